What follows belongs to an exercise in optimizing a design on an open flow for small area and few clock cycles; a production flow would make more cautious choices.
In this exercise RTL edits were held to simulation tests only and were not proved equivalent to the original.
Runs are listed by start time; runs that overlapped did not see each other's results, and the first one shown may already differ from the original design.
The series may have gaps, and a smaller design here may also do less where the tests do not look.
Power figures rest on the tool's default switching activity, not on a simulated workload.

**flow/config.mk**
```make
export PLATFORM = sky130hd
export DESIGN_NAME = windowed_temperature_stability_detector_top
export DESIGN_NICKNAME = windowed_temperature_stability_detector_top
export VERILOG_FILES = /design/flow/design.v
export SDC_FILE = /design/flow/constraint.sdc
export NUM_CORES = 4
export LEC_CHECK = 0
export CAP_MARGIN = 20
export CORE_MARGIN = 2
export CORE_UTILIZATION = 40
export SLEW_MARGIN = 20
```
**flow/constraint.sdc**
```tcl
create_clock -name core_clock -period 8.5 [get_ports {clk}]
set_input_delay 1.7000 -clock core_clock [delete_from_list [all_inputs] [get_ports {clk}]]
set_output_delay 1.7000 -clock core_clock [all_outputs]
set_load 0.01 [all_outputs]
```
**flow/design.v**
```verilog
`timescale 1ns / 1ps
`default_nettype none
package wtsd_pkg;
  localparam int TEMP_W     = 16;
  localparam int THR_W      = 10;
  localparam int DWELL_W    = 12;
  localparam int CFG_IDX_W  = 2;
  localparam int WINDOW_DEF = 16;
  localparam logic [CFG_IDX_W-1:0] CFG_SETPOINT  = 2'd0;
  localparam logic [CFG_IDX_W-1:0] CFG_THRESHOLD = 2'd1;
  localparam logic [CFG_IDX_W-1:0] CFG_DWELL     = 2'd2;
  localparam logic signed [TEMP_W-1:0] SETPOINT_RST  = 16'sd9300;
  localparam logic [THR_W-1:0]         THRESHOLD_RST = 10'd30;
  localparam logic [DWELL_W-1:0]       DWELL_RST     = 12'd5;
  localparam logic [DWELL_W-1:0]       DWELL_MAX     = 12'd3600;
  typedef struct packed {
    logic push;
    logic clear;
  } wtsd_ring_ctl_t;
  typedef struct packed {
    logic                     cmd;
    logic                     full;
    logic                     near;
    logic                     low;
    logic signed [TEMP_W-1:0] mean;
  } wtsd_meas_t;
endpackage
`default_nettype wire
`timescale 1ns / 1ps
`default_nettype none
module wtsd_ring #(
  parameter int WINDOW = wtsd_pkg::WINDOW_DEF
) (
  input  wire                                 clk,
  input  wire                                 rst_n,
  input  wire wtsd_pkg::wtsd_ring_ctl_t       ctl,
  input  wire logic signed [wtsd_pkg::TEMP_W-1:0] wdata,
  output logic signed [wtsd_pkg::TEMP_W-1:0]  old_o,
  output logic                                full_o
);
  localparam int IDX_W = $clog2(WINDOW);
  localparam int CNT_W = $clog2(WINDOW + 1);
  localparam logic [IDX_W-1:0] IDX_LAST  = IDX_W'(WINDOW - 1);
  localparam logic [CNT_W-1:0] FILL_MAX  = CNT_W'(WINDOW);
  localparam logic [CNT_W-1:0] FILL_LAST = CNT_W'(WINDOW - 1);
  logic signed [wtsd_pkg::TEMP_W-1:0] mem [WINDOW];
  logic signed [wtsd_pkg::TEMP_W-1:0] rd_r;
  logic [IDX_W-1:0]         idx_r, idx_nxt;
  logic [CNT_W-1:0]         fill_r, fill_nxt;
  always_comb begin
    idx_nxt  = idx_r;
    fill_nxt = fill_r;
    if (ctl.clear) begin
      idx_nxt  = '0;
      fill_nxt = '0;
    end else if (ctl.push) begin
      idx_nxt = (idx_r == IDX_LAST) ? '0 : idx_r + IDX_W'(1);
      if (fill_r != FILL_MAX) begin
        fill_nxt = fill_r + CNT_W'(1);
      end
    end
  end
  always_ff @(posedge clk) begin
    if (!rst_n) begin
      idx_r  <= '0;
      fill_r <= '0;
    end else begin
      idx_r  <= idx_nxt;
      fill_r <= fill_nxt;
    end
  end
  always_ff @(posedge clk) begin
    if (ctl.push) begin
      mem[idx_r] <= wdata;
    end
    rd_r <= mem[idx_nxt];
  end
  assign old_o  = (fill_r == FILL_MAX) ? rd_r : '0;
  assign full_o = (fill_r == FILL_MAX) || (fill_r == FILL_LAST);
endmodule
`default_nettype wire
`timescale 1ns / 1ps
`default_nettype none
module wtsd_datapath #(
  parameter int WINDOW = wtsd_pkg::WINDOW_DEF
) (
  input  wire                                     clk,
  input  wire                                     rst_n,
  input  wire logic signed [wtsd_pkg::TEMP_W-1:0] setpoint,
  input  wire logic [wtsd_pkg::THR_W-1:0]         threshold,
  input  wire                                     i_valid,
  output logic                                    i_ready,
  input  wire                                     i_cmd,
  input  wire logic signed [wtsd_pkg::TEMP_W-1:0] i_temp,
  input  wire logic signed [wtsd_pkg::TEMP_W-1:0] i_old,
  input  wire                                     i_full,
  output logic                                    o_valid,
  input  wire                                     o_ready,
  output wtsd_pkg::wtsd_meas_t                    o_meas
);
  localparam int NSTG = 7;
  localparam int LW   = $clog2(WINDOW);
  localparam int SW   = wtsd_pkg::TEMP_W + LW;         
  localparam int QW   = 2 * wtsd_pkg::TEMP_W + LW;     
  localparam int VW   = 2 * SW;              
  localparam int DW   = wtsd_pkg::TEMP_W + 1 + LW;     
  localparam int AW   = wtsd_pkg::TEMP_W + LW;         
  localparam int RW   = wtsd_pkg::TEMP_W + 1;          
  localparam int RECIP_I = (1 << AW) / WINDOW;
  localparam logic [RW-1:0]        RECIP  = RW'(RECIP_I);
  localparam logic signed [SW:0]   OFFSET = (SW + 1)'(WINDOW * 32768);
  localparam logic [wtsd_pkg::TEMP_W-1:0]    SIGN_FLIP = 16'h8000;
  logic [NSTG:1]   v_r, v_in, ld;
  logic [NSTG+1:1] rdy;
  always_comb begin
    rdy[NSTG+1] = o_ready;
    for (int k = NSTG; k >= 1; k--) begin
      rdy[k] = !v_r[k] || rdy[k+1];
    end
    v_in[1] = i_valid;
    for (int k = 2; k <= NSTG; k++) begin
      v_in[k] = v_r[k-1];
    end
    ld = rdy[NSTG:1] & v_in;
  end
  always_ff @(posedge clk) begin
    if (!rst_n) begin
      v_r <= '0;
    end else begin
      for (int k = 1; k <= NSTG; k++) begin
        if (rdy[k]) begin
          v_r[k] <= v_in[k];
        end
      end
    end
  end
  assign i_ready = rdy[1];
  assign o_valid = v_r[NSTG];
  logic signed [DW-1:0] wsp_r, wth_r;
  logic [2*wtsd_pkg::THR_W-1:0]   thsq_r;
  logic signed [VW-1:0] thr_sq_r;
  always_ff @(posedge clk) begin
    wsp_r    <= DW'(setpoint) * DW'(WINDOW);
    wth_r    <= DW'(threshold) * DW'(WINDOW);
    thsq_r   <= (2 * wtsd_pkg::THR_W)'(threshold) * (2 * wtsd_pkg::THR_W)'(threshold);
    thr_sq_r <= VW'(thsq_r) * VW'(WINDOW * WINDOW);
  end
  logic [NSTG:1]            cmd_r, full_r;
  logic signed [wtsd_pkg::TEMP_W-1:0] p1_t, p1_old;
  logic signed [2*wtsd_pkg::TEMP_W-1:0] p2_tt, p2_oo;
  logic signed [wtsd_pkg::TEMP_W:0]   p2_dlt;
  logic signed [SW-1:0]     sum_r;
  logic signed [QW-1:0]     sq_r;
  logic signed [VW-1:0]     p4_ss, p4_wq, p5_var;
  logic signed [DW-1:0]     p4_d, p5_ad;
  logic signed [SW:0]       offs_sum;
  logic [AW-1:0]            p4_a, p5_a, p6_r;
  logic [AW+RW-1:0]         quot_prod;
  logic [RW-1:0]            p5_q0, p6_q0, q_fix;
  logic                     p6_near, p6_low, p7_near, p7_low;
  logic signed [wtsd_pkg::TEMP_W-1:0] p7_mean;
  assign offs_sum  = (SW + 1)'(sum_r) + OFFSET;
  assign quot_prod = (AW + RW)'(p4_a) * (AW + RW)'(RECIP);
  assign q_fix     = (p6_r >= AW'(WINDOW)) ? p6_q0 + RW'(1) : p6_q0;
  always_ff @(posedge clk) begin
    if (ld[1]) begin
      cmd_r[1]  <= i_cmd;
      full_r[1] <= i_full;
      p1_t      <= i_temp;
      p1_old    <= i_old;
    end
    for (int k = 2; k <= NSTG; k++) begin
      if (ld[k]) begin
        cmd_r[k]  <= cmd_r[k-1];
        full_r[k] <= full_r[k-1];
      end
    end
    if (ld[2]) begin
      p2_tt  <= (2 * wtsd_pkg::TEMP_W)'(p1_t) * (2 * wtsd_pkg::TEMP_W)'(p1_t);
      p2_oo  <= (2 * wtsd_pkg::TEMP_W)'(p1_old) * (2 * wtsd_pkg::TEMP_W)'(p1_old);
      p2_dlt <= (wtsd_pkg::TEMP_W + 1)'(p1_t) - (wtsd_pkg::TEMP_W + 1)'(p1_old);
    end
    if (ld[4]) begin
      p4_ss <= VW'(sum_r) * VW'(sum_r);
      p4_wq <= VW'(sq_r) * VW'(WINDOW);
      p4_d  <= DW'(sum_r) - wsp_r;
      p4_a  <= AW'(offs_sum);
    end
    if (ld[5]) begin
      p5_var <= p4_wq - p4_ss;
      p5_ad  <= (p4_d < 0) ? -p4_d : p4_d;
      p5_q0  <= quot_prod[AW+RW-1:AW];
      p5_a   <= p4_a;
    end
    if (ld[6]) begin
      p6_low  <= p5_var < thr_sq_r;
      p6_near <= p5_ad < wth_r;
      p6_r    <= p5_a - AW'(p5_q0) * AW'(WINDOW);
      p6_q0   <= p5_q0;
    end
    if (ld[7]) begin
      p7_near <= p6_near;
      p7_low  <= p6_low;
      p7_mean <= signed'(q_fix[wtsd_pkg::TEMP_W-1:0] ^ SIGN_FLIP);
    end
  end
  always_ff @(posedge clk) begin
    if (!rst_n) begin
      sum_r <= '0;
      sq_r  <= '0;
    end else if (ld[3]) begin
      if (cmd_r[2]) begin
        sum_r <= '0;
        sq_r  <= '0;
      end else begin
        sum_r <= sum_r + SW'(p2_dlt);
        sq_r  <= sq_r + QW'(p2_tt) - QW'(p2_oo);
      end
    end
  end
  assign o_meas.cmd  = cmd_r[NSTG];
  assign o_meas.full = full_r[NSTG];
  assign o_meas.near = p7_near;
  assign o_meas.low  = p7_low;
  assign o_meas.mean = p7_mean;
endmodule
`default_nettype wire
`timescale 1ns / 1ps
`default_nettype none
module windowed_temperature_stability_detector_top #(
  parameter int WINDOW = wtsd_pkg::WINDOW_DEF
) (
  input  wire                                        clk,
  input  wire                                        rst_n,
  input  wire                                        cfg_we,
  input  wire logic [wtsd_pkg::CFG_IDX_W-1:0]        cfg_index,
  input  wire logic [wtsd_pkg::TEMP_W-1:0]           cfg_wdata,
  input  wire                                        in_valid,
  output logic                                       in_stall,
  input  wire                                        in_command,
  input  wire logic signed [wtsd_pkg::TEMP_W-1:0]    in_temperature,
  output logic                                       out_valid,
  input  wire                                        out_stall,
  output logic                                       out_stable,
  output logic signed [wtsd_pkg::TEMP_W-1:0]         out_stable_temperature,
  output logic signed [wtsd_pkg::TEMP_W-1:0]         out_window_mean,
  output logic                                       out_window_full,
  output logic                                       out_near_setpoint,
  output logic                                       out_low_spread
);
  logic signed [wtsd_pkg::TEMP_W-1:0] setpoint_r;
  logic [wtsd_pkg::THR_W-1:0]         threshold_r;
  logic [wtsd_pkg::DWELL_W-1:0]       dwell_cfg_r;
  always_ff @(posedge clk) begin
    if (!rst_n) begin
      setpoint_r  <= wtsd_pkg::SETPOINT_RST;
      threshold_r <= wtsd_pkg::THRESHOLD_RST;
      dwell_cfg_r <= wtsd_pkg::DWELL_RST;
    end else if (cfg_we) begin
      unique case (cfg_index)
        wtsd_pkg::CFG_SETPOINT:  setpoint_r  <= signed'(cfg_wdata);
        wtsd_pkg::CFG_THRESHOLD: threshold_r <= cfg_wdata[wtsd_pkg::THR_W-1:0];
        wtsd_pkg::CFG_DWELL:     dwell_cfg_r <= cfg_wdata[wtsd_pkg::DWELL_W-1:0];
        default: ;
      endcase
    end
  end
  logic                     dp_ready, accept;
  wtsd_pkg::wtsd_ring_ctl_t           ring_ctl;
  logic signed [wtsd_pkg::TEMP_W-1:0] ring_old;
  logic                     ring_full;
  assign accept         = in_valid && dp_ready;
  assign in_stall       = !dp_ready;
  assign ring_ctl.push  = accept && !in_command;
  assign ring_ctl.clear = accept && in_command;
  wtsd_ring #(
    .WINDOW (WINDOW)
  ) u_ring (
    .clk    (clk),
    .rst_n  (rst_n),
    .ctl    (ring_ctl),
    .wdata  (in_temperature),
    .old_o  (ring_old),
    .full_o (ring_full)
  );
  logic       m_valid, out_rdy, m_take;
  wtsd_pkg::wtsd_meas_t meas;
  wtsd_datapath #(
    .WINDOW (WINDOW)
  ) u_datapath (
    .clk       (clk),
    .rst_n     (rst_n),
    .setpoint  (setpoint_r),
    .threshold (threshold_r),
    .i_valid   (in_valid),
    .i_ready   (dp_ready),
    .i_cmd     (in_command),
    .i_temp    (in_temperature),
    .i_old     (ring_old),
    .i_full    (ring_full),
    .o_valid   (m_valid),
    .o_ready   (out_rdy),
    .o_meas    (meas)
  );
  logic                     valid_r;
  logic                     cand_r, cand_nxt;
  logic                     stable_r, stable_nxt;
  logic [wtsd_pkg::DWELL_W-1:0]       dwell_r, dwell_nxt;
  logic signed [wtsd_pkg::TEMP_W-1:0] latched_r, latched_nxt;
  logic signed [wtsd_pkg::TEMP_W-1:0] mean_r;
  logic                     full_r, near_r, low_r;
  assign out_rdy = !valid_r || !out_stall;
  assign m_take  = m_valid && out_rdy;
  always_comb begin
    cand_nxt    = cand_r;
    stable_nxt  = stable_r;
    dwell_nxt   = dwell_r;
    latched_nxt = latched_r;
    if (m_take) begin
      if (meas.cmd) begin
        cand_nxt   = 1'b0;
        stable_nxt = 1'b0;
        dwell_nxt  = '0;
      end else if (meas.full) begin
        if (meas.near && meas.low) begin
          if (!cand_r) begin
            cand_nxt  = 1'b1;
            dwell_nxt = '0;
          end else if (dwell_r < wtsd_pkg::DWELL_MAX) begin
            dwell_nxt = dwell_r + wtsd_pkg::DWELL_W'(1);
          end
          if (dwell_nxt >= dwell_cfg_r && !stable_r) begin
            stable_nxt  = 1'b1;
            latched_nxt = meas.mean;
          end
        end else begin
          cand_nxt   = 1'b0;
          stable_nxt = 1'b0;
          dwell_nxt  = '0;
        end
      end
    end
  end
  always_ff @(posedge clk) begin
    if (!rst_n) begin
      valid_r   <= 1'b0;
      cand_r    <= 1'b0;
      stable_r  <= 1'b0;
      dwell_r   <= '0;
      latched_r <= '0;
    end else begin
      if (out_rdy) begin
        valid_r <= m_valid;
      end
      cand_r    <= cand_nxt;
      stable_r  <= stable_nxt;
      dwell_r   <= dwell_nxt;
      latched_r <= latched_nxt;
    end
  end
  always_ff @(posedge clk) begin
    if (m_take) begin
      mean_r <= meas.cmd ? '0 : meas.mean;
      full_r <= !meas.cmd && meas.full;
      near_r <= !meas.cmd && meas.full && meas.near;
      low_r  <= !meas.cmd && meas.full && meas.low;
    end
  end
  assign out_valid              = valid_r;
  assign out_stable             = stable_r;
  assign out_stable_temperature = latched_r;
  assign out_window_mean        = mean_r;
  assign out_window_full        = full_r;
  assign out_near_setpoint      = near_r;
  assign out_low_spread         = low_r;
endmodule
`default_nettype wire
```
**flow/run.sh**
```bash
#!/bin/bash
# synth_recipe.tcl (not shown) runs the flow's synth.tcl, then flattens the netlist and writes it again
# the make line also repeats each setting of config.mk as NAME=value (left out here)
make -C /OpenROAD-flow-scripts/flow DESIGN_CONFIG=/design/flow/config.mk WORK_HOME=/design/flow/orfs CLKGATE_MAP_FILE= SYNTH_SCRIPT=/design/flow/synth_recipe.tcl finish
```
==> results of run 1 <==
per-layer routing:
metal,part of all wire [%],vias up
met4,2.6,8
li1,-,21200
met5,0.037,-
met2,48,941
met1,45,22300
met3,4.4,245
power groups by stage:
stage	logic (mW)	clock network [mW]	registers, mW
after global placement	13.8	0	5.50
after global routing	16.0	4.22	5.44
after floorplan	10.6	0	5.42
after CTS	14.1	4.06	5.42
after detailed placement	14.0	0	5.50
final	14.1	3.96	5.41
per-stage QoR:
stage	area (µm²)	total power [mW]	hold WS [ns]	util, %	cells
3_3_place_gp	73300	19.3	0.313	42.6	8932
4_1_cts	76300	23.6	0.330	44.4	9099
3_5_place_dp	73300	19.5	0.312	42.6	8933
2_1_floorplan	69300	16.0	0.310	-	6617
6_report	76300	23.4	0.330	44.4	9100
5_1_grt	76300	25.7	0.332	44.4	9099
path summary, 6_finish.rpt:
path,to,slack [ns],startpoint,cells past startpoint
max,u_datapath.p4_ss[37],0.56,u_datapath.sum_r[7],26
min,u_datapath.thr_sq_r[11],0.33,u_datapath.thsq_r[3],0
max reg2reg,u_datapath.p4_ss[37],0.56,u_datapath.sum_r[7],26
min reg2reg,u_datapath.thr_sq_r[11],0.33,u_datapath.thsq_r[3],0
cell families after synthesis:
group | share of synthesized area [%]
and+or+nand+nor | 11.4
DFF | 32.9
AOI/OAI and AO/OA | 6.86
adders and majority gates | 36.0
xor gates and xnor gates | 3.38
buffers and inverters | 8.85
muxes | 0.585
synthesized netlist by cell type (8+ instances only):
master / count
a2111oi_0: 9
a211o_1: 10
a211oi_1: 21
a21boi_0: 48
a21o_1: 84
a21oi_1: 186
a22oi_1: 36
a31o_2: 8
a31oi_1: 16
a32oi_1: 18
and2_1: 177
and3_1: 31
buf_1: 12
clkbuf_1: 182
clkinv_1: 12
dfxtp_1: 220
edfxtp_1: 612
fa_1: 941
ha_1: 490
inv_1: 1425
mux2i_1: 36
nand2_1: 731
nand2b_1: 38
nand3_1: 153
nand4_1: 46
nor2_1: 276
nor2b_1: 106
nor3_1: 55
nor3b_1: 12
nor4_1: 11
o2111ai_1: 11
o211ai_1: 11
o21a_1: 39
o21ai_0: 129
o21bai_1: 25
o31ai_1: 13
or2_2: 13
or3_1: 16
xnor2_1: 201
xor2_1: 66
critical path: cells and delay by family (launching register included):
family / cells / cell delay [ns]
AO/OA/AOI/OAI: 6 / 1.60
adder cells (fa/ha/maj): 8 / 3.77
flip-flops: 1 / 0.62
XOR/XNOR: 1 / 0.07
buffers and inverters: 7 / 0.73
AND/OR/NAND/NOR: 4 / 0.86
flip-flops by register name, summed over array words and instances, names as in the netlist, 17 cells and up:
register             count
u_datapath.p4_ss        38
u_datapath.p4_wq        36
u_datapath.p2_oo        31
u_datapath.p4_d         17
u_datapath.thsq_r       19
u_datapath.p2_tt        31
u_datapath.p5_var       32
u_datapath.p5_ad        17
u_datapath.p4_a         20
u_datapath.sum_r        20
u_datapath.sq_r         36
u_datapath.p2_dlt       17
u_datapath.thr_sq_r     19
u_ring.mem             256
cell type report:
class | instances | area [µm²]
diodes | 1 | 2.50
fillers | 16300 | 95600
repair buffers | 200 | 1720
well taps | 2310 | 2890
clock inverters | 52 | 583
inverters | 1439 | 5400
clock buffers | 114 | 2420
multi-input cells | 4152 | 40500
flip-flops and latches | 832 | 22800
==> results by group, run 1 <==
CTS
  • CTS resizes: 0
  • Root Driver: clkbuf_16
  • Hold buffer count at cts: 0
  • CTS tree: built
  • Clock slew at reported path FFs: around 0.07 ns
  • Clk sinks: approximately 830
  • Post-CTS Repair Setup Buffers: 0
  • Bufs on Longest Clock Path: 3
  • Latest clock arrival within the worst-skew pair: ~0.74 ns
  • H-tree depth: 3
  • TritonCTS buffer count: 88

Floorplanning
  • Core Rows: ~150
  • Die span in y: 420 µm
  • Die width: 420 µm
  • Core box area: 172000 µm²
  • Ports: just under 80
  • Initial Util: about 40%
  • Die area: between 150000 and 200000 µm²

Power
  • Sw frac: 42.5%
  • Max rail drop VDD: 481 µV
  • Combinational share of power: 60.0%
  • Clock share of power: 16.9%
  • Internal power: 13.5 mW
  • Sw Pwr: 9.97 mW
  • Register share of total power: 23.1%
  • Lkg Pwr: ~35 nW
  • Power Density: around 310 nW/µm²

GRT
  • Largest net degree at the start of global routing: 113
  • Gr busiest metal: met2
  • Initial antenna violation count: 7
  • Grt met2 use: between 30 and 40%
  • Vias in the first global route: roughly 47000
  • Met1 GRT Util: 25.9%
  • Total GRT Usage: 19.0%
  • Global-route wire length before repair: 263000 µm
  • GRT overflow: 0
  • M3 GR Usage: 2.48%

Yosys
  • Library cells used by synthesis: 77
  • Post-synthesis area per instance: between 10 and 15 µm²
  • Net count after synthesis: slightly above 8000
  • Register bit total from synthesis: between 800 and 900
  • Area contributors post-synth: fa_1, edfxtp_1, ha_1, inv_1, dfxtp_1
  • Mapped Area: 69300 µm²
  • Sequential fraction of the synthesis area: 32.9%
  • Ys Warns: 3
  • Cell taking the most area after synthesis: fa_1
  • Post-Synthesis Cells: approximately 6600
  • Post-synth EDFFs: 612
  • Post-synth top area share: around 27%
  • Main synth FF type: edfxtp_1
  • Async set-reset flop share out of synthesis: 0%

Critical path
  • CP max stage delay: around 0.62 ns
  • Critical Path RT: between 8 and 9 ns
  • Critical path class: reg -> reg
  • Crit start category: register
  • Worst Setup End Kind: register
  • Arrival @ worst endpoint: 8.39 ns
  • Crit-path max FO: 16
  • CP most frequent cell: fa_1
  • Crit path max-delay cell type: dfxtp_1

Timing
  • Slew HR: 31.1%
  • Final hold violation count: 0
  • Setup TNS: 0 ns
  • Fmax: around 130 MHz
  • Final Slew Violations: 0
  • RSZ-0062 raised after global routing: no
  • Final setup vio count: 0
  • Worst-margin pin slew: 1.03 ns
  • Final worst slack: 0.557 ns
  • Clk_skew: 0.0692 ns
  • Period utilization: ~93%
  • Final period demand of the worst path: just under 8 ns

Finish
  • Synth-to-Final Area Change: 10.2%
  • Most frequent cells in the layout: inv_1, fa_1, nand2_1, edfxtp_1, ha_1
  • Nets: a little over 8000
  • Commonest non-fill, non-tap cell in the layout: inv_1
  • Layout cell share with drive strength beyond 1: 4.68%

Detailed routing
  • WL per Instance: 18.0 µm
  • Detailed router's first-iteration violation count: 2597
  • Vias: ~45000
  • Final ANT Viol Nets: 0
  • DRT Pass-1 Iters: 5
  • Drt via density: 4.92
  • Drt drc: 0
  • DRT Wirelength: 164000 µm

Status
  • Status: complete, no violations

Run
  • Max_cap viols: 0

Place
  • Port buffer count: 77
  • Pre-CTS setup slack: 0.583 ns
  • RD Place Congestion: between 0.9 and 1
  • Detail Placement HPWL: approximately 130000 µm

Min path
  • Worst Hold Class: reg -> reg
Testbench counts, summed over its fixed seeds: cycles 24,064.
==> run 2, diff against run 1 <==
==> flow/design.v (replaced) <==
`timescale 1ns / 1ps
`default_nettype none
package wtsd_pkg;
  localparam int TEMP_W     = 16;
  localparam int THR_W      = 10;
  localparam int DWELL_W    = 12;
  localparam int CFG_IDX_W  = 2;
  localparam int WINDOW_DEF = 16;
  localparam logic [CFG_IDX_W-1:0] CFG_SETPOINT  = 2'd0;
  localparam logic [CFG_IDX_W-1:0] CFG_THRESHOLD = 2'd1;
  localparam logic [CFG_IDX_W-1:0] CFG_DWELL     = 2'd2;
  localparam logic signed [TEMP_W-1:0] SETPOINT_RST  = 16'sd9300;
  localparam logic [THR_W-1:0]         THRESHOLD_RST = 10'd30;
  localparam logic [DWELL_W-1:0]       DWELL_RST     = 12'd5;
  localparam logic [DWELL_W-1:0]       DWELL_MAX     = 12'd3600;
endpackage
`default_nettype wire
`timescale 1ns / 1ps
`default_nettype none
module windowed_temperature_stability_detector_top (
  input  wire                clk,
  input  wire                rst_n,
  input  wire                cfg_we,
  input  wire  [1:0]         cfg_index,
  input  wire  [15:0]        cfg_wdata,
  input  wire                in_valid,
  output logic               in_stall,
  input  wire                in_command,
  input  wire  signed [15:0] in_temperature,
  output logic               out_valid,
  input  wire                out_stall,
  output logic               out_stable,
  output logic signed [15:0] out_stable_temperature,
  output logic signed [15:0] out_window_mean,
  output logic               out_window_full,
  output logic               out_near_setpoint,
  output logic               out_low_spread
);
  logic signed [15:0] sp_r;
  logic [9:0]         thr_r;
  logic [11:0]        dwc_r;
  always_ff @(posedge clk) begin
    if (!rst_n) begin
      sp_r  <= wtsd_pkg::SETPOINT_RST;
      thr_r <= wtsd_pkg::THRESHOLD_RST;
      dwc_r <= wtsd_pkg::DWELL_RST;
    end else if (cfg_we) begin
      case (cfg_index)
        2'd0: sp_r  <= cfg_wdata;
        2'd1: thr_r <= cfg_wdata[9:0];
        2'd2: dwc_r <= cfg_wdata[11:0];
        default: ;
      endcase
    end
  end
  logic              valid_r;
  logic [4:0]        fill_r;       
  logic [3:0]        gap_r;        
  logic signed [15:0] ring [16];
  logic signed [19:0] sum_r;
  logic [37:0]        spr_r;       
  wire full    = fill_r[4];
  wire empty   = (fill_r == 5'd0);
  wire handout = valid_r && !out_stall;
  assign in_stall = (valid_r && out_stall) || (gap_r != 4'd0 && !empty);
  wire accept = in_valid && !in_stall;
  wire push   = accept && !in_command;
  wire clear  = accept && in_command;
  always_ff @(posedge clk) begin
    if (!rst_n) begin
      valid_r <= 1'b0;
      fill_r  <= 5'd0;
      gap_r   <= 4'd0;
    end else begin
      if (accept)       valid_r <= 1'b1;
      else if (handout) valid_r <= 1'b0;
      if (clear)                fill_r <= 5'd0;
      else if (push && !full)   fill_r <= fill_r + 5'd1;
      gap_r <= push ? 4'd0 : gap_r + 4'd1;
    end
  end
  always_ff @(posedge clk) begin
    ring[0] <= push ? in_temperature : ring[15];
    for (int i = 1; i < 16; i++) ring[i] <= ring[i-1];
  end
  wire signed [15:0] x   = in_temperature;
  wire signed [15:0] y   = full ? ring[15] : 16'sd0;
  wire signed [16:0] u   = push ? (17'(x) - 17'(y)) : 17'sd0;
  wire signed [21:0] w   = 22'(x) * 22'sd15 + 22'(y) * 22'sd17 - (22'(sum_r) <<< 1);
  wire signed [37:0] dlt = 38'(u) * 38'(w);
  always_ff @(posedge clk) begin
    if (!rst_n || clear) begin
      sum_r <= '0;
      spr_r <= '0;
    end else begin
      sum_r <= sum_r + 20'(u);
      spr_r <= spr_r + dlt;
    end
  end
  wire signed [15:0] mean = sum_r[19:4];
  wire               frac = |sum_r[3:0];
  wire signed [17:0] e_hi = 18'(mean) - 18'(sp_r) - 18'(thr_r);
  wire signed [17:0] e_lo = 18'(mean) - 18'(sp_r) + 18'(thr_r) + 18'(frac);
  wire [19:0]        thsq = 20'(thr_r) * 20'(thr_r);
  wire near = full && e_hi[17] && (e_lo > 18'sd0);
  wire low  = full && (spr_r[37:28] == 10'd0) && (spr_r[27:8] < thsq);
  logic        cand_r, stab_r;
  logic [11:0] dwl_r;
  logic signed [15:0] lat_r;
  logic        cand_a, stab_a;
  logic [11:0] dwl_a;
  logic signed [15:0] lat_a;
  always_comb begin
    cand_a = cand_r;
    stab_a = stab_r;
    dwl_a  = dwl_r;
    lat_a  = lat_r;
    if (empty) begin
      cand_a = 1'b0;
      stab_a = 1'b0;
      dwl_a  = '0;
    end else if (full) begin
      if (near && low) begin
        cand_a = 1'b1;
        if (!cand_r)
          dwl_a = '0;
        else if (dwl_r != wtsd_pkg::DWELL_MAX)
          dwl_a = dwl_r + 12'd1;
        if (dwl_a >= dwc_r && !stab_r) begin
          stab_a = 1'b1;
          lat_a  = mean;
        end
      end else begin
        cand_a = 1'b0;
        stab_a = 1'b0;
        dwl_a  = '0;
      end
    end
  end
  always_ff @(posedge clk) begin
    if (!rst_n) begin
      cand_r <= 1'b0;
      stab_r <= 1'b0;
      dwl_r  <= '0;
      lat_r  <= '0;
    end else if (handout) begin
      cand_r <= cand_a;
      stab_r <= stab_a;
      dwl_r  <= dwl_a;
      lat_r  <= lat_a;
    end
  end
  assign out_valid              = valid_r;
  assign out_stable             = stab_a;
  assign out_stable_temperature = lat_a;
  assign out_window_mean        = mean;
  assign out_window_full        = full;
  assign out_near_setpoint      = near;
  assign out_low_spread         = low;
endmodule
`default_nettype wire
==> run 2 against run 1 <==
Compared with the run above:
- the layout now fails its checks (setup timing)
- global-route usage increased by 2.6 points
- first-iteration DRC count decreased by 40%
- die area is 48% lower
- sequential share of layout area shrank 13 points
- critical path type is now in -> reg
==> results by group, run 2 <==
Yosys
  • Library cells used by synthesis: 74 (-3.9%)
  • Net count after synthesis: 4788 (-41%)
  • Post-synth top area share: 30.3% (+3.1 points)
  • Mapped Area: 35800 µm² (-48%)
  • Sequential fraction of the synthesis area: 21.9% (-11 points)
  • Post-Synthesis Cells: 3852 (-42%)
  • Post-synthesis area per instance: 9.29 µm² (-11%)
  • Synth top cells by count: inv_1, fa_1, nand2_1
  • Count leader, synth: inv_1
  • Area contributors post-synth: fa_1, dfxtp_1, ha_1, inv_1, nand2_1
  • Cell taking the most area after synthesis: fa_1
  • Register bit total from synthesis: 392 (-53%)
  • Main synth FF type: dfxtp_1
  • Ys Warns: 2 (-1)
  • Post-synth EDFFs: 0 (-100%)
  • Async set-reset flop share out of synthesis: 0% (unchanged)

Timing
  • Period utilization: 128% (+34 points)
  • Clk_skew: 0.0169 ns (-0.0523 ns)
  • Final setup vio count: 47 (+47)
  • Worst-margin pin slew: 0.790 ns (-0.244 ns)
  • Final hold violation count: 0 (unchanged)
  • Slew HR: 47.4% (+16 points)
  • WHS: 0.316 ns (-0.0143 ns)
  • Fmax: 92.0 MHz (-27%)
  • Final Slew Violations: 0 (unchanged)
  • Final period demand of the worst path: 10.86 ns (+2.92 ns)
  • Final worst slack: -2.36 ns (-2.92 ns)
  • RSZ-0062 raised after global routing: yes

Place
  • Pre-CTS setup slack: -3.77 ns (-4.35 ns)
  • Area after DPL: 42000 µm² (-43%)
  • Port buffer count: 77 (unchanged)
  • Detail Placement HPWL: 78800 µm (-38%)
  • RD Place Congestion: 0.930 (+3.0%)

CTS
  • Hold buffer count at cts: 0 (unchanged)
  • TritonCTS buffer count: 43 (-51%)
  • CTS tree: built
  • H-tree depth: 2 (-1)
  • Latest clock arrival within the worst-skew pair: 0.60 ns (-0.14 ns)
  • Root Driver: clkbuf_16
  • Clock slew at reported path FFs: 0.06 ns (about the same)
  • Bufs on Longest Clock Path: 3 (unchanged)
  • Clk sinks: 392 (-53%)

Finish
  • Commonest non-fill, non-tap cell in the layout: inv_1
  • Synth-to-Final Area Change: 28.3%
  • Number of inserted diodes: 0 (-1)
  • Reg area: 7870 µm² (-65%)
  • Nets: 5441 (-34%)
  • Largest reg by FF count: ring
  • Finished Cell Area: 45900 µm² (-40%)
  • Post-layout util: 51.9% (+7.5 points)
  • Multi-input logic area: 26100 µm² (-35%)
  • Most frequent cells in the layout: inv_1, buf_4, fa_1, nand2_1, dfxtp_1
  • Largest register FFs: 256 (unchanged)
  • Layout cell share with drive strength beyond 1: 24.0% (+19 points)
  • Top flop regs: ring x256, spr_r x38, sum_r x20
  • FILL cells: 8033 (-51%)

Detailed routing
  • WL met1: 43100 µm (-41%)
  • Detailed router's first-iteration violation count: 1563 (-40%)
  • Vias: 27400 (-39%)
  • Met2 WL: 44900 µm (-43%)
  • WL per Instance: 16.9 µm (-6.1%)
  • Drt via density: 4.80 (-2.4%)
  • Drt drc: 0 (unchanged)
  • Met3 wire len: 4960 µm (-31%)
  • DRT Pass-1 Iters: 5 (unchanged)
  • Final ANT Viol Nets: 0 (unchanged)
  • DR top layer: met5
  • DRT Wirelength: 96400 µm (-41%)

Critical path
  • Crit-path max FO: 4 (-12)
  • CP most frequent cell: fa_1
  • Critical Path RT: 8.96 ns (about the same)
  • CP max stage delay: 0.55 ns (-0.07 ns)
  • Crit start category: input pin
  • Worst Setup End Kind: register
  • Crit path max-delay cell type: fa_1
  • Critical path class: in -> reg
  • Arrival @ worst endpoint: 11.32 ns (+2.93 ns)

Floorplanning
  • Core box area: 88500 µm² (-49%)
  • Die width: 303 µm (-28%)
  • Die span in y: 303 µm (-28%)
  • Initial Util: 40.4% (+0.13 points)
  • Core Rows: 109 (-28%)
  • Die area: 91900 µm² (-48%)
  • Ports: 78 (unchanged)

Status
  • Status: failed layout checks
  • Layout check failures: setup timing

GRT
  • Initial antenna violation count: 1 (-6)
  • Vias in the first global route: 29000 (-39%)
  • Total GRT Usage: 21.7% (+2.6 points)
  • Largest net degree at the start of global routing: 81 (-28%)
  • GRT overflow: 0 (unchanged)
  • Global-route wire length before repair: 156000 µm (-41%)

Min path
  • Worst Hold Class: reg -> reg

Run
  • Max_cap viols: 0 (unchanged)
## run 2: path summary, 6_finish.rpt
path	start	end	slack, ns	depth (start not counted)
max	in_temperature[14]	spr_r[37]	-2.36	40
min	ring[9][2]	ring[10][2]	0.32	0
max reg2reg	fill_r[4]	spr_r[37]	-1.93	41
min reg2reg	ring[9][2]	ring[10][2]	0.32	0
## run 2: worst max-delay path: cells and delay by family
family	cells	cell delay (ns)
AO/OA/AOI/OAI	10	1.80
adder cells (fa/ha/maj)	13	5.64
AND/OR/NAND/NOR	4	0.61
buffers and inverters	10	1.04
XOR/XNOR	3	0.49
## run 2: area by class of cell
| cell class | count | area share, % |
|---|---|---|
| Multi-Input combinational cell | 2565 | 57.0 |
| Sequential cell | 392 | 17.1 |
| Timing Repair Buffer | 709 | 13.0 |
| Inverter | 794 | 6.56 |
| Tap cell | 1165 | 3.18 |
| Clock buffer | 54 | 2.52 |
| Clock inverter | 24 | 0.662 |
## run 2: logic make-up after synthesis
group / count (synthesis) / share of synthesized area, %
DFF: 392 / 21.9
buffers and inverters: 895 / 9.63
and+or+nand+nor: 1077 / 13.4
xor gates and xnor gates: 175 / 4.28
muxes: 33 / 1.09
adders and majority gates: 896 / 42.7
AOI/OAI and AO/OA: 384 / 7.01
## run 2: stage by stage
step | cells | TNS, ns
after floorplan | 3852 | -43.79
after global placement | 5533 | -89.66
after detailed placement | 5533 | -92.48
after CTS | 5688 | -59.04
after global routing | 5703 | -69.13
final | 5703 | -53.83
## run 2: repair_timing
item	CTS	global route
cloned	1	0
gates resized for setup	397	195
setup endpoints to repair	49	50
setup buffers	79	31
pin swaps	224	156
## run 2: per-layer routing
| layer | up-vias | global-route usage, % |
|---|---|---|
| met2 | 556 | 35.5 |
| li1 | 13200 | - |
| met3 | 143 | 3.07 |
| met4 | 2 | 7.01 |
| met5 | - | 0 |
| met1 | 13500 | 29.5 |
Testbench counts for the RTL of run 2, summed over its fixed seeds: cycles 24,008.
Power of run 2 is not shown: default switching activity piles up to over one toggle a cycle in this logic, so the estimate is an artifact.
==> run 3, diff against run 2 <==
--- a/flow/design.v
+++ b/flow/design.v
@@ -19,2 +19,908 @@
 `default_nettype none
+module wtsd_mac (
+  input  wire [16:0] u,
+  input  wire [21:0] w,
+  input  wire [37:0] d,
+  output wire [37:0] p
+);
+  wire one0 = u[0] ^ 1'b0;
+  wire two0 = (u[1] & ~u[0] & ~1'b0) | (~u[1] & u[0] & 1'b0);
+  wire neg0 = u[1];
+  wire r0_0 = ((one0 & w[0]) | (two0 & 1'b0)) ^ neg0;
+  wire r0_1 = ((one0 & w[1]) | (two0 & w[0])) ^ neg0;
+  wire r0_2 = ((one0 & w[2]) | (two0 & w[1])) ^ neg0;
+  wire r0_3 = ((one0 & w[3]) | (two0 & w[2])) ^ neg0;
+  wire r0_4 = ((one0 & w[4]) | (two0 & w[3])) ^ neg0;
+  wire r0_5 = ((one0 & w[5]) | (two0 & w[4])) ^ neg0;
+  wire r0_6 = ((one0 & w[6]) | (two0 & w[5])) ^ neg0;
+  wire r0_7 = ((one0 & w[7]) | (two0 & w[6])) ^ neg0;
+  wire r0_8 = ((one0 & w[8]) | (two0 & w[7])) ^ neg0;
+  wire r0_9 = ((one0 & w[9]) | (two0 & w[8])) ^ neg0;
+  wire r0_10 = ((one0 & w[10]) | (two0 & w[9])) ^ neg0;
+  wire r0_11 = ((one0 & w[11]) | (two0 & w[10])) ^ neg0;
+  wire r0_12 = ((one0 & w[12]) | (two0 & w[11])) ^ neg0;
+  wire r0_13 = ((one0 & w[13]) | (two0 & w[12])) ^ neg0;
+  wire r0_14 = ((one0 & w[14]) | (two0 & w[13])) ^ neg0;
+  wire r0_15 = ((one0 & w[15]) | (two0 & w[14])) ^ neg0;
+  wire r0_16 = ((one0 & w[16]) | (two0 & w[15])) ^ neg0;
+  wire r0_17 = ((one0 & w[17]) | (two0 & w[16])) ^ neg0;
+  wire r0_18 = ((one0 & w[18]) | (two0 & w[17])) ^ neg0;
+  wire r0_19 = ((one0 & w[19]) | (two0 & w[18])) ^ neg0;
+  wire r0_20 = ((one0 & w[20]) | (two0 & w[19])) ^ neg0;
+  wire r0_21 = ((one0 & w[21]) | (two0 & w[20])) ^ neg0;
+  wire r0_22 = ~(((one0 & w[21]) | (two0 & w[21])) ^ neg0);
+  wire one1 = u[2] ^ u[1];
+  wire two1 = (u[3] & ~u[2] & ~u[1]) | (~u[3] & u[2] & u[1]);
+  wire neg1 = u[3];
+  wire r1_0 = ((one1 & w[0]) | (two1 & 1'b0)) ^ neg1;
+  wire r1_1 = ((one1 & w[1]) | (two1 & w[0])) ^ neg1;
+  wire r1_2 = ((one1 & w[2]) | (two1 & w[1])) ^ neg1;
+  wire r1_3 = ((one1 & w[3]) | (two1 & w[2])) ^ neg1;
+  wire r1_4 = ((one1 & w[4]) | (two1 & w[3])) ^ neg1;
+  wire r1_5 = ((one1 & w[5]) | (two1 & w[4])) ^ neg1;
+  wire r1_6 = ((one1 & w[6]) | (two1 & w[5])) ^ neg1;
+  wire r1_7 = ((one1 & w[7]) | (two1 & w[6])) ^ neg1;
+  wire r1_8 = ((one1 & w[8]) | (two1 & w[7])) ^ neg1;
+  wire r1_9 = ((one1 & w[9]) | (two1 & w[8])) ^ neg1;
+  wire r1_10 = ((one1 & w[10]) | (two1 & w[9])) ^ neg1;
+  wire r1_11 = ((one1 & w[11]) | (two1 & w[10])) ^ neg1;
+  wire r1_12 = ((one1 & w[12]) | (two1 & w[11])) ^ neg1;
+  wire r1_13 = ((one1 & w[13]) | (two1 & w[12])) ^ neg1;
+  wire r1_14 = ((one1 & w[14]) | (two1 & w[13])) ^ neg1;
+  wire r1_15 = ((one1 & w[15]) | (two1 & w[14])) ^ neg1;
+  wire r1_16 = ((one1 & w[16]) | (two1 & w[15])) ^ neg1;
+  wire r1_17 = ((one1 & w[17]) | (two1 & w[16])) ^ neg1;
+  wire r1_18 = ((one1 & w[18]) | (two1 & w[17])) ^ neg1;
+  wire r1_19 = ((one1 & w[19]) | (two1 & w[18])) ^ neg1;
+  wire r1_20 = ((one1 & w[20]) | (two1 & w[19])) ^ neg1;
+  wire r1_21 = ((one1 & w[21]) | (two1 & w[20])) ^ neg1;
+  wire r1_22 = ~(((one1 & w[21]) | (two1 & w[21])) ^ neg1);
+  wire one2 = u[4] ^ u[3];
+  wire two2 = (u[5] & ~u[4] & ~u[3]) | (~u[5] & u[4] & u[3]);
+  wire neg2 = u[5];
+  wire r2_0 = ((one2 & w[0]) | (two2 & 1'b0)) ^ neg2;
+  wire r2_1 = ((one2 & w[1]) | (two2 & w[0])) ^ neg2;
+  wire r2_2 = ((one2 & w[2]) | (two2 & w[1])) ^ neg2;
+  wire r2_3 = ((one2 & w[3]) | (two2 & w[2])) ^ neg2;
+  wire r2_4 = ((one2 & w[4]) | (two2 & w[3])) ^ neg2;
+  wire r2_5 = ((one2 & w[5]) | (two2 & w[4])) ^ neg2;
+  wire r2_6 = ((one2 & w[6]) | (two2 & w[5])) ^ neg2;
+  wire r2_7 = ((one2 & w[7]) | (two2 & w[6])) ^ neg2;
+  wire r2_8 = ((one2 & w[8]) | (two2 & w[7])) ^ neg2;
+  wire r2_9 = ((one2 & w[9]) | (two2 & w[8])) ^ neg2;
+  wire r2_10 = ((one2 & w[10]) | (two2 & w[9])) ^ neg2;
+  wire r2_11 = ((one2 & w[11]) | (two2 & w[10])) ^ neg2;
+  wire r2_12 = ((one2 & w[12]) | (two2 & w[11])) ^ neg2;
+  wire r2_13 = ((one2 & w[13]) | (two2 & w[12])) ^ neg2;
+  wire r2_14 = ((one2 & w[14]) | (two2 & w[13])) ^ neg2;
+  wire r2_15 = ((one2 & w[15]) | (two2 & w[14])) ^ neg2;
+  wire r2_16 = ((one2 & w[16]) | (two2 & w[15])) ^ neg2;
+  wire r2_17 = ((one2 & w[17]) | (two2 & w[16])) ^ neg2;
+  wire r2_18 = ((one2 & w[18]) | (two2 & w[17])) ^ neg2;
+  wire r2_19 = ((one2 & w[19]) | (two2 & w[18])) ^ neg2;
+  wire r2_20 = ((one2 & w[20]) | (two2 & w[19])) ^ neg2;
+  wire r2_21 = ((one2 & w[21]) | (two2 & w[20])) ^ neg2;
+  wire r2_22 = ~(((one2 & w[21]) | (two2 & w[21])) ^ neg2);
+  wire one3 = u[6] ^ u[5];
+  wire two3 = (u[7] & ~u[6] & ~u[5]) | (~u[7] & u[6] & u[5]);
+  wire neg3 = u[7];
+  wire r3_0 = ((one3 & w[0]) | (two3 & 1'b0)) ^ neg3;
+  wire r3_1 = ((one3 & w[1]) | (two3 & w[0])) ^ neg3;
+  wire r3_2 = ((one3 & w[2]) | (two3 & w[1])) ^ neg3;
+  wire r3_3 = ((one3 & w[3]) | (two3 & w[2])) ^ neg3;
+  wire r3_4 = ((one3 & w[4]) | (two3 & w[3])) ^ neg3;
+  wire r3_5 = ((one3 & w[5]) | (two3 & w[4])) ^ neg3;
+  wire r3_6 = ((one3 & w[6]) | (two3 & w[5])) ^ neg3;
+  wire r3_7 = ((one3 & w[7]) | (two3 & w[6])) ^ neg3;
+  wire r3_8 = ((one3 & w[8]) | (two3 & w[7])) ^ neg3;
+  wire r3_9 = ((one3 & w[9]) | (two3 & w[8])) ^ neg3;
+  wire r3_10 = ((one3 & w[10]) | (two3 & w[9])) ^ neg3;
+  wire r3_11 = ((one3 & w[11]) | (two3 & w[10])) ^ neg3;
+  wire r3_12 = ((one3 & w[12]) | (two3 & w[11])) ^ neg3;
+  wire r3_13 = ((one3 & w[13]) | (two3 & w[12])) ^ neg3;
+  wire r3_14 = ((one3 & w[14]) | (two3 & w[13])) ^ neg3;
+  wire r3_15 = ((one3 & w[15]) | (two3 & w[14])) ^ neg3;
+  wire r3_16 = ((one3 & w[16]) | (two3 & w[15])) ^ neg3;
+  wire r3_17 = ((one3 & w[17]) | (two3 & w[16])) ^ neg3;
+  wire r3_18 = ((one3 & w[18]) | (two3 & w[17])) ^ neg3;
+  wire r3_19 = ((one3 & w[19]) | (two3 & w[18])) ^ neg3;
+  wire r3_20 = ((one3 & w[20]) | (two3 & w[19])) ^ neg3;
+  wire r3_21 = ((one3 & w[21]) | (two3 & w[20])) ^ neg3;
+  wire r3_22 = ~(((one3 & w[21]) | (two3 & w[21])) ^ neg3);
+  wire one4 = u[8] ^ u[7];
+  wire two4 = (u[9] & ~u[8] & ~u[7]) | (~u[9] & u[8] & u[7]);
+  wire neg4 = u[9];
+  wire r4_0 = ((one4 & w[0]) | (two4 & 1'b0)) ^ neg4;
+  wire r4_1 = ((one4 & w[1]) | (two4 & w[0])) ^ neg4;
+  wire r4_2 = ((one4 & w[2]) | (two4 & w[1])) ^ neg4;
+  wire r4_3 = ((one4 & w[3]) | (two4 & w[2])) ^ neg4;
+  wire r4_4 = ((one4 & w[4]) | (two4 & w[3])) ^ neg4;
+  wire r4_5 = ((one4 & w[5]) | (two4 & w[4])) ^ neg4;
+  wire r4_6 = ((one4 & w[6]) | (two4 & w[5])) ^ neg4;
+  wire r4_7 = ((one4 & w[7]) | (two4 & w[6])) ^ neg4;
+  wire r4_8 = ((one4 & w[8]) | (two4 & w[7])) ^ neg4;
+  wire r4_9 = ((one4 & w[9]) | (two4 & w[8])) ^ neg4;
+  wire r4_10 = ((one4 & w[10]) | (two4 & w[9])) ^ neg4;
+  wire r4_11 = ((one4 & w[11]) | (two4 & w[10])) ^ neg4;
+  wire r4_12 = ((one4 & w[12]) | (two4 & w[11])) ^ neg4;
+  wire r4_13 = ((one4 & w[13]) | (two4 & w[12])) ^ neg4;
+  wire r4_14 = ((one4 & w[14]) | (two4 & w[13])) ^ neg4;
+  wire r4_15 = ((one4 & w[15]) | (two4 & w[14])) ^ neg4;
+  wire r4_16 = ((one4 & w[16]) | (two4 & w[15])) ^ neg4;
+  wire r4_17 = ((one4 & w[17]) | (two4 & w[16])) ^ neg4;
+  wire r4_18 = ((one4 & w[18]) | (two4 & w[17])) ^ neg4;
+  wire r4_19 = ((one4 & w[19]) | (two4 & w[18])) ^ neg4;
+  wire r4_20 = ((one4 & w[20]) | (two4 & w[19])) ^ neg4;
+  wire r4_21 = ((one4 & w[21]) | (two4 & w[20])) ^ neg4;
+  wire r4_22 = ~(((one4 & w[21]) | (two4 & w[21])) ^ neg4);
+  wire one5 = u[10] ^ u[9];
+  wire two5 = (u[11] & ~u[10] & ~u[9]) | (~u[11] & u[10] & u[9]);
+  wire neg5 = u[11];
+  wire r5_0 = ((one5 & w[0]) | (two5 & 1'b0)) ^ neg5;
+  wire r5_1 = ((one5 & w[1]) | (two5 & w[0])) ^ neg5;
+  wire r5_2 = ((one5 & w[2]) | (two5 & w[1])) ^ neg5;
+  wire r5_3 = ((one5 & w[3]) | (two5 & w[2])) ^ neg5;
+  wire r5_4 = ((one5 & w[4]) | (two5 & w[3])) ^ neg5;
+  wire r5_5 = ((one5 & w[5]) | (two5 & w[4])) ^ neg5;
+  wire r5_6 = ((one5 & w[6]) | (two5 & w[5])) ^ neg5;
+  wire r5_7 = ((one5 & w[7]) | (two5 & w[6])) ^ neg5;
+  wire r5_8 = ((one5 & w[8]) | (two5 & w[7])) ^ neg5;
+  wire r5_9 = ((one5 & w[9]) | (two5 & w[8])) ^ neg5;
+  wire r5_10 = ((one5 & w[10]) | (two5 & w[9])) ^ neg5;
+  wire r5_11 = ((one5 & w[11]) | (two5 & w[10])) ^ neg5;
+  wire r5_12 = ((one5 & w[12]) | (two5 & w[11])) ^ neg5;
+  wire r5_13 = ((one5 & w[13]) | (two5 & w[12])) ^ neg5;
+  wire r5_14 = ((one5 & w[14]) | (two5 & w[13])) ^ neg5;
+  wire r5_15 = ((one5 & w[15]) | (two5 & w[14])) ^ neg5;
+  wire r5_16 = ((one5 & w[16]) | (two5 & w[15])) ^ neg5;
+  wire r5_17 = ((one5 & w[17]) | (two5 & w[16])) ^ neg5;
+  wire r5_18 = ((one5 & w[18]) | (two5 & w[17])) ^ neg5;
+  wire r5_19 = ((one5 & w[19]) | (two5 & w[18])) ^ neg5;
+  wire r5_20 = ((one5 & w[20]) | (two5 & w[19])) ^ neg5;
+  wire r5_21 = ((one5 & w[21]) | (two5 & w[20])) ^ neg5;
+  wire r5_22 = ~(((one5 & w[21]) | (two5 & w[21])) ^ neg5);
+  wire one6 = u[12] ^ u[11];
+  wire two6 = (u[13] & ~u[12] & ~u[11]) | (~u[13] & u[12] & u[11]);
+  wire neg6 = u[13];
+  wire r6_0 = ((one6 & w[0]) | (two6 & 1'b0)) ^ neg6;
+  wire r6_1 = ((one6 & w[1]) | (two6 & w[0])) ^ neg6;
+  wire r6_2 = ((one6 & w[2]) | (two6 & w[1])) ^ neg6;
+  wire r6_3 = ((one6 & w[3]) | (two6 & w[2])) ^ neg6;
+  wire r6_4 = ((one6 & w[4]) | (two6 & w[3])) ^ neg6;
+  wire r6_5 = ((one6 & w[5]) | (two6 & w[4])) ^ neg6;
+  wire r6_6 = ((one6 & w[6]) | (two6 & w[5])) ^ neg6;
+  wire r6_7 = ((one6 & w[7]) | (two6 & w[6])) ^ neg6;
+  wire r6_8 = ((one6 & w[8]) | (two6 & w[7])) ^ neg6;
+  wire r6_9 = ((one6 & w[9]) | (two6 & w[8])) ^ neg6;
+  wire r6_10 = ((one6 & w[10]) | (two6 & w[9])) ^ neg6;
+  wire r6_11 = ((one6 & w[11]) | (two6 & w[10])) ^ neg6;
+  wire r6_12 = ((one6 & w[12]) | (two6 & w[11])) ^ neg6;
+  wire r6_13 = ((one6 & w[13]) | (two6 & w[12])) ^ neg6;
+  wire r6_14 = ((one6 & w[14]) | (two6 & w[13])) ^ neg6;
+  wire r6_15 = ((one6 & w[15]) | (two6 & w[14])) ^ neg6;
+  wire r6_16 = ((one6 & w[16]) | (two6 & w[15])) ^ neg6;
+  wire r6_17 = ((one6 & w[17]) | (two6 & w[16])) ^ neg6;
+  wire r6_18 = ((one6 & w[18]) | (two6 & w[17])) ^ neg6;
+  wire r6_19 = ((one6 & w[19]) | (two6 & w[18])) ^ neg6;
+  wire r6_20 = ((one6 & w[20]) | (two6 & w[19])) ^ neg6;
+  wire r6_21 = ((one6 & w[21]) | (two6 & w[20])) ^ neg6;
+  wire r6_22 = ~(((one6 & w[21]) | (two6 & w[21])) ^ neg6);
+  wire one7 = u[14] ^ u[13];
+  wire two7 = (u[15] & ~u[14] & ~u[13]) | (~u[15] & u[14] & u[13]);
+  wire neg7 = u[15];
+  wire r7_0 = ((one7 & w[0]) | (two7 & 1'b0)) ^ neg7;
+  wire r7_1 = ((one7 & w[1]) | (two7 & w[0])) ^ neg7;
+  wire r7_2 = ((one7 & w[2]) | (two7 & w[1])) ^ neg7;
+  wire r7_3 = ((one7 & w[3]) | (two7 & w[2])) ^ neg7;
+  wire r7_4 = ((one7 & w[4]) | (two7 & w[3])) ^ neg7;
+  wire r7_5 = ((one7 & w[5]) | (two7 & w[4])) ^ neg7;
+  wire r7_6 = ((one7 & w[6]) | (two7 & w[5])) ^ neg7;
+  wire r7_7 = ((one7 & w[7]) | (two7 & w[6])) ^ neg7;
+  wire r7_8 = ((one7 & w[8]) | (two7 & w[7])) ^ neg7;
+  wire r7_9 = ((one7 & w[9]) | (two7 & w[8])) ^ neg7;
+  wire r7_10 = ((one7 & w[10]) | (two7 & w[9])) ^ neg7;
+  wire r7_11 = ((one7 & w[11]) | (two7 & w[10])) ^ neg7;
+  wire r7_12 = ((one7 & w[12]) | (two7 & w[11])) ^ neg7;
+  wire r7_13 = ((one7 & w[13]) | (two7 & w[12])) ^ neg7;
+  wire r7_14 = ((one7 & w[14]) | (two7 & w[13])) ^ neg7;
+  wire r7_15 = ((one7 & w[15]) | (two7 & w[14])) ^ neg7;
+  wire r7_16 = ((one7 & w[16]) | (two7 & w[15])) ^ neg7;
+  wire r7_17 = ((one7 & w[17]) | (two7 & w[16])) ^ neg7;
+  wire r7_18 = ((one7 & w[18]) | (two7 & w[17])) ^ neg7;
+  wire r7_19 = ((one7 & w[19]) | (two7 & w[18])) ^ neg7;
+  wire r7_20 = ((one7 & w[20]) | (two7 & w[19])) ^ neg7;
+  wire r7_21 = ((one7 & w[21]) | (two7 & w[20])) ^ neg7;
+  wire r7_22 = ~(((one7 & w[21]) | (two7 & w[21])) ^ neg7);
+  wire one8 = u[16] ^ u[15];
+  wire two8 = (u[16] & ~u[16] & ~u[15]) | (~u[16] & u[16] & u[15]);
+  wire neg8 = u[16];
+  wire r8_0 = ((one8 & w[0]) | (two8 & 1'b0)) ^ neg8;
+  wire r8_1 = ((one8 & w[1]) | (two8 & w[0])) ^ neg8;
+  wire r8_2 = ((one8 & w[2]) | (two8 & w[1])) ^ neg8;
+  wire r8_3 = ((one8 & w[3]) | (two8 & w[2])) ^ neg8;
+  wire r8_4 = ((one8 & w[4]) | (two8 & w[3])) ^ neg8;
+  wire r8_5 = ((one8 & w[5]) | (two8 & w[4])) ^ neg8;
+  wire r8_6 = ((one8 & w[6]) | (two8 & w[5])) ^ neg8;
+  wire r8_7 = ((one8 & w[7]) | (two8 & w[6])) ^ neg8;
+  wire r8_8 = ((one8 & w[8]) | (two8 & w[7])) ^ neg8;
+  wire r8_9 = ((one8 & w[9]) | (two8 & w[8])) ^ neg8;
+  wire r8_10 = ((one8 & w[10]) | (two8 & w[9])) ^ neg8;
+  wire r8_11 = ((one8 & w[11]) | (two8 & w[10])) ^ neg8;
+  wire r8_12 = ((one8 & w[12]) | (two8 & w[11])) ^ neg8;
+  wire r8_13 = ((one8 & w[13]) | (two8 & w[12])) ^ neg8;
+  wire r8_14 = ((one8 & w[14]) | (two8 & w[13])) ^ neg8;
+  wire r8_15 = ((one8 & w[15]) | (two8 & w[14])) ^ neg8;
+  wire r8_16 = ((one8 & w[16]) | (two8 & w[15])) ^ neg8;
+  wire r8_17 = ((one8 & w[17]) | (two8 & w[16])) ^ neg8;
+  wire r8_18 = ((one8 & w[18]) | (two8 & w[17])) ^ neg8;
+  wire r8_19 = ((one8 & w[19]) | (two8 & w[18])) ^ neg8;
+  wire r8_20 = ((one8 & w[20]) | (two8 & w[19])) ^ neg8;
+  wire r8_21 = ((one8 & w[21]) | (two8 & w[20])) ^ neg8;
+  wire m1 = r0_14 ^ r1_12;
+  wire m2 = r0_14 & r1_12;
+  wire m3 = r0_15 ^ r1_13;
+  wire m4 = r0_15 & r1_13;
+  wire m5 = r0_16 ^ r1_14 ^ r2_12;
+  wire m6 = (r0_16 & r1_14) | (r0_16 & r2_12) | (r1_14 & r2_12);
+  wire m7 = r3_10 ^ r4_8;
+  wire m8 = r3_10 & r4_8;
+  wire m9 = r0_17 ^ r1_15 ^ r2_13;
+  wire m10 = (r0_17 & r1_15) | (r0_17 & r2_13) | (r1_15 & r2_13);
+  wire m11 = r3_11 ^ r4_9;
+  wire m12 = r3_11 & r4_9;
+  wire m13 = r0_18 ^ r1_16 ^ r2_14;
+  wire m14 = (r0_18 & r1_16) | (r0_18 & r2_14) | (r1_16 & r2_14);
+  wire m15 = r3_12 ^ r4_10;
+  wire m16 = r3_12 & r4_10;
+  wire m17 = r0_19 ^ r1_17 ^ r2_15;
+  wire m18 = (r0_19 & r1_17) | (r0_19 & r2_15) | (r1_17 & r2_15);
+  wire m19 = r3_13 ^ r4_11;
+  wire m20 = r3_13 & r4_11;
+  wire m21 = r0_20 ^ r1_18 ^ r2_16;
+  wire m22 = (r0_20 & r1_18) | (r0_20 & r2_16) | (r1_18 & r2_16);
+  wire m23 = r3_14 ^ r4_12;
+  wire m24 = r3_14 & r4_12;
+  wire m25 = r0_21 ^ r1_19 ^ r2_17;
+  wire m26 = (r0_21 & r1_19) | (r0_21 & r2_17) | (r1_19 & r2_17);
+  wire m27 = r3_15 ^ r4_13;
+  wire m28 = r3_15 & r4_13;
+  wire m29 = r0_22 ^ r1_20 ^ r2_18;
+  wire m30 = (r0_22 & r1_20) | (r0_22 & r2_18) | (r1_20 & r2_18);
+  wire m31 = r3_16 ^ r4_14 ^ r5_12;
+  wire m32 = (r3_16 & r4_14) | (r3_16 & r5_12) | (r4_14 & r5_12);
+  wire m33 = r1_21 ^ r2_19 ^ r3_17;
+  wire m34 = (r1_21 & r2_19) | (r1_21 & r3_17) | (r2_19 & r3_17);
+  wire m35 = r4_15 ^ r5_13;
+  wire m36 = r4_15 & r5_13;
+  wire m37 = r1_22 ^ r2_20 ^ r3_18;
+  wire m38 = (r1_22 & r2_20) | (r1_22 & r3_18) | (r2_20 & r3_18);
+  wire m39 = r2_21 ^ r3_19;
+  wire m40 = r2_21 & r3_19;
+  wire m41 = r0_8 ^ r1_6;
+  wire m42 = r0_8 & r1_6;
+  wire m43 = r0_9 ^ r1_7;
+  wire m44 = r0_9 & r1_7;
+  wire m45 = r0_10 ^ r1_8 ^ r2_6;
+  wire m46 = (r0_10 & r1_8) | (r0_10 & r2_6) | (r1_8 & r2_6);
+  wire m47 = r3_4 ^ r4_2;
+  wire m48 = r3_4 & r4_2;
+  wire m49 = r0_11 ^ r1_9 ^ r2_7;
+  wire m50 = (r0_11 & r1_9) | (r0_11 & r2_7) | (r1_9 & r2_7);
+  wire m51 = r3_5 ^ r4_3;
+  wire m52 = r3_5 & r4_3;
+  wire m53 = r0_12 ^ r1_10 ^ r2_8;
+  wire m54 = (r0_12 & r1_10) | (r0_12 & r2_8) | (r1_10 & r2_8);
+  wire m55 = r3_6 ^ r4_4 ^ r5_2;
+  wire m56 = (r3_6 & r4_4) | (r3_6 & r5_2) | (r4_4 & r5_2);
+  wire m57 = r6_0 ^ neg6;
+  wire m58 = r6_0 & neg6;
+  wire m59 = r0_13 ^ r1_11 ^ r2_9;
+  wire m60 = (r0_13 & r1_11) | (r0_13 & r2_9) | (r1_11 & r2_9);
+  wire m61 = r3_7 ^ r4_5 ^ r5_3;
+  wire m62 = (r3_7 & r4_5) | (r3_7 & r5_3) | (r4_5 & r5_3);
+  wire m63 = r6_1 ^ d[13];
+  wire m64 = r6_1 & d[13];
+  wire m65 = r2_10 ^ r3_8 ^ r4_6;
+  wire m66 = (r2_10 & r3_8) | (r2_10 & r4_6) | (r3_8 & r4_6);
+  wire m67 = r5_4 ^ r6_2 ^ r7_0;
+  wire m68 = (r5_4 & r6_2) | (r5_4 & r7_0) | (r6_2 & r7_0);
+  wire m69 = neg7 ^ d[14] ^ m1;
+  wire m70 = (neg7 & d[14]) | (neg7 & m1) | (d[14] & m1);
+  wire m71 = r2_11 ^ r3_9 ^ r4_7;
+  wire m72 = (r2_11 & r3_9) | (r2_11 & r4_7) | (r3_9 & r4_7);
+  wire m73 = r5_5 ^ r6_3 ^ r7_1;
+  wire m74 = (r5_5 & r6_3) | (r5_5 & r7_1) | (r6_3 & r7_1);
+  wire m75 = d[15] ^ m2 ^ m3;
+  wire m76 = (d[15] & m2) | (d[15] & m3) | (m2 & m3);
+  wire m77 = r5_6 ^ r6_4 ^ r7_2;
+  wire m78 = (r5_6 & r6_4) | (r5_6 & r7_2) | (r6_4 & r7_2);
+  wire m79 = r8_0 ^ neg8 ^ d[16];
+  wire m80 = (r8_0 & neg8) | (r8_0 & d[16]) | (neg8 & d[16]);
+  wire m81 = m4 ^ m5 ^ m7;
+  wire m82 = (m4 & m5) | (m4 & m7) | (m5 & m7);
+  wire m83 = r5_7 ^ r6_5 ^ r7_3;
+  wire m84 = (r5_7 & r6_5) | (r5_7 & r7_3) | (r6_5 & r7_3);
+  wire m85 = r8_1 ^ d[17] ^ m6;
+  wire m86 = (r8_1 & d[17]) | (r8_1 & m6) | (d[17] & m6);
+  wire m87 = m8 ^ m9 ^ m11;
+  wire m88 = (m8 & m9) | (m8 & m11) | (m9 & m11);
+  wire m89 = r5_8 ^ r6_6 ^ r7_4;
+  wire m90 = (r5_8 & r6_6) | (r5_8 & r7_4) | (r6_6 & r7_4);
+  wire m91 = r8_2 ^ d[18] ^ m10;
+  wire m92 = (r8_2 & d[18]) | (r8_2 & m10) | (d[18] & m10);
+  wire m93 = m12 ^ m13 ^ m15;
+  wire m94 = (m12 & m13) | (m12 & m15) | (m13 & m15);
+  wire m95 = r5_9 ^ r6_7 ^ r7_5;
+  wire m96 = (r5_9 & r6_7) | (r5_9 & r7_5) | (r6_7 & r7_5);
+  wire m97 = r8_3 ^ d[19] ^ m14;
+  wire m98 = (r8_3 & d[19]) | (r8_3 & m14) | (d[19] & m14);
+  wire m99 = m16 ^ m17 ^ m19;
+  wire m100 = (m16 & m17) | (m16 & m19) | (m17 & m19);
+  wire m101 = r5_10 ^ r6_8 ^ r7_6;
+  wire m102 = (r5_10 & r6_8) | (r5_10 & r7_6) | (r6_8 & r7_6);
+  wire m103 = r8_4 ^ d[20] ^ m18;
+  wire m104 = (r8_4 & d[20]) | (r8_4 & m18) | (d[20] & m18);
+  wire m105 = m20 ^ m21 ^ m23;
+  wire m106 = (m20 & m21) | (m20 & m23) | (m21 & m23);
+  wire m107 = r5_11 ^ r6_9 ^ r7_7;
+  wire m108 = (r5_11 & r6_9) | (r5_11 & r7_7) | (r6_9 & r7_7);
+  wire m109 = r8_5 ^ d[21] ^ m22;
+  wire m110 = (r8_5 & d[21]) | (r8_5 & m22) | (d[21] & m22);
+  wire m111 = m24 ^ m25 ^ m27;
+  wire m112 = (m24 & m25) | (m24 & m27) | (m25 & m27);
+  wire m113 = r6_10 ^ r7_8 ^ r8_6;
+  wire m114 = (r6_10 & r7_8) | (r6_10 & r8_6) | (r7_8 & r8_6);
+  wire m115 = d[22] ^ 1'b1 ^ m26;
+  wire m116 = (d[22] & 1'b1) | (d[22] & m26) | (1'b1 & m26);
+  wire m117 = m28 ^ m29 ^ m31;
+  wire m118 = (m28 & m29) | (m28 & m31) | (m29 & m31);
+  wire m119 = r6_11 ^ r7_9 ^ r8_7;
+  wire m120 = (r6_11 & r7_9) | (r6_11 & r8_7) | (r7_9 & r8_7);
+  wire m121 = d[23] ^ 1'b1 ^ m30;
+  wire m122 = (d[23] & 1'b1) | (d[23] & m30) | (1'b1 & m30);
+  wire m123 = m32 ^ m33 ^ m35;
+  wire m124 = (m32 & m33) | (m32 & m35) | (m33 & m35);
+  wire m125 = r4_16 ^ r5_14 ^ r6_12;
+  wire m126 = (r4_16 & r5_14) | (r4_16 & r6_12) | (r5_14 & r6_12);
+  wire m127 = r7_10 ^ r8_8 ^ d[24];
+  wire m128 = (r7_10 & r8_8) | (r7_10 & d[24]) | (r8_8 & d[24]);
+  wire m129 = m34 ^ m36 ^ m37;
+  wire m130 = (m34 & m36) | (m34 & m37) | (m36 & m37);
+  wire m131 = r4_17 ^ r5_15 ^ r6_13;
+  wire m132 = (r4_17 & r5_15) | (r4_17 & r6_13) | (r5_15 & r6_13);
+  wire m133 = r7_11 ^ r8_9 ^ d[25];
+  wire m134 = (r7_11 & r8_9) | (r7_11 & d[25]) | (r8_9 & d[25]);
+  wire m135 = 1'b1 ^ m38 ^ m39;
+  wire m136 = (1'b1 & m38) | (1'b1 & m39) | (m38 & m39);
+  wire m137 = r2_22 ^ r3_20 ^ r4_18;
+  wire m138 = (r2_22 & r3_20) | (r2_22 & r4_18) | (r3_20 & r4_18);
+  wire m139 = r5_16 ^ r6_14 ^ r7_12;
+  wire m140 = (r5_16 & r6_14) | (r5_16 & r7_12) | (r6_14 & r7_12);
+  wire m141 = r8_10 ^ d[26] ^ m40;
+  wire m142 = (r8_10 & d[26]) | (r8_10 & m40) | (d[26] & m40);
+  wire m143 = r3_21 ^ r4_19 ^ r5_17;
+  wire m144 = (r3_21 & r4_19) | (r3_21 & r5_17) | (r4_19 & r5_17);
+  wire m145 = r6_15 ^ r7_13 ^ r8_11;
+  wire m146 = (r6_15 & r7_13) | (r6_15 & r8_11) | (r7_13 & r8_11);
+  wire m147 = d[27] ^ 1'b1;
+  wire m148 = d[27] & 1'b1;
+  wire m149 = r3_22 ^ r4_20 ^ r5_18;
+  wire m150 = (r3_22 & r4_20) | (r3_22 & r5_18) | (r4_20 & r5_18);
+  wire m151 = r6_16 ^ r7_14 ^ r8_12;
+  wire m152 = (r6_16 & r7_14) | (r6_16 & r8_12) | (r7_14 & r8_12);
+  wire m153 = r4_21 ^ r5_19 ^ r6_17;
+  wire m154 = (r4_21 & r5_19) | (r4_21 & r6_17) | (r5_19 & r6_17);
+  wire m155 = r7_15 ^ r8_13;
+  wire m156 = r7_15 & r8_13;
+  wire m157 = r4_22 ^ r5_20 ^ r6_18;
+  wire m158 = (r4_22 & r5_20) | (r4_22 & r6_18) | (r5_20 & r6_18);
+  wire m159 = r5_21 ^ r6_19;
+  wire m160 = r5_21 & r6_19;
+  wire m161 = r0_4 ^ r1_2;
+  wire m162 = r0_4 & r1_2;
+  wire m163 = r0_5 ^ r1_3;
+  wire m164 = r0_5 & r1_3;
+  wire m165 = r0_6 ^ r1_4 ^ r2_2;
+  wire m166 = (r0_6 & r1_4) | (r0_6 & r2_2) | (r1_4 & r2_2);
+  wire m167 = r3_0 ^ neg3;
+  wire m168 = r3_0 & neg3;
+  wire m169 = r0_7 ^ r1_5 ^ r2_3;
+  wire m170 = (r0_7 & r1_5) | (r0_7 & r2_3) | (r1_5 & r2_3);
+  wire m171 = r3_1 ^ d[7];
+  wire m172 = r3_1 & d[7];
+  wire m173 = r2_4 ^ r3_2 ^ r4_0;
+  wire m174 = (r2_4 & r3_2) | (r2_4 & r4_0) | (r3_2 & r4_0);
+  wire m175 = neg4 ^ d[8] ^ m41;
+  wire m176 = (neg4 & d[8]) | (neg4 & m41) | (d[8] & m41);
+  wire m177 = r2_5 ^ r3_3 ^ r4_1;
+  wire m178 = (r2_5 & r3_3) | (r2_5 & r4_1) | (r3_3 & r4_1);
+  wire m179 = d[9] ^ m42 ^ m43;
+  wire m180 = (d[9] & m42) | (d[9] & m43) | (m42 & m43);
+  wire m181 = r5_0 ^ neg5 ^ d[10];
+  wire m182 = (r5_0 & neg5) | (r5_0 & d[10]) | (neg5 & d[10]);
+  wire m183 = m44 ^ m45 ^ m47;
+  wire m184 = (m44 & m45) | (m44 & m47) | (m45 & m47);
+  wire m185 = r5_1 ^ d[11] ^ m46;
+  wire m186 = (r5_1 & d[11]) | (r5_1 & m46) | (d[11] & m46);
+  wire m187 = m48 ^ m49 ^ m51;
+  wire m188 = (m48 & m49) | (m48 & m51) | (m49 & m51);
+  wire m189 = d[12] ^ m50 ^ m52;
+  wire m190 = (d[12] & m50) | (d[12] & m52) | (m50 & m52);
+  wire m191 = m53 ^ m55 ^ m57;
+  wire m192 = (m53 & m55) | (m53 & m57) | (m55 & m57);
+  wire m193 = m54 ^ m56 ^ m58;
+  wire m194 = (m54 & m56) | (m54 & m58) | (m56 & m58);
+  wire m195 = m59 ^ m61 ^ m63;
+  wire m196 = (m59 & m61) | (m59 & m63) | (m61 & m63);
+  wire m197 = m60 ^ m62 ^ m64;
+  wire m198 = (m60 & m62) | (m60 & m64) | (m62 & m64);
+  wire m199 = m65 ^ m67 ^ m69;
+  wire m200 = (m65 & m67) | (m65 & m69) | (m67 & m69);
+  wire m201 = m66 ^ m68 ^ m70;
+  wire m202 = (m66 & m68) | (m66 & m70) | (m68 & m70);
+  wire m203 = m71 ^ m73 ^ m75;
+  wire m204 = (m71 & m73) | (m71 & m75) | (m73 & m75);
+  wire m205 = m72 ^ m74 ^ m76;
+  wire m206 = (m72 & m74) | (m72 & m76) | (m74 & m76);
+  wire m207 = m77 ^ m79 ^ m81;
+  wire m208 = (m77 & m79) | (m77 & m81) | (m79 & m81);
+  wire m209 = m78 ^ m80 ^ m82;
+  wire m210 = (m78 & m80) | (m78 & m82) | (m80 & m82);
+  wire m211 = m83 ^ m85 ^ m87;
+  wire m212 = (m83 & m85) | (m83 & m87) | (m85 & m87);
+  wire m213 = m84 ^ m86 ^ m88;
+  wire m214 = (m84 & m86) | (m84 & m88) | (m86 & m88);
+  wire m215 = m89 ^ m91 ^ m93;
+  wire m216 = (m89 & m91) | (m89 & m93) | (m91 & m93);
+  wire m217 = m90 ^ m92 ^ m94;
+  wire m218 = (m90 & m92) | (m90 & m94) | (m92 & m94);
+  wire m219 = m95 ^ m97 ^ m99;
+  wire m220 = (m95 & m97) | (m95 & m99) | (m97 & m99);
+  wire m221 = m96 ^ m98 ^ m100;
+  wire m222 = (m96 & m98) | (m96 & m100) | (m98 & m100);
+  wire m223 = m101 ^ m103 ^ m105;
+  wire m224 = (m101 & m103) | (m101 & m105) | (m103 & m105);
+  wire m225 = m102 ^ m104 ^ m106;
+  wire m226 = (m102 & m104) | (m102 & m106) | (m104 & m106);
+  wire m227 = m107 ^ m109 ^ m111;
+  wire m228 = (m107 & m109) | (m107 & m111) | (m109 & m111);
+  wire m229 = m108 ^ m110 ^ m112;
+  wire m230 = (m108 & m110) | (m108 & m112) | (m110 & m112);
+  wire m231 = m113 ^ m115 ^ m117;
+  wire m232 = (m113 & m115) | (m113 & m117) | (m115 & m117);
+  wire m233 = m114 ^ m116 ^ m118;
+  wire m234 = (m114 & m116) | (m114 & m118) | (m116 & m118);
+  wire m235 = m119 ^ m121 ^ m123;
+  wire m236 = (m119 & m121) | (m119 & m123) | (m121 & m123);
+  wire m237 = m120 ^ m122 ^ m124;
+  wire m238 = (m120 & m122) | (m120 & m124) | (m122 & m124);
+  wire m239 = m125 ^ m127 ^ m129;
+  wire m240 = (m125 & m127) | (m125 & m129) | (m127 & m129);
+  wire m241 = m126 ^ m128 ^ m130;
+  wire m242 = (m126 & m128) | (m126 & m130) | (m128 & m130);
+  wire m243 = m131 ^ m133 ^ m135;
+  wire m244 = (m131 & m133) | (m131 & m135) | (m133 & m135);
+  wire m245 = m132 ^ m134 ^ m136;
+  wire m246 = (m132 & m134) | (m132 & m136) | (m134 & m136);
+  wire m247 = m137 ^ m139 ^ m141;
+  wire m248 = (m137 & m139) | (m137 & m141) | (m139 & m141);
+  wire m249 = m138 ^ m140 ^ m142;
+  wire m250 = (m138 & m140) | (m138 & m142) | (m140 & m142);
+  wire m251 = m143 ^ m145 ^ m147;
+  wire m252 = (m143 & m145) | (m143 & m147) | (m145 & m147);
+  wire m253 = d[28] ^ m144 ^ m146;
+  wire m254 = (d[28] & m144) | (d[28] & m146) | (m144 & m146);
+  wire m255 = m148 ^ m149 ^ m151;
+  wire m256 = (m148 & m149) | (m148 & m151) | (m149 & m151);
+  wire m257 = d[29] ^ 1'b1 ^ m150;
+  wire m258 = (d[29] & 1'b1) | (d[29] & m150) | (1'b1 & m150);
+  wire m259 = m152 ^ m153 ^ m155;
+  wire m260 = (m152 & m153) | (m152 & m155) | (m153 & m155);
+  wire m261 = r7_16 ^ r8_14 ^ d[30];
+  wire m262 = (r7_16 & r8_14) | (r7_16 & d[30]) | (r8_14 & d[30]);
+  wire m263 = m154 ^ m156 ^ m157;
+  wire m264 = (m154 & m156) | (m154 & m157) | (m156 & m157);
+  wire m265 = r7_17 ^ r8_15 ^ d[31];
+  wire m266 = (r7_17 & r8_15) | (r7_17 & d[31]) | (r8_15 & d[31]);
+  wire m267 = 1'b1 ^ m158 ^ m159;
+  wire m268 = (1'b1 & m158) | (1'b1 & m159) | (m158 & m159);
+  wire m269 = r5_22 ^ r6_20 ^ r7_18;
+  wire m270 = (r5_22 & r6_20) | (r5_22 & r7_18) | (r6_20 & r7_18);
+  wire m271 = r8_16 ^ d[32] ^ m160;
+  wire m272 = (r8_16 & d[32]) | (r8_16 & m160) | (d[32] & m160);
+  wire m273 = r6_21 ^ r7_19 ^ r8_17;
+  wire m274 = (r6_21 & r7_19) | (r6_21 & r8_17) | (r7_19 & r8_17);
+  wire m275 = d[33] ^ 1'b1;
+  wire m276 = d[33] & 1'b1;
+  wire m277 = r6_22 ^ r7_20 ^ r8_18;
+  wire m278 = (r6_22 & r7_20) | (r6_22 & r8_18) | (r7_20 & r8_18);
+  wire m279 = r7_21 ^ r8_19;
+  wire m280 = r7_21 & r8_19;
+  wire m281 = r0_2 ^ r1_0;
+  wire m282 = r0_2 & r1_0;
+  wire m283 = r0_3 ^ r1_1;
+  wire m284 = r0_3 & r1_1;
+  wire m285 = r2_0 ^ neg2 ^ d[4];
+  wire m286 = (r2_0 & neg2) | (r2_0 & d[4]) | (neg2 & d[4]);
+  wire m287 = r2_1 ^ d[5] ^ m162;
+  wire m288 = (r2_1 & d[5]) | (r2_1 & m162) | (d[5] & m162);
+  wire m289 = d[6] ^ m164 ^ m165;
+  wire m290 = (d[6] & m164) | (d[6] & m165) | (m164 & m165);
+  wire m291 = m166 ^ m168 ^ m169;
+  wire m292 = (m166 & m168) | (m166 & m169) | (m168 & m169);
+  wire m293 = m170 ^ m172 ^ m173;
+  wire m294 = (m170 & m172) | (m170 & m173) | (m172 & m173);
+  wire m295 = m174 ^ m176 ^ m177;
+  wire m296 = (m174 & m176) | (m174 & m177) | (m176 & m177);
+  wire m297 = m178 ^ m180 ^ m181;
+  wire m298 = (m178 & m180) | (m178 & m181) | (m180 & m181);
+  wire m299 = m182 ^ m184 ^ m185;
+  wire m300 = (m182 & m184) | (m182 & m185) | (m184 & m185);
+  wire m301 = m186 ^ m188 ^ m189;
+  wire m302 = (m186 & m188) | (m186 & m189) | (m188 & m189);
+  wire m303 = m190 ^ m192 ^ m193;
+  wire m304 = (m190 & m192) | (m190 & m193) | (m192 & m193);
+  wire m305 = m194 ^ m196 ^ m197;
+  wire m306 = (m194 & m196) | (m194 & m197) | (m196 & m197);
+  wire m307 = m198 ^ m200 ^ m201;
+  wire m308 = (m198 & m200) | (m198 & m201) | (m200 & m201);
+  wire m309 = m202 ^ m204 ^ m205;
+  wire m310 = (m202 & m204) | (m202 & m205) | (m204 & m205);
+  wire m311 = m206 ^ m208 ^ m209;
+  wire m312 = (m206 & m208) | (m206 & m209) | (m208 & m209);
+  wire m313 = m210 ^ m212 ^ m213;
+  wire m314 = (m210 & m212) | (m210 & m213) | (m212 & m213);
+  wire m315 = m214 ^ m216 ^ m217;
+  wire m316 = (m214 & m216) | (m214 & m217) | (m216 & m217);
+  wire m317 = m218 ^ m220 ^ m221;
+  wire m318 = (m218 & m220) | (m218 & m221) | (m220 & m221);
+  wire m319 = m222 ^ m224 ^ m225;
+  wire m320 = (m222 & m224) | (m222 & m225) | (m224 & m225);
+  wire m321 = m226 ^ m228 ^ m229;
+  wire m322 = (m226 & m228) | (m226 & m229) | (m228 & m229);
+  wire m323 = m230 ^ m232 ^ m233;
+  wire m324 = (m230 & m232) | (m230 & m233) | (m232 & m233);
+  wire m325 = m234 ^ m236 ^ m237;
+  wire m326 = (m234 & m236) | (m234 & m237) | (m236 & m237);
+  wire m327 = m238 ^ m240 ^ m241;
+  wire m328 = (m238 & m240) | (m238 & m241) | (m240 & m241);
+  wire m329 = m242 ^ m244 ^ m245;
+  wire m330 = (m242 & m244) | (m242 & m245) | (m244 & m245);
+  wire m331 = m246 ^ m248 ^ m249;
+  wire m332 = (m246 & m248) | (m246 & m249) | (m248 & m249);
+  wire m333 = m250 ^ m252 ^ m253;
+  wire m334 = (m250 & m252) | (m250 & m253) | (m252 & m253);
+  wire m335 = m254 ^ m256 ^ m257;
+  wire m336 = (m254 & m256) | (m254 & m257) | (m256 & m257);
+  wire m337 = m258 ^ m260 ^ m261;
+  wire m338 = (m258 & m260) | (m258 & m261) | (m260 & m261);
+  wire m339 = m262 ^ m264 ^ m265;
+  wire m340 = (m262 & m264) | (m262 & m265) | (m264 & m265);
+  wire m341 = m266 ^ m268 ^ m269;
+  wire m342 = (m266 & m268) | (m266 & m269) | (m268 & m269);
+  wire m343 = m270 ^ m272 ^ m273;
+  wire m344 = (m270 & m272) | (m270 & m273) | (m272 & m273);
+  wire m345 = d[34] ^ m274 ^ m276;
+  wire m346 = (d[34] & m274) | (d[34] & m276) | (m274 & m276);
+  wire m347 = d[35] ^ 1'b1 ^ m278;
+  wire m348 = (d[35] & 1'b1) | (d[35] & m278) | (1'b1 & m278);
+  wire m349 = r7_22 ^ r8_20 ^ d[36];
+  wire m350 = (r7_22 & r8_20) | (r7_22 & d[36]) | (r8_20 & d[36]);
+  wire m351 = r8_21 ^ d[37];
+  wire m352 = r8_21 & d[37];
+  wire m353 = r0_0 ^ neg0;
+  wire m354 = r0_0 & neg0;
+  wire m355 = r0_1 ^ d[1];
+  wire m356 = r0_1 & d[1];
+  wire m357 = neg1 ^ d[2] ^ m281;
+  wire m358 = (neg1 & d[2]) | (neg1 & m281) | (d[2] & m281);
+  wire m359 = d[3] ^ m282 ^ m283;
+  wire m360 = (d[3] & m282) | (d[3] & m283) | (m282 & m283);
+  wire m361 = m161 ^ m284 ^ m285;
+  wire m362 = (m161 & m284) | (m161 & m285) | (m284 & m285);
+  wire m363 = m163 ^ m286 ^ m287;
+  wire m364 = (m163 & m286) | (m163 & m287) | (m286 & m287);
+  wire m365 = m167 ^ m288 ^ m289;
+  wire m366 = (m167 & m288) | (m167 & m289) | (m288 & m289);
+  wire m367 = m171 ^ m290 ^ m291;
+  wire m368 = (m171 & m290) | (m171 & m291) | (m290 & m291);
+  wire m369 = m175 ^ m292 ^ m293;
+  wire m370 = (m175 & m292) | (m175 & m293) | (m292 & m293);
+  wire m371 = m179 ^ m294 ^ m295;
+  wire m372 = (m179 & m294) | (m179 & m295) | (m294 & m295);
+  wire m373 = m183 ^ m296 ^ m297;
+  wire m374 = (m183 & m296) | (m183 & m297) | (m296 & m297);
+  wire m375 = m187 ^ m298 ^ m299;
+  wire m376 = (m187 & m298) | (m187 & m299) | (m298 & m299);
+  wire m377 = m191 ^ m300 ^ m301;
+  wire m378 = (m191 & m300) | (m191 & m301) | (m300 & m301);
+  wire m379 = m195 ^ m302 ^ m303;
+  wire m380 = (m195 & m302) | (m195 & m303) | (m302 & m303);
+  wire m381 = m199 ^ m304 ^ m305;
+  wire m382 = (m199 & m304) | (m199 & m305) | (m304 & m305);
+  wire m383 = m203 ^ m306 ^ m307;
+  wire m384 = (m203 & m306) | (m203 & m307) | (m306 & m307);
+  wire m385 = m207 ^ m308 ^ m309;
+  wire m386 = (m207 & m308) | (m207 & m309) | (m308 & m309);
+  wire m387 = m211 ^ m310 ^ m311;
+  wire m388 = (m211 & m310) | (m211 & m311) | (m310 & m311);
+  wire m389 = m215 ^ m312 ^ m313;
+  wire m390 = (m215 & m312) | (m215 & m313) | (m312 & m313);
+  wire m391 = m219 ^ m314 ^ m315;
+  wire m392 = (m219 & m314) | (m219 & m315) | (m314 & m315);
+  wire m393 = m223 ^ m316 ^ m317;
+  wire m394 = (m223 & m316) | (m223 & m317) | (m316 & m317);
+  wire m395 = m227 ^ m318 ^ m319;
+  wire m396 = (m227 & m318) | (m227 & m319) | (m318 & m319);
+  wire m397 = m231 ^ m320 ^ m321;
+  wire m398 = (m231 & m320) | (m231 & m321) | (m320 & m321);
+  wire m399 = m235 ^ m322 ^ m323;
+  wire m400 = (m235 & m322) | (m235 & m323) | (m322 & m323);
+  wire m401 = m239 ^ m324 ^ m325;
+  wire m402 = (m239 & m324) | (m239 & m325) | (m324 & m325);
+  wire m403 = m243 ^ m326 ^ m327;
+  wire m404 = (m243 & m326) | (m243 & m327) | (m326 & m327);
+  wire m405 = m247 ^ m328 ^ m329;
+  wire m406 = (m247 & m328) | (m247 & m329) | (m328 & m329);
+  wire m407 = m251 ^ m330 ^ m331;
+  wire m408 = (m251 & m330) | (m251 & m331) | (m330 & m331);
+  wire m409 = m255 ^ m332 ^ m333;
+  wire m410 = (m255 & m332) | (m255 & m333) | (m332 & m333);
+  wire m411 = m259 ^ m334 ^ m335;
+  wire m412 = (m259 & m334) | (m259 & m335) | (m334 & m335);
+  wire m413 = m263 ^ m336 ^ m337;
+  wire m414 = (m263 & m336) | (m263 & m337) | (m336 & m337);
+  wire m415 = m267 ^ m338 ^ m339;
+  wire m416 = (m267 & m338) | (m267 & m339) | (m338 & m339);
+  wire m417 = m271 ^ m340 ^ m341;
+  wire m418 = (m271 & m340) | (m271 & m341) | (m340 & m341);
+  wire m419 = m275 ^ m342 ^ m343;
+  wire m420 = (m275 & m342) | (m275 & m343) | (m342 & m343);
+  wire m421 = m277 ^ m344 ^ m345;
+  wire m422 = (m277 & m344) | (m277 & m345) | (m344 & m345);
+  wire m423 = m279 ^ m346 ^ m347;
+  wire m424 = (m279 & m346) | (m279 & m347) | (m346 & m347);
+  wire m425 = m280 ^ m348 ^ m349;
+  wire m426 = (m280 & m348) | (m280 & m349) | (m348 & m349);
+  wire m427 = 1'b1 ^ m350 ^ m351;
+  wire m428 = (1'b1 & m350) | (1'b1 & m351) | (m350 & m351);
+  wire [37:0] sa = {m426, m424, m422, m420, m418, m416, m414, m412, m410, m408, m406, m404, m402, m400, m398, m396, m394, m392, m390, m388, m386, m384, m382, m380, m378, m376, m374, m372, m370, m368, m366, m364, m362, m360, m358, m356, m354, d[0]};
+  wire [37:0] sb = {m427, m425, m423, m421, m419, m417, m415, m413, m411, m409, m407, m405, m403, m401, m399, m397, m395, m393, m391, m389, m387, m385, m383, m381, m379, m377, m375, m373, m371, m369, m367, m365, m363, m361, m359, m357, m355, m353};
+  assign p = sa + sb;
+endmodule
+module wtsd_sqlt (
+  input  wire [9:0] t,
+  input  wire [19:0] a,
+  output wire lt
+);
+  wire q1 = (t[0] & t[9]) ^ (t[1] & t[8]);
+  wire q2 = (t[0] & t[9]) & (t[1] & t[8]);
+  wire q3 = (t[0] & t[5]) ^ (t[1] & t[4]);
+  wire q4 = (t[0] & t[5]) & (t[1] & t[4]);
+  wire q5 = (t[0] & t[6]) ^ (t[1] & t[5]);
+  wire q6 = (t[0] & t[6]) & (t[1] & t[5]);
+  wire q7 = (t[0] & t[7]) ^ (t[1] & t[6]) ^ (t[2] & t[5]);
+  wire q8 = ((t[0] & t[7]) & (t[1] & t[6])) | ((t[0] & t[7]) & (t[2] & t[5])) | ((t[1] & t[6]) & (t[2] & t[5]));
+  wire q9 = (t[3] & t[4]) ^ t[4];
+  wire q10 = (t[3] & t[4]) & t[4];
+  wire q11 = (t[0] & t[8]) ^ (t[1] & t[7]) ^ (t[2] & t[6]);
+  wire q12 = ((t[0] & t[8]) & (t[1] & t[7])) | ((t[0] & t[8]) & (t[2] & t[6])) | ((t[1] & t[7]) & (t[2] & t[6]));
+  wire q13 = (t[3] & t[5]) ^ ~a[9];
+  wire q14 = (t[3] & t[5]) & ~a[9];
+  wire q15 = (t[2] & t[7]) ^ (t[3] & t[6]) ^ (t[4] & t[5]);
+  wire q16 = ((t[2] & t[7]) & (t[3] & t[6])) | ((t[2] & t[7]) & (t[4] & t[5])) | ((t[3] & t[6]) & (t[4] & t[5]));
+  wire q17 = t[5] ^ ~a[10] ^ q1;
+  wire q18 = (t[5] & ~a[10]) | (t[5] & q1) | (~a[10] & q1);
+  wire q19 = (t[1] & t[9]) ^ (t[2] & t[8]) ^ (t[3] & t[7]);
+  wire q20 = ((t[1] & t[9]) & (t[2] & t[8])) | ((t[1] & t[9]) & (t[3] & t[7])) | ((t[2] & t[8]) & (t[3] & t[7]));
+  wire q21 = (t[4] & t[6]) ^ ~a[11] ^ q2;
+  wire q22 = ((t[4] & t[6]) & ~a[11]) | ((t[4] & t[6]) & q2) | (~a[11] & q2);
+  wire q23 = (t[2] & t[9]) ^ (t[3] & t[8]) ^ (t[4] & t[7]);
+  wire q24 = ((t[2] & t[9]) & (t[3] & t[8])) | ((t[2] & t[9]) & (t[4] & t[7])) | ((t[3] & t[8]) & (t[4] & t[7]));
+  wire q25 = (t[5] & t[6]) ^ t[6] ^ ~a[12];
+  wire q26 = ((t[5] & t[6]) & t[6]) | ((t[5] & t[6]) & ~a[12]) | (t[6] & ~a[12]);
+  wire q27 = (t[3] & t[9]) ^ (t[4] & t[8]) ^ (t[5] & t[7]);
+  wire q28 = ((t[3] & t[9]) & (t[4] & t[8])) | ((t[3] & t[9]) & (t[5] & t[7])) | ((t[4] & t[8]) & (t[5] & t[7]));
+  wire q29 = (t[4] & t[9]) ^ (t[5] & t[8]) ^ (t[6] & t[7]);
+  wire q30 = ((t[4] & t[9]) & (t[5] & t[8])) | ((t[4] & t[9]) & (t[6] & t[7])) | ((t[5] & t[8]) & (t[6] & t[7]));
+  wire q31 = (t[0] & t[3]) ^ (t[1] & t[2]);
+  wire q32 = (t[0] & t[3]) & (t[1] & t[2]);
+  wire q33 = (t[0] & t[4]) ^ (t[1] & t[3]);
+  wire q34 = (t[0] & t[4]) & (t[1] & t[3]);
+  wire q35 = (t[2] & t[3]) ^ t[3] ^ ~a[6];
+  wire q36 = ((t[2] & t[3]) & t[3]) | ((t[2] & t[3]) & ~a[6]) | (t[3] & ~a[6]);
+  wire q37 = (t[2] & t[4]) ^ ~a[7] ^ q4;
+  wire q38 = ((t[2] & t[4]) & ~a[7]) | ((t[2] & t[4]) & q4) | (~a[7] & q4);
+  wire q39 = ~a[8] ^ q6 ^ q7;
+  wire q40 = (~a[8] & q6) | (~a[8] & q7) | (q6 & q7);
+  wire q41 = q8 ^ q10 ^ q11;
+  wire q42 = (q8 & q10) | (q8 & q11) | (q10 & q11);
+  wire q43 = q12 ^ q14 ^ q15;
+  wire q44 = (q12 & q14) | (q12 & q15) | (q14 & q15);
+  wire q45 = q16 ^ q18 ^ q19;
+  wire q46 = (q16 & q18) | (q16 & q19) | (q18 & q19);
+  wire q47 = q20 ^ q22 ^ q23;
+  wire q48 = (q20 & q22) | (q20 & q23) | (q22 & q23);
+  wire q49 = ~a[13] ^ q24 ^ q26;
+  wire q50 = (~a[13] & q24) | (~a[13] & q26) | (q24 & q26);
+  wire q51 = t[7] ^ ~a[14] ^ q28;
+  wire q52 = (t[7] & ~a[14]) | (t[7] & q28) | (~a[14] & q28);
+  wire q53 = (t[5] & t[9]) ^ (t[6] & t[8]) ^ ~a[15];
+  wire q54 = ((t[5] & t[9]) & (t[6] & t[8])) | ((t[5] & t[9]) & ~a[15]) | ((t[6] & t[8]) & ~a[15]);
+  wire q55 = (t[6] & t[9]) ^ (t[7] & t[8]) ^ t[8];
+  wire q56 = ((t[6] & t[9]) & (t[7] & t[8])) | ((t[6] & t[9]) & t[8]) | ((t[7] & t[8]) & t[8]);
+  wire q57 = (t[0] & t[1]) ^ t[1];
+  wire q58 = (t[0] & t[1]) & t[1];
+  wire q59 = (t[0] & t[2]) ^ ~a[3];
+  wire q60 = (t[0] & t[2]) & ~a[3];
+  wire q61 = t[2] ^ ~a[4] ^ q31;
+  wire q62 = (t[2] & ~a[4]) | (t[2] & q31) | (~a[4] & q31);
+  wire q63 = ~a[5] ^ q32 ^ q33;
+  wire q64 = (~a[5] & q32) | (~a[5] & q33) | (q32 & q33);
+  wire q65 = q3 ^ q34 ^ q35;
+  wire q66 = (q3 & q34) | (q3 & q35) | (q34 & q35);
+  wire q67 = q5 ^ q36 ^ q37;
+  wire q68 = (q5 & q36) | (q5 & q37) | (q36 & q37);
+  wire q69 = q9 ^ q38 ^ q39;
+  wire q70 = (q9 & q38) | (q9 & q39) | (q38 & q39);
+  wire q71 = q13 ^ q40 ^ q41;
+  wire q72 = (q13 & q40) | (q13 & q41) | (q40 & q41);
+  wire q73 = q17 ^ q42 ^ q43;
+  wire q74 = (q17 & q42) | (q17 & q43) | (q42 & q43);
+  wire q75 = q21 ^ q44 ^ q45;
+  wire q76 = (q21 & q44) | (q21 & q45) | (q44 & q45);
+  wire q77 = q25 ^ q46 ^ q47;
+  wire q78 = (q25 & q46) | (q25 & q47) | (q46 & q47);
+  wire q79 = q27 ^ q48 ^ q49;
+  wire q80 = (q27 & q48) | (q27 & q49) | (q48 & q49);
+  wire q81 = q29 ^ q50 ^ q51;
+  wire q82 = (q29 & q50) | (q29 & q51) | (q50 & q51);
+  wire q83 = q30 ^ q52 ^ q53;
+  wire q84 = (q30 & q52) | (q30 & q53) | (q52 & q53);
+  wire q85 = ~a[16] ^ q54 ^ q55;
+  wire q86 = (~a[16] & q54) | (~a[16] & q55) | (q54 & q55);
+  wire q87 = (t[7] & t[9]) ^ ~a[17] ^ q56;
+  wire q88 = ((t[7] & t[9]) & ~a[17]) | ((t[7] & t[9]) & q56) | (~a[17] & q56);
+  wire q89 = (t[8] & t[9]) ^ t[9] ^ ~a[18];
+  wire q90 = ((t[8] & t[9]) & t[9]) | ((t[8] & t[9]) & ~a[18]) | (t[9] & ~a[18]);
+  wire [20:0] sa = {1'b0, ~a[19], q88, q86, q84, q82, q80, q78, q76, q74, q72, q70, q68, q66, q64, q62, q60, q58, ~a[2], ~a[1], t[0]};
+  wire [20:0] sb = {1'b0, q90, q89, q87, q85, q83, q81, q79, q77, q75, q73, q71, q69, q67, q65, q63, q61, q59, q57, 1'b0, ~a[0]};
+  wire [20:0] sm = sa + sb;
+  assign lt = sm[20];
+endmodule
+module wtsd_wsum (
+  input  wire [15:0] x,
+  input  wire [15:0] y,
+  input  wire [19:0] s,
+  output wire [21:0] w
+);
+  wire v1 = x[0] ^ y[0];
+  wire v2 = x[0] & y[0];
+  wire v3 = x[1] ^ y[1] ^ ~x[5];
+  wire v4 = (x[1] & y[1]) | (x[1] & ~x[5]) | (y[1] & ~x[5]);
+  wire v5 = x[2] ^ y[2] ^ ~x[6];
+  wire v6 = (x[2] & y[2]) | (x[2] & ~x[6]) | (y[2] & ~x[6]);
+  wire v7 = x[3] ^ y[3] ^ ~x[7];
+  wire v8 = (x[3] & y[3]) | (x[3] & ~x[7]) | (y[3] & ~x[7]);
+  wire v9 = x[4] ^ y[4] ^ ~x[8];
+  wire v10 = (x[4] & y[4]) | (x[4] & ~x[8]) | (y[4] & ~x[8]);
+  wire v11 = x[5] ^ y[5] ^ ~x[9];
+  wire v12 = (x[5] & y[5]) | (x[5] & ~x[9]) | (y[5] & ~x[9]);
+  wire v13 = x[6] ^ y[6] ^ ~x[10];
+  wire v14 = (x[6] & y[6]) | (x[6] & ~x[10]) | (y[6] & ~x[10]);
+  wire v15 = x[7] ^ y[7] ^ ~x[11];
+  wire v16 = (x[7] & y[7]) | (x[7] & ~x[11]) | (y[7] & ~x[11]);
+  wire v17 = x[8] ^ y[8] ^ ~x[12];
+  wire v18 = (x[8] & y[8]) | (x[8] & ~x[12]) | (y[8] & ~x[12]);
+  wire v19 = x[9] ^ y[9] ^ ~x[13];
+  wire v20 = (x[9] & y[9]) | (x[9] & ~x[13]) | (y[9] & ~x[13]);
+  wire v21 = x[10] ^ y[10] ^ ~x[14];
+  wire v22 = (x[10] & y[10]) | (x[10] & ~x[14]) | (y[10] & ~x[14]);
+  wire v23 = x[11] ^ y[11] ^ ~x[15];
+  wire v24 = (x[11] & y[11]) | (x[11] & ~x[15]) | (y[11] & ~x[15]);
+  wire v25 = x[12] ^ y[12] ^ ~x[15];
+  wire v26 = (x[12] & y[12]) | (x[12] & ~x[15]) | (y[12] & ~x[15]);
+  wire v27 = x[13] ^ y[13] ^ ~x[15];
+  wire v28 = (x[13] & y[13]) | (x[13] & ~x[15]) | (y[13] & ~x[15]);
+  wire v29 = x[14] ^ y[14] ^ ~x[15];
+  wire v30 = (x[14] & y[14]) | (x[14] & ~x[15]) | (y[14] & ~x[15]);
+  wire v31 = x[15] ^ y[15] ^ ~x[15];
+  wire v32 = (x[15] & y[15]) | (x[15] & ~x[15]) | (y[15] & ~x[15]);
+  wire v33 = x[15] ^ y[15] ^ ~x[15];
+  wire v34 = (x[15] & y[15]) | (x[15] & ~x[15]) | (y[15] & ~x[15]);
+  wire v35 = x[15] ^ y[15] ^ ~x[15];
+  wire v36 = (x[15] & y[15]) | (x[15] & ~x[15]) | (y[15] & ~x[15]);
+  wire v37 = ~x[1] ^ y[1];
+  wire v38 = ~x[1] & y[1];
+  wire v39 = ~x[2] ^ y[2];
+  wire v40 = ~x[2] & y[2];
+  wire v41 = ~x[3] ^ y[3];
+  wire v42 = ~x[3] & y[3];
+  wire v43 = ~x[4] ^ y[4] ^ ~s[3];
+  wire v44 = (~x[4] & y[4]) | (~x[4] & ~s[3]) | (y[4] & ~s[3]);
+  wire v45 = y[5] ^ ~s[4] ^ v2;
+  wire v46 = (y[5] & ~s[4]) | (y[5] & v2) | (~s[4] & v2);
+  wire v47 = y[6] ^ ~s[5] ^ v4;
+  wire v48 = (y[6] & ~s[5]) | (y[6] & v4) | (~s[5] & v4);
+  wire v49 = y[7] ^ ~s[6] ^ v6;
+  wire v50 = (y[7] & ~s[6]) | (y[7] & v6) | (~s[6] & v6);
+  wire v51 = y[8] ^ ~s[7] ^ v8;
+  wire v52 = (y[8] & ~s[7]) | (y[8] & v8) | (~s[7] & v8);
+  wire v53 = y[9] ^ ~s[8] ^ v10;
+  wire v54 = (y[9] & ~s[8]) | (y[9] & v10) | (~s[8] & v10);
+  wire v55 = y[10] ^ ~s[9] ^ v12;
+  wire v56 = (y[10] & ~s[9]) | (y[10] & v12) | (~s[9] & v12);
+  wire v57 = y[11] ^ ~s[10] ^ v14;
+  wire v58 = (y[11] & ~s[10]) | (y[11] & v14) | (~s[10] & v14);
+  wire v59 = y[12] ^ ~s[11] ^ v16;
+  wire v60 = (y[12] & ~s[11]) | (y[12] & v16) | (~s[11] & v16);
+  wire v61 = y[13] ^ ~s[12] ^ v18;
+  wire v62 = (y[13] & ~s[12]) | (y[13] & v18) | (~s[12] & v18);
+  wire v63 = y[14] ^ ~s[13] ^ v20;
+  wire v64 = (y[14] & ~s[13]) | (y[14] & v20) | (~s[13] & v20);
+  wire v65 = y[15] ^ ~s[14] ^ v22;
+  wire v66 = (y[15] & ~s[14]) | (y[15] & v22) | (~s[14] & v22);
+  wire v67 = y[15] ^ ~s[15] ^ v24;
+  wire v68 = (y[15] & ~s[15]) | (y[15] & v24) | (~s[15] & v24);
+  wire v69 = y[15] ^ ~s[16] ^ v26;
+  wire v70 = (y[15] & ~s[16]) | (y[15] & v26) | (~s[16] & v26);
+  wire v71 = y[15] ^ ~s[17] ^ v28;
+  wire v72 = (y[15] & ~s[17]) | (y[15] & v28) | (~s[17] & v28);
+  wire v73 = y[15] ^ ~s[18] ^ v30;
+  wire v74 = (y[15] & ~s[18]) | (y[15] & v30) | (~s[18] & v30);
+  wire v75 = y[15] ^ ~s[19] ^ v32;
+  wire v76 = (y[15] & ~s[19]) | (y[15] & v32) | (~s[19] & v32);
+  wire v77 = y[15] ^ ~s[19] ^ v34;
+  wire v78 = (y[15] & ~s[19]) | (y[15] & v34) | (~s[19] & v34);
+  wire v79 = ~x[0] ^ y[0];
+  wire v80 = ~x[0] & y[0];
+  wire v81 = ~s[0] ^ 1'b1 ^ v37;
+  wire v82 = (~s[0] & 1'b1) | (~s[0] & v37) | (1'b1 & v37);
+  wire v83 = ~s[1] ^ v38 ^ v39;
+  wire v84 = (~s[1] & v38) | (~s[1] & v39) | (v38 & v39);
+  wire v85 = ~s[2] ^ v40 ^ v41;
+  wire v86 = (~s[2] & v40) | (~s[2] & v41) | (v40 & v41);
+  wire v87 = v1 ^ v42 ^ v43;
+  wire v88 = (v1 & v42) | (v1 & v43) | (v42 & v43);
+  wire v89 = v3 ^ v44 ^ v45;
+  wire v90 = (v3 & v44) | (v3 & v45) | (v44 & v45);
+  wire v91 = v5 ^ v46 ^ v47;
+  wire v92 = (v5 & v46) | (v5 & v47) | (v46 & v47);
+  wire v93 = v7 ^ v48 ^ v49;
+  wire v94 = (v7 & v48) | (v7 & v49) | (v48 & v49);
+  wire v95 = v9 ^ v50 ^ v51;
+  wire v96 = (v9 & v50) | (v9 & v51) | (v50 & v51);
+  wire v97 = v11 ^ v52 ^ v53;
+  wire v98 = (v11 & v52) | (v11 & v53) | (v52 & v53);
+  wire v99 = v13 ^ v54 ^ v55;
+  wire v100 = (v13 & v54) | (v13 & v55) | (v54 & v55);
+  wire v101 = v15 ^ v56 ^ v57;
+  wire v102 = (v15 & v56) | (v15 & v57) | (v56 & v57);
+  wire v103 = v17 ^ v58 ^ v59;
+  wire v104 = (v17 & v58) | (v17 & v59) | (v58 & v59);
+  wire v105 = v19 ^ v60 ^ v61;
+  wire v106 = (v19 & v60) | (v19 & v61) | (v60 & v61);
+  wire v107 = v21 ^ v62 ^ v63;
+  wire v108 = (v21 & v62) | (v21 & v63) | (v62 & v63);
+  wire v109 = v23 ^ v64 ^ v65;
+  wire v110 = (v23 & v64) | (v23 & v65) | (v64 & v65);
+  wire v111 = v25 ^ v66 ^ v67;
+  wire v112 = (v25 & v66) | (v25 & v67) | (v66 & v67);
+  wire v113 = v27 ^ v68 ^ v69;
+  wire v114 = (v27 & v68) | (v27 & v69) | (v68 & v69);
+  wire v115 = v29 ^ v70 ^ v71;
+  wire v116 = (v29 & v70) | (v29 & v71) | (v70 & v71);
+  wire v117 = v31 ^ v72 ^ v73;
+  wire v118 = (v31 & v72) | (v31 & v73) | (v72 & v73);
+  wire v119 = v33 ^ v74 ^ v75;
+  wire v120 = (v33 & v74) | (v33 & v75) | (v74 & v75);
+  wire v121 = v35 ^ v76 ^ v77;
+  wire v122 = (v35 & v76) | (v35 & v77) | (v76 & v77);
+  wire [21:0] sa = {v120, v118, v116, v114, v112, v110, v108, v106, v104, v102, v100, v98, v96, v94, v92, v90, v88, v86, v84, v82, v80, 1'b1};
+  wire [21:0] sb = {v121, v119, v117, v115, v113, v111, v109, v107, v105, v103, v101, v99, v97, v95, v93, v91, v89, v87, v85, v83, v81, v79};
+  assign w = sa + sb;
+endmodule
+`default_nettype wire
+`timescale 1ns / 1ps
+`default_nettype none
 module windowed_temperature_stability_detector_top (
@@ -55,6 +961,8 @@
   end
-  logic              valid_r;
+  logic              valid_r;      
+  logic              pend_r;       
+  logic              pcmd_r;       
   logic [4:0]        fill_r;       
-  logic [3:0]        gap_r;        
-  logic signed [15:0] ring [16];
+  logic [4:0]        gap_r;
+  logic signed [15:0] ring [17];
   logic signed [19:0] sum_r;
@@ -64,6 +972,10 @@
   wire handout = valid_r && !out_stall;
-  assign in_stall = (valid_r && out_stall) || (gap_r != 4'd0 && !empty);
-  wire accept = in_valid && !in_stall;
-  wire push   = accept && !in_command;
-  wire clear  = accept && in_command;
+  wire slot0   = (gap_r == 5'd0);
+  wire proc    = pend_r && (!valid_r || !out_stall) && (pcmd_r || slot0);
+  wire take    = (!pend_r || proc) && (slot0 || empty || pcmd_r);
+  assign in_stall = !take;
+  wire accept = in_valid && take;
+  wire ins    = accept && !in_command;
+  wire push   = proc && !pcmd_r;
+  wire clear  = proc && pcmd_r;
   always_ff @(posedge clk) begin
@@ -71,10 +983,14 @@
       valid_r <= 1'b0;
+      pend_r  <= 1'b0;
       fill_r  <= 5'd0;
-      gap_r   <= 4'd0;
+      gap_r   <= 5'd0;
     end else begin
-      if (accept)       valid_r <= 1'b1;
+      if (proc)         valid_r <= 1'b1;
       else if (handout) valid_r <= 1'b0;
+      if (accept)       pend_r <= 1'b1;
+      else if (proc)    pend_r <= 1'b0;
       if (clear)                fill_r <= 5'd0;
       else if (push && !full)   fill_r <= fill_r + 5'd1;
-      gap_r <= push ? 4'd0 : gap_r + 4'd1;
+      if (ins || gap_r == 5'd16) gap_r <= 5'd0;
+      else                       gap_r <= gap_r + 5'd1;
     end
@@ -82,18 +998,38 @@
   always_ff @(posedge clk) begin
-    ring[0] <= push ? in_temperature : ring[15];
-    for (int i = 1; i < 16; i++) ring[i] <= ring[i-1];
+    if (accept) pcmd_r <= in_command;
   end
-  wire signed [15:0] x   = in_temperature;
-  wire signed [15:0] y   = full ? ring[15] : 16'sd0;
-  wire signed [16:0] u   = push ? (17'(x) - 17'(y)) : 17'sd0;
-  wire signed [21:0] w   = 22'(x) * 22'sd15 + 22'(y) * 22'sd17 - (22'(sum_r) <<< 1);
-  wire signed [37:0] dlt = 38'(u) * 38'(w);
-  always_ff @(posedge clk) begin
-    if (!rst_n || clear) begin
-      sum_r <= '0;
-      spr_r <= '0;
-    end else begin
-      sum_r <= sum_r + 20'(u);
-      spr_r <= spr_r + dlt;
-    end
+  always_ff @(posedge clk) begin
+    ring[0] <= ins ? in_temperature : ring[16];
+    for (int i = 1; i < 17; i++) ring[i] <= ring[i-1];
+  end
+  wire signed [15:0] x_n    = ins ? in_temperature : ring[16];
+  wire               full_n = !clear && (full || (push && fill_r == 5'd15));
+  wire signed [15:0] y_n    = full_n ? ring[15] : 16'sd0;
+  logic signed [16:0] u_r;
+  logic        [21:0] w_r;
+  wire signed [19:0] sum_n;
+  wire        [21:0] w_n;
+  wire        [37:0] spr_n;
+  wire signed [16:0] u = push ? u_r : 17'sd0;
+  assign sum_n = (!rst_n || clear) ? 20'sd0 : sum_r + 20'(u);
+  wtsd_wsum u_wsum (
+    .x (x_n),
+    .y (y_n),
+    .s (sum_n),
+    .w (w_n)
+  );
+  always_ff @(posedge clk) begin
+    u_r <= 17'(x_n) - 17'(y_n);
+    w_r <= w_n;
+  end
+  wtsd_mac u_mac (
+    .u (u),
+    .w (w_r),
+    .d (spr_r),
+    .p (spr_n)
+  );
+  always_ff @(posedge clk) begin
+    sum_r <= sum_n;
+    if (!rst_n || clear) spr_r <= '0;
+    else                 spr_r <= spr_n;
   end
@@ -103,5 +1039,10 @@
   wire signed [17:0] e_lo = 18'(mean) - 18'(sp_r) + 18'(thr_r) + 18'(frac);
-  wire [19:0]        thsq = 20'(thr_r) * 20'(thr_r);
+  wire               sq_lt;
+  wtsd_sqlt u_sqlt (
+    .t  (thr_r),
+    .a  (spr_r[27:8]),
+    .lt (sq_lt)
+  );
   wire near = full && e_hi[17] && (e_lo > 18'sd0);
-  wire low  = full && (spr_r[37:28] == 10'd0) && (spr_r[27:8] < thsq);
+  wire low  = full && (spr_r[37:28] == 10'd0) && sq_lt;
   logic        cand_r, stab_r;
==> run 3 against run 2 <==
Compared with the run above:
- wire length grew 3.2%
- worst setup slack improved by 2.8 ns
- sequential share of layout area is 7.4 points higher
- synthesized area down 6.6%
- sequential cell count is 57 higher
- via count up 2.3%
- count of clock-buffer cells in the layout is 5 higher
- the run now finishes clean
- critical path type is now reg -> out
==> results by group, run 3 <==
Timing
  • Clk_skew: 0.0446 ns (+0.0277 ns)
  • Final hold violation count: 0 (unchanged)
  • Setup TNS: 0 ns (+53.83 ns)
  • Period utilization: 95.4% (-32 points)
  • Final period demand of the worst path: 8.11 ns (-2.75 ns)
  • Final setup vio count: 0 (-100%)
  • Fmax: 123 MHz (+34%)
  • Final Slew Violations: 0 (unchanged)
  • Worst-margin pin slew: 1.13 ns (+0.341 ns)
  • RSZ-0062 raised after global routing: no
  • Slew HR: 23.9% (-23 points)

Critical path
  • Critical Path RT: 6.80 ns (-2.16 ns)
  • Critical path class: reg -> out
  • Reg2reg start: u_r[8]
  • Crit-path max FO: 16 (+12)
  • Worst Setup End Kind: primary output
  • Arrival @ worst endpoint: 6.41 ns (-4.91 ns)
  • Critical Path Source: sum_r[4]
  • Crit start category: register

Finish
  • Number of inserted diodes: 0 (unchanged)
  • Multi-input logic area: 21700 µm² (-17%)
  • Nets: 4473 (-18%)
  • Largest reg by FF count: ring
  • Synth-to-Final Area Change: 9.72%
  • Top flop regs: ring x272, spr_r x38, w_r x22
  • Reg area: 9010 µm² (+15%)
  • FILL cells: 8101 (+0.85%)
  • Largest register FFs: 272 (+6.3%)
  • Commonest non-fill, non-tap cell in the layout: nand2_1
  • Layout cell share with drive strength beyond 1: 5.86% (-18 points)
  • Most frequent cells in the layout: nand2_1, dfxtp_1, inv_1, o21ai_0, nor2_1

Yosys
  • Ys Warns: 2 (unchanged)
  • Synth top cells by count: nand2_1, dfxtp_1, inv_1
  • Post-synth top area share: 26.8% (-3.4 points)
  • Xor-xnor portion of the synthesized cell area: 4.27% (-0.012 points)
  • Post-Synthesis Cells: 4058 (+5.3%)
  • Area contributors post-synth: dfxtp_1, fa_1, ha_1, o21ai_0, nand2_1
  • Cell taking the most area after synthesis: dfxtp_1
  • Largest family of logic cells by synthesized area: adder cells
  • Post-synthesis simple-gate area fraction: 15.2% (+1.8 points)
  • Main synth FF type: dfxtp_1
  • Mapped Area: 33400 µm² (-6.6%)
  • Register bit total from synthesis: 449 (+15%)
  • Net count after synthesis: 4561 (-4.7%)
  • Count leader, synth: nand2_1
  • Async set-reset flop share out of synthesis: 0% (unchanged)
  • Adder-cell share of the synthesized area: 24.8% (-18 points)
  • Compound-cell area share of the yosys netlist: 18.7% (+12 points)
  • Sequential fraction of the synthesis area: 26.9% (+5.0 points)
  • Post-synthesis area per instance: 8.23 µm² (-11%)
  • Post-synth EDFFs: 1 (+1)
  • Library cells used by synthesis: 93 (+26%)
  • Mux contribution to synthesized area: 1.73% (+0.64 points)

Power
  • Combinational share of power: between 50% and 60%
  • Lkg Pwr: ~16 nW
  • Max rail drop VDD: between 200 and 250 µV
  • Power Density: 300 nW/µm²
  • Register share of total power: 26.2%
  • Pwr Total: 11.0 mW
  • Sw Pwr: slightly above 5 mW
  • Clock share of power: 19.6%
  • Sw frac: between 40% and 50%
  • Internal power: 5.95 mW

CTS
  • Latest clock arrival within the worst-skew pair: 0.63 ns (+0.03 ns)
  • Clock slew at reported path FFs: 0.06 ns (about the same)
  • Bufs on Longest Clock Path: 3 (unchanged)
  • CTS resizes: 0 (-100%)
  • Clk sinks: 449 (+15%)
  • TritonCTS buffer count: 47 (+9.3%)
  • CTS tree: built
  • H-tree depth: 2 (unchanged)
  • Post-CTS Repair Setup Buffers: 0 (-100%)
  • Root Driver: clkbuf_16
  • Hold buffer count at cts: 0 (unchanged)

Detailed routing
  • Drt drc: 0 (unchanged)
  • Detailed router's first-iteration violation count: 2834 (+81%)
  • Vias: 28000 (+2.3%)
  • WL per Instance: 19.6 µm (+16%)
  • Drt via density: 5.52 (+15%)
  • DRT Pass-1 Iters: 10 (+5)
  • DRT Wirelength: 99500 µm (+3.2%)
  • Final ANT Viol Nets: 0 (unchanged)

Min path
  • Worst Hold Class: reg -> reg
  • Hold path startpoint: ring[5][6]

GRT
  • Initial antenna violation count: 2 (+1)
  • Total GRT Usage: 23.1% (+1.4 points)
  • Vias in the first global route: 26900 (-7.1%)
  • GRT overflow: 0 (unchanged)
  • Largest net degree at the start of global routing: 59 (-27%)
  • Global-route wire length before repair: 156000 µm (about the same)

Place
  • RD Place Congestion: 0.932 (+0.23%)
  • Port buffer count: 77 (unchanged)
  • Detail Placement HPWL: 74800 µm (-5.0%)

Floorplanning
  • Core Rows: 105 (-3.7%)
  • Initial Util: 40.6% (+0.15 points)
  • Ports: 78 (unchanged)
  • Die width: 293 µm (-3.3%)
  • Core box area: 82400 µm² (-6.9%)
  • Die area: 85900 µm² (-6.5%)
  • Die span in y: 293 µm (-3.3%)

Status
  • Status: complete, no violations

Run
  • Max_cap viols: 0 (unchanged)
[run 3: cell types whose count changed after synthesis, sizes merged, moves of 37 or more]
| cell | change |
|---|---|
| ha | -152 |
| o311ai | +50 |
| nor2 | -37 |
| a22oi | +85 |
| fa | -281 |
| nand2 | +88 |
| o21ai | +320 |
| maj3 | +55 |
| inv | -364 |
| clkbuf | +175 |
| dfxtp | +56 |
| a21oi | +144 |
| nand3b | +37 |
[run 3: area by class of cell]
class,count,area share [%]
clock buffers,59,3.52
clock inverters,27,0.942
inverters,424,4.34
multi-input cells,2885,59.1
flip-flops and latches,449,24.6
well taps,1070,3.65
repair buffers,163,3.90
[run 3: logic make-up (layout without fill, tap and decap cells)]
logic type                 count (synthesis)  in the layout
and+or+nand+nor                         1129           1129
AOI/OAI and AO/OA                       1023           1023
buffers and inverters                    724            673
adders and majority gates                518            518
DFF                                      449            449
xor gates and xnor gates                 163            163
muxes                                     52             52
[run 3: worst paths after layout]
path                           endpoint  slack (ns)  cells past startpoint
max          out_stable_temperature[12]        0.39                     23
min                          ring[6][6]        0.29                      0
min reg2reg                  ring[6][6]        0.29                      0
max reg2reg                   spr_r[30]        1.22                     24
[run 3: per-stage QoR]
| stage | setup WS [ns] | instance area, µm² | hold slack, ns | std cells | utilization [%] |
|---|---|---|---|---|---|
| 2_1_floorplan | 0.511 | 33400 | 0.310 | 4058 | - |
| 3_3_place_gp | 0.279 | 35000 | 0.310 | 4990 | 42.5 |
| 6_report | 0.388 | 36700 | 0.290 | 5077 | 44.5 |
| 4_1_cts | 0.389 | 36600 | 0.297 | 5076 | 44.5 |
| 3_5_place_dp | 0.184 | 35000 | 0.312 | 4990 | 42.5 |
| 5_1_grt | 0.0785 | 36700 | 0.305 | 5077 | 44.5 |
[run 3: critical path: stages (launching register included)]
cell and delay, ns:
dfxtp_1 0.30, buf_4 0.19, inv_1 0.26, ha_1 0.22
inv_1 0.06, fa_1 0.40, a21o_1 0.21, a21o_4 0.23
a211o_1 0.31, a21o_1 0.19, a21oi_1 0.17, xnor2_1 0.20
ha_1 0.32, inv_1 0.13, a41oi_1 0.19, nor2_1 0.14
o21a_1 0.13, and2_1 0.15, or3b_4 0.40, a311oi_4 0.44
nor3_4 0.07, buf_4 0.24, mux2_2 0.26, clkdlybuf4s50_1 0.58
[run 3: power groups by stage]
| stage | Combinational (mW) | Clock [mW] | Sequential (mW) |
|---|---|---|---|
| 2_1_floorplan | 4.60 | 0 | 2.56 |
| 4_1_cts | 5.88 | 2.22 | 2.86 |
| 6_report | 5.96 | 2.16 | 2.88 |
| 3_3_place_gp | 5.81 | 0 | 2.90 |
| 5_1_grt | 6.66 | 2.30 | 2.91 |
| 3_5_place_dp | 5.84 | 0 | 2.90 |
[run 3: layer usage]
| metal | part of all wire, % | wire length [µm] | vias up | GRT usage [%] |
|---|---|---|---|---|
| li1 | - | - | 13300 | - |
| met1 | 44 | 43700 | 13400 | 31.5 |
| met2 | 44 | 43600 | 1064 | 36.1 |
| met3 | 7.6 | 7540 | 208 | 3.61 |
| met4 | 4.6 | 4620 | 4 | 10.3 |
| met5 | 0.034 | 34 | - | 0 |
Testbench counts for the RTL of run 3, summed over its fixed seeds: cycles 24,016.
==> run 4, diff against run 3 <==
--- a/flow/design.v
+++ b/flow/design.v
@@ -686,5 +686,250 @@
   wire m428 = (1'b1 & m350) | (1'b1 & m351) | (m350 & m351);
-  wire [37:0] sa = {m426, m424, m422, m420, m418, m416, m414, m412, m410, m408, m406, m404, m402, m400, m398, m396, m394, m392, m390, m388, m386, m384, m382, m380, m378, m376, m374, m372, m370, m368, m366, m364, m362, m360, m358, m356, m354, d[0]};
-  wire [37:0] sb = {m427, m425, m423, m421, m419, m417, m415, m413, m411, m409, m407, m405, m403, m401, m399, m397, m395, m393, m391, m389, m387, m385, m383, m381, m379, m377, m375, m373, m371, m369, m367, m365, m363, m361, m359, m357, m355, m353};
-  assign p = sa + sb;
+  wire fp0 = d[0] ^ m353;
+  wire fg0 = d[0] & m353;
+  wire fp1 = m354 ^ m355;
+  wire fg1 = m354 & m355;
+  wire fp2 = m356 ^ m357;
+  wire fg2 = m356 & m357;
+  wire fp3 = m358 ^ m359;
+  wire fg3 = m358 & m359;
+  wire fp4 = m360 ^ m361;
+  wire fg4 = m360 & m361;
+  wire fp5 = m362 ^ m363;
+  wire fg5 = m362 & m363;
+  wire fp6 = m364 ^ m365;
+  wire fg6 = m364 & m365;
+  wire fp7 = m366 ^ m367;
+  wire fg7 = m366 & m367;
+  wire fp8 = m368 ^ m369;
+  wire fg8 = m368 & m369;
+  wire fp9 = m370 ^ m371;
+  wire fg9 = m370 & m371;
+  wire fp10 = m372 ^ m373;
+  wire fg10 = m372 & m373;
+  wire fp11 = m374 ^ m375;
+  wire fg11 = m374 & m375;
+  wire fp12 = m376 ^ m377;
+  wire fg12 = m376 & m377;
+  wire fp13 = m378 ^ m379;
+  wire fg13 = m378 & m379;
+  wire fp14 = m380 ^ m381;
+  wire fg14 = m380 & m381;
+  wire fp15 = m382 ^ m383;
+  wire fg15 = m382 & m383;
+  wire fp16 = m384 ^ m385;
+  wire fg16 = m384 & m385;
+  wire fp17 = m386 ^ m387;
+  wire fg17 = m386 & m387;
+  wire fp18 = m388 ^ m389;
+  wire fg18 = m388 & m389;
+  wire fp19 = m390 ^ m391;
+  wire fg19 = m390 & m391;
+  wire fp20 = m392 ^ m393;
+  wire fg20 = m392 & m393;
+  wire fp21 = m394 ^ m395;
+  wire fg21 = m394 & m395;
+  wire fp22 = m396 ^ m397;
+  wire fg22 = m396 & m397;
+  wire fp23 = m398 ^ m399;
+  wire fg23 = m398 & m399;
+  wire fp24 = m400 ^ m401;
+  wire fg24 = m400 & m401;
+  wire fp25 = m402 ^ m403;
+  wire fg25 = m402 & m403;
+  wire fp26 = m404 ^ m405;
+  wire fg26 = m404 & m405;
+  wire fp27 = m406 ^ m407;
+  wire fg27 = m406 & m407;
+  wire fp28 = m408 ^ m409;
+  wire fg28 = m408 & m409;
+  wire fp29 = m410 ^ m411;
+  wire fg29 = m410 & m411;
+  wire fp30 = m412 ^ m413;
+  wire fg30 = m412 & m413;
+  wire fp31 = m414 ^ m415;
+  wire fg31 = m414 & m415;
+  wire fp32 = m416 ^ m417;
+  wire fg32 = m416 & m417;
+  wire fp33 = m418 ^ m419;
+  wire fg33 = m418 & m419;
+  wire fp34 = m420 ^ m421;
+  wire fg34 = m420 & m421;
+  wire fp35 = m422 ^ m423;
+  wire fg35 = m422 & m423;
+  wire fp36 = m424 ^ m425;
+  wire fg36 = m424 & m425;
+  wire fp37 = m426 ^ m427;
+  wire fg37 = m426 & m427;
+  wire fG1 = fg1 | (fp1 & fg0);
+  wire fP1 = fp1 & fp0;
+  wire fG2 = fg3 | (fp3 & fg2);
+  wire fP2 = fp3 & fp2;
+  wire fG3 = fg5 | (fp5 & fg4);
+  wire fP3 = fp5 & fp4;
+  wire fG4 = fg7 | (fp7 & fg6);
+  wire fP4 = fp7 & fp6;
+  wire fG5 = fg9 | (fp9 & fg8);
+  wire fP5 = fp9 & fp8;
+  wire fG6 = fg11 | (fp11 & fg10);
+  wire fP6 = fp11 & fp10;
+  wire fG7 = fg13 | (fp13 & fg12);
+  wire fP7 = fp13 & fp12;
+  wire fG8 = fg15 | (fp15 & fg14);
+  wire fP8 = fp15 & fp14;
+  wire fG9 = fg17 | (fp17 & fg16);
+  wire fP9 = fp17 & fp16;
+  wire fG10 = fg19 | (fp19 & fg18);
+  wire fP10 = fp19 & fp18;
+  wire fG11 = fg21 | (fp21 & fg20);
+  wire fP11 = fp21 & fp20;
+  wire fG12 = fg23 | (fp23 & fg22);
+  wire fP12 = fp23 & fp22;
+  wire fG13 = fg25 | (fp25 & fg24);
+  wire fP13 = fp25 & fp24;
+  wire fG14 = fg27 | (fp27 & fg26);
+  wire fP14 = fp27 & fp26;
+  wire fG15 = fg29 | (fp29 & fg28);
+  wire fP15 = fp29 & fp28;
+  wire fG16 = fg31 | (fp31 & fg30);
+  wire fP16 = fp31 & fp30;
+  wire fG17 = fg33 | (fp33 & fg32);
+  wire fP17 = fp33 & fp32;
+  wire fG18 = fg35 | (fp35 & fg34);
+  wire fP18 = fp35 & fp34;
+  wire fG19 = fg37 | (fp37 & fg36);
+  wire fP19 = fp37 & fp36;
+  wire fG20 = fG2 | (fP2 & fG1);
+  wire fP20 = fP2 & fP1;
+  wire fG21 = fG4 | (fP4 & fG3);
+  wire fP21 = fP4 & fP3;
+  wire fG22 = fG6 | (fP6 & fG5);
+  wire fP22 = fP6 & fP5;
+  wire fG23 = fG8 | (fP8 & fG7);
+  wire fP23 = fP8 & fP7;
+  wire fG24 = fG10 | (fP10 & fG9);
+  wire fP24 = fP10 & fP9;
+  wire fG25 = fG12 | (fP12 & fG11);
+  wire fP25 = fP12 & fP11;
+  wire fG26 = fG14 | (fP14 & fG13);
+  wire fP26 = fP14 & fP13;
+  wire fG27 = fG16 | (fP16 & fG15);
+  wire fP27 = fP16 & fP15;
+  wire fG28 = fG18 | (fP18 & fG17);
+  wire fP28 = fP18 & fP17;
+  wire fG29 = fG21 | (fP21 & fG20);
+  wire fP29 = fP21 & fP20;
+  wire fG30 = fG23 | (fP23 & fG22);
+  wire fP30 = fP23 & fP22;
+  wire fG31 = fG25 | (fP25 & fG24);
+  wire fP31 = fP25 & fP24;
+  wire fG32 = fG27 | (fP27 & fG26);
+  wire fP32 = fP27 & fP26;
+  wire fG33 = fG30 | (fP30 & fG29);
+  wire fP33 = fP30 & fP29;
+  wire fG34 = fG32 | (fP32 & fG31);
+  wire fP34 = fP32 & fP31;
+  wire fG35 = fG34 | (fP34 & fG33);
+  wire fP35 = fP34 & fP33;
+  wire fG36 = fG31 | (fP31 & fG33);
+  wire fP36 = fP31 & fP33;
+  wire fG37 = fG22 | (fP22 & fG29);
+  wire fP37 = fP22 & fP29;
+  wire fG38 = fG24 | (fP24 & fG33);
+  wire fP38 = fP24 & fP33;
+  wire fG39 = fG26 | (fP26 & fG36);
+  wire fP39 = fP26 & fP36;
+  wire fG40 = fG28 | (fP28 & fG35);
+  wire fP40 = fP28 & fP35;
+  wire fG41 = fG3 | (fP3 & fG20);
+  wire fP41 = fP3 & fP20;
+  wire fG42 = fG5 | (fP5 & fG29);
+  wire fP42 = fP5 & fP29;
+  wire fG43 = fG7 | (fP7 & fG37);
+  wire fP43 = fP7 & fP37;
+  wire fG44 = fG9 | (fP9 & fG33);
+  wire fP44 = fP9 & fP33;
+  wire fG45 = fG11 | (fP11 & fG38);
+  wire fP45 = fP11 & fP38;
+  wire fG46 = fG13 | (fP13 & fG36);
+  wire fP46 = fP13 & fP36;
+  wire fG47 = fG15 | (fP15 & fG39);
+  wire fP47 = fP15 & fP39;
+  wire fG48 = fG17 | (fP17 & fG35);
+  wire fP48 = fP17 & fP35;
+  wire fG49 = fG19 | (fP19 & fG40);
+  wire fP49 = fP19 & fP40;
+  wire fG50 = fg2 | (fp2 & fG1);
+  wire fP50 = fp2 & fP1;
+  wire fG51 = fg4 | (fp4 & fG20);
+  wire fP51 = fp4 & fP20;
+  wire fG52 = fg6 | (fp6 & fG41);
+  wire fP52 = fp6 & fP41;
+  wire fG53 = fg8 | (fp8 & fG29);
+  wire fP53 = fp8 & fP29;
+  wire fG54 = fg10 | (fp10 & fG42);
+  wire fP54 = fp10 & fP42;
+  wire fG55 = fg12 | (fp12 & fG37);
+  wire fP55 = fp12 & fP37;
+  wire fG56 = fg14 | (fp14 & fG43);
+  wire fP56 = fp14 & fP43;
+  wire fG57 = fg16 | (fp16 & fG33);
+  wire fP57 = fp16 & fP33;
+  wire fG58 = fg18 | (fp18 & fG44);
+  wire fP58 = fp18 & fP44;
+  wire fG59 = fg20 | (fp20 & fG38);
+  wire fP59 = fp20 & fP38;
+  wire fG60 = fg22 | (fp22 & fG45);
+  wire fP60 = fp22 & fP45;
+  wire fG61 = fg24 | (fp24 & fG36);
+  wire fP61 = fp24 & fP36;
+  wire fG62 = fg26 | (fp26 & fG46);
+  wire fP62 = fp26 & fP46;
+  wire fG63 = fg28 | (fp28 & fG39);
+  wire fP63 = fp28 & fP39;
+  wire fG64 = fg30 | (fp30 & fG47);
+  wire fP64 = fp30 & fP47;
+  wire fG65 = fg32 | (fp32 & fG35);
+  wire fP65 = fp32 & fP35;
+  wire fG66 = fg34 | (fp34 & fG48);
+  wire fP66 = fp34 & fP48;
+  wire fG67 = fg36 | (fp36 & fG40);
+  wire fP67 = fp36 & fP40;
+  assign p[0] = fp0;
+  assign p[1] = fp1 ^ fg0;
+  assign p[2] = fp2 ^ fG1;
+  assign p[3] = fp3 ^ fG50;
+  assign p[4] = fp4 ^ fG20;
+  assign p[5] = fp5 ^ fG51;
+  assign p[6] = fp6 ^ fG41;
+  assign p[7] = fp7 ^ fG52;
+  assign p[8] = fp8 ^ fG29;
+  assign p[9] = fp9 ^ fG53;
+  assign p[10] = fp10 ^ fG42;
+  assign p[11] = fp11 ^ fG54;
+  assign p[12] = fp12 ^ fG37;
+  assign p[13] = fp13 ^ fG55;
+  assign p[14] = fp14 ^ fG43;
+  assign p[15] = fp15 ^ fG56;
+  assign p[16] = fp16 ^ fG33;
+  assign p[17] = fp17 ^ fG57;
+  assign p[18] = fp18 ^ fG44;
+  assign p[19] = fp19 ^ fG58;
+  assign p[20] = fp20 ^ fG38;
+  assign p[21] = fp21 ^ fG59;
+  assign p[22] = fp22 ^ fG45;
+  assign p[23] = fp23 ^ fG60;
+  assign p[24] = fp24 ^ fG36;
+  assign p[25] = fp25 ^ fG61;
+  assign p[26] = fp26 ^ fG46;
+  assign p[27] = fp27 ^ fG62;
+  assign p[28] = fp28 ^ fG39;
+  assign p[29] = fp29 ^ fG63;
+  assign p[30] = fp30 ^ fG47;
+  assign p[31] = fp31 ^ fG64;
+  assign p[32] = fp32 ^ fG35;
+  assign p[33] = fp33 ^ fG65;
+  assign p[34] = fp34 ^ fG48;
+  assign p[35] = fp35 ^ fG66;
+  assign p[36] = fp36 ^ fG40;
+  assign p[37] = fp37 ^ fG67;
 endmodule
@@ -785,5 +1030,134 @@
   wire q90 = ((t[8] & t[9]) & t[9]) | ((t[8] & t[9]) & ~a[18]) | (t[9] & ~a[18]);
-  wire [20:0] sa = {1'b0, ~a[19], q88, q86, q84, q82, q80, q78, q76, q74, q72, q70, q68, q66, q64, q62, q60, q58, ~a[2], ~a[1], t[0]};
-  wire [20:0] sb = {1'b0, q90, q89, q87, q85, q83, q81, q79, q77, q75, q73, q71, q69, q67, q65, q63, q61, q59, q57, 1'b0, ~a[0]};
-  wire [20:0] sm = sa + sb;
+  wire fp0 = t[0] ^ ~a[0];
+  wire fg0 = t[0] & ~a[0];
+  wire fp1 = ~a[1] ^ 1'b0;
+  wire fg1 = ~a[1] & 1'b0;
+  wire fp2 = ~a[2] ^ q57;
+  wire fg2 = ~a[2] & q57;
+  wire fp3 = q58 ^ q59;
+  wire fg3 = q58 & q59;
+  wire fp4 = q60 ^ q61;
+  wire fg4 = q60 & q61;
+  wire fp5 = q62 ^ q63;
+  wire fg5 = q62 & q63;
+  wire fp6 = q64 ^ q65;
+  wire fg6 = q64 & q65;
+  wire fp7 = q66 ^ q67;
+  wire fg7 = q66 & q67;
+  wire fp8 = q68 ^ q69;
+  wire fg8 = q68 & q69;
+  wire fp9 = q70 ^ q71;
+  wire fg9 = q70 & q71;
+  wire fp10 = q72 ^ q73;
+  wire fg10 = q72 & q73;
+  wire fp11 = q74 ^ q75;
+  wire fg11 = q74 & q75;
+  wire fp12 = q76 ^ q77;
+  wire fg12 = q76 & q77;
+  wire fp13 = q78 ^ q79;
+  wire fg13 = q78 & q79;
+  wire fp14 = q80 ^ q81;
+  wire fg14 = q80 & q81;
+  wire fp15 = q82 ^ q83;
+  wire fg15 = q82 & q83;
+  wire fp16 = q84 ^ q85;
+  wire fg16 = q84 & q85;
+  wire fp17 = q86 ^ q87;
+  wire fg17 = q86 & q87;
+  wire fp18 = q88 ^ q89;
+  wire fg18 = q88 & q89;
+  wire fp19 = ~a[19] ^ q90;
+  wire fg19 = ~a[19] & q90;
+  wire fp20 = 1'b0 ^ 1'b0;
+  wire fg20 = 1'b0 & 1'b0;
+  wire fG1 = fg1 | (fp1 & fg0);
+  wire fP1 = fp1 & fp0;
+  wire fG2 = fg3 | (fp3 & fg2);
+  wire fP2 = fp3 & fp2;
+  wire fG3 = fg5 | (fp5 & fg4);
+  wire fP3 = fp5 & fp4;
+  wire fG4 = fg7 | (fp7 & fg6);
+  wire fP4 = fp7 & fp6;
+  wire fG5 = fg9 | (fp9 & fg8);
+  wire fP5 = fp9 & fp8;
+  wire fG6 = fg11 | (fp11 & fg10);
+  wire fP6 = fp11 & fp10;
+  wire fG7 = fg13 | (fp13 & fg12);
+  wire fP7 = fp13 & fp12;
+  wire fG8 = fg15 | (fp15 & fg14);
+  wire fP8 = fp15 & fp14;
+  wire fG9 = fg17 | (fp17 & fg16);
+  wire fP9 = fp17 & fp16;
+  wire fG10 = fg19 | (fp19 & fg18);
+  wire fP10 = fp19 & fp18;
+  wire fG11 = fG2 | (fP2 & fG1);
+  wire fP11 = fP2 & fP1;
+  wire fG12 = fG4 | (fP4 & fG3);
+  wire fP12 = fP4 & fP3;
+  wire fG13 = fG6 | (fP6 & fG5);
+  wire fP13 = fP6 & fP5;
+  wire fG14 = fG8 | (fP8 & fG7);
+  wire fP14 = fP8 & fP7;
+  wire fG15 = fG10 | (fP10 & fG9);
+  wire fP15 = fP10 & fP9;
+  wire fG16 = fG12 | (fP12 & fG11);
+  wire fP16 = fP12 & fP11;
+  wire fG17 = fG14 | (fP14 & fG13);
+  wire fP17 = fP14 & fP13;
+  wire fG18 = fG17 | (fP17 & fG16);
+  wire fP18 = fP17 & fP16;
+  wire fG19 = fG13 | (fP13 & fG16);
+  wire fP19 = fP13 & fP16;
+  wire fG20 = fG15 | (fP15 & fG18);
+  wire fP20 = fP15 & fP18;
+  wire fG21 = fG3 | (fP3 & fG11);
+  wire fP21 = fP3 & fP11;
+  wire fG22 = fG5 | (fP5 & fG16);
+  wire fP22 = fP5 & fP16;
+  wire fG23 = fG7 | (fP7 & fG19);
+  wire fP23 = fP7 & fP19;
+  wire fG24 = fG9 | (fP9 & fG18);
+  wire fP24 = fP9 & fP18;
+  wire fG25 = fg2 | (fp2 & fG1);
+  wire fP25 = fp2 & fP1;
+  wire fG26 = fg4 | (fp4 & fG11);
+  wire fP26 = fp4 & fP11;
+  wire fG27 = fg6 | (fp6 & fG21);
+  wire fP27 = fp6 & fP21;
+  wire fG28 = fg8 | (fp8 & fG16);
+  wire fP28 = fp8 & fP16;
+  wire fG29 = fg10 | (fp10 & fG22);
+  wire fP29 = fp10 & fP22;
+  wire fG30 = fg12 | (fp12 & fG19);
+  wire fP30 = fp12 & fP19;
+  wire fG31 = fg14 | (fp14 & fG23);
+  wire fP31 = fp14 & fP23;
+  wire fG32 = fg16 | (fp16 & fG18);
+  wire fP32 = fp16 & fP18;
+  wire fG33 = fg18 | (fp18 & fG24);
+  wire fP33 = fp18 & fP24;
+  wire fG34 = fg20 | (fp20 & fG20);
+  wire fP34 = fp20 & fP20;
+  wire [20:0] sm;
+  assign sm[0] = fp0;
+  assign sm[1] = fp1 ^ fg0;
+  assign sm[2] = fp2 ^ fG1;
+  assign sm[3] = fp3 ^ fG25;
+  assign sm[4] = fp4 ^ fG11;
+  assign sm[5] = fp5 ^ fG26;
+  assign sm[6] = fp6 ^ fG21;
+  assign sm[7] = fp7 ^ fG27;
+  assign sm[8] = fp8 ^ fG16;
+  assign sm[9] = fp9 ^ fG28;
+  assign sm[10] = fp10 ^ fG22;
+  assign sm[11] = fp11 ^ fG29;
+  assign sm[12] = fp12 ^ fG19;
+  assign sm[13] = fp13 ^ fG30;
+  assign sm[14] = fp14 ^ fG23;
+  assign sm[15] = fp15 ^ fG31;
+  assign sm[16] = fp16 ^ fG18;
+  assign sm[17] = fp17 ^ fG32;
+  assign sm[18] = fp18 ^ fG24;
+  assign sm[19] = fp19 ^ fG33;
+  assign sm[20] = fp20 ^ fG20;
   assign lt = sm[20];
@@ -918,5 +1292,711 @@
   wire v122 = (v35 & v76) | (v35 & v77) | (v76 & v77);
-  wire [21:0] sa = {v120, v118, v116, v114, v112, v110, v108, v106, v104, v102, v100, v98, v96, v94, v92, v90, v88, v86, v84, v82, v80, 1'b1};
-  wire [21:0] sb = {v121, v119, v117, v115, v113, v111, v109, v107, v105, v103, v101, v99, v97, v95, v93, v91, v89, v87, v85, v83, v81, v79};
-  assign w = sa + sb;
+  wire fp0 = 1'b1 ^ v79;
+  wire fg0 = 1'b1 & v79;
+  wire fp1 = v80 ^ v81;
+  wire fg1 = v80 & v81;
+  wire fp2 = v82 ^ v83;
+  wire fg2 = v82 & v83;
+  wire fp3 = v84 ^ v85;
+  wire fg3 = v84 & v85;
+  wire fp4 = v86 ^ v87;
+  wire fg4 = v86 & v87;
+  wire fp5 = v88 ^ v89;
+  wire fg5 = v88 & v89;
+  wire fp6 = v90 ^ v91;
+  wire fg6 = v90 & v91;
+  wire fp7 = v92 ^ v93;
+  wire fg7 = v92 & v93;
+  wire fp8 = v94 ^ v95;
+  wire fg8 = v94 & v95;
+  wire fp9 = v96 ^ v97;
+  wire fg9 = v96 & v97;
+  wire fp10 = v98 ^ v99;
+  wire fg10 = v98 & v99;
+  wire fp11 = v100 ^ v101;
+  wire fg11 = v100 & v101;
+  wire fp12 = v102 ^ v103;
+  wire fg12 = v102 & v103;
+  wire fp13 = v104 ^ v105;
+  wire fg13 = v104 & v105;
+  wire fp14 = v106 ^ v107;
+  wire fg14 = v106 & v107;
+  wire fp15 = v108 ^ v109;
+  wire fg15 = v108 & v109;
+  wire fp16 = v110 ^ v111;
+  wire fg16 = v110 & v111;
+  wire fp17 = v112 ^ v113;
+  wire fg17 = v112 & v113;
+  wire fp18 = v114 ^ v115;
+  wire fg18 = v114 & v115;
+  wire fp19 = v116 ^ v117;
+  wire fg19 = v116 & v117;
+  wire fp20 = v118 ^ v119;
+  wire fg20 = v118 & v119;
+  wire fp21 = v120 ^ v121;
+  wire fg21 = v120 & v121;
+  wire fG1 = fg1 | (fp1 & fg0);
+  wire fP1 = fp1 & fp0;
+  wire fG2 = fg3 | (fp3 & fg2);
+  wire fP2 = fp3 & fp2;
+  wire fG3 = fg5 | (fp5 & fg4);
+  wire fP3 = fp5 & fp4;
+  wire fG4 = fg7 | (fp7 & fg6);
+  wire fP4 = fp7 & fp6;
+  wire fG5 = fg9 | (fp9 & fg8);
+  wire fP5 = fp9 & fp8;
+  wire fG6 = fg11 | (fp11 & fg10);
+  wire fP6 = fp11 & fp10;
+  wire fG7 = fg13 | (fp13 & fg12);
+  wire fP7 = fp13 & fp12;
+  wire fG8 = fg15 | (fp15 & fg14);
+  wire fP8 = fp15 & fp14;
+  wire fG9 = fg17 | (fp17 & fg16);
+  wire fP9 = fp17 & fp16;
+  wire fG10 = fg19 | (fp19 & fg18);
+  wire fP10 = fp19 & fp18;
+  wire fG11 = fg21 | (fp21 & fg20);
+  wire fP11 = fp21 & fp20;
+  wire fG12 = fG2 | (fP2 & fG1);
+  wire fP12 = fP2 & fP1;
+  wire fG13 = fG4 | (fP4 & fG3);
+  wire fP13 = fP4 & fP3;
+  wire fG14 = fG6 | (fP6 & fG5);
+  wire fP14 = fP6 & fP5;
+  wire fG15 = fG8 | (fP8 & fG7);
+  wire fP15 = fP8 & fP7;
+  wire fG16 = fG10 | (fP10 & fG9);
+  wire fP16 = fP10 & fP9;
+  wire fG17 = fG13 | (fP13 & fG12);
+  wire fP17 = fP13 & fP12;
+  wire fG18 = fG15 | (fP15 & fG14);
+  wire fP18 = fP15 & fP14;
+  wire fG19 = fG18 | (fP18 & fG17);
+  wire fP19 = fP18 & fP17;
+  wire fG20 = fG14 | (fP14 & fG17);
+  wire fP20 = fP14 & fP17;
+  wire fG21 = fG16 | (fP16 & fG19);
+  wire fP21 = fP16 & fP19;
+  wire fG22 = fG3 | (fP3 & fG12);
+  wire fP22 = fP3 & fP12;
+  wire fG23 = fG5 | (fP5 & fG17);
+  wire fP23 = fP5 & fP17;
+  wire fG24 = fG7 | (fP7 & fG20);
+  wire fP24 = fP7 & fP20;
+  wire fG25 = fG9 | (fP9 & fG19);
+  wire fP25 = fP9 & fP19;
+  wire fG26 = fG11 | (fP11 & fG21);
+  wire fP26 = fP11 & fP21;
+  wire fG27 = fg2 | (fp2 & fG1);
+  wire fP27 = fp2 & fP1;
+  wire fG28 = fg4 | (fp4 & fG12);
+  wire fP28 = fp4 & fP12;
+  wire fG29 = fg6 | (fp6 & fG22);
+  wire fP29 = fp6 & fP22;
+  wire fG30 = fg8 | (fp8 & fG17);
+  wire fP30 = fp8 & fP17;
+  wire fG31 = fg10 | (fp10 & fG23);
+  wire fP31 = fp10 & fP23;
+  wire fG32 = fg12 | (fp12 & fG20);
+  wire fP32 = fp12 & fP20;
+  wire fG33 = fg14 | (fp14 & fG24);
+  wire fP33 = fp14 & fP24;
+  wire fG34 = fg16 | (fp16 & fG19);
+  wire fP34 = fp16 & fP19;
+  wire fG35 = fg18 | (fp18 & fG25);
+  wire fP35 = fp18 & fP25;
+  wire fG36 = fg20 | (fp20 & fG21);
+  wire fP36 = fp20 & fP21;
+  assign w[0] = fp0;
+  assign w[1] = fp1 ^ fg0;
+  assign w[2] = fp2 ^ fG1;
+  assign w[3] = fp3 ^ fG27;
+  assign w[4] = fp4 ^ fG12;
+  assign w[5] = fp5 ^ fG28;
+  assign w[6] = fp6 ^ fG22;
+  assign w[7] = fp7 ^ fG29;
+  assign w[8] = fp8 ^ fG17;
+  assign w[9] = fp9 ^ fG30;
+  assign w[10] = fp10 ^ fG23;
+  assign w[11] = fp11 ^ fG31;
+  assign w[12] = fp12 ^ fG20;
+  assign w[13] = fp13 ^ fG32;
+  assign w[14] = fp14 ^ fG24;
+  assign w[15] = fp15 ^ fG33;
+  assign w[16] = fp16 ^ fG19;
+  assign w[17] = fp17 ^ fG34;
+  assign w[18] = fp18 ^ fG25;
+  assign w[19] = fp19 ^ fG35;
+  assign w[20] = fp20 ^ fG21;
+  assign w[21] = fp21 ^ fG36;
+endmodule
+module wtsd_sub17 (
+  input  wire [15:0] a,
+  input  wire [15:0] b,
+  output wire [16:0] d
+);
+  wire kp0 = a[0] ^ ~b[0];
+  wire kg0 = a[0] & ~b[0];
+  wire kp1 = a[1] ^ ~b[1];
+  wire kg1 = a[1] & ~b[1];
+  wire kp2 = a[2] ^ ~b[2];
+  wire kg2 = a[2] & ~b[2];
+  wire kp3 = a[3] ^ ~b[3];
+  wire kg3 = a[3] & ~b[3];
+  wire kp4 = a[4] ^ ~b[4];
+  wire kg4 = a[4] & ~b[4];
+  wire kp5 = a[5] ^ ~b[5];
+  wire kg5 = a[5] & ~b[5];
+  wire kp6 = a[6] ^ ~b[6];
+  wire kg6 = a[6] & ~b[6];
+  wire kp7 = a[7] ^ ~b[7];
+  wire kg7 = a[7] & ~b[7];
+  wire kp8 = a[8] ^ ~b[8];
+  wire kg8 = a[8] & ~b[8];
+  wire kp9 = a[9] ^ ~b[9];
+  wire kg9 = a[9] & ~b[9];
+  wire kp10 = a[10] ^ ~b[10];
+  wire kg10 = a[10] & ~b[10];
+  wire kp11 = a[11] ^ ~b[11];
+  wire kg11 = a[11] & ~b[11];
+  wire kp12 = a[12] ^ ~b[12];
+  wire kg12 = a[12] & ~b[12];
+  wire kp13 = a[13] ^ ~b[13];
+  wire kg13 = a[13] & ~b[13];
+  wire kp14 = a[14] ^ ~b[14];
+  wire kg14 = a[14] & ~b[14];
+  wire kp15 = a[15] ^ ~b[15];
+  wire kg15 = a[15] & ~b[15];
+  wire kp16 = a[15] ^ ~b[15];
+  wire kg16 = a[15] & ~b[15];
+  wire kc0 = kg0 | (kp0 & 1'b1);
+  wire kG1 = kg1 | (kp1 & kc0);
+  wire kP1 = kp1 & kp0;
+  wire kG2 = kg3 | (kp3 & kg2);
+  wire kP2 = kp3 & kp2;
+  wire kG3 = kg5 | (kp5 & kg4);
+  wire kP3 = kp5 & kp4;
+  wire kG4 = kg7 | (kp7 & kg6);
+  wire kP4 = kp7 & kp6;
+  wire kG5 = kg9 | (kp9 & kg8);
+  wire kP5 = kp9 & kp8;
+  wire kG6 = kg11 | (kp11 & kg10);
+  wire kP6 = kp11 & kp10;
+  wire kG7 = kg13 | (kp13 & kg12);
+  wire kP7 = kp13 & kp12;
+  wire kG8 = kg15 | (kp15 & kg14);
+  wire kP8 = kp15 & kp14;
+  wire kG9 = kG2 | (kP2 & kG1);
+  wire kP9 = kP2 & kP1;
+  wire kG10 = kG4 | (kP4 & kG3);
+  wire kP10 = kP4 & kP3;
+  wire kG11 = kG6 | (kP6 & kG5);
+  wire kP11 = kP6 & kP5;
+  wire kG12 = kG8 | (kP8 & kG7);
+  wire kP12 = kP8 & kP7;
+  wire kG13 = kG10 | (kP10 & kG9);
+  wire kP13 = kP10 & kP9;
+  wire kG14 = kG12 | (kP12 & kG11);
+  wire kP14 = kP12 & kP11;
+  wire kG15 = kG14 | (kP14 & kG13);
+  wire kP15 = kP14 & kP13;
+  wire kG16 = kG11 | (kP11 & kG13);
+  wire kP16 = kP11 & kP13;
+  wire kG17 = kG3 | (kP3 & kG9);
+  wire kP17 = kP3 & kP9;
+  wire kG18 = kG5 | (kP5 & kG13);
+  wire kP18 = kP5 & kP13;
+  wire kG19 = kG7 | (kP7 & kG16);
+  wire kP19 = kP7 & kP16;
+  wire kG20 = kg2 | (kp2 & kG1);
+  wire kP20 = kp2 & kP1;
+  wire kG21 = kg4 | (kp4 & kG9);
+  wire kP21 = kp4 & kP9;
+  wire kG22 = kg6 | (kp6 & kG17);
+  wire kP22 = kp6 & kP17;
+  wire kG23 = kg8 | (kp8 & kG13);
+  wire kP23 = kp8 & kP13;
+  wire kG24 = kg10 | (kp10 & kG18);
+  wire kP24 = kp10 & kP18;
+  wire kG25 = kg12 | (kp12 & kG16);
+  wire kP25 = kp12 & kP16;
+  wire kG26 = kg14 | (kp14 & kG19);
+  wire kP26 = kp14 & kP19;
+  wire kG27 = kg16 | (kp16 & kG15);
+  wire kP27 = kp16 & kP15;
+  assign d[0] = kp0 ^ 1'b1;
+  assign d[1] = kp1 ^ kc0;
+  assign d[2] = kp2 ^ kG1;
+  assign d[3] = kp3 ^ kG20;
+  assign d[4] = kp4 ^ kG9;
+  assign d[5] = kp5 ^ kG21;
+  assign d[6] = kp6 ^ kG17;
+  assign d[7] = kp7 ^ kG22;
+  assign d[8] = kp8 ^ kG13;
+  assign d[9] = kp9 ^ kG23;
+  assign d[10] = kp10 ^ kG18;
+  assign d[11] = kp11 ^ kG24;
+  assign d[12] = kp12 ^ kG16;
+  assign d[13] = kp13 ^ kG25;
+  assign d[14] = kp14 ^ kG19;
+  assign d[15] = kp15 ^ kG26;
+  assign d[16] = kp16 ^ kG15;
+endmodule
+module wtsd_add20 (
+  input  wire [19:0] a,
+  input  wire [16:0] b,
+  output wire [19:0] s
+);
+  wire kp0 = a[0] ^ b[0];
+  wire kg0 = a[0] & b[0];
+  wire kp1 = a[1] ^ b[1];
+  wire kg1 = a[1] & b[1];
+  wire kp2 = a[2] ^ b[2];
+  wire kg2 = a[2] & b[2];
+  wire kp3 = a[3] ^ b[3];
+  wire kg3 = a[3] & b[3];
+  wire kp4 = a[4] ^ b[4];
+  wire kg4 = a[4] & b[4];
+  wire kp5 = a[5] ^ b[5];
+  wire kg5 = a[5] & b[5];
+  wire kp6 = a[6] ^ b[6];
+  wire kg6 = a[6] & b[6];
+  wire kp7 = a[7] ^ b[7];
+  wire kg7 = a[7] & b[7];
+  wire kp8 = a[8] ^ b[8];
+  wire kg8 = a[8] & b[8];
+  wire kp9 = a[9] ^ b[9];
+  wire kg9 = a[9] & b[9];
+  wire kp10 = a[10] ^ b[10];
+  wire kg10 = a[10] & b[10];
+  wire kp11 = a[11] ^ b[11];
+  wire kg11 = a[11] & b[11];
+  wire kp12 = a[12] ^ b[12];
+  wire kg12 = a[12] & b[12];
+  wire kp13 = a[13] ^ b[13];
+  wire kg13 = a[13] & b[13];
+  wire kp14 = a[14] ^ b[14];
+  wire kg14 = a[14] & b[14];
+  wire kp15 = a[15] ^ b[15];
+  wire kg15 = a[15] & b[15];
+  wire kp16 = a[16] ^ b[16];
+  wire kg16 = a[16] & b[16];
+  wire kp17 = a[17] ^ b[16];
+  wire kg17 = a[17] & b[16];
+  wire kp18 = a[18] ^ b[16];
+  wire kg18 = a[18] & b[16];
+  wire kp19 = a[19] ^ b[16];
+  wire kg19 = a[19] & b[16];
+  wire kG1 = kg1 | (kp1 & kg0);
+  wire kP1 = kp1 & kp0;
+  wire kG2 = kg3 | (kp3 & kg2);
+  wire kP2 = kp3 & kp2;
+  wire kG3 = kg5 | (kp5 & kg4);
+  wire kP3 = kp5 & kp4;
+  wire kG4 = kg7 | (kp7 & kg6);
+  wire kP4 = kp7 & kp6;
+  wire kG5 = kg9 | (kp9 & kg8);
+  wire kP5 = kp9 & kp8;
+  wire kG6 = kg11 | (kp11 & kg10);
+  wire kP6 = kp11 & kp10;
+  wire kG7 = kg13 | (kp13 & kg12);
+  wire kP7 = kp13 & kp12;
+  wire kG8 = kg15 | (kp15 & kg14);
+  wire kP8 = kp15 & kp14;
+  wire kG9 = kg17 | (kp17 & kg16);
+  wire kP9 = kp17 & kp16;
+  wire kG10 = kg19 | (kp19 & kg18);
+  wire kP10 = kp19 & kp18;
+  wire kG11 = kG2 | (kP2 & kG1);
+  wire kP11 = kP2 & kP1;
+  wire kG12 = kG4 | (kP4 & kG3);
+  wire kP12 = kP4 & kP3;
+  wire kG13 = kG6 | (kP6 & kG5);
+  wire kP13 = kP6 & kP5;
+  wire kG14 = kG8 | (kP8 & kG7);
+  wire kP14 = kP8 & kP7;
+  wire kG15 = kG10 | (kP10 & kG9);
+  wire kP15 = kP10 & kP9;
+  wire kG16 = kG12 | (kP12 & kG11);
+  wire kP16 = kP12 & kP11;
+  wire kG17 = kG14 | (kP14 & kG13);
+  wire kP17 = kP14 & kP13;
+  wire kG18 = kG17 | (kP17 & kG16);
+  wire kP18 = kP17 & kP16;
+  wire kG19 = kG13 | (kP13 & kG16);
+  wire kP19 = kP13 & kP16;
+  wire kG20 = kG15 | (kP15 & kG18);
+  wire kP20 = kP15 & kP18;
+  wire kG21 = kG3 | (kP3 & kG11);
+  wire kP21 = kP3 & kP11;
+  wire kG22 = kG5 | (kP5 & kG16);
+  wire kP22 = kP5 & kP16;
+  wire kG23 = kG7 | (kP7 & kG19);
+  wire kP23 = kP7 & kP19;
+  wire kG24 = kG9 | (kP9 & kG18);
+  wire kP24 = kP9 & kP18;
+  wire kG25 = kg2 | (kp2 & kG1);
+  wire kP25 = kp2 & kP1;
+  wire kG26 = kg4 | (kp4 & kG11);
+  wire kP26 = kp4 & kP11;
+  wire kG27 = kg6 | (kp6 & kG21);
+  wire kP27 = kp6 & kP21;
+  wire kG28 = kg8 | (kp8 & kG16);
+  wire kP28 = kp8 & kP16;
+  wire kG29 = kg10 | (kp10 & kG22);
+  wire kP29 = kp10 & kP22;
+  wire kG30 = kg12 | (kp12 & kG19);
+  wire kP30 = kp12 & kP19;
+  wire kG31 = kg14 | (kp14 & kG23);
+  wire kP31 = kp14 & kP23;
+  wire kG32 = kg16 | (kp16 & kG18);
+  wire kP32 = kp16 & kP18;
+  wire kG33 = kg18 | (kp18 & kG24);
+  wire kP33 = kp18 & kP24;
+  assign s[0] = kp0;
+  assign s[1] = kp1 ^ kg0;
+  assign s[2] = kp2 ^ kG1;
+  assign s[3] = kp3 ^ kG25;
+  assign s[4] = kp4 ^ kG11;
+  assign s[5] = kp5 ^ kG26;
+  assign s[6] = kp6 ^ kG21;
+  assign s[7] = kp7 ^ kG27;
+  assign s[8] = kp8 ^ kG16;
+  assign s[9] = kp9 ^ kG28;
+  assign s[10] = kp10 ^ kG22;
+  assign s[11] = kp11 ^ kG29;
+  assign s[12] = kp12 ^ kG19;
+  assign s[13] = kp13 ^ kG30;
+  assign s[14] = kp14 ^ kG23;
+  assign s[15] = kp15 ^ kG31;
+  assign s[16] = kp16 ^ kG18;
+  assign s[17] = kp17 ^ kG32;
+  assign s[18] = kp18 ^ kG24;
+  assign s[19] = kp19 ^ kG33;
+endmodule
+module wtsd_near (
+  input  wire [15:0] m,
+  input  wire [15:0] sp,
+  input  wire [9:0] thr,
+  input  wire f,
+  output wire hi,
+  output wire lo
+);
+  wire ht1 = m[1] ^ ~sp[1];
+  wire ht2 = m[1] & ~sp[1];
+  wire ht3 = m[2] ^ ~sp[2];
+  wire ht4 = m[2] & ~sp[2];
+  wire ht5 = m[3] ^ ~sp[3];
+  wire ht6 = m[3] & ~sp[3];
+  wire ht7 = m[4] ^ ~sp[4];
+  wire ht8 = m[4] & ~sp[4];
+  wire ht9 = m[5] ^ ~sp[5];
+  wire ht10 = m[5] & ~sp[5];
+  wire ht11 = m[6] ^ ~sp[6];
+  wire ht12 = m[6] & ~sp[6];
+  wire ht13 = m[7] ^ ~sp[7];
+  wire ht14 = m[7] & ~sp[7];
+  wire ht15 = m[8] ^ ~sp[8];
+  wire ht16 = m[8] & ~sp[8];
+  wire ht17 = m[9] ^ ~sp[9];
+  wire ht18 = m[9] & ~sp[9];
+  wire ht19 = m[10] ^ ~sp[10];
+  wire ht20 = m[10] & ~sp[10];
+  wire ht21 = m[11] ^ ~sp[11];
+  wire ht22 = m[11] & ~sp[11];
+  wire ht23 = m[12] ^ ~sp[12];
+  wire ht24 = m[12] & ~sp[12];
+  wire ht25 = m[13] ^ ~sp[13];
+  wire ht26 = m[13] & ~sp[13];
+  wire ht27 = m[14] ^ ~sp[14];
+  wire ht28 = m[14] & ~sp[14];
+  wire ht29 = m[15] ^ ~sp[15];
+  wire ht30 = m[15] & ~sp[15];
+  wire ht31 = m[15] ^ ~sp[15];
+  wire ht32 = m[15] & ~sp[15];
+  wire ht33 = m[15] ^ ~sp[15];
+  wire ht34 = m[15] & ~sp[15];
+  wire ht35 = m[0] ^ ~sp[0];
+  wire ht36 = m[0] & ~sp[0];
+  wire ht37 = ~thr[1] ^ 1'b1 ^ ht1;
+  wire ht38 = (~thr[1] & 1'b1) | (~thr[1] & ht1) | (1'b1 & ht1);
+  wire ht39 = ~thr[2] ^ ht2 ^ ht3;
+  wire ht40 = (~thr[2] & ht2) | (~thr[2] & ht3) | (ht2 & ht3);
+  wire ht41 = ~thr[3] ^ ht4 ^ ht5;
+  wire ht42 = (~thr[3] & ht4) | (~thr[3] & ht5) | (ht4 & ht5);
+  wire ht43 = ~thr[4] ^ ht6 ^ ht7;
+  wire ht44 = (~thr[4] & ht6) | (~thr[4] & ht7) | (ht6 & ht7);
+  wire ht45 = ~thr[5] ^ ht8 ^ ht9;
+  wire ht46 = (~thr[5] & ht8) | (~thr[5] & ht9) | (ht8 & ht9);
+  wire ht47 = ~thr[6] ^ ht10 ^ ht11;
+  wire ht48 = (~thr[6] & ht10) | (~thr[6] & ht11) | (ht10 & ht11);
+  wire ht49 = ~thr[7] ^ ht12 ^ ht13;
+  wire ht50 = (~thr[7] & ht12) | (~thr[7] & ht13) | (ht12 & ht13);
+  wire ht51 = ~thr[8] ^ ht14 ^ ht15;
+  wire ht52 = (~thr[8] & ht14) | (~thr[8] & ht15) | (ht14 & ht15);
+  wire ht53 = ~thr[9] ^ ht16 ^ ht17;
+  wire ht54 = (~thr[9] & ht16) | (~thr[9] & ht17) | (ht16 & ht17);
+  wire ht55 = 1'b1 ^ ht18 ^ ht19;
+  wire ht56 = (1'b1 & ht18) | (1'b1 & ht19) | (ht18 & ht19);
+  wire ht57 = 1'b1 ^ ht20 ^ ht21;
+  wire ht58 = (1'b1 & ht20) | (1'b1 & ht21) | (ht20 & ht21);
+  wire ht59 = 1'b1 ^ ht22 ^ ht23;
+  wire ht60 = (1'b1 & ht22) | (1'b1 & ht23) | (ht22 & ht23);
+  wire ht61 = 1'b1 ^ ht24 ^ ht25;
+  wire ht62 = (1'b1 & ht24) | (1'b1 & ht25) | (ht24 & ht25);
+  wire ht63 = 1'b1 ^ ht26 ^ ht27;
+  wire ht64 = (1'b1 & ht26) | (1'b1 & ht27) | (ht26 & ht27);
+  wire ht65 = 1'b1 ^ ht28 ^ ht29;
+  wire ht66 = (1'b1 & ht28) | (1'b1 & ht29) | (ht28 & ht29);
+  wire ht67 = 1'b1 ^ ht30 ^ ht31;
+  wire ht68 = (1'b1 & ht30) | (1'b1 & ht31) | (ht30 & ht31);
+  wire ht69 = 1'b1 ^ ht32 ^ ht33;
+  wire ht70 = (1'b1 & ht32) | (1'b1 & ht33) | (ht32 & ht33);
+  wire hkp0 = ~thr[0] ^ ht35;
+  wire hkg0 = ~thr[0] & ht35;
+  wire hkp1 = ht36 ^ ht37;
+  wire hkg1 = ht36 & ht37;
+  wire hkp2 = ht38 ^ ht39;
+  wire hkg2 = ht38 & ht39;
+  wire hkp3 = ht40 ^ ht41;
+  wire hkg3 = ht40 & ht41;
+  wire hkp4 = ht42 ^ ht43;
+  wire hkg4 = ht42 & ht43;
+  wire hkp5 = ht44 ^ ht45;
+  wire hkg5 = ht44 & ht45;
+  wire hkp6 = ht46 ^ ht47;
+  wire hkg6 = ht46 & ht47;
+  wire hkp7 = ht48 ^ ht49;
+  wire hkg7 = ht48 & ht49;
+  wire hkp8 = ht50 ^ ht51;
+  wire hkg8 = ht50 & ht51;
+  wire hkp9 = ht52 ^ ht53;
+  wire hkg9 = ht52 & ht53;
+  wire hkp10 = ht54 ^ ht55;
+  wire hkg10 = ht54 & ht55;
+  wire hkp11 = ht56 ^ ht57;
+  wire hkg11 = ht56 & ht57;
+  wire hkp12 = ht58 ^ ht59;
+  wire hkg12 = ht58 & ht59;
+  wire hkp13 = ht60 ^ ht61;
+  wire hkg13 = ht60 & ht61;
+  wire hkp14 = ht62 ^ ht63;
+  wire hkg14 = ht62 & ht63;
+  wire hkp15 = ht64 ^ ht65;
+  wire hkg15 = ht64 & ht65;
+  wire hkp16 = ht66 ^ ht67;
+  wire hkg16 = ht66 & ht67;
+  wire hkp17 = ht68 ^ ht69;
+  wire hkg17 = ht68 & ht69;
+  wire hkG1 = hkg1 | (hkp1 & hkg0);
+  wire hkP1 = hkp1 & hkp0;
+  wire hkG2 = hkg3 | (hkp3 & hkg2);
+  wire hkP2 = hkp3 & hkp2;
+  wire hkG3 = hkg5 | (hkp5 & hkg4);
+  wire hkP3 = hkp5 & hkp4;
+  wire hkG4 = hkg7 | (hkp7 & hkg6);
+  wire hkP4 = hkp7 & hkp6;
+  wire hkG5 = hkg9 | (hkp9 & hkg8);
+  wire hkP5 = hkp9 & hkp8;
+  wire hkG6 = hkg11 | (hkp11 & hkg10);
+  wire hkP6 = hkp11 & hkp10;
+  wire hkG7 = hkg13 | (hkp13 & hkg12);
+  wire hkP7 = hkp13 & hkp12;
+  wire hkG8 = hkg15 | (hkp15 & hkg14);
+  wire hkP8 = hkp15 & hkp14;
+  wire hkG9 = hkg17 | (hkp17 & hkg16);
+  wire hkP9 = hkp17 & hkp16;
+  wire hkG10 = hkG2 | (hkP2 & hkG1);
+  wire hkP10 = hkP2 & hkP1;
+  wire hkG11 = hkG4 | (hkP4 & hkG3);
+  wire hkP11 = hkP4 & hkP3;
+  wire hkG12 = hkG6 | (hkP6 & hkG5);
+  wire hkP12 = hkP6 & hkP5;
+  wire hkG13 = hkG8 | (hkP8 & hkG7);
+  wire hkP13 = hkP8 & hkP7;
+  wire hkG14 = hkG11 | (hkP11 & hkG10);
+  wire hkP14 = hkP11 & hkP10;
+  wire hkG15 = hkG13 | (hkP13 & hkG12);
+  wire hkP15 = hkP13 & hkP12;
+  wire hkG16 = hkG15 | (hkP15 & hkG14);
+  wire hkP16 = hkP15 & hkP14;
+  wire hkG17 = hkG12 | (hkP12 & hkG14);
+  wire hkP17 = hkP12 & hkP14;
+  wire hkG18 = hkG3 | (hkP3 & hkG10);
+  wire hkP18 = hkP3 & hkP10;
+  wire hkG19 = hkG5 | (hkP5 & hkG14);
+  wire hkP19 = hkP5 & hkP14;
+  wire hkG20 = hkG7 | (hkP7 & hkG17);
+  wire hkP20 = hkP7 & hkP17;
+  wire hkG21 = hkG9 | (hkP9 & hkG16);
+  wire hkP21 = hkP9 & hkP16;
+  wire hkG22 = hkg2 | (hkp2 & hkG1);
+  wire hkP22 = hkp2 & hkP1;
+  wire hkG23 = hkg4 | (hkp4 & hkG10);
+  wire hkP23 = hkp4 & hkP10;
+  wire hkG24 = hkg6 | (hkp6 & hkG18);
+  wire hkP24 = hkp6 & hkP18;
+  wire hkG25 = hkg8 | (hkp8 & hkG14);
+  wire hkP25 = hkp8 & hkP14;
+  wire hkG26 = hkg10 | (hkp10 & hkG19);
+  wire hkP26 = hkp10 & hkP19;
+  wire hkG27 = hkg12 | (hkp12 & hkG17);
+  wire hkP27 = hkp12 & hkP17;
+  wire hkG28 = hkg14 | (hkp14 & hkG20);
+  wire hkP28 = hkp14 & hkP20;
+  wire hkG29 = hkg16 | (hkp16 & hkG16);
+  wire hkP29 = hkp16 & hkP16;
+  wire hsign = hkp17 ^ hkG29;
+  wire lt1 = m[0] ^ ~sp[0];
+  wire lt2 = m[0] & ~sp[0];
+  wire lt3 = m[1] ^ ~sp[1];
+  wire lt4 = m[1] & ~sp[1];
+  wire lt5 = m[2] ^ ~sp[2];
+  wire lt6 = m[2] & ~sp[2];
+  wire lt7 = m[3] ^ ~sp[3];
+  wire lt8 = m[3] & ~sp[3];
+  wire lt9 = m[4] ^ ~sp[4];
+  wire lt10 = m[4] & ~sp[4];
+  wire lt11 = m[5] ^ ~sp[5];
+  wire lt12 = m[5] & ~sp[5];
+  wire lt13 = m[6] ^ ~sp[6];
+  wire lt14 = m[6] & ~sp[6];
+  wire lt15 = m[7] ^ ~sp[7];
+  wire lt16 = m[7] & ~sp[7];
+  wire lt17 = m[8] ^ ~sp[8];
+  wire lt18 = m[8] & ~sp[8];
+  wire lt19 = m[9] ^ ~sp[9];
+  wire lt20 = m[9] & ~sp[9];
+  wire lt21 = thr[0] ^ f;
+  wire lt22 = thr[0] & f;
+  wire lt23 = thr[1] ^ lt2 ^ lt3;
+  wire lt24 = (thr[1] & lt2) | (thr[1] & lt3) | (lt2 & lt3);
+  wire lt25 = thr[2] ^ lt4 ^ lt5;
+  wire lt26 = (thr[2] & lt4) | (thr[2] & lt5) | (lt4 & lt5);
+  wire lt27 = thr[3] ^ lt6 ^ lt7;
+  wire lt28 = (thr[3] & lt6) | (thr[3] & lt7) | (lt6 & lt7);
+  wire lt29 = thr[4] ^ lt8 ^ lt9;
+  wire lt30 = (thr[4] & lt8) | (thr[4] & lt9) | (lt8 & lt9);
+  wire lt31 = thr[5] ^ lt10 ^ lt11;
+  wire lt32 = (thr[5] & lt10) | (thr[5] & lt11) | (lt10 & lt11);
+  wire lt33 = thr[6] ^ lt12 ^ lt13;
+  wire lt34 = (thr[6] & lt12) | (thr[6] & lt13) | (lt12 & lt13);
+  wire lt35 = thr[7] ^ lt14 ^ lt15;
+  wire lt36 = (thr[7] & lt14) | (thr[7] & lt15) | (lt14 & lt15);
+  wire lt37 = thr[8] ^ lt16 ^ lt17;
+  wire lt38 = (thr[8] & lt16) | (thr[8] & lt17) | (lt16 & lt17);
+  wire lt39 = thr[9] ^ lt18 ^ lt19;
+  wire lt40 = (thr[9] & lt18) | (thr[9] & lt19) | (lt18 & lt19);
+  wire lt41 = m[10] ^ ~sp[10] ^ lt20;
+  wire lt42 = (m[10] & ~sp[10]) | (m[10] & lt20) | (~sp[10] & lt20);
+  wire lt43 = m[11] ^ ~sp[11];
+  wire lt44 = m[11] & ~sp[11];
+  wire lt45 = m[12] ^ ~sp[12];
+  wire lt46 = m[12] & ~sp[12];
+  wire lt47 = m[13] ^ ~sp[13];
+  wire lt48 = m[13] & ~sp[13];
+  wire lt49 = m[14] ^ ~sp[14];
+  wire lt50 = m[14] & ~sp[14];
+  wire lt51 = m[15] ^ ~sp[15];
+  wire lt52 = m[15] & ~sp[15];
+  wire lt53 = m[15] ^ ~sp[15];
+  wire lt54 = m[15] & ~sp[15];
+  wire lt55 = m[15] ^ ~sp[15];
+  wire lt56 = m[15] & ~sp[15];
+  wire lkp0 = lt1 ^ lt21;
+  wire lkg0 = lt1 & lt21;
+  wire lkp1 = lt22 ^ lt23;
+  wire lkg1 = lt22 & lt23;
+  wire lkp2 = lt24 ^ lt25;
+  wire lkg2 = lt24 & lt25;
+  wire lkp3 = lt26 ^ lt27;
+  wire lkg3 = lt26 & lt27;
+  wire lkp4 = lt28 ^ lt29;
+  wire lkg4 = lt28 & lt29;
+  wire lkp5 = lt30 ^ lt31;
+  wire lkg5 = lt30 & lt31;
+  wire lkp6 = lt32 ^ lt33;
+  wire lkg6 = lt32 & lt33;
+  wire lkp7 = lt34 ^ lt35;
+  wire lkg7 = lt34 & lt35;
+  wire lkp8 = lt36 ^ lt37;
+  wire lkg8 = lt36 & lt37;
+  wire lkp9 = lt38 ^ lt39;
+  wire lkg9 = lt38 & lt39;
+  wire lkp10 = lt40 ^ lt41;
+  wire lkg10 = lt40 & lt41;
+  wire lkp11 = lt42 ^ lt43;
+  wire lkg11 = lt42 & lt43;
+  wire lkp12 = lt44 ^ lt45;
+  wire lkg12 = lt44 & lt45;
+  wire lkp13 = lt46 ^ lt47;
+  wire lkg13 = lt46 & lt47;
+  wire lkp14 = lt48 ^ lt49;
+  wire lkg14 = lt48 & lt49;
+  wire lkp15 = lt50 ^ lt51;
+  wire lkg15 = lt50 & lt51;
+  wire lkp16 = lt52 ^ lt53;
+  wire lkg16 = lt52 & lt53;
+  wire lkp17 = lt54 ^ lt55;
+  wire lkg17 = lt54 & lt55;
+  wire lkG1 = lkg1 | (lkp1 & lkg0);
+  wire lkP1 = lkp1 & lkp0;
+  wire lkG2 = lkg3 | (lkp3 & lkg2);
+  wire lkP2 = lkp3 & lkp2;
+  wire lkG3 = lkg5 | (lkp5 & lkg4);
+  wire lkP3 = lkp5 & lkp4;
+  wire lkG4 = lkg7 | (lkp7 & lkg6);
+  wire lkP4 = lkp7 & lkp6;
+  wire lkG5 = lkg9 | (lkp9 & lkg8);
+  wire lkP5 = lkp9 & lkp8;
+  wire lkG6 = lkg11 | (lkp11 & lkg10);
+  wire lkP6 = lkp11 & lkp10;
+  wire lkG7 = lkg13 | (lkp13 & lkg12);
+  wire lkP7 = lkp13 & lkp12;
+  wire lkG8 = lkg15 | (lkp15 & lkg14);
+  wire lkP8 = lkp15 & lkp14;
+  wire lkG9 = lkg17 | (lkp17 & lkg16);
+  wire lkP9 = lkp17 & lkp16;
+  wire lkG10 = lkG2 | (lkP2 & lkG1);
+  wire lkP10 = lkP2 & lkP1;
+  wire lkG11 = lkG4 | (lkP4 & lkG3);
+  wire lkP11 = lkP4 & lkP3;
+  wire lkG12 = lkG6 | (lkP6 & lkG5);
+  wire lkP12 = lkP6 & lkP5;
+  wire lkG13 = lkG8 | (lkP8 & lkG7);
+  wire lkP13 = lkP8 & lkP7;
+  wire lkG14 = lkG11 | (lkP11 & lkG10);
+  wire lkP14 = lkP11 & lkP10;
+  wire lkG15 = lkG13 | (lkP13 & lkG12);
+  wire lkP15 = lkP13 & lkP12;
+  wire lkG16 = lkG15 | (lkP15 & lkG14);
+  wire lkP16 = lkP15 & lkP14;
+  wire lkG17 = lkG12 | (lkP12 & lkG14);
+  wire lkP17 = lkP12 & lkP14;
+  wire lkG18 = lkG3 | (lkP3 & lkG10);
+  wire lkP18 = lkP3 & lkP10;
+  wire lkG19 = lkG5 | (lkP5 & lkG14);
+  wire lkP19 = lkP5 & lkP14;
+  wire lkG20 = lkG7 | (lkP7 & lkG17);
+  wire lkP20 = lkP7 & lkP17;
+  wire lkG21 = lkG9 | (lkP9 & lkG16);
+  wire lkP21 = lkP9 & lkP16;
+  wire lkG22 = lkg2 | (lkp2 & lkG1);
+  wire lkP22 = lkp2 & lkP1;
+  wire lkG23 = lkg4 | (lkp4 & lkG10);
+  wire lkP23 = lkp4 & lkP10;
+  wire lkG24 = lkg6 | (lkp6 & lkG18);
+  wire lkP24 = lkp6 & lkP18;
+  wire lkG25 = lkg8 | (lkp8 & lkG14);
+  wire lkP25 = lkp8 & lkP14;
+  wire lkG26 = lkg10 | (lkp10 & lkG19);
+  wire lkP26 = lkp10 & lkP19;
+  wire lkG27 = lkg12 | (lkp12 & lkG17);
+  wire lkP27 = lkp12 & lkP17;
+  wire lkG28 = lkg14 | (lkp14 & lkG20);
+  wire lkP28 = lkp14 & lkP20;
+  wire lkG29 = lkg16 | (lkp16 & lkG16);
+  wire lkP29 = lkp16 & lkP16;
+  wire lsign = lkp17 ^ lkG29;
+  assign hi = hsign;
+  assign lo = lsign;
 endmodule
@@ -1013,3 +2093,9 @@
   wire signed [16:0] u = push ? u_r : 17'sd0;
-  assign sum_n = (!rst_n || clear) ? 20'sd0 : sum_r + 20'(u);
+  wire        [19:0] sum_a;
+  wtsd_add20 u_add (
+    .a (sum_r),
+    .b (u),
+    .s (sum_a)
+  );
+  assign sum_n = (!rst_n || clear) ? 20'sd0 : sum_a;
   wtsd_wsum u_wsum (
@@ -1020,4 +2106,10 @@
   );
+  wire        [16:0] u_n;
+  wtsd_sub17 u_sub (
+    .a (x_n),
+    .b (y_n),
+    .d (u_n)
+  );
   always_ff @(posedge clk) begin
-    u_r <= 17'(x_n) - 17'(y_n);
+    u_r <= u_n;
     w_r <= w_n;
@@ -1037,4 +2129,11 @@
   wire               frac = |sum_r[3:0];
-  wire signed [17:0] e_hi = 18'(mean) - 18'(sp_r) - 18'(thr_r);
-  wire signed [17:0] e_lo = 18'(mean) - 18'(sp_r) + 18'(thr_r) + 18'(frac);
+  wire               n_hi, n_lo;
+  wtsd_near u_near (
+    .m   (mean),
+    .sp  (sp_r),
+    .thr (thr_r),
+    .f   (frac),
+    .hi  (n_hi),
+    .lo  (n_lo)
+  );
   wire               sq_lt;
@@ -1045,3 +2144,3 @@
   );
-  wire near = full && e_hi[17] && (e_lo > 18'sd0);
+  wire near = full && n_hi && !n_lo;
   wire low  = full && (spr_r[37:28] == 10'd0) && sq_lt;
@@ -1058,2 +2157,6 @@
     lat_a  = lat_r;
+    if (!cand_r)
+      dwl_a = '0;
+    else if (dwl_r != wtsd_pkg::DWELL_MAX)
+      dwl_a = dwl_r + 12'd1;
     if (empty) begin
@@ -1061,3 +2164,2 @@
       stab_a = 1'b0;
-      dwl_a  = '0;
     end else if (full) begin
@@ -1065,6 +2167,2 @@
         cand_a = 1'b1;
-        if (!cand_r)
-          dwl_a = '0;
-        else if (dwl_r != wtsd_pkg::DWELL_MAX)
-          dwl_a = dwl_r + 12'd1;
         if (dwl_a >= dwc_r && !stab_r) begin
@@ -1076,3 +2174,2 @@
         stab_a = 1'b0;
-        dwl_a  = '0;
       end
@@ -1084,3 +2181,2 @@
       stab_r <= 1'b0;
-      dwl_r  <= '0;
       lat_r  <= '0;
@@ -1089,3 +2185,2 @@
       stab_r <= stab_a;
-      dwl_r  <= dwl_a;
       lat_r  <= lat_a;
@@ -1093,2 +2188,5 @@
   end
+  always_ff @(posedge clk) begin
+    if (handout) dwl_r <= dwl_a;
+  end
   assign out_valid              = valid_r;
--- a/flow/config.mk
+++ b/flow/config.mk
@@ -7,5 +7,6 @@
 export LEC_CHECK = 0
+export ABC_AREA = 1
 export CAP_MARGIN = 20
 export CORE_MARGIN = 2
-export CORE_UTILIZATION = 40
+export CORE_UTILIZATION = 65
 export SLEW_MARGIN = 20
==> run 4 against run 3 <==
Compared with the run above:
- power increased by 18%
- critical path depth decreased by 7
- register-to-register slack improved by 0.11 ns
- fmax decreased by 0.31%
- count of clock-buffer cells in the layout decreased by 2
- still clean
- combinational power increased by 37%
- largest cell class unchanged
- first-iteration DRC count decreased by 44%
- highest routed layer unchanged
==> results by group, run 4 <==
Floorplanning
  • Core Rows: 77 (-27%)
  • Die area: 46900 µm² (-45%)
  • Ports: 78 (unchanged)
  • Core box area: 44400 µm² (-46%)
  • Die span in y: 217 µm (-26%)
  • Initial Util: 66.1% (+26 points)
  • Die width: 217 µm (-26%)

CTS
  • Root Driver: clkbuf_16
  • Latest clock arrival within the worst-skew pair: 0.60 ns (-0.03 ns)
  • Clock slew at reported path FFs: 0.06 ns (about the same)
  • TritonCTS buffer count: 45 (-4.3%)
  • CTS tree: built
  • Bufs on Longest Clock Path: 3 (unchanged)
  • Clk sinks: 449 (unchanged)
  • H-tree depth: 2 (unchanged)
  • Hold buffer count at cts: 0 (unchanged)

Power
  • Power Density: 398 nW/µm² (+32%)
  • Sw Pwr: 5.82 mW (+15%)
  • Combinational share of power: 63.0% (+8.8 points)
  • Sw frac: 44.9% (-1.1 points)
  • Max rail drop VDD: 348 µV (+62%)
  • Internal power: 7.15 mW (+20%)
  • Clock share of power: 16.2% (-3.4 points)
  • Lkg Pwr: 16.3 nW (+2.8%)
  • Register share of total power: 20.8% (-5.4 points)

Detailed routing
  • WL per Instance: 18.3 µm (-6.5%)
  • Drt drc: 0 (unchanged)
  • DRT Wirelength: 73300 µm (-26%)
  • DRT Pass-1 Iters: 6 (-4)
  • Final ANT Viol Nets: 0 (unchanged)
  • Detailed router's first-iteration violation count: 1588 (-44%)
  • Vias: 21800 (-22%)
  • Drt via density: 5.44 (-1.4%)

Place
  • Cells after DPL: 3919 (-21%)
  • Detail Placement HPWL: 55200 µm (-26%)
  • Area after DPL: 30900 µm² (-12%)
  • Port buffer count: 77 (unchanged)
  • RD Place Congestion: 0.930 (-0.16%)

Yosys
  • Post-synthesis area per instance: 8.90 µm² (+8.0%)
  • Net count after synthesis: 3882 (-15%)
  • Library cells used by synthesis: 46 (-51%)
  • Cell taking the most area after synthesis: dfxtp_1
  • Synth top cells by count: inv_1, dfxtp_1, nand2_1
  • Sequential fraction of the synthesis area: 31.0% (+4.1 points)
  • Post-synth EDFFs: 13 (+12)
  • Count leader, synth: inv_1
  • Async set-reset flop share out of synthesis: 0% (unchanged)
  • Mapped Area: 29400 µm² (-12%)
  • Area contributors post-synth: dfxtp_1, fa_1, ha_1, inv_1, xor2_1
  • Register bit total from synthesis: 449 (unchanged)
  • Post-Synthesis Cells: 3301 (-19%)
  • Ys Warns: 2 (unchanged)
  • Post-synth top area share: 29.7% (+2.9 points)
  • Main synth FF type: dfxtp_1

Timing
  • Slew HR: 30.8% (+6.9 points)
  • WHS: 0.320 ns (+0.0300 ns)
  • Setup TNS: 0 ns (unchanged)
  • RSZ-0062 raised after global routing: no
  • Period utilization: 95.7% (+0.29 points)
  • Final period demand of the worst path: 8.14 ns (+0.0248 ns)
  • Final Slew Violations: 0 (unchanged)
  • Final hold violation count: 0 (unchanged)
  • Final setup vio count: 0 (unchanged)
  • Worst-margin pin slew: 1.03 ns (-0.101 ns)
  • Clk_skew: 0.0255 ns (-0.0191 ns)
  • Fmax: 123 MHz (-0.31%)

Finish
  • Largest register FFs: 272 (unchanged)
  • Largest reg by FF count: ring
  • Most frequent cells in the layout: inv_1, dfxtp_1, nand2_1, fa_1, ha_1
  • Top flop regs: ring x272, spr_r x38, w_r x22
  • Synth-to-Final Area Change: 11.0%
  • Nets: 3959 (-11%)
  • Number of inserted diodes: 0 (unchanged)
  • Post-layout util: 73.4% (+29 points)
  • Finished Cell Area: 32600 µm² (-11%)
  • Final Non-Filler Cells: 4004 (-21%)
  • Layout cell share with drive strength beyond 1: 6.13% (+0.26 points)
  • Commonest non-fill, non-tap cell in the layout: inv_1

Min path
  • Hold Crit Depth: 0 (unchanged)
  • Worst Hold Class: reg -> reg
  • Worst min-delay path endpoint: ring[12][4]
  • Hold path startpoint: ring[11][4]

GRT
  • Vias in the first global route: 22700 (-16%)
  • Global-route wire length before repair: 119000 µm (-24%)
  • Initial antenna violation count: 1 (-1)
  • Largest net degree at the start of global routing: 49 (-17%)
  • GRT overflow: 0 (unchanged)
  • Total GRT Usage: 32.1% (+9.0 points)

Critical path
  • Critical path class: reg -> out
  • R2r setup slk: 1.33 ns (+0.11 ns)
  • Critical R2R Capture: spr_r[37]
  • Arrival @ worst endpoint: 6.44 ns (+0.03 ns)
  • Reg2Reg Depth: 37 (+54%)
  • Critical Path RT: 6.80 ns (about the same)
  • Crit-path max FO: 17 (+1)
  • Crit start category: register
  • Reg2reg start: gap_r[0]
  • Worst Setup End Kind: primary output

Run
  • Max_cap viols: 0 (unchanged)

Status
  • Status: complete, no violations
[run 4: through the flow]
stage / setup WS [ns] / total power, mW
finish: 0.363 / 13.0
global route: 0.00167 / 14.4
global placement: -0.0249 / 10.3
CTS: 0.386 / 12.9
floorplan: 0.726 / 8.74
detailed placement: -0.191 / 10.7
[run 4: worst max-delay path by stage]
stage | from | end | cells past startpoint
finish | thr_r[7] | out_stable_temperature[3] | 16
detailed placement | out_stall | spr_r[37] | 37
CTS | out_stall | spr_r[37] | 34
floorplan | out_stall | spr_r[37] | 36
global placement | out_stall | spr_r[37] | 37
global route | out_stall | spr_r[37] | 36
[run 4: final cells by class]
cell class	count	area, µm²
fill	3188	11800
inverter	775	2910
sequential	449	9120
tap	592	741
timing repair buffer	161	1450
clock inverter	24	342
multi-input combinational	1946	16800
clock buffer	57	1240
[run 4: cell families after synthesis]
group                      Yosys count  share of synthesized area (%)
DFF                                449                           31.0
adders and majority gates          541                           31.1
and+or+nand+nor                    715                           10.1
xor gates and xnor gates           228                           6.80
AOI/OAI and AO/OA                  462                           9.08
buffers and inverters              906                           11.9
[run 4: power groups by stage]
| stage | sequential, mW | combinational [mW] | clock, mW |
|---|---|---|---|
| global route | 2.72 | 9.44 | 2.21 |
| detailed placement | 2.73 | 7.99 | 0 |
| CTS | 2.69 | 8.07 | 2.14 |
| finish | 2.70 | 8.17 | 2.10 |
| global placement | 2.72 | 7.56 | 0 |
| floorplan | 2.63 | 6.11 | 0 |
[run 4: repair_timing]
item | in CTS | in global routing
setup endpoints to repair | 0 | 1
gates resized for setup | 0 | 6
setup buffers | 0 | 3
[run 4: critical path, cell delays in order (launching register included)]
cell,delay [ns]
dfxtp_1,0.70
nand2_1,0.19
fa_1,0.56
inv_1,0.05
fa_1,0.49
fa_1,0.44
ha_1,0.31
nand2_1,0.05
o21bai_1,0.16
a21oi_1,0.08
nand2_1,0.14
nand2_1,0.17
a21oi_2,0.75
nand4_1,0.83
nand2_1,0.32
nand2_1,0.10
clkdlybuf4s50_1,0.49
[run 4: per-layer routing]
layer | vias to the layer above | track usage [%] | wire (µm)
li1 | 10300 | - | -
met3 | 139 | 4.59 | 4910
met5 | - | 0 | 13
met1 | 10600 | 42.3 | 30900
met2 | 789 | 54.7 | 35300
met4 | 2 | 10.9 | 2180
Testbench counts for the RTL of run 4, summed over its fixed seeds: cycles 24,016.
==> run 5, diff against run 4 <==
--- a/flow/design.v
+++ b/flow/design.v
@@ -1167,2 +1167,3 @@
   input  wire [15:0] y,
+  input  wire [16:0] u,
   input  wire [19:0] s,
@@ -1172,166 +1173,122 @@
   wire v2 = x[0] & y[0];
-  wire v3 = x[1] ^ y[1] ^ ~x[5];
-  wire v4 = (x[1] & y[1]) | (x[1] & ~x[5]) | (y[1] & ~x[5]);
-  wire v5 = x[2] ^ y[2] ^ ~x[6];
-  wire v6 = (x[2] & y[2]) | (x[2] & ~x[6]) | (y[2] & ~x[6]);
-  wire v7 = x[3] ^ y[3] ^ ~x[7];
-  wire v8 = (x[3] & y[3]) | (x[3] & ~x[7]) | (y[3] & ~x[7]);
-  wire v9 = x[4] ^ y[4] ^ ~x[8];
-  wire v10 = (x[4] & y[4]) | (x[4] & ~x[8]) | (y[4] & ~x[8]);
-  wire v11 = x[5] ^ y[5] ^ ~x[9];
-  wire v12 = (x[5] & y[5]) | (x[5] & ~x[9]) | (y[5] & ~x[9]);
-  wire v13 = x[6] ^ y[6] ^ ~x[10];
-  wire v14 = (x[6] & y[6]) | (x[6] & ~x[10]) | (y[6] & ~x[10]);
-  wire v15 = x[7] ^ y[7] ^ ~x[11];
-  wire v16 = (x[7] & y[7]) | (x[7] & ~x[11]) | (y[7] & ~x[11]);
-  wire v17 = x[8] ^ y[8] ^ ~x[12];
-  wire v18 = (x[8] & y[8]) | (x[8] & ~x[12]) | (y[8] & ~x[12]);
-  wire v19 = x[9] ^ y[9] ^ ~x[13];
-  wire v20 = (x[9] & y[9]) | (x[9] & ~x[13]) | (y[9] & ~x[13]);
-  wire v21 = x[10] ^ y[10] ^ ~x[14];
-  wire v22 = (x[10] & y[10]) | (x[10] & ~x[14]) | (y[10] & ~x[14]);
-  wire v23 = x[11] ^ y[11] ^ ~x[15];
-  wire v24 = (x[11] & y[11]) | (x[11] & ~x[15]) | (y[11] & ~x[15]);
-  wire v25 = x[12] ^ y[12] ^ ~x[15];
-  wire v26 = (x[12] & y[12]) | (x[12] & ~x[15]) | (y[12] & ~x[15]);
-  wire v27 = x[13] ^ y[13] ^ ~x[15];
-  wire v28 = (x[13] & y[13]) | (x[13] & ~x[15]) | (y[13] & ~x[15]);
-  wire v29 = x[14] ^ y[14] ^ ~x[15];
-  wire v30 = (x[14] & y[14]) | (x[14] & ~x[15]) | (y[14] & ~x[15]);
-  wire v31 = x[15] ^ y[15] ^ ~x[15];
-  wire v32 = (x[15] & y[15]) | (x[15] & ~x[15]) | (y[15] & ~x[15]);
-  wire v33 = x[15] ^ y[15] ^ ~x[15];
-  wire v34 = (x[15] & y[15]) | (x[15] & ~x[15]) | (y[15] & ~x[15]);
-  wire v35 = x[15] ^ y[15] ^ ~x[15];
-  wire v36 = (x[15] & y[15]) | (x[15] & ~x[15]) | (y[15] & ~x[15]);
-  wire v37 = ~x[1] ^ y[1];
-  wire v38 = ~x[1] & y[1];
-  wire v39 = ~x[2] ^ y[2];
-  wire v40 = ~x[2] & y[2];
-  wire v41 = ~x[3] ^ y[3];
-  wire v42 = ~x[3] & y[3];
-  wire v43 = ~x[4] ^ y[4] ^ ~s[3];
-  wire v44 = (~x[4] & y[4]) | (~x[4] & ~s[3]) | (y[4] & ~s[3]);
-  wire v45 = y[5] ^ ~s[4] ^ v2;
-  wire v46 = (y[5] & ~s[4]) | (y[5] & v2) | (~s[4] & v2);
-  wire v47 = y[6] ^ ~s[5] ^ v4;
-  wire v48 = (y[6] & ~s[5]) | (y[6] & v4) | (~s[5] & v4);
-  wire v49 = y[7] ^ ~s[6] ^ v6;
-  wire v50 = (y[7] & ~s[6]) | (y[7] & v6) | (~s[6] & v6);
-  wire v51 = y[8] ^ ~s[7] ^ v8;
-  wire v52 = (y[8] & ~s[7]) | (y[8] & v8) | (~s[7] & v8);
-  wire v53 = y[9] ^ ~s[8] ^ v10;
-  wire v54 = (y[9] & ~s[8]) | (y[9] & v10) | (~s[8] & v10);
-  wire v55 = y[10] ^ ~s[9] ^ v12;
-  wire v56 = (y[10] & ~s[9]) | (y[10] & v12) | (~s[9] & v12);
-  wire v57 = y[11] ^ ~s[10] ^ v14;
-  wire v58 = (y[11] & ~s[10]) | (y[11] & v14) | (~s[10] & v14);
-  wire v59 = y[12] ^ ~s[11] ^ v16;
-  wire v60 = (y[12] & ~s[11]) | (y[12] & v16) | (~s[11] & v16);
-  wire v61 = y[13] ^ ~s[12] ^ v18;
-  wire v62 = (y[13] & ~s[12]) | (y[13] & v18) | (~s[12] & v18);
-  wire v63 = y[14] ^ ~s[13] ^ v20;
-  wire v64 = (y[14] & ~s[13]) | (y[14] & v20) | (~s[13] & v20);
-  wire v65 = y[15] ^ ~s[14] ^ v22;
-  wire v66 = (y[15] & ~s[14]) | (y[15] & v22) | (~s[14] & v22);
-  wire v67 = y[15] ^ ~s[15] ^ v24;
-  wire v68 = (y[15] & ~s[15]) | (y[15] & v24) | (~s[15] & v24);
-  wire v69 = y[15] ^ ~s[16] ^ v26;
-  wire v70 = (y[15] & ~s[16]) | (y[15] & v26) | (~s[16] & v26);
-  wire v71 = y[15] ^ ~s[17] ^ v28;
-  wire v72 = (y[15] & ~s[17]) | (y[15] & v28) | (~s[17] & v28);
-  wire v73 = y[15] ^ ~s[18] ^ v30;
-  wire v74 = (y[15] & ~s[18]) | (y[15] & v30) | (~s[18] & v30);
-  wire v75 = y[15] ^ ~s[19] ^ v32;
-  wire v76 = (y[15] & ~s[19]) | (y[15] & v32) | (~s[19] & v32);
-  wire v77 = y[15] ^ ~s[19] ^ v34;
-  wire v78 = (y[15] & ~s[19]) | (y[15] & v34) | (~s[19] & v34);
-  wire v79 = ~x[0] ^ y[0];
-  wire v80 = ~x[0] & y[0];
-  wire v81 = ~s[0] ^ 1'b1 ^ v37;
-  wire v82 = (~s[0] & 1'b1) | (~s[0] & v37) | (1'b1 & v37);
-  wire v83 = ~s[1] ^ v38 ^ v39;
-  wire v84 = (~s[1] & v38) | (~s[1] & v39) | (v38 & v39);
-  wire v85 = ~s[2] ^ v40 ^ v41;
-  wire v86 = (~s[2] & v40) | (~s[2] & v41) | (v40 & v41);
-  wire v87 = v1 ^ v42 ^ v43;
-  wire v88 = (v1 & v42) | (v1 & v43) | (v42 & v43);
-  wire v89 = v3 ^ v44 ^ v45;
-  wire v90 = (v3 & v44) | (v3 & v45) | (v44 & v45);
-  wire v91 = v5 ^ v46 ^ v47;
-  wire v92 = (v5 & v46) | (v5 & v47) | (v46 & v47);
-  wire v93 = v7 ^ v48 ^ v49;
-  wire v94 = (v7 & v48) | (v7 & v49) | (v48 & v49);
-  wire v95 = v9 ^ v50 ^ v51;
-  wire v96 = (v9 & v50) | (v9 & v51) | (v50 & v51);
-  wire v97 = v11 ^ v52 ^ v53;
-  wire v98 = (v11 & v52) | (v11 & v53) | (v52 & v53);
-  wire v99 = v13 ^ v54 ^ v55;
-  wire v100 = (v13 & v54) | (v13 & v55) | (v54 & v55);
-  wire v101 = v15 ^ v56 ^ v57;
-  wire v102 = (v15 & v56) | (v15 & v57) | (v56 & v57);
-  wire v103 = v17 ^ v58 ^ v59;
-  wire v104 = (v17 & v58) | (v17 & v59) | (v58 & v59);
-  wire v105 = v19 ^ v60 ^ v61;
-  wire v106 = (v19 & v60) | (v19 & v61) | (v60 & v61);
-  wire v107 = v21 ^ v62 ^ v63;
-  wire v108 = (v21 & v62) | (v21 & v63) | (v62 & v63);
-  wire v109 = v23 ^ v64 ^ v65;
-  wire v110 = (v23 & v64) | (v23 & v65) | (v64 & v65);
-  wire v111 = v25 ^ v66 ^ v67;
-  wire v112 = (v25 & v66) | (v25 & v67) | (v66 & v67);
-  wire v113 = v27 ^ v68 ^ v69;
-  wire v114 = (v27 & v68) | (v27 & v69) | (v68 & v69);
-  wire v115 = v29 ^ v70 ^ v71;
-  wire v116 = (v29 & v70) | (v29 & v71) | (v70 & v71);
-  wire v117 = v31 ^ v72 ^ v73;
-  wire v118 = (v31 & v72) | (v31 & v73) | (v72 & v73);
-  wire v119 = v33 ^ v74 ^ v75;
-  wire v120 = (v33 & v74) | (v33 & v75) | (v74 & v75);
-  wire v121 = v35 ^ v76 ^ v77;
-  wire v122 = (v35 & v76) | (v35 & v77) | (v76 & v77);
-  wire fp0 = 1'b1 ^ v79;
-  wire fg0 = 1'b1 & v79;
-  wire fp1 = v80 ^ v81;
-  wire fg1 = v80 & v81;
-  wire fp2 = v82 ^ v83;
-  wire fg2 = v82 & v83;
-  wire fp3 = v84 ^ v85;
-  wire fg3 = v84 & v85;
-  wire fp4 = v86 ^ v87;
-  wire fg4 = v86 & v87;
-  wire fp5 = v88 ^ v89;
-  wire fg5 = v88 & v89;
-  wire fp6 = v90 ^ v91;
-  wire fg6 = v90 & v91;
-  wire fp7 = v92 ^ v93;
-  wire fg7 = v92 & v93;
-  wire fp8 = v94 ^ v95;
-  wire fg8 = v94 & v95;
-  wire fp9 = v96 ^ v97;
-  wire fg9 = v96 & v97;
-  wire fp10 = v98 ^ v99;
-  wire fg10 = v98 & v99;
-  wire fp11 = v100 ^ v101;
-  wire fg11 = v100 & v101;
-  wire fp12 = v102 ^ v103;
-  wire fg12 = v102 & v103;
-  wire fp13 = v104 ^ v105;
-  wire fg13 = v104 & v105;
-  wire fp14 = v106 ^ v107;
-  wire fg14 = v106 & v107;
-  wire fp15 = v108 ^ v109;
-  wire fg15 = v108 & v109;
-  wire fp16 = v110 ^ v111;
-  wire fg16 = v110 & v111;
-  wire fp17 = v112 ^ v113;
-  wire fg17 = v112 & v113;
-  wire fp18 = v114 ^ v115;
-  wire fg18 = v114 & v115;
-  wire fp19 = v116 ^ v117;
-  wire fg19 = v116 & v117;
-  wire fp20 = v118 ^ v119;
-  wire fg20 = v118 & v119;
-  wire fp21 = v120 ^ v121;
-  wire fg21 = v120 & v121;
+  wire v3 = x[1] ^ y[1] ^ ~u[5];
+  wire v4 = (x[1] & y[1]) | (x[1] & ~u[5]) | (y[1] & ~u[5]);
+  wire v5 = x[2] ^ y[2] ^ ~u[6];
+  wire v6 = (x[2] & y[2]) | (x[2] & ~u[6]) | (y[2] & ~u[6]);
+  wire v7 = x[3] ^ y[3] ^ ~u[7];
+  wire v8 = (x[3] & y[3]) | (x[3] & ~u[7]) | (y[3] & ~u[7]);
+  wire v9 = x[4] ^ y[4] ^ ~u[8];
+  wire v10 = (x[4] & y[4]) | (x[4] & ~u[8]) | (y[4] & ~u[8]);
+  wire v11 = x[5] ^ y[5] ^ ~u[9];
+  wire v12 = (x[5] & y[5]) | (x[5] & ~u[9]) | (y[5] & ~u[9]);
+  wire v13 = x[6] ^ y[6] ^ ~u[10];
+  wire v14 = (x[6] & y[6]) | (x[6] & ~u[10]) | (y[6] & ~u[10]);
+  wire v15 = x[7] ^ y[7] ^ ~u[11];
+  wire v16 = (x[7] & y[7]) | (x[7] & ~u[11]) | (y[7] & ~u[11]);
+  wire v17 = x[8] ^ y[8] ^ ~u[12];
+  wire v18 = (x[8] & y[8]) | (x[8] & ~u[12]) | (y[8] & ~u[12]);
+  wire v19 = x[9] ^ y[9] ^ ~u[13];
+  wire v20 = (x[9] & y[9]) | (x[9] & ~u[13]) | (y[9] & ~u[13]);
+  wire v21 = x[10] ^ y[10] ^ ~u[14];
+  wire v22 = (x[10] & y[10]) | (x[10] & ~u[14]) | (y[10] & ~u[14]);
+  wire v23 = x[11] ^ y[11] ^ ~u[15];
+  wire v24 = (x[11] & y[11]) | (x[11] & ~u[15]) | (y[11] & ~u[15]);
+  wire v25 = x[12] ^ y[12] ^ ~u[16];
+  wire v26 = (x[12] & y[12]) | (x[12] & ~u[16]) | (y[12] & ~u[16]);
+  wire v27 = x[13] ^ y[13] ^ ~u[16];
+  wire v28 = (x[13] & y[13]) | (x[13] & ~u[16]) | (y[13] & ~u[16]);
+  wire v29 = x[14] ^ y[14] ^ ~u[16];
+  wire v30 = (x[14] & y[14]) | (x[14] & ~u[16]) | (y[14] & ~u[16]);
+  wire v31 = x[15] ^ y[15] ^ ~u[16];
+  wire v32 = (x[15] & y[15]) | (x[15] & ~u[16]) | (y[15] & ~u[16]);
+  wire v33 = x[15] ^ y[15] ^ ~u[16];
+  wire v34 = (x[15] & y[15]) | (x[15] & ~u[16]) | (y[15] & ~u[16]);
+  wire v35 = x[15] ^ y[15] ^ ~u[16];
+  wire v36 = (x[15] & y[15]) | (x[15] & ~u[16]) | (y[15] & ~u[16]);
+  wire v37 = ~u[1] ^ ~s[0];
+  wire v38 = ~u[1] & ~s[0];
+  wire v39 = ~u[2] ^ ~s[1];
+  wire v40 = ~u[2] & ~s[1];
+  wire v41 = ~u[3] ^ ~s[2];
+  wire v42 = ~u[3] & ~s[2];
+  wire v43 = ~u[4] ^ ~s[3] ^ v1;
+  wire v44 = (~u[4] & ~s[3]) | (~u[4] & v1) | (~s[3] & v1);
+  wire v45 = ~s[4] ^ v2 ^ v3;
+  wire v46 = (~s[4] & v2) | (~s[4] & v3) | (v2 & v3);
+  wire v47 = ~s[5] ^ v4 ^ v5;
+  wire v48 = (~s[5] & v4) | (~s[5] & v5) | (v4 & v5);
+  wire v49 = ~s[6] ^ v6 ^ v7;
+  wire v50 = (~s[6] & v6) | (~s[6] & v7) | (v6 & v7);
+  wire v51 = ~s[7] ^ v8 ^ v9;
+  wire v52 = (~s[7] & v8) | (~s[7] & v9) | (v8 & v9);
+  wire v53 = ~s[8] ^ v10 ^ v11;
+  wire v54 = (~s[8] & v10) | (~s[8] & v11) | (v10 & v11);
+  wire v55 = ~s[9] ^ v12 ^ v13;
+  wire v56 = (~s[9] & v12) | (~s[9] & v13) | (v12 & v13);
+  wire v57 = ~s[10] ^ v14 ^ v15;
+  wire v58 = (~s[10] & v14) | (~s[10] & v15) | (v14 & v15);
+  wire v59 = ~s[11] ^ v16 ^ v17;
+  wire v60 = (~s[11] & v16) | (~s[11] & v17) | (v16 & v17);
+  wire v61 = ~s[12] ^ v18 ^ v19;
+  wire v62 = (~s[12] & v18) | (~s[12] & v19) | (v18 & v19);
+  wire v63 = ~s[13] ^ v20 ^ v21;
+  wire v64 = (~s[13] & v20) | (~s[13] & v21) | (v20 & v21);
+  wire v65 = ~s[14] ^ v22 ^ v23;
+  wire v66 = (~s[14] & v22) | (~s[14] & v23) | (v22 & v23);
+  wire v67 = ~s[15] ^ v24 ^ v25;
+  wire v68 = (~s[15] & v24) | (~s[15] & v25) | (v24 & v25);
+  wire v69 = ~s[16] ^ v26 ^ v27;
+  wire v70 = (~s[16] & v26) | (~s[16] & v27) | (v26 & v27);
+  wire v71 = ~s[17] ^ v28 ^ v29;
+  wire v72 = (~s[17] & v28) | (~s[17] & v29) | (v28 & v29);
+  wire v73 = ~s[18] ^ v30 ^ v31;
+  wire v74 = (~s[18] & v30) | (~s[18] & v31) | (v30 & v31);
+  wire v75 = ~s[19] ^ v32 ^ v33;
+  wire v76 = (~s[19] & v32) | (~s[19] & v33) | (v32 & v33);
+  wire v77 = ~s[19] ^ v34 ^ v35;
+  wire v78 = (~s[19] & v34) | (~s[19] & v35) | (v34 & v35);
+  wire fp0 = ~u[0] ^ 1'b1;
+  wire fg0 = ~u[0] & 1'b1;
+  wire fp1 = 1'b1 ^ v37;
+  wire fg1 = 1'b1 & v37;
+  wire fp2 = v38 ^ v39;
+  wire fg2 = v38 & v39;
+  wire fp3 = v40 ^ v41;
+  wire fg3 = v40 & v41;
+  wire fp4 = v42 ^ v43;
+  wire fg4 = v42 & v43;
+  wire fp5 = v44 ^ v45;
+  wire fg5 = v44 & v45;
+  wire fp6 = v46 ^ v47;
+  wire fg6 = v46 & v47;
+  wire fp7 = v48 ^ v49;
+  wire fg7 = v48 & v49;
+  wire fp8 = v50 ^ v51;
+  wire fg8 = v50 & v51;
+  wire fp9 = v52 ^ v53;
+  wire fg9 = v52 & v53;
+  wire fp10 = v54 ^ v55;
+  wire fg10 = v54 & v55;
+  wire fp11 = v56 ^ v57;
+  wire fg11 = v56 & v57;
+  wire fp12 = v58 ^ v59;
+  wire fg12 = v58 & v59;
+  wire fp13 = v60 ^ v61;
+  wire fg13 = v60 & v61;
+  wire fp14 = v62 ^ v63;
+  wire fg14 = v62 & v63;
+  wire fp15 = v64 ^ v65;
+  wire fg15 = v64 & v65;
+  wire fp16 = v66 ^ v67;
+  wire fg16 = v66 & v67;
+  wire fp17 = v68 ^ v69;
+  wire fg17 = v68 & v69;
+  wire fp18 = v70 ^ v71;
+  wire fg18 = v70 & v71;
+  wire fp19 = v72 ^ v73;
+  wire fg19 = v72 & v73;
+  wire fp20 = v74 ^ v75;
+  wire fg20 = v74 & v75;
+  wire fp21 = v76 ^ v77;
+  wire fg21 = v76 & v77;
   wire fG1 = fg1 | (fp1 & fg0);
@@ -2103,2 +2060,3 @@
     .y (y_n),
+    .u (u_n),
     .s (sum_n),
@@ -2129,11 +2087,12 @@
   wire               frac = |sum_r[3:0];
-  wire               n_hi, n_lo;
-  wtsd_near u_near (
-    .m   (mean),
-    .sp  (sp_r),
-    .thr (thr_r),
-    .f   (frac),
-    .hi  (n_hi),
-    .lo  (n_lo)
+  wire [16:0] e;
+  wire [10:0] e_t = 11'(e[9:0]) + 11'(thr_r) + 11'(frac);
+  wtsd_sub17 u_esub (
+    .a (mean),
+    .b (sp_r),
+    .d (e)
   );
+  wire n_hi = e[16] || (e[15:10] == 6'd0 && e[9:0] < thr_r);
+  wire n_lo = e[16] ? (e[15:10] == 6'h3f && e_t[10] && e_t[9:0] != 10'd0)
+                    : (e[15:0] != 16'd0 || thr_r != 10'd0 || frac);
   wire               sq_lt;
@@ -2144,3 +2103,3 @@
   );
-  wire near = full && n_hi && !n_lo;
+  wire near = full && n_hi && n_lo;
   wire low  = full && (spr_r[37:28] == 10'd0) && sq_lt;
--- a/flow/config.mk
+++ b/flow/config.mk
@@ -11,2 +11,5 @@
 export CORE_UTILIZATION = 65
+export CTS_BUF_LIST = sky130_fd_sc_hd__clkbuf_8
+export CTS_CLUSTER_DIAMETER = 60
+export CTS_CLUSTER_SIZE = 15
 export SLEW_MARGIN = 20
==> run 5 against run 4 <==
Compared with the run above:
- still clean
- clock skew rose by 0.014 ns
- synthesized area is 2.1% lower
- global-route usage barely moved
- highest routed layer unchanged
==> results by group, run 5 <==
Critical path
  • CP max stage delay: 0.50 ns (-0.33 ns)
  • Arrival @ worst endpoint: 8.77 ns (+2.33 ns)
  • Critical path class: in -> reg
  • Worst Setup End Kind: register
  • Crit-path max FO: 7 (-10)
  • CP most frequent cell: inv_1
  • Crit start category: input pin
  • Critical Path RT: 9.04 ns (+2.24 ns)
  • Crit path max-delay cell type: fa_1

Timing
  • Slew HR: 37.9% (+7.1 points)
  • Setup TNS: 0 ns (unchanged)
  • Final period demand of the worst path: 8.23 ns (+0.0892 ns)
  • Fmax: 122 MHz (-1.1%)
  • Final setup vio count: 0 (unchanged)
  • Final Slew Violations: 0 (unchanged)
  • Worst-margin pin slew: 0.929 ns (-0.101 ns)
  • Clk_skew: 0.0394 ns (+0.0139 ns)
  • Period utilization: 96.8% (+1.0 points)
  • Final hold violation count: 0 (unchanged)

Yosys
  • Ys Warns: 2 (unchanged)
  • Post-synth EDFFs: 13 (unchanged)
  • Register bit total from synthesis: 449 (unchanged)
  • Post-synthesis area per instance: 8.93 µm² (+0.39%)
  • Library cells used by synthesis: 53 (+15%)
  • Async set-reset flop share out of synthesis: 0% (unchanged)
  • Net count after synthesis: 3748 (-3.5%)
  • Count leader, synth: inv_1
  • Mapped Area: 28800 µm² (-2.1%)
  • Cell taking the most area after synthesis: dfxtp_1
  • Post-Synthesis Cells: 3219 (-2.5%)
  • Synth top cells by count: inv_1, dfxtp_1, nand2_1
  • Sequential fraction of the synthesis area: 31.7% (+0.67 points)
  • Main synth FF type: dfxtp_1
  • Post-synth top area share: 30.4% (+0.64 points)
  • Area contributors post-synth: dfxtp_1, fa_1, ha_1, inv_1, xor2_1

Finish
  • Largest register FFs: 272 (unchanged)
  • Largest reg by FF count: ring
  • Top flop regs: ring x272, spr_r x38, w_r x22
  • Most frequent cells in the layout: inv_1, dfxtp_1, nand2_1, fa_1, ha_1
  • Number of inserted diodes: 0 (unchanged)
  • Nets: 3889 (-1.8%)
  • FILL cells: 3385 (+6.2%)
  • Synth-to-Final Area Change: 10.3%
  • Commonest non-fill, non-tap cell in the layout: inv_1
  • Layout cell share with drive strength beyond 1: 8.54% (+2.4 points)

CTS
  • CTS tree: built
  • Clk sinks: 449 (unchanged)
  • Bufs on Longest Clock Path: 3 (unchanged)
  • H-tree depth: 2 (unchanged)
  • Clock slew at reported path FFs: 0.09 ns (+0.03 ns)
  • Latest clock arrival within the worst-skew pair: 0.65 ns (+0.05 ns)
  • TritonCTS buffer count: 40 (-11%)
  • Hold buffer count at cts: 0 (unchanged)
  • Root Driver: clkbuf_8

Floorplanning
  • Die width: 214 µm (-1.0%)
  • Core box area: 43900 µm² (-1.1%)
  • Die area: 45900 µm² (-2.1%)
  • Core Rows: 77 (unchanged)
  • Ports: 78 (unchanged)
  • Die span in y: 214 µm (-1.0%)
  • Initial Util: 65.4% (-0.68 points)

Detailed routing
  • Vias: 21700 (-0.49%)
  • WL per Instance: 18.2 µm (-0.72%)
  • Drt via density: 5.47 (+0.49%)
  • Final ANT Viol Nets: 0 (unchanged)
  • DRT Wirelength: 72100 µm (-1.7%)
  • Detailed router's first-iteration violation count: 1357 (-15%)
  • DRT Pass-1 Iters: 6 (unchanged)
  • Drt drc: 0 (unchanged)

Place
  • RD Place Congestion: 0.911 (-2.1%)
  • Detail Placement HPWL: 56900 µm (+3.0%)
  • Port buffer count: 77 (unchanged)

GRT
  • GRT overflow: 0 (unchanged)
  • Initial antenna violation count: 1 (unchanged)
  • Total GRT Usage: 32.1% (about the same)
  • Global-route wire length before repair: 118000 µm (-1.1%)
  • Largest net degree at the start of global routing: 50 (+2.0%)
  • Vias in the first global route: 22600 (-0.45%)

Status
  • Status: complete, no violations

Run
  • Max_cap viols: 0 (unchanged)

Min path
  • Worst Hold Class: reg -> reg
==> run 5: changes by cell type in the layout (fill, tap and decap cells not counted), moves of 8 or more <==
cell / before / now
o22ai_1: 165 / 143
clkinv_2: 8 / 0
buf_4: 80 / 145
o22ai_2: 0 / 20
inv_1: 754 / 639
clkbuf_8: 7 / 40
o21ai_0: 112 / 103
ha_1: 227 / 201
nand2_1: 399 / 420
fa_1: 314 / 287
clkbuf_16: 45 / 0
nand3_1: 57 / 91
==> run 5: final timing paths <==
| check | startpoint | to | slack (ns) | depth (start not counted) |
|---|---|---|---|---|
| worst min register to register | ring[13][2] | ring[14][2] | 0.29 | 0 |
| worst min-delay path | ring[13][2] | ring[14][2] | 0.29 | 0 |
| worst max register to register | gap_r[0] | spr_r[37] | 1.28 | 38 |
| worst max-delay path | out_stall | spr_r[37] | 0.27 | 38 |
==> run 5: layout make-up <==
type	instances	area, µm²	area share [%]
flip-flops and latches	449	9120	28.7
clock buffers	40	551	1.74
clock inverters	15	231	0.730
well taps	592	741	2.34
multi-input cells	1979	16600	52.3
inverters	660	2480	7.82
repair buffers	230	2020	6.37
==> run 5: stage by stage <==
stage / cell area, µm² / cells / hold WS (ns) / utilization [%] / setup slack (ns)
floorplan: 28800 / 3219 / 0.310 / - / 0.619
finish: 31700 / 3965 / 0.295 / 72.2 / 0.274
global route: 31700 / 3965 / 0.289 / 72.2 / -0.0223
global placement: 30800 / 3905 / 0.311 / 70.2 / -0.214
detailed placement: 30800 / 3905 / 0.312 / 70.2 / -0.409
CTS: 31600 / 3960 / 0.297 / 72.0 / 0.226
==> run 5: critical path: cells and delay by family <==
family	cells	cell delay (ns)
adders and majority gates	6	2.64
buffers and inverters	14	2.02
and+or+nand+nor	8	0.85
xor gates and xnor gates	3	0.49
AOI/OAI and AO/OA	7	1.04
==> run 5: what timing repair did <==
item | 4_1_cts | 5_1_grt
setup endpoints to repair | 0 | 6
setup buffers | 0 | 4
resized for setup | 0 | 13
==> run 5: cell families after synthesis <==
kind of cell,Yosys count,share of synthesized area [%]
muxes,3,0.117
and+or+nand+nor,784,11.5
xor gates and xnor gates,231,7.04
adders and majority gates,489,28.8
AOI/OAI and AO/OA,472,10.0
DFF,449,31.7
buffers and inverters,791,10.8
==> run 5: metal layers <==
layer	share of wire [%]	global-route usage (%)
met2	47	53.1
met1	42	41.6
met3	6.5	5.26
met5	0.017	0
met4	5.2	15.0
Testbench counts for the RTL of run 5, summed over its fixed seeds: cycles 24,016.
Power of run 5 is not shown: the default activity estimate is doubtful for this run.
==> run 6, diff against run 5 <==
==> flow/flow/run.sh (new file) <==
#!/bin/bash
# Own layout flow: the standard flow, with two changes.
#  1. After the standard synthesis, faflip.py flips the polarity of full-adder
#     cells where that removes inverters (a full adder is self-dual), leaving
#     every register and every port function as synthesized.
#  2. Port buffers use buf_1 and the clock tree skips dummy loads.
# Each step writes its full output to a log file in this folder.
set -euo pipefail
RES=$PWD/orfs/results/$FLOW_PLATFORM/windowed_temperature_stability_detector_top/base
bash standard.sh "$RES/1_2_yosys.v" > 1_synth.log 2>&1
cp "$RES/1_2_yosys.v" 1_2_yosys_standard.v
python3 flow/faflip.py 1_2_yosys_standard.v "$RES/1_2_yosys.v" > faflip.log 2>&1
touch "$RES/1_2_yosys.v"
bash standard.sh \
  "BUFFER_PORTS_ARGS=-buffer_cell sky130_fd_sc_hd__buf_1" \
  "CTS_ARGS=-sink_clustering_enable -repair_clock_nets -buf_list sky130_fd_sc_hd__clkbuf_8 -sink_clustering_size 15 -sink_clustering_max_diameter 60 -dont_use_dummy_load" \
  finish > 2_layout.log 2>&1
==> flow/flow/faflip.py (new file) <==
#!/usr/bin/env python3
"""Flip the polarity of full-adder cells in a mapped netlist to cut inverters.

A full adder is self-dual: FA(~a, ~b, ~c) = (~sum, ~cout). For each fa cell we
may take the complemented inputs and treat its outputs as complemented; a
choice is kept when it lowers the number of inverters the netlist needs. The
logic function of every port and register input is unchanged.

usage: faflip.py in.v out.v
"""
import re
import sys
from collections import defaultdict

src = open(sys.argv[1]).read()
PRE = "sky130_fd_sc_hd__"
cell_re = re.compile(r"^  (" + PRE + r"\w+) +(\\\S+ |\S+) *\((.*?)\n  \);\n", re.S | re.M)
pin_re = re.compile(r"\.(\w+)\((.*?)\)(?:,|\s*$)", re.S | re.M)

m = re.search(r"^module (\S+)\(", src, re.M)
body_start = src.index(";", m.end()) + 1
cells = []
for cm in cell_re.finditer(src):
    typ, name, pins = cm.group(1), cm.group(2).strip(), cm.group(3)
    pl = [(p, n.strip()) for p, n in pin_re.findall(pins)]
    cells.append([typ, name, pl, cm.start(), cm.end()])
assert len(cells) == src.count("  " + PRE), (len(cells), src.count("  " + PRE))
first = cells[0][3]
last = cells[-1][4]
head = src[:first]
tail = src[last:]
assert "assign" not in src[first:last]
between = cell_re.sub("", src[first:last]).strip()
assert between == "", between[:200]

ports = set()
for pm in re.finditer(r"^\s*(input|output)\s+(\[[^\]]*\]\s*)?(\S+);", head, re.M):
    ports.add(pm.group(3))
def is_port(net):
    base = net.split("[")[0].lstrip("\\").strip()
    return base in ports or net in ports

OUTP = {"X", "Y", "Q", "Q_N", "SUM", "COUT"}
def is_inv(t):
    return re.match(PRE + r"(inv|clkinv)_\d+$", t) is not None
FA = PRE + "fa_1"

driver = {}
for i, c in enumerate(cells):
    for p, n in c[2]:
        if p in OUTP:
            driver[n] = (i, p)

inv_of = {}   # output net -> input net
for i, c in enumerate(cells):
    if is_inv(c[0]):
        d = dict(c[2])
        if not is_port(d["Y"]):
            inv_of[d["Y"]] = (i, d["A"])

def root_of(net):
    pol = 0
    while net in inv_of:
        pol ^= 1
        net = inv_of[net][1]
    return net, pol

# consumers: (cell index, pin) of every non-removable-inverter cell input
uses = defaultdict(list)   # root -> list of (cell idx, pin, pol)
for i, c in enumerate(cells):
    if is_inv(c[0]) and dict(c[2])["Y"] in inv_of:
        continue
    for p, n in c[2]:
        if p in OUTP:
            continue
        if re.match(r"^\d+'", n):
            continue
        r, pol = root_of(n)
        uses[r].append((i, p, pol))

fa_idx = [i for i, c in enumerate(cells) if c[0] == FA]
flippable = set()
for i in fa_idx:
    d = dict(cells[i][2])
    if not is_port(d["SUM"]) and not is_port(d["COUT"]):
        flippable.add(i)
flip = defaultdict(int)

def rootdrv(r):
    d = driver.get(r)
    if d and d[0] in flippable:
        return d[0]
    return None

roots_of_fa = defaultdict(set)
for r, us in uses.items():
    d = rootdrv(r)
    if d is not None:
        roots_of_fa[d].add(r)
    for i, p, pol in us:
        if i in flippable:
            roots_of_fa[i].add(r)
# roots with no users (nets driven but unused)
def need(r):
    d = rootdrv(r)
    q = flip[d] if d is not None else 0
    s = set()
    for i, p, pol in uses.get(r, []):
        want = pol ^ (flip[i] if i in flippable else 0)
        s.add(want ^ q)
    return s

def local_cost(i):
    return sum(1 for r in roots_of_fa[i] if 1 in need(r))

before = sum(1 for r in uses if 1 in need(r))
for it in range(30):
    changed = False
    for i in fa_idx:
        if i not in flippable:
            continue
        a = local_cost(i)
        flip[i] ^= 1
        b = local_cost(i)
        if b < a:
            changed = True
        else:
            flip[i] ^= 1
    if not changed:
        break
after = sum(1 for r in uses if 1 in need(r))

def esc(n):
    return n + " " if n.startswith("\\") else n


# rebuild connections
newcells = []
ninv = 0
inv_net = {}
def inv_name(r):
    global ninv
    if r not in inv_net:
        ninv += 1
        inv_net[r] = f"_faflip_n{ninv}_"
    return inv_net[r]
conn = {}  # (cell idx, pin) -> net
for r, us in uses.items():
    d = rootdrv(r)
    q = flip[d] if d is not None else 0
    for i, p, pol in us:
        want = pol ^ (flip[i] if i in flippable else 0)
        conn[(i, p)] = inv_name(r) if want ^ q else r
removed = set(i for i, c in enumerate(cells) if is_inv(c[0]) and dict(c[2])["Y"] in inv_of)

out = [head.rstrip("\n") + "\n"]
decl = []
for r, n in inv_net.items():
    decl.append(f"  wire {n};\n")
# declarations go before the first cell
out.append("".join(decl))
for i, c in enumerate(cells):
    if i in removed:
        continue
    pl = []
    for p, n in c[2]:
        if p not in OUTP and (i, p) in conn:
            n = conn[(i, p)]
        pl.append(f"    .{p}({esc(n)})")
    out.append(f"  {c[0]} {esc(c[1])} (\n" + ",\n".join(pl) + "\n  );\n")
for k, (r, n) in enumerate(inv_net.items()):
    out.append(f"  {PRE}inv_1 _faflip_i{k+1}_ (\n    .A({esc(r)}),\n    .Y({n})\n  );\n")
out.append(tail)
open(sys.argv[2], "w").write("".join(out))
nflip = sum(flip[i] for i in fa_idx)
print(f"faflip: {len(fa_idx)} fa cells, {nflip} flipped; inverters {len(removed)} removed, {len(inv_net)} added "
      f"(model {before} -> {after})")
==> flow/standard.sh (new file) <==
#!/bin/bash
# synth_recipe.tcl (not shown) runs the flow's synth.tcl, then flattens the netlist and writes it again
# the make line also repeats each setting of config.mk as NAME=value (left out here)
make -C /OpenROAD-flow-scripts/flow DESIGN_CONFIG=/design/flow/config.mk WORK_HOME=/design/flow/orfs CLKGATE_MAP_FILE= SYNTH_SCRIPT=/design/flow/synth_recipe.tcl "${@:-finish}"
removed: flow/run.sh
==> run 6 against run 5 <==
Compared with the run above:
- sequential cell count is the same
- clock skew grew 0.017 ns
- fmax increased by 2.9%
- first-iteration DRC count grew 9.4%
- register-to-register slack worse by 0.14 ns
- hold slack improved by 0.013 ns
- die area fell by 1.9%
==> results by group, run 6 <==
Timing
  • Final setup vio count: 0 (unchanged)
  • Final hold violation count: 0 (unchanged)
  • Slew HR: 47.7% (+9.8 points)
  • Clk_skew: 0.0565 ns (+0.0170 ns)
  • Period utilization: 94.0% (-2.7 points)
  • RSZ-0062 raised after global routing: no
  • Fmax: 125 MHz (+2.9%)
  • Final Slew Violations: 0 (unchanged)
  • Final period demand of the worst path: 7.99 ns (-0.233 ns)
  • Worst-margin pin slew: 0.784 ns (-0.145 ns)

Critical path
  • Arrival @ worst endpoint: 8.51 ns (-0.26 ns)
  • Crit path max-delay cell type: fa_1
  • Critical Path RT: 9.01 ns (-0.03 ns)
  • Critical R2R Capture: spr_r[37]
  • Worst Setup End Kind: register
  • Crit start category: input pin
  • Crit-path max FO: 13 (+6)
  • CP max stage delay: 0.62 ns (+0.12 ns)
  • Critical path class: in -> reg
  • R2r setup slk: 1.14 ns (-0.14 ns)
  • Reg2reg start: gap_r[0]
  • Reg2Reg Depth: 34 (-11%)

Place
  • Port buffer count: 77 (unchanged)
  • RD Place Congestion: 0.921 (+1.1%)
  • Detail Placement HPWL: 53500 µm (-5.9%)
  • Cells after DPL: 3683 (-5.7%)

Finish
  • Largest reg by FF count: ring
  • Nets: 3670 (-5.6%)
  • Synth-to-Final Area Change: 5.67%
  • Number of inserted diodes: 0 (unchanged)
  • FILL cells: 3477 (+2.7%)
  • Post-layout util: 69.3% (-2.9 points)
  • Final Non-Filler Cells: 3724 (-6.1%)
  • Commonest non-fill, non-tap cell in the layout: inv_1
  • Layout cell share with drive strength beyond 1: 5.73% (-2.8 points)
  • Top flop regs: ring x272, spr_r x38, w_r x22
  • Most frequent cells in the layout: inv_1, dfxtp_1, nand2_1, fa_1, ha_1
  • Largest register FFs: 272 (unchanged)

Floorplanning
  • Core box area: 43000 µm² (-2.2%)
  • Ports: 78 (unchanged)
  • Die area: 45100 µm² (-1.9%)
  • Die width: 212 µm (-0.94%)
  • Die span in y: 212 µm (-0.94%)
  • Core Rows: 76 (-1.3%)
  • Initial Util: 65.6% (+0.17 points)

Yosys
  • Ys Warns: 2 (unchanged)
  • Post-Synthesis Cells: 3073 (-4.5%)
  • Post-synthesis area per instance: 9.18 µm² (+2.7%)
  • Mapped Area: 28200 µm² (-1.9%)
  • Net count after synthesis: 3602 (-3.9%)

CTS
  • Latest clock arrival within the worst-skew pair: 0.61 ns (-0.04 ns)
  • Post-CTS Repair Setup Buffers: 0 (unchanged)
  • Clock slew at reported path FFs: 0.08 ns (about the same)
  • TritonCTS buffer count: 40 (unchanged)
  • CTS tree: built
  • Bufs on Longest Clock Path: 3 (unchanged)
  • Root Driver: clkbuf_8
  • H-tree depth: 2 (unchanged)
  • Clk sinks: 449 (unchanged)

Min path
  • Worst min-delay path endpoint: ring[15][6]
  • Hold path startpoint: ring[14][6]
  • Worst Hold Class: reg -> reg
  • Hold Crit Depth: 0 (unchanged)

GRT
  • Global-route wire length before repair: 109000 µm (-7.1%)
  • GRT overflow: 0 (unchanged)
  • Vias in the first global route: 21000 (-6.9%)
  • Total GRT Usage: 31.3% (-0.85 points)
  • Largest net degree at the start of global routing: 51 (+2.0%)
  • Initial antenna violation count: 1 (unchanged)

Detailed routing
  • Drt drc: 0 (unchanged)
  • WL per Instance: 18.3 µm (+0.40%)
  • Final ANT Viol Nets: 0 (unchanged)
  • Vias: 20500 (-5.5%)
  • DRT Pass-1 Iters: 8 (+2)
  • Drt via density: 5.50 (+0.60%)
  • Detailed router's first-iteration violation count: 1484 (+9.4%)
  • DRT Wirelength: 68000 µm (-5.7%)

Run
  • Max_cap viols: 0 (unchanged)

Status
  • Status: complete, no violations
-- run 6: final cells by class --
class	instances	area [µm²]	share of cell area, %
timing repair buffer	157	928	3.12
multi-input combinational	1979	16500	55.5
sequential	449	9120	30.6
tap	585	732	2.46
clock buffer	40	551	1.85
inverter	514	1930	6.47
-- run 6: worst max-delay path by stage --
stage / cells after the start / start / to / slack (ns)
CTS: 33 / out_stall / spr_r[37] / 0.41
floorplan: 33 / out_stall / w_r[21] / 0.59
finish: 34 / out_stall / spr_r[37] / 0.51
detailed placement: 33 / out_stall / spr_r[37] / -0.23
global route: 34 / out_stall / spr_r[37] / 0.009
global placement: 35 / out_stall / spr_r[37] / -0.14
-- run 6: per-stage QoR --
| step | area [µm²] | worst slack (ns) | TNS, ns | hold WS (ns) |
|---|---|---|---|---|
| floorplan | 28200 | 0.591 | 0 | 0.310 |
| global placement | 29200 | -0.136 | -0.136 | 0.310 |
| detailed placement | 29200 | -0.226 | -0.415 | 0.312 |
| CTS | 29800 | 0.409 | 0 | 0.313 |
| global route | 29800 | 0.00898 | 0 | 0.315 |
| finish | 29800 | 0.507 | 0 | 0.308 |
-- run 6: what timing repair did --
action	4_1_cts	5_1_grt
resized for setup	0	4
hold buffers	0	0
setup endpoints to repair	0	2
-- run 6: critical path, delay by kind of cell --
family / cells / cell delay [ns]
adder cells (fa/ha/maj): 6 / 2.72
AO/OA/AOI/OAI: 9 / 1.49
buffers and inverters: 10 / 1.33
AND/OR/NAND/NOR: 6 / 0.66
XOR/XNOR: 3 / 0.57
-- run 6: metal layers --
layer | global-route usage [%] | routed length (µm)
met1 | 41.0 | 28800
met2 | 51.6 | 31800
met3 | 6.90 | 5210
met4 | 10.6 | 2240
met5 | 0 | 0
Power of run 6 is not shown: the default activity estimate is doubtful for this run.
==> run 7, diff against run 6 <==
--- a/flow/flow/faflip.py
+++ b/flow/flow/faflip.py
@@ -3,3 +3,4 @@
 
-A full adder is self-dual: FA(~a, ~b, ~c) = (~sum, ~cout). For each fa cell we
+A full adder is self-dual: FA(~a, ~b, ~c) = (~sum, ~cout), and an xor2 cell
+takes an inverted input or output by becoming xnor2. For each such cell we
 may take the complemented inputs and treat its outputs as complemented; a
@@ -46,2 +47,6 @@
 FA = PRE + "fa_1"
+XOR_T = {PRE + "xor2_1": PRE + "xnor2_1", PRE + "xnor2_1": PRE + "xor2_1",
+         PRE + "xor2_2": PRE + "xnor2_2", PRE + "xnor2_2": PRE + "xor2_2",
+         PRE + "xor2_4": PRE + "xnor2_4", PRE + "xnor2_4": PRE + "xor2_4",
+         }
 
@@ -81,2 +86,3 @@
 fa_idx = [i for i, c in enumerate(cells) if c[0] == FA]
+xor_idx = set(i for i, c in enumerate(cells) if c[0] in XOR_T)
 flippable = set()
@@ -86,2 +92,7 @@
         flippable.add(i)
+for i in xor_idx:
+    d = dict(cells[i][2])
+    outn = [n for p, n in cells[i][2] if p in OUTP][0]
+    if not is_port(outn):
+        flippable.add(i)
 flip = defaultdict(int)
@@ -93,2 +104,3 @@
     return None
+
 
@@ -108,2 +120,4 @@
     for i, p, pol in uses.get(r, []):
+        if i in xor_idx:
+            continue
         want = pol ^ (flip[i] if i in flippable else 0)
@@ -118,3 +132,3 @@
     changed = False
-    for i in fa_idx:
+    for i in list(fa_idx) + sorted(xor_idx):
         if i not in flippable:
@@ -147,2 +161,3 @@
 conn = {}  # (cell idx, pin) -> net
+xpar = defaultdict(int)  # xor cells: parity of inverted inputs taken
 for r, us in uses.items():
@@ -151,4 +166,14 @@
     for i, p, pol in us:
+        if i in xor_idx:
+            conn[(i, p)] = r
+            xpar[i] ^= pol ^ q
+            continue
         want = pol ^ (flip[i] if i in flippable else 0)
         conn[(i, p)] = inv_name(r) if want ^ q else r
+ntog = 0
+for i in xor_idx:
+    if xpar[i] ^ (flip[i] if i in flippable else 0):
+        cells[i][0] = XOR_T[cells[i][0]]
+        cells[i][2] = [({"X": "Y", "Y": "X"}.get(p, p), n) for p, n in cells[i][2]]
+        ntog += 1
 removed = set(i for i, c in enumerate(cells) if is_inv(c[0]) and dict(c[2])["Y"] in inv_of)
@@ -175,2 +200,3 @@
 nflip = sum(flip[i] for i in fa_idx)
+print(f"faflip: {len(xor_idx)} xor cells, {ntog} changed type")
 print(f"faflip: {len(fa_idx)} fa cells, {nflip} flipped; inverters {len(removed)} removed, {len(inv_net)} added "
==> run 7 against run 6 <==
Compared with the run above:
- sequential cell count unchanged
- wire length up 3.1%
- register-to-register slack worse by 0.10 ns
- core utilization up 0.095 points
- sequential share of layout area about the same
- clock skew up 0.036 ns
- critical endpoint unchanged
- non-clock buffer count down 8
- synthesized cell count down 0.65%
- critical path depth down 2
- fmax down 0.11%
==> results by group, run 7 <==
Status
  • Status: complete, no violations

CTS
  • TritonCTS buffer count: 45 (+13%)
  • Post-CTS Repair Setup Buffers: 0 (unchanged)
  • Hold buffer count at cts: 0 (unchanged)
  • CTS resizes: 0 (unchanged)
  • Bufs on Longest Clock Path: 3 (unchanged)
  • CTS tree: built
  • H-tree depth: 2 (unchanged)
  • Clk sinks: 449 (unchanged)
  • Root Driver: clkbuf_8
  • Clock slew at reported path FFs: 0.09 ns (about the same)
  • Latest clock arrival within the worst-skew pair: 0.65 ns (+0.04 ns)

Timing
  • RSZ-0062 raised after global routing: no
  • Clk_skew: 0.0923 ns (+0.0358 ns)
  • Final Slew Violations: 0 (unchanged)
  • Final setup vio count: 0 (unchanged)
  • Final hold violation count: 0 (unchanged)
  • Setup TNS: 0 ns (unchanged)
  • WHS: 0.304 ns (-0.00370 ns)
  • Fmax: 125 MHz (-0.11%)
  • Final period demand of the worst path: 8.00 ns (+0.00852 ns)
  • Period utilization: 94.1% (+0.10 points)
  • Worst-margin pin slew: 0.940 ns (+0.156 ns)
  • Slew HR: 37.3% (-10 points)

Critical path
  • CP max stage delay: 0.54 ns (-0.08 ns)
  • Critical path class: in -> reg
  • Arrival @ worst endpoint: 8.52 ns (about the same)
  • Worst Setup End Kind: register
  • Crit start category: input pin
  • Crit path max-delay cell type: fa_1
  • Crit-path max FO: 13 (unchanged)
  • Critical Path RT: 9.02 ns (about the same)
  • Reg2Reg Depth: 32 (-5.9%)

Finish
  • Synth-to-Final Area Change: 5.86%
  • Multi-input logic area: 16500 µm² (about the same)
  • Nets: 3647 (-0.63%)
  • Post-layout util: 69.4% (+0.095 points)
  • Commonest non-fill, non-tap cell in the layout: inv_1
  • Most frequent cells in the layout: inv_1, dfxtp_1, nand2_1, fa_1, ha_1
  • Largest register FFs: 272 (unchanged)
  • Number of inserted diodes: 0 (unchanged)
  • Largest reg by FF count: ring
  • Layout cell share with drive strength beyond 1: 5.65% (-0.086 points)
  • Reg area: 9120 µm² (unchanged)
  • Finished Cell Area: 29800 µm² (about the same)
  • Top flop regs: ring x272, spr_r x38, w_r x22
  • FILL cells: 3388 (-2.6%)

Place
  • RD Place Congestion: 0.945 (+2.6%)
  • Detail Placement HPWL: 54400 µm (+1.7%)
  • Area after DPL: 29100 µm² (-0.28%)
  • Port buffer count: 77 (unchanged)

Min path
  • Hold Crit Depth: 0 (unchanged)
  • Worst Hold Class: reg -> reg

Floorplanning
  • Die width: 212 µm (-0.13%)
  • Ports: 78 (unchanged)
  • Core Rows: 76 (unchanged)
  • Die span in y: 212 µm (-0.13%)
  • Initial Util: 65.6% (about the same)
  • Die area: 45000 µm² (-0.26%)
  • Core box area: 42900 µm² (-0.22%)

Yosys
  • Post-Synthesis Cells: 3053 (-0.65%)
  • Net count after synthesis: 3582 (-0.56%)
  • Ys Warns: 2 (unchanged)
  • Mapped Area: 28100 µm² (-0.27%)
  • Post-synthesis area per instance: 9.21 µm² (+0.39%)

Detailed routing
  • WL per Instance: 18.9 µm (+3.7%)
  • Drt drc: 0 (unchanged)
  • Drt via density: 5.60 (+1.8%)
  • Vias: 20700 (+1.1%)
  • Final ANT Viol Nets: 0 (unchanged)
  • Detailed router's first-iteration violation count: 1573 (+6.0%)
  • DRT Pass-1 Iters: 6 (-2)
  • DRT Wirelength: 70100 µm (+3.1%)

GRT
  • Initial antenna violation count: 0 (-1)
  • GRT overflow: 0 (unchanged)
  • Total GRT Usage: 32.5% (+1.2 points)
  • Global-route wire length before repair: 113000 µm (+3.1%)
  • Largest net degree at the start of global routing: 50 (-2.0%)
  • Vias in the first global route: 21300 (+1.3%)

Run
  • Max_cap viols: 0 (unchanged)
run 7: final timing paths:
path	from	endpoint	slack, ns
max reg2reg	gap_r[0]	spr_r[37]	1.04
min	ring[4][4]	ring[5][4]	0.30
min reg2reg	ring[4][4]	ring[5][4]	0.30
max	out_stall	spr_r[37]	0.50
run 7: critical path, delay by kind of cell:
kind | cells | cell delay [ns]
xor gates and xnor gates | 3 | 0.59
adders and majority gates | 7 | 2.88
and+or+nand+nor | 8 | 0.83
AOI/OAI and AO/OA | 8 | 1.44
buffers and inverters | 6 | 1.07
run 7: metrics by stage:
| step | std cells | worst slack [ns] |
|---|---|---|
| after detailed placement | 3655 | 0.0344 |
| after global routing | 3701 | 0.116 |
| after CTS | 3700 | 0.656 |
| final | 3701 | 0.499 |
| after global placement | 3655 | 0.0750 |
| after floorplan | 3053 | 0.446 |
run 7: final cells by class:
| type | instances | area share (%) |
|---|---|---|
| clock buffers | 45 | 2.08 |
| inverters | 494 | 6.23 |
| multi-input cells | 1979 | 55.6 |
| flip-flops and latches | 449 | 30.6 |
| well taps | 585 | 2.46 |
| repair buffers | 149 | 3.04 |
run 7: metal layers:
layer / track usage, % / wire (µm)
met3: 5.66 / 4580
met1: 42.1 / 29000
met4: 15.6 / 3590
met5: 0 / 0
met2: 53.1 / 33000
Power of run 7 is not shown: the default activity estimate is doubtful for this run.
==> run 8, diff against run 7 <==
--- a/flow/config.mk
+++ b/flow/config.mk
@@ -8,3 +8,3 @@
 export ABC_AREA = 1
-export CAP_MARGIN = 20
+export CAP_MARGIN = 0
 export CORE_MARGIN = 2
@@ -14,2 +14,3 @@
 export CTS_CLUSTER_SIZE = 15
-export SLEW_MARGIN = 20
+export GPL_TIMING_DRIVEN = 0
+export SLEW_MARGIN = 0
==> run 8 against run 7 <==
Compared with the run above:
- design area increased by 1.1%
- largest cell class unchanged
- fmax shrank 3.0%
- non-clock buffer count rose by 72
- critical endpoint unchanged
- critical path depth shrank 2
==> results by group, run 8 <==
Floorplanning
  • Core Rows: 76 (unchanged)
  • Die span in y: 212 µm (unchanged)
  • Core box area: 42900 µm² (unchanged)
  • Initial Util: 65.6% (unchanged)
  • Ports: 78 (unchanged)
  • Die width: 212 µm (unchanged)
  • Die area: 45000 µm² (unchanged)

Detailed routing
  • Final ANT Viol Nets: 0 (unchanged)
  • DRT Wirelength: 79600 µm (+14%)
  • WL per Instance: 21.1 µm (+11%)
  • DRT Pass-1 Iters: 7 (+1)
  • Drt drc: 0 (unchanged)
  • Drt via density: 5.77 (+3.2%)
  • Vias: 21800 (+5.1%)
  • Detailed router's first-iteration violation count: 1849 (+18%)

Timing
  • Final hold violation count: 0 (unchanged)
  • Final Slew Violations: 0 (unchanged)
  • Setup TNS: 0 ns (unchanged)
  • Worst-margin pin slew: 1.23 ns (+0.290 ns)
  • Period utilization: 97.0% (+2.9 points)
  • Fmax: 121 MHz (-3.0%)
  • Final setup vio count: 0 (unchanged)
  • Final period demand of the worst path: 8.25 ns (+0.248 ns)
  • RSZ-0062 raised after global routing: yes
  • Clk_skew: 0.0690 ns (-0.0233 ns)
  • Final worst slack: 0.251 ns (-0.248 ns)
  • Slew HR: 17.3% (-20 points)

Place
  • Pre-CTS setup slack: -2.03 ns (-2.06 ns)
  • Detail Placement HPWL: 62600 µm (+15%)
  • Port buffer count: 76 (-1.3%)
  • RD Place Congestion: 1.02 (+8.3%)

GRT
  • Vias in the first global route: 22000 (+3.4%)
  • Total GRT Usage: 36.1% (+3.6 points)
  • Global-route wire length before repair: 122000 µm (+8.6%)
  • Largest net degree at the start of global routing: 22 (-56%)
  • GRT overflow: 0 (unchanged)
  • Initial antenna violation count: 1 (+1)

Critical path
  • Critical Path RT: 9.02 ns (about the same)
  • Critical path class: in -> reg
  • Crit-path max FO: 10 (-3)
  • Arrival @ worst endpoint: 8.77 ns (+0.25 ns)
  • Crit start category: input pin
  • Worst Setup End Kind: register
  • Crit path max-delay cell type: fa_1
  • CP most frequent cell: fa_1
  • CP max stage delay: 0.56 ns (+0.02 ns)

CTS
  • Latest clock arrival within the worst-skew pair: 0.63 ns (-0.02 ns)
  • Bufs on Longest Clock Path: 3 (unchanged)
  • Clk sinks: 449 (unchanged)
  • TritonCTS buffer count: 42 (-6.7%)
  • Hold buffer count at cts: 0 (unchanged)
  • Root Driver: clkbuf_8
  • CTS tree: built
  • H-tree depth: 2 (unchanged)
  • Clock slew at reported path FFs: 0.08 ns (about the same)

Finish
  • Multi-input logic area: 16700 µm² (+0.95%)
  • Commonest non-fill, non-tap cell in the layout: inv_1
  • Synth-to-Final Area Change: 7.02%
  • Most frequent cells in the layout: inv_1, dfxtp_1, nand2_1, fa_1, ha_1
  • FILL cells: 3292 (-2.8%)
  • Layout cell share with drive strength beyond 1: 6.59% (+0.95 points)
  • Largest reg by FF count: ring
  • Reg area: 9120 µm² (unchanged)
  • Number of inserted diodes: 0 (unchanged)
  • Top flop regs: ring x272, spr_r x38, w_r x22
  • Largest register FFs: 272 (unchanged)
  • Nets: 3716 (+1.9%)

Yosys
  • Mapped Area: 28100 µm² (unchanged)
  • Net count after synthesis: 3582 (unchanged)
  • Post-Synthesis Cells: 3053 (unchanged)
  • Ys Warns: 2 (unchanged)
  • Post-synthesis area per instance: 9.21 µm² (unchanged)

Min path
  • Worst Hold Class: reg -> reg

Run
  • Max_cap viols: 0 (unchanged)

Status
  • Status: complete, no violations
## run 8: cell types whose count changed in the layout (fill, tap and decap cells not counted), sizes merged
| cell | previous run | this run |
|---|---|---|
| buf | 148 | 149 |
| clkbuf | 46 | 114 |
| clkinvlp | 0 | 2 |
| inv | 494 | 492 |
## run 8: worst max-delay path: cells and delay by family
family                   cells  cell delay [ns]
AND/OR/NAND/NOR              5             0.92
XOR/XNOR                     3             0.57
AO/OA/AOI/OAI                9             1.61
adder cells (fa/ha/maj)      7             3.14
buffers and inverters        6             0.81
## run 8: area by class of cell
cell class | instances | area share (%)
buffer | 130 | 2.27
clock buffer | 42 | 1.92
inverter | 494 | 6.18
multi-input combinational | 1979 | 55.5
sequential | 449 | 30.3
tap | 585 | 2.43
timing repair buffer | 91 | 1.42
## run 8: per-layer routing
layer / track usage, % / up-vias / share of wire, %
met5: 0 / - / 0.016
met3: 6.79 / 261 / 7.9
met2: 58.8 / 966 / 47
met4: 18.6 / 2 / 6.0
met1: 46.0 / 10600 / 40
li1: - / 9951 / -
## run 8: timing repair
item,4_1_cts,5_1_grt
pin swaps,1,7
resized for setup,22,61
setup buffers,2,13
setup endpoints to repair,16,14
## run 8: worst paths after layout
path | startpoint | to | slack [ns] | depth (start not counted)
setup reg to reg | gap_r[0] | spr_r[37] | 0.84 | 35
hold reg to reg | ring[0][2] | ring[1][2] | 0.31 | 0
setup / recovery | out_stall | spr_r[37] | 0.25 | 30
hold / removal | ring[0][2] | ring[1][2] | 0.31 | 0
## run 8: stage by stage
step           cells  util (%)  hold slack, ns  area, µm²
2_1_floorplan   3053         -           0.310      28100
3_3_place_gp    3714      68.0           0.310      29100
3_5_place_dp    3714      68.0           0.312      29100
4_1_cts         3758      69.5           0.307      29800
5_1_grt         3770      70.2           0.302      30100
6_report        3770      70.2           0.308      30100
Power of run 8 is not shown: the default activity estimate is doubtful for this run.
==> run 9, diff against run 8 <==
--- a/flow/flow/faflip.py
+++ b/flow/flow/faflip.py
@@ -3,7 +3,9 @@
 
-A full adder is self-dual: FA(~a, ~b, ~c) = (~sum, ~cout), and an xor2 cell
-takes an inverted input or output by becoming xnor2. For each such cell we
+A full adder is self-dual: FA(~a, ~b, ~c) = (~sum, ~cout). For each fa cell we
 may take the complemented inputs and treat its outputs as complemented; a
 choice is kept when it lowers the number of inverters the netlist needs. The
-logic function of every port and register input is unchanged.
+logic function of every port and register input is unchanged. The choice is
+made greedily and then improved by simulated annealing (fixed seed). Last, an
+inverting gate whose only load is an inverter becomes the matching
+non-inverting gate.
 
@@ -144,2 +146,27 @@
         break
+after = sum(1 for r in uses if 1 in need(r))
+# simulated annealing from the greedy result (deterministic seed)
+import random
+rng = random.Random(12345)
+cand = [i for i in list(fa_idx) + sorted(xor_idx) if i in flippable]
+best = dict(flip)
+cur = after
+bestc = after
+T = 2.0
+for step in range(200000):
+    i = cand[rng.randrange(len(cand))]
+    a = local_cost(i)
+    flip[i] ^= 1
+    b = local_cost(i)
+    dlt = b - a
+    if dlt <= 0 or rng.random() < pow(2.718, -dlt / T):
+        cur += dlt
+        if cur < bestc:
+            bestc = cur
+            best = dict(flip)
+    else:
+        flip[i] ^= 1
+    T = max(0.05, T * 0.99997)
+flip.clear()
+flip.update(best)
 after = sum(1 for r in uses if 1 in need(r))
@@ -180,2 +207,39 @@
 
+# an inverting gate whose only load is an inverter becomes the
+# non-inverting gate of the same inputs, driving the inverter's net
+MERGE = {"nand2_1": "and2_0", "nor2_1": "or2_0", "nand3_1": "and3_1",
+         "nor3_1": "or3_1", "o21ai_0": "o21a_1", "a21oi_1": "a21o_1",
+         "o22ai_1": "o22a_1", "a22oi_1": "a22o_1", "nand4_1": "and4_1"}
+newinv = []  # (A net, Y net) of the inverters added above
+for k, (r, n) in enumerate(inv_net.items()):
+    newinv.append([r, n])
+loads2 = defaultdict(int)
+for i, c in enumerate(cells):
+    if i in removed:
+        continue
+    for p, n in c[2]:
+        if p not in OUTP:
+            loads2[conn.get((i, p), n)] += 1
+for a, y in newinv:
+    loads2[a] += 1
+drv2 = {}
+for i, c in enumerate(cells):
+    if i in removed:
+        continue
+    for p, n in c[2]:
+        if p in OUTP:
+            drv2[n] = i
+nmerge = 0
+for k, (a, y) in enumerate(newinv):
+    i = drv2.get(a)
+    if i is None or loads2[a] != 1 or is_port(a):
+        continue
+    t = cells[i][0][len(PRE):]
+    if t not in MERGE:
+        continue
+    cells[i][0] = PRE + MERGE[t]
+    cells[i][2] = [(("X" if p == "Y" else p), (y if p == "Y" else n)) for p, n in cells[i][2]]
+    newinv[k] = None
+    nmerge += 1
+
 out = [head.rstrip("\n") + "\n"]
@@ -195,4 +259,8 @@
     out.append(f"  {c[0]} {esc(c[1])} (\n" + ",\n".join(pl) + "\n  );\n")
-for k, (r, n) in enumerate(inv_net.items()):
+for k, e in enumerate(newinv):
+    if e is None:
+        continue
+    r, n = e
     out.append(f"  {PRE}inv_1 _faflip_i{k+1}_ (\n    .A({esc(r)}),\n    .Y({n})\n  );\n")
+print(f"faflip: {nmerge} inverting gates merged with their inverter")
 out.append(tail)
--- a/flow/config.mk
+++ b/flow/config.mk
@@ -8,3 +8,3 @@
 export ABC_AREA = 1
-export CAP_MARGIN = 0
+export CAP_MARGIN = 20
 export CORE_MARGIN = 2
@@ -14,3 +14,2 @@
 export CTS_CLUSTER_SIZE = 15
-export GPL_TIMING_DRIVEN = 0
-export SLEW_MARGIN = 0
+export SLEW_MARGIN = 20
==> run 9 against run 8 <==
Compared with the run above:
- still clean
- design area is 2.2% lower
- wire length shrank 13%
- via count is 6.5% lower
- non-clock buffer count down 59
- hold slack gained 0.0076 ns
- cell count is 6.2% lower
- largest cell class unchanged
==> results by group, run 9 <==
Timing
  • Final period demand of the worst path: 8.07 ns (-0.176 ns)
  • Final worst slack: 0.427 ns (+0.176 ns)
  • Final Slew Violations: 0 (unchanged)
  • Worst-margin pin slew: 1.08 ns (-0.145 ns)
  • Final setup vio count: 0 (unchanged)
  • Final hold violation count: 0 (unchanged)
  • Fmax: 124 MHz (+2.2%)
  • Slew HR: 27.1% (+9.8 points)
  • Setup TNS: 0 ns (unchanged)
  • Clk_skew: 0.0675 ns (-0.00158 ns)
  • RSZ-0062 raised after global routing: no
  • Period utilization: 95.0% (-2.1 points)

Critical path
  • Worst Path Buf+Inv: 6 (unchanged)
  • Arrival @ worst endpoint: 8.63 ns (-0.14 ns)
  • CP most frequent cell: fa_1
  • Critical Path RT: 9.05 ns (+0.03 ns)
  • Critical path class: in -> reg
  • Crit path max-delay cell type: fa_1
  • Delay-heaviest family, CP: adder cells
  • Worst Setup End Kind: register
  • Crit-path max FO: 9 (-1)
  • Crit start category: input pin
  • CP max stage delay: 0.53 ns (-0.03 ns)

CTS
  • Clock slew at reported path FFs: 0.08 ns (about the same)
  • Clk sinks: 449 (unchanged)
  • H-tree depth: 2 (unchanged)
  • Post-CTS Repair Setup Buffers: 0 (-2)
  • CTS tree: built
  • TritonCTS buffer count: 44 (+4.8%)
  • Root Driver: clkbuf_8
  • Latest clock arrival within the worst-skew pair: 0.64 ns (about the same)
  • Hold buffer count at cts: 0 (unchanged)
  • Bufs on Longest Clock Path: 3 (unchanged)

Detailed routing
  • Vias: 20400 (-6.5%)
  • WL met1: 28900 µm (-8.3%)
  • Detailed router's first-iteration violation count: 1701 (-8.0%)
  • DRT Wirelength: 69200 µm (-13%)
  • Drt drc: 0 (unchanged)
  • DRT Pass-1 Iters: 6 (-1)
  • Met3 wire len: 4590 µm (-27%)
  • Met2 WL: 32300 µm (-13%)
  • DR top layer: met4
  • Final ANT Viol Nets: 0 (unchanged)
  • Drt via density: 5.75 (-0.35%)
  • WL per Instance: 19.6 µm (-7.3%)

Place
  • Area after DPL: 28800 µm² (-1.1%)
  • Pre-CTS setup slack: -0.271 ns (+1.76 ns)
  • Port buffer count: 77 (+1.3%)
  • Detail Placement HPWL: 53900 µm (-14%)
  • RD Place Congestion: 0.965 (-5.7%)

Finish
  • Largest register FFs: 272 (unchanged)
  • Most frequent cells in the layout: dfxtp_1, nand2_1, inv_1, fa_1, ha_1
  • Top flop regs: ring x272, spr_r x38, w_r x22
  • Layout cell share with drive strength beyond 1: 6.34% (-0.26 points)
  • Synth-to-Final Area Change: 5.95%
  • Commonest non-fill, non-tap cell in the layout: dfxtp_1
  • Largest reg by FF count: ring
  • Finished Cell Area: 29500 µm² (-2.2%)
  • Nets: 3529 (-5.0%)

Floorplanning
  • Die area: 44400 µm² (-1.1%)
  • Core box area: 42000 µm² (-2.0%)
  • Die width: 211 µm (-0.57%)
  • Core Rows: 75 (-1.3%)
  • Initial Util: 66.1% (+0.54 points)
  • Die span in y: 211 µm (-0.57%)
  • Ports: 78 (unchanged)

Run
  • Max_cap viols: 0 (unchanged)

GRT
  • Largest net degree at the start of global routing: 51 (+130%)
  • Total GRT Usage: 32.0% (-4.1 points)
  • Global-route wire length before repair: 111000 µm (-9.6%)
  • Initial antenna violation count: 1 (unchanged)
  • Vias in the first global route: 20900 (-5.2%)
  • GRT overflow: 0 (unchanged)

Yosys
  • Net count after synthesis: 3452 (-3.6%)
  • Post-synthesis area per instance: 9.51 µm² (+3.2%)
  • Post-Synthesis Cells: 2923 (-4.3%)
  • Mapped Area: 27800 µm² (-1.2%)
  • Ys Warns: 2 (unchanged)

Status
  • Status: complete, no violations

Min path
  • Worst Hold Class: reg -> reg
## run 9: changes by cell type in the layout (fill, tap and decap cells not counted), moves of 5 or more
cell,previous run,this run
inv_1,490,363
clkbuf_2,8,1
buf_2,26,0
buf_4,35,81
xor2_1,171,149
xnor2_1,58,82
nand2_1,413,373
o21ai_0,101,96
buf_6,8,0
clkbuf_1,60,0
nand2_2,9,4
and2_0,0,47
o21a_1,4,14
## run 9: metal layers
layer	vias to the layer above	global-route usage [%]
met5	-	0
met4	0	15.4
met3	191	5.56
met2	744	52.0
met1	9864	41.7
li1	9557	-
## run 9: worst paths after layout
kind | from | end | slack (ns) | depth (start not counted)
worst min-delay path | ring[5][12] | ring[6][12] | 0.32 | 0
worst max register to register | gap_r[0] | spr_r[37] | 1.20 | 33
worst max-delay path | out_stall | spr_r[37] | 0.43 | 32
worst min register to register | ring[5][12] | ring[6][12] | 0.32 | 0
## run 9: timing repair
action / CTS / global route
resized for setup: 0 / 2
setup endpoints to repair: 0 / 1
hold endpoints to repair: 0 / 0
## run 9: through the flow
| stage | util (%) | hold WS [ns] | instances |
|---|---|---|---|
| 6_report | 70.1 | 0.315 | 3538 |
| 5_1_grt | 70.1 | 0.323 | 3538 |
| 4_1_cts | 70.0 | 0.318 | 3536 |
| 3_5_place_dp | 68.6 | 0.312 | 3492 |
| 3_3_place_gp | 68.6 | 0.311 | 3492 |
| 2_1_floorplan | - | 0.310 | 2923 |
## run 9: final cells by class
cell class,instances,area [µm²]
diodes,1,2.50
clock buffers,44,606
well taps,539,674
multi-input cells,1979,16700
flip-flops and latches,449,9120
inverters,364,1370
repair buffers,162,978
fillers,3236,12600
Power of run 9 is not shown: the default activity estimate is doubtful for this run.
==> run 10, diff against run 9 <==
--- a/flow/config.mk
+++ b/flow/config.mk
@@ -10,3 +10,3 @@
 export CORE_MARGIN = 2
-export CORE_UTILIZATION = 65
+export CORE_UTILIZATION = 80
 export CTS_BUF_LIST = sky130_fd_sc_hd__clkbuf_8
==> run 10 against run 9 <==
Compared with the run above:
- now fails the layout checks on setup timing
- sequential cell count stayed put
- register-to-register slack worse by 0.72 ns
- clock skew increased by 0.0025 ns
- worst setup slack got worse by 0.48 ns
- non-clock buffer count decreased by 23
- count of clock-buffer cells in the layout decreased by 3
- critical path depth decreased by 1
- core utilization is 15 points higher
- synthesized area did not move
- die area down 18%
- largest cell class unchanged
- highest routed layer unchanged
==> results by group, run 10 <==
Status
  • Status: failed layout checks
  • Layout check failures: setup timing

CTS
  • Bufs on Longest Clock Path: 3 (unchanged)
  • Clk sinks: 449 (unchanged)
  • H-tree depth: 2 (unchanged)
  • Latest clock arrival within the worst-skew pair: 0.66 ns (+0.02 ns)
  • CTS tree: built
  • Hold buffer count at cts: 0 (unchanged)
  • TritonCTS buffer count: 41 (-6.8%)
  • Clock slew at reported path FFs: 0.09 ns (about the same)
  • Root Driver: clkbuf_8

Yosys
  • Ys Warns: 2 (unchanged)
  • Net count after synthesis: 3452 (unchanged)
  • Post-Synthesis Cells: 2923 (unchanged)
  • Post-synthesis area per instance: 9.51 µm² (unchanged)
  • Mapped Area: 27800 µm² (unchanged)

Timing
  • Final Slew Violations: 0 (unchanged)
  • Period utilization: 101% (+5.6 points)
  • Final period demand of the worst path: 8.55 ns (+0.477 ns)
  • Setup TNS: -0.0688 ns (-0.0688 ns)
  • Final worst slack: -0.0508 ns (-0.477 ns)
  • Clk_skew: 0.0700 ns (+0.00254 ns)
  • Worst-margin pin slew: 0.983 ns (-0.101 ns)
  • Fmax: 117 MHz (-5.6%)
  • Final setup vio count: 2 (+2)
  • WHS: 0.289 ns (-0.0260 ns)
  • RSZ-0062 raised after global routing: no
  • Slew HR: 34.2% (+7.1 points)
  • Final hold violation count: 0 (unchanged)

Run
  • Max_cap viols: 0 (unchanged)

Finish
  • Synth-to-Final Area Change: 4.94%
  • Multi-input logic area: 16800 µm² (+0.27%)
  • Nets: 3503 (-0.74%)
  • Reg area: 9120 µm² (unchanged)
  • Layout cell share with drive strength beyond 1: 5.92% (-0.42 points)
  • Post-layout util: 84.9% (+15 points)
  • Finished Cell Area: 29200 µm² (-0.96%)
  • Largest reg by FF count: ring
  • Top flop regs: ring x272, spr_r x38, w_r x22
  • Number of inserted diodes: 0 (-1)
  • FILL cells: 1820 (-44%)
  • Most frequent cells in the layout: dfxtp_1, nand2_1, inv_1, fa_1, ha_1
  • Largest register FFs: 272 (unchanged)
  • Commonest non-fill, non-tap cell in the layout: dfxtp_1

Detailed routing
  • WL per Instance: 23.7 µm (+21%)
  • DRT Wirelength: 81400 µm (+18%)
  • Drt drc: 0 (unchanged)
  • DRT Pass-1 Iters: 6 (unchanged)
  • Final ANT Viol Nets: 0 (unchanged)
  • Drt via density: 6.51 (+13%)
  • Detailed router's first-iteration violation count: 2550 (+50%)
  • Vias: 22300 (+9.6%)

Critical path
  • Worst Setup End Kind: register
  • Arrival @ worst endpoint: 9.08 ns (+0.45 ns)
  • Crit-path max FO: 17 (+8)
  • Crit start category: input pin
  • Critical path class: in -> reg
  • CP most frequent cell: nand2_1
  • Crit path max-delay cell type: fa_1
  • CP max stage delay: 0.52 ns (about the same)
  • Critical Path RT: 9.03 ns (-0.02 ns)

Floorplanning
  • Die area: 36300 µm² (-18%)
  • Initial Util: 80.9% (+15 points)
  • Die span in y: 190 µm (-9.7%)
  • Core Rows: 68 (-9.3%)
  • Ports: 78 (unchanged)
  • Die width: 190 µm (-9.7%)
  • Core box area: 34400 µm² (-18%)

GRT
  • Vias in the first global route: 23500 (+13%)
  • Initial antenna violation count: 0 (-1)
  • Global-route wire length before repair: 127000 µm (+14%)
  • Largest net degree at the start of global routing: 50 (-2.0%)
  • Total GRT Usage: 45.7% (+14 points)
  • GRT overflow: 0 (unchanged)

Place
  • Port buffer count: 77 (unchanged)
  • RD Place Congestion: 1.03 (+6.4%)
  • Detail Placement HPWL: 57900 µm (+7.4%)
  • Area after DPL: 28500 µm² (-1.0%)

Min path
  • Worst Hold Class: reg -> reg
run 10: repair_timing:
action,in CTS,in global routing
setup buffers,0,0
gates resized for setup,12,14
endpoints found under the setup margin,6,8
run 10: worst paths after layout:
check | start | endpoint | slack [ns] | cells after the start
setup / recovery | out_stall | w_r[19] | -0.05 | 31
hold / removal | ring[6][12] | ring[7][12] | 0.29 | 0
setup reg to reg | fill_r[4] | w_r[19] | 0.48 | 27
hold reg to reg | ring[6][12] | ring[7][12] | 0.29 | 0
run 10: routing by layer:
| layer | vias to the layer above | wire length, µm | global-route usage, % |
|---|---|---|---|
| met3 | 570 | 8260 | 10.4 |
| met4 | 0 | 7590 | 36.2 |
| met2 | 1622 | 37300 | 73.1 |
| li1 | 9524 | - | - |
| met5 | - | 0 | 0 |
| met1 | 10600 | 28200 | 53.3 |
run 10: area by class of cell:
type	instances	area share, %
clock buffers	41	1.93
inverters	364	4.71
well taps	455	1.95
multi-input cells	1979	57.4
flip-flops and latches	449	31.3
repair buffers	139	2.72
run 10: critical path: cells and delay by family:
family	cells	cell delay (ns)
adders and majority gates	6	2.61
AOI/OAI and AO/OA	8	2.22
and+or+nand+nor	10	1.51
buffers and inverters	5	0.51
xor gates and xnor gates	2	0.50
run 10: metrics by stage:
| step | instances | setup WS, ns |
|---|---|---|
| final | 3427 | -0.0508 |
| after CTS | 3426 | 0.000978 |
| after global routing | 3427 | 0.00847 |
| after detailed placement | 3385 | -0.499 |
| after floorplan | 2923 | 0.512 |
| after global placement | 3384 | 0.0459 |
Power of run 10 is not shown: the default activity estimate is doubtful for this run.
==> run 11, diff against run 10 <==
--- a/flow/design.v
+++ b/flow/design.v
@@ -25,235 +25,233 @@
 );
-  wire one0 = u[0] ^ 1'b0;
-  wire two0 = (u[1] & ~u[0] & ~1'b0) | (~u[1] & u[0] & 1'b0);
-  wire neg0 = u[1];
-  wire r0_0 = ((one0 & w[0]) | (two0 & 1'b0)) ^ neg0;
-  wire r0_1 = ((one0 & w[1]) | (two0 & w[0])) ^ neg0;
-  wire r0_2 = ((one0 & w[2]) | (two0 & w[1])) ^ neg0;
-  wire r0_3 = ((one0 & w[3]) | (two0 & w[2])) ^ neg0;
-  wire r0_4 = ((one0 & w[4]) | (two0 & w[3])) ^ neg0;
-  wire r0_5 = ((one0 & w[5]) | (two0 & w[4])) ^ neg0;
-  wire r0_6 = ((one0 & w[6]) | (two0 & w[5])) ^ neg0;
-  wire r0_7 = ((one0 & w[7]) | (two0 & w[6])) ^ neg0;
-  wire r0_8 = ((one0 & w[8]) | (two0 & w[7])) ^ neg0;
-  wire r0_9 = ((one0 & w[9]) | (two0 & w[8])) ^ neg0;
-  wire r0_10 = ((one0 & w[10]) | (two0 & w[9])) ^ neg0;
-  wire r0_11 = ((one0 & w[11]) | (two0 & w[10])) ^ neg0;
-  wire r0_12 = ((one0 & w[12]) | (two0 & w[11])) ^ neg0;
-  wire r0_13 = ((one0 & w[13]) | (two0 & w[12])) ^ neg0;
-  wire r0_14 = ((one0 & w[14]) | (two0 & w[13])) ^ neg0;
-  wire r0_15 = ((one0 & w[15]) | (two0 & w[14])) ^ neg0;
-  wire r0_16 = ((one0 & w[16]) | (two0 & w[15])) ^ neg0;
-  wire r0_17 = ((one0 & w[17]) | (two0 & w[16])) ^ neg0;
-  wire r0_18 = ((one0 & w[18]) | (two0 & w[17])) ^ neg0;
-  wire r0_19 = ((one0 & w[19]) | (two0 & w[18])) ^ neg0;
-  wire r0_20 = ((one0 & w[20]) | (two0 & w[19])) ^ neg0;
-  wire r0_21 = ((one0 & w[21]) | (two0 & w[20])) ^ neg0;
-  wire r0_22 = ~(((one0 & w[21]) | (two0 & w[21])) ^ neg0);
-  wire one1 = u[2] ^ u[1];
-  wire two1 = (u[3] & ~u[2] & ~u[1]) | (~u[3] & u[2] & u[1]);
-  wire neg1 = u[3];
-  wire r1_0 = ((one1 & w[0]) | (two1 & 1'b0)) ^ neg1;
-  wire r1_1 = ((one1 & w[1]) | (two1 & w[0])) ^ neg1;
-  wire r1_2 = ((one1 & w[2]) | (two1 & w[1])) ^ neg1;
-  wire r1_3 = ((one1 & w[3]) | (two1 & w[2])) ^ neg1;
-  wire r1_4 = ((one1 & w[4]) | (two1 & w[3])) ^ neg1;
-  wire r1_5 = ((one1 & w[5]) | (two1 & w[4])) ^ neg1;
-  wire r1_6 = ((one1 & w[6]) | (two1 & w[5])) ^ neg1;
-  wire r1_7 = ((one1 & w[7]) | (two1 & w[6])) ^ neg1;
-  wire r1_8 = ((one1 & w[8]) | (two1 & w[7])) ^ neg1;
-  wire r1_9 = ((one1 & w[9]) | (two1 & w[8])) ^ neg1;
-  wire r1_10 = ((one1 & w[10]) | (two1 & w[9])) ^ neg1;
-  wire r1_11 = ((one1 & w[11]) | (two1 & w[10])) ^ neg1;
-  wire r1_12 = ((one1 & w[12]) | (two1 & w[11])) ^ neg1;
-  wire r1_13 = ((one1 & w[13]) | (two1 & w[12])) ^ neg1;
-  wire r1_14 = ((one1 & w[14]) | (two1 & w[13])) ^ neg1;
-  wire r1_15 = ((one1 & w[15]) | (two1 & w[14])) ^ neg1;
-  wire r1_16 = ((one1 & w[16]) | (two1 & w[15])) ^ neg1;
-  wire r1_17 = ((one1 & w[17]) | (two1 & w[16])) ^ neg1;
-  wire r1_18 = ((one1 & w[18]) | (two1 & w[17])) ^ neg1;
-  wire r1_19 = ((one1 & w[19]) | (two1 & w[18])) ^ neg1;
-  wire r1_20 = ((one1 & w[20]) | (two1 & w[19])) ^ neg1;
-  wire r1_21 = ((one1 & w[21]) | (two1 & w[20])) ^ neg1;
-  wire r1_22 = ~(((one1 & w[21]) | (two1 & w[21])) ^ neg1);
-  wire one2 = u[4] ^ u[3];
-  wire two2 = (u[5] & ~u[4] & ~u[3]) | (~u[5] & u[4] & u[3]);
-  wire neg2 = u[5];
-  wire r2_0 = ((one2 & w[0]) | (two2 & 1'b0)) ^ neg2;
-  wire r2_1 = ((one2 & w[1]) | (two2 & w[0])) ^ neg2;
-  wire r2_2 = ((one2 & w[2]) | (two2 & w[1])) ^ neg2;
-  wire r2_3 = ((one2 & w[3]) | (two2 & w[2])) ^ neg2;
-  wire r2_4 = ((one2 & w[4]) | (two2 & w[3])) ^ neg2;
-  wire r2_5 = ((one2 & w[5]) | (two2 & w[4])) ^ neg2;
-  wire r2_6 = ((one2 & w[6]) | (two2 & w[5])) ^ neg2;
-  wire r2_7 = ((one2 & w[7]) | (two2 & w[6])) ^ neg2;
-  wire r2_8 = ((one2 & w[8]) | (two2 & w[7])) ^ neg2;
-  wire r2_9 = ((one2 & w[9]) | (two2 & w[8])) ^ neg2;
-  wire r2_10 = ((one2 & w[10]) | (two2 & w[9])) ^ neg2;
-  wire r2_11 = ((one2 & w[11]) | (two2 & w[10])) ^ neg2;
-  wire r2_12 = ((one2 & w[12]) | (two2 & w[11])) ^ neg2;
-  wire r2_13 = ((one2 & w[13]) | (two2 & w[12])) ^ neg2;
-  wire r2_14 = ((one2 & w[14]) | (two2 & w[13])) ^ neg2;
-  wire r2_15 = ((one2 & w[15]) | (two2 & w[14])) ^ neg2;
-  wire r2_16 = ((one2 & w[16]) | (two2 & w[15])) ^ neg2;
-  wire r2_17 = ((one2 & w[17]) | (two2 & w[16])) ^ neg2;
-  wire r2_18 = ((one2 & w[18]) | (two2 & w[17])) ^ neg2;
-  wire r2_19 = ((one2 & w[19]) | (two2 & w[18])) ^ neg2;
-  wire r2_20 = ((one2 & w[20]) | (two2 & w[19])) ^ neg2;
-  wire r2_21 = ((one2 & w[21]) | (two2 & w[20])) ^ neg2;
-  wire r2_22 = ~(((one2 & w[21]) | (two2 & w[21])) ^ neg2);
-  wire one3 = u[6] ^ u[5];
-  wire two3 = (u[7] & ~u[6] & ~u[5]) | (~u[7] & u[6] & u[5]);
-  wire neg3 = u[7];
-  wire r3_0 = ((one3 & w[0]) | (two3 & 1'b0)) ^ neg3;
-  wire r3_1 = ((one3 & w[1]) | (two3 & w[0])) ^ neg3;
-  wire r3_2 = ((one3 & w[2]) | (two3 & w[1])) ^ neg3;
-  wire r3_3 = ((one3 & w[3]) | (two3 & w[2])) ^ neg3;
-  wire r3_4 = ((one3 & w[4]) | (two3 & w[3])) ^ neg3;
-  wire r3_5 = ((one3 & w[5]) | (two3 & w[4])) ^ neg3;
-  wire r3_6 = ((one3 & w[6]) | (two3 & w[5])) ^ neg3;
-  wire r3_7 = ((one3 & w[7]) | (two3 & w[6])) ^ neg3;
-  wire r3_8 = ((one3 & w[8]) | (two3 & w[7])) ^ neg3;
-  wire r3_9 = ((one3 & w[9]) | (two3 & w[8])) ^ neg3;
-  wire r3_10 = ((one3 & w[10]) | (two3 & w[9])) ^ neg3;
-  wire r3_11 = ((one3 & w[11]) | (two3 & w[10])) ^ neg3;
-  wire r3_12 = ((one3 & w[12]) | (two3 & w[11])) ^ neg3;
-  wire r3_13 = ((one3 & w[13]) | (two3 & w[12])) ^ neg3;
-  wire r3_14 = ((one3 & w[14]) | (two3 & w[13])) ^ neg3;
-  wire r3_15 = ((one3 & w[15]) | (two3 & w[14])) ^ neg3;
-  wire r3_16 = ((one3 & w[16]) | (two3 & w[15])) ^ neg3;
-  wire r3_17 = ((one3 & w[17]) | (two3 & w[16])) ^ neg3;
-  wire r3_18 = ((one3 & w[18]) | (two3 & w[17])) ^ neg3;
-  wire r3_19 = ((one3 & w[19]) | (two3 & w[18])) ^ neg3;
-  wire r3_20 = ((one3 & w[20]) | (two3 & w[19])) ^ neg3;
-  wire r3_21 = ((one3 & w[21]) | (two3 & w[20])) ^ neg3;
-  wire r3_22 = ~(((one3 & w[21]) | (two3 & w[21])) ^ neg3);
-  wire one4 = u[8] ^ u[7];
-  wire two4 = (u[9] & ~u[8] & ~u[7]) | (~u[9] & u[8] & u[7]);
-  wire neg4 = u[9];
-  wire r4_0 = ((one4 & w[0]) | (two4 & 1'b0)) ^ neg4;
-  wire r4_1 = ((one4 & w[1]) | (two4 & w[0])) ^ neg4;
-  wire r4_2 = ((one4 & w[2]) | (two4 & w[1])) ^ neg4;
-  wire r4_3 = ((one4 & w[3]) | (two4 & w[2])) ^ neg4;
-  wire r4_4 = ((one4 & w[4]) | (two4 & w[3])) ^ neg4;
-  wire r4_5 = ((one4 & w[5]) | (two4 & w[4])) ^ neg4;
-  wire r4_6 = ((one4 & w[6]) | (two4 & w[5])) ^ neg4;
-  wire r4_7 = ((one4 & w[7]) | (two4 & w[6])) ^ neg4;
-  wire r4_8 = ((one4 & w[8]) | (two4 & w[7])) ^ neg4;
-  wire r4_9 = ((one4 & w[9]) | (two4 & w[8])) ^ neg4;
-  wire r4_10 = ((one4 & w[10]) | (two4 & w[9])) ^ neg4;
-  wire r4_11 = ((one4 & w[11]) | (two4 & w[10])) ^ neg4;
-  wire r4_12 = ((one4 & w[12]) | (two4 & w[11])) ^ neg4;
-  wire r4_13 = ((one4 & w[13]) | (two4 & w[12])) ^ neg4;
-  wire r4_14 = ((one4 & w[14]) | (two4 & w[13])) ^ neg4;
-  wire r4_15 = ((one4 & w[15]) | (two4 & w[14])) ^ neg4;
-  wire r4_16 = ((one4 & w[16]) | (two4 & w[15])) ^ neg4;
-  wire r4_17 = ((one4 & w[17]) | (two4 & w[16])) ^ neg4;
-  wire r4_18 = ((one4 & w[18]) | (two4 & w[17])) ^ neg4;
-  wire r4_19 = ((one4 & w[19]) | (two4 & w[18])) ^ neg4;
-  wire r4_20 = ((one4 & w[20]) | (two4 & w[19])) ^ neg4;
-  wire r4_21 = ((one4 & w[21]) | (two4 & w[20])) ^ neg4;
-  wire r4_22 = ~(((one4 & w[21]) | (two4 & w[21])) ^ neg4);
-  wire one5 = u[10] ^ u[9];
-  wire two5 = (u[11] & ~u[10] & ~u[9]) | (~u[11] & u[10] & u[9]);
-  wire neg5 = u[11];
-  wire r5_0 = ((one5 & w[0]) | (two5 & 1'b0)) ^ neg5;
-  wire r5_1 = ((one5 & w[1]) | (two5 & w[0])) ^ neg5;
-  wire r5_2 = ((one5 & w[2]) | (two5 & w[1])) ^ neg5;
-  wire r5_3 = ((one5 & w[3]) | (two5 & w[2])) ^ neg5;
-  wire r5_4 = ((one5 & w[4]) | (two5 & w[3])) ^ neg5;
-  wire r5_5 = ((one5 & w[5]) | (two5 & w[4])) ^ neg5;
-  wire r5_6 = ((one5 & w[6]) | (two5 & w[5])) ^ neg5;
-  wire r5_7 = ((one5 & w[7]) | (two5 & w[6])) ^ neg5;
-  wire r5_8 = ((one5 & w[8]) | (two5 & w[7])) ^ neg5;
-  wire r5_9 = ((one5 & w[9]) | (two5 & w[8])) ^ neg5;
-  wire r5_10 = ((one5 & w[10]) | (two5 & w[9])) ^ neg5;
-  wire r5_11 = ((one5 & w[11]) | (two5 & w[10])) ^ neg5;
-  wire r5_12 = ((one5 & w[12]) | (two5 & w[11])) ^ neg5;
-  wire r5_13 = ((one5 & w[13]) | (two5 & w[12])) ^ neg5;
-  wire r5_14 = ((one5 & w[14]) | (two5 & w[13])) ^ neg5;
-  wire r5_15 = ((one5 & w[15]) | (two5 & w[14])) ^ neg5;
-  wire r5_16 = ((one5 & w[16]) | (two5 & w[15])) ^ neg5;
-  wire r5_17 = ((one5 & w[17]) | (two5 & w[16])) ^ neg5;
-  wire r5_18 = ((one5 & w[18]) | (two5 & w[17])) ^ neg5;
-  wire r5_19 = ((one5 & w[19]) | (two5 & w[18])) ^ neg5;
-  wire r5_20 = ((one5 & w[20]) | (two5 & w[19])) ^ neg5;
-  wire r5_21 = ((one5 & w[21]) | (two5 & w[20])) ^ neg5;
-  wire r5_22 = ~(((one5 & w[21]) | (two5 & w[21])) ^ neg5);
-  wire one6 = u[12] ^ u[11];
-  wire two6 = (u[13] & ~u[12] & ~u[11]) | (~u[13] & u[12] & u[11]);
-  wire neg6 = u[13];
-  wire r6_0 = ((one6 & w[0]) | (two6 & 1'b0)) ^ neg6;
-  wire r6_1 = ((one6 & w[1]) | (two6 & w[0])) ^ neg6;
-  wire r6_2 = ((one6 & w[2]) | (two6 & w[1])) ^ neg6;
-  wire r6_3 = ((one6 & w[3]) | (two6 & w[2])) ^ neg6;
-  wire r6_4 = ((one6 & w[4]) | (two6 & w[3])) ^ neg6;
-  wire r6_5 = ((one6 & w[5]) | (two6 & w[4])) ^ neg6;
-  wire r6_6 = ((one6 & w[6]) | (two6 & w[5])) ^ neg6;
-  wire r6_7 = ((one6 & w[7]) | (two6 & w[6])) ^ neg6;
-  wire r6_8 = ((one6 & w[8]) | (two6 & w[7])) ^ neg6;
-  wire r6_9 = ((one6 & w[9]) | (two6 & w[8])) ^ neg6;
-  wire r6_10 = ((one6 & w[10]) | (two6 & w[9])) ^ neg6;
-  wire r6_11 = ((one6 & w[11]) | (two6 & w[10])) ^ neg6;
-  wire r6_12 = ((one6 & w[12]) | (two6 & w[11])) ^ neg6;
-  wire r6_13 = ((one6 & w[13]) | (two6 & w[12])) ^ neg6;
-  wire r6_14 = ((one6 & w[14]) | (two6 & w[13])) ^ neg6;
-  wire r6_15 = ((one6 & w[15]) | (two6 & w[14])) ^ neg6;
-  wire r6_16 = ((one6 & w[16]) | (two6 & w[15])) ^ neg6;
-  wire r6_17 = ((one6 & w[17]) | (two6 & w[16])) ^ neg6;
-  wire r6_18 = ((one6 & w[18]) | (two6 & w[17])) ^ neg6;
-  wire r6_19 = ((one6 & w[19]) | (two6 & w[18])) ^ neg6;
-  wire r6_20 = ((one6 & w[20]) | (two6 & w[19])) ^ neg6;
-  wire r6_21 = ((one6 & w[21]) | (two6 & w[20])) ^ neg6;
-  wire r6_22 = ~(((one6 & w[21]) | (two6 & w[21])) ^ neg6);
-  wire one7 = u[14] ^ u[13];
-  wire two7 = (u[15] & ~u[14] & ~u[13]) | (~u[15] & u[14] & u[13]);
-  wire neg7 = u[15];
-  wire r7_0 = ((one7 & w[0]) | (two7 & 1'b0)) ^ neg7;
-  wire r7_1 = ((one7 & w[1]) | (two7 & w[0])) ^ neg7;
-  wire r7_2 = ((one7 & w[2]) | (two7 & w[1])) ^ neg7;
-  wire r7_3 = ((one7 & w[3]) | (two7 & w[2])) ^ neg7;
-  wire r7_4 = ((one7 & w[4]) | (two7 & w[3])) ^ neg7;
-  wire r7_5 = ((one7 & w[5]) | (two7 & w[4])) ^ neg7;
-  wire r7_6 = ((one7 & w[6]) | (two7 & w[5])) ^ neg7;
-  wire r7_7 = ((one7 & w[7]) | (two7 & w[6])) ^ neg7;
-  wire r7_8 = ((one7 & w[8]) | (two7 & w[7])) ^ neg7;
-  wire r7_9 = ((one7 & w[9]) | (two7 & w[8])) ^ neg7;
-  wire r7_10 = ((one7 & w[10]) | (two7 & w[9])) ^ neg7;
-  wire r7_11 = ((one7 & w[11]) | (two7 & w[10])) ^ neg7;
-  wire r7_12 = ((one7 & w[12]) | (two7 & w[11])) ^ neg7;
-  wire r7_13 = ((one7 & w[13]) | (two7 & w[12])) ^ neg7;
-  wire r7_14 = ((one7 & w[14]) | (two7 & w[13])) ^ neg7;
-  wire r7_15 = ((one7 & w[15]) | (two7 & w[14])) ^ neg7;
-  wire r7_16 = ((one7 & w[16]) | (two7 & w[15])) ^ neg7;
-  wire r7_17 = ((one7 & w[17]) | (two7 & w[16])) ^ neg7;
-  wire r7_18 = ((one7 & w[18]) | (two7 & w[17])) ^ neg7;
-  wire r7_19 = ((one7 & w[19]) | (two7 & w[18])) ^ neg7;
-  wire r7_20 = ((one7 & w[20]) | (two7 & w[19])) ^ neg7;
-  wire r7_21 = ((one7 & w[21]) | (two7 & w[20])) ^ neg7;
-  wire r7_22 = ~(((one7 & w[21]) | (two7 & w[21])) ^ neg7);
-  wire one8 = u[16] ^ u[15];
-  wire two8 = (u[16] & ~u[16] & ~u[15]) | (~u[16] & u[16] & u[15]);
-  wire neg8 = u[16];
-  wire r8_0 = ((one8 & w[0]) | (two8 & 1'b0)) ^ neg8;
-  wire r8_1 = ((one8 & w[1]) | (two8 & w[0])) ^ neg8;
-  wire r8_2 = ((one8 & w[2]) | (two8 & w[1])) ^ neg8;
-  wire r8_3 = ((one8 & w[3]) | (two8 & w[2])) ^ neg8;
-  wire r8_4 = ((one8 & w[4]) | (two8 & w[3])) ^ neg8;
-  wire r8_5 = ((one8 & w[5]) | (two8 & w[4])) ^ neg8;
-  wire r8_6 = ((one8 & w[6]) | (two8 & w[5])) ^ neg8;
-  wire r8_7 = ((one8 & w[7]) | (two8 & w[6])) ^ neg8;
-  wire r8_8 = ((one8 & w[8]) | (two8 & w[7])) ^ neg8;
-  wire r8_9 = ((one8 & w[9]) | (two8 & w[8])) ^ neg8;
-  wire r8_10 = ((one8 & w[10]) | (two8 & w[9])) ^ neg8;
-  wire r8_11 = ((one8 & w[11]) | (two8 & w[10])) ^ neg8;
-  wire r8_12 = ((one8 & w[12]) | (two8 & w[11])) ^ neg8;
-  wire r8_13 = ((one8 & w[13]) | (two8 & w[12])) ^ neg8;
-  wire r8_14 = ((one8 & w[14]) | (two8 & w[13])) ^ neg8;
-  wire r8_15 = ((one8 & w[15]) | (two8 & w[14])) ^ neg8;
-  wire r8_16 = ((one8 & w[16]) | (two8 & w[15])) ^ neg8;
-  wire r8_17 = ((one8 & w[17]) | (two8 & w[16])) ^ neg8;
-  wire r8_18 = ((one8 & w[18]) | (two8 & w[17])) ^ neg8;
-  wire r8_19 = ((one8 & w[19]) | (two8 & w[18])) ^ neg8;
-  wire r8_20 = ((one8 & w[20]) | (two8 & w[19])) ^ neg8;
-  wire r8_21 = ((one8 & w[21]) | (two8 & w[20])) ^ neg8;
+  wire one0 = w[0] ^ 1'b0;
+  wire two0 = (w[1] & ~w[0] & ~1'b0) | (~w[1] & w[0] & 1'b0);
+  wire neg0 = w[1];
+  wire r0_0 = ((one0 & u[0]) | (two0 & 1'b0)) ^ neg0;
+  wire r0_1 = ((one0 & u[1]) | (two0 & u[0])) ^ neg0;
+  wire r0_2 = ((one0 & u[2]) | (two0 & u[1])) ^ neg0;
+  wire r0_3 = ((one0 & u[3]) | (two0 & u[2])) ^ neg0;
+  wire r0_4 = ((one0 & u[4]) | (two0 & u[3])) ^ neg0;
+  wire r0_5 = ((one0 & u[5]) | (two0 & u[4])) ^ neg0;
+  wire r0_6 = ((one0 & u[6]) | (two0 & u[5])) ^ neg0;
+  wire r0_7 = ((one0 & u[7]) | (two0 & u[6])) ^ neg0;
+  wire r0_8 = ((one0 & u[8]) | (two0 & u[7])) ^ neg0;
+  wire r0_9 = ((one0 & u[9]) | (two0 & u[8])) ^ neg0;
+  wire r0_10 = ((one0 & u[10]) | (two0 & u[9])) ^ neg0;
+  wire r0_11 = ((one0 & u[11]) | (two0 & u[10])) ^ neg0;
+  wire r0_12 = ((one0 & u[12]) | (two0 & u[11])) ^ neg0;
+  wire r0_13 = ((one0 & u[13]) | (two0 & u[12])) ^ neg0;
+  wire r0_14 = ((one0 & u[14]) | (two0 & u[13])) ^ neg0;
+  wire r0_15 = ((one0 & u[15]) | (two0 & u[14])) ^ neg0;
+  wire r0_16 = ((one0 & u[16]) | (two0 & u[15])) ^ neg0;
+  wire r0_17 = ~(((one0 & u[16]) | (two0 & u[16])) ^ neg0);
+  wire one1 = w[2] ^ w[1];
+  wire two1 = (w[3] & ~w[2] & ~w[1]) | (~w[3] & w[2] & w[1]);
+  wire neg1 = w[3];
+  wire r1_0 = ((one1 & u[0]) | (two1 & 1'b0)) ^ neg1;
+  wire r1_1 = ((one1 & u[1]) | (two1 & u[0])) ^ neg1;
+  wire r1_2 = ((one1 & u[2]) | (two1 & u[1])) ^ neg1;
+  wire r1_3 = ((one1 & u[3]) | (two1 & u[2])) ^ neg1;
+  wire r1_4 = ((one1 & u[4]) | (two1 & u[3])) ^ neg1;
+  wire r1_5 = ((one1 & u[5]) | (two1 & u[4])) ^ neg1;
+  wire r1_6 = ((one1 & u[6]) | (two1 & u[5])) ^ neg1;
+  wire r1_7 = ((one1 & u[7]) | (two1 & u[6])) ^ neg1;
+  wire r1_8 = ((one1 & u[8]) | (two1 & u[7])) ^ neg1;
+  wire r1_9 = ((one1 & u[9]) | (two1 & u[8])) ^ neg1;
+  wire r1_10 = ((one1 & u[10]) | (two1 & u[9])) ^ neg1;
+  wire r1_11 = ((one1 & u[11]) | (two1 & u[10])) ^ neg1;
+  wire r1_12 = ((one1 & u[12]) | (two1 & u[11])) ^ neg1;
+  wire r1_13 = ((one1 & u[13]) | (two1 & u[12])) ^ neg1;
+  wire r1_14 = ((one1 & u[14]) | (two1 & u[13])) ^ neg1;
+  wire r1_15 = ((one1 & u[15]) | (two1 & u[14])) ^ neg1;
+  wire r1_16 = ((one1 & u[16]) | (two1 & u[15])) ^ neg1;
+  wire r1_17 = ~(((one1 & u[16]) | (two1 & u[16])) ^ neg1);
+  wire one2 = w[4] ^ w[3];
+  wire two2 = (w[5] & ~w[4] & ~w[3]) | (~w[5] & w[4] & w[3]);
+  wire neg2 = w[5];
+  wire r2_0 = ((one2 & u[0]) | (two2 & 1'b0)) ^ neg2;
+  wire r2_1 = ((one2 & u[1]) | (two2 & u[0])) ^ neg2;
+  wire r2_2 = ((one2 & u[2]) | (two2 & u[1])) ^ neg2;
+  wire r2_3 = ((one2 & u[3]) | (two2 & u[2])) ^ neg2;
+  wire r2_4 = ((one2 & u[4]) | (two2 & u[3])) ^ neg2;
+  wire r2_5 = ((one2 & u[5]) | (two2 & u[4])) ^ neg2;
+  wire r2_6 = ((one2 & u[6]) | (two2 & u[5])) ^ neg2;
+  wire r2_7 = ((one2 & u[7]) | (two2 & u[6])) ^ neg2;
+  wire r2_8 = ((one2 & u[8]) | (two2 & u[7])) ^ neg2;
+  wire r2_9 = ((one2 & u[9]) | (two2 & u[8])) ^ neg2;
+  wire r2_10 = ((one2 & u[10]) | (two2 & u[9])) ^ neg2;
+  wire r2_11 = ((one2 & u[11]) | (two2 & u[10])) ^ neg2;
+  wire r2_12 = ((one2 & u[12]) | (two2 & u[11])) ^ neg2;
+  wire r2_13 = ((one2 & u[13]) | (two2 & u[12])) ^ neg2;
+  wire r2_14 = ((one2 & u[14]) | (two2 & u[13])) ^ neg2;
+  wire r2_15 = ((one2 & u[15]) | (two2 & u[14])) ^ neg2;
+  wire r2_16 = ((one2 & u[16]) | (two2 & u[15])) ^ neg2;
+  wire r2_17 = ~(((one2 & u[16]) | (two2 & u[16])) ^ neg2);
+  wire one3 = w[6] ^ w[5];
+  wire two3 = (w[7] & ~w[6] & ~w[5]) | (~w[7] & w[6] & w[5]);
+  wire neg3 = w[7];
+  wire r3_0 = ((one3 & u[0]) | (two3 & 1'b0)) ^ neg3;
+  wire r3_1 = ((one3 & u[1]) | (two3 & u[0])) ^ neg3;
+  wire r3_2 = ((one3 & u[2]) | (two3 & u[1])) ^ neg3;
+  wire r3_3 = ((one3 & u[3]) | (two3 & u[2])) ^ neg3;
+  wire r3_4 = ((one3 & u[4]) | (two3 & u[3])) ^ neg3;
+  wire r3_5 = ((one3 & u[5]) | (two3 & u[4])) ^ neg3;
+  wire r3_6 = ((one3 & u[6]) | (two3 & u[5])) ^ neg3;
+  wire r3_7 = ((one3 & u[7]) | (two3 & u[6])) ^ neg3;
+  wire r3_8 = ((one3 & u[8]) | (two3 & u[7])) ^ neg3;
+  wire r3_9 = ((one3 & u[9]) | (two3 & u[8])) ^ neg3;
+  wire r3_10 = ((one3 & u[10]) | (two3 & u[9])) ^ neg3;
+  wire r3_11 = ((one3 & u[11]) | (two3 & u[10])) ^ neg3;
+  wire r3_12 = ((one3 & u[12]) | (two3 & u[11])) ^ neg3;
+  wire r3_13 = ((one3 & u[13]) | (two3 & u[12])) ^ neg3;
+  wire r3_14 = ((one3 & u[14]) | (two3 & u[13])) ^ neg3;
+  wire r3_15 = ((one3 & u[15]) | (two3 & u[14])) ^ neg3;
+  wire r3_16 = ((one3 & u[16]) | (two3 & u[15])) ^ neg3;
+  wire r3_17 = ~(((one3 & u[16]) | (two3 & u[16])) ^ neg3);
+  wire one4 = w[8] ^ w[7];
+  wire two4 = (w[9] & ~w[8] & ~w[7]) | (~w[9] & w[8] & w[7]);
+  wire neg4 = w[9];
+  wire r4_0 = ((one4 & u[0]) | (two4 & 1'b0)) ^ neg4;
+  wire r4_1 = ((one4 & u[1]) | (two4 & u[0])) ^ neg4;
+  wire r4_2 = ((one4 & u[2]) | (two4 & u[1])) ^ neg4;
+  wire r4_3 = ((one4 & u[3]) | (two4 & u[2])) ^ neg4;
+  wire r4_4 = ((one4 & u[4]) | (two4 & u[3])) ^ neg4;
+  wire r4_5 = ((one4 & u[5]) | (two4 & u[4])) ^ neg4;
+  wire r4_6 = ((one4 & u[6]) | (two4 & u[5])) ^ neg4;
+  wire r4_7 = ((one4 & u[7]) | (two4 & u[6])) ^ neg4;
+  wire r4_8 = ((one4 & u[8]) | (two4 & u[7])) ^ neg4;
+  wire r4_9 = ((one4 & u[9]) | (two4 & u[8])) ^ neg4;
+  wire r4_10 = ((one4 & u[10]) | (two4 & u[9])) ^ neg4;
+  wire r4_11 = ((one4 & u[11]) | (two4 & u[10])) ^ neg4;
+  wire r4_12 = ((one4 & u[12]) | (two4 & u[11])) ^ neg4;
+  wire r4_13 = ((one4 & u[13]) | (two4 & u[12])) ^ neg4;
+  wire r4_14 = ((one4 & u[14]) | (two4 & u[13])) ^ neg4;
+  wire r4_15 = ((one4 & u[15]) | (two4 & u[14])) ^ neg4;
+  wire r4_16 = ((one4 & u[16]) | (two4 & u[15])) ^ neg4;
+  wire r4_17 = ~(((one4 & u[16]) | (two4 & u[16])) ^ neg4);
+  wire one5 = w[10] ^ w[9];
+  wire two5 = (w[11] & ~w[10] & ~w[9]) | (~w[11] & w[10] & w[9]);
+  wire neg5 = w[11];
+  wire r5_0 = ((one5 & u[0]) | (two5 & 1'b0)) ^ neg5;
+  wire r5_1 = ((one5 & u[1]) | (two5 & u[0])) ^ neg5;
+  wire r5_2 = ((one5 & u[2]) | (two5 & u[1])) ^ neg5;
+  wire r5_3 = ((one5 & u[3]) | (two5 & u[2])) ^ neg5;
+  wire r5_4 = ((one5 & u[4]) | (two5 & u[3])) ^ neg5;
+  wire r5_5 = ((one5 & u[5]) | (two5 & u[4])) ^ neg5;
+  wire r5_6 = ((one5 & u[6]) | (two5 & u[5])) ^ neg5;
+  wire r5_7 = ((one5 & u[7]) | (two5 & u[6])) ^ neg5;
+  wire r5_8 = ((one5 & u[8]) | (two5 & u[7])) ^ neg5;
+  wire r5_9 = ((one5 & u[9]) | (two5 & u[8])) ^ neg5;
+  wire r5_10 = ((one5 & u[10]) | (two5 & u[9])) ^ neg5;
+  wire r5_11 = ((one5 & u[11]) | (two5 & u[10])) ^ neg5;
+  wire r5_12 = ((one5 & u[12]) | (two5 & u[11])) ^ neg5;
+  wire r5_13 = ((one5 & u[13]) | (two5 & u[12])) ^ neg5;
+  wire r5_14 = ((one5 & u[14]) | (two5 & u[13])) ^ neg5;
+  wire r5_15 = ((one5 & u[15]) | (two5 & u[14])) ^ neg5;
+  wire r5_16 = ((one5 & u[16]) | (two5 & u[15])) ^ neg5;
+  wire r5_17 = ~(((one5 & u[16]) | (two5 & u[16])) ^ neg5);
+  wire one6 = w[12] ^ w[11];
+  wire two6 = (w[13] & ~w[12] & ~w[11]) | (~w[13] & w[12] & w[11]);
+  wire neg6 = w[13];
+  wire r6_0 = ((one6 & u[0]) | (two6 & 1'b0)) ^ neg6;
+  wire r6_1 = ((one6 & u[1]) | (two6 & u[0])) ^ neg6;
+  wire r6_2 = ((one6 & u[2]) | (two6 & u[1])) ^ neg6;
+  wire r6_3 = ((one6 & u[3]) | (two6 & u[2])) ^ neg6;
+  wire r6_4 = ((one6 & u[4]) | (two6 & u[3])) ^ neg6;
+  wire r6_5 = ((one6 & u[5]) | (two6 & u[4])) ^ neg6;
+  wire r6_6 = ((one6 & u[6]) | (two6 & u[5])) ^ neg6;
+  wire r6_7 = ((one6 & u[7]) | (two6 & u[6])) ^ neg6;
+  wire r6_8 = ((one6 & u[8]) | (two6 & u[7])) ^ neg6;
+  wire r6_9 = ((one6 & u[9]) | (two6 & u[8])) ^ neg6;
+  wire r6_10 = ((one6 & u[10]) | (two6 & u[9])) ^ neg6;
+  wire r6_11 = ((one6 & u[11]) | (two6 & u[10])) ^ neg6;
+  wire r6_12 = ((one6 & u[12]) | (two6 & u[11])) ^ neg6;
+  wire r6_13 = ((one6 & u[13]) | (two6 & u[12])) ^ neg6;
+  wire r6_14 = ((one6 & u[14]) | (two6 & u[13])) ^ neg6;
+  wire r6_15 = ((one6 & u[15]) | (two6 & u[14])) ^ neg6;
+  wire r6_16 = ((one6 & u[16]) | (two6 & u[15])) ^ neg6;
+  wire r6_17 = ~(((one6 & u[16]) | (two6 & u[16])) ^ neg6);
+  wire one7 = w[14] ^ w[13];
+  wire two7 = (w[15] & ~w[14] & ~w[13]) | (~w[15] & w[14] & w[13]);
+  wire neg7 = w[15];
+  wire r7_0 = ((one7 & u[0]) | (two7 & 1'b0)) ^ neg7;
+  wire r7_1 = ((one7 & u[1]) | (two7 & u[0])) ^ neg7;
+  wire r7_2 = ((one7 & u[2]) | (two7 & u[1])) ^ neg7;
+  wire r7_3 = ((one7 & u[3]) | (two7 & u[2])) ^ neg7;
+  wire r7_4 = ((one7 & u[4]) | (two7 & u[3])) ^ neg7;
+  wire r7_5 = ((one7 & u[5]) | (two7 & u[4])) ^ neg7;
+  wire r7_6 = ((one7 & u[6]) | (two7 & u[5])) ^ neg7;
+  wire r7_7 = ((one7 & u[7]) | (two7 & u[6])) ^ neg7;
+  wire r7_8 = ((one7 & u[8]) | (two7 & u[7])) ^ neg7;
+  wire r7_9 = ((one7 & u[9]) | (two7 & u[8])) ^ neg7;
+  wire r7_10 = ((one7 & u[10]) | (two7 & u[9])) ^ neg7;
+  wire r7_11 = ((one7 & u[11]) | (two7 & u[10])) ^ neg7;
+  wire r7_12 = ((one7 & u[12]) | (two7 & u[11])) ^ neg7;
+  wire r7_13 = ((one7 & u[13]) | (two7 & u[12])) ^ neg7;
+  wire r7_14 = ((one7 & u[14]) | (two7 & u[13])) ^ neg7;
+  wire r7_15 = ((one7 & u[15]) | (two7 & u[14])) ^ neg7;
+  wire r7_16 = ((one7 & u[16]) | (two7 & u[15])) ^ neg7;
+  wire r7_17 = ~(((one7 & u[16]) | (two7 & u[16])) ^ neg7);
+  wire one8 = w[16] ^ w[15];
+  wire two8 = (w[17] & ~w[16] & ~w[15]) | (~w[17] & w[16] & w[15]);
+  wire neg8 = w[17];
+  wire r8_0 = ((one8 & u[0]) | (two8 & 1'b0)) ^ neg8;
+  wire r8_1 = ((one8 & u[1]) | (two8 & u[0])) ^ neg8;
+  wire r8_2 = ((one8 & u[2]) | (two8 & u[1])) ^ neg8;
+  wire r8_3 = ((one8 & u[3]) | (two8 & u[2])) ^ neg8;
+  wire r8_4 = ((one8 & u[4]) | (two8 & u[3])) ^ neg8;
+  wire r8_5 = ((one8 & u[5]) | (two8 & u[4])) ^ neg8;
+  wire r8_6 = ((one8 & u[6]) | (two8 & u[5])) ^ neg8;
+  wire r8_7 = ((one8 & u[7]) | (two8 & u[6])) ^ neg8;
+  wire r8_8 = ((one8 & u[8]) | (two8 & u[7])) ^ neg8;
+  wire r8_9 = ((one8 & u[9]) | (two8 & u[8])) ^ neg8;
+  wire r8_10 = ((one8 & u[10]) | (two8 & u[9])) ^ neg8;
+  wire r8_11 = ((one8 & u[11]) | (two8 & u[10])) ^ neg8;
+  wire r8_12 = ((one8 & u[12]) | (two8 & u[11])) ^ neg8;
+  wire r8_13 = ((one8 & u[13]) | (two8 & u[12])) ^ neg8;
+  wire r8_14 = ((one8 & u[14]) | (two8 & u[13])) ^ neg8;
+  wire r8_15 = ((one8 & u[15]) | (two8 & u[14])) ^ neg8;
+  wire r8_16 = ((one8 & u[16]) | (two8 & u[15])) ^ neg8;
+  wire r8_17 = ~(((one8 & u[16]) | (two8 & u[16])) ^ neg8);
+  wire one9 = w[18] ^ w[17];
+  wire two9 = (w[19] & ~w[18] & ~w[17]) | (~w[19] & w[18] & w[17]);
+  wire neg9 = w[19];
+  wire r9_0 = ((one9 & u[0]) | (two9 & 1'b0)) ^ neg9;
+  wire r9_1 = ((one9 & u[1]) | (two9 & u[0])) ^ neg9;
+  wire r9_2 = ((one9 & u[2]) | (two9 & u[1])) ^ neg9;
+  wire r9_3 = ((one9 & u[3]) | (two9 & u[2])) ^ neg9;
+  wire r9_4 = ((one9 & u[4]) | (two9 & u[3])) ^ neg9;
+  wire r9_5 = ((one9 & u[5]) | (two9 & u[4])) ^ neg9;
+  wire r9_6 = ((one9 & u[6]) | (two9 & u[5])) ^ neg9;
+  wire r9_7 = ((one9 & u[7]) | (two9 & u[6])) ^ neg9;
+  wire r9_8 = ((one9 & u[8]) | (two9 & u[7])) ^ neg9;
+  wire r9_9 = ((one9 & u[9]) | (two9 & u[8])) ^ neg9;
+  wire r9_10 = ((one9 & u[10]) | (two9 & u[9])) ^ neg9;
+  wire r9_11 = ((one9 & u[11]) | (two9 & u[10])) ^ neg9;
+  wire r9_12 = ((one9 & u[12]) | (two9 & u[11])) ^ neg9;
+  wire r9_13 = ((one9 & u[13]) | (two9 & u[12])) ^ neg9;
+  wire r9_14 = ((one9 & u[14]) | (two9 & u[13])) ^ neg9;
+  wire r9_15 = ((one9 & u[15]) | (two9 & u[14])) ^ neg9;
+  wire r9_16 = ((one9 & u[16]) | (two9 & u[15])) ^ neg9;
+  wire r9_17 = ~(((one9 & u[16]) | (two9 & u[16])) ^ neg9);
+  wire one10 = w[20] ^ w[19];
+  wire two10 = (w[21] & ~w[20] & ~w[19]) | (~w[21] & w[20] & w[19]);
+  wire neg10 = w[21];
+  wire r10_0 = ((one10 & u[0]) | (two10 & 1'b0)) ^ neg10;
+  wire r10_1 = ((one10 & u[1]) | (two10 & u[0])) ^ neg10;
+  wire r10_2 = ((one10 & u[2]) | (two10 & u[1])) ^ neg10;
+  wire r10_3 = ((one10 & u[3]) | (two10 & u[2])) ^ neg10;
+  wire r10_4 = ((one10 & u[4]) | (two10 & u[3])) ^ neg10;
+  wire r10_5 = ((one10 & u[5]) | (two10 & u[4])) ^ neg10;
+  wire r10_6 = ((one10 & u[6]) | (two10 & u[5])) ^ neg10;
+  wire r10_7 = ((one10 & u[7]) | (two10 & u[6])) ^ neg10;
+  wire r10_8 = ((one10 & u[8]) | (two10 & u[7])) ^ neg10;
+  wire r10_9 = ((one10 & u[9]) | (two10 & u[8])) ^ neg10;
+  wire r10_10 = ((one10 & u[10]) | (two10 & u[9])) ^ neg10;
+  wire r10_11 = ((one10 & u[11]) | (two10 & u[10])) ^ neg10;
+  wire r10_12 = ((one10 & u[12]) | (two10 & u[11])) ^ neg10;
+  wire r10_13 = ((one10 & u[13]) | (two10 & u[12])) ^ neg10;
+  wire r10_14 = ((one10 & u[14]) | (two10 & u[13])) ^ neg10;
+  wire r10_15 = ((one10 & u[15]) | (two10 & u[14])) ^ neg10;
+  wire r10_16 = ((one10 & u[16]) | (two10 & u[15])) ^ neg10;
+  wire r10_17 = ~(((one10 & u[16]) | (two10 & u[16])) ^ neg10);
   wire m1 = r0_14 ^ r1_12;
@@ -268,32 +266,32 @@
   wire m10 = (r0_17 & r1_15) | (r0_17 & r2_13) | (r1_15 & r2_13);
-  wire m11 = r3_11 ^ r4_9;
-  wire m12 = r3_11 & r4_9;
-  wire m13 = r0_18 ^ r1_16 ^ r2_14;
-  wire m14 = (r0_18 & r1_16) | (r0_18 & r2_14) | (r1_16 & r2_14);
-  wire m15 = r3_12 ^ r4_10;
-  wire m16 = r3_12 & r4_10;
-  wire m17 = r0_19 ^ r1_17 ^ r2_15;
-  wire m18 = (r0_19 & r1_17) | (r0_19 & r2_15) | (r1_17 & r2_15);
-  wire m19 = r3_13 ^ r4_11;
-  wire m20 = r3_13 & r4_11;
-  wire m21 = r0_20 ^ r1_18 ^ r2_16;
-  wire m22 = (r0_20 & r1_18) | (r0_20 & r2_16) | (r1_18 & r2_16);
-  wire m23 = r3_14 ^ r4_12;
-  wire m24 = r3_14 & r4_12;
-  wire m25 = r0_21 ^ r1_19 ^ r2_17;
-  wire m26 = (r0_21 & r1_19) | (r0_21 & r2_17) | (r1_19 & r2_17);
-  wire m27 = r3_15 ^ r4_13;
-  wire m28 = r3_15 & r4_13;
-  wire m29 = r0_22 ^ r1_20 ^ r2_18;
-  wire m30 = (r0_22 & r1_20) | (r0_22 & r2_18) | (r1_20 & r2_18);
-  wire m31 = r3_16 ^ r4_14 ^ r5_12;
-  wire m32 = (r3_16 & r4_14) | (r3_16 & r5_12) | (r4_14 & r5_12);
-  wire m33 = r1_21 ^ r2_19 ^ r3_17;
-  wire m34 = (r1_21 & r2_19) | (r1_21 & r3_17) | (r2_19 & r3_17);
-  wire m35 = r4_15 ^ r5_13;
-  wire m36 = r4_15 & r5_13;
-  wire m37 = r1_22 ^ r2_20 ^ r3_18;
-  wire m38 = (r1_22 & r2_20) | (r1_22 & r3_18) | (r2_20 & r3_18);
-  wire m39 = r2_21 ^ r3_19;
-  wire m40 = r2_21 & r3_19;
+  wire m11 = r3_11 ^ r4_9 ^ r5_7;
+  wire m12 = (r3_11 & r4_9) | (r3_11 & r5_7) | (r4_9 & r5_7);
+  wire m13 = r1_16 ^ r2_14 ^ r3_12;
+  wire m14 = (r1_16 & r2_14) | (r1_16 & r3_12) | (r2_14 & r3_12);
+  wire m15 = r4_10 ^ r5_8 ^ r6_6;
+  wire m16 = (r4_10 & r5_8) | (r4_10 & r6_6) | (r5_8 & r6_6);
+  wire m17 = r7_4 ^ r8_2;
+  wire m18 = r7_4 & r8_2;
+  wire m19 = r1_17 ^ r2_15 ^ r3_13;
+  wire m20 = (r1_17 & r2_15) | (r1_17 & r3_13) | (r2_15 & r3_13);
+  wire m21 = r4_11 ^ r5_9 ^ r6_7;
+  wire m22 = (r4_11 & r5_9) | (r4_11 & r6_7) | (r5_9 & r6_7);
+  wire m23 = r2_16 ^ r3_14 ^ r4_12;
+  wire m24 = (r2_16 & r3_14) | (r2_16 & r4_12) | (r3_14 & r4_12);
+  wire m25 = r5_10 ^ r6_8 ^ r7_6;
+  wire m26 = (r5_10 & r6_8) | (r5_10 & r7_6) | (r6_8 & r7_6);
+  wire m27 = r8_4 ^ r9_2;
+  wire m28 = r8_4 & r9_2;
+  wire m29 = r2_17 ^ r3_15 ^ r4_13;
+  wire m30 = (r2_17 & r3_15) | (r2_17 & r4_13) | (r3_15 & r4_13);
+  wire m31 = r5_11 ^ r6_9 ^ r7_7;
+  wire m32 = (r5_11 & r6_9) | (r5_11 & r7_7) | (r6_9 & r7_7);
+  wire m33 = r3_16 ^ r4_14 ^ r5_12;
+  wire m34 = (r3_16 & r4_14) | (r3_16 & r5_12) | (r4_14 & r5_12);
+  wire m35 = r6_10 ^ r7_8;
+  wire m36 = r6_10 & r7_8;
+  wire m37 = r3_17 ^ r4_15 ^ r5_13;
+  wire m38 = (r3_17 & r4_15) | (r3_17 & r5_13) | (r4_15 & r5_13);
+  wire m39 = r4_16 ^ r5_14;
+  wire m40 = r4_16 & r5_14;
   wire m41 = r0_8 ^ r1_6;
@@ -340,424 +338,412 @@
   wire m82 = (m4 & m5) | (m4 & m7) | (m5 & m7);
-  wire m83 = r5_7 ^ r6_5 ^ r7_3;
-  wire m84 = (r5_7 & r6_5) | (r5_7 & r7_3) | (r6_5 & r7_3);
-  wire m85 = r8_1 ^ d[17] ^ m6;
-  wire m86 = (r8_1 & d[17]) | (r8_1 & m6) | (d[17] & m6);
+  wire m83 = r6_5 ^ r7_3 ^ r8_1;
+  wire m84 = (r6_5 & r7_3) | (r6_5 & r8_1) | (r7_3 & r8_1);
+  wire m85 = d[17] ^ 1'b1 ^ m6;
+  wire m86 = (d[17] & 1'b1) | (d[17] & m6) | (1'b1 & m6);
   wire m87 = m8 ^ m9 ^ m11;
   wire m88 = (m8 & m9) | (m8 & m11) | (m9 & m11);
-  wire m89 = r5_8 ^ r6_6 ^ r7_4;
-  wire m90 = (r5_8 & r6_6) | (r5_8 & r7_4) | (r6_6 & r7_4);
-  wire m91 = r8_2 ^ d[18] ^ m10;
-  wire m92 = (r8_2 & d[18]) | (r8_2 & m10) | (d[18] & m10);
-  wire m93 = m12 ^ m13 ^ m15;
-  wire m94 = (m12 & m13) | (m12 & m15) | (m13 & m15);
-  wire m95 = r5_9 ^ r6_7 ^ r7_5;
-  wire m96 = (r5_9 & r6_7) | (r5_9 & r7_5) | (r6_7 & r7_5);
-  wire m97 = r8_3 ^ d[19] ^ m14;
-  wire m98 = (r8_3 & d[19]) | (r8_3 & m14) | (d[19] & m14);
-  wire m99 = m16 ^ m17 ^ m19;
-  wire m100 = (m16 & m17) | (m16 & m19) | (m17 & m19);
-  wire m101 = r5_10 ^ r6_8 ^ r7_6;
-  wire m102 = (r5_10 & r6_8) | (r5_10 & r7_6) | (r6_8 & r7_6);
-  wire m103 = r8_4 ^ d[20] ^ m18;
-  wire m104 = (r8_4 & d[20]) | (r8_4 & m18) | (d[20] & m18);
-  wire m105 = m20 ^ m21 ^ m23;
-  wire m106 = (m20 & m21) | (m20 & m23) | (m21 & m23);
-  wire m107 = r5_11 ^ r6_9 ^ r7_7;
-  wire m108 = (r5_11 & r6_9) | (r5_11 & r7_7) | (r6_9 & r7_7);
-  wire m109 = r8_5 ^ d[21] ^ m22;
-  wire m110 = (r8_5 & d[21]) | (r8_5 & m22) | (d[21] & m22);
-  wire m111 = m24 ^ m25 ^ m27;
-  wire m112 = (m24 & m25) | (m24 & m27) | (m25 & m27);
-  wire m113 = r6_10 ^ r7_8 ^ r8_6;
-  wire m114 = (r6_10 & r7_8) | (r6_10 & r8_6) | (r7_8 & r8_6);
-  wire m115 = d[22] ^ 1'b1 ^ m26;
-  wire m116 = (d[22] & 1'b1) | (d[22] & m26) | (1'b1 & m26);
-  wire m117 = m28 ^ m29 ^ m31;
-  wire m118 = (m28 & m29) | (m28 & m31) | (m29 & m31);
+  wire m89 = r9_0 ^ neg9 ^ d[18];
+  wire m90 = (r9_0 & neg9) | (r9_0 & d[18]) | (neg9 & d[18]);
+  wire m91 = 1'b1 ^ m10 ^ m12;
+  wire m92 = (1'b1 & m10) | (1'b1 & m12) | (m10 & m12);
+  wire m93 = m13 ^ m15 ^ m17;
+  wire m94 = (m13 & m15) | (m13 & m17) | (m15 & m17);
+  wire m95 = r7_5 ^ r8_3 ^ r9_1;
+  wire m96 = (r7_5 & r8_3) | (r7_5 & r9_1) | (r8_3 & r9_1);
+  wire m97 = d[19] ^ m14 ^ m16;
+  wire m98 = (d[19] & m14) | (d[19] & m16) | (m14 & m16);
+  wire m99 = m18 ^ m19 ^ m21;
+  wire m100 = (m18 & m19) | (m18 & m21) | (m19 & m21);
+  wire m101 = r10_0 ^ neg10 ^ d[20];
+  wire m102 = (r10_0 & neg10) | (r10_0 & d[20]) | (neg10 & d[20]);
+  wire m103 = 1'b1 ^ m20 ^ m22;
+  wire m104 = (1'b1 & m20) | (1'b1 & m22) | (m20 & m22);
+  wire m105 = m23 ^ m25 ^ m27;
+  wire m106 = (m23 & m25) | (m23 & m27) | (m25 & m27);
+  wire m107 = r8_5 ^ r9_3 ^ r10_1;
+  wire m108 = (r8_5 & r9_3) | (r8_5 & r10_1) | (r9_3 & r10_1);
+  wire m109 = d[21] ^ m24 ^ m26;
+  wire m110 = (d[21] & m24) | (d[21] & m26) | (m24 & m26);
+  wire m111 = m28 ^ m29 ^ m31;
+  wire m112 = (m28 & m29) | (m28 & m31) | (m29 & m31);
+  wire m113 = r8_6 ^ r9_4 ^ r10_2;
+  wire m114 = (r8_6 & r9_4) | (r8_6 & r10_2) | (r9_4 & r10_2);
+  wire m115 = d[22] ^ 1'b1 ^ m30;
+  wire m116 = (d[22] & 1'b1) | (d[22] & m30) | (1'b1 & m30);
+  wire m117 = m32 ^ m33 ^ m35;
+  wire m118 = (m32 & m33) | (m32 & m35) | (m33 & m35);
   wire m119 = r6_11 ^ r7_9 ^ r8_7;
   wire m120 = (r6_11 & r7_9) | (r6_11 & r8_7) | (r7_9 & r8_7);
-  wire m121 = d[23] ^ 1'b1 ^ m30;
-  wire m122 = (d[23] & 1'b1) | (d[23] & m30) | (1'b1 & m30);
-  wire m123 = m32 ^ m33 ^ m35;
-  wire m124 = (m32 & m33) | (m32 & m35) | (m33 & m35);
-  wire m125 = r4_16 ^ r5_14 ^ r6_12;
-  wire m126 = (r4_16 & r5_14) | (r4_16 & r6_12) | (r5_14 & r6_12);
-  wire m127 = r7_10 ^ r8_8 ^ d[24];
-  wire m128 = (r7_10 & r8_8) | (r7_10 & d[24]) | (r8_8 & d[24]);
-  wire m129 = m34 ^ m36 ^ m37;
-  wire m130 = (m34 & m36) | (m34 & m37) | (m36 & m37);
+  wire m121 = r9_5 ^ r10_3 ^ d[23];
+  wire m122 = (r9_5 & r10_3) | (r9_5 & d[23]) | (r10_3 & d[23]);
+  wire m123 = m34 ^ m36 ^ m37;
+  wire m124 = (m34 & m36) | (m34 & m37) | (m36 & m37);
+  wire m125 = r6_12 ^ r7_10 ^ r8_8;
+  wire m126 = (r6_12 & r7_10) | (r6_12 & r8_8) | (r7_10 & r8_8);
+  wire m127 = r9_6 ^ r10_4 ^ d[24];
+  wire m128 = (r9_6 & r10_4) | (r9_6 & d[24]) | (r10_4 & d[24]);
+  wire m129 = 1'b1 ^ m38 ^ m39;
+  wire m130 = (1'b1 & m38) | (1'b1 & m39) | (m38 & m39);
   wire m131 = r4_17 ^ r5_15 ^ r6_13;
   wire m132 = (r4_17 & r5_15) | (r4_17 & r6_13) | (r5_15 & r6_13);
-  wire m133 = r7_11 ^ r8_9 ^ d[25];
-  wire m134 = (r7_11 & r8_9) | (r7_11 & d[25]) | (r8_9 & d[25]);
-  wire m135 = 1'b1 ^ m38 ^ m39;
-  wire m136 = (1'b1 & m38) | (1'b1 & m39) | (m38 & m39);
-  wire m137 = r2_22 ^ r3_20 ^ r4_18;
-  wire m138 = (r2_22 & r3_20) | (r2_22 & r4_18) | (r3_20 & r4_18);
-  wire m139 = r5_16 ^ r6_14 ^ r7_12;
-  wire m140 = (r5_16 & r6_14) | (r5_16 & r7_12) | (r6_14 & r7_12);
-  wire m141 = r8_10 ^ d[26] ^ m40;
-  wire m142 = (r8_10 & d[26]) | (r8_10 & m40) | (d[26] & m40);
-  wire m143 = r3_21 ^ r4_19 ^ r5_17;
-  wire m144 = (r3_21 & r4_19) | (r3_21 & r5_17) | (r4_19 & r5_17);
-  wire m145 = r6_15 ^ r7_13 ^ r8_11;
-  wire m146 = (r6_15 & r7_13) | (r6_15 & r8_11) | (r7_13 & r8_11);
-  wire m147 = d[27] ^ 1'b1;
-  wire m148 = d[27] & 1'b1;
-  wire m149 = r3_22 ^ r4_20 ^ r5_18;
-  wire m150 = (r3_22 & r4_20) | (r3_22 & r5_18) | (r4_20 & r5_18);
-  wire m151 = r6_16 ^ r7_14 ^ r8_12;
-  wire m152 = (r6_16 & r7_14) | (r6_16 & r8_12) | (r7_14 & r8_12);
-  wire m153 = r4_21 ^ r5_19 ^ r6_17;
-  wire m154 = (r4_21 & r5_19) | (r4_21 & r6_17) | (r5_19 & r6_17);
-  wire m155 = r7_15 ^ r8_13;
-  wire m156 = r7_15 & r8_13;
-  wire m157 = r4_22 ^ r5_20 ^ r6_18;
-  wire m158 = (r4_22 & r5_20) | (r4_22 & r6_18) | (r5_20 & r6_18);
-  wire m159 = r5_21 ^ r6_19;
-  wire m160 = r5_21 & r6_19;
-  wire m161 = r0_4 ^ r1_2;
-  wire m162 = r0_4 & r1_2;
-  wire m163 = r0_5 ^ r1_3;
-  wire m164 = r0_5 & r1_3;
-  wire m165 = r0_6 ^ r1_4 ^ r2_2;
-  wire m166 = (r0_6 & r1_4) | (r0_6 & r2_2) | (r1_4 & r2_2);
-  wire m167 = r3_0 ^ neg3;
-  wire m168 = r3_0 & neg3;
-  wire m169 = r0_7 ^ r1_5 ^ r2_3;
-  wire m170 = (r0_7 & r1_5) | (r0_7 & r2_3) | (r1_5 & r2_3);
-  wire m171 = r3_1 ^ d[7];
-  wire m172 = r3_1 & d[7];
-  wire m173 = r2_4 ^ r3_2 ^ r4_0;
-  wire m174 = (r2_4 & r3_2) | (r2_4 & r4_0) | (r3_2 & r4_0);
-  wire m175 = neg4 ^ d[8] ^ m41;
-  wire m176 = (neg4 & d[8]) | (neg4 & m41) | (d[8] & m41);
-  wire m177 = r2_5 ^ r3_3 ^ r4_1;
-  wire m178 = (r2_5 & r3_3) | (r2_5 & r4_1) | (r3_3 & r4_1);
-  wire m179 = d[9] ^ m42 ^ m43;
-  wire m180 = (d[9] & m42) | (d[9] & m43) | (m42 & m43);
-  wire m181 = r5_0 ^ neg5 ^ d[10];
-  wire m182 = (r5_0 & neg5) | (r5_0 & d[10]) | (neg5 & d[10]);
-  wire m183 = m44 ^ m45 ^ m47;
-  wire m184 = (m44 & m45) | (m44 & m47) | (m45 & m47);
-  wire m185 = r5_1 ^ d[11] ^ m46;
-  wire m186 = (r5_1 & d[11]) | (r5_1 & m46) | (d[11] & m46);
-  wire m187 = m48 ^ m49 ^ m51;
-  wire m188 = (m48 & m49) | (m48 & m51) | (m49 & m51);
-  wire m189 = d[12] ^ m50 ^ m52;
-  wire m190 = (d[12] & m50) | (d[12] & m52) | (m50 & m52);
-  wire m191 = m53 ^ m55 ^ m57;
-  wire m192 = (m53 & m55) | (m53 & m57) | (m55 & m57);
-  wire m193 = m54 ^ m56 ^ m58;
-  wire m194 = (m54 & m56) | (m54 & m58) | (m56 & m58);
-  wire m195 = m59 ^ m61 ^ m63;
-  wire m196 = (m59 & m61) | (m59 & m63) | (m61 & m63);
-  wire m197 = m60 ^ m62 ^ m64;
-  wire m198 = (m60 & m62) | (m60 & m64) | (m62 & m64);
-  wire m199 = m65 ^ m67 ^ m69;
-  wire m200 = (m65 & m67) | (m65 & m69) | (m67 & m69);
-  wire m201 = m66 ^ m68 ^ m70;
-  wire m202 = (m66 & m68) | (m66 & m70) | (m68 & m70);
-  wire m203 = m71 ^ m73 ^ m75;
-  wire m204 = (m71 & m73) | (m71 & m75) | (m73 & m75);
-  wire m205 = m72 ^ m74 ^ m76;
-  wire m206 = (m72 & m74) | (m72 & m76) | (m74 & m76);
-  wire m207 = m77 ^ m79 ^ m81;
-  wire m208 = (m77 & m79) | (m77 & m81) | (m79 & m81);
-  wire m209 = m78 ^ m80 ^ m82;
-  wire m210 = (m78 & m80) | (m78 & m82) | (m80 & m82);
-  wire m211 = m83 ^ m85 ^ m87;
-  wire m212 = (m83 & m85) | (m83 & m87) | (m85 & m87);
-  wire m213 = m84 ^ m86 ^ m88;
-  wire m214 = (m84 & m86) | (m84 & m88) | (m86 & m88);
-  wire m215 = m89 ^ m91 ^ m93;
-  wire m216 = (m89 & m91) | (m89 & m93) | (m91 & m93);
-  wire m217 = m90 ^ m92 ^ m94;
-  wire m218 = (m90 & m92) | (m90 & m94) | (m92 & m94);
-  wire m219 = m95 ^ m97 ^ m99;
-  wire m220 = (m95 & m97) | (m95 & m99) | (m97 & m99);
-  wire m221 = m96 ^ m98 ^ m100;
-  wire m222 = (m96 & m98) | (m96 & m100) | (m98 & m100);
-  wire m223 = m101 ^ m103 ^ m105;
-  wire m224 = (m101 & m103) | (m101 & m105) | (m103 & m105);
-  wire m225 = m102 ^ m104 ^ m106;
-  wire m226 = (m102 & m104) | (m102 & m106) | (m104 & m106);
-  wire m227 = m107 ^ m109 ^ m111;
-  wire m228 = (m107 & m109) | (m107 & m111) | (m109 & m111);
-  wire m229 = m108 ^ m110 ^ m112;
-  wire m230 = (m108 & m110) | (m108 & m112) | (m110 & m112);
-  wire m231 = m113 ^ m115 ^ m117;
-  wire m232 = (m113 & m115) | (m113 & m117) | (m115 & m117);
-  wire m233 = m114 ^ m116 ^ m118;
-  wire m234 = (m114 & m116) | (m114 & m118) | (m116 & m118);
-  wire m235 = m119 ^ m121 ^ m123;
-  wire m236 = (m119 & m121) | (m119 & m123) | (m121 & m123);
-  wire m237 = m120 ^ m122 ^ m124;
-  wire m238 = (m120 & m122) | (m120 & m124) | (m122 & m124);
-  wire m239 = m125 ^ m127 ^ m129;
-  wire m240 = (m125 & m127) | (m125 & m129) | (m127 & m129);
-  wire m241 = m126 ^ m128 ^ m130;
-  wire m242 = (m126 & m128) | (m126 & m130) | (m128 & m130);
-  wire m243 = m131 ^ m133 ^ m135;
-  wire m244 = (m131 & m133) | (m131 & m135) | (m133 & m135);
-  wire m245 = m132 ^ m134 ^ m136;
-  wire m246 = (m132 & m134) | (m132 & m136) | (m134 & m136);
-  wire m247 = m137 ^ m139 ^ m141;
-  wire m248 = (m137 & m139) | (m137 & m141) | (m139 & m141);
-  wire m249 = m138 ^ m140 ^ m142;
-  wire m250 = (m138 & m140) | (m138 & m142) | (m140 & m142);
-  wire m251 = m143 ^ m145 ^ m147;
-  wire m252 = (m143 & m145) | (m143 & m147) | (m145 & m147);
-  wire m253 = d[28] ^ m144 ^ m146;
-  wire m254 = (d[28] & m144) | (d[28] & m146) | (m144 & m146);
-  wire m255 = m148 ^ m149 ^ m151;
-  wire m256 = (m148 & m149) | (m148 & m151) | (m149 & m151);
-  wire m257 = d[29] ^ 1'b1 ^ m150;
-  wire m258 = (d[29] & 1'b1) | (d[29] & m150) | (1'b1 & m150);
-  wire m259 = m152 ^ m153 ^ m155;
-  wire m260 = (m152 & m153) | (m152 & m155) | (m153 & m155);
-  wire m261 = r7_16 ^ r8_14 ^ d[30];
-  wire m262 = (r7_16 & r8_14) | (r7_16 & d[30]) | (r8_14 & d[30]);
-  wire m263 = m154 ^ m156 ^ m157;
-  wire m264 = (m154 & m156) | (m154 & m157) | (m156 & m157);
-  wire m265 = r7_17 ^ r8_15 ^ d[31];
-  wire m266 = (r7_17 & r8_15) | (r7_17 & d[31]) | (r8_15 & d[31]);
-  wire m267 = 1'b1 ^ m158 ^ m159;
-  wire m268 = (1'b1 & m158) | (1'b1 & m159) | (m158 & m159);
-  wire m269 = r5_22 ^ r6_20 ^ r7_18;
-  wire m270 = (r5_22 & r6_20) | (r5_22 & r7_18) | (r6_20 & r7_18);
-  wire m271 = r8_16 ^ d[32] ^ m160;
-  wire m272 = (r8_16 & d[32]) | (r8_16 & m160) | (d[32] & m160);
-  wire m273 = r6_21 ^ r7_19 ^ r8_17;
-  wire m274 = (r6_21 & r7_19) | (r6_21 & r8_17) | (r7_19 & r8_17);
-  wire m275 = d[33] ^ 1'b1;
-  wire m276 = d[33] & 1'b1;
-  wire m277 = r6_22 ^ r7_20 ^ r8_18;
-  wire m278 = (r6_22 & r7_20) | (r6_22 & r8_18) | (r7_20 & r8_18);
-  wire m279 = r7_21 ^ r8_19;
-  wire m280 = r7_21 & r8_19;
-  wire m281 = r0_2 ^ r1_0;
-  wire m282 = r0_2 & r1_0;
-  wire m283 = r0_3 ^ r1_1;
-  wire m284 = r0_3 & r1_1;
-  wire m285 = r2_0 ^ neg2 ^ d[4];
-  wire m286 = (r2_0 & neg2) | (r2_0 & d[4]) | (neg2 & d[4]);
-  wire m287 = r2_1 ^ d[5] ^ m162;
-  wire m288 = (r2_1 & d[5]) | (r2_1 & m162) | (d[5] & m162);
-  wire m289 = d[6] ^ m164 ^ m165;
-  wire m290 = (d[6] & m164) | (d[6] & m165) | (m164 & m165);
-  wire m291 = m166 ^ m168 ^ m169;
-  wire m292 = (m166 & m168) | (m166 & m169) | (m168 & m169);
-  wire m293 = m170 ^ m172 ^ m173;
-  wire m294 = (m170 & m172) | (m170 & m173) | (m172 & m173);
-  wire m295 = m174 ^ m176 ^ m177;
-  wire m296 = (m174 & m176) | (m174 & m177) | (m176 & m177);
-  wire m297 = m178 ^ m180 ^ m181;
-  wire m298 = (m178 & m180) | (m178 & m181) | (m180 & m181);
-  wire m299 = m182 ^ m184 ^ m185;
-  wire m300 = (m182 & m184) | (m182 & m185) | (m184 & m185);
-  wire m301 = m186 ^ m188 ^ m189;
-  wire m302 = (m186 & m188) | (m186 & m189) | (m188 & m189);
-  wire m303 = m190 ^ m192 ^ m193;
-  wire m304 = (m190 & m192) | (m190 & m193) | (m192 & m193);
-  wire m305 = m194 ^ m196 ^ m197;
-  wire m306 = (m194 & m196) | (m194 & m197) | (m196 & m197);
-  wire m307 = m198 ^ m200 ^ m201;
-  wire m308 = (m198 & m200) | (m198 & m201) | (m200 & m201);
-  wire m309 = m202 ^ m204 ^ m205;
-  wire m310 = (m202 & m204) | (m202 & m205) | (m204 & m205);
-  wire m311 = m206 ^ m208 ^ m209;
-  wire m312 = (m206 & m208) | (m206 & m209) | (m208 & m209);
-  wire m313 = m210 ^ m212 ^ m213;
-  wire m314 = (m210 & m212) | (m210 & m213) | (m212 & m213);
-  wire m315 = m214 ^ m216 ^ m217;
-  wire m316 = (m214 & m216) | (m214 & m217) | (m216 & m217);
-  wire m317 = m218 ^ m220 ^ m221;
-  wire m318 = (m218 & m220) | (m218 & m221) | (m220 & m221);
-  wire m319 = m222 ^ m224 ^ m225;
-  wire m320 = (m222 & m224) | (m222 & m225) | (m224 & m225);
-  wire m321 = m226 ^ m228 ^ m229;
-  wire m322 = (m226 & m228) | (m226 & m229) | (m228 & m229);
-  wire m323 = m230 ^ m232 ^ m233;
-  wire m324 = (m230 & m232) | (m230 & m233) | (m232 & m233);
-  wire m325 = m234 ^ m236 ^ m237;
-  wire m326 = (m234 & m236) | (m234 & m237) | (m236 & m237);
-  wire m327 = m238 ^ m240 ^ m241;
-  wire m328 = (m238 & m240) | (m238 & m241) | (m240 & m241);
-  wire m329 = m242 ^ m244 ^ m245;
-  wire m330 = (m242 & m244) | (m242 & m245) | (m244 & m245);
-  wire m331 = m246 ^ m248 ^ m249;
-  wire m332 = (m246 & m248) | (m246 & m249) | (m248 & m249);
-  wire m333 = m250 ^ m252 ^ m253;
-  wire m334 = (m250 & m252) | (m250 & m253) | (m252 & m253);
-  wire m335 = m254 ^ m256 ^ m257;
-  wire m336 = (m254 & m256) | (m254 & m257) | (m256 & m257);
-  wire m337 = m258 ^ m260 ^ m261;
-  wire m338 = (m258 & m260) | (m258 & m261) | (m260 & m261);
-  wire m339 = m262 ^ m264 ^ m265;
-  wire m340 = (m262 & m264) | (m262 & m265) | (m264 & m265);
-  wire m341 = m266 ^ m268 ^ m269;
-  wire m342 = (m266 & m268) | (m266 & m269) | (m268 & m269);
-  wire m343 = m270 ^ m272 ^ m273;
-  wire m344 = (m270 & m272) | (m270 & m273) | (m272 & m273);
-  wire m345 = d[34] ^ m274 ^ m276;
-  wire m346 = (d[34] & m274) | (d[34] & m276) | (m274 & m276);
-  wire m347 = d[35] ^ 1'b1 ^ m278;
-  wire m348 = (d[35] & 1'b1) | (d[35] & m278) | (1'b1 & m278);
-  wire m349 = r7_22 ^ r8_20 ^ d[36];
-  wire m350 = (r7_22 & r8_20) | (r7_22 & d[36]) | (r8_20 & d[36]);
-  wire m351 = r8_21 ^ d[37];
-  wire m352 = r8_21 & d[37];
-  wire m353 = r0_0 ^ neg0;
-  wire m354 = r0_0 & neg0;
-  wire m355 = r0_1 ^ d[1];
-  wire m356 = r0_1 & d[1];
-  wire m357 = neg1 ^ d[2] ^ m281;
-  wire m358 = (neg1 & d[2]) | (neg1 & m281) | (d[2] & m281);
-  wire m359 = d[3] ^ m282 ^ m283;
-  wire m360 = (d[3] & m282) | (d[3] & m283) | (m282 & m283);
-  wire m361 = m161 ^ m284 ^ m285;
-  wire m362 = (m161 & m284) | (m161 & m285) | (m284 & m285);
-  wire m363 = m163 ^ m286 ^ m287;
-  wire m364 = (m163 & m286) | (m163 & m287) | (m286 & m287);
-  wire m365 = m167 ^ m288 ^ m289;
-  wire m366 = (m167 & m288) | (m167 & m289) | (m288 & m289);
-  wire m367 = m171 ^ m290 ^ m291;
-  wire m368 = (m171 & m290) | (m171 & m291) | (m290 & m291);
-  wire m369 = m175 ^ m292 ^ m293;
-  wire m370 = (m175 & m292) | (m175 & m293) | (m292 & m293);
-  wire m371 = m179 ^ m294 ^ m295;
-  wire m372 = (m179 & m294) | (m179 & m295) | (m294 & m295);
-  wire m373 = m183 ^ m296 ^ m297;
-  wire m374 = (m183 & m296) | (m183 & m297) | (m296 & m297);
-  wire m375 = m187 ^ m298 ^ m299;
-  wire m376 = (m187 & m298) | (m187 & m299) | (m298 & m299);
-  wire m377 = m191 ^ m300 ^ m301;
-  wire m378 = (m191 & m300) | (m191 & m301) | (m300 & m301);
-  wire m379 = m195 ^ m302 ^ m303;
-  wire m380 = (m195 & m302) | (m195 & m303) | (m302 & m303);
-  wire m381 = m199 ^ m304 ^ m305;
-  wire m382 = (m199 & m304) | (m199 & m305) | (m304 & m305);
-  wire m383 = m203 ^ m306 ^ m307;
-  wire m384 = (m203 & m306) | (m203 & m307) | (m306 & m307);
-  wire m385 = m207 ^ m308 ^ m309;
-  wire m386 = (m207 & m308) | (m207 & m309) | (m308 & m309);
-  wire m387 = m211 ^ m310 ^ m311;
-  wire m388 = (m211 & m310) | (m211 & m311) | (m310 & m311);
-  wire m389 = m215 ^ m312 ^ m313;
-  wire m390 = (m215 & m312) | (m215 & m313) | (m312 & m313);
-  wire m391 = m219 ^ m314 ^ m315;
-  wire m392 = (m219 & m314) | (m219 & m315) | (m314 & m315);
-  wire m393 = m223 ^ m316 ^ m317;
-  wire m394 = (m223 & m316) | (m223 & m317) | (m316 & m317);
-  wire m395 = m227 ^ m318 ^ m319;
-  wire m396 = (m227 & m318) | (m227 & m319) | (m318 & m319);
-  wire m397 = m231 ^ m320 ^ m321;
-  wire m398 = (m231 & m320) | (m231 & m321) | (m320 & m321);
-  wire m399 = m235 ^ m322 ^ m323;
-  wire m400 = (m235 & m322) | (m235 & m323) | (m322 & m323);
-  wire m401 = m239 ^ m324 ^ m325;
-  wire m402 = (m239 & m324) | (m239 & m325) | (m324 & m325);
-  wire m403 = m243 ^ m326 ^ m327;
-  wire m404 = (m243 & m326) | (m243 & m327) | (m326 & m327);
-  wire m405 = m247 ^ m328 ^ m329;
-  wire m406 = (m247 & m328) | (m247 & m329) | (m328 & m329);
-  wire m407 = m251 ^ m330 ^ m331;
-  wire m408 = (m251 & m330) | (m251 & m331) | (m330 & m331);
-  wire m409 = m255 ^ m332 ^ m333;
-  wire m410 = (m255 & m332) | (m255 & m333) | (m332 & m333);
-  wire m411 = m259 ^ m334 ^ m335;
-  wire m412 = (m259 & m334) | (m259 & m335) | (m334 & m335);
-  wire m413 = m263 ^ m336 ^ m337;
-  wire m414 = (m263 & m336) | (m263 & m337) | (m336 & m337);
-  wire m415 = m267 ^ m338 ^ m339;
-  wire m416 = (m267 & m338) | (m267 & m339) | (m338 & m339);
-  wire m417 = m271 ^ m340 ^ m341;
-  wire m418 = (m271 & m340) | (m271 & m341) | (m340 & m341);
-  wire m419 = m275 ^ m342 ^ m343;
-  wire m420 = (m275 & m342) | (m275 & m343) | (m342 & m343);
-  wire m421 = m277 ^ m344 ^ m345;
-  wire m422 = (m277 & m344) | (m277 & m345) | (m344 & m345);
-  wire m423 = m279 ^ m346 ^ m347;
-  wire m424 = (m279 & m346) | (m279 & m347) | (m346 & m347);
-  wire m425 = m280 ^ m348 ^ m349;
-  wire m426 = (m280 & m348) | (m280 & m349) | (m348 & m349);
-  wire m427 = 1'b1 ^ m350 ^ m351;
-  wire m428 = (1'b1 & m350) | (1'b1 & m351) | (m350 & m351);
-  wire fp0 = d[0] ^ m353;
-  wire fg0 = d[0] & m353;
-  wire fp1 = m354 ^ m355;
-  wire fg1 = m354 & m355;
-  wire fp2 = m356 ^ m357;
-  wire fg2 = m356 & m357;
-  wire fp3 = m358 ^ m359;
-  wire fg3 = m358 & m359;
-  wire fp4 = m360 ^ m361;
-  wire fg4 = m360 & m361;
-  wire fp5 = m362 ^ m363;
-  wire fg5 = m362 & m363;
-  wire fp6 = m364 ^ m365;
-  wire fg6 = m364 & m365;
-  wire fp7 = m366 ^ m367;
-  wire fg7 = m366 & m367;
-  wire fp8 = m368 ^ m369;
-  wire fg8 = m368 & m369;
-  wire fp9 = m370 ^ m371;
-  wire fg9 = m370 & m371;
-  wire fp10 = m372 ^ m373;
-  wire fg10 = m372 & m373;
-  wire fp11 = m374 ^ m375;
-  wire fg11 = m374 & m375;
-  wire fp12 = m376 ^ m377;
-  wire fg12 = m376 & m377;
-  wire fp13 = m378 ^ m379;
-  wire fg13 = m378 & m379;
-  wire fp14 = m380 ^ m381;
-  wire fg14 = m380 & m381;
-  wire fp15 = m382 ^ m383;
-  wire fg15 = m382 & m383;
-  wire fp16 = m384 ^ m385;
-  wire fg16 = m384 & m385;
-  wire fp17 = m386 ^ m387;
-  wire fg17 = m386 & m387;
-  wire fp18 = m388 ^ m389;
-  wire fg18 = m388 & m389;
-  wire fp19 = m390 ^ m391;
-  wire fg19 = m390 & m391;
-  wire fp20 = m392 ^ m393;
-  wire fg20 = m392 & m393;
-  wire fp21 = m394 ^ m395;
-  wire fg21 = m394 & m395;
-  wire fp22 = m396 ^ m397;
-  wire fg22 = m396 & m397;
-  wire fp23 = m398 ^ m399;
-  wire fg23 = m398 & m399;
-  wire fp24 = m400 ^ m401;
-  wire fg24 = m400 & m401;
-  wire fp25 = m402 ^ m403;
-  wire fg25 = m402 & m403;
-  wire fp26 = m404 ^ m405;
-  wire fg26 = m404 & m405;
-  wire fp27 = m406 ^ m407;
-  wire fg27 = m406 & m407;
-  wire fp28 = m408 ^ m409;
-  wire fg28 = m408 & m409;
-  wire fp29 = m410 ^ m411;
-  wire fg29 = m410 & m411;
-  wire fp30 = m412 ^ m413;
-  wire fg30 = m412 & m413;
-  wire fp31 = m414 ^ m415;
-  wire fg31 = m414 & m415;
-  wire fp32 = m416 ^ m417;
-  wire fg32 = m416 & m417;
-  wire fp33 = m418 ^ m419;
-  wire fg33 = m418 & m419;
-  wire fp34 = m420 ^ m421;
-  wire fg34 = m420 & m421;
-  wire fp35 = m422 ^ m423;
-  wire fg35 = m422 & m423;
-  wire fp36 = m424 ^ m425;
-  wire fg36 = m424 & m425;
-  wire fp37 = m426 ^ m427;
-  wire fg37 = m426 & m427;
+  wire m133 = r7_11 ^ r8_9 ^ r9_7;
+  wire m134 = (r7_11 & r8_9) | (r7_11 & r9_7) | (r8_9 & r9_7);
+  wire m135 = r10_5 ^ d[25] ^ m40;
+  wire m136 = (r10_5 & d[25]) | (r10_5 & m40) | (d[25] & m40);
+  wire m137 = r5_16 ^ r6_14 ^ r7_12;
+  wire m138 = (r5_16 & r6_14) | (r5_16 & r7_12) | (r6_14 & r7_12);
+  wire m139 = r8_10 ^ r9_8 ^ r10_6;
+  wire m140 = (r8_10 & r9_8) | (r8_10 & r10_6) | (r9_8 & r10_6);
+  wire m141 = d[26] ^ 1'b1;
+  wire m142 = d[26] & 1'b1;
+  wire m143 = r5_17 ^ r6_15 ^ r7_13;
+  wire m144 = (r5_17 & r6_15) | (r5_17 & r7_13) | (r6_15 & r7_13);
+  wire m145 = r8_11 ^ r9_9 ^ r10_7;
+  wire m146 = (r8_11 & r9_9) | (r8_11 & r10_7) | (r9_9 & r10_7);
+  wire m147 = r6_16 ^ r7_14 ^ r8_12;
+  wire m148 = (r6_16 & r7_14) | (r6_16 & r8_12) | (r7_14 & r8_12);
+  wire m149 = r9_10 ^ r10_8;
+  wire m150 = r9_10 & r10_8;
+  wire m151 = r6_17 ^ r7_15 ^ r8_13;
+  wire m152 = (r6_17 & r7_15) | (r6_17 & r8_13) | (r7_15 & r8_13);
+  wire m153 = r7_16 ^ r8_14;
+  wire m154 = r7_16 & r8_14;
+  wire m155 = r0_4 ^ r1_2;
+  wire m156 = r0_4 & r1_2;
+  wire m157 = r0_5 ^ r1_3;
+  wire m158 = r0_5 & r1_3;
+  wire m159 = r0_6 ^ r1_4 ^ r2_2;
+  wire m160 = (r0_6 & r1_4) | (r0_6 & r2_2) | (r1_4 & r2_2);
+  wire m161 = r3_0 ^ neg3;
+  wire m162 = r3_0 & neg3;
+  wire m163 = r0_7 ^ r1_5 ^ r2_3;
+  wire m164 = (r0_7 & r1_5) | (r0_7 & r2_3) | (r1_5 & r2_3);
+  wire m165 = r3_1 ^ d[7];
+  wire m166 = r3_1 & d[7];
+  wire m167 = r2_4 ^ r3_2 ^ r4_0;
+  wire m168 = (r2_4 & r3_2) | (r2_4 & r4_0) | (r3_2 & r4_0);
+  wire m169 = neg4 ^ d[8] ^ m41;
+  wire m170 = (neg4 & d[8]) | (neg4 & m41) | (d[8] & m41);
+  wire m171 = r2_5 ^ r3_3 ^ r4_1;
+  wire m172 = (r2_5 & r3_3) | (r2_5 & r4_1) | (r3_3 & r4_1);
+  wire m173 = d[9] ^ m42 ^ m43;
+  wire m174 = (d[9] & m42) | (d[9] & m43) | (m42 & m43);
+  wire m175 = r5_0 ^ neg5 ^ d[10];
+  wire m176 = (r5_0 & neg5) | (r5_0 & d[10]) | (neg5 & d[10]);
+  wire m177 = m44 ^ m45 ^ m47;
+  wire m178 = (m44 & m45) | (m44 & m47) | (m45 & m47);
+  wire m179 = r5_1 ^ d[11] ^ m46;
+  wire m180 = (r5_1 & d[11]) | (r5_1 & m46) | (d[11] & m46);
+  wire m181 = m48 ^ m49 ^ m51;
+  wire m182 = (m48 & m49) | (m48 & m51) | (m49 & m51);
+  wire m183 = d[12] ^ m50 ^ m52;
+  wire m184 = (d[12] & m50) | (d[12] & m52) | (m50 & m52);
+  wire m185 = m53 ^ m55 ^ m57;
+  wire m186 = (m53 & m55) | (m53 & m57) | (m55 & m57);
+  wire m187 = m54 ^ m56 ^ m58;
+  wire m188 = (m54 & m56) | (m54 & m58) | (m56 & m58);
+  wire m189 = m59 ^ m61 ^ m63;
+  wire m190 = (m59 & m61) | (m59 & m63) | (m61 & m63);
+  wire m191 = m60 ^ m62 ^ m64;
+  wire m192 = (m60 & m62) | (m60 & m64) | (m62 & m64);
+  wire m193 = m65 ^ m67 ^ m69;
+  wire m194 = (m65 & m67) | (m65 & m69) | (m67 & m69);
+  wire m195 = m66 ^ m68 ^ m70;
+  wire m196 = (m66 & m68) | (m66 & m70) | (m68 & m70);
+  wire m197 = m71 ^ m73 ^ m75;
+  wire m198 = (m71 & m73) | (m71 & m75) | (m73 & m75);
+  wire m199 = m72 ^ m74 ^ m76;
+  wire m200 = (m72 & m74) | (m72 & m76) | (m74 & m76);
+  wire m201 = m77 ^ m79 ^ m81;
+  wire m202 = (m77 & m79) | (m77 & m81) | (m79 & m81);
+  wire m203 = m78 ^ m80 ^ m82;
+  wire m204 = (m78 & m80) | (m78 & m82) | (m80 & m82);
+  wire m205 = m83 ^ m85 ^ m87;
+  wire m206 = (m83 & m85) | (m83 & m87) | (m85 & m87);
+  wire m207 = m84 ^ m86 ^ m88;
+  wire m208 = (m84 & m86) | (m84 & m88) | (m86 & m88);
+  wire m209 = m89 ^ m91 ^ m93;
+  wire m210 = (m89 & m91) | (m89 & m93) | (m91 & m93);
+  wire m211 = m90 ^ m92 ^ m94;
+  wire m212 = (m90 & m92) | (m90 & m94) | (m92 & m94);
+  wire m213 = m95 ^ m97 ^ m99;
+  wire m214 = (m95 & m97) | (m95 & m99) | (m97 & m99);
+  wire m215 = m96 ^ m98 ^ m100;
+  wire m216 = (m96 & m98) | (m96 & m100) | (m98 & m100);
+  wire m217 = m101 ^ m103 ^ m105;
+  wire m218 = (m101 & m103) | (m101 & m105) | (m103 & m105);
+  wire m219 = m102 ^ m104 ^ m106;
+  wire m220 = (m102 & m104) | (m102 & m106) | (m104 & m106);
+  wire m221 = m107 ^ m109 ^ m111;
+  wire m222 = (m107 & m109) | (m107 & m111) | (m109 & m111);
+  wire m223 = m108 ^ m110 ^ m112;
+  wire m224 = (m108 & m110) | (m108 & m112) | (m110 & m112);
+  wire m225 = m113 ^ m115 ^ m117;
+  wire m226 = (m113 & m115) | (m113 & m117) | (m115 & m117);
+  wire m227 = m114 ^ m116 ^ m118;
+  wire m228 = (m114 & m116) | (m114 & m118) | (m116 & m118);
+  wire m229 = m119 ^ m121 ^ m123;
+  wire m230 = (m119 & m121) | (m119 & m123) | (m121 & m123);
+  wire m231 = m120 ^ m122 ^ m124;
+  wire m232 = (m120 & m122) | (m120 & m124) | (m122 & m124);
+  wire m233 = m125 ^ m127 ^ m129;
+  wire m234 = (m125 & m127) | (m125 & m129) | (m127 & m129);
+  wire m235 = m126 ^ m128 ^ m130;
+  wire m236 = (m126 & m128) | (m126 & m130) | (m128 & m130);
+  wire m237 = m131 ^ m133 ^ m135;
+  wire m238 = (m131 & m133) | (m131 & m135) | (m133 & m135);
+  wire m239 = m132 ^ m134 ^ m136;
+  wire m240 = (m132 & m134) | (m132 & m136) | (m134 & m136);
+  wire m241 = m137 ^ m139 ^ m141;
+  wire m242 = (m137 & m139) | (m137 & m141) | (m139 & m141);
+  wire m243 = d[27] ^ m138 ^ m140;
+  wire m244 = (d[27] & m138) | (d[27] & m140) | (m138 & m140);
+  wire m245 = m142 ^ m143 ^ m145;
+  wire m246 = (m142 & m143) | (m142 & m145) | (m143 & m145);
+  wire m247 = d[28] ^ 1'b1 ^ m144;
+  wire m248 = (d[28] & 1'b1) | (d[28] & m144) | (1'b1 & m144);
+  wire m249 = m146 ^ m147 ^ m149;
+  wire m250 = (m146 & m147) | (m146 & m149) | (m147 & m149);
+  wire m251 = r9_11 ^ r10_9 ^ d[29];
+  wire m252 = (r9_11 & r10_9) | (r9_11 & d[29]) | (r10_9 & d[29]);
+  wire m253 = m148 ^ m150 ^ m151;
+  wire m254 = (m148 & m150) | (m148 & m151) | (m150 & m151);
+  wire m255 = r9_12 ^ r10_10 ^ d[30];
+  wire m256 = (r9_12 & r10_10) | (r9_12 & d[30]) | (r10_10 & d[30]);
+  wire m257 = 1'b1 ^ m152 ^ m153;
+  wire m258 = (1'b1 & m152) | (1'b1 & m153) | (m152 & m153);
+  wire m259 = r7_17 ^ r8_15 ^ r9_13;
+  wire m260 = (r7_17 & r8_15) | (r7_17 & r9_13) | (r8_15 & r9_13);
+  wire m261 = r10_11 ^ d[31] ^ m154;
+  wire m262 = (r10_11 & d[31]) | (r10_11 & m154) | (d[31] & m154);
+  wire m263 = r8_16 ^ r9_14 ^ r10_12;
+  wire m264 = (r8_16 & r9_14) | (r8_16 & r10_12) | (r9_14 & r10_12);
+  wire m265 = d[32] ^ 1'b1;
+  wire m266 = d[32] & 1'b1;
+  wire m267 = r8_17 ^ r9_15 ^ r10_13;
+  wire m268 = (r8_17 & r9_15) | (r8_17 & r10_13) | (r9_15 & r10_13);
+  wire m269 = r9_16 ^ r10_14;
+  wire m270 = r9_16 & r10_14;
+  wire m271 = r0_2 ^ r1_0;
+  wire m272 = r0_2 & r1_0;
+  wire m273 = r0_3 ^ r1_1;
+  wire m274 = r0_3 & r1_1;
+  wire m275 = r2_0 ^ neg2 ^ d[4];
+  wire m276 = (r2_0 & neg2) | (r2_0 & d[4]) | (neg2 & d[4]);
+  wire m277 = r2_1 ^ d[5] ^ m156;
+  wire m278 = (r2_1 & d[5]) | (r2_1 & m156) | (d[5] & m156);
+  wire m279 = d[6] ^ m158 ^ m159;
+  wire m280 = (d[6] & m158) | (d[6] & m159) | (m158 & m159);
+  wire m281 = m160 ^ m162 ^ m163;
+  wire m282 = (m160 & m162) | (m160 & m163) | (m162 & m163);
+  wire m283 = m164 ^ m166 ^ m167;
+  wire m284 = (m164 & m166) | (m164 & m167) | (m166 & m167);
+  wire m285 = m168 ^ m170 ^ m171;
+  wire m286 = (m168 & m170) | (m168 & m171) | (m170 & m171);
+  wire m287 = m172 ^ m174 ^ m175;
+  wire m288 = (m172 & m174) | (m172 & m175) | (m174 & m175);
+  wire m289 = m176 ^ m178 ^ m179;
+  wire m290 = (m176 & m178) | (m176 & m179) | (m178 & m179);
+  wire m291 = m180 ^ m182 ^ m183;
+  wire m292 = (m180 & m182) | (m180 & m183) | (m182 & m183);
+  wire m293 = m184 ^ m186 ^ m187;
+  wire m294 = (m184 & m186) | (m184 & m187) | (m186 & m187);
+  wire m295 = m188 ^ m190 ^ m191;
+  wire m296 = (m188 & m190) | (m188 & m191) | (m190 & m191);
+  wire m297 = m192 ^ m194 ^ m195;
+  wire m298 = (m192 & m194) | (m192 & m195) | (m194 & m195);
+  wire m299 = m196 ^ m198 ^ m199;
+  wire m300 = (m196 & m198) | (m196 & m199) | (m198 & m199);
+  wire m301 = m200 ^ m202 ^ m203;
+  wire m302 = (m200 & m202) | (m200 & m203) | (m202 & m203);
+  wire m303 = m204 ^ m206 ^ m207;
+  wire m304 = (m204 & m206) | (m204 & m207) | (m206 & m207);
+  wire m305 = m208 ^ m210 ^ m211;
+  wire m306 = (m208 & m210) | (m208 & m211) | (m210 & m211);
+  wire m307 = m212 ^ m214 ^ m215;
+  wire m308 = (m212 & m214) | (m212 & m215) | (m214 & m215);
+  wire m309 = m216 ^ m218 ^ m219;
+  wire m310 = (m216 & m218) | (m216 & m219) | (m218 & m219);
+  wire m311 = m220 ^ m222 ^ m223;
+  wire m312 = (m220 & m222) | (m220 & m223) | (m222 & m223);
+  wire m313 = m224 ^ m226 ^ m227;
+  wire m314 = (m224 & m226) | (m224 & m227) | (m226 & m227);
+  wire m315 = m228 ^ m230 ^ m231;
+  wire m316 = (m228 & m230) | (m228 & m231) | (m230 & m231);
+  wire m317 = m232 ^ m234 ^ m235;
+  wire m318 = (m232 & m234) | (m232 & m235) | (m234 & m235);
+  wire m319 = m236 ^ m238 ^ m239;
+  wire m320 = (m236 & m238) | (m236 & m239) | (m238 & m239);
+  wire m321 = m240 ^ m242 ^ m243;
+  wire m322 = (m240 & m242) | (m240 & m243) | (m242 & m243);
+  wire m323 = m244 ^ m246 ^ m247;
+  wire m324 = (m244 & m246) | (m244 & m247) | (m246 & m247);
+  wire m325 = m248 ^ m250 ^ m251;
+  wire m326 = (m248 & m250) | (m248 & m251) | (m250 & m251);
+  wire m327 = m252 ^ m254 ^ m255;
+  wire m328 = (m252 & m254) | (m252 & m255) | (m254 & m255);
+  wire m329 = m256 ^ m258 ^ m259;
+  wire m330 = (m256 & m258) | (m256 & m259) | (m258 & m259);
+  wire m331 = m260 ^ m262 ^ m263;
+  wire m332 = (m260 & m262) | (m260 & m263) | (m262 & m263);
+  wire m333 = d[33] ^ m264 ^ m266;
+  wire m334 = (d[33] & m264) | (d[33] & m266) | (m264 & m266);
+  wire m335 = d[34] ^ 1'b1 ^ m268;
+  wire m336 = (d[34] & 1'b1) | (d[34] & m268) | (1'b1 & m268);
+  wire m337 = r9_17 ^ r10_15 ^ d[35];
+  wire m338 = (r9_17 & r10_15) | (r9_17 & d[35]) | (r10_15 & d[35]);
+  wire m339 = r10_16 ^ d[36];
+  wire m340 = r10_16 & d[36];
+  wire m341 = r0_0 ^ neg0;
+  wire m342 = r0_0 & neg0;
+  wire m343 = r0_1 ^ d[1];
+  wire m344 = r0_1 & d[1];
+  wire m345 = neg1 ^ d[2] ^ m271;
+  wire m346 = (neg1 & d[2]) | (neg1 & m271) | (d[2] & m271);
+  wire m347 = d[3] ^ m272 ^ m273;
+  wire m348 = (d[3] & m272) | (d[3] & m273) | (m272 & m273);
+  wire m349 = m155 ^ m274 ^ m275;
+  wire m350 = (m155 & m274) | (m155 & m275) | (m274 & m275);
+  wire m351 = m157 ^ m276 ^ m277;
+  wire m352 = (m157 & m276) | (m157 & m277) | (m276 & m277);
+  wire m353 = m161 ^ m278 ^ m279;
+  wire m354 = (m161 & m278) | (m161 & m279) | (m278 & m279);
+  wire m355 = m165 ^ m280 ^ m281;
+  wire m356 = (m165 & m280) | (m165 & m281) | (m280 & m281);
+  wire m357 = m169 ^ m282 ^ m283;
+  wire m358 = (m169 & m282) | (m169 & m283) | (m282 & m283);
+  wire m359 = m173 ^ m284 ^ m285;
+  wire m360 = (m173 & m284) | (m173 & m285) | (m284 & m285);
+  wire m361 = m177 ^ m286 ^ m287;
+  wire m362 = (m177 & m286) | (m177 & m287) | (m286 & m287);
+  wire m363 = m181 ^ m288 ^ m289;
+  wire m364 = (m181 & m288) | (m181 & m289) | (m288 & m289);
+  wire m365 = m185 ^ m290 ^ m291;
+  wire m366 = (m185 & m290) | (m185 & m291) | (m290 & m291);
+  wire m367 = m189 ^ m292 ^ m293;
+  wire m368 = (m189 & m292) | (m189 & m293) | (m292 & m293);
+  wire m369 = m193 ^ m294 ^ m295;
+  wire m370 = (m193 & m294) | (m193 & m295) | (m294 & m295);
+  wire m371 = m197 ^ m296 ^ m297;
+  wire m372 = (m197 & m296) | (m197 & m297) | (m296 & m297);
+  wire m373 = m201 ^ m298 ^ m299;
+  wire m374 = (m201 & m298) | (m201 & m299) | (m298 & m299);
+  wire m375 = m205 ^ m300 ^ m301;
+  wire m376 = (m205 & m300) | (m205 & m301) | (m300 & m301);
+  wire m377 = m209 ^ m302 ^ m303;
+  wire m378 = (m209 & m302) | (m209 & m303) | (m302 & m303);
+  wire m379 = m213 ^ m304 ^ m305;
+  wire m380 = (m213 & m304) | (m213 & m305) | (m304 & m305);
+  wire m381 = m217 ^ m306 ^ m307;
+  wire m382 = (m217 & m306) | (m217 & m307) | (m306 & m307);
+  wire m383 = m221 ^ m308 ^ m309;
+  wire m384 = (m221 & m308) | (m221 & m309) | (m308 & m309);
+  wire m385 = m225 ^ m310 ^ m311;
+  wire m386 = (m225 & m310) | (m225 & m311) | (m310 & m311);
+  wire m387 = m229 ^ m312 ^ m313;
+  wire m388 = (m229 & m312) | (m229 & m313) | (m312 & m313);
+  wire m389 = m233 ^ m314 ^ m315;
+  wire m390 = (m233 & m314) | (m233 & m315) | (m314 & m315);
+  wire m391 = m237 ^ m316 ^ m317;
+  wire m392 = (m237 & m316) | (m237 & m317) | (m316 & m317);
+  wire m393 = m241 ^ m318 ^ m319;
+  wire m394 = (m241 & m318) | (m241 & m319) | (m318 & m319);
+  wire m395 = m245 ^ m320 ^ m321;
+  wire m396 = (m245 & m320) | (m245 & m321) | (m320 & m321);
+  wire m397 = m249 ^ m322 ^ m323;
+  wire m398 = (m249 & m322) | (m249 & m323) | (m322 & m323);
+  wire m399 = m253 ^ m324 ^ m325;
+  wire m400 = (m253 & m324) | (m253 & m325) | (m324 & m325);
+  wire m401 = m257 ^ m326 ^ m327;
+  wire m402 = (m257 & m326) | (m257 & m327) | (m326 & m327);
+  wire m403 = m261 ^ m328 ^ m329;
+  wire m404 = (m261 & m328) | (m261 & m329) | (m328 & m329);
+  wire m405 = m265 ^ m330 ^ m331;
+  wire m406 = (m265 & m330) | (m265 & m331) | (m330 & m331);
+  wire m407 = m267 ^ m332 ^ m333;
+  wire m408 = (m267 & m332) | (m267 & m333) | (m332 & m333);
+  wire m409 = m269 ^ m334 ^ m335;
+  wire m410 = (m269 & m334) | (m269 & m335) | (m334 & m335);
+  wire m411 = m270 ^ m336 ^ m337;
+  wire m412 = (m270 & m336) | (m270 & m337) | (m336 & m337);
+  wire m413 = 1'b1 ^ m338 ^ m339;
+  wire m414 = (1'b1 & m338) | (1'b1 & m339) | (m338 & m339);
+  wire m415 = r10_17 ^ d[37] ^ m340;
+  wire m416 = (r10_17 & d[37]) | (r10_17 & m340) | (d[37] & m340);
+  wire fp0 = d[0] ^ m341;
+  wire fg0 = d[0] & m341;
+  wire fp1 = m342 ^ m343;
+  wire fg1 = m342 & m343;
+  wire fp2 = m344 ^ m345;
+  wire fg2 = m344 & m345;
+  wire fp3 = m346 ^ m347;
+  wire fg3 = m346 & m347;
+  wire fp4 = m348 ^ m349;
+  wire fg4 = m348 & m349;
+  wire fp5 = m350 ^ m351;
+  wire fg5 = m350 & m351;
+  wire fp6 = m352 ^ m353;
+  wire fg6 = m352 & m353;
+  wire fp7 = m354 ^ m355;
+  wire fg7 = m354 & m355;
+  wire fp8 = m356 ^ m357;
+  wire fg8 = m356 & m357;
+  wire fp9 = m358 ^ m359;
+  wire fg9 = m358 & m359;
+  wire fp10 = m360 ^ m361;
+  wire fg10 = m360 & m361;
+  wire fp11 = m362 ^ m363;
+  wire fg11 = m362 & m363;
+  wire fp12 = m364 ^ m365;
+  wire fg12 = m364 & m365;
+  wire fp13 = m366 ^ m367;
+  wire fg13 = m366 & m367;
+  wire fp14 = m368 ^ m369;
+  wire fg14 = m368 & m369;
+  wire fp15 = m370 ^ m371;
+  wire fg15 = m370 & m371;
+  wire fp16 = m372 ^ m373;
+  wire fg16 = m372 & m373;
+  wire fp17 = m374 ^ m375;
+  wire fg17 = m374 & m375;
+  wire fp18 = m376 ^ m377;
+  wire fg18 = m376 & m377;
+  wire fp19 = m378 ^ m379;
+  wire fg19 = m378 & m379;
+  wire fp20 = m380 ^ m381;
+  wire fg20 = m380 & m381;
+  wire fp21 = m382 ^ m383;
+  wire fg21 = m382 & m383;
+  wire fp22 = m384 ^ m385;
+  wire fg22 = m384 & m385;
+  wire fp23 = m386 ^ m387;
+  wire fg23 = m386 & m387;
+  wire fp24 = m388 ^ m389;
+  wire fg24 = m388 & m389;
+  wire fp25 = m390 ^ m391;
+  wire fg25 = m390 & m391;
+  wire fp26 = m392 ^ m393;
+  wire fg26 = m392 & m393;
+  wire fp27 = m394 ^ m395;
+  wire fg27 = m394 & m395;
+  wire fp28 = m396 ^ m397;
+  wire fg28 = m396 & m397;
+  wire fp29 = m398 ^ m399;
+  wire fg29 = m398 & m399;
+  wire fp30 = m400 ^ m401;
+  wire fg30 = m400 & m401;
+  wire fp31 = m402 ^ m403;
+  wire fg31 = m402 & m403;
+  wire fp32 = m404 ^ m405;
+  wire fg32 = m404 & m405;
+  wire fp33 = m406 ^ m407;
+  wire fg33 = m406 & m407;
+  wire fp34 = m408 ^ m409;
+  wire fg34 = m408 & m409;
+  wire fp35 = m410 ^ m411;
+  wire fg35 = m410 & m411;
+  wire fp36 = m412 ^ m413;
+  wire fg36 = m412 & m413;
+  wire fp37 = m414 ^ m415;
+  wire fg37 = m414 & m415;
   wire fG1 = fg1 | (fp1 & fg0);
--- a/flow/config.mk
+++ b/flow/config.mk
@@ -10,3 +10,3 @@
 export CORE_MARGIN = 2
-export CORE_UTILIZATION = 80
+export CORE_UTILIZATION = 65
 export CTS_BUF_LIST = sky130_fd_sc_hd__clkbuf_8
==> run 11 against run 10 <==
Compared with the run above:
- the run now finishes clean
- register-to-register slack gained 0.85 ns
- count of clock-buffer cells in the layout unchanged
- wire length fell by 21%
- first-iteration DRC count down 35%
- sequential cell count is the same
- global-route usage shrank 16 points
- design area decreased by 0.87%
- fmax is 10% higher
- non-clock buffer count down 20
- synthesized cell count fell by 1.8%
- largest cell class unchanged
==> results by group, run 11 <==
Status
  • Status: complete, no violations

Critical path
  • CP max stage delay: 0.53 ns (about the same)
  • Critical Path RT: 9.03 ns (about the same)
  • CP most frequent cell: fa_1
  • Delay-heaviest family, CP: adder cells
  • Worst Setup End Kind: register
  • R2r setup slk: 1.33 ns (+0.85 ns)
  • Crit start category: input pin
  • Worst Path Buf+Inv: 4 (-1)
  • Crit path max-delay cell type: fa_1
  • Critical path class: in -> reg
  • Arrival @ worst endpoint: 8.31 ns (-0.77 ns)
  • Crit-path max FO: 13 (-4)

CTS
  • Root Driver: clkbuf_8
  • TritonCTS buffer count: 41 (unchanged)
  • CTS tree: built
  • H-tree depth: 2 (unchanged)
  • CTS resizes: 0 (-12)
  • Bufs on Longest Clock Path: 3 (unchanged)
  • Post-CTS Repair Setup Buffers: 0 (unchanged)
  • Clock slew at reported path FFs: 0.10 ns (about the same)
  • Latest clock arrival within the worst-skew pair: 0.63 ns (-0.03 ns)
  • Clk sinks: 449 (unchanged)
  • Hold buffer count at cts: 0 (unchanged)

Timing
  • RSZ-0062 raised after global routing: no
  • Fmax: 129 MHz (+10%)
  • Final period demand of the worst path: 7.78 ns (-0.776 ns)
  • Setup TNS: 0 ns (+0.0688 ns)
  • Final Slew Violations: 0 (unchanged)
  • Final setup vio count: 0 (-2)
  • Clk_skew: 0.0860 ns (+0.0160 ns)
  • Period utilization: 91.5% (-9.1 points)
  • Final worst slack: 0.725 ns (+0.776 ns)
  • Worst-margin pin slew: 1.13 ns (+0.151 ns)
  • Slew HR: 24.4% (-9.9 points)
  • Final hold violation count: 0 (unchanged)

Finish
  • Largest register FFs: 272 (unchanged)
  • Final Non-Filler Cells: 3430 (+0.088%)
  • Synth-to-Final Area Change: 4.16%
  • Nets: 3424 (-2.3%)
  • Layout cell share with drive strength beyond 1: 5.22% (-0.70 points)
  • Top flop regs: ring x272, spr_r x38, w_r x22
  • Finished Cell Area: 28900 µm² (-0.87%)
  • Commonest non-fill, non-tap cell in the layout: dfxtp_1
  • Largest reg by FF count: ring
  • Most frequent cells in the layout: dfxtp_1, inv_1, nand2_1, fa_1, ha_1

Floorplanning
  • Die area: 44400 µm² (+22%)
  • Die width: 211 µm (+11%)
  • Ports: 78 (unchanged)
  • Core Rows: 75 (+10%)
  • Core box area: 42000 µm² (+22%)
  • Die span in y: 211 µm (+11%)
  • Initial Util: 66.0% (-15 points)

Yosys
  • Post-Synthesis Cells: 2869 (-1.8%)
  • Ys Warns: 2 (unchanged)
  • Post-synthesis area per instance: 9.68 µm² (+1.7%)
  • Mapped Area: 27800 µm² (-0.13%)
  • Net count after synthesis: 3401 (-1.5%)

Detailed routing
  • Drt drc: 0 (unchanged)
  • DRT Pass-1 Iters: 7 (+1)
  • WL per Instance: 18.7 µm (-21%)
  • Final ANT Viol Nets: 0 (unchanged)
  • DRT Wirelength: 64200 µm (-21%)
  • Detailed router's first-iteration violation count: 1666 (-35%)
  • Drt via density: 5.71 (-12%)
  • Vias: 19600 (-12%)

GRT
  • Total GRT Usage: 30.0% (-16 points)
  • Global-route wire length before repair: 105000 µm (-17%)
  • Initial antenna violation count: 2 (+2)
  • Largest net degree at the start of global routing: 49 (-2.0%)
  • GRT overflow: 0 (unchanged)
  • Vias in the first global route: 20200 (-14%)

Place
  • Port buffer count: 77 (unchanged)
  • Cells after DPL: 3387 (+0.059%)
  • RD Place Congestion: 0.905 (-12%)
  • Area after DPL: 28300 µm² (-0.67%)
  • Detail Placement HPWL: 50200 µm (-13%)
  • Pre-CTS setup slack: 0.151 ns (+0.650 ns)

Run
  • Max_cap viols: 0 (unchanged)

Min path
  • Worst Hold Class: reg -> reg
[run 11: layout make-up]
type,count,area [µm²]
Timing Repair Buffer,119,631
Sequential cell,449,9120
Clock buffer,41,564
Fill cell,3250,13100
Antenna cell,1,2.50
Inverter,355,1330
Multi-Input combinational cell,1926,16600
Tap cell,539,674
[run 11: worst paths after layout]
kind / startpoint / endpoint / cells after the start
max: out_stall / spr_r[37] / 28
min: ring[14][9] / ring[15][9] / 0
max reg2reg: w_r[7] / spr_r[37] / 25
min reg2reg: ring[14][9] / ring[15][9] / 0
[run 11: per-stage QoR]
step / util [%] / hold WS, ns
finish: 68.8 / 0.271
global placement: 67.4 / 0.310
global route: 68.8 / 0.288
floorplan: - / 0.310
detailed placement: 67.4 / 0.312
CTS: 68.7 / 0.280
[run 11: per-layer routing]
layer	global-route usage (%)	vias to the layer above	share of wire (%)
li1	-	9313	-
met1	40.3	9440	43
met2	48.9	685	46
met3	5.28	157	7.1
met4	11.6	0	3.6
met5	0	-	0
[run 11: worst reg2reg max path, cell delays in order (launching register included)]
cell	delay, ns
dfxtp_1	0.32
buf_4	0.34
nand2_1	0.16
inv_1	0.07
or2_0	0.85
o22ai_1	0.24
xor2_1	0.20
fa_1	0.49
fa_1	0.52
fa_1	0.42
fa_1	0.55
fa_1	0.42
ha_1	0.35
and2_0	0.17
nand3_1	0.11
o221ai_1	0.18
a21oi_1	0.10
inv_1	0.12
a21o_1	0.21
nand2_1	0.08
and2_0	0.15
fa_1	0.39
xnor2_1	0.23
xnor2_1	0.16
o21ai_0	0.12
a21oi_1	0.13
Testbench counts for the RTL of run 11, summed over its fixed seeds: cycles 24,016.
Power of run 11 is not shown: default switching activity piles up to over one toggle a cycle in this logic, so the estimate is an artifact.
==> run 12, diff against run 11 <==
==> flow/design.v: back to that of run 5 <==
--- a/flow/config.mk
+++ b/flow/config.mk
@@ -14,2 +14,3 @@
 export CTS_CLUSTER_SIZE = 15
+export GPL_TIMING_DRIVEN = 0
 export SLEW_MARGIN = 20
==> run 12 against run 11 <==
Compared with the run above:
- highest routed layer unchanged
- still clean
- largest cell class unchanged
- sequential share of layout area down 0.85 points
- via count up 9.9%
- cell count up 5.1%
- critical endpoint unchanged
- clock skew up 0.029 ns
- sequential cell count unchanged
- non-clock buffer count up 111
- design area up 2.8%
- fmax down 6.4%
==> results by group, run 12 <==
Status
  • Status: complete, no violations

Place
  • Cells after DPL: 3539 (+4.5%)
  • Port buffer count: 76 (-1.3%)
  • RD Place Congestion: 1.01 (+11%)
  • Pre-CTS setup slack: -2.01 ns (-2.16 ns)
  • Detail Placement HPWL: 63000 µm (+26%)

Detailed routing
  • Drt via density: 5.97 (+4.6%)
  • Met3 wire len: 6210 µm (+37%)
  • Final ANT Viol Nets: 0 (unchanged)
  • Met2 WL: 37400 µm (+25%)
  • WL met1: 31500 µm (+15%)
  • WL per Instance: 22.4 µm (+20%)
  • Vias: 21500 (+9.9%)
  • DRT Wirelength: 80800 µm (+26%)
  • Drt drc: 0 (unchanged)
  • DR top layer: met4
  • Detailed router's first-iteration violation count: 2027 (+22%)
  • DRT Pass-1 Iters: 7 (unchanged)

CTS
  • TritonCTS buffer count: 42 (+2.4%)
  • Hold buffer count at cts: 0 (unchanged)
  • Clock slew at reported path FFs: 0.10 ns (about the same)
  • Root Driver: clkbuf_8
  • CTS tree: built
  • Clk sinks: 449 (unchanged)
  • Latest clock arrival within the worst-skew pair: 0.67 ns (+0.04 ns)
  • Bufs on Longest Clock Path: 3 (unchanged)
  • H-tree depth: 2 (unchanged)

Yosys
  • Mapped Area: 27800 µm² (+0.13%)
  • Net count after synthesis: 3452 (+1.5%)
  • Post-Synthesis Cells: 2923 (+1.9%)
  • Post-synthesis area per instance: 9.51 µm² (-1.7%)
  • Ys Warns: 2 (unchanged)

Finish
  • Most frequent cells in the layout: dfxtp_1, nand2_1, inv_1, fa_1, ha_1
  • Top flop regs: ring x272, spr_r x38, w_r x22
  • Synth-to-Final Area Change: 6.90%
  • Largest reg by FF count: ring
  • FILL cells: 3124 (-3.9%)
  • Final Non-Filler Cells: 3604 (+5.1%)
  • Commonest non-fill, non-tap cell in the layout: dfxtp_1
  • Nets: 3595 (+5.0%)
  • Layout cell share with drive strength beyond 1: 6.72% (+1.5 points)
  • Post-layout util: 70.7% (+1.9 points)
  • Largest register FFs: 272 (unchanged)

Floorplanning
  • Die area: 44400 µm² (+0.13%)
  • Core Rows: 75 (unchanged)
  • Core box area: 42000 µm² (unchanged)
  • Initial Util: 66.1% (+0.086 points)
  • Ports: 78 (unchanged)
  • Die width: 211 µm (about the same)
  • Die span in y: 211 µm (about the same)

GRT
  • Largest net degree at the start of global routing: 22 (-55%)
  • Global-route wire length before repair: 125000 µm (+19%)
  • GRT overflow: 0 (unchanged)
  • Initial antenna violation count: 2 (unchanged)
  • Total GRT Usage: 37.1% (+7.0 points)
  • Vias in the first global route: 22400 (+11%)

Critical path
  • Critical Path RT: 9.09 ns (+0.06 ns)
  • Crit-path max FO: 9 (-4)
  • Crit start category: input pin
  • CP most frequent cell: fa_1
  • CP max stage delay: 0.54 ns (about the same)
  • Worst Path Buf+Inv: 5 (+1)
  • Arrival @ worst endpoint: 8.90 ns (+0.59 ns)
  • Critical path class: in -> reg
  • Worst Setup End Kind: register
  • Crit path max-delay cell type: fa_1
  • Delay-heaviest family, CP: adder cells

Min path
  • Worst Hold Class: reg -> reg

Timing
  • Slew HR: 35.5% (+11 points)
  • Period utilization: 97.7% (+6.2 points)
  • WHS: 0.269 ns (-0.00184 ns)
  • Final worst slack: 0.196 ns (-0.529 ns)
  • Clk_skew: 0.115 ns (+0.0292 ns)
  • Final period demand of the worst path: 8.30 ns (+0.529 ns)
  • Final Slew Violations: 0 (unchanged)
  • Final hold violation count: 0 (unchanged)
  • Final setup vio count: 0 (unchanged)
  • RSZ-0062 raised after global routing: yes
  • Worst-margin pin slew: 0.960 ns (-0.175 ns)
  • Fmax: 120 MHz (-6.4%)

Run
  • Max_cap viols: 0 (unchanged)
run 12: metal layers:
metal	GRT usage (%)	up-vias
met4	22.6	0
li1	-	9702
met2	59.8	1035
met1	46.9	10500
met3	6.36	317
met5	0	-
run 12: worst register-to-register path, delay by kind of cell (launching register included):
family	cells	cell delay [ns]
AOI/OAI and AO/OA	10	1.81
buffers and inverters	6	0.91
and+or+nand+nor	4	0.51
adders and majority gates	8	3.35
DFF	1	0.41
xor gates and xnor gates	3	0.63
run 12: path summary, 6_finish.rpt:
check | cells after the start | slack, ns | to | start
setup / recovery | 31 | 0.20 | spr_r[37] | out_stall
hold / removal | 0 | 0.27 | ring[3][8] | ring[2][8]
setup reg to reg | 31 | 0.84 | spr_r[37] | gap_r[0]
hold reg to reg | 0 | 0.27 | ring[3][8] | ring[2][8]
run 12: timing repair:
| item | 4_1_cts | 5_1_grt |
|---|---|---|
| endpoints found under the hold margin | 0 | 0 |
| setup endpoints to repair | 17 | 9 |
| pin swaps | 1 | 8 |
| resized for setup | 27 | 41 |
| setup buffers | 4 | 18 |
run 12: cell type report:
| cell class | instances | area [µm²] | share of cell area [%] |
|---|---|---|---|
| Multi-Input combinational cell | 1979 | 16800 | 56.6 |
| Sequential cell | 449 | 9120 | 30.7 |
| Inverter | 364 | 1370 | 4.61 |
| Buffer | 131 | 693 | 2.33 |
| Tap cell | 539 | 674 | 2.27 |
| Clock buffer | 42 | 578 | 1.95 |
| Timing Repair Buffer | 99 | 474 | 1.60 |
| Antenna cell | 1 | 2.50 | 0.00842 |
run 12: stage by stage:
step	setup TNS [ns]	instance area, µm²
after global placement	-19.77	28800
after detailed placement	-24.98	28800
after CTS	-0.0713	29500
after floorplan	0	27800
after global routing	-0.0597	29700
final	0	29700
Testbench counts for the RTL of run 12, summed over its fixed seeds: cycles 24,016.
Power of run 12 is not shown: the default activity estimate is doubtful for this run.
==> run 13, diff against run 12 <==
==> flow/design.v: back to that of run 11 <==
==> flow/flow/run.sh (replaced) <==
#!/bin/bash
# Own layout flow: the standard flow, with three changes.
#  1. Synthesis is the standard script (synth_recipe.tcl and ORFS synth.tcl),
#     except that the final ABC mapping uses flow/abc_area_nosize.script
#     (area mapping without ABC's own gate sizing); the registers are the
#     same as in the standard synthesis.
#  2. After synthesis, faflip.py flips the polarity of full-adder and xor
#     cells where that removes inverters, leaving every register and every
#     port function as synthesized.
#  3. Port buffers use buf_1 and the clock tree skips dummy loads.
# Each step writes its full output to a log file in this folder.
set -euo pipefail
RES=$PWD/orfs/results/$FLOW_PLATFORM/windowed_temperature_stability_detector_top/base
ABCS=$PWD/flow/abc_area_nosize.script
sed 's#^  log_cmd abc {\*}$abc_args$#  set abc_args [lreplace $abc_args 1 1 '"$ABCS"']\n  log_cmd abc {*}$abc_args#' \
  "$FLOW_HOME/scripts/synth.tcl" > synth_own.tcl
grep -q "$ABCS" synth_own.tcl
sed 's#^source $::env(SCRIPTS_DIR)/synth.tcl$#source '"$PWD"'/synth_own.tcl#' synth_recipe.tcl > synth_recipe_own.tcl
grep -q "synth_own.tcl" synth_recipe_own.tcl
bash standard.sh "SYNTH_SCRIPT=$PWD/synth_recipe_own.tcl" "$RES/1_2_yosys.v" > 1_synth.log 2>&1
cp "$RES/1_2_yosys.v" 1_2_yosys_synth.v
python3 flow/faflip.py 1_2_yosys_synth.v "$RES/1_2_yosys.v" > faflip.log 2>&1
touch "$RES/1_2_yosys.v"
bash standard.sh \
  "SYNTH_SCRIPT=$PWD/synth_recipe_own.tcl" \
  "BUFFER_PORTS_ARGS=-buffer_cell sky130_fd_sc_hd__buf_1" \
  "CTS_ARGS=-sink_clustering_enable -repair_clock_nets -buf_list sky130_fd_sc_hd__clkbuf_8 -sink_clustering_size 15 -sink_clustering_max_diameter 60 -dont_use_dummy_load" \
  finish > 2_layout.log 2>&1
==> flow/flow/abc_area_nosize.script (new file) <==
strash
dch
map -B 0.9
topo
stime -c
--- a/flow/config.mk
+++ b/flow/config.mk
@@ -14,3 +14,2 @@
 export CTS_CLUSTER_SIZE = 15
-export GPL_TIMING_DRIVEN = 0
 export SLEW_MARGIN = 20
==> run 13 against run 12 <==
Compared with the run above:
- critical path depth decreased by 1
- critical endpoint unchanged
- worst setup slack improved by 0.38 ns
- count of clock-buffer cells in the layout increased by 1
- cell count decreased by 4.4%
- global-route usage decreased by 5.7 points
- critical path type unchanged
- non-clock buffer count decreased by 89
- sequential cell count unchanged
- core utilization decreased by 0.050 points
==> results by group, run 13 <==
Status
  • Status: complete, no violations

CTS
  • TritonCTS buffer count: 43 (+2.4%)
  • CTS tree: built
  • Root Driver: clkbuf_8
  • H-tree depth: 2 (unchanged)
  • Latest clock arrival within the worst-skew pair: 0.64 ns (-0.03 ns)
  • Clk sinks: 449 (unchanged)
  • Post-CTS Repair Setup Buffers: 0 (-4)
  • Hold buffer count at cts: 0 (unchanged)
  • Clock slew at reported path FFs: 0.08 ns (-0.02 ns)
  • Bufs on Longest Clock Path: 3 (unchanged)
  • CTS resizes: 0 (-100%)

Detailed routing
  • Final ANT Viol Nets: 0 (unchanged)
  • Drt drc: 0 (unchanged)
  • Detailed router's first-iteration violation count: 1534 (-24%)
  • Drt via density: 5.80 (-2.9%)
  • DRT Wirelength: 66600 µm (-18%)
  • WL per Instance: 19.3 µm (-14%)
  • Vias: 20000 (-7.2%)
  • DRT Pass-1 Iters: 6 (-1)

Floorplanning
  • Initial Util: 65.9% (-0.26 points)
  • Die width: 208 µm (-1.5%)
  • Core Rows: 74 (-1.3%)
  • Core box area: 40900 µm² (-2.7%)
  • Die area: 43100 µm² (-3.0%)
  • Die span in y: 208 µm (-1.5%)
  • Ports: 78 (unchanged)

Yosys
  • Post-Synthesis Cells: 2746 (-6.1%)
  • Ys Warns: 2 (unchanged)
  • Net count after synthesis: 3278 (-5.0%)
  • Post-synthesis area per instance: 9.82 µm² (+3.2%)
  • Mapped Area: 27000 µm² (-3.0%)

Finish
  • Largest register FFs: 272 (unchanged)
  • Commonest non-fill, non-tap cell in the layout: dfxtp_1
  • Final Non-Filler Cells: 3446 (-4.4%)
  • Finished Cell Area: 28900 µm² (-2.7%)
  • Synth-to-Final Area Change: 7.25%
  • Number of inserted diodes: 0 (-1)
  • Nets: 3448 (-4.1%)
  • Top flop regs: ring x272, spr_r x38, w_r x22
  • Layout cell share with drive strength beyond 1: 5.01% (-1.7 points)
  • Most frequent cells in the layout: dfxtp_1, inv_1, nand2_1, fa_1, ha_1
  • FILL cells: 3094 (-0.96%)
  • Largest reg by FF count: ring
  • Post-layout util: 70.6% (about the same)

GRT
  • Initial antenna violation count: 0 (-2)
  • Vias in the first global route: 20300 (-9.1%)
  • Total GRT Usage: 31.4% (-5.7 points)
  • Global-route wire length before repair: 107000 µm (-14%)
  • GRT overflow: 0 (unchanged)
  • Largest net degree at the start of global routing: 49 (+120%)

Place
  • RD Place Congestion: 0.941 (-6.7%)
  • Area after DPL: 28300 µm² (-1.7%)
  • Cells after DPL: 3402 (-3.9%)
  • Port buffer count: 77 (+1.3%)
  • Detail Placement HPWL: 51800 µm (-18%)

Timing
  • Fmax: 126 MHz (+4.8%)
  • Final setup vio count: 0 (unchanged)
  • Final period demand of the worst path: 7.92 ns (-0.384 ns)
  • Final hold violation count: 0 (unchanged)
  • Worst-margin pin slew: 1.09 ns (+0.125 ns)
  • Clk_skew: 0.0586 ns (-0.0566 ns)
  • Setup TNS: 0 ns (unchanged)
  • Slew HR: 27.7% (-7.9 points)
  • RSZ-0062 raised after global routing: no
  • Period utilization: 93.2% (-4.5 points)
  • Final Slew Violations: 0 (unchanged)

Critical path
  • Arrival @ worst endpoint: 8.46 ns (-0.44 ns)
  • Delay-heaviest family, CP: adder cells
  • Crit start category: input pin
  • CP most frequent cell: fa_1
  • Reg2reg start: gap_r[0]
  • R2r setup slk: 1.12 ns (+0.28 ns)
  • Crit-path max FO: 19 (+10)
  • Crit path max-delay cell type: fa_1
  • Critical Path RT: 9.04 ns (-0.05 ns)
  • Worst Setup End Kind: register
  • Critical path class: in -> reg
  • Critical R2R Capture: spr_r[37]
  • Worst Path Buf+Inv: 5 (unchanged)
  • Reg2Reg Depth: 31 (unchanged)
  • CP max stage delay: 0.53 ns (about the same)

Run
  • Max_cap viols: 0 (unchanged)

Min path
  • Worst min-delay path endpoint: ring[15][8]
  • Worst Hold Class: reg -> reg
  • Hold path startpoint: ring[14][8]
  • Hold Crit Depth: 0 (unchanged)
## run 13: area by class of cell
class                   instances  area [µm²]  area share [%]
multi-input cells            1926       16400            56.7
flip-flops and latches        449        9120            31.5
inverters                     355        1330            4.61
repair buffers                141         803            2.78
well taps                     532         666            2.30
clock buffers                  43         592            2.05
## run 13: per-layer routing
layer | vias up | track usage (%) | part of all wire (%)
met4 | 0 | 13.9 | 4.9
met2 | 708 | 51.4 | 47
met3 | 155 | 4.48 | 5.9
li1 | 9343 | - | -
met1 | 9781 | 41.8 | 43
met5 | - | 0 | 0
## run 13: worst max path at each step
stage / end / cells past startpoint / slack, ns / startpoint
after global placement: spr_r[37] / 30 / 0.24 / out_stall
after CTS: spr_r[37] / 30 / 0.71 / out_stall
after global routing: spr_r[37] / 30 / 0.17 / out_stall
after floorplan: spr_r[37] / 27 / 0.24 / out_stall
after detailed placement: spr_r[37] / 30 / 0.08 / out_stall
final: spr_r[37] / 30 / 0.58 / out_stall
## run 13: metrics by stage
step                      hold slack (ns)  setup WS, ns
after global routing                0.327         0.168
after detailed placement            0.312        0.0810
after global placement              0.311         0.242
after CTS                           0.326         0.708
final                               0.314         0.580
after floorplan                     0.310         0.240
Testbench counts for the RTL of run 13, summed over its fixed seeds: cycles 24,016.
Power of run 13 is left out: the tool's default activity adds up to more than one toggle a clock period on the data nets, which glitch-free logic cannot reach.
==> run 14, diff against run 13 <==
==> flow/flow/abc_area_nosize.script (replaced) <==
strash
dch
map -B 0.9
topo
stime -c
buffer -c
dnsize -c
==> run 14 against run 13 <==
Compared with the run above:
- die area rose by 1.6%
- critical path depth fell by 6
- register-to-register slack improved by 0.18 ns
- clock skew barely moved
- via count fell by 1.9%
- cell count rose by 0.20%
- first-iteration DRC count fell by 19%
- highest routed layer is now met5
- hold slack got worse by 0.011 ns
==> results by group, run 14 <==
Status
  • Status: complete, no violations

Place
  • Detail Placement HPWL: 50800 µm (-1.8%)
  • RD Place Congestion: 0.941 (unchanged)
  • Port buffer count: 77 (unchanged)

GRT
  • Total GRT Usage: 30.5% (-0.84 points)
  • Vias in the first global route: 20200 (-0.60%)
  • GRT overflow: 0 (unchanged)
  • Met1 GRT Util: 40.8% (-0.91 points)
  • Grt met2 use: 51.0% (-0.40 points)
  • M3 GR Usage: 4.65% (+0.18 points)
  • Gr busiest metal: met2
  • Global-route wire length before repair: 106000 µm (-1.5%)
  • Initial antenna violation count: 2 (+2)
  • Largest net degree at the start of global routing: 57 (+16%)

Finish
  • Top flop regs: ring x272, spr_r x38, w_r x22
  • Largest reg by FF count: ring
  • Reg area: 9120 µm² (unchanged)
  • Number of inserted diodes: 0 (unchanged)
  • FILL cells: 3258 (+5.3%)
  • Multi-input logic area: 16400 µm² (-0.11%)
  • Commonest non-fill, non-tap cell in the layout: dfxtp_1
  • Nets: 3448 (unchanged)
  • Most frequent cells in the layout: dfxtp_1, inv_1, nand2_1, fa_1, ha_1
  • Largest register FFs: 272 (unchanged)
  • Synth-to-Final Area Change: 5.35%
  • Layout cell share with drive strength beyond 1: 4.53% (-0.48 points)

Critical path
  • Crit-path max FO: 18 (-1)
  • Delay-heaviest family, CP: simple AND/OR/NAND/NOR gates
  • Crit path max-delay cell type: nand3_1
  • Crit-path cells: inv_1 > ha_1 > inv_1 > fa_1 > nand3_1 > nand3_1 > inv_1 > o21ai_0 > nand3_1 > o21bai_1 > nand3_1 > nand2_1 > fa_1 > inv_1 > nand2_1 > nor3_1 > nand4_1 > nand3_1 > nand2_1 > inv_1 > nand3_1 > nand2_1 > nand2_1 > buf_1
  • Critical Path Source: sum_r[4]
  • Critical Path RT: 6.80 ns (-2.24 ns)
  • CP max stage delay: 0.70 ns (+0.17 ns)
  • Reg2reg start: w_r[3]
  • Worst Path Buf+Inv: 6 (+1)
  • Worst Setup End Kind: primary output
  • Crit start category: register
  • Arrival @ worst endpoint: 6.16 ns (-2.30 ns)
  • CP most frequent cell: nand3_1
  • Critical path class: reg -> out

CTS
  • Post-CTS Repair Setup Buffers: 0 (unchanged)
  • CTS resizes: 0 (unchanged)
  • H-tree depth: 2 (unchanged)
  • Clock slew at reported path FFs: 0.09 ns (about the same)
  • Latest clock arrival within the worst-skew pair: 0.63 ns (about the same)
  • Clk sinks: 449 (unchanged)
  • TritonCTS buffer count: 42 (-2.3%)
  • CTS tree: built
  • Root Driver: clkbuf_8
  • Hold buffer count at cts: 0 (unchanged)
  • Bufs on Longest Clock Path: 3 (unchanged)

Floorplanning
  • Die width: 209 µm (+0.82%)
  • Core box area: 41800 µm² (+2.0%)
  • Initial Util: 65.6% (-0.23 points)
  • Ports: 78 (unchanged)
  • Die span in y: 209 µm (+0.82%)
  • Core Rows: 75 (+1.4%)
  • Die area: 43800 µm² (+1.6%)

Detailed routing
  • Drt drc: 0 (unchanged)
  • DRT Pass-1 Iters: 5 (-1)
  • Detailed router's first-iteration violation count: 1250 (-19%)
  • WL per Instance: 18.6 µm (-3.6%)
  • DRT Wirelength: 64300 µm (-3.4%)
  • Final ANT Viol Nets: 0 (unchanged)
  • Drt via density: 5.68 (-2.1%)
  • Vias: 19600 (-1.9%)

Timing
  • Final Slew Violations: 0 (unchanged)
  • Fmax: 127 MHz (+0.81%)
  • RSZ-0062 raised after global routing: no
  • Clk_skew: 0.0588 ns (+0.000207 ns)
  • Slew HR: 25.9% (-1.8 points)
  • Setup TNS: 0 ns (unchanged)
  • Final setup vio count: 0 (unchanged)
  • Period utilization: 92.4% (-0.75 points)
  • Final period demand of the worst path: 7.86 ns (-0.0634 ns)
  • Final hold violation count: 0 (unchanged)
  • Worst-margin pin slew: 1.11 ns (+0.0264 ns)

Yosys
  • Post-synthesis area per instance: 9.55 µm² (-2.7%)
  • Net count after synthesis: 3401 (+3.8%)
  • Mapped Area: 27400 µm² (+1.7%)
  • Post-Synthesis Cells: 2869 (+4.5%)
  • Ys Warns: 2 (unchanged)

Min path
  • Worst Hold Class: reg -> reg
  • Hold path startpoint: ring[13][14]

Run
  • Max_cap viols: 0 (unchanged)
[run 14: per-layer routing]
metal	vias up	wire length [µm]
met5	-	13
li1	9354	-
met3	131	3860
met1	9502	27800
met4	2	2170
met2	610	30500
[run 14: area by class of cell]
| type | instances | share of cell area, % |
|---|---|---|
| timing repair buffer | 142 | 2.74 |
| sequential | 449 | 31.6 |
| clock buffer | 42 | 2.00 |
| tap | 539 | 2.34 |
| multi-input combinational | 1926 | 56.7 |
| inverter | 355 | 4.62 |
[run 14: path summary, 6_finish.rpt]
path,end,slack [ns],depth (start not counted)
min reg2reg,ring[14][14],0.30,0
min,ring[14][14],0.30,0
max reg2reg,spr_r[37],1.30,25
max,out_stable_temperature[5],0.64,24
[run 14: stage by stage]
stage / hold WS (ns) / setup WS (ns) / util (%) / cell area (µm²) / instances
detailed placement: 0.312 / 0.149 / 67.8 / 28300 / 3411
CTS: 0.317 / 0.718 / 69.1 / 28900 / 3453
global placement: 0.310 / 0.319 / 67.8 / 28300 / 3411
floorplan: 0.310 / 0.793 / - / 27400 / 2869
global route: 0.333 / 0.144 / 69.1 / 28900 / 3453
finish: 0.303 / 0.644 / 69.1 / 28900 / 3453
Power of run 14 is left out for the same reason.
==> run 15, diff against run 14 <==
--- a/flow/design.v
+++ b/flow/design.v
@@ -1991,3 +1991,3 @@
   logic signed [19:0] sum_r;
-  logic [37:0]        spr_r;       
+  logic [37:4]        spr_r;
   wire full    = fill_r[4];
@@ -2031,3 +2031,3 @@
   logic signed [16:0] u_r;
-  logic        [21:0] w_r;
+  logic        [21:1] w_r;
   wire signed [19:0] sum_n;
@@ -2035,2 +2035,4 @@
   wire        [37:0] spr_n;
+  wire        [3:0]  spr_lo = {sum_r[1] ? (sum_r[0] ? sum_r[2] : 1'b1) : (sum_r[0] && !sum_r[2]),
+                               sum_r[1] || sum_r[0], sum_r[0], sum_r[0]};
   wire signed [16:0] u = push ? u_r : 17'sd0;
@@ -2058,3 +2060,3 @@
     u_r <= u_n;
-    w_r <= w_n;
+    w_r <= w_n[21:1];
   end
@@ -2062,4 +2064,4 @@
     .u (u),
-    .w (w_r),
-    .d (spr_r),
+    .w ({w_r, u_r[0]}),
+    .d ({spr_r, spr_lo}),
     .p (spr_n)
@@ -2069,3 +2071,3 @@
     if (!rst_n || clear) spr_r <= '0;
-    else                 spr_r <= spr_n;
+    else                 spr_r <= spr_n[37:4];
   end
==> run 15 against run 14 <==
Compared with the run above:
- global-route usage decreased by 0.31 points
- fmax is essentially flat
- cell count is essentially flat
- worst setup slack got worse by 0.0044 ns
- via count increased by 0.46%
- synthesized cell count down 0.56%
- design area is essentially flat
- wire length decreased by 0.26%
==> results by group, run 15 <==
CTS
  • CTS resizes: 0 (unchanged)
  • Hold buffer count at cts: 0 (unchanged)
  • TritonCTS buffer count: 42 (unchanged)
  • Clk sinks: 445 (-0.89%)
  • Bufs on Longest Clock Path: 3 (unchanged)
  • Latest clock arrival within the worst-skew pair: 0.62 ns (about the same)
  • Clock slew at reported path FFs: 0.09 ns (about the same)
  • Root Driver: clkbuf_8
  • CTS tree: built
  • Post-CTS Repair Setup Buffers: 0 (unchanged)
  • H-tree depth: 2 (unchanged)

Critical path
  • Critical R2R Capture: w_r[21]
  • Critical Path RT: 9.01 ns (+2.21 ns)
  • Crit path max-delay cell type: fa_1
  • Worst setup endpoint: w_r[21]
  • CP max stage delay: 0.50 ns (-0.20 ns)
  • Delay-heaviest family, CP: adder cells
  • Crit-path max FO: 17 (-1)
  • Worst Setup End Kind: register
  • Critical Path Source: out_stall
  • Arrival @ worst endpoint: 8.37 ns (+2.21 ns)
  • Reg2reg start: gap_r[0]
  • R2r setup slk: 1.17 ns (-0.13 ns)
  • Reg2Reg Depth: 34 (+36%)
  • Crit start category: input pin
  • CP most frequent cell: nand2_1
  • Worst Path Buf+Inv: 4 (-2)
  • Critical path class: in -> reg
  • Crit path depth: 33 (+38%)

Timing
  • Fmax: 127 MHz (about the same)
  • Final period demand of the worst path: 7.86 ns (+0.00441 ns)
  • Slew HR: 34.7% (+8.8 points)
  • Period utilization: 92.5% (about the same)
  • Final hold violation count: 0 (unchanged)
  • Final Slew Violations: 0 (unchanged)
  • Final setup vio count: 0 (unchanged)
  • Worst-margin pin slew: 0.972 ns (-0.140 ns)
  • Setup TNS: 0 ns (unchanged)
  • RSZ-0062 raised after global routing: no
  • Clk_skew: 0.0730 ns (+0.0142 ns)

Min path
  • Worst Hold Class: reg -> reg

GRT
  • GRT overflow: 0 (unchanged)
  • Vias in the first global route: 20300 (+0.53%)
  • Initial antenna violation count: 0 (-2)
  • Global-route wire length before repair: 105000 µm (-0.68%)
  • Total GRT Usage: 30.2% (-0.31 points)
  • Largest net degree at the start of global routing: 53 (-7.0%)

Detailed routing
  • WL per Instance: 18.6 µm (-0.34%)
  • Detailed router's first-iteration violation count: 1451 (+16%)
  • Drt via density: 5.70 (+0.38%)
  • Drt drc: 0 (unchanged)
  • DRT Pass-1 Iters: 8 (+3)
  • Vias: 19700 (+0.46%)
  • Final ANT Viol Nets: 0 (unchanged)
  • DRT Wirelength: 64200 µm (-0.26%)

Finish
  • Top flop regs: ring x272, spr_r x34, w_r x21
  • Nets: 3449 (+0.029%)
  • Layout cell share with drive strength beyond 1: 5.11% (+0.58 points)
  • Largest register FFs: 272 (unchanged)
  • Synth-to-Final Area Change: 5.94%
  • Multi-input logic area: 16400 µm² (about the same)
  • Largest reg by FF count: ring
  • Commonest non-fill, non-tap cell in the layout: dfxtp_1
  • Most frequent cells in the layout: dfxtp_1, inv_1, nand2_1, fa_1, ha_1
  • FILL cells: 3231 (-0.83%)
  • Reg area: 9040 µm² (-0.88%)
  • Number of inserted diodes: 0 (unchanged)

Place
  • RD Place Congestion: 0.892 (-5.2%)
  • Detail Placement HPWL: 50100 µm (-1.3%)
  • Port buffer count: 77 (unchanged)

Floorplanning
  • Initial Util: 65.4% (-0.18 points)
  • Die span in y: 209 µm (-0.25%)
  • Core Rows: 75 (unchanged)
  • Core box area: 41700 µm² (-0.22%)
  • Die width: 209 µm (-0.25%)
  • Die area: 43600 µm² (-0.49%)
  • Ports: 78 (unchanged)

Yosys
  • Mapped Area: 27300 µm² (-0.50%)
  • Post-Synthesis Cells: 2853 (-0.56%)
  • Net count after synthesis: 3383 (-0.53%)
  • Post-synthesis area per instance: 9.56 µm² (about the same)
  • Ys Warns: 2 (unchanged)

Status
  • Status: complete, no violations

Run
  • Max_cap viols: 0 (unchanged)
[run 15: worst min path at each step]
| stage | from | endpoint | slack [ns] | cells past startpoint |
|---|---|---|---|---|
| after floorplan | ring[9][0] | ring[10][0] | 0.31 | 0 |
| after global placement | ring[11][10] | ring[12][10] | 0.31 | 0 |
| after detailed placement | ring[2][11] | ring[3][11] | 0.31 | 0 |
| after CTS | ring[10][4] | ring[11][4] | 0.29 | 0 |
| after global routing | ring[10][4] | ring[11][4] | 0.28 | 0 |
| final | ring[6][4] | ring[7][4] | 0.28 | 0 |
[run 15: metrics by stage]
step / std cells / setup slack (ns) / hold WS, ns / cell area, µm² / utilization (%)
5_1_grt: 3456 / 0.120 / 0.279 / 28900 / 69.3
3_3_place_gp: 3413 / 0.214 / 0.311 / 28300 / 67.9
3_5_place_dp: 3413 / 0.0673 / 0.312 / 28300 / 67.9
6_report: 3456 / 0.639 / 0.281 / 28900 / 69.3
4_1_cts: 3455 / 0.706 / 0.285 / 28900 / 69.3
2_1_floorplan: 2853 / 0.576 / 0.310 / 27300 / -
[run 15: layout make-up]
type	count	share of cell area (%)
tap	539	2.33
timing repair buffer	158	3.24
clock buffer	42	2.00
multi-input combinational	1930	56.7
sequential	445	31.3
inverter	342	4.44
[run 15: routing by layer]
layer / wire [µm] / track usage, % / vias to the layer above
met2: 30200 / 51.0 / 706
met5: 0 / 0 / -
met1: 27400 / 39.8 / 9465
li1: - / - / 9375
met4: 2120 / 9.98 / 0
met3: 4480 / 5.15 / 144
Testbench counts for the RTL of run 15, summed over its fixed seeds: cycles 24,016.
Power of run 15 is left out for the same reason.
==> run 16, diff against run 15 <==
--- a/flow/config.mk
+++ b/flow/config.mk
@@ -10,3 +10,3 @@
 export CORE_MARGIN = 2
-export CORE_UTILIZATION = 65
+export CORE_UTILIZATION = 75
 export CTS_BUF_LIST = sky130_fd_sc_hd__clkbuf_8
==> run 16 against run 15 <==
Compared with the run above:
- core utilization increased by 11 points
- count of clock-buffer cells in the layout decreased by 2
- global-route usage increased by 8.1 points
- sequential cell count unchanged
- worst setup slack got worse by 0.29 ns
- hold slack improved by 0.023 ns
- synthesized cell count unchanged
- critical path type unchanged
- critical endpoint unchanged
==> results by group, run 16 <==
Min path
  • Worst Hold Class: reg -> reg

Finish
  • Largest register FFs: 272 (unchanged)
  • Top flop regs: ring x272, spr_r x34, w_r x21
  • Final Non-Filler Cells: 3369 (-2.5%)
  • Reg area: 9040 µm² (unchanged)
  • Commonest non-fill, non-tap cell in the layout: dfxtp_1
  • Synth-to-Final Area Change: 5.27%
  • Largest reg by FF count: ring
  • Layout cell share with drive strength beyond 1: 4.85% (-0.26 points)
  • Finished Cell Area: 28700 µm² (-0.63%)
  • Nets: 3438 (-0.32%)
  • Multi-input logic area: 16400 µm² (+0.15%)
  • Most frequent cells in the layout: dfxtp_1, inv_1, nand2_1, fa_1, ha_1
  • FILL cells: 2138 (-34%)

Place
  • Detail Placement HPWL: 52600 µm (+5.0%)
  • Port buffer count: 77 (unchanged)
  • Area after DPL: 28100 µm² (-0.65%)
  • Pre-CTS setup slack: -0.478 ns (-0.545 ns)
  • RD Place Congestion: 0.931 (+4.4%)
  • Cells after DPL: 3325 (-2.6%)

Detailed routing
  • Final ANT Viol Nets: 0 (unchanged)
  • WL per Instance: 21.1 µm (+14%)
  • Vias: 20600 (+4.7%)
  • Detailed router's first-iteration violation count: 1924 (+33%)
  • DRT Pass-1 Iters: 8 (unchanged)
  • Drt via density: 6.12 (+7.4%)
  • Drt drc: 0 (unchanged)
  • DRT Wirelength: 71200 µm (+11%)

Critical path
  • Critical path class: in -> reg
  • Crit path max-delay cell type: fa_1
  • CP max stage delay: 0.51 ns (about the same)
  • CP most frequent cell: nand2_1
  • R2r setup slk: 0.81 ns (-0.36 ns)
  • Crit start category: input pin
  • Worst Setup End Kind: register
  • Crit-path max FO: 11 (-6)
  • Arrival @ worst endpoint: 8.65 ns (+0.28 ns)
  • Critical Path RT: 9.00 ns (about the same)

Timing
  • Worst-margin pin slew: 0.983 ns (+0.0115 ns)
  • Final worst slack: 0.353 ns (-0.287 ns)
  • Final Slew Violations: 0 (unchanged)
  • Final hold violation count: 0 (unchanged)
  • Slew HR: 34.0% (-0.77 points)
  • Final setup vio count: 0 (unchanged)
  • Fmax: 123 MHz (-3.5%)
  • Final period demand of the worst path: 8.15 ns (+0.287 ns)
  • Period utilization: 95.9% (+3.4 points)
  • Clk_skew: 0.0840 ns (+0.0110 ns)

Floorplanning
  • Ports: 78 (unchanged)
  • Die area: 37900 µm² (-13%)
  • Initial Util: 76.5% (+11 points)
  • Die width: 195 µm (-6.8%)
  • Core box area: 35700 µm² (-14%)
  • Die span in y: 195 µm (-6.8%)
  • Core Rows: 69 (-8.0%)

Yosys
  • Ys Warns: 2 (unchanged)
  • Post-Synthesis Cells: 2853 (unchanged)
  • Mapped Area: 27300 µm² (unchanged)
  • Post-synthesis area per instance: 9.56 µm² (unchanged)
  • Net count after synthesis: 3383 (unchanged)

CTS
  • TritonCTS buffer count: 40 (-4.8%)
  • CTS tree: built
  • Post-CTS Repair Setup Buffers: 0 (unchanged)
  • Bufs on Longest Clock Path: 3 (unchanged)
  • Clk sinks: 445 (unchanged)
  • Root Driver: clkbuf_8
  • Clock slew at reported path FFs: 0.10 ns (about the same)
  • H-tree depth: 2 (unchanged)
  • Latest clock arrival within the worst-skew pair: 0.62 ns (about the same)

GRT
  • Total GRT Usage: 38.3% (+8.1 points)
  • Vias in the first global route: 21900 (+7.7%)
  • Largest net degree at the start of global routing: 54 (+1.9%)
  • GRT overflow: 0 (unchanged)
  • Initial antenna violation count: 1 (+1)
  • Global-route wire length before repair: 115000 µm (+9.1%)

Run
  • Max_cap viols: 0 (unchanged)

Status
  • Status: complete, no violations
run 16: cell types whose count changed in the layout (fill, tap and decap cells not counted), moves of 2 or more:
cell / previous run / this run
buf_4: 78 / 69
o21ai_0: 75 / 71
o21ai_1: 0 / 3
clkbuf_8: 42 / 40
diode_2: 0 / 2
or2_4: 0 / 2
run 16: layout make-up:
class,count,area share [%]
sequential,445,31.5
multi-input combinational,1931,57.1
clock buffer,40,1.92
antenna,2,0.0174
inverter,342,4.47
tap,461,2.01
timing repair buffer,148,2.95
run 16: final timing paths:
path	start	to	cells past startpoint
max	out_stall	w_r[21]	36
min	ring[7][10]	ring[8][10]	0
min reg2reg	ring[7][10]	ring[8][10]	0
max reg2reg	gap_r[0]	w_r[21]	37
run 16: per-stage QoR:
step | utilization (%) | TNS (ns) | hold WS, ns
3_3_place_gp | 78.8 | 0 | 0.311
6_report | 80.5 | 0 | 0.304
5_1_grt | 80.5 | -0.0911 | 0.306
2_1_floorplan | - | 0 | 0.310
3_5_place_dp | 78.8 | -1.25 | 0.312
4_1_cts | 80.4 | 0 | 0.300
run 16: routing by layer:
metal / global-route usage [%] / vias to the layer above / share of wire (%)
met5: 2.04 / - / 0
met4: 17.9 / 0 / 5.0
met3: 7.70 / 265 / 7.8
met2: 65.5 / 965 / 49
met1: 46.7 / 10000 / 38
li1: - / 9350 / -
run 16: repair_timing:
action,4_1_cts,5_1_grt
gates cloned,0,1
setup endpoints to repair,1,4
resized for setup,1,8
pin swaps,0,1
hold buffers,0,0
run 16: critical path, delay by kind of cell:
family | cells | cell delay, ns
buffers and inverters | 6 | 0.49
AOI/OAI and AO/OA | 9 | 1.63
and+or+nand+nor | 12 | 1.60
adders and majority gates | 7 | 2.76
xor gates and xnor gates | 2 | 0.46
Power of run 16 is left out for the same reason.
==> run 17, diff against run 16 <==
--- a/flow/design.v
+++ b/flow/design.v
@@ -1991,3 +1991,3 @@
   logic signed [19:0] sum_r;
-  logic [37:4]        spr_r;
+  logic [37:0]        spr_r;       
   wire full    = fill_r[4];
@@ -2031,3 +2031,3 @@
   logic signed [16:0] u_r;
-  logic        [21:1] w_r;
+  logic        [21:0] w_r;
   wire signed [19:0] sum_n;
@@ -2035,4 +2035,2 @@
   wire        [37:0] spr_n;
-  wire        [3:0]  spr_lo = {sum_r[1] ? (sum_r[0] ? sum_r[2] : 1'b1) : (sum_r[0] && !sum_r[2]),
-                               sum_r[1] || sum_r[0], sum_r[0], sum_r[0]};
   wire signed [16:0] u = push ? u_r : 17'sd0;
@@ -2060,3 +2058,3 @@
     u_r <= u_n;
-    w_r <= w_n[21:1];
+    w_r <= w_n;
   end
@@ -2064,4 +2062,4 @@
     .u (u),
-    .w ({w_r, u_r[0]}),
-    .d ({spr_r, spr_lo}),
+    .w (w_r),
+    .d (spr_r),
     .p (spr_n)
@@ -2071,3 +2069,3 @@
     if (!rst_n || clear) spr_r <= '0;
-    else                 spr_r <= spr_n[37:4];
+    else                 spr_r <= spr_n;
   end
==> run 17 against run 16 <==
Compared with the run above:
- critical path depth down 6
- first-iteration DRC count down 0.21%
- hold slack worse by 0.0043 ns
- fmax up 1.1%
- cell count up 0.12%
- synthesized cell count up 0.56%
- worst setup slack better by 0.088 ns
- sequential share of layout area up 0.28 points
- critical path type unchanged
- critical endpoint is now w_r[20]
- largest cell class unchanged
- highest routed layer unchanged
==> results by group, run 17 <==
Place
  • Cells after DPL: 3331 (+0.18%)
  • Port buffer count: 77 (unchanged)
  • Detail Placement HPWL: 52200 µm (-0.90%)
  • RD Place Congestion: 0.938 (+0.80%)
  • Pre-CTS setup slack: -0.150 ns (+0.328 ns)
  • Area after DPL: 28100 µm² (about the same)

Finish
  • Most frequent cells in the layout: dfxtp_1, inv_1, nand2_1, fa_1, ha_1
  • Layout cell share with drive strength beyond 1: 4.17% (-0.68 points)
  • Top flop regs: ring x272, spr_r x38, w_r x22
  • Nets: 3437 (-0.029%)
  • Finished Cell Area: 28700 µm² (about the same)
  • Commonest non-fill, non-tap cell in the layout: dfxtp_1
  • Largest register FFs: 272 (unchanged)
  • Synth-to-Final Area Change: 4.73%
  • Largest reg by FF count: ring
  • Final Non-Filler Cells: 3373 (+0.12%)

Detailed routing
  • Drt via density: 6.07 (-0.75%)
  • Drt drc: 0 (unchanged)
  • Final ANT Viol Nets: 0 (unchanged)
  • Vias: 20500 (-0.64%)
  • WL per Instance: 20.4 µm (-3.7%)
  • Detailed router's first-iteration violation count: 1920 (-0.21%)
  • DRT Pass-1 Iters: 6 (-2)
  • DRT Wirelength: 68600 µm (-3.6%)

CTS
  • Bufs on Longest Clock Path: 3 (unchanged)
  • Post-CTS Repair Setup Buffers: 0 (unchanged)
  • CTS tree: built
  • CTS resizes: 0 (-1)
  • Clock slew at reported path FFs: 0.10 ns (about the same)
  • Latest clock arrival within the worst-skew pair: 0.64 ns (+0.02 ns)
  • Root Driver: clkbuf_8
  • TritonCTS buffer count: 39 (-2.5%)
  • Clk sinks: 449 (+0.90%)
  • H-tree depth: 2 (unchanged)
  • Hold buffer count at cts: 0 (unchanged)

Critical path
  • Crit path max-delay cell type: fa_1
  • Crit-path max FO: 17 (+6)
  • Critical Path RT: 9.01 ns (about the same)
  • CP max stage delay: 0.50 ns (about the same)
  • R2r setup slk: 0.95 ns (+0.14 ns)
  • Critical R2R Capture: w_r[20]
  • Crit start category: input pin
  • Delay-heaviest family, CP: adder cells
  • Reg2Reg Depth: 32 (-14%)
  • CP most frequent cell: nand2_1
  • Worst Path Buf+Inv: 5 (-1)
  • Worst Setup End Kind: register
  • Arrival @ worst endpoint: 8.57 ns (-0.08 ns)
  • Reg2reg start: gap_r[0]
  • Critical path class: in -> reg

Floorplanning
  • Ports: 78 (unchanged)
  • Initial Util: 75.6% (-0.90 points)
  • Die area: 38100 µm² (+0.49%)
  • Core box area: 36300 µm² (+1.7%)
  • Die width: 195 µm (+0.25%)
  • Die span in y: 195 µm (+0.25%)
  • Core Rows: 70 (+1.4%)

Status
  • Status: complete, no violations

Yosys
  • Post-Synthesis Cells: 2869 (+0.56%)
  • Net count after synthesis: 3401 (+0.53%)
  • Mapped Area: 27400 µm² (+0.50%)
  • Ys Warns: 2 (unchanged)
  • Post-synthesis area per instance: 9.55 µm² (about the same)

GRT
  • Vias in the first global route: 21200 (-2.9%)
  • Global-route wire length before repair: 111000 µm (-3.1%)
  • GRT overflow: 0 (unchanged)
  • Total GRT Usage: 37.0% (-1.3 points)
  • Largest net degree at the start of global routing: 49 (-9.3%)
  • Initial antenna violation count: 0 (-1)

Min path
  • Hold path startpoint: ring[6][7]
  • Worst min-delay path endpoint: ring[7][7]
  • Hold Crit Depth: 0 (unchanged)
  • Worst Hold Class: reg -> reg

Timing
  • Final period demand of the worst path: 8.06 ns (-0.0883 ns)
  • Worst-margin pin slew: 1.06 ns (+0.0793 ns)
  • Final worst slack: 0.441 ns (+0.0883 ns)
  • Final Slew Violations: 0 (unchanged)
  • Final hold violation count: 0 (unchanged)
  • Fmax: 124 MHz (+1.1%)
  • Clk_skew: 0.103 ns (+0.0186 ns)
  • Slew HR: 29.2% (-4.8 points)
  • Period utilization: 94.8% (-1.0 points)
  • RSZ-0062 raised after global routing: no
  • Final setup vio count: 0 (unchanged)

Run
  • Max_cap viols: 0 (unchanged)
-- run 17: routing by layer --
layer | global-route usage (%) | vias to the layer above | wire length (µm)
met3 | 5.92 | 236 | 4850
met1 | 47.0 | 9989 | 27200
met4 | 15.7 | 0 | 3120
met2 | 63.3 | 917 | 33500
met5 | 0 | - | 0
li1 | - | 9336 | -
-- run 17: cell type report --
cell class | count | area, µm²
multi-input combinational | 1926 | 16400
sequential | 449 | 9120
fill | 2346 | 7560
inverter | 355 | 1330
timing repair buffer | 134 | 737
tap | 468 | 586
clock buffer | 39 | 537
antenna | 2 | 5.00
-- run 17: stage by stage --
step	hold WS, ns	util (%)	TNS [ns]
CTS	0.306	79.0	0
global route	0.299	79.1	0
finish	0.300	79.2	0
detailed placement	0.312	77.6	-0.423
floorplan	0.310	-	0
global placement	0.310	77.6	0
-- run 17: how the worst max path moves through the flow --
stage               startpoint       to  slack [ns]  depth (start not counted)
finish               out_stall  w_r[20]        0.44                         30
floorplan            out_stall  w_r[21]        0.79                         31
detailed placement   out_stall  w_r[21]       -0.15                         31
global route         out_stall  w_r[21]        0.11                         31
global placement     out_stall  w_r[21]        0.31                         31
CTS                  out_stall  w_r[21]        0.35                         31
Testbench counts for the RTL of run 17, summed over its fixed seeds: cycles 24,016.
Power of run 17 is left out for the same reason.
==> run 18, diff against run 17 <==
--- a/flow/flow/run.sh
+++ b/flow/flow/run.sh
@@ -3,5 +3,7 @@
 #  1. Synthesis is the standard script (synth_recipe.tcl and ORFS synth.tcl),
-#     except that the final ABC mapping uses flow/abc_area_nosize.script
-#     (area mapping without ABC's own gate sizing); the registers are the
-#     same as in the standard synthesis.
+#     except that the quick ABC pass of Yosys's fine step is skipped (so
+#     that the full-adder extraction sees the adder trees as written) and
+#     the final ABC mapping uses flow/abc_area_nosize.script (area mapping
+#     without ABC's own gate sizing); the registers are the same as in the
+#     standard synthesis.
 #  2. After synthesis, faflip.py flips the polarity of full-adder and xor
@@ -15,4 +17,6 @@
 sed 's#^  log_cmd abc {\*}$abc_args$#  set abc_args [lreplace $abc_args 1 1 '"$ABCS"']\n  log_cmd abc {*}$abc_args#' \
-  "$FLOW_HOME/scripts/synth.tcl" > synth_own.tcl
+  "$FLOW_HOME/scripts/synth.tcl" | \
+  sed 's#^  synth -top $::env(DESIGN_NAME) -run fine: {\*}$synth_full_args$#  synth -top $::env(DESIGN_NAME) -run fine: -noabc {*}$synth_full_args#' > synth_own.tcl
 grep -q "$ABCS" synth_own.tcl
+grep -q -- "-run fine: -noabc" synth_own.tcl
 sed 's#^source $::env(SCRIPTS_DIR)/synth.tcl$#source '"$PWD"'/synth_own.tcl#' synth_recipe.tcl > synth_recipe_own.tcl
==> run 18 against run 17 <==
Compared with the run above:
- now fails the layout checks on setup timing
- clock skew decreased by 0.032 ns
- synthesized area increased by 0.16%
- die area increased by 0.15%
- wire length increased by 6.4%
- hold slack got worse by 0.026 ns
- synthesized cell count decreased by 1.3%
- critical endpoint is now w_r[21]
- largest cell class unchanged
==> results by group, run 18 <==
Timing
  • Period utilization: 100% (+5.3 points)
  • Clk_skew: 0.0704 ns (-0.0322 ns)
  • Final hold violation count: 0 (unchanged)
  • Setup TNS: -0.00729 ns (-0.00729 ns)
  • Final period demand of the worst path: 8.51 ns (+0.448 ns)
  • Fmax: 118 MHz (-5.3%)
  • Final Slew Violations: 0 (unchanged)
  • Worst-margin pin slew: 1.10 ns (+0.0366 ns)
  • Slew HR: 26.1% (-3.0 points)
  • Final setup vio count: 1 (+1)
  • Final worst slack: -0.00729 ns (-0.448 ns)

Floorplanning
  • Die width: 195 µm (about the same)
  • Core box area: 36300 µm² (+0.24%)
  • Ports: 78 (unchanged)
  • Core Rows: 70 (unchanged)
  • Die area: 38100 µm² (+0.15%)
  • Die span in y: 195 µm (about the same)
  • Initial Util: 75.5% (about the same)

Critical path
  • Arrival @ worst endpoint: 9.02 ns (+0.45 ns)
  • Worst Setup End Kind: register
  • Critical path class: in -> reg
  • Crit start category: input pin
  • Crit-path max FO: 12 (-5)
  • Critical R2R Capture: w_r[21]
  • Critical Path RT: 9.01 ns (about the same)
  • Critical Path Source: out_stall
  • Reg2Reg Depth: 39 (+22%)
  • Crit path max-delay cell type: fa_1
  • CP most frequent cell: nand2_1
  • CP max stage delay: 0.61 ns (+0.11 ns)
  • R2r setup slk: 0.35 ns (-0.60 ns)
  • Reg2reg start: gap_r[0]

Min path
  • Worst Hold Class: reg -> reg
  • Hold Crit Depth: 0 (unchanged)
  • Hold path startpoint: ring[11][2]
  • Worst min-delay path endpoint: ring[12][2]

Yosys
  • Post-synthesis area per instance: 9.69 µm² (+1.4%)
  • Net count after synthesis: 3385 (-0.47%)
  • Mapped Area: 27500 µm² (+0.16%)
  • Post-Synthesis Cells: 2833 (-1.3%)
  • Ys Warns: 2 (unchanged)

Finish
  • Largest reg by FF count: ring
  • Synth-to-Final Area Change: 5.91%
  • Commonest non-fill, non-tap cell in the layout: dfxtp_1
  • Nets: 3446 (+0.26%)
  • Largest register FFs: 272 (unchanged)
  • FILL cells: 2250 (-4.1%)
  • Multi-input logic area: 16500 µm² (+0.71%)
  • Most frequent cells in the layout: dfxtp_1, inv_1, nand2_1, fa_1, ha_1
  • Top flop regs: ring x272, spr_r x38, w_r x22
  • Reg area: 9120 µm² (unchanged)
  • Final Non-Filler Cells: 3360 (-0.39%)
  • Layout cell share with drive strength beyond 1: 5.39% (+1.2 points)
  • Number of inserted diodes: 0 (-2)

CTS
  • Hold buffer count at cts: 0 (unchanged)
  • CTS tree: built
  • Clock slew at reported path FFs: 0.10 ns (about the same)
  • Latest clock arrival within the worst-skew pair: 0.63 ns (about the same)
  • Root Driver: clkbuf_8
  • Clk sinks: 449 (unchanged)
  • TritonCTS buffer count: 40 (+2.6%)
  • H-tree depth: 2 (unchanged)
  • Bufs on Longest Clock Path: 3 (unchanged)

Detailed routing
  • DRT Wirelength: 73000 µm (+6.4%)
  • Drt via density: 6.17 (+1.6%)
  • Vias: 20700 (+1.2%)
  • Final ANT Viol Nets: 0 (unchanged)
  • DRT Pass-1 Iters: 8 (+2)
  • Detailed router's first-iteration violation count: 2034 (+5.9%)
  • WL per Instance: 21.7 µm (+6.8%)
  • Drt drc: 0 (unchanged)

GRT
  • Largest net degree at the start of global routing: 47 (-4.1%)
  • Total GRT Usage: 38.6% (+1.7 points)
  • Global-route wire length before repair: 115000 µm (+3.8%)
  • GRT overflow: 0 (unchanged)
  • Initial antenna violation count: 0 (unchanged)
  • Vias in the first global route: 21700 (+2.0%)

Place
  • Cells after DPL: 3318 (-0.39%)
  • RD Place Congestion: 0.951 (+1.4%)
  • Port buffer count: 77 (unchanged)
  • Detail Placement HPWL: 53300 µm (+2.2%)

Status
  • Layout check failures: setup timing
  • Status: failed layout checks

Run
  • Max_cap viols: 0 (unchanged)
[run 18: layout make-up]
cell class	count	area share, %
Timing Repair Buffer	157	3.37
Inverter	355	4.58
Multi-Input combinational cell	1891	56.8
Clock buffer	40	1.89
Tap cell	468	2.01
Sequential cell	449	31.4
[run 18: per-layer routing]
layer | wire (µm) | up-vias | GRT usage (%) | share of wire [%]
met1 | 28100 | 10100 | 49.1 | 38
met4 | 4400 | 0 | 20.8 | 6.0
met5 | 0 | - | 0 | 0
li1 | - | 9221 | - | -
met3 | 5960 | 300 | 6.98 | 8.2
met2 | 34600 | 1140 | 63.5 | 47
[run 18: critical path, delay by kind of cell]
kind | cells | cell delay [ns]
AOI/OAI and AO/OA | 4 | 0.64
xor gates and xnor gates | 3 | 0.59
and+or+nand+nor | 19 | 2.31
adders and majority gates | 7 | 3.05
buffers and inverters | 5 | 0.69
[run 18: per-stage QoR]
stage	instance area (µm²)	hold slack, ns	util (%)	worst slack [ns]
global placement	28400	0.312	78.2	0.0408
finish	29100	0.274	80.0	-0.00729
floorplan	27500	0.310	-	0.158
global route	29100	0.292	80.0	-0.288
detailed placement	28400	0.312	78.2	-0.453
CTS	29000	0.290	79.7	0.00924
[run 18: worst max-delay path by stage]
stage,end,depth (start not counted)
finish,w_r[21],38
floorplan,w_r[21],39
CTS,w_r[21],38
global placement,w_r[21],38
global route,w_r[21],38
detailed placement,w_r[21],38
[run 18: what timing repair did]
item / 4_1_cts / 5_1_grt
setup buffers: 0 / 2
gates resized for setup: 0 / 18
setup endpoints to repair: 0 / 5
endpoints found under the hold margin: 0 / 0
Power of run 18 is left out for the same reason.

-- separate check: timing with driven ports --
The results above use ideal ports. As a check the final layouts listed here were re-extracted and re-timed, cells and wires unchanged.
Step 1 sets driving cells, clkbuf_16 on the clock port and buf_2 on the other inputs (assumed; they add their load-dependent delay and slew).
Step 2, shift: input delay + t, output delay - t, t = (earliest + latest rising clock arrival at the registers) / 2. This alone moves slack from input paths to output paths.
Three values: ideal, step 1, step 2; two values: the first two.
| run | shift t [ns] | setup slack, ns | slew at the worst register clock pin (ns) | cell pins on the clock port's net |
|---|---|---|---|---|
| run 1 | 0.777 | 0.557 / 0.557 / 0.557 | 0.07 / 0.07 | 1 |
| run 2 | 0.657 | -2.365 / -2.334 / -2.991 | 0.07 / 0.07 | 1 |
| run 3 | 0.675 | 0.388 / 0.317 / -0.015 | 0.07 / 0.07 | 1 |
| run 4 | 0.647 | 0.363 / 0.301 / -0.243 | 0.07 / 0.07 | 1 |
| run 5 | 0.685 | 0.274 / 0.305 / -0.380 | 0.10 / 0.10 | 1 |
| run 6 | 0.645 | 0.507 / 0.545 / -0.100 | 0.10 / 0.10 | 1 |
| run 7 | 0.664 | 0.499 / 0.536 / -0.129 | 0.09 / 0.09 | 1 |
| run 8 | 0.656 | 0.251 / 0.286 / -0.370 | 0.10 / 0.10 | 1 |
| run 9 | 0.662 | 0.427 / 0.464 / -0.198 | 0.10 / 0.10 | 1 |
| run 10 | 0.676 | -0.051 / -0.028 / -0.704 | 0.11 / 0.11 | 1 |
| run 11 | 0.648 | 0.725 / 0.759 / 0.111 | 0.10 / 0.10 | 1 |
| run 12 | 0.665 | 0.196 / 0.230 / -0.435 | 0.10 / 0.10 | 1 |
| run 13 | 0.665 | 0.580 / 0.602 / -0.063 | 0.10 / 0.10 | 1 |
| run 14 | 0.650 | 0.644 / 0.591 / 0.169 | 0.10 / 0.10 | 1 |
| run 15 | 0.642 | 0.639 / 0.673 / 0.031 | 0.10 / 0.10 | 1 |
| run 16 | 0.633 | 0.353 / 0.382 / -0.250 | 0.10 / 0.10 | 1 |
| run 17 | 0.642 | 0.441 / 0.465 / -0.177 | 0.10 / 0.10 | 1 |
| run 18 | 0.650 | -0.007 / 0.029 / -0.622 | 0.10 / 0.10 | 1 |
With both steps, setup timing fails in 11 of these runs, where it was met with ideal ports. The setup slack of run 5, which loses most, moves by +0.031 ns with the drivers and by -0.654 ns with both steps.
